From an optimization exercise on the open Yosys and OpenROAD flow, aimed at small area and a short achievable clock period; shortcuts taken in it are not production practice. Where RTL was checked, it was by simulation tests only, not by an equivalence proof against the original. Order is by start time. A run may have started before the one above it ended, and the first run may already hold edits. The series may have gaps, and a smaller design here may also do less where the tests do not look. Function not checked in runs 2 to 7, 11, 13, 15, 16 and 22: the RTL went through the layout flow alone.

==> flow/run.sh <==
#!/bin/bash
# synth_recipe.tcl (not shown) runs the flow's synth.tcl, then flattens the netlist and writes it again
# the make line also repeats each setting of config.mk as NAME=value (left out here)
make -C /OpenROAD-flow-scripts/flow DESIGN_CONFIG=/design/flow/config.mk WORK_HOME=/design/flow/orfs CLKGATE_MAP_FILE= SYNTH_SCRIPT=/design/flow/synth_recipe.tcl finish
==> flow/config.mk <==
export PLATFORM = sky130hd
export DESIGN_NAME = imu_fp
export DESIGN_NICKNAME = imu_fp
export VERILOG_FILES = /design/flow/design.v
export SDC_FILE = /design/flow/constraint.sdc
export NUM_CORES = 4
export LEC_CHECK = 0
export CAP_MARGIN = 20
export CORE_MARGIN = 2
export CORE_UTILIZATION = 40
export SLEW_MARGIN = 20
==> flow/constraint.sdc <==
create_clock -name core_clock -period 13.0 [get_ports {clk}]
set_input_delay 2.6000 -clock core_clock [delete_from_list [all_inputs] [get_ports {clk}]]
set_output_delay 2.6000 -clock core_clock [all_outputs]
set_load 0.01 [all_outputs]
==> flow/design.v <==
module imu_fp (
  input  logic        clk,
  input  logic        rst,
  input  logic [31:0] value,
  input  logic [31:0] row,
  output logic [31:0] data
);
  localparam logic [31:0] QNAN = 32'h7FC0_0000;
  logic [31:0] data_d, data_q;
  logic        sgn, a_nan, b_nan, a_inf, b_inf, a_zero, b_zero;
  logic        g, st, up;
  logic [47:0] prod;
  logic [22:0] frac;
  logic [23:0] rnd;
  logic [9:0]  e;
  logic [7:0]  em;
  logic [31:0] inf, zero;
  always_comb begin
    sgn    = value[31] ^ row[31];
    a_nan  = (&value[30:23]) && (|value[22:0]);
    b_nan  = (&row[30:23]) && (|row[22:0]);
    a_inf  = (&value[30:23]) && !(|value[22:0]);
    b_inf  = (&row[30:23]) && !(|row[22:0]);
    a_zero = !(|value[30:23]);
    b_zero = !(|row[30:23]);
    prod   = {24'd0, 1'b1, value[22:0]} * {24'd0, 1'b1, row[22:0]};
    frac   = prod[47] ? prod[46:24] : prod[45:23];
    g      = prod[47] ? prod[23] : prod[22];
    st     = prod[47] ? |prod[22:0] : |prod[21:0];
    up     = g & (st | frac[0]);
    rnd    = {1'b0, frac} + {23'd0, up};
    e      = {2'd0, value[30:23]} + {2'd0, row[30:23]} + {9'd0, prod[47]} + {9'd0, rnd[23]};
    em     = e[7:0] - 8'd127;
    inf    = {sgn, 8'hFF, 23'd0};
    zero   = {sgn, 31'd0};
    data_d = (a_nan || b_nan)                       ? QNAN :
             ((a_inf && b_zero) || (b_inf && a_zero)) ? QNAN :
             (a_inf || b_inf)                       ? inf  :
             (a_zero || b_zero)                     ? zero :
             (e >= 10'd382)                         ? inf  :
             (e <= 10'd127)                         ? zero :
                                                      {sgn, em, rnd[22:0]};
  end
  always_ff @(posedge clk) begin
    if (rst) data_q <= '0;
    else     data_q <= data_d;
  end
  assign data = data_q;
endmodule
==> results of run 1 <==
==> worst min-delay path, cell delays in order <==
cell,delay [ns]
clkdlybuf4s50_1,0.41
xnor2_1,0.13
nor3_1,0.04
==> area by class of cell <==
class	instances	area share [%]
well taps	748	3.089
flip-flops and latches	32	2.114
multi-input cells	1885	66.59
inverters	581	7.288
clock inverters	1	0.09910
repair buffers	658	20.32
clock buffers	7	0.5038
==> layout by cell type (no fill, tap or decap), drive strengths merged, types with 23 or more instances in the layout <==
cell type / synthesis / layout
fa: 484 / 484
nand2: 331 / 331
a21oi: 76 / 76
a211oi: 23 / 23
xnor2: 44 / 44
nor3: 38 / 38
nor4: 30 / 30
nand4: 35 / 35
buf: 11 / 555
and2: 245 / 245
nor2: 112 / 112
dfxtp: 32 / 32
clkdlybuf4s50: 0 / 51
a21o: 26 / 26
inv: 579 / 573
ha: 191 / 191
o21ai: 50 / 50
clkbuf: 115 / 41
==> logic make-up (layout without fill, tap and decap cells) <==
logic type                 after synthesis  count (layout)
DFF                                     32              32
muxes                                    6               6
and+or+nand+nor                        869             869
adders and majority gates              675             675
AOI/OAI and AO/OA                      273             273
xor gates and xnor gates                62              62
buffers and inverters                  708            1247
==> worst paths after layout <==
kind	startpoint	endpoint	slack, ns	cells past startpoint
worst max-delay path	value[1]	data_q[0]	0.14	40
worst min-delay path	value[31]	data_q[31]	2.95	3
==> layer usage <==
layer,vias to the layer above,track usage [%],wire length [um]
li1,9138,-,-
met4,0,8.714,3071
met2,716,44.71,36470
met1,10300,33.30,30750
met3,170,2.790,4061
met5,-,0,0
==> timing repair <==
item                                    in CTS  in global routing
gates cloned                                 7                  9
setup buffers                               80                 54
pin swaps                                  129                206
resized for setup                          211                305
endpoints found under the setup margin      31                 31
==> per-stage QoR <==
stage | setup WS, ns | std cells | area [um^2] | utilization [%]
4_1_cts | -0.02711 | 3852 | 28990 | 52.62
3_3_place_gp | -1.118 | 3758 | 27230 | 49.43
5_1_grt | -0.08266 | 3912 | 30300 | 55.00
6_report | 0.1401 | 3912 | 30300 | 55.00
2_1_floorplan | 0.005474 | 2625 | 22310 | -
3_5_place_dp | -1.203 | 3758 | 27230 | 49.43
==> summary.txt, run 1 <==
STA
  • Finish-stage setup viols: 0
  • WHS: 2.949 ns
  • Peak Freq: 77.76 MHz
  • Setup TNS: 0 ns
  • Hold Fails Final Rpt: 0
  • RSZ-0062 raised after global routing: yes
  • Worst-Margin Slew: 0.7967 ns
  • Tcrit/Tclk final: 98.92%
  • Tmin final: 12.86 ns
  • Relative slew margins: 46.40%
  • Final count of pins violating max slew: 0

Drt
  • DR DRC count: 0
  • Total wire length: 74.35 mm
  • Vias: 20320
  • Post-DRT Antenna Nets: 0
  • DRT iter0 DRCs: 1153
  • Avg Vias per Cell: 5.195
  • DR WL/cell: 19.01 um
  • Drt pass-1 iters: 5

Clock network
  • CTS Sinks: 32
  • CTS tree: done
  • H-tree levels: 2
  • Hold-fix buffer count after cts: 0
  • Root buffer cell: clkbuf_16
  • CTS buffer count: 5
  • Clk pin slew, worst setup/hold paths: 0.05 ns
  • Clk buf depth: 2

GRT
  • Largest net degree at the start of global routing: 29
  • Initial antenna violation count: 0
  • Vias in the first global route: 21700
  • First-pass GRT wire length: 116.6 mm
  • Total track usage: 25.71%
  • Overflow after GRT: 0

Placed design
  • RePlAce Congestion: 0.9374
  • Port-buffer cells: 97
  • DP Wirelength: 59.45 mm

Floorplanning
  • Core area: 55090 um^2
  • Die boundary width: 240.1 um
  • Die span in y: 240.1 um
  • Num rows: 86
  • IO Count: 98
  • Die area: 57630 um^2
  • Initial Util: 40.46%

Yosys
  • Synth Area per Inst: 8.491 um^2
  • Post-synth top area share: 43.47%
  • Post-synthesis xor/xnor area fraction: 2.436%
  • Main combinational cell family by area after synthesis: adder cells
  • Dominant cells by area after synthesis: fa_1, ha_1, inv_1, and2_1, nand2_1
  • Top cells by count, synth: inv_1, fa_1, nand2_1
  • Count of cell types in the netlist: 89
  • Simple-gate share of the synthesized area: 19.62%
  • Synth async-reset ratio: 0%
  • Register area share after synthesis: 2.874%
  • Synth Register Bits: 32
  • Count of flip-flops with a built-in enable after synthesis: 0
  • Post-synthesis compound-gate area fraction: 8.594%
  • Synthesized cell area: 22290 um^2
  • Most frequent cell after synthesis: inv_1
  • Yosys synthesis warning count: 1
  • Post-Syn Instances: 2625
  • Mux share of post-synthesis cell area: 0.2807%
  • Adder-cell share of the synthesized area: 54.19%
  • Cell taking the most area after synthesis: fa_1
  • Main synth FF type: dfxtp_1

Cells and area
  • Multi-input logic area: 20180 um^2
  • Final #Nets: 3904
  • Fillers: 5007
  • Number of diodes: 0
  • Reg area: 640.6 um^2
  • Largest registers: data_q x32
  • Fraction of layout cells with a size suffix above 1: 28.16%
  • Max FFs per register: 32
  • Top reg by flops: data_q
  • P&R area growth vs syn: 35.95%

Setup path
  • Most Frequent Cell on Critical Path: fa_1
  • Crit path capture type: flop
  • Worst Setup Path Type: in -> reg
  • Crit-path max cell delay: 0.68 ns
  • CP arrival: 13.02 ns
  • Worst path slowest cell: fa_2
  • CP max FO: 10
  • Startpoint types: input port
  • Top cell family by delay on the critical path: adder cells
  • Req. time, crit path: 13.16 ns
  • WP buf/inv: 7

Run status
  • Status: no timing/DRC/antenna violations

Min path
  • Hold Path Class: in -> reg

Job
  • Max-cap violations: 0
Power of run 1 is left out: the tool's default activity adds up to more than one toggle a clock period on the data nets, which glitch-free logic cannot reach.
==> run 2: changes to the inputs <==
==> flow/design.v (replaced) <==
module imu_fp (
  input  logic        clk,
  input  logic        rst,
  input  logic [31:0] value,
  input  logic [31:0] row,
  output logic [31:0] data
);
  localparam logic [31:0] QNAN = 32'h7FC0_0000;
  logic [23:0] xb, yb;
  logic [11:0] one, two, neg;
  logic [24:0] pp0;
  logic [24:0] pp1;
  logic [24:0] pp2;
  logic [24:0] pp3;
  logic [24:0] pp4;
  logic [24:0] pp5;
  logic [24:0] pp6;
  logic [24:0] pp7;
  logic [24:0] pp8;
  logic [24:0] pp9;
  logic [24:0] pp10;
  logic [24:0] pp11;
  logic s1;
  logic c2;
  logic s3;
  logic c4;
  logic s5;
  logic c6;
  logic s7;
  logic c8;
  logic s9;
  logic c10;
  logic s11;
  logic c12;
  logic s13;
  logic c14;
  logic s15;
  logic c16;
  logic s17;
  logic c18;
  logic s19;
  logic c20;
  logic s21;
  logic c22;
  logic s23;
  logic c24;
  logic s25;
  logic c26;
  logic s27;
  logic c28;
  logic s29;
  logic c30;
  logic s31;
  logic c32;
  logic s33;
  logic c34;
  logic s35;
  logic c36;
  logic s37;
  logic c38;
  logic s39;
  logic c40;
  logic s41;
  logic c42;
  logic s43;
  logic c44;
  logic s45;
  logic c46;
  logic s47;
  logic c48;
  logic s49;
  logic c50;
  logic s51;
  logic c52;
  logic s53;
  logic c54;
  logic s55;
  logic c56;
  logic s57;
  logic c58;
  logic s59;
  logic c60;
  logic s61;
  logic c62;
  logic s63;
  logic c64;
  logic s65;
  logic c66;
  logic s67;
  logic c68;
  logic s69;
  logic c70;
  logic s71;
  logic c72;
  logic s73;
  logic c74;
  logic s75;
  logic c76;
  logic s77;
  logic c78;
  logic s79;
  logic c80;
  logic s81;
  logic c82;
  logic s83;
  logic c84;
  logic s85;
  logic c86;
  logic s87;
  logic c88;
  logic s89;
  logic c90;
  logic s91;
  logic c92;
  logic s93;
  logic c94;
  logic s95;
  logic c96;
  logic s97;
  logic c98;
  logic s99;
  logic c100;
  logic s101;
  logic c102;
  logic s103;
  logic c104;
  logic s105;
  logic c106;
  logic s107;
  logic c108;
  logic s109;
  logic c110;
  logic s111;
  logic c112;
  logic s113;
  logic c114;
  logic s115;
  logic c116;
  logic s117;
  logic c118;
  logic s119;
  logic c120;
  logic s121;
  logic c122;
  logic s123;
  logic c124;
  logic s125;
  logic c126;
  logic s127;
  logic c128;
  logic s129;
  logic c130;
  logic s131;
  logic c132;
  logic s133;
  logic c134;
  logic s135;
  logic c136;
  logic s137;
  logic c138;
  logic s139;
  logic c140;
  logic s141;
  logic c142;
  logic s143;
  logic c144;
  logic s145;
  logic c146;
  logic s147;
  logic c148;
  logic s149;
  logic c150;
  logic s151;
  logic c152;
  logic s153;
  logic c154;
  logic s155;
  logic c156;
  logic s157;
  logic c158;
  logic s159;
  logic c160;
  logic s161;
  logic c162;
  logic s163;
  logic c164;
  logic s165;
  logic c166;
  logic s167;
  logic c168;
  logic s169;
  logic c170;
  logic s171;
  logic c172;
  logic s173;
  logic c174;
  logic s175;
  logic c176;
  logic s177;
  logic c178;
  logic s179;
  logic c180;
  logic s181;
  logic c182;
  logic s183;
  logic c184;
  logic s185;
  logic c186;
  logic s187;
  logic c188;
  logic s189;
  logic c190;
  logic s191;
  logic c192;
  logic s193;
  logic c194;
  logic s195;
  logic c196;
  logic s197;
  logic c198;
  logic s199;
  logic c200;
  logic s201;
  logic c202;
  logic s203;
  logic c204;
  logic s205;
  logic c206;
  logic s207;
  logic c208;
  logic s209;
  logic c210;
  logic s211;
  logic c212;
  logic s213;
  logic c214;
  logic s215;
  logic c216;
  logic s217;
  logic c218;
  logic s219;
  logic c220;
  logic s221;
  logic c222;
  logic s223;
  logic c224;
  logic s225;
  logic c226;
  logic s227;
  logic c228;
  logic s229;
  logic c230;
  logic s231;
  logic c232;
  logic s233;
  logic c234;
  logic s235;
  logic c236;
  logic s237;
  logic c238;
  logic s239;
  logic c240;
  logic s241;
  logic c242;
  logic s243;
  logic c244;
  logic s245;
  logic c246;
  logic s247;
  logic c248;
  logic s249;
  logic c250;
  logic s251;
  logic c252;
  logic s253;
  logic c254;
  logic s255;
  logic c256;
  logic s257;
  logic c258;
  logic s259;
  logic c260;
  logic s261;
  logic c262;
  logic s263;
  logic c264;
  logic s265;
  logic c266;
  logic s267;
  logic c268;
  logic s269;
  logic c270;
  logic s271;
  logic c272;
  logic s273;
  logic c274;
  logic s275;
  logic c276;
  logic s277;
  logic c278;
  logic s279;
  logic c280;
  logic s281;
  logic c282;
  logic s283;
  logic c284;
  logic s285;
  logic c286;
  logic s287;
  logic c288;
  logic s289;
  logic c290;
  logic s291;
  logic c292;
  logic s293;
  logic c294;
  logic s295;
  logic c296;
  logic s297;
  logic c298;
  logic s299;
  logic c300;
  logic s301;
  logic c302;
  logic s303;
  logic c304;
  logic s305;
  logic c306;
  logic s307;
  logic c308;
  logic s309;
  logic c310;
  logic s311;
  logic c312;
  logic s313;
  logic c314;
  logic s315;
  logic c316;
  logic s317;
  logic c318;
  logic s319;
  logic c320;
  logic s321;
  logic c322;
  logic s323;
  logic c324;
  logic s325;
  logic c326;
  logic s327;
  logic c328;
  logic s329;
  logic c330;
  logic s331;
  logic c332;
  logic s333;
  logic c334;
  logic s335;
  logic c336;
  logic s337;
  logic c338;
  logic s339;
  logic c340;
  logic s341;
  logic c342;
  logic s343;
  logic c344;
  logic s345;
  logic c346;
  logic s347;
  logic c348;
  logic s349;
  logic c350;
  logic s351;
  logic c352;
  logic s353;
  logic c354;
  logic s355;
  logic c356;
  logic s357;
  logic c358;
  logic s359;
  logic c360;
  logic s361;
  logic c362;
  logic s363;
  logic c364;
  logic s365;
  logic c366;
  logic s367;
  logic c368;
  logic s369;
  logic c370;
  logic s371;
  logic c372;
  logic s373;
  logic c374;
  logic s375;
  logic c376;
  logic s377;
  logic c378;
  logic s379;
  logic c380;
  logic s381;
  logic c382;
  logic s383;
  logic c384;
  logic s385;
  logic c386;
  logic s387;
  logic c388;
  logic s389;
  logic c390;
  logic s391;
  logic c392;
  logic s393;
  logic c394;
  logic s395;
  logic c396;
  logic s397;
  logic c398;
  logic s399;
  logic c400;
  logic s401;
  logic c402;
  logic s403;
  logic c404;
  logic s405;
  logic c406;
  logic s407;
  logic c408;
  logic s409;
  logic c410;
  logic s411;
  logic c412;
  logic s413;
  logic c414;
  logic s415;
  logic c416;
  logic s417;
  logic c418;
  logic s419;
  logic c420;
  logic s421;
  logic c422;
  logic s423;
  logic c424;
  logic s425;
  logic c426;
  logic s427;
  logic c428;
  logic s429;
  logic c430;
  logic s431;
  logic c432;
  logic s433;
  logic c434;
  logic s435;
  logic c436;
  logic s437;
  logic c438;
  logic s439;
  logic c440;
  logic s441;
  logic c442;
  logic s443;
  logic c444;
  logic s445;
  logic c446;
  logic s447;
  logic c448;
  logic s449;
  logic c450;
  logic s451;
  logic c452;
  logic s453;
  logic c454;
  logic s455;
  logic c456;
  logic s457;
  logic c458;
  logic s459;
  logic c460;
  logic s461;
  logic c462;
  logic s463;
  logic c464;
  logic s465;
  logic c466;
  logic s467;
  logic c468;
  logic s469;
  logic c470;
  logic s471;
  logic c472;
  logic s473;
  logic c474;
  logic s475;
  logic c476;
  logic s477;
  logic c478;
  logic s479;
  logic c480;
  logic s481;
  logic c482;
  logic s483;
  logic c484;
  logic s485;
  logic c486;
  logic s487;
  logic c488;
  logic s489;
  logic c490;
  logic s491;
  logic c492;
  logic s493;
  logic c494;
  logic s495;
  logic c496;
  logic s497;
  logic c498;
  logic s499;
  logic c500;
  logic s501;
  logic c502;
  logic s503;
  logic c504;
  logic s505;
  logic c506;
  logic s507;
  logic c508;
  logic s509;
  logic c510;
  logic s511;
  logic c512;
  logic s513;
  logic c514;
  logic s515;
  logic c516;
  logic s517;
  logic c518;
  logic s519;
  logic c520;
  logic s521;
  logic c522;
  logic s523;
  logic c524;
  logic s525;
  logic c526;
  logic s527;
  logic c528;
  logic s529;
  logic c530;
  logic s531;
  logic c532;
  logic s533;
  logic c534;
  logic s535;
  logic c536;
  logic s537;
  logic c538;
  logic s539;
  logic c540;
  logic s541;
  logic c542;
  logic s543;
  logic c544;
  logic s545;
  logic c546;
  logic s547;
  logic c548;
  logic s549;
  logic c550;
  logic s551;
  logic c552;
  logic s553;
  logic c554;
  logic s555;
  logic c556;
  logic s557;
  logic c558;
  logic s559;
  logic c560;
  logic s561;
  logic c562;
  logic s563;
  logic c564;
  logic s565;
  logic c566;
  logic s567;
  logic c568;
  logic s569;
  logic c570;
  logic s571;
  logic c572;
  logic s573;
  logic c574;
  logic s575;
  logic c576;
  logic s577;
  logic c578;
  logic s579;
  logic c580;
  logic s581;
  logic c582;
  logic s583;
  logic c584;
  logic s585;
  logic c586;
  logic s587;
  logic c588;
  logic s589;
  logic c590;
  logic s591;
  logic c592;
  logic s593;
  logic c594;
  logic s595;
  logic c596;
  logic s597;
  logic c598;
  logic s599;
  logic c600;
  logic s601;
  logic c602;
  logic s603;
  logic c604;
  logic s605;
  logic c606;
  logic s607;
  logic c608;
  logic s609;
  logic c610;
  logic s611;
  logic c612;
  logic s613;
  logic c614;
  logic s615;
  logic c616;
  logic s617;
  logic c618;
  logic s619;
  logic c620;
  logic s621;
  logic c622;
  logic s623;
  logic c624;
  logic s625;
  logic c626;
  logic s627;
  logic c628;
  logic [47:0] ra, rb, prod;
  assign xb = {1'b1, value[22:0]};
  assign yb = {1'b1, row[22:0]};
  assign one[0] = yb[0] ^ 1'b0;
  assign two[0] = (yb[1] & ~yb[0] & ~1'b0) | (~yb[1] & yb[0] & 1'b0);
  assign neg[0] = yb[1];
  assign pp0[0] = (one[0] & xb[0]) ^ neg[0];
  assign pp0[1] = ((one[0] & xb[1]) | (two[0] & xb[0])) ^ neg[0];
  assign pp0[2] = ((one[0] & xb[2]) | (two[0] & xb[1])) ^ neg[0];
  assign pp0[3] = ((one[0] & xb[3]) | (two[0] & xb[2])) ^ neg[0];
  assign pp0[4] = ((one[0] & xb[4]) | (two[0] & xb[3])) ^ neg[0];
  assign pp0[5] = ((one[0] & xb[5]) | (two[0] & xb[4])) ^ neg[0];
  assign pp0[6] = ((one[0] & xb[6]) | (two[0] & xb[5])) ^ neg[0];
  assign pp0[7] = ((one[0] & xb[7]) | (two[0] & xb[6])) ^ neg[0];
  assign pp0[8] = ((one[0] & xb[8]) | (two[0] & xb[7])) ^ neg[0];
  assign pp0[9] = ((one[0] & xb[9]) | (two[0] & xb[8])) ^ neg[0];
  assign pp0[10] = ((one[0] & xb[10]) | (two[0] & xb[9])) ^ neg[0];
  assign pp0[11] = ((one[0] & xb[11]) | (two[0] & xb[10])) ^ neg[0];
  assign pp0[12] = ((one[0] & xb[12]) | (two[0] & xb[11])) ^ neg[0];
  assign pp0[13] = ((one[0] & xb[13]) | (two[0] & xb[12])) ^ neg[0];
  assign pp0[14] = ((one[0] & xb[14]) | (two[0] & xb[13])) ^ neg[0];
  assign pp0[15] = ((one[0] & xb[15]) | (two[0] & xb[14])) ^ neg[0];
  assign pp0[16] = ((one[0] & xb[16]) | (two[0] & xb[15])) ^ neg[0];
  assign pp0[17] = ((one[0] & xb[17]) | (two[0] & xb[16])) ^ neg[0];
  assign pp0[18] = ((one[0] & xb[18]) | (two[0] & xb[17])) ^ neg[0];
  assign pp0[19] = ((one[0] & xb[19]) | (two[0] & xb[18])) ^ neg[0];
  assign pp0[20] = ((one[0] & xb[20]) | (two[0] & xb[19])) ^ neg[0];
  assign pp0[21] = ((one[0] & xb[21]) | (two[0] & xb[20])) ^ neg[0];
  assign pp0[22] = ((one[0] & xb[22]) | (two[0] & xb[21])) ^ neg[0];
  assign pp0[23] = ((one[0] & xb[23]) | (two[0] & xb[22])) ^ neg[0];
  assign pp0[24] = (two[0] & xb[23]) ^ neg[0];
  assign one[1] = yb[2] ^ yb[1];
  assign two[1] = (yb[3] & ~yb[2] & ~yb[1]) | (~yb[3] & yb[2] & yb[1]);
  assign neg[1] = yb[3];
  assign pp1[0] = (one[1] & xb[0]) ^ neg[1];
  assign pp1[1] = ((one[1] & xb[1]) | (two[1] & xb[0])) ^ neg[1];
  assign pp1[2] = ((one[1] & xb[2]) | (two[1] & xb[1])) ^ neg[1];
  assign pp1[3] = ((one[1] & xb[3]) | (two[1] & xb[2])) ^ neg[1];
  assign pp1[4] = ((one[1] & xb[4]) | (two[1] & xb[3])) ^ neg[1];
  assign pp1[5] = ((one[1] & xb[5]) | (two[1] & xb[4])) ^ neg[1];
  assign pp1[6] = ((one[1] & xb[6]) | (two[1] & xb[5])) ^ neg[1];
  assign pp1[7] = ((one[1] & xb[7]) | (two[1] & xb[6])) ^ neg[1];
  assign pp1[8] = ((one[1] & xb[8]) | (two[1] & xb[7])) ^ neg[1];
  assign pp1[9] = ((one[1] & xb[9]) | (two[1] & xb[8])) ^ neg[1];
  assign pp1[10] = ((one[1] & xb[10]) | (two[1] & xb[9])) ^ neg[1];
  assign pp1[11] = ((one[1] & xb[11]) | (two[1] & xb[10])) ^ neg[1];
  assign pp1[12] = ((one[1] & xb[12]) | (two[1] & xb[11])) ^ neg[1];
  assign pp1[13] = ((one[1] & xb[13]) | (two[1] & xb[12])) ^ neg[1];
  assign pp1[14] = ((one[1] & xb[14]) | (two[1] & xb[13])) ^ neg[1];
  assign pp1[15] = ((one[1] & xb[15]) | (two[1] & xb[14])) ^ neg[1];
  assign pp1[16] = ((one[1] & xb[16]) | (two[1] & xb[15])) ^ neg[1];
  assign pp1[17] = ((one[1] & xb[17]) | (two[1] & xb[16])) ^ neg[1];
  assign pp1[18] = ((one[1] & xb[18]) | (two[1] & xb[17])) ^ neg[1];
  assign pp1[19] = ((one[1] & xb[19]) | (two[1] & xb[18])) ^ neg[1];
  assign pp1[20] = ((one[1] & xb[20]) | (two[1] & xb[19])) ^ neg[1];
  assign pp1[21] = ((one[1] & xb[21]) | (two[1] & xb[20])) ^ neg[1];
  assign pp1[22] = ((one[1] & xb[22]) | (two[1] & xb[21])) ^ neg[1];
  assign pp1[23] = ((one[1] & xb[23]) | (two[1] & xb[22])) ^ neg[1];
  assign pp1[24] = (two[1] & xb[23]) ^ neg[1];
  assign one[2] = yb[4] ^ yb[3];
  assign two[2] = (yb[5] & ~yb[4] & ~yb[3]) | (~yb[5] & yb[4] & yb[3]);
  assign neg[2] = yb[5];
  assign pp2[0] = (one[2] & xb[0]) ^ neg[2];
  assign pp2[1] = ((one[2] & xb[1]) | (two[2] & xb[0])) ^ neg[2];
  assign pp2[2] = ((one[2] & xb[2]) | (two[2] & xb[1])) ^ neg[2];
  assign pp2[3] = ((one[2] & xb[3]) | (two[2] & xb[2])) ^ neg[2];
  assign pp2[4] = ((one[2] & xb[4]) | (two[2] & xb[3])) ^ neg[2];
  assign pp2[5] = ((one[2] & xb[5]) | (two[2] & xb[4])) ^ neg[2];
  assign pp2[6] = ((one[2] & xb[6]) | (two[2] & xb[5])) ^ neg[2];
  assign pp2[7] = ((one[2] & xb[7]) | (two[2] & xb[6])) ^ neg[2];
  assign pp2[8] = ((one[2] & xb[8]) | (two[2] & xb[7])) ^ neg[2];
  assign pp2[9] = ((one[2] & xb[9]) | (two[2] & xb[8])) ^ neg[2];
  assign pp2[10] = ((one[2] & xb[10]) | (two[2] & xb[9])) ^ neg[2];
  assign pp2[11] = ((one[2] & xb[11]) | (two[2] & xb[10])) ^ neg[2];
  assign pp2[12] = ((one[2] & xb[12]) | (two[2] & xb[11])) ^ neg[2];
  assign pp2[13] = ((one[2] & xb[13]) | (two[2] & xb[12])) ^ neg[2];
  assign pp2[14] = ((one[2] & xb[14]) | (two[2] & xb[13])) ^ neg[2];
  assign pp2[15] = ((one[2] & xb[15]) | (two[2] & xb[14])) ^ neg[2];
  assign pp2[16] = ((one[2] & xb[16]) | (two[2] & xb[15])) ^ neg[2];
  assign pp2[17] = ((one[2] & xb[17]) | (two[2] & xb[16])) ^ neg[2];
  assign pp2[18] = ((one[2] & xb[18]) | (two[2] & xb[17])) ^ neg[2];
  assign pp2[19] = ((one[2] & xb[19]) | (two[2] & xb[18])) ^ neg[2];
  assign pp2[20] = ((one[2] & xb[20]) | (two[2] & xb[19])) ^ neg[2];
  assign pp2[21] = ((one[2] & xb[21]) | (two[2] & xb[20])) ^ neg[2];
  assign pp2[22] = ((one[2] & xb[22]) | (two[2] & xb[21])) ^ neg[2];
  assign pp2[23] = ((one[2] & xb[23]) | (two[2] & xb[22])) ^ neg[2];
  assign pp2[24] = (two[2] & xb[23]) ^ neg[2];
  assign one[3] = yb[6] ^ yb[5];
  assign two[3] = (yb[7] & ~yb[6] & ~yb[5]) | (~yb[7] & yb[6] & yb[5]);
  assign neg[3] = yb[7];
  assign pp3[0] = (one[3] & xb[0]) ^ neg[3];
  assign pp3[1] = ((one[3] & xb[1]) | (two[3] & xb[0])) ^ neg[3];
  assign pp3[2] = ((one[3] & xb[2]) | (two[3] & xb[1])) ^ neg[3];
  assign pp3[3] = ((one[3] & xb[3]) | (two[3] & xb[2])) ^ neg[3];
  assign pp3[4] = ((one[3] & xb[4]) | (two[3] & xb[3])) ^ neg[3];
  assign pp3[5] = ((one[3] & xb[5]) | (two[3] & xb[4])) ^ neg[3];
  assign pp3[6] = ((one[3] & xb[6]) | (two[3] & xb[5])) ^ neg[3];
  assign pp3[7] = ((one[3] & xb[7]) | (two[3] & xb[6])) ^ neg[3];
  assign pp3[8] = ((one[3] & xb[8]) | (two[3] & xb[7])) ^ neg[3];
  assign pp3[9] = ((one[3] & xb[9]) | (two[3] & xb[8])) ^ neg[3];
  assign pp3[10] = ((one[3] & xb[10]) | (two[3] & xb[9])) ^ neg[3];
  assign pp3[11] = ((one[3] & xb[11]) | (two[3] & xb[10])) ^ neg[3];
  assign pp3[12] = ((one[3] & xb[12]) | (two[3] & xb[11])) ^ neg[3];
  assign pp3[13] = ((one[3] & xb[13]) | (two[3] & xb[12])) ^ neg[3];
  assign pp3[14] = ((one[3] & xb[14]) | (two[3] & xb[13])) ^ neg[3];
  assign pp3[15] = ((one[3] & xb[15]) | (two[3] & xb[14])) ^ neg[3];
  assign pp3[16] = ((one[3] & xb[16]) | (two[3] & xb[15])) ^ neg[3];
  assign pp3[17] = ((one[3] & xb[17]) | (two[3] & xb[16])) ^ neg[3];
  assign pp3[18] = ((one[3] & xb[18]) | (two[3] & xb[17])) ^ neg[3];
  assign pp3[19] = ((one[3] & xb[19]) | (two[3] & xb[18])) ^ neg[3];
  assign pp3[20] = ((one[3] & xb[20]) | (two[3] & xb[19])) ^ neg[3];
  assign pp3[21] = ((one[3] & xb[21]) | (two[3] & xb[20])) ^ neg[3];
  assign pp3[22] = ((one[3] & xb[22]) | (two[3] & xb[21])) ^ neg[3];
  assign pp3[23] = ((one[3] & xb[23]) | (two[3] & xb[22])) ^ neg[3];
  assign pp3[24] = (two[3] & xb[23]) ^ neg[3];
  assign one[4] = yb[8] ^ yb[7];
  assign two[4] = (yb[9] & ~yb[8] & ~yb[7]) | (~yb[9] & yb[8] & yb[7]);
  assign neg[4] = yb[9];
  assign pp4[0] = (one[4] & xb[0]) ^ neg[4];
  assign pp4[1] = ((one[4] & xb[1]) | (two[4] & xb[0])) ^ neg[4];
  assign pp4[2] = ((one[4] & xb[2]) | (two[4] & xb[1])) ^ neg[4];
  assign pp4[3] = ((one[4] & xb[3]) | (two[4] & xb[2])) ^ neg[4];
  assign pp4[4] = ((one[4] & xb[4]) | (two[4] & xb[3])) ^ neg[4];
  assign pp4[5] = ((one[4] & xb[5]) | (two[4] & xb[4])) ^ neg[4];
  assign pp4[6] = ((one[4] & xb[6]) | (two[4] & xb[5])) ^ neg[4];
  assign pp4[7] = ((one[4] & xb[7]) | (two[4] & xb[6])) ^ neg[4];
  assign pp4[8] = ((one[4] & xb[8]) | (two[4] & xb[7])) ^ neg[4];
  assign pp4[9] = ((one[4] & xb[9]) | (two[4] & xb[8])) ^ neg[4];
  assign pp4[10] = ((one[4] & xb[10]) | (two[4] & xb[9])) ^ neg[4];
  assign pp4[11] = ((one[4] & xb[11]) | (two[4] & xb[10])) ^ neg[4];
  assign pp4[12] = ((one[4] & xb[12]) | (two[4] & xb[11])) ^ neg[4];
  assign pp4[13] = ((one[4] & xb[13]) | (two[4] & xb[12])) ^ neg[4];
  assign pp4[14] = ((one[4] & xb[14]) | (two[4] & xb[13])) ^ neg[4];
  assign pp4[15] = ((one[4] & xb[15]) | (two[4] & xb[14])) ^ neg[4];
  assign pp4[16] = ((one[4] & xb[16]) | (two[4] & xb[15])) ^ neg[4];
  assign pp4[17] = ((one[4] & xb[17]) | (two[4] & xb[16])) ^ neg[4];
  assign pp4[18] = ((one[4] & xb[18]) | (two[4] & xb[17])) ^ neg[4];
  assign pp4[19] = ((one[4] & xb[19]) | (two[4] & xb[18])) ^ neg[4];
  assign pp4[20] = ((one[4] & xb[20]) | (two[4] & xb[19])) ^ neg[4];
  assign pp4[21] = ((one[4] & xb[21]) | (two[4] & xb[20])) ^ neg[4];
  assign pp4[22] = ((one[4] & xb[22]) | (two[4] & xb[21])) ^ neg[4];
  assign pp4[23] = ((one[4] & xb[23]) | (two[4] & xb[22])) ^ neg[4];
  assign pp4[24] = (two[4] & xb[23]) ^ neg[4];
  assign one[5] = yb[10] ^ yb[9];
  assign two[5] = (yb[11] & ~yb[10] & ~yb[9]) | (~yb[11] & yb[10] & yb[9]);
  assign neg[5] = yb[11];
  assign pp5[0] = (one[5] & xb[0]) ^ neg[5];
  assign pp5[1] = ((one[5] & xb[1]) | (two[5] & xb[0])) ^ neg[5];
  assign pp5[2] = ((one[5] & xb[2]) | (two[5] & xb[1])) ^ neg[5];
  assign pp5[3] = ((one[5] & xb[3]) | (two[5] & xb[2])) ^ neg[5];
  assign pp5[4] = ((one[5] & xb[4]) | (two[5] & xb[3])) ^ neg[5];
  assign pp5[5] = ((one[5] & xb[5]) | (two[5] & xb[4])) ^ neg[5];
  assign pp5[6] = ((one[5] & xb[6]) | (two[5] & xb[5])) ^ neg[5];
  assign pp5[7] = ((one[5] & xb[7]) | (two[5] & xb[6])) ^ neg[5];
  assign pp5[8] = ((one[5] & xb[8]) | (two[5] & xb[7])) ^ neg[5];
  assign pp5[9] = ((one[5] & xb[9]) | (two[5] & xb[8])) ^ neg[5];
  assign pp5[10] = ((one[5] & xb[10]) | (two[5] & xb[9])) ^ neg[5];
  assign pp5[11] = ((one[5] & xb[11]) | (two[5] & xb[10])) ^ neg[5];
  assign pp5[12] = ((one[5] & xb[12]) | (two[5] & xb[11])) ^ neg[5];
  assign pp5[13] = ((one[5] & xb[13]) | (two[5] & xb[12])) ^ neg[5];
  assign pp5[14] = ((one[5] & xb[14]) | (two[5] & xb[13])) ^ neg[5];
  assign pp5[15] = ((one[5] & xb[15]) | (two[5] & xb[14])) ^ neg[5];
  assign pp5[16] = ((one[5] & xb[16]) | (two[5] & xb[15])) ^ neg[5];
  assign pp5[17] = ((one[5] & xb[17]) | (two[5] & xb[16])) ^ neg[5];
  assign pp5[18] = ((one[5] & xb[18]) | (two[5] & xb[17])) ^ neg[5];
  assign pp5[19] = ((one[5] & xb[19]) | (two[5] & xb[18])) ^ neg[5];
  assign pp5[20] = ((one[5] & xb[20]) | (two[5] & xb[19])) ^ neg[5];
  assign pp5[21] = ((one[5] & xb[21]) | (two[5] & xb[20])) ^ neg[5];
  assign pp5[22] = ((one[5] & xb[22]) | (two[5] & xb[21])) ^ neg[5];
  assign pp5[23] = ((one[5] & xb[23]) | (two[5] & xb[22])) ^ neg[5];
  assign pp5[24] = (two[5] & xb[23]) ^ neg[5];
  assign one[6] = yb[12] ^ yb[11];
  assign two[6] = (yb[13] & ~yb[12] & ~yb[11]) | (~yb[13] & yb[12] & yb[11]);
  assign neg[6] = yb[13];
  assign pp6[0] = (one[6] & xb[0]) ^ neg[6];
  assign pp6[1] = ((one[6] & xb[1]) | (two[6] & xb[0])) ^ neg[6];
  assign pp6[2] = ((one[6] & xb[2]) | (two[6] & xb[1])) ^ neg[6];
  assign pp6[3] = ((one[6] & xb[3]) | (two[6] & xb[2])) ^ neg[6];
  assign pp6[4] = ((one[6] & xb[4]) | (two[6] & xb[3])) ^ neg[6];
  assign pp6[5] = ((one[6] & xb[5]) | (two[6] & xb[4])) ^ neg[6];
  assign pp6[6] = ((one[6] & xb[6]) | (two[6] & xb[5])) ^ neg[6];
  assign pp6[7] = ((one[6] & xb[7]) | (two[6] & xb[6])) ^ neg[6];
  assign pp6[8] = ((one[6] & xb[8]) | (two[6] & xb[7])) ^ neg[6];
  assign pp6[9] = ((one[6] & xb[9]) | (two[6] & xb[8])) ^ neg[6];
  assign pp6[10] = ((one[6] & xb[10]) | (two[6] & xb[9])) ^ neg[6];
  assign pp6[11] = ((one[6] & xb[11]) | (two[6] & xb[10])) ^ neg[6];
  assign pp6[12] = ((one[6] & xb[12]) | (two[6] & xb[11])) ^ neg[6];
  assign pp6[13] = ((one[6] & xb[13]) | (two[6] & xb[12])) ^ neg[6];
  assign pp6[14] = ((one[6] & xb[14]) | (two[6] & xb[13])) ^ neg[6];
  assign pp6[15] = ((one[6] & xb[15]) | (two[6] & xb[14])) ^ neg[6];
  assign pp6[16] = ((one[6] & xb[16]) | (two[6] & xb[15])) ^ neg[6];
  assign pp6[17] = ((one[6] & xb[17]) | (two[6] & xb[16])) ^ neg[6];
  assign pp6[18] = ((one[6] & xb[18]) | (two[6] & xb[17])) ^ neg[6];
  assign pp6[19] = ((one[6] & xb[19]) | (two[6] & xb[18])) ^ neg[6];
  assign pp6[20] = ((one[6] & xb[20]) | (two[6] & xb[19])) ^ neg[6];
  assign pp6[21] = ((one[6] & xb[21]) | (two[6] & xb[20])) ^ neg[6];
  assign pp6[22] = ((one[6] & xb[22]) | (two[6] & xb[21])) ^ neg[6];
  assign pp6[23] = ((one[6] & xb[23]) | (two[6] & xb[22])) ^ neg[6];
  assign pp6[24] = (two[6] & xb[23]) ^ neg[6];
  assign one[7] = yb[14] ^ yb[13];
  assign two[7] = (yb[15] & ~yb[14] & ~yb[13]) | (~yb[15] & yb[14] & yb[13]);
  assign neg[7] = yb[15];
  assign pp7[0] = (one[7] & xb[0]) ^ neg[7];
  assign pp7[1] = ((one[7] & xb[1]) | (two[7] & xb[0])) ^ neg[7];
  assign pp7[2] = ((one[7] & xb[2]) | (two[7] & xb[1])) ^ neg[7];
  assign pp7[3] = ((one[7] & xb[3]) | (two[7] & xb[2])) ^ neg[7];
  assign pp7[4] = ((one[7] & xb[4]) | (two[7] & xb[3])) ^ neg[7];
  assign pp7[5] = ((one[7] & xb[5]) | (two[7] & xb[4])) ^ neg[7];
  assign pp7[6] = ((one[7] & xb[6]) | (two[7] & xb[5])) ^ neg[7];
  assign pp7[7] = ((one[7] & xb[7]) | (two[7] & xb[6])) ^ neg[7];
  assign pp7[8] = ((one[7] & xb[8]) | (two[7] & xb[7])) ^ neg[7];
  assign pp7[9] = ((one[7] & xb[9]) | (two[7] & xb[8])) ^ neg[7];
  assign pp7[10] = ((one[7] & xb[10]) | (two[7] & xb[9])) ^ neg[7];
  assign pp7[11] = ((one[7] & xb[11]) | (two[7] & xb[10])) ^ neg[7];
  assign pp7[12] = ((one[7] & xb[12]) | (two[7] & xb[11])) ^ neg[7];
  assign pp7[13] = ((one[7] & xb[13]) | (two[7] & xb[12])) ^ neg[7];
  assign pp7[14] = ((one[7] & xb[14]) | (two[7] & xb[13])) ^ neg[7];
  assign pp7[15] = ((one[7] & xb[15]) | (two[7] & xb[14])) ^ neg[7];
  assign pp7[16] = ((one[7] & xb[16]) | (two[7] & xb[15])) ^ neg[7];
  assign pp7[17] = ((one[7] & xb[17]) | (two[7] & xb[16])) ^ neg[7];
  assign pp7[18] = ((one[7] & xb[18]) | (two[7] & xb[17])) ^ neg[7];
  assign pp7[19] = ((one[7] & xb[19]) | (two[7] & xb[18])) ^ neg[7];
  assign pp7[20] = ((one[7] & xb[20]) | (two[7] & xb[19])) ^ neg[7];
  assign pp7[21] = ((one[7] & xb[21]) | (two[7] & xb[20])) ^ neg[7];
  assign pp7[22] = ((one[7] & xb[22]) | (two[7] & xb[21])) ^ neg[7];
  assign pp7[23] = ((one[7] & xb[23]) | (two[7] & xb[22])) ^ neg[7];
  assign pp7[24] = (two[7] & xb[23]) ^ neg[7];
  assign one[8] = yb[16] ^ yb[15];
  assign two[8] = (yb[17] & ~yb[16] & ~yb[15]) | (~yb[17] & yb[16] & yb[15]);
  assign neg[8] = yb[17];
  assign pp8[0] = (one[8] & xb[0]) ^ neg[8];
  assign pp8[1] = ((one[8] & xb[1]) | (two[8] & xb[0])) ^ neg[8];
  assign pp8[2] = ((one[8] & xb[2]) | (two[8] & xb[1])) ^ neg[8];
  assign pp8[3] = ((one[8] & xb[3]) | (two[8] & xb[2])) ^ neg[8];
  assign pp8[4] = ((one[8] & xb[4]) | (two[8] & xb[3])) ^ neg[8];
  assign pp8[5] = ((one[8] & xb[5]) | (two[8] & xb[4])) ^ neg[8];
  assign pp8[6] = ((one[8] & xb[6]) | (two[8] & xb[5])) ^ neg[8];
  assign pp8[7] = ((one[8] & xb[7]) | (two[8] & xb[6])) ^ neg[8];
  assign pp8[8] = ((one[8] & xb[8]) | (two[8] & xb[7])) ^ neg[8];
  assign pp8[9] = ((one[8] & xb[9]) | (two[8] & xb[8])) ^ neg[8];
  assign pp8[10] = ((one[8] & xb[10]) | (two[8] & xb[9])) ^ neg[8];
  assign pp8[11] = ((one[8] & xb[11]) | (two[8] & xb[10])) ^ neg[8];
  assign pp8[12] = ((one[8] & xb[12]) | (two[8] & xb[11])) ^ neg[8];
  assign pp8[13] = ((one[8] & xb[13]) | (two[8] & xb[12])) ^ neg[8];
  assign pp8[14] = ((one[8] & xb[14]) | (two[8] & xb[13])) ^ neg[8];
  assign pp8[15] = ((one[8] & xb[15]) | (two[8] & xb[14])) ^ neg[8];
  assign pp8[16] = ((one[8] & xb[16]) | (two[8] & xb[15])) ^ neg[8];
  assign pp8[17] = ((one[8] & xb[17]) | (two[8] & xb[16])) ^ neg[8];
  assign pp8[18] = ((one[8] & xb[18]) | (two[8] & xb[17])) ^ neg[8];
  assign pp8[19] = ((one[8] & xb[19]) | (two[8] & xb[18])) ^ neg[8];
  assign pp8[20] = ((one[8] & xb[20]) | (two[8] & xb[19])) ^ neg[8];
  assign pp8[21] = ((one[8] & xb[21]) | (two[8] & xb[20])) ^ neg[8];
  assign pp8[22] = ((one[8] & xb[22]) | (two[8] & xb[21])) ^ neg[8];
  assign pp8[23] = ((one[8] & xb[23]) | (two[8] & xb[22])) ^ neg[8];
  assign pp8[24] = (two[8] & xb[23]) ^ neg[8];
  assign one[9] = yb[18] ^ yb[17];
  assign two[9] = (yb[19] & ~yb[18] & ~yb[17]) | (~yb[19] & yb[18] & yb[17]);
  assign neg[9] = yb[19];
  assign pp9[0] = (one[9] & xb[0]) ^ neg[9];
  assign pp9[1] = ((one[9] & xb[1]) | (two[9] & xb[0])) ^ neg[9];
  assign pp9[2] = ((one[9] & xb[2]) | (two[9] & xb[1])) ^ neg[9];
  assign pp9[3] = ((one[9] & xb[3]) | (two[9] & xb[2])) ^ neg[9];
  assign pp9[4] = ((one[9] & xb[4]) | (two[9] & xb[3])) ^ neg[9];
  assign pp9[5] = ((one[9] & xb[5]) | (two[9] & xb[4])) ^ neg[9];
  assign pp9[6] = ((one[9] & xb[6]) | (two[9] & xb[5])) ^ neg[9];
  assign pp9[7] = ((one[9] & xb[7]) | (two[9] & xb[6])) ^ neg[9];
  assign pp9[8] = ((one[9] & xb[8]) | (two[9] & xb[7])) ^ neg[9];
  assign pp9[9] = ((one[9] & xb[9]) | (two[9] & xb[8])) ^ neg[9];
  assign pp9[10] = ((one[9] & xb[10]) | (two[9] & xb[9])) ^ neg[9];
  assign pp9[11] = ((one[9] & xb[11]) | (two[9] & xb[10])) ^ neg[9];
  assign pp9[12] = ((one[9] & xb[12]) | (two[9] & xb[11])) ^ neg[9];
  assign pp9[13] = ((one[9] & xb[13]) | (two[9] & xb[12])) ^ neg[9];
  assign pp9[14] = ((one[9] & xb[14]) | (two[9] & xb[13])) ^ neg[9];
  assign pp9[15] = ((one[9] & xb[15]) | (two[9] & xb[14])) ^ neg[9];
  assign pp9[16] = ((one[9] & xb[16]) | (two[9] & xb[15])) ^ neg[9];
  assign pp9[17] = ((one[9] & xb[17]) | (two[9] & xb[16])) ^ neg[9];
  assign pp9[18] = ((one[9] & xb[18]) | (two[9] & xb[17])) ^ neg[9];
  assign pp9[19] = ((one[9] & xb[19]) | (two[9] & xb[18])) ^ neg[9];
  assign pp9[20] = ((one[9] & xb[20]) | (two[9] & xb[19])) ^ neg[9];
  assign pp9[21] = ((one[9] & xb[21]) | (two[9] & xb[20])) ^ neg[9];
  assign pp9[22] = ((one[9] & xb[22]) | (two[9] & xb[21])) ^ neg[9];
  assign pp9[23] = ((one[9] & xb[23]) | (two[9] & xb[22])) ^ neg[9];
  assign pp9[24] = (two[9] & xb[23]) ^ neg[9];
  assign one[10] = yb[20] ^ yb[19];
  assign two[10] = (yb[21] & ~yb[20] & ~yb[19]) | (~yb[21] & yb[20] & yb[19]);
  assign neg[10] = yb[21];
  assign pp10[0] = (one[10] & xb[0]) ^ neg[10];
  assign pp10[1] = ((one[10] & xb[1]) | (two[10] & xb[0])) ^ neg[10];
  assign pp10[2] = ((one[10] & xb[2]) | (two[10] & xb[1])) ^ neg[10];
  assign pp10[3] = ((one[10] & xb[3]) | (two[10] & xb[2])) ^ neg[10];
  assign pp10[4] = ((one[10] & xb[4]) | (two[10] & xb[3])) ^ neg[10];
  assign pp10[5] = ((one[10] & xb[5]) | (two[10] & xb[4])) ^ neg[10];
  assign pp10[6] = ((one[10] & xb[6]) | (two[10] & xb[5])) ^ neg[10];
  assign pp10[7] = ((one[10] & xb[7]) | (two[10] & xb[6])) ^ neg[10];
  assign pp10[8] = ((one[10] & xb[8]) | (two[10] & xb[7])) ^ neg[10];
  assign pp10[9] = ((one[10] & xb[9]) | (two[10] & xb[8])) ^ neg[10];
  assign pp10[10] = ((one[10] & xb[10]) | (two[10] & xb[9])) ^ neg[10];
  assign pp10[11] = ((one[10] & xb[11]) | (two[10] & xb[10])) ^ neg[10];
  assign pp10[12] = ((one[10] & xb[12]) | (two[10] & xb[11])) ^ neg[10];
  assign pp10[13] = ((one[10] & xb[13]) | (two[10] & xb[12])) ^ neg[10];
  assign pp10[14] = ((one[10] & xb[14]) | (two[10] & xb[13])) ^ neg[10];
  assign pp10[15] = ((one[10] & xb[15]) | (two[10] & xb[14])) ^ neg[10];
  assign pp10[16] = ((one[10] & xb[16]) | (two[10] & xb[15])) ^ neg[10];
  assign pp10[17] = ((one[10] & xb[17]) | (two[10] & xb[16])) ^ neg[10];
  assign pp10[18] = ((one[10] & xb[18]) | (two[10] & xb[17])) ^ neg[10];
  assign pp10[19] = ((one[10] & xb[19]) | (two[10] & xb[18])) ^ neg[10];
  assign pp10[20] = ((one[10] & xb[20]) | (two[10] & xb[19])) ^ neg[10];
  assign pp10[21] = ((one[10] & xb[21]) | (two[10] & xb[20])) ^ neg[10];
  assign pp10[22] = ((one[10] & xb[22]) | (two[10] & xb[21])) ^ neg[10];
  assign pp10[23] = ((one[10] & xb[23]) | (two[10] & xb[22])) ^ neg[10];
  assign pp10[24] = (two[10] & xb[23]) ^ neg[10];
  assign one[11] = yb[22] ^ yb[21];
  assign two[11] = (yb[23] & ~yb[22] & ~yb[21]) | (~yb[23] & yb[22] & yb[21]);
  assign neg[11] = yb[23];
  assign pp11[0] = (one[11] & xb[0]) ^ neg[11];
  assign pp11[1] = ((one[11] & xb[1]) | (two[11] & xb[0])) ^ neg[11];
  assign pp11[2] = ((one[11] & xb[2]) | (two[11] & xb[1])) ^ neg[11];
  assign pp11[3] = ((one[11] & xb[3]) | (two[11] & xb[2])) ^ neg[11];
  assign pp11[4] = ((one[11] & xb[4]) | (two[11] & xb[3])) ^ neg[11];
  assign pp11[5] = ((one[11] & xb[5]) | (two[11] & xb[4])) ^ neg[11];
  assign pp11[6] = ((one[11] & xb[6]) | (two[11] & xb[5])) ^ neg[11];
  assign pp11[7] = ((one[11] & xb[7]) | (two[11] & xb[6])) ^ neg[11];
  assign pp11[8] = ((one[11] & xb[8]) | (two[11] & xb[7])) ^ neg[11];
  assign pp11[9] = ((one[11] & xb[9]) | (two[11] & xb[8])) ^ neg[11];
  assign pp11[10] = ((one[11] & xb[10]) | (two[11] & xb[9])) ^ neg[11];
  assign pp11[11] = ((one[11] & xb[11]) | (two[11] & xb[10])) ^ neg[11];
  assign pp11[12] = ((one[11] & xb[12]) | (two[11] & xb[11])) ^ neg[11];
  assign pp11[13] = ((one[11] & xb[13]) | (two[11] & xb[12])) ^ neg[11];
  assign pp11[14] = ((one[11] & xb[14]) | (two[11] & xb[13])) ^ neg[11];
  assign pp11[15] = ((one[11] & xb[15]) | (two[11] & xb[14])) ^ neg[11];
  assign pp11[16] = ((one[11] & xb[16]) | (two[11] & xb[15])) ^ neg[11];
  assign pp11[17] = ((one[11] & xb[17]) | (two[11] & xb[16])) ^ neg[11];
  assign pp11[18] = ((one[11] & xb[18]) | (two[11] & xb[17])) ^ neg[11];
  assign pp11[19] = ((one[11] & xb[19]) | (two[11] & xb[18])) ^ neg[11];
  assign pp11[20] = ((one[11] & xb[20]) | (two[11] & xb[19])) ^ neg[11];
  assign pp11[21] = ((one[11] & xb[21]) | (two[11] & xb[20])) ^ neg[11];
  assign pp11[22] = ((one[11] & xb[22]) | (two[11] & xb[21])) ^ neg[11];
  assign pp11[23] = ((one[11] & xb[23]) | (two[11] & xb[22])) ^ neg[11];
  assign pp11[24] = (two[11] & xb[23]) ^ neg[11];
  imu_ha us1 (.a(neg[8]), .b(pp0[16]), .s(s1), .co(c2));
  imu_ha us3 (.a(pp0[17]), .b(pp1[15]), .s(s3), .co(c4));
  imu_fa us5 (.a(neg[9]), .b(pp0[18]), .c(pp1[16]), .s(s5), .co(c6));
  imu_fa us7 (.a(pp0[19]), .b(pp1[17]), .c(pp2[15]), .s(s7), .co(c8));
  imu_fa us9 (.a(neg[10]), .b(pp0[20]), .c(pp10[0]), .s(s9), .co(c10));
  imu_ha us11 (.a(pp1[18]), .b(pp2[16]), .s(s11), .co(c12));
  imu_fa us13 (.a(pp0[21]), .b(pp10[1]), .c(pp1[19]), .s(s13), .co(c14));
  imu_ha us15 (.a(pp2[17]), .b(pp3[15]), .s(s15), .co(c16));
  imu_fa us17 (.a(neg[11]), .b(pp0[22]), .c(pp10[2]), .s(s17), .co(c18));
  imu_fa us19 (.a(pp11[0]), .b(pp1[20]), .c(pp2[18]), .s(s19), .co(c20));
  imu_fa us21 (.a(pp0[23]), .b(pp10[3]), .c(pp11[1]), .s(s21), .co(c22));
  imu_fa us23 (.a(pp1[21]), .b(pp2[19]), .c(pp3[17]), .s(s23), .co(c24));
  imu_fa us25 (.a((xb[0] & yb[23])), .b(pp0[24]), .c(pp10[4]), .s(s25), .co(c26));
  imu_fa us27 (.a(pp11[2]), .b(pp1[22]), .c(pp2[20]), .s(s27), .co(c28));
  imu_fa us29 (.a((xb[1] & yb[23])), .b(neg[0]), .c(pp10[5]), .s(s29), .co(c30));
  imu_fa us31 (.a(pp11[3]), .b(pp1[23]), .c(pp2[21]), .s(s31), .co(c32));
  imu_fa us33 (.a((xb[2] & yb[23])), .b(neg[0]), .c(pp10[6]), .s(s33), .co(c34));
  imu_fa us35 (.a(pp11[4]), .b(pp1[24]), .c(pp2[22]), .s(s35), .co(c36));
  imu_fa us37 (.a((xb[3] & yb[23])), .b(~neg[0]), .c(~neg[1]), .s(s37), .co(c38));
  imu_fa us39 (.a(pp10[7]), .b(pp11[5]), .c(pp2[23]), .s(s39), .co(c40));
  imu_fa us41 (.a(1'b1), .b((xb[4] & yb[23])), .c(pp10[8]), .s(s41), .co(c42));
  imu_fa us43 (.a(pp11[6]), .b(pp2[24]), .c(pp3[22]), .s(s43), .co(c44));
  imu_fa us45 (.a((xb[5] & yb[23])), .b(~neg[2]), .c(pp10[9]), .s(s45), .co(c46));
  imu_ha us47 (.a(pp11[7]), .b(pp3[23]), .s(s47), .co(c48));
  imu_fa us49 (.a(1'b1), .b((xb[6] & yb[23])), .c(pp10[10]), .s(s49), .co(c50));
  imu_ha us51 (.a(pp11[8]), .b(pp3[24]), .s(s51), .co(c52));
  imu_fa us53 (.a((xb[7] & yb[23])), .b(~neg[3]), .c(pp10[11]), .s(s53), .co(c54));
  imu_fa us55 (.a(1'b1), .b((xb[8] & yb[23])), .c(pp10[12]), .s(s55), .co(c56));
  imu_ha us57 (.a((xb[9] & yb[23])), .b(~neg[4]), .s(s57), .co(c58));
  imu_ha us59 (.a(1'b1), .b((xb[10] & yb[23])), .s(s59), .co(c60));
  imu_ha us61 (.a(pp2[14]), .b(pp3[12]), .s(s61), .co(c62));
  imu_ha us63 (.a(pp3[13]), .b(pp4[11]), .s(s63), .co(c64));
  imu_fa us65 (.a(pp3[14]), .b(pp4[12]), .c(pp5[10]), .s(s65), .co(c66));
  imu_fa us67 (.a(pp4[13]), .b(pp5[11]), .c(pp6[9]), .s(s67), .co(c68));
  imu_fa us69 (.a(pp3[16]), .b(pp4[14]), .c(pp5[12]), .s(s69), .co(c70));
  imu_fa us71 (.a(pp4[15]), .b(pp5[13]), .c(pp6[11]), .s(s71), .co(c72));
  imu_fa us73 (.a(pp3[18]), .b(pp4[16]), .c(pp5[14]), .s(s73), .co(c74));
  imu_fa us75 (.a(pp3[19]), .b(pp4[17]), .c(pp5[15]), .s(s75), .co(c76));
  imu_fa us77 (.a(pp3[20]), .b(pp4[18]), .c(pp5[16]), .s(s77), .co(c78));
  imu_fa us79 (.a(s37), .b(pp3[21]), .c(pp4[19]), .s(s79), .co(c80));
  imu_fa us81 (.a(c38), .b(pp4[20]), .c(pp5[18]), .s(s81), .co(c82));
  imu_fa us83 (.a(pp4[21]), .b(pp5[19]), .c(pp6[17]), .s(s83), .co(c84));
  imu_fa us85 (.a(pp4[22]), .b(pp5[20]), .c(pp6[18]), .s(s85), .co(c86));
  imu_fa us87 (.a(pp11[9]), .b(pp4[23]), .c(pp5[21]), .s(s87), .co(c88));
  imu_ha us89 (.a(pp11[10]), .b(pp4[24]), .s(s89), .co(c90));
  imu_ha us91 (.a(s57), .b(pp10[13]), .s(s91), .co(c92));
  imu_ha us93 (.a(c58), .b(s59), .s(s93), .co(c94));
  imu_ha us95 (.a((xb[11] & yb[23])), .b(~neg[5]), .s(s95), .co(c96));
  imu_ha us97 (.a(pp6[10]), .b(pp7[8]), .s(s97), .co(c98));
  imu_ha us99 (.a(pp7[9]), .b(pp8[7]), .s(s99), .co(c100));
  imu_fa us101 (.a(pp6[12]), .b(pp7[10]), .c(pp8[8]), .s(s101), .co(c102));
  imu_fa us103 (.a(pp6[13]), .b(pp7[11]), .c(pp8[9]), .s(s103), .co(c104));
  imu_fa us105 (.a(pp6[14]), .b(pp7[12]), .c(pp8[10]), .s(s105), .co(c106));
  imu_fa us107 (.a(pp5[17]), .b(pp6[15]), .c(pp7[13]), .s(s107), .co(c108));
  imu_ha us109 (.a(pp6[16]), .b(pp7[14]), .s(s109), .co(c110));
  imu_ha us111 (.a(pp7[15]), .b(pp8[13]), .s(s111), .co(c112));
  imu_ha us113 (.a(pp7[16]), .b(pp8[14]), .s(s113), .co(c114));
  imu_ha us115 (.a(pp6[19]), .b(pp7[17]), .s(s115), .co(c116));
  imu_ha us117 (.a(pp5[22]), .b(pp6[20]), .s(s117), .co(c118));
  imu_ha us119 (.a(pp11[11]), .b(pp5[23]), .s(s119), .co(c120));
  imu_ha us121 (.a(s93), .b(pp10[14]), .s(s121), .co(c122));
  imu_ha us123 (.a(c60), .b(s95), .s(s123), .co(c124));
  imu_ha us125 (.a(1'b1), .b((xb[12] & yb[23])), .s(s125), .co(c126));
  imu_ha us127 (.a(neg[5]), .b(pp0[10]), .s(s127), .co(c128));
  imu_ha us129 (.a(pp0[11]), .b(pp1[9]), .s(s129), .co(c130));
  imu_fa us131 (.a(neg[6]), .b(pp0[12]), .c(pp1[10]), .s(s131), .co(c132));
  imu_fa us133 (.a(pp0[13]), .b(pp1[11]), .c(pp2[9]), .s(s133), .co(c134));
  imu_fa us135 (.a(neg[7]), .b(pp0[14]), .c(pp1[12]), .s(s135), .co(c136));
  imu_ha us137 (.a(pp2[10]), .b(pp3[8]), .s(s137), .co(c138));
  imu_fa us139 (.a(pp0[15]), .b(pp1[13]), .c(pp2[11]), .s(s139), .co(c140));
  imu_ha us141 (.a(pp3[9]), .b(pp4[7]), .s(s141), .co(c142));
  imu_fa us143 (.a(pp1[14]), .b(pp2[12]), .c(pp3[10]), .s(s143), .co(c144));
  imu_fa us145 (.a(pp4[8]), .b(pp5[6]), .c(pp6[4]), .s(s145), .co(c146));
  imu_fa us147 (.a(pp2[13]), .b(pp3[11]), .c(pp4[9]), .s(s147), .co(c148));
  imu_fa us149 (.a(pp5[7]), .b(pp6[5]), .c(pp7[3]), .s(s149), .co(c150));
  imu_fa us151 (.a(pp4[10]), .b(pp5[8]), .c(pp6[6]), .s(s151), .co(c152));
  imu_fa us153 (.a(pp7[4]), .b(pp8[2]), .c(pp9[0]), .s(s153), .co(c154));
  imu_fa us155 (.a(pp5[9]), .b(pp6[7]), .c(pp7[5]), .s(s155), .co(c156));
  imu_fa us157 (.a(pp8[3]), .b(pp9[1]), .c(c62), .s(s157), .co(c158));
  imu_fa us159 (.a(pp6[8]), .b(pp7[6]), .c(pp8[4]), .s(s159), .co(c160));
  imu_fa us161 (.a(pp9[2]), .b(c64), .c(s11), .s(s161), .co(c162));
  imu_fa us163 (.a(pp7[7]), .b(pp8[5]), .c(pp9[3]), .s(s163), .co(c164));
  imu_fa us165 (.a(c12), .b(s15), .c(c10), .s(s165), .co(c166));
  imu_fa us167 (.a(pp8[6]), .b(pp9[4]), .c(c16), .s(s167), .co(c168));
  imu_fa us169 (.a(s97), .b(c14), .c(c68), .s(s169), .co(c170));
  imu_fa us171 (.a(pp9[5]), .b(c98), .c(s99), .s(s171), .co(c172));
  imu_fa us173 (.a(c18), .b(c20), .c(c70), .s(s173), .co(c174));
  imu_fa us175 (.a(pp9[6]), .b(c100), .c(c22), .s(s175), .co(c176));
  imu_fa us177 (.a(c24), .b(c72), .c(s101), .s(s177), .co(c178));
  imu_fa us179 (.a(pp9[7]), .b(c102), .c(c26), .s(s179), .co(c180));
  imu_fa us181 (.a(c28), .b(c74), .c(s103), .s(s181), .co(c182));
  imu_fa us183 (.a(pp9[8]), .b(c104), .c(c30), .s(s183), .co(c184));
  imu_fa us185 (.a(c32), .b(c76), .c(s105), .s(s185), .co(c186));
  imu_fa us187 (.a(pp8[11]), .b(pp9[9]), .c(c106), .s(s187), .co(c188));
  imu_fa us189 (.a(c34), .b(c36), .c(c78), .s(s189), .co(c190));
  imu_fa us191 (.a(pp8[12]), .b(pp9[10]), .c(s109), .s(s191), .co(c192));
  imu_fa us193 (.a(c108), .b(c40), .c(c80), .s(s193), .co(c194));
  imu_fa us195 (.a(pp9[11]), .b(c110), .c(s111), .s(s195), .co(c196));
  imu_fa us197 (.a(s47), .b(c42), .c(c44), .s(s197), .co(c198));
  imu_fa us199 (.a(pp9[12]), .b(c112), .c(c48), .s(s199), .co(c200));
  imu_fa us201 (.a(s113), .b(s51), .c(c46), .s(s201), .co(c202));
  imu_fa us203 (.a(pp8[15]), .b(pp9[13]), .c(c114), .s(s203), .co(c204));
  imu_fa us205 (.a(c52), .b(s115), .c(c50), .s(s205), .co(c206));
  imu_fa us207 (.a(pp7[18]), .b(pp8[16]), .c(pp9[14]), .s(s207), .co(c208));
  imu_fa us209 (.a(c116), .b(s117), .c(s89), .s(s209), .co(c210));
  imu_fa us211 (.a(pp6[21]), .b(pp7[19]), .c(pp8[17]), .s(s211), .co(c212));
  imu_fa us213 (.a(pp9[15]), .b(c118), .c(c90), .s(s213), .co(c214));
  imu_fa us215 (.a(pp11[12]), .b(pp5[24]), .c(pp6[22]), .s(s215), .co(c216));
  imu_fa us217 (.a(pp7[20]), .b(pp8[18]), .c(pp9[16]), .s(s217), .co(c218));
  imu_fa us219 (.a(c94), .b(s123), .c(pp10[15]), .s(s219), .co(c220));
  imu_fa us221 (.a(pp11[13]), .b(pp6[23]), .c(pp7[21]), .s(s221), .co(c222));
  imu_fa us223 (.a(c96), .b(s125), .c(c124), .s(s223), .co(c224));
  imu_fa us225 (.a(pp10[16]), .b(pp11[14]), .c(pp6[24]), .s(s225), .co(c226));
  imu_fa us227 (.a((xb[13] & yb[23])), .b(~neg[6]), .c(c126), .s(s227), .co(c228));
  imu_ha us229 (.a(pp10[17]), .b(pp11[15]), .s(s229), .co(c230));
  imu_fa us231 (.a(1'b1), .b((xb[14] & yb[23])), .c(pp10[18]), .s(s231), .co(c232));
  imu_ha us233 (.a((xb[15] & yb[23])), .b(~neg[7]), .s(s233), .co(c234));
  imu_ha us235 (.a(1'b1), .b((xb[16] & yb[23])), .s(s235), .co(c236));
  imu_ha us237 (.a(pp2[8]), .b(pp3[6]), .s(s237), .co(c238));
  imu_ha us239 (.a(pp3[7]), .b(pp4[5]), .s(s239), .co(c240));
  imu_fa us241 (.a(pp4[6]), .b(pp5[4]), .c(pp6[2]), .s(s241), .co(c242));
  imu_fa us243 (.a(pp5[5]), .b(pp6[3]), .c(pp7[1]), .s(s243), .co(c244));
  imu_fa us245 (.a(pp7[2]), .b(pp8[0]), .c(c142), .s(s245), .co(c246));
  imu_fa us247 (.a(pp8[1]), .b(c2), .c(s3), .s(s247), .co(c248));
  imu_fa us249 (.a(c4), .b(s61), .c(c148), .s(s249), .co(c250));
  imu_fa us251 (.a(s63), .b(c152), .c(c154), .s(s251), .co(c252));
  imu_fa us253 (.a(c156), .b(c8), .c(s159), .s(s253), .co(c254));
  imu_fa us255 (.a(c160), .b(c66), .c(s13), .s(s255), .co(c256));
  imu_fa us257 (.a(c164), .b(s17), .c(s19), .s(s257), .co(c258));
  imu_fa us259 (.a(s21), .b(s23), .c(s71), .s(s259), .co(c260));
  imu_fa us261 (.a(s25), .b(s27), .c(s73), .s(s261), .co(c262));
  imu_fa us263 (.a(s29), .b(s31), .c(s75), .s(s263), .co(c264));
  imu_fa us265 (.a(s33), .b(s35), .c(s77), .s(s265), .co(c266));
  imu_fa us267 (.a(s107), .b(s39), .c(s79), .s(s267), .co(c268));
  imu_fa us269 (.a(s41), .b(s43), .c(s81), .s(s269), .co(c270));
  imu_fa us271 (.a(c82), .b(s45), .c(s83), .s(s271), .co(c272));
  imu_fa us273 (.a(c84), .b(s49), .c(s85), .s(s273), .co(c274));
  imu_fa us275 (.a(c86), .b(s53), .c(s87), .s(s275), .co(c276));
  imu_fa us277 (.a(c54), .b(c88), .c(s207), .s(s277), .co(c278));
  imu_fa us279 (.a(s119), .b(s91), .c(c208), .s(s279), .co(c280));
  imu_fa us281 (.a(c120), .b(c92), .c(s121), .s(s281), .co(c282));
  imu_fa us283 (.a(pp8[19]), .b(pp9[17]), .c(c122), .s(s283), .co(c284));
  imu_fa us285 (.a(pp7[22]), .b(pp8[20]), .c(pp9[18]), .s(s285), .co(c286));
  imu_fa us287 (.a(pp7[23]), .b(pp8[21]), .c(pp9[19]), .s(s287), .co(c288));
  imu_fa us289 (.a(c228), .b(pp11[16]), .c(pp7[24]), .s(s289), .co(c290));
  imu_ha us291 (.a(s233), .b(pp10[19]), .s(s291), .co(c292));
  imu_ha us293 (.a(c234), .b(s235), .s(s293), .co(c294));
  imu_ha us295 (.a((xb[17] & yb[23])), .b(~neg[8]), .s(s295), .co(c296));
  imu_ha us297 (.a(neg[3]), .b(pp0[6]), .s(s297), .co(c298));
  imu_ha us299 (.a(pp0[7]), .b(pp1[5]), .s(s299), .co(c300));
  imu_fa us301 (.a(neg[4]), .b(pp0[8]), .c(pp1[6]), .s(s301), .co(c302));
  imu_fa us303 (.a(pp0[9]), .b(pp1[7]), .c(pp2[5]), .s(s303), .co(c304));
  imu_fa us305 (.a(pp1[8]), .b(pp2[6]), .c(pp3[4]), .s(s305), .co(c306));
  imu_fa us307 (.a(pp2[7]), .b(pp3[5]), .c(pp4[3]), .s(s307), .co(c308));
  imu_fa us309 (.a(pp4[4]), .b(pp5[2]), .c(pp6[0]), .s(s309), .co(c310));
  imu_fa us311 (.a(pp5[3]), .b(pp6[1]), .c(c238), .s(s311), .co(c312));
  imu_fa us313 (.a(pp7[0]), .b(c240), .c(s137), .s(s313), .co(c314));
  imu_fa us315 (.a(c138), .b(s141), .c(c136), .s(s315), .co(c316));
  imu_fa us317 (.a(s1), .b(c140), .c(c244), .s(s317), .co(c318));
  imu_fa us319 (.a(c144), .b(c146), .c(s147), .s(s319), .co(c320));
  imu_fa us321 (.a(c150), .b(s151), .c(s153), .s(s321), .co(c322));
  imu_fa us323 (.a(c6), .b(s155), .c(s7), .s(s323), .co(c324));
  imu_fa us325 (.a(s65), .b(s9), .c(c158), .s(s325), .co(c326));
  imu_fa us327 (.a(s163), .b(s67), .c(c162), .s(s327), .co(c328));
  imu_fa us329 (.a(s69), .b(s167), .c(c166), .s(s329), .co(c330));
  imu_fa us331 (.a(c168), .b(s171), .c(c170), .s(s331), .co(c332));
  imu_fa us333 (.a(c172), .b(c174), .c(s175), .s(s333), .co(c334));
  imu_fa us335 (.a(c176), .b(s179), .c(c178), .s(s335), .co(c336));
  imu_fa us337 (.a(c180), .b(s183), .c(c182), .s(s337), .co(c338));
  imu_fa us339 (.a(c184), .b(s187), .c(s189), .s(s339), .co(c340));
  imu_fa us341 (.a(s191), .b(c188), .c(c190), .s(s341), .co(c342));
  imu_fa us343 (.a(c192), .b(s195), .c(c194), .s(s343), .co(c344));
  imu_fa us345 (.a(c196), .b(s199), .c(c198), .s(s345), .co(c346));
  imu_fa us347 (.a(c200), .b(s203), .c(c202), .s(s347), .co(c348));
  imu_fa us349 (.a(s55), .b(c204), .c(s209), .s(s349), .co(c350));
  imu_fa us351 (.a(c56), .b(s211), .c(c210), .s(s351), .co(c352));
  imu_fa us353 (.a(c212), .b(s215), .c(s217), .s(s353), .co(c354));
  imu_fa us355 (.a(c216), .b(c218), .c(s219), .s(s355), .co(c356));
  imu_fa us357 (.a(c220), .b(c222), .c(s223), .s(s357), .co(c358));
  imu_fa us359 (.a(s227), .b(c224), .c(s229), .s(s359), .co(c360));
  imu_fa us361 (.a(pp8[22]), .b(pp9[20]), .c(c230), .s(s361), .co(c362));
  imu_fa us363 (.a(pp11[17]), .b(pp8[23]), .c(pp9[21]), .s(s363), .co(c364));
  imu_fa us365 (.a(s293), .b(pp10[20]), .c(pp11[18]), .s(s365), .co(c366));
  imu_fa us367 (.a(c236), .b(s295), .c(c294), .s(s367), .co(c368));
  imu_fa us369 (.a(1'b1), .b((xb[18] & yb[23])), .c(c296), .s(s369), .co(c370));
  imu_ha us371 (.a((xb[19] & yb[23])), .b(~neg[9]), .s(s371), .co(c372));
  imu_ha us373 (.a(1'b1), .b((xb[20] & yb[23])), .s(s373), .co(c374));
  imu_ha us375 (.a(pp2[4]), .b(pp3[2]), .s(s375), .co(c376));
  imu_ha us377 (.a(pp3[3]), .b(pp4[1]), .s(s377), .co(c378));
  imu_fa us379 (.a(pp4[2]), .b(pp5[0]), .c(s127), .s(s379), .co(c380));
  imu_fa us381 (.a(pp5[1]), .b(c128), .c(s129), .s(s381), .co(c382));
  imu_fa us383 (.a(c130), .b(s237), .c(c308), .s(s383), .co(c384));
  imu_fa us385 (.a(s239), .b(c132), .c(c310), .s(s385), .co(c386));
  imu_fa us387 (.a(c134), .b(s135), .c(s241), .s(s387), .co(c388));
  imu_fa us389 (.a(c242), .b(s139), .c(s243), .s(s389), .co(c390));
  imu_fa us391 (.a(s143), .b(s145), .c(s245), .s(s391), .co(c392));
  imu_fa us393 (.a(s149), .b(c246), .c(s247), .s(s393), .co(c394));
  imu_fa us395 (.a(s5), .b(c248), .c(s249), .s(s395), .co(c396));
  imu_fa us397 (.a(s157), .b(c250), .c(s251), .s(s397), .co(c398));
  imu_fa us399 (.a(s161), .b(c252), .c(c324), .s(s399), .co(c400));
  imu_fa us401 (.a(s165), .b(c254), .c(s255), .s(s401), .co(c402));
  imu_fa us403 (.a(s169), .b(c256), .c(s257), .s(s403), .co(c404));
  imu_fa us405 (.a(s173), .b(c258), .c(s259), .s(s405), .co(c406));
  imu_fa us407 (.a(c260), .b(s177), .c(s261), .s(s407), .co(c408));
  imu_fa us409 (.a(c262), .b(s181), .c(s263), .s(s409), .co(c410));
  imu_fa us411 (.a(c264), .b(s185), .c(s265), .s(s411), .co(c412));
  imu_fa us413 (.a(c186), .b(c266), .c(s267), .s(s413), .co(c414));
  imu_fa us415 (.a(s193), .b(c268), .c(s269), .s(s415), .co(c416));
  imu_fa us417 (.a(s197), .b(c270), .c(s271), .s(s417), .co(c418));
  imu_fa us419 (.a(s201), .b(c272), .c(s273), .s(s419), .co(c420));
  imu_fa us421 (.a(s205), .b(c274), .c(s275), .s(s421), .co(c422));
  imu_fa us423 (.a(c206), .b(c276), .c(s277), .s(s423), .co(c424));
  imu_fa us425 (.a(s213), .b(s279), .c(c278), .s(s425), .co(c426));
  imu_fa us427 (.a(c214), .b(s281), .c(c280), .s(s427), .co(c428));
  imu_fa us429 (.a(s221), .b(c282), .c(s283), .s(s429), .co(c430));
  imu_fa us431 (.a(s225), .b(s285), .c(c284), .s(s431), .co(c432));
  imu_fa us433 (.a(c226), .b(c286), .c(s287), .s(s433), .co(c434));
  imu_fa us435 (.a(c288), .b(s231), .c(s289), .s(s435), .co(c436));
  imu_fa us437 (.a(s291), .b(c232), .c(c290), .s(s437), .co(c438));
  imu_fa us439 (.a(pp8[24]), .b(pp9[22]), .c(c292), .s(s439), .co(c440));
  imu_fa us441 (.a(pp10[21]), .b(pp11[19]), .c(pp9[23]), .s(s441), .co(c442));
  imu_fa us443 (.a(pp10[22]), .b(pp11[20]), .c(pp9[24]), .s(s443), .co(c444));
  imu_ha us445 (.a(s371), .b(c370), .s(s445), .co(c446));
  imu_ha us447 (.a(c372), .b(s373), .s(s447), .co(c448));
  imu_ha us449 (.a((xb[21] & yb[23])), .b(~neg[10]), .s(s449), .co(c450));
  imu_ha us451 (.a(neg[2]), .b(pp0[4]), .s(s451), .co(c452));
  imu_ha us453 (.a(pp0[5]), .b(pp1[3]), .s(s453), .co(c454));
  imu_fa us455 (.a(pp1[4]), .b(pp2[2]), .c(pp3[0]), .s(s455), .co(c456));
  imu_fa us457 (.a(pp2[3]), .b(pp3[1]), .c(c298), .s(s457), .co(c458));
  imu_fa us459 (.a(pp4[0]), .b(c300), .c(s375), .s(s459), .co(c460));
  imu_fa us461 (.a(c376), .b(s377), .c(c302), .s(s461), .co(c462));
  imu_fa us463 (.a(c378), .b(c304), .c(s305), .s(s463), .co(c464));
  imu_fa us465 (.a(c306), .b(s307), .c(c380), .s(s465), .co(c466));
  imu_fa us467 (.a(s131), .b(s309), .c(c382), .s(s467), .co(c468));
  imu_fa us469 (.a(s133), .b(s311), .c(c384), .s(s469), .co(c470));
  imu_fa us471 (.a(c312), .b(s313), .c(c386), .s(s471), .co(c472));
  imu_fa us473 (.a(c314), .b(s315), .c(c388), .s(s473), .co(c474));
  imu_fa us475 (.a(c316), .b(s317), .c(c390), .s(s475), .co(c476));
  imu_fa us477 (.a(c318), .b(s319), .c(c392), .s(s477), .co(c478));
  imu_fa us479 (.a(c320), .b(s321), .c(c394), .s(s479), .co(c480));
  imu_fa us481 (.a(c322), .b(s323), .c(c396), .s(s481), .co(c482));
  imu_fa us483 (.a(s253), .b(s325), .c(c398), .s(s483), .co(c484));
  imu_fa us485 (.a(c326), .b(s327), .c(c400), .s(s485), .co(c486));
  imu_fa us487 (.a(c328), .b(s329), .c(c402), .s(s487), .co(c488));
  imu_fa us489 (.a(c330), .b(s331), .c(c404), .s(s489), .co(c490));
  imu_fa us491 (.a(c332), .b(c406), .c(s333), .s(s491), .co(c492));
  imu_fa us493 (.a(c334), .b(c408), .c(s335), .s(s493), .co(c494));
  imu_fa us495 (.a(c336), .b(c410), .c(s337), .s(s495), .co(c496));
  imu_fa us497 (.a(c338), .b(c412), .c(s339), .s(s497), .co(c498));
  imu_fa us499 (.a(c340), .b(s341), .c(c414), .s(s499), .co(c500));
  imu_fa us501 (.a(c342), .b(s343), .c(c416), .s(s501), .co(c502));
  imu_fa us503 (.a(c344), .b(s345), .c(c418), .s(s503), .co(c504));
  imu_fa us505 (.a(c346), .b(s347), .c(c420), .s(s505), .co(c506));
  imu_fa us507 (.a(c348), .b(s349), .c(c422), .s(s507), .co(c508));
  imu_fa us509 (.a(c350), .b(s351), .c(c424), .s(s509), .co(c510));
  imu_fa us511 (.a(s353), .b(c352), .c(c426), .s(s511), .co(c512));
  imu_fa us513 (.a(c354), .b(s355), .c(c428), .s(s513), .co(c514));
  imu_fa us515 (.a(s357), .b(c356), .c(c430), .s(s515), .co(c516));
  imu_fa us517 (.a(s359), .b(c358), .c(s433), .s(s517), .co(c518));
  imu_fa us519 (.a(c360), .b(s361), .c(c434), .s(s519), .co(c520));
  imu_fa us521 (.a(s363), .b(c362), .c(s437), .s(s521), .co(c522));
  imu_fa us523 (.a(c364), .b(s365), .c(s439), .s(s523), .co(c524));
  imu_fa us525 (.a(s367), .b(c366), .c(s441), .s(s525), .co(c526));
  imu_fa us527 (.a(s369), .b(c368), .c(c442), .s(s527), .co(c528));
  imu_fa us529 (.a(pp10[23]), .b(pp11[21]), .c(s445), .s(s529), .co(c530));
  imu_fa us531 (.a(s447), .b(pp10[24]), .c(pp11[22]), .s(s531), .co(c532));
  imu_fa us533 (.a(c374), .b(s449), .c(c448), .s(s533), .co(c534));
  imu_fa us535 (.a(1'b1), .b((xb[22] & yb[23])), .c(c450), .s(s535), .co(c536));
  imu_ha us537 (.a(neg[1]), .b(pp0[2]), .s(s537), .co(c538));
  imu_ha us539 (.a(pp0[3]), .b(pp1[1]), .s(s539), .co(c540));
  imu_fa us541 (.a(pp1[2]), .b(pp2[0]), .c(s451), .s(s541), .co(c542));
  imu_fa us543 (.a(pp2[1]), .b(c452), .c(s453), .s(s543), .co(c544));
  imu_fa us545 (.a(c454), .b(s297), .c(s455), .s(s545), .co(c546));
  imu_fa us547 (.a(s299), .b(c456), .c(s457), .s(s547), .co(c548));
  imu_fa us549 (.a(s301), .b(c458), .c(s459), .s(s549), .co(c550));
  imu_fa us551 (.a(s303), .b(c460), .c(s461), .s(s551), .co(c552));
  imu_fa us553 (.a(s379), .b(c462), .c(s463), .s(s553), .co(c554));
  imu_fa us555 (.a(s381), .b(c464), .c(s465), .s(s555), .co(c556));
  imu_fa us557 (.a(s383), .b(c466), .c(s467), .s(s557), .co(c558));
  imu_fa us559 (.a(s385), .b(c468), .c(s469), .s(s559), .co(c560));
  imu_fa us561 (.a(s387), .b(c470), .c(s471), .s(s561), .co(c562));
  imu_fa us563 (.a(s389), .b(c472), .c(s473), .s(s563), .co(c564));
  imu_fa us565 (.a(s391), .b(c474), .c(s475), .s(s565), .co(c566));
  imu_fa us567 (.a(s393), .b(c476), .c(s477), .s(s567), .co(c568));
  imu_fa us569 (.a(s395), .b(c478), .c(s479), .s(s569), .co(c570));
  imu_fa us571 (.a(s397), .b(c480), .c(s481), .s(s571), .co(c572));
  imu_fa us573 (.a(s399), .b(c482), .c(s483), .s(s573), .co(c574));
  imu_fa us575 (.a(s401), .b(c484), .c(s485), .s(s575), .co(c576));
  imu_fa us577 (.a(s403), .b(c486), .c(s487), .s(s577), .co(c578));
  imu_fa us579 (.a(s405), .b(c488), .c(s489), .s(s579), .co(c580));
  imu_fa us581 (.a(s407), .b(c490), .c(s491), .s(s581), .co(c582));
  imu_fa us583 (.a(s409), .b(c492), .c(s493), .s(s583), .co(c584));
  imu_fa us585 (.a(s411), .b(c494), .c(s495), .s(s585), .co(c586));
  imu_fa us587 (.a(s413), .b(c496), .c(s497), .s(s587), .co(c588));
  imu_fa us589 (.a(s415), .b(c498), .c(s499), .s(s589), .co(c590));
  imu_fa us591 (.a(s417), .b(c500), .c(s501), .s(s591), .co(c592));
  imu_fa us593 (.a(s419), .b(c502), .c(s503), .s(s593), .co(c594));
  imu_fa us595 (.a(s421), .b(c504), .c(s505), .s(s595), .co(c596));
  imu_fa us597 (.a(s423), .b(c506), .c(s507), .s(s597), .co(c598));
  imu_fa us599 (.a(s425), .b(c508), .c(s509), .s(s599), .co(c600));
  imu_fa us601 (.a(s427), .b(c510), .c(s511), .s(s601), .co(c602));
  imu_fa us603 (.a(s429), .b(c512), .c(s513), .s(s603), .co(c604));
  imu_fa us605 (.a(s431), .b(c514), .c(s515), .s(s605), .co(c606));
  imu_fa us607 (.a(c432), .b(c516), .c(s517), .s(s607), .co(c608));
  imu_fa us609 (.a(s435), .b(c518), .c(s519), .s(s609), .co(c610));
  imu_fa us611 (.a(c436), .b(c520), .c(s521), .s(s611), .co(c612));
  imu_fa us613 (.a(c438), .b(s523), .c(c522), .s(s613), .co(c614));
  imu_fa us615 (.a(c440), .b(s525), .c(c524), .s(s615), .co(c616));
  imu_fa us617 (.a(s443), .b(s527), .c(c526), .s(s617), .co(c618));
  imu_fa us619 (.a(c444), .b(s529), .c(c528), .s(s619), .co(c620));
  imu_fa us621 (.a(c446), .b(s531), .c(c530), .s(s621), .co(c622));
  imu_fa us623 (.a(pp11[23]), .b(s533), .c(c532), .s(s623), .co(c624));
  imu_fa us625 (.a(pp11[24]), .b(s535), .c(c534), .s(s625), .co(c626));
  imu_fa us627 (.a((xb[23] & yb[23])), .b(~neg[11]), .c(c536), .s(s627), .co(c628));
  assign ra = {c626, c624, c622, c620, c618, c616, c614, c612, c610, c608, c606, c604, c602, c600, c598, c596, c594, c592, c590, c588, c586, c584, c582, c580, c578, c576, c574, c572, c570, c568, c566, c564, c562, c560, c558, c556, c554, c552, c550, c548, c546, c544, c542, c540, c538, s537, pp0[1], neg[0]};
  assign rb = {s627, s625, s623, s621, s619, s617, s615, s613, s611, s609, s607, s605, s603, s601, s599, s597, s595, s593, s591, s589, s587, s585, s583, s581, s579, s577, s575, s573, s571, s569, s567, s565, s563, s561, s559, s557, s555, s553, s551, s549, s547, s545, s543, s541, s539, pp1[0], 1'b0, pp0[0]};
  assign prod = ra + rb;
  logic [31:0] data_d, data_q;
  logic        sgn, a_nan, b_nan, a_inf, b_inf, a_zero, b_zero;
  logic        g, st, up;
  logic [22:0] frac;
  logic [23:0] rnd;
  logic [9:0]  e;
  logic [7:0]  em;
  logic [31:0] inf, zero;
  always_comb begin
    sgn    = value[31] ^ row[31];
    a_nan  = (&value[30:23]) && (|value[22:0]);
    b_nan  = (&row[30:23]) && (|row[22:0]);
    a_inf  = (&value[30:23]) && !(|value[22:0]);
    b_inf  = (&row[30:23]) && !(|row[22:0]);
    a_zero = !(|value[30:23]);
    b_zero = !(|row[30:23]);
    frac   = prod[47] ? prod[46:24] : prod[45:23];
    g      = prod[47] ? prod[23] : prod[22];
    st     = prod[47] ? |prod[22:0] : |prod[21:0];
    up     = g & (st | frac[0]);
    rnd    = {1'b0, frac} + {23'd0, up};
    e      = {2'd0, value[30:23]} + {2'd0, row[30:23]} + {9'd0, prod[47]} + {9'd0, rnd[23]};
    em     = e[7:0] - 8'd127;
    inf    = {sgn, 8'hFF, 23'd0};
    zero   = {sgn, 31'd0};
    data_d = (a_nan || b_nan)                       ? QNAN :
             ((a_inf && b_zero) || (b_inf && a_zero)) ? QNAN :
             (a_inf || b_inf)                       ? inf  :
             (a_zero || b_zero)                     ? zero :
             (e >= 10'd382)                         ? inf  :
             (e <= 10'd127)                         ? zero :
                                                      {sgn, em, rnd[22:0]};
  end
  always_ff @(posedge clk) begin
    if (rst) data_q <= '0;
    else     data_q <= data_d;
  end
  assign data = data_q;
endmodule
module imu_fa (input logic a, b, c, output logic s, co);
  assign s  = a ^ b ^ c;
  assign co = (a & b) | (a & c) | (b & c);
endmodule
module imu_ha (input logic a, b, output logic s, co);
  assign s  = a ^ b;
  assign co = a & b;
endmodule
--- a/flow/config.mk
+++ b/flow/config.mk
@@ -9,3 +9,4 @@
 export CORE_MARGIN = 2
 export CORE_UTILIZATION = 40
 export SLEW_MARGIN = 20
+export SYNTH_HIERARCHICAL = 1
==> run 2 against run 1 <==
Net effect: still clean on timing, DRC and antenna; area after synthesis is 8.2% lower; sequential share of layout area is 0.46 points higher; non-clock buffer count is 168 lower; worst hold slack better by 0.041 ns; via count is 13% higher; first-iteration DRC count is 100% higher; core utilization is 5.7 points lower; fmax is 2.1% higher; global-route usage is 4.7 points higher; critical path type unchanged.
==> summary.txt, run 2 <==
STA
  • Worst-Margin Slew: 0.8540 ns
  • Final count of pins violating max slew: 0
  • Worst setup margin: 0.4019 ns
  • Tcrit/Tclk final: 96.91%
  • Tmin final: 12.60 ns
  • Finish-stage setup viols: 0
  • WHS: 2.990 ns
  • Peak Freq: 79.38 MHz
  • Hold Fails Final Rpt: 0
  • Relative slew margins: 43.07%

Yosys
  • Main synth FF type: dfxtp_1
  • Yosys synthesis warning count: 7
  • Top cells by count, synth: nand2_1, a21oi_1, nor2_1
  • Post-synthesis compound-gate area fraction: 27.51%
  • Simple-gate share of the synthesized area: 23.70%
  • Mux share of post-synthesis cell area: 0.6359%
  • Post-synthesis xor/xnor area fraction: 3.895%
  • Main combinational cell family by area after synthesis: adder cells
  • Most frequent cell after synthesis: nand2_1
  • Dominant cells by area after synthesis: fa_1, nand2_1, a221oi_1, a21oi_1, ha_1
  • Adder-cell share of the synthesized area: 34.53%
  • Synthesized cell area: 20460 um^2
  • Synth Register Bits: 32
  • Count of cell types in the netlist: 81
  • Cell taking the most area after synthesis: fa_1
  • Synth Area per Inst: 7.118 um^2
  • Synth async-reset ratio: 0%
  • Post-synth top area share: 26.02%
  • Register area share after synthesis: 3.130%
  • Post-Syn Instances: 2875
  • Count of flip-flops with a built-in enable after synthesis: 0

Floorplanning
  • Core area: 50380 um^2
  • Num rows: 82
  • Die span in y: 230.2 um
  • IO Count: 98
  • Die boundary width: 230.2 um
  • Die area: 52990 um^2
  • Initial Util: 40.62%

Drt
  • DR WL/cell: 22.27 um
  • DRT iter0 DRCs: 2349
  • Avg Vias per Cell: 6.170
  • Vias: 23030
  • DR DRC count: 0
  • Drt pass-1 iters: 6
  • Post-DRT Antenna Nets: 0
  • Total wire length: 83.12 mm

Clock network
  • H-tree levels: 2
  • Hold-fix buffer count after cts: 0
  • CTS Sinks: 32
  • Clk buf depth: 2
  • CTS tree: done
  • Root buffer cell: clkbuf_16
  • CTS buffer count: 5
  • Clk pin slew, worst setup/hold paths: 0.04 ns

Setup path
  • Startpoint types: input port
  • CP max FO: 17
  • Req. time, crit path: 13.15 ns
  • Worst path slowest cell: or4_4
  • CP arrival: 12.75 ns
  • Worst Setup Path Type: in -> reg
  • Most Frequent Cell on Critical Path: fa_1
  • Crit-path max cell delay: 0.60 ns
  • Crit path capture type: flop

Placed design
  • Placed cells: 3722
  • DP Area: 24190 um^2
  • DP Wirelength: 66.34 mm
  • RePlAce Congestion: 0.9601
  • Port-buffer cells: 97
  • Dpl ws: -0.4370 ns

Min path
  • Worst hold start: value[31]
  • Hold Path Class: in -> reg
  • WHS Endpoint: data_q[31]
  • Number of cells on the worst hold path: 3

GRT
  • Overflow after GRT: 0
  • Total track usage: 30.45%
  • Vias in the first global route: 21890
  • Largest net degree at the start of global routing: 60
  • Initial antenna violation count: 0
  • First-pass GRT wire length: 127.8 mm

Cells and area
  • Fillers: 4952
  • Fraction of layout cells with a size suffix above 1: 17.28%
  • Top reg by flops: data_q
  • Final #Nets: 3509
  • Most frequent cells in the layout: nand2_1, buf_4, a21oi_1, nor2_1, fa_1
  • Number of diodes: 0
  • Post-route cell area: 24850 um^2
  • Finished Layout Cells: 3733
  • Largest registers: data_q x32
  • Commonest non-fill, non-tap cell in the layout: nand2_1
  • P&R area growth vs syn: 21.43%
  • Max FFs per register: 32

Run status
  • Status: no timing/DRC/antenna violations

Job
  • Max-cap violations: 0
## run 2: changes by cell type after synthesis, sizes merged, moves of 150 or more
cell	delta
inv	-552
a21oi	+249
fa	-218
and2	-216
nor2	+214
a221oi	+198
nand2	+188
clkbuf	+150
## run 2: area by class of cell
cell class                 count  area (um^2)  share of cell area [%]
multi-input combinational   2505        18950                   76.26
timing repair buffer         490         4159                   16.74
tap                          672        840.8                   3.384
sequential                    32        640.6                   2.578
clock buffer                   7        152.6                  0.6143
inverter                      27        105.1                  0.4229
## run 2: worst max-delay path, delay by kind of cell
family	cells	cell delay, ns
AOI/OAI and AO/OA	10	1.61
xor gates and xnor gates	1	0.13
adders and majority gates	9	3.66
buffers and inverters	6	1.33
muxes	1	0.18
and+or+nand+nor	14	3.19
## run 2: logic make-up (layout without fill, tap and decap cells)
kind of cell | after synthesis | after routing
adder cells (fa/ha/maj) | 411 | 411
multiplexers | 12 | 12
XOR/XNOR | 91 | 91
flip-flops | 32 | 32
AND/OR/NAND/NOR | 1117 | 1117
other | 2 | 13
AO/OA/AOI/OAI | 861 | 861
buffers and inverters | 349 | 524
## run 2: worst max-delay path by stage
stage                  from          to  slack [ns]
floorplan           row[12]  data_q[12]        0.21
global placement     row[9]  data_q[20]       -0.26
detailed placement  row[16]  data_q[14]       -0.44
CTS                 row[11]  data_q[25]       0.004
global route        row[19]  data_q[25]       -0.06
finish              row[19]  data_q[17]        0.40
## run 2: routing by layer
layer / vias up / GRT usage [%] / routed length, um
li1: 10560 / - / -
met1: 11190 / 43.52 / 35990
met2: 1152 / 48.30 / 37150
met3: 125 / 3.596 / 7485
met4: 0 / 8.609 / 2497
met5: - / 0 / 0
## run 2: through the flow
step                      TNS (ns)  utilization [%]
final                            0            49.33
after global routing       -0.4620            49.33
after CTS                        0            48.38
after detailed placement    -10.77            48.03
after global placement      -4.535            48.03
after floorplan                  0                -
## run 2: what timing repair did
item                                    4_1_cts  5_1_grt
setup buffers                                 0        3
endpoints found under the setup margin       29       31
gates resized for setup                       7       98
gates cloned                                  0        1
pin swaps                                     0       19
## run 2: per-module statistics from Yosys (local to each module, per instance)
module / copies in the design / flip-flops and latches
imu_fp: 1 / 32
imu_fa: 264 / 0
imu_ha: 50 / 0
Power of run 2 is left out for the same reason.
==> run 3: changes to the inputs <==
==> flow/design.v (replaced) <==
module imu_fp (
  input  logic        clk,
  input  logic        rst,
  input  logic [31:0] value,
  input  logic [31:0] row,
  output logic [31:0] data
);
  logic [23:0] xb, yb;
  logic [11:0] one, two, neg;
  logic [24:0] pp0;
  logic [24:0] pp1;
  logic [24:0] pp2;
  logic [24:0] pp3;
  logic [24:0] pp4;
  logic [24:0] pp5;
  logic [24:0] pp6;
  logic [24:0] pp7;
  logic [24:0] pp8;
  logic [24:0] pp9;
  logic [24:0] pp10;
  logic [24:0] pp11;
  logic [23:0] pp12;
  logic [47:0] ta, tb;
  logic [24:0] hx;
  logic [23:0] hy, ux, uy, ug, upp, u0, u1;
  logic [22:0] lg, lp;
  logic [21:0] lo_or;
  logic        m23, m22, mz;
  logic s1;
  logic c2;
  logic s3;
  logic c4;
  logic s5;
  logic c6;
  logic s7;
  logic c8;
  logic s9;
  logic c10;
  logic s11;
  logic c12;
  logic s13;
  logic c14;
  logic s15;
  logic c16;
  logic s17;
  logic c18;
  logic s19;
  logic c20;
  logic s21;
  logic c22;
  logic s23;
  logic c24;
  logic s25;
  logic c26;
  logic s27;
  logic c28;
  logic s29;
  logic c30;
  logic s31;
  logic c32;
  logic s33;
  logic c34;
  logic s35;
  logic c36;
  logic s37;
  logic c38;
  logic s39;
  logic c40;
  logic s41;
  logic c42;
  logic s43;
  logic c44;
  logic s45;
  logic c46;
  logic s47;
  logic c48;
  logic s49;
  logic c50;
  logic s51;
  logic c52;
  logic s53;
  logic c54;
  logic s55;
  logic c56;
  logic s57;
  logic c58;
  logic s59;
  logic s60;
  logic c61;
  logic s62;
  logic c63;
  logic s64;
  logic c65;
  logic s66;
  logic c67;
  logic s68;
  logic c69;
  logic s70;
  logic c71;
  logic s72;
  logic c73;
  logic s74;
  logic c75;
  logic s76;
  logic c77;
  logic s78;
  logic c79;
  logic s80;
  logic c81;
  logic s82;
  logic c83;
  logic s84;
  logic c85;
  logic s86;
  logic c87;
  logic s88;
  logic c89;
  logic s90;
  logic c91;
  logic s92;
  logic c93;
  logic s94;
  logic c95;
  logic s96;
  logic c97;
  logic s98;
  logic c99;
  logic s100;
  logic c101;
  logic s102;
  logic c103;
  logic s104;
  logic c105;
  logic s106;
  logic c107;
  logic s108;
  logic c109;
  logic s110;
  logic c111;
  logic s112;
  logic c113;
  logic s114;
  logic c115;
  logic s116;
  logic c117;
  logic s118;
  logic c119;
  logic s120;
  logic c121;
  logic s122;
  logic c123;
  logic s124;
  logic s125;
  logic c126;
  logic s127;
  logic c128;
  logic s129;
  logic c130;
  logic s131;
  logic c132;
  logic s133;
  logic c134;
  logic s135;
  logic c136;
  logic s137;
  logic c138;
  logic s139;
  logic c140;
  logic s141;
  logic c142;
  logic s143;
  logic c144;
  logic s145;
  logic c146;
  logic s147;
  logic c148;
  logic s149;
  logic c150;
  logic s151;
  logic c152;
  logic s153;
  logic c154;
  logic s155;
  logic c156;
  logic s157;
  logic c158;
  logic s159;
  logic c160;
  logic s161;
  logic c162;
  logic s163;
  logic c164;
  logic s165;
  logic c166;
  logic s167;
  logic c168;
  logic s169;
  logic c170;
  logic s171;
  logic c172;
  logic s173;
  logic c174;
  logic s175;
  logic c176;
  logic s177;
  logic c178;
  logic s179;
  logic c180;
  logic s181;
  logic c182;
  logic s183;
  logic c184;
  logic s185;
  logic c186;
  logic s187;
  logic c188;
  logic s189;
  logic c190;
  logic s191;
  logic c192;
  logic s193;
  logic c194;
  logic s195;
  logic c196;
  logic s197;
  logic c198;
  logic s199;
  logic c200;
  logic s201;
  logic c202;
  logic s203;
  logic c204;
  logic s205;
  logic c206;
  logic s207;
  logic c208;
  logic s209;
  logic c210;
  logic s211;
  logic c212;
  logic s213;
  logic c214;
  logic s215;
  logic c216;
  logic s217;
  logic c218;
  logic s219;
  logic c220;
  logic s221;
  logic c222;
  logic s223;
  logic c224;
  logic s225;
  logic c226;
  logic s227;
  logic c228;
  logic s229;
  logic c230;
  logic s231;
  logic c232;
  logic s233;
  logic s234;
  logic c235;
  logic s236;
  logic c237;
  logic s238;
  logic c239;
  logic s240;
  logic c241;
  logic s242;
  logic c243;
  logic s244;
  logic c245;
  logic s246;
  logic c247;
  logic s248;
  logic c249;
  logic s250;
  logic c251;
  logic s252;
  logic c253;
  logic s254;
  logic c255;
  logic s256;
  logic c257;
  logic s258;
  logic c259;
  logic s260;
  logic c261;
  logic s262;
  logic c263;
  logic s264;
  logic c265;
  logic s266;
  logic c267;
  logic s268;
  logic c269;
  logic s270;
  logic c271;
  logic s272;
  logic c273;
  logic s274;
  logic c275;
  logic s276;
  logic c277;
  logic s278;
  logic c279;
  logic s280;
  logic c281;
  logic s282;
  logic c283;
  logic s284;
  logic c285;
  logic s286;
  logic c287;
  logic s288;
  logic c289;
  logic s290;
  logic c291;
  logic s292;
  logic c293;
  logic s294;
  logic c295;
  logic s296;
  logic c297;
  logic s298;
  logic c299;
  logic s300;
  logic c301;
  logic s302;
  logic c303;
  logic s304;
  logic c305;
  logic s306;
  logic c307;
  logic s308;
  logic c309;
  logic s310;
  logic c311;
  logic s312;
  logic c313;
  logic s314;
  logic c315;
  logic s316;
  logic c317;
  logic s318;
  logic c319;
  logic s320;
  logic c321;
  logic s322;
  logic c323;
  logic s324;
  logic c325;
  logic s326;
  logic c327;
  logic s328;
  logic c329;
  logic s330;
  logic c331;
  logic s332;
  logic c333;
  logic s334;
  logic c335;
  logic s336;
  logic c337;
  logic s338;
  logic c339;
  logic s340;
  logic c341;
  logic s342;
  logic c343;
  logic s344;
  logic c345;
  logic s346;
  logic c347;
  logic s348;
  logic c349;
  logic s350;
  logic c351;
  logic s352;
  logic c353;
  logic s354;
  logic c355;
  logic s356;
  logic c357;
  logic s358;
  logic c359;
  logic s360;
  logic c361;
  logic s362;
  logic c363;
  logic s364;
  logic c365;
  logic s366;
  logic c367;
  logic s368;
  logic c369;
  logic s370;
  logic s371;
  logic c372;
  logic s373;
  logic c374;
  logic s375;
  logic c376;
  logic s377;
  logic c378;
  logic s379;
  logic c380;
  logic s381;
  logic c382;
  logic s383;
  logic c384;
  logic s385;
  logic c386;
  logic s387;
  logic c388;
  logic s389;
  logic c390;
  logic s391;
  logic c392;
  logic s393;
  logic c394;
  logic s395;
  logic c396;
  logic s397;
  logic c398;
  logic s399;
  logic c400;
  logic s401;
  logic c402;
  logic s403;
  logic c404;
  logic s405;
  logic c406;
  logic s407;
  logic c408;
  logic s409;
  logic c410;
  logic s411;
  logic c412;
  logic s413;
  logic c414;
  logic s415;
  logic c416;
  logic s417;
  logic c418;
  logic s419;
  logic c420;
  logic s421;
  logic c422;
  logic s423;
  logic c424;
  logic s425;
  logic c426;
  logic s427;
  logic c428;
  logic s429;
  logic c430;
  logic s431;
  logic c432;
  logic s433;
  logic c434;
  logic s435;
  logic c436;
  logic s437;
  logic c438;
  logic s439;
  logic c440;
  logic s441;
  logic c442;
  logic s443;
  logic c444;
  logic s445;
  logic c446;
  logic s447;
  logic c448;
  logic s449;
  logic c450;
  logic s451;
  logic c452;
  logic s453;
  logic c454;
  logic s455;
  logic c456;
  logic s457;
  logic c458;
  logic s459;
  logic c460;
  logic s461;
  logic c462;
  logic s463;
  logic c464;
  logic s465;
  logic c466;
  logic s467;
  logic c468;
  logic s469;
  logic c470;
  logic s471;
  logic c472;
  logic s473;
  logic c474;
  logic s475;
  logic c476;
  logic s477;
  logic c478;
  logic s479;
  logic c480;
  logic s481;
  logic c482;
  logic s483;
  logic c484;
  logic s485;
  logic c486;
  logic s487;
  logic c488;
  logic s489;
  logic c490;
  logic s491;
  logic c492;
  logic s493;
  logic c494;
  logic s495;
  logic c496;
  logic s497;
  logic c498;
  logic s499;
  logic c500;
  logic s501;
  logic c502;
  logic s503;
  logic c504;
  logic s505;
  logic c506;
  logic s507;
  logic c508;
  logic s509;
  logic c510;
  logic s511;
  logic c512;
  logic s513;
  logic c514;
  logic s515;
  logic c516;
  logic s517;
  logic c518;
  logic s519;
  logic c520;
  logic s521;
  logic c522;
  logic s523;
  logic c524;
  logic s525;
  logic c526;
  logic s527;
  logic c528;
  logic s529;
  logic c530;
  logic s531;
  logic c532;
  logic s533;
  logic c534;
  logic s535;
  logic c536;
  logic s537;
  logic c538;
  logic s539;
  logic c540;
  logic s541;
  logic c542;
  logic s543;
  logic c544;
  logic s545;
  logic c546;
  logic s547;
  logic c548;
  logic s549;
  logic c550;
  logic s551;
  logic c552;
  logic s553;
  logic c554;
  logic s555;
  logic c556;
  logic s557;
  logic c558;
  logic s559;
  logic c560;
  logic s561;
  logic c562;
  logic s563;
  logic c564;
  logic s565;
  logic c566;
  logic s567;
  logic c568;
  logic s569;
  logic c570;
  logic s571;
  logic c572;
  logic s573;
  logic c574;
  logic s575;
  logic c576;
  logic s577;
  logic c578;
  logic s579;
  logic c580;
  logic s581;
  logic c582;
  logic s583;
  logic c584;
  logic s585;
  logic c586;
  logic s587;
  logic c588;
  logic s589;
  logic c590;
  logic s591;
  logic c592;
  logic s593;
  logic c594;
  logic s595;
  logic c596;
  logic s597;
  logic c598;
  logic s599;
  logic c600;
  logic s601;
  logic c602;
  logic s603;
  logic c604;
  logic s605;
  logic c606;
  logic s607;
  logic c608;
  logic s609;
  logic c610;
  logic s611;
  logic c612;
  logic s613;
  logic c614;
  logic s615;
  logic c616;
  logic s617;
  logic c618;
  logic s619;
  logic c620;
  logic s621;
  logic c622;
  logic s623;
  logic c624;
  logic ug625;
  logic up626;
  logic ug627;
  logic up628;
  logic ug629;
  logic up630;
  logic ug631;
  logic up632;
  logic ug633;
  logic up634;
  logic ug635;
  logic up636;
  logic ug637;
  logic up638;
  logic ug639;
  logic up640;
  logic ug641;
  logic up642;
  logic ug643;
  logic up644;
  logic ug645;
  logic up646;
  logic ug647;
  logic up648;
  logic ug649;
  logic up650;
  logic ug651;
  logic up652;
  logic ug653;
  logic up654;
  logic ug655;
  logic up656;
  logic ug657;
  logic up658;
  logic ug659;
  logic up660;
  logic ug661;
  logic up662;
  logic ug663;
  logic up664;
  logic ug665;
  logic up666;
  logic ug667;
  logic up668;
  logic ug669;
  logic up670;
  logic ug671;
  logic up672;
  logic ug673;
  logic up674;
  logic ug675;
  logic up676;
  logic ug677;
  logic up678;
  logic ug679;
  logic up680;
  logic ug681;
  logic up682;
  logic ug683;
  logic up684;
  logic ug685;
  logic up686;
  logic ug687;
  logic up688;
  logic ug689;
  logic up690;
  logic ug691;
  logic up692;
  logic ug693;
  logic up694;
  logic ug695;
  logic up696;
  logic ug697;
  logic up698;
  logic ug699;
  logic up700;
  logic ug701;
  logic up702;
  logic ug703;
  logic up704;
  logic ug705;
  logic up706;
  logic ug707;
  logic up708;
  logic ug709;
  logic up710;
  logic ug711;
  logic up712;
  logic ug713;
  logic up714;
  logic ug715;
  logic up716;
  logic ug717;
  logic up718;
  logic ug719;
  logic up720;
  logic ug721;
  logic up722;
  logic ug723;
  logic up724;
  logic ug725;
  logic up726;
  logic ug727;
  logic up728;
  logic lg729;
  logic lp730;
  logic lg731;
  logic lp732;
  logic lg733;
  logic lp734;
  logic lg735;
  logic lp736;
  logic lg737;
  logic lp738;
  logic lg739;
  logic lp740;
  logic lg741;
  logic lp742;
  logic lg743;
  logic lp744;
  logic lg745;
  logic lp746;
  logic lg747;
  logic lp748;
  logic lg749;
  logic lp750;
  logic lg751;
  logic lp752;
  logic lg753;
  logic lp754;
  logic lg755;
  logic lp756;
  logic lg757;
  logic lp758;
  logic lg759;
  logic lp760;
  logic lg761;
  logic lp762;
  logic lg763;
  logic lp764;
  logic lg765;
  logic lp766;
  logic lg767;
  logic lp768;
  logic lg769;
  logic lp770;
  logic lg771;
  logic lp772;
  logic lg773;
  logic lp774;
  logic lg775;
  logic lp776;
  logic lg777;
  logic lp778;
  logic lg779;
  logic lp780;
  logic lg781;
  logic lp782;
  logic lg783;
  logic lp784;
  logic lg785;
  logic lp786;
  logic lg787;
  logic lp788;
  logic lg789;
  logic lp790;
  logic lg791;
  logic lp792;
  logic lg793;
  logic lp794;
  logic lg795;
  logic lp796;
  logic lg797;
  logic lp798;
  logic lg799;
  logic lp800;
  logic lg801;
  logic lp802;
  logic lg803;
  logic lp804;
  logic lg805;
  logic lp806;
  logic lg807;
  logic lp808;
  logic lg809;
  logic lp810;
  logic lg811;
  logic lp812;
  logic lg813;
  logic lp814;
  logic lg815;
  logic lp816;
  logic lg817;
  logic lp818;
  logic lg819;
  logic lp820;
  logic lg821;
  logic lp822;
  logic lg823;
  logic lp824;
  assign xb = {1'b1, value[22:0]};
  assign yb = {1'b1, row[22:0]};
  assign one[0] = yb[0];
  assign two[0] = yb[1] & ~yb[0];
  assign neg[0] = yb[1];
  assign pp0[0] = ((one[0] & xb[0])) ^ neg[0];
  assign pp0[1] = ((one[0] & xb[1]) | (two[0] & xb[0])) ^ neg[0];
  assign pp0[2] = ((one[0] & xb[2]) | (two[0] & xb[1])) ^ neg[0];
  assign pp0[3] = ((one[0] & xb[3]) | (two[0] & xb[2])) ^ neg[0];
  assign pp0[4] = ((one[0] & xb[4]) | (two[0] & xb[3])) ^ neg[0];
  assign pp0[5] = ((one[0] & xb[5]) | (two[0] & xb[4])) ^ neg[0];
  assign pp0[6] = ((one[0] & xb[6]) | (two[0] & xb[5])) ^ neg[0];
  assign pp0[7] = ((one[0] & xb[7]) | (two[0] & xb[6])) ^ neg[0];
  assign pp0[8] = ((one[0] & xb[8]) | (two[0] & xb[7])) ^ neg[0];
  assign pp0[9] = ((one[0] & xb[9]) | (two[0] & xb[8])) ^ neg[0];
  assign pp0[10] = ((one[0] & xb[10]) | (two[0] & xb[9])) ^ neg[0];
  assign pp0[11] = ((one[0] & xb[11]) | (two[0] & xb[10])) ^ neg[0];
  assign pp0[12] = ((one[0] & xb[12]) | (two[0] & xb[11])) ^ neg[0];
  assign pp0[13] = ((one[0] & xb[13]) | (two[0] & xb[12])) ^ neg[0];
  assign pp0[14] = ((one[0] & xb[14]) | (two[0] & xb[13])) ^ neg[0];
  assign pp0[15] = ((one[0] & xb[15]) | (two[0] & xb[14])) ^ neg[0];
  assign pp0[16] = ((one[0] & xb[16]) | (two[0] & xb[15])) ^ neg[0];
  assign pp0[17] = ((one[0] & xb[17]) | (two[0] & xb[16])) ^ neg[0];
  assign pp0[18] = ((one[0] & xb[18]) | (two[0] & xb[17])) ^ neg[0];
  assign pp0[19] = ((one[0] & xb[19]) | (two[0] & xb[18])) ^ neg[0];
  assign pp0[20] = ((one[0] & xb[20]) | (two[0] & xb[19])) ^ neg[0];
  assign pp0[21] = ((one[0] & xb[21]) | (two[0] & xb[20])) ^ neg[0];
  assign pp0[22] = ((one[0] & xb[22]) | (two[0] & xb[21])) ^ neg[0];
  assign pp0[23] = ((one[0] & xb[23]) | (two[0] & xb[22])) ^ neg[0];
  assign pp0[24] = ((two[0] & xb[23])) ^ neg[0];
  assign one[1] = yb[2] ^ yb[1];
  assign two[1] = (yb[3] & ~yb[2] & ~yb[1]) | (~yb[3] & yb[2] & yb[1]);
  assign neg[1] = yb[3];
  assign pp1[0] = ((one[1] & xb[0])) ^ neg[1];
  assign pp1[1] = ((one[1] & xb[1]) | (two[1] & xb[0])) ^ neg[1];
  assign pp1[2] = ((one[1] & xb[2]) | (two[1] & xb[1])) ^ neg[1];
  assign pp1[3] = ((one[1] & xb[3]) | (two[1] & xb[2])) ^ neg[1];
  assign pp1[4] = ((one[1] & xb[4]) | (two[1] & xb[3])) ^ neg[1];
  assign pp1[5] = ((one[1] & xb[5]) | (two[1] & xb[4])) ^ neg[1];
  assign pp1[6] = ((one[1] & xb[6]) | (two[1] & xb[5])) ^ neg[1];
  assign pp1[7] = ((one[1] & xb[7]) | (two[1] & xb[6])) ^ neg[1];
  assign pp1[8] = ((one[1] & xb[8]) | (two[1] & xb[7])) ^ neg[1];
  assign pp1[9] = ((one[1] & xb[9]) | (two[1] & xb[8])) ^ neg[1];
  assign pp1[10] = ((one[1] & xb[10]) | (two[1] & xb[9])) ^ neg[1];
  assign pp1[11] = ((one[1] & xb[11]) | (two[1] & xb[10])) ^ neg[1];
  assign pp1[12] = ((one[1] & xb[12]) | (two[1] & xb[11])) ^ neg[1];
  assign pp1[13] = ((one[1] & xb[13]) | (two[1] & xb[12])) ^ neg[1];
  assign pp1[14] = ((one[1] & xb[14]) | (two[1] & xb[13])) ^ neg[1];
  assign pp1[15] = ((one[1] & xb[15]) | (two[1] & xb[14])) ^ neg[1];
  assign pp1[16] = ((one[1] & xb[16]) | (two[1] & xb[15])) ^ neg[1];
  assign pp1[17] = ((one[1] & xb[17]) | (two[1] & xb[16])) ^ neg[1];
  assign pp1[18] = ((one[1] & xb[18]) | (two[1] & xb[17])) ^ neg[1];
  assign pp1[19] = ((one[1] & xb[19]) | (two[1] & xb[18])) ^ neg[1];
  assign pp1[20] = ((one[1] & xb[20]) | (two[1] & xb[19])) ^ neg[1];
  assign pp1[21] = ((one[1] & xb[21]) | (two[1] & xb[20])) ^ neg[1];
  assign pp1[22] = ((one[1] & xb[22]) | (two[1] & xb[21])) ^ neg[1];
  assign pp1[23] = ((one[1] & xb[23]) | (two[1] & xb[22])) ^ neg[1];
  assign pp1[24] = ((two[1] & xb[23])) ^ neg[1];
  assign one[2] = yb[4] ^ yb[3];
  assign two[2] = (yb[5] & ~yb[4] & ~yb[3]) | (~yb[5] & yb[4] & yb[3]);
  assign neg[2] = yb[5];
  assign pp2[0] = ((one[2] & xb[0])) ^ neg[2];
  assign pp2[1] = ((one[2] & xb[1]) | (two[2] & xb[0])) ^ neg[2];
  assign pp2[2] = ((one[2] & xb[2]) | (two[2] & xb[1])) ^ neg[2];
  assign pp2[3] = ((one[2] & xb[3]) | (two[2] & xb[2])) ^ neg[2];
  assign pp2[4] = ((one[2] & xb[4]) | (two[2] & xb[3])) ^ neg[2];
  assign pp2[5] = ((one[2] & xb[5]) | (two[2] & xb[4])) ^ neg[2];
  assign pp2[6] = ((one[2] & xb[6]) | (two[2] & xb[5])) ^ neg[2];
  assign pp2[7] = ((one[2] & xb[7]) | (two[2] & xb[6])) ^ neg[2];
  assign pp2[8] = ((one[2] & xb[8]) | (two[2] & xb[7])) ^ neg[2];
  assign pp2[9] = ((one[2] & xb[9]) | (two[2] & xb[8])) ^ neg[2];
  assign pp2[10] = ((one[2] & xb[10]) | (two[2] & xb[9])) ^ neg[2];
  assign pp2[11] = ((one[2] & xb[11]) | (two[2] & xb[10])) ^ neg[2];
  assign pp2[12] = ((one[2] & xb[12]) | (two[2] & xb[11])) ^ neg[2];
  assign pp2[13] = ((one[2] & xb[13]) | (two[2] & xb[12])) ^ neg[2];
  assign pp2[14] = ((one[2] & xb[14]) | (two[2] & xb[13])) ^ neg[2];
  assign pp2[15] = ((one[2] & xb[15]) | (two[2] & xb[14])) ^ neg[2];
  assign pp2[16] = ((one[2] & xb[16]) | (two[2] & xb[15])) ^ neg[2];
  assign pp2[17] = ((one[2] & xb[17]) | (two[2] & xb[16])) ^ neg[2];
  assign pp2[18] = ((one[2] & xb[18]) | (two[2] & xb[17])) ^ neg[2];
  assign pp2[19] = ((one[2] & xb[19]) | (two[2] & xb[18])) ^ neg[2];
  assign pp2[20] = ((one[2] & xb[20]) | (two[2] & xb[19])) ^ neg[2];
  assign pp2[21] = ((one[2] & xb[21]) | (two[2] & xb[20])) ^ neg[2];
  assign pp2[22] = ((one[2] & xb[22]) | (two[2] & xb[21])) ^ neg[2];
  assign pp2[23] = ((one[2] & xb[23]) | (two[2] & xb[22])) ^ neg[2];
  assign pp2[24] = ((two[2] & xb[23])) ^ neg[2];
  assign one[3] = yb[6] ^ yb[5];
  assign two[3] = (yb[7] & ~yb[6] & ~yb[5]) | (~yb[7] & yb[6] & yb[5]);
  assign neg[3] = yb[7];
  assign pp3[0] = ((one[3] & xb[0])) ^ neg[3];
  assign pp3[1] = ((one[3] & xb[1]) | (two[3] & xb[0])) ^ neg[3];
  assign pp3[2] = ((one[3] & xb[2]) | (two[3] & xb[1])) ^ neg[3];
  assign pp3[3] = ((one[3] & xb[3]) | (two[3] & xb[2])) ^ neg[3];
  assign pp3[4] = ((one[3] & xb[4]) | (two[3] & xb[3])) ^ neg[3];
  assign pp3[5] = ((one[3] & xb[5]) | (two[3] & xb[4])) ^ neg[3];
  assign pp3[6] = ((one[3] & xb[6]) | (two[3] & xb[5])) ^ neg[3];
  assign pp3[7] = ((one[3] & xb[7]) | (two[3] & xb[6])) ^ neg[3];
  assign pp3[8] = ((one[3] & xb[8]) | (two[3] & xb[7])) ^ neg[3];
  assign pp3[9] = ((one[3] & xb[9]) | (two[3] & xb[8])) ^ neg[3];
  assign pp3[10] = ((one[3] & xb[10]) | (two[3] & xb[9])) ^ neg[3];
  assign pp3[11] = ((one[3] & xb[11]) | (two[3] & xb[10])) ^ neg[3];
  assign pp3[12] = ((one[3] & xb[12]) | (two[3] & xb[11])) ^ neg[3];
  assign pp3[13] = ((one[3] & xb[13]) | (two[3] & xb[12])) ^ neg[3];
  assign pp3[14] = ((one[3] & xb[14]) | (two[3] & xb[13])) ^ neg[3];
  assign pp3[15] = ((one[3] & xb[15]) | (two[3] & xb[14])) ^ neg[3];
  assign pp3[16] = ((one[3] & xb[16]) | (two[3] & xb[15])) ^ neg[3];
  assign pp3[17] = ((one[3] & xb[17]) | (two[3] & xb[16])) ^ neg[3];
  assign pp3[18] = ((one[3] & xb[18]) | (two[3] & xb[17])) ^ neg[3];
  assign pp3[19] = ((one[3] & xb[19]) | (two[3] & xb[18])) ^ neg[3];
  assign pp3[20] = ((one[3] & xb[20]) | (two[3] & xb[19])) ^ neg[3];
  assign pp3[21] = ((one[3] & xb[21]) | (two[3] & xb[20])) ^ neg[3];
  assign pp3[22] = ((one[3] & xb[22]) | (two[3] & xb[21])) ^ neg[3];
  assign pp3[23] = ((one[3] & xb[23]) | (two[3] & xb[22])) ^ neg[3];
  assign pp3[24] = ((two[3] & xb[23])) ^ neg[3];
  assign one[4] = yb[8] ^ yb[7];
  assign two[4] = (yb[9] & ~yb[8] & ~yb[7]) | (~yb[9] & yb[8] & yb[7]);
  assign neg[4] = yb[9];
  assign pp4[0] = ((one[4] & xb[0])) ^ neg[4];
  assign pp4[1] = ((one[4] & xb[1]) | (two[4] & xb[0])) ^ neg[4];
  assign pp4[2] = ((one[4] & xb[2]) | (two[4] & xb[1])) ^ neg[4];
  assign pp4[3] = ((one[4] & xb[3]) | (two[4] & xb[2])) ^ neg[4];
  assign pp4[4] = ((one[4] & xb[4]) | (two[4] & xb[3])) ^ neg[4];
  assign pp4[5] = ((one[4] & xb[5]) | (two[4] & xb[4])) ^ neg[4];
  assign pp4[6] = ((one[4] & xb[6]) | (two[4] & xb[5])) ^ neg[4];
  assign pp4[7] = ((one[4] & xb[7]) | (two[4] & xb[6])) ^ neg[4];
  assign pp4[8] = ((one[4] & xb[8]) | (two[4] & xb[7])) ^ neg[4];
  assign pp4[9] = ((one[4] & xb[9]) | (two[4] & xb[8])) ^ neg[4];
  assign pp4[10] = ((one[4] & xb[10]) | (two[4] & xb[9])) ^ neg[4];
  assign pp4[11] = ((one[4] & xb[11]) | (two[4] & xb[10])) ^ neg[4];
  assign pp4[12] = ((one[4] & xb[12]) | (two[4] & xb[11])) ^ neg[4];
  assign pp4[13] = ((one[4] & xb[13]) | (two[4] & xb[12])) ^ neg[4];
  assign pp4[14] = ((one[4] & xb[14]) | (two[4] & xb[13])) ^ neg[4];
  assign pp4[15] = ((one[4] & xb[15]) | (two[4] & xb[14])) ^ neg[4];
  assign pp4[16] = ((one[4] & xb[16]) | (two[4] & xb[15])) ^ neg[4];
  assign pp4[17] = ((one[4] & xb[17]) | (two[4] & xb[16])) ^ neg[4];
  assign pp4[18] = ((one[4] & xb[18]) | (two[4] & xb[17])) ^ neg[4];
  assign pp4[19] = ((one[4] & xb[19]) | (two[4] & xb[18])) ^ neg[4];
  assign pp4[20] = ((one[4] & xb[20]) | (two[4] & xb[19])) ^ neg[4];
  assign pp4[21] = ((one[4] & xb[21]) | (two[4] & xb[20])) ^ neg[4];
  assign pp4[22] = ((one[4] & xb[22]) | (two[4] & xb[21])) ^ neg[4];
  assign pp4[23] = ((one[4] & xb[23]) | (two[4] & xb[22])) ^ neg[4];
  assign pp4[24] = ((two[4] & xb[23])) ^ neg[4];
  assign one[5] = yb[10] ^ yb[9];
  assign two[5] = (yb[11] & ~yb[10] & ~yb[9]) | (~yb[11] & yb[10] & yb[9]);
  assign neg[5] = yb[11];
  assign pp5[0] = ((one[5] & xb[0])) ^ neg[5];
  assign pp5[1] = ((one[5] & xb[1]) | (two[5] & xb[0])) ^ neg[5];
  assign pp5[2] = ((one[5] & xb[2]) | (two[5] & xb[1])) ^ neg[5];
  assign pp5[3] = ((one[5] & xb[3]) | (two[5] & xb[2])) ^ neg[5];
  assign pp5[4] = ((one[5] & xb[4]) | (two[5] & xb[3])) ^ neg[5];
  assign pp5[5] = ((one[5] & xb[5]) | (two[5] & xb[4])) ^ neg[5];
  assign pp5[6] = ((one[5] & xb[6]) | (two[5] & xb[5])) ^ neg[5];
  assign pp5[7] = ((one[5] & xb[7]) | (two[5] & xb[6])) ^ neg[5];
  assign pp5[8] = ((one[5] & xb[8]) | (two[5] & xb[7])) ^ neg[5];
  assign pp5[9] = ((one[5] & xb[9]) | (two[5] & xb[8])) ^ neg[5];
  assign pp5[10] = ((one[5] & xb[10]) | (two[5] & xb[9])) ^ neg[5];
  assign pp5[11] = ((one[5] & xb[11]) | (two[5] & xb[10])) ^ neg[5];
  assign pp5[12] = ((one[5] & xb[12]) | (two[5] & xb[11])) ^ neg[5];
  assign pp5[13] = ((one[5] & xb[13]) | (two[5] & xb[12])) ^ neg[5];
  assign pp5[14] = ((one[5] & xb[14]) | (two[5] & xb[13])) ^ neg[5];
  assign pp5[15] = ((one[5] & xb[15]) | (two[5] & xb[14])) ^ neg[5];
  assign pp5[16] = ((one[5] & xb[16]) | (two[5] & xb[15])) ^ neg[5];
  assign pp5[17] = ((one[5] & xb[17]) | (two[5] & xb[16])) ^ neg[5];
  assign pp5[18] = ((one[5] & xb[18]) | (two[5] & xb[17])) ^ neg[5];
  assign pp5[19] = ((one[5] & xb[19]) | (two[5] & xb[18])) ^ neg[5];
  assign pp5[20] = ((one[5] & xb[20]) | (two[5] & xb[19])) ^ neg[5];
  assign pp5[21] = ((one[5] & xb[21]) | (two[5] & xb[20])) ^ neg[5];
  assign pp5[22] = ((one[5] & xb[22]) | (two[5] & xb[21])) ^ neg[5];
  assign pp5[23] = ((one[5] & xb[23]) | (two[5] & xb[22])) ^ neg[5];
  assign pp5[24] = ((two[5] & xb[23])) ^ neg[5];
  assign one[6] = yb[12] ^ yb[11];
  assign two[6] = (yb[13] & ~yb[12] & ~yb[11]) | (~yb[13] & yb[12] & yb[11]);
  assign neg[6] = yb[13];
  assign pp6[0] = ((one[6] & xb[0])) ^ neg[6];
  assign pp6[1] = ((one[6] & xb[1]) | (two[6] & xb[0])) ^ neg[6];
  assign pp6[2] = ((one[6] & xb[2]) | (two[6] & xb[1])) ^ neg[6];
  assign pp6[3] = ((one[6] & xb[3]) | (two[6] & xb[2])) ^ neg[6];
  assign pp6[4] = ((one[6] & xb[4]) | (two[6] & xb[3])) ^ neg[6];
  assign pp6[5] = ((one[6] & xb[5]) | (two[6] & xb[4])) ^ neg[6];
  assign pp6[6] = ((one[6] & xb[6]) | (two[6] & xb[5])) ^ neg[6];
  assign pp6[7] = ((one[6] & xb[7]) | (two[6] & xb[6])) ^ neg[6];
  assign pp6[8] = ((one[6] & xb[8]) | (two[6] & xb[7])) ^ neg[6];
  assign pp6[9] = ((one[6] & xb[9]) | (two[6] & xb[8])) ^ neg[6];
  assign pp6[10] = ((one[6] & xb[10]) | (two[6] & xb[9])) ^ neg[6];
  assign pp6[11] = ((one[6] & xb[11]) | (two[6] & xb[10])) ^ neg[6];
  assign pp6[12] = ((one[6] & xb[12]) | (two[6] & xb[11])) ^ neg[6];
  assign pp6[13] = ((one[6] & xb[13]) | (two[6] & xb[12])) ^ neg[6];
  assign pp6[14] = ((one[6] & xb[14]) | (two[6] & xb[13])) ^ neg[6];
  assign pp6[15] = ((one[6] & xb[15]) | (two[6] & xb[14])) ^ neg[6];
  assign pp6[16] = ((one[6] & xb[16]) | (two[6] & xb[15])) ^ neg[6];
  assign pp6[17] = ((one[6] & xb[17]) | (two[6] & xb[16])) ^ neg[6];
  assign pp6[18] = ((one[6] & xb[18]) | (two[6] & xb[17])) ^ neg[6];
  assign pp6[19] = ((one[6] & xb[19]) | (two[6] & xb[18])) ^ neg[6];
  assign pp6[20] = ((one[6] & xb[20]) | (two[6] & xb[19])) ^ neg[6];
  assign pp6[21] = ((one[6] & xb[21]) | (two[6] & xb[20])) ^ neg[6];
  assign pp6[22] = ((one[6] & xb[22]) | (two[6] & xb[21])) ^ neg[6];
  assign pp6[23] = ((one[6] & xb[23]) | (two[6] & xb[22])) ^ neg[6];
  assign pp6[24] = ((two[6] & xb[23])) ^ neg[6];
  assign one[7] = yb[14] ^ yb[13];
  assign two[7] = (yb[15] & ~yb[14] & ~yb[13]) | (~yb[15] & yb[14] & yb[13]);
  assign neg[7] = yb[15];
  assign pp7[0] = ((one[7] & xb[0])) ^ neg[7];
  assign pp7[1] = ((one[7] & xb[1]) | (two[7] & xb[0])) ^ neg[7];
  assign pp7[2] = ((one[7] & xb[2]) | (two[7] & xb[1])) ^ neg[7];
  assign pp7[3] = ((one[7] & xb[3]) | (two[7] & xb[2])) ^ neg[7];
  assign pp7[4] = ((one[7] & xb[4]) | (two[7] & xb[3])) ^ neg[7];
  assign pp7[5] = ((one[7] & xb[5]) | (two[7] & xb[4])) ^ neg[7];
  assign pp7[6] = ((one[7] & xb[6]) | (two[7] & xb[5])) ^ neg[7];
  assign pp7[7] = ((one[7] & xb[7]) | (two[7] & xb[6])) ^ neg[7];
  assign pp7[8] = ((one[7] & xb[8]) | (two[7] & xb[7])) ^ neg[7];
  assign pp7[9] = ((one[7] & xb[9]) | (two[7] & xb[8])) ^ neg[7];
  assign pp7[10] = ((one[7] & xb[10]) | (two[7] & xb[9])) ^ neg[7];
  assign pp7[11] = ((one[7] & xb[11]) | (two[7] & xb[10])) ^ neg[7];
  assign pp7[12] = ((one[7] & xb[12]) | (two[7] & xb[11])) ^ neg[7];
  assign pp7[13] = ((one[7] & xb[13]) | (two[7] & xb[12])) ^ neg[7];
  assign pp7[14] = ((one[7] & xb[14]) | (two[7] & xb[13])) ^ neg[7];
  assign pp7[15] = ((one[7] & xb[15]) | (two[7] & xb[14])) ^ neg[7];
  assign pp7[16] = ((one[7] & xb[16]) | (two[7] & xb[15])) ^ neg[7];
  assign pp7[17] = ((one[7] & xb[17]) | (two[7] & xb[16])) ^ neg[7];
  assign pp7[18] = ((one[7] & xb[18]) | (two[7] & xb[17])) ^ neg[7];
  assign pp7[19] = ((one[7] & xb[19]) | (two[7] & xb[18])) ^ neg[7];
  assign pp7[20] = ((one[7] & xb[20]) | (two[7] & xb[19])) ^ neg[7];
  assign pp7[21] = ((one[7] & xb[21]) | (two[7] & xb[20])) ^ neg[7];
  assign pp7[22] = ((one[7] & xb[22]) | (two[7] & xb[21])) ^ neg[7];
  assign pp7[23] = ((one[7] & xb[23]) | (two[7] & xb[22])) ^ neg[7];
  assign pp7[24] = ((two[7] & xb[23])) ^ neg[7];
  assign one[8] = yb[16] ^ yb[15];
  assign two[8] = (yb[17] & ~yb[16] & ~yb[15]) | (~yb[17] & yb[16] & yb[15]);
  assign neg[8] = yb[17];
  assign pp8[0] = ((one[8] & xb[0])) ^ neg[8];
  assign pp8[1] = ((one[8] & xb[1]) | (two[8] & xb[0])) ^ neg[8];
  assign pp8[2] = ((one[8] & xb[2]) | (two[8] & xb[1])) ^ neg[8];
  assign pp8[3] = ((one[8] & xb[3]) | (two[8] & xb[2])) ^ neg[8];
  assign pp8[4] = ((one[8] & xb[4]) | (two[8] & xb[3])) ^ neg[8];
  assign pp8[5] = ((one[8] & xb[5]) | (two[8] & xb[4])) ^ neg[8];
  assign pp8[6] = ((one[8] & xb[6]) | (two[8] & xb[5])) ^ neg[8];
  assign pp8[7] = ((one[8] & xb[7]) | (two[8] & xb[6])) ^ neg[8];
  assign pp8[8] = ((one[8] & xb[8]) | (two[8] & xb[7])) ^ neg[8];
  assign pp8[9] = ((one[8] & xb[9]) | (two[8] & xb[8])) ^ neg[8];
  assign pp8[10] = ((one[8] & xb[10]) | (two[8] & xb[9])) ^ neg[8];
  assign pp8[11] = ((one[8] & xb[11]) | (two[8] & xb[10])) ^ neg[8];
  assign pp8[12] = ((one[8] & xb[12]) | (two[8] & xb[11])) ^ neg[8];
  assign pp8[13] = ((one[8] & xb[13]) | (two[8] & xb[12])) ^ neg[8];
  assign pp8[14] = ((one[8] & xb[14]) | (two[8] & xb[13])) ^ neg[8];
  assign pp8[15] = ((one[8] & xb[15]) | (two[8] & xb[14])) ^ neg[8];
  assign pp8[16] = ((one[8] & xb[16]) | (two[8] & xb[15])) ^ neg[8];
  assign pp8[17] = ((one[8] & xb[17]) | (two[8] & xb[16])) ^ neg[8];
  assign pp8[18] = ((one[8] & xb[18]) | (two[8] & xb[17])) ^ neg[8];
  assign pp8[19] = ((one[8] & xb[19]) | (two[8] & xb[18])) ^ neg[8];
  assign pp8[20] = ((one[8] & xb[20]) | (two[8] & xb[19])) ^ neg[8];
  assign pp8[21] = ((one[8] & xb[21]) | (two[8] & xb[20])) ^ neg[8];
  assign pp8[22] = ((one[8] & xb[22]) | (two[8] & xb[21])) ^ neg[8];
  assign pp8[23] = ((one[8] & xb[23]) | (two[8] & xb[22])) ^ neg[8];
  assign pp8[24] = ((two[8] & xb[23])) ^ neg[8];
  assign one[9] = yb[18] ^ yb[17];
  assign two[9] = (yb[19] & ~yb[18] & ~yb[17]) | (~yb[19] & yb[18] & yb[17]);
  assign neg[9] = yb[19];
  assign pp9[0] = ((one[9] & xb[0])) ^ neg[9];
  assign pp9[1] = ((one[9] & xb[1]) | (two[9] & xb[0])) ^ neg[9];
  assign pp9[2] = ((one[9] & xb[2]) | (two[9] & xb[1])) ^ neg[9];
  assign pp9[3] = ((one[9] & xb[3]) | (two[9] & xb[2])) ^ neg[9];
  assign pp9[4] = ((one[9] & xb[4]) | (two[9] & xb[3])) ^ neg[9];
  assign pp9[5] = ((one[9] & xb[5]) | (two[9] & xb[4])) ^ neg[9];
  assign pp9[6] = ((one[9] & xb[6]) | (two[9] & xb[5])) ^ neg[9];
  assign pp9[7] = ((one[9] & xb[7]) | (two[9] & xb[6])) ^ neg[9];
  assign pp9[8] = ((one[9] & xb[8]) | (two[9] & xb[7])) ^ neg[9];
  assign pp9[9] = ((one[9] & xb[9]) | (two[9] & xb[8])) ^ neg[9];
  assign pp9[10] = ((one[9] & xb[10]) | (two[9] & xb[9])) ^ neg[9];
  assign pp9[11] = ((one[9] & xb[11]) | (two[9] & xb[10])) ^ neg[9];
  assign pp9[12] = ((one[9] & xb[12]) | (two[9] & xb[11])) ^ neg[9];
  assign pp9[13] = ((one[9] & xb[13]) | (two[9] & xb[12])) ^ neg[9];
  assign pp9[14] = ((one[9] & xb[14]) | (two[9] & xb[13])) ^ neg[9];
  assign pp9[15] = ((one[9] & xb[15]) | (two[9] & xb[14])) ^ neg[9];
  assign pp9[16] = ((one[9] & xb[16]) | (two[9] & xb[15])) ^ neg[9];
  assign pp9[17] = ((one[9] & xb[17]) | (two[9] & xb[16])) ^ neg[9];
  assign pp9[18] = ((one[9] & xb[18]) | (two[9] & xb[17])) ^ neg[9];
  assign pp9[19] = ((one[9] & xb[19]) | (two[9] & xb[18])) ^ neg[9];
  assign pp9[20] = ((one[9] & xb[20]) | (two[9] & xb[19])) ^ neg[9];
  assign pp9[21] = ((one[9] & xb[21]) | (two[9] & xb[20])) ^ neg[9];
  assign pp9[22] = ((one[9] & xb[22]) | (two[9] & xb[21])) ^ neg[9];
  assign pp9[23] = ((one[9] & xb[23]) | (two[9] & xb[22])) ^ neg[9];
  assign pp9[24] = ((two[9] & xb[23])) ^ neg[9];
  assign one[10] = yb[20] ^ yb[19];
  assign two[10] = (yb[21] & ~yb[20] & ~yb[19]) | (~yb[21] & yb[20] & yb[19]);
  assign neg[10] = yb[21];
  assign pp10[0] = ((one[10] & xb[0])) ^ neg[10];
  assign pp10[1] = ((one[10] & xb[1]) | (two[10] & xb[0])) ^ neg[10];
  assign pp10[2] = ((one[10] & xb[2]) | (two[10] & xb[1])) ^ neg[10];
  assign pp10[3] = ((one[10] & xb[3]) | (two[10] & xb[2])) ^ neg[10];
  assign pp10[4] = ((one[10] & xb[4]) | (two[10] & xb[3])) ^ neg[10];
  assign pp10[5] = ((one[10] & xb[5]) | (two[10] & xb[4])) ^ neg[10];
  assign pp10[6] = ((one[10] & xb[6]) | (two[10] & xb[5])) ^ neg[10];
  assign pp10[7] = ((one[10] & xb[7]) | (two[10] & xb[6])) ^ neg[10];
  assign pp10[8] = ((one[10] & xb[8]) | (two[10] & xb[7])) ^ neg[10];
  assign pp10[9] = ((one[10] & xb[9]) | (two[10] & xb[8])) ^ neg[10];
  assign pp10[10] = ((one[10] & xb[10]) | (two[10] & xb[9])) ^ neg[10];
  assign pp10[11] = ((one[10] & xb[11]) | (two[10] & xb[10])) ^ neg[10];
  assign pp10[12] = ((one[10] & xb[12]) | (two[10] & xb[11])) ^ neg[10];
  assign pp10[13] = ((one[10] & xb[13]) | (two[10] & xb[12])) ^ neg[10];
  assign pp10[14] = ((one[10] & xb[14]) | (two[10] & xb[13])) ^ neg[10];
  assign pp10[15] = ((one[10] & xb[15]) | (two[10] & xb[14])) ^ neg[10];
  assign pp10[16] = ((one[10] & xb[16]) | (two[10] & xb[15])) ^ neg[10];
  assign pp10[17] = ((one[10] & xb[17]) | (two[10] & xb[16])) ^ neg[10];
  assign pp10[18] = ((one[10] & xb[18]) | (two[10] & xb[17])) ^ neg[10];
  assign pp10[19] = ((one[10] & xb[19]) | (two[10] & xb[18])) ^ neg[10];
  assign pp10[20] = ((one[10] & xb[20]) | (two[10] & xb[19])) ^ neg[10];
  assign pp10[21] = ((one[10] & xb[21]) | (two[10] & xb[20])) ^ neg[10];
  assign pp10[22] = ((one[10] & xb[22]) | (two[10] & xb[21])) ^ neg[10];
  assign pp10[23] = ((one[10] & xb[23]) | (two[10] & xb[22])) ^ neg[10];
  assign pp10[24] = ((two[10] & xb[23])) ^ neg[10];
  assign one[11] = yb[22] ^ yb[21];
  assign two[11] = (yb[23] & ~yb[22] & ~yb[21]) | (~yb[23] & yb[22] & yb[21]);
  assign neg[11] = yb[23];
  assign pp11[0] = ((one[11] & xb[0])) ^ neg[11];
  assign pp11[1] = ((one[11] & xb[1]) | (two[11] & xb[0])) ^ neg[11];
  assign pp11[2] = ((one[11] & xb[2]) | (two[11] & xb[1])) ^ neg[11];
  assign pp11[3] = ((one[11] & xb[3]) | (two[11] & xb[2])) ^ neg[11];
  assign pp11[4] = ((one[11] & xb[4]) | (two[11] & xb[3])) ^ neg[11];
  assign pp11[5] = ((one[11] & xb[5]) | (two[11] & xb[4])) ^ neg[11];
  assign pp11[6] = ((one[11] & xb[6]) | (two[11] & xb[5])) ^ neg[11];
  assign pp11[7] = ((one[11] & xb[7]) | (two[11] & xb[6])) ^ neg[11];
  assign pp11[8] = ((one[11] & xb[8]) | (two[11] & xb[7])) ^ neg[11];
  assign pp11[9] = ((one[11] & xb[9]) | (two[11] & xb[8])) ^ neg[11];
  assign pp11[10] = ((one[11] & xb[10]) | (two[11] & xb[9])) ^ neg[11];
  assign pp11[11] = ((one[11] & xb[11]) | (two[11] & xb[10])) ^ neg[11];
  assign pp11[12] = ((one[11] & xb[12]) | (two[11] & xb[11])) ^ neg[11];
  assign pp11[13] = ((one[11] & xb[13]) | (two[11] & xb[12])) ^ neg[11];
  assign pp11[14] = ((one[11] & xb[14]) | (two[11] & xb[13])) ^ neg[11];
  assign pp11[15] = ((one[11] & xb[15]) | (two[11] & xb[14])) ^ neg[11];
  assign pp11[16] = ((one[11] & xb[16]) | (two[11] & xb[15])) ^ neg[11];
  assign pp11[17] = ((one[11] & xb[17]) | (two[11] & xb[16])) ^ neg[11];
  assign pp11[18] = ((one[11] & xb[18]) | (two[11] & xb[17])) ^ neg[11];
  assign pp11[19] = ((one[11] & xb[19]) | (two[11] & xb[18])) ^ neg[11];
  assign pp11[20] = ((one[11] & xb[20]) | (two[11] & xb[19])) ^ neg[11];
  assign pp11[21] = ((one[11] & xb[21]) | (two[11] & xb[20])) ^ neg[11];
  assign pp11[22] = ((one[11] & xb[22]) | (two[11] & xb[21])) ^ neg[11];
  assign pp11[23] = ((one[11] & xb[23]) | (two[11] & xb[22])) ^ neg[11];
  assign pp11[24] = ((two[11] & xb[23])) ^ neg[11];
  assign pp12[0] = xb[0] & yb[23];
  assign pp12[1] = xb[1] & yb[23];
  assign pp12[2] = xb[2] & yb[23];
  assign pp12[3] = xb[3] & yb[23];
  assign pp12[4] = xb[4] & yb[23];
  assign pp12[5] = xb[5] & yb[23];
  assign pp12[6] = xb[6] & yb[23];
  assign pp12[7] = xb[7] & yb[23];
  assign pp12[8] = xb[8] & yb[23];
  assign pp12[9] = xb[9] & yb[23];
  assign pp12[10] = xb[10] & yb[23];
  assign pp12[11] = xb[11] & yb[23];
  assign pp12[12] = xb[12] & yb[23];
  assign pp12[13] = xb[13] & yb[23];
  assign pp12[14] = xb[14] & yb[23];
  assign pp12[15] = xb[15] & yb[23];
  assign pp12[16] = xb[16] & yb[23];
  assign pp12[17] = xb[17] & yb[23];
  assign pp12[18] = xb[18] & yb[23];
  assign pp12[19] = xb[19] & yb[23];
  assign pp12[20] = xb[20] & yb[23];
  assign pp12[21] = xb[21] & yb[23];
  assign pp12[22] = xb[22] & yb[23];
  assign pp12[23] = xb[23] & yb[23];
  imu_ha u_s1 (.a(neg[8]), .b(pp0[16]), .s(s1), .co(c2));
  imu_ha u_s3 (.a(pp0[17]), .b(pp1[15]), .s(s3), .co(c4));
  imu_fa u_s5 (.a(neg[9]), .b(pp0[18]), .c(pp1[16]), .s(s5), .co(c6));
  imu_fa u_s7 (.a(pp0[19]), .b(pp1[17]), .c(pp2[15]), .s(s7), .co(c8));
  imu_fa u_s9 (.a(neg[10]), .b(pp0[20]), .c(pp1[18]), .s(s9), .co(c10));
  imu_ha u_s11 (.a(pp2[16]), .b(pp3[14]), .s(s11), .co(c12));
  imu_fa u_s13 (.a(pp0[21]), .b(pp1[19]), .c(pp2[17]), .s(s13), .co(c14));
  imu_ha u_s15 (.a(pp3[15]), .b(pp4[13]), .s(s15), .co(c16));
  imu_fa u_s17 (.a(neg[11]), .b(pp0[22]), .c(pp1[20]), .s(s17), .co(c18));
  imu_fa u_s19 (.a(pp2[18]), .b(pp3[16]), .c(pp4[14]), .s(s19), .co(c20));
  imu_fa u_s21 (.a(pp0[23]), .b(pp1[21]), .c(pp2[19]), .s(s21), .co(c22));
  imu_fa u_s23 (.a(pp3[17]), .b(pp4[15]), .c(pp5[13]), .s(s23), .co(c24));
  imu_fa u_s25 (.a(pp12[0]), .b(pp0[24]), .c(pp1[22]), .s(s25), .co(c26));
  imu_fa u_s27 (.a(pp2[20]), .b(pp3[18]), .c(pp4[16]), .s(s27), .co(c28));
  imu_fa u_s29 (.a(neg[0]), .b(pp12[1]), .c(pp1[23]), .s(s29), .co(c30));
  imu_fa u_s31 (.a(pp2[21]), .b(pp3[19]), .c(pp4[17]), .s(s31), .co(c32));
  imu_fa u_s33 (.a(neg[0]), .b(pp12[2]), .c(pp1[24]), .s(s33), .co(c34));
  imu_fa u_s35 (.a(pp2[22]), .b(pp3[20]), .c(pp4[18]), .s(s35), .co(c36));
  imu_fa u_s37 (.a(~neg[0]), .b(~neg[1]), .c(pp12[3]), .s(s37), .co(c38));
  imu_fa u_s39 (.a(pp2[23]), .b(pp3[21]), .c(pp4[19]), .s(s39), .co(c40));
  assign s41 = ~(pp12[4] ^ pp2[24]);
  assign c42 = pp12[4] | pp2[24];
  imu_fa u_s43 (.a(pp3[22]), .b(pp4[20]), .c(pp5[18]), .s(s43), .co(c44));
  imu_fa u_s45 (.a(~neg[2]), .b(pp12[5]), .c(pp3[23]), .s(s45), .co(c46));
  imu_ha u_s47 (.a(pp4[21]), .b(pp5[19]), .s(s47), .co(c48));
  assign s49 = ~(pp12[6] ^ pp3[24]);
  assign c50 = pp12[6] | pp3[24];
  imu_ha u_s51 (.a(pp4[22]), .b(pp5[20]), .s(s51), .co(c52));
  imu_fa u_s53 (.a(~neg[3]), .b(pp12[7]), .c(pp4[23]), .s(s53), .co(c54));
  assign s55 = ~(pp12[8] ^ pp4[24]);
  assign c56 = pp12[8] | pp4[24];
  imu_ha u_s57 (.a(~neg[4]), .b(pp12[9]), .s(s57), .co(c58));
  assign s59 = ~pp12[10];
  imu_ha u_s60 (.a(pp2[14]), .b(pp3[12]), .s(s60), .co(c61));
  imu_ha u_s62 (.a(pp3[13]), .b(pp4[11]), .s(s62), .co(c63));
  imu_fa u_s64 (.a(pp4[12]), .b(pp5[10]), .c(pp6[8]), .s(s64), .co(c65));
  imu_fa u_s66 (.a(pp5[11]), .b(pp6[9]), .c(pp7[7]), .s(s66), .co(c67));
  imu_fa u_s68 (.a(pp5[12]), .b(pp6[10]), .c(pp7[8]), .s(s68), .co(c69));
  imu_fa u_s70 (.a(pp6[11]), .b(pp7[9]), .c(pp8[7]), .s(s70), .co(c71));
  imu_fa u_s72 (.a(pp5[14]), .b(pp6[12]), .c(pp7[10]), .s(s72), .co(c73));
  imu_fa u_s74 (.a(pp5[15]), .b(pp6[13]), .c(pp7[11]), .s(s74), .co(c75));
  imu_fa u_s76 (.a(pp5[16]), .b(pp6[14]), .c(pp7[12]), .s(s76), .co(c77));
  imu_fa u_s78 (.a(s37), .b(pp5[17]), .c(pp6[15]), .s(s78), .co(c79));
  imu_fa u_s80 (.a(c38), .b(pp6[16]), .c(pp7[14]), .s(s80), .co(c81));
  imu_fa u_s82 (.a(pp6[17]), .b(pp7[15]), .c(pp8[13]), .s(s82), .co(c83));
  imu_fa u_s84 (.a(pp6[18]), .b(pp7[16]), .c(pp8[14]), .s(s84), .co(c85));
  imu_fa u_s86 (.a(pp5[21]), .b(pp6[19]), .c(pp7[17]), .s(s86), .co(c87));
  imu_ha u_s88 (.a(pp5[22]), .b(pp6[20]), .s(s88), .co(c89));
  imu_ha u_s90 (.a(s57), .b(pp5[23]), .s(s90), .co(c91));
  imu_ha u_s92 (.a(s59), .b(c58), .s(s92), .co(c93));
  imu_ha u_s94 (.a(pp12[10]), .b(~neg[5]), .s(s94), .co(c95));
  imu_ha u_s96 (.a(pp8[6]), .b(pp9[4]), .s(s96), .co(c97));
  imu_ha u_s98 (.a(pp9[5]), .b(pp10[3]), .s(s98), .co(c99));
  imu_fa u_s100 (.a(pp8[8]), .b(pp9[6]), .c(pp10[4]), .s(s100), .co(c101));
  imu_fa u_s102 (.a(pp8[9]), .b(pp9[7]), .c(pp10[5]), .s(s102), .co(c103));
  imu_fa u_s104 (.a(pp8[10]), .b(pp9[8]), .c(pp10[6]), .s(s104), .co(c105));
  imu_fa u_s106 (.a(pp7[13]), .b(pp8[11]), .c(pp9[9]), .s(s106), .co(c107));
  imu_ha u_s108 (.a(pp8[12]), .b(pp9[10]), .s(s108), .co(c109));
  imu_ha u_s110 (.a(pp9[11]), .b(pp10[9]), .s(s110), .co(c111));
  imu_ha u_s112 (.a(pp9[12]), .b(pp10[10]), .s(s112), .co(c113));
  imu_ha u_s114 (.a(pp8[15]), .b(pp9[13]), .s(s114), .co(c115));
  imu_ha u_s116 (.a(pp7[18]), .b(pp8[16]), .s(s116), .co(c117));
  imu_ha u_s118 (.a(pp6[21]), .b(pp7[19]), .s(s118), .co(c119));
  imu_ha u_s120 (.a(s92), .b(pp5[24]), .s(s120), .co(c121));
  imu_ha u_s122 (.a(pp12[11]), .b(s94), .s(s122), .co(c123));
  assign s124 = ~pp12[12];
  imu_ha u_s125 (.a(neg[5]), .b(pp0[10]), .s(s125), .co(c126));
  imu_ha u_s127 (.a(pp0[11]), .b(pp1[9]), .s(s127), .co(c128));
  imu_fa u_s129 (.a(neg[6]), .b(pp0[12]), .c(pp1[10]), .s(s129), .co(c130));
  imu_fa u_s131 (.a(pp0[13]), .b(pp1[11]), .c(pp2[9]), .s(s131), .co(c132));
  imu_fa u_s133 (.a(neg[7]), .b(pp0[14]), .c(pp1[12]), .s(s133), .co(c134));
  imu_ha u_s135 (.a(pp2[10]), .b(pp3[8]), .s(s135), .co(c136));
  imu_fa u_s137 (.a(pp0[15]), .b(pp1[13]), .c(pp2[11]), .s(s137), .co(c138));
  imu_ha u_s139 (.a(pp3[9]), .b(pp4[7]), .s(s139), .co(c140));
  imu_fa u_s141 (.a(pp1[14]), .b(pp2[12]), .c(pp3[10]), .s(s141), .co(c142));
  imu_fa u_s143 (.a(pp4[8]), .b(pp5[6]), .c(pp6[4]), .s(s143), .co(c144));
  imu_fa u_s145 (.a(pp2[13]), .b(pp3[11]), .c(pp4[9]), .s(s145), .co(c146));
  imu_fa u_s147 (.a(pp5[7]), .b(pp6[5]), .c(pp7[3]), .s(s147), .co(c148));
  imu_fa u_s149 (.a(pp4[10]), .b(pp5[8]), .c(pp6[6]), .s(s149), .co(c150));
  imu_fa u_s151 (.a(pp7[4]), .b(pp8[2]), .c(pp9[0]), .s(s151), .co(c152));
  imu_fa u_s153 (.a(pp5[9]), .b(pp6[7]), .c(pp7[5]), .s(s153), .co(c154));
  imu_fa u_s155 (.a(pp8[3]), .b(pp9[1]), .c(c61), .s(s155), .co(c156));
  imu_fa u_s157 (.a(pp7[6]), .b(pp8[4]), .c(pp9[2]), .s(s157), .co(c158));
  imu_fa u_s159 (.a(pp10[0]), .b(c63), .c(s11), .s(s159), .co(c160));
  imu_fa u_s161 (.a(pp8[5]), .b(pp9[3]), .c(pp10[1]), .s(s161), .co(c162));
  imu_fa u_s163 (.a(c12), .b(s15), .c(c65), .s(s163), .co(c164));
  imu_fa u_s165 (.a(pp10[2]), .b(pp11[0]), .c(c16), .s(s165), .co(c166));
  imu_fa u_s167 (.a(s96), .b(c67), .c(c14), .s(s167), .co(c168));
  imu_fa u_s169 (.a(pp11[1]), .b(c97), .c(s98), .s(s169), .co(c170));
  imu_fa u_s171 (.a(c69), .b(c18), .c(c20), .s(s171), .co(c172));
  imu_fa u_s173 (.a(pp11[2]), .b(c99), .c(c71), .s(s173), .co(c174));
  imu_fa u_s175 (.a(c22), .b(c24), .c(s100), .s(s175), .co(c176));
  imu_fa u_s177 (.a(pp11[3]), .b(c101), .c(c73), .s(s177), .co(c178));
  imu_fa u_s179 (.a(c26), .b(c28), .c(s102), .s(s179), .co(c180));
  imu_fa u_s181 (.a(pp11[4]), .b(c103), .c(c75), .s(s181), .co(c182));
  imu_fa u_s183 (.a(c30), .b(c32), .c(s104), .s(s183), .co(c184));
  imu_fa u_s185 (.a(pp10[7]), .b(pp11[5]), .c(c105), .s(s185), .co(c186));
  imu_fa u_s187 (.a(c77), .b(c34), .c(c36), .s(s187), .co(c188));
  imu_fa u_s189 (.a(pp10[8]), .b(pp11[6]), .c(s108), .s(s189), .co(c190));
  imu_fa u_s191 (.a(c107), .b(c79), .c(c40), .s(s191), .co(c192));
  imu_fa u_s193 (.a(pp11[7]), .b(c109), .c(s110), .s(s193), .co(c194));
  imu_fa u_s195 (.a(s47), .b(c81), .c(c42), .s(s195), .co(c196));
  imu_fa u_s197 (.a(pp11[8]), .b(c111), .c(c48), .s(s197), .co(c198));
  imu_fa u_s199 (.a(s112), .b(s51), .c(c83), .s(s199), .co(c200));
  imu_fa u_s201 (.a(pp10[11]), .b(pp11[9]), .c(c113), .s(s201), .co(c202));
  imu_fa u_s203 (.a(c52), .b(s114), .c(c85), .s(s203), .co(c204));
  imu_fa u_s205 (.a(pp9[14]), .b(pp10[12]), .c(pp11[10]), .s(s205), .co(c206));
  imu_fa u_s207 (.a(c115), .b(s116), .c(s88), .s(s207), .co(c208));
  imu_fa u_s209 (.a(pp8[17]), .b(pp9[15]), .c(pp10[13]), .s(s209), .co(c210));
  imu_fa u_s211 (.a(pp11[11]), .b(c117), .c(c89), .s(s211), .co(c212));
  imu_fa u_s213 (.a(pp6[22]), .b(pp7[20]), .c(pp8[18]), .s(s213), .co(c214));
  imu_fa u_s215 (.a(pp9[16]), .b(pp10[14]), .c(pp11[12]), .s(s215), .co(c216));
  imu_fa u_s217 (.a(c93), .b(s122), .c(pp6[23]), .s(s217), .co(c218));
  imu_fa u_s219 (.a(pp7[21]), .b(pp8[19]), .c(pp9[17]), .s(s219), .co(c220));
  imu_fa u_s221 (.a(s124), .b(c95), .c(c123), .s(s221), .co(c222));
  imu_fa u_s223 (.a(pp6[24]), .b(pp7[22]), .c(pp8[20]), .s(s223), .co(c224));
  imu_fa u_s225 (.a(pp12[12]), .b(~neg[6]), .c(pp12[13]), .s(s225), .co(c226));
  imu_ha u_s227 (.a(pp7[23]), .b(pp8[21]), .s(s227), .co(c228));
  assign s229 = ~(pp12[14] ^ pp7[24]);
  assign c230 = pp12[14] | pp7[24];
  imu_ha u_s231 (.a(~neg[7]), .b(pp12[15]), .s(s231), .co(c232));
  assign s233 = ~pp12[16];
  imu_ha u_s234 (.a(pp2[8]), .b(pp3[6]), .s(s234), .co(c235));
  imu_ha u_s236 (.a(pp3[7]), .b(pp4[5]), .s(s236), .co(c237));
  imu_fa u_s238 (.a(pp4[6]), .b(pp5[4]), .c(pp6[2]), .s(s238), .co(c239));
  imu_fa u_s240 (.a(pp5[5]), .b(pp6[3]), .c(pp7[1]), .s(s240), .co(c241));
  imu_fa u_s242 (.a(pp7[2]), .b(pp8[0]), .c(c140), .s(s242), .co(c243));
  imu_fa u_s244 (.a(pp8[1]), .b(c2), .c(s3), .s(s244), .co(c245));
  imu_fa u_s246 (.a(c4), .b(s60), .c(c146), .s(s246), .co(c247));
  imu_fa u_s248 (.a(s62), .b(c150), .c(c152), .s(s248), .co(c249));
  imu_fa u_s250 (.a(c154), .b(c8), .c(s157), .s(s250), .co(c251));
  imu_fa u_s252 (.a(c158), .b(c10), .c(s161), .s(s252), .co(c253));
  imu_fa u_s254 (.a(c162), .b(s68), .c(s17), .s(s254), .co(c255));
  imu_fa u_s256 (.a(s70), .b(s21), .c(s23), .s(s256), .co(c257));
  imu_fa u_s258 (.a(s72), .b(s25), .c(s27), .s(s258), .co(c259));
  imu_fa u_s260 (.a(s74), .b(s29), .c(s31), .s(s260), .co(c261));
  imu_fa u_s262 (.a(s76), .b(s33), .c(s35), .s(s262), .co(c263));
  imu_fa u_s264 (.a(s106), .b(s78), .c(s39), .s(s264), .co(c265));
  imu_fa u_s266 (.a(s80), .b(s41), .c(s43), .s(s266), .co(c267));
  imu_fa u_s268 (.a(c44), .b(s82), .c(s45), .s(s268), .co(c269));
  imu_fa u_s270 (.a(c46), .b(s84), .c(s49), .s(s270), .co(c271));
  imu_fa u_s272 (.a(c50), .b(s86), .c(s53), .s(s272), .co(c273));
  imu_fa u_s274 (.a(c87), .b(c54), .c(s205), .s(s274), .co(c275));
  imu_fa u_s276 (.a(s118), .b(s90), .c(c206), .s(s276), .co(c277));
  imu_fa u_s278 (.a(c119), .b(c91), .c(s120), .s(s278), .co(c279));
  imu_fa u_s280 (.a(pp10[15]), .b(pp11[13]), .c(c121), .s(s280), .co(c281));
  imu_fa u_s282 (.a(pp9[18]), .b(pp10[16]), .c(pp11[14]), .s(s282), .co(c283));
  imu_fa u_s284 (.a(s225), .b(pp9[19]), .c(pp10[17]), .s(s284), .co(c285));
  imu_fa u_s286 (.a(c226), .b(pp8[22]), .c(pp9[20]), .s(s286), .co(c287));
  imu_ha u_s288 (.a(s231), .b(pp8[23]), .s(s288), .co(c289));
  imu_ha u_s290 (.a(s233), .b(c232), .s(s290), .co(c291));
  imu_ha u_s292 (.a(pp12[16]), .b(~neg[8]), .s(s292), .co(c293));
  imu_ha u_s294 (.a(neg[3]), .b(pp0[6]), .s(s294), .co(c295));
  imu_ha u_s296 (.a(pp0[7]), .b(pp1[5]), .s(s296), .co(c297));
  imu_fa u_s298 (.a(neg[4]), .b(pp0[8]), .c(pp1[6]), .s(s298), .co(c299));
  imu_fa u_s300 (.a(pp0[9]), .b(pp1[7]), .c(pp2[5]), .s(s300), .co(c301));
  imu_fa u_s302 (.a(pp1[8]), .b(pp2[6]), .c(pp3[4]), .s(s302), .co(c303));
  imu_fa u_s304 (.a(pp2[7]), .b(pp3[5]), .c(pp4[3]), .s(s304), .co(c305));
  imu_fa u_s306 (.a(pp4[4]), .b(pp5[2]), .c(pp6[0]), .s(s306), .co(c307));
  imu_fa u_s308 (.a(pp5[3]), .b(pp6[1]), .c(c235), .s(s308), .co(c309));
  imu_fa u_s310 (.a(pp7[0]), .b(c237), .c(s135), .s(s310), .co(c311));
  imu_fa u_s312 (.a(c136), .b(s139), .c(c239), .s(s312), .co(c313));
  imu_fa u_s314 (.a(s1), .b(c241), .c(c138), .s(s314), .co(c315));
  imu_fa u_s316 (.a(c142), .b(c144), .c(s145), .s(s316), .co(c317));
  imu_fa u_s318 (.a(c148), .b(s149), .c(s151), .s(s318), .co(c319));
  imu_fa u_s320 (.a(c6), .b(s153), .c(s7), .s(s320), .co(c321));
  imu_fa u_s322 (.a(s64), .b(s9), .c(c156), .s(s322), .co(c323));
  imu_fa u_s324 (.a(s66), .b(s13), .c(c160), .s(s324), .co(c325));
  imu_fa u_s326 (.a(s19), .b(s165), .c(c164), .s(s326), .co(c327));
  imu_fa u_s328 (.a(c166), .b(s169), .c(c168), .s(s328), .co(c329));
  imu_fa u_s330 (.a(c170), .b(c172), .c(c257), .s(s330), .co(c331));
  imu_fa u_s332 (.a(c174), .b(c259), .c(c176), .s(s332), .co(c333));
  imu_fa u_s334 (.a(c178), .b(c261), .c(c180), .s(s334), .co(c335));
  imu_fa u_s336 (.a(c182), .b(c263), .c(c184), .s(s336), .co(c337));
  imu_fa u_s338 (.a(s189), .b(c186), .c(c188), .s(s338), .co(c339));
  imu_fa u_s340 (.a(c190), .b(s193), .c(c192), .s(s340), .co(c341));
  imu_fa u_s342 (.a(c194), .b(s197), .c(c196), .s(s342), .co(c343));
  imu_fa u_s344 (.a(c198), .b(s201), .c(c200), .s(s344), .co(c345));
  imu_fa u_s346 (.a(s55), .b(c202), .c(s207), .s(s346), .co(c347));
  imu_fa u_s348 (.a(c56), .b(s209), .c(c208), .s(s348), .co(c349));
  imu_fa u_s350 (.a(c210), .b(s213), .c(s215), .s(s350), .co(c351));
  imu_fa u_s352 (.a(c214), .b(c216), .c(s217), .s(s352), .co(c353));
  imu_fa u_s354 (.a(s221), .b(c218), .c(c220), .s(s354), .co(c355));
  imu_fa u_s356 (.a(pp11[15]), .b(s227), .c(c222), .s(s356), .co(c357));
  imu_fa u_s358 (.a(pp10[18]), .b(pp11[16]), .c(c228), .s(s358), .co(c359));
  imu_fa u_s360 (.a(pp9[21]), .b(pp10[19]), .c(pp11[17]), .s(s360), .co(c361));
  imu_fa u_s362 (.a(s290), .b(pp8[24]), .c(pp9[22]), .s(s362), .co(c363));
  imu_fa u_s364 (.a(pp12[17]), .b(s292), .c(c291), .s(s364), .co(c365));
  assign s366 = ~(pp12[18] ^ c293);
  assign c367 = pp12[18] | c293;
  imu_ha u_s368 (.a(~neg[9]), .b(pp12[19]), .s(s368), .co(c369));
  assign s370 = ~pp12[20];
  imu_ha u_s371 (.a(pp2[4]), .b(pp3[2]), .s(s371), .co(c372));
  imu_ha u_s373 (.a(pp3[3]), .b(pp4[1]), .s(s373), .co(c374));
  imu_fa u_s375 (.a(pp4[2]), .b(pp5[0]), .c(s125), .s(s375), .co(c376));
  imu_fa u_s377 (.a(pp5[1]), .b(c126), .c(s127), .s(s377), .co(c378));
  imu_fa u_s379 (.a(c128), .b(s234), .c(c305), .s(s379), .co(c380));
  imu_fa u_s381 (.a(s236), .b(c307), .c(c130), .s(s381), .co(c382));
  imu_fa u_s383 (.a(c132), .b(s238), .c(s133), .s(s383), .co(c384));
  imu_fa u_s385 (.a(c134), .b(s240), .c(s137), .s(s385), .co(c386));
  imu_fa u_s387 (.a(s141), .b(s143), .c(s242), .s(s387), .co(c388));
  imu_fa u_s389 (.a(s147), .b(c243), .c(s244), .s(s389), .co(c390));
  imu_fa u_s391 (.a(s5), .b(c245), .c(c317), .s(s391), .co(c392));
  imu_fa u_s393 (.a(s155), .b(c247), .c(c319), .s(s393), .co(c394));
  imu_fa u_s395 (.a(s159), .b(c249), .c(c321), .s(s395), .co(c396));
  imu_fa u_s397 (.a(c251), .b(s163), .c(s252), .s(s397), .co(c398));
  imu_fa u_s399 (.a(c253), .b(s167), .c(s254), .s(s399), .co(c400));
  imu_fa u_s401 (.a(c255), .b(s171), .c(s256), .s(s401), .co(c402));
  imu_fa u_s403 (.a(s173), .b(s258), .c(s175), .s(s403), .co(c404));
  imu_fa u_s405 (.a(s177), .b(s260), .c(s179), .s(s405), .co(c406));
  imu_fa u_s407 (.a(s181), .b(s262), .c(s183), .s(s407), .co(c408));
  imu_fa u_s409 (.a(s185), .b(s187), .c(s264), .s(s409), .co(c410));
  imu_fa u_s411 (.a(c265), .b(s191), .c(s266), .s(s411), .co(c412));
  imu_fa u_s413 (.a(c267), .b(s195), .c(s268), .s(s413), .co(c414));
  imu_fa u_s415 (.a(c269), .b(s199), .c(s270), .s(s415), .co(c416));
  imu_fa u_s417 (.a(c271), .b(s203), .c(s272), .s(s417), .co(c418));
  imu_fa u_s419 (.a(c204), .b(c273), .c(s274), .s(s419), .co(c420));
  imu_fa u_s421 (.a(s211), .b(c275), .c(s276), .s(s421), .co(c422));
  imu_fa u_s423 (.a(c212), .b(s278), .c(c277), .s(s423), .co(c424));
  imu_fa u_s425 (.a(s219), .b(c279), .c(s280), .s(s425), .co(c426));
  imu_fa u_s427 (.a(s282), .b(s223), .c(c281), .s(s427), .co(c428));
  imu_fa u_s429 (.a(c283), .b(c224), .c(s284), .s(s429), .co(c430));
  imu_fa u_s431 (.a(c285), .b(s286), .c(s229), .s(s431), .co(c432));
  imu_fa u_s433 (.a(s288), .b(c287), .c(c230), .s(s433), .co(c434));
  imu_fa u_s435 (.a(pp10[20]), .b(pp11[18]), .c(c289), .s(s435), .co(c436));
  imu_fa u_s437 (.a(pp9[23]), .b(pp10[21]), .c(pp11[19]), .s(s437), .co(c438));
  imu_fa u_s439 (.a(pp9[24]), .b(pp10[22]), .c(pp11[20]), .s(s439), .co(c440));
  imu_ha u_s441 (.a(s368), .b(pp10[23]), .s(s441), .co(c442));
  imu_ha u_s443 (.a(s370), .b(c369), .s(s443), .co(c444));
  imu_ha u_s445 (.a(pp12[20]), .b(~neg[10]), .s(s445), .co(c446));
  imu_ha u_s447 (.a(neg[2]), .b(pp0[4]), .s(s447), .co(c448));
  imu_ha u_s449 (.a(pp0[5]), .b(pp1[3]), .s(s449), .co(c450));
  imu_fa u_s451 (.a(pp1[4]), .b(pp2[2]), .c(pp3[0]), .s(s451), .co(c452));
  imu_fa u_s453 (.a(pp2[3]), .b(pp3[1]), .c(c295), .s(s453), .co(c454));
  imu_fa u_s455 (.a(pp4[0]), .b(c297), .c(s371), .s(s455), .co(c456));
  imu_fa u_s457 (.a(c372), .b(s373), .c(c299), .s(s457), .co(c458));
  imu_fa u_s459 (.a(c374), .b(c301), .c(s302), .s(s459), .co(c460));
  imu_fa u_s461 (.a(c303), .b(s304), .c(c376), .s(s461), .co(c462));
  imu_fa u_s463 (.a(s306), .b(s129), .c(c378), .s(s463), .co(c464));
  imu_fa u_s465 (.a(s131), .b(s308), .c(c380), .s(s465), .co(c466));
  imu_fa u_s467 (.a(c309), .b(s310), .c(c382), .s(s467), .co(c468));
  imu_fa u_s469 (.a(c311), .b(c384), .c(s312), .s(s469), .co(c470));
  imu_fa u_s471 (.a(c313), .b(c386), .c(s314), .s(s471), .co(c472));
  imu_fa u_s473 (.a(c315), .b(s316), .c(c388), .s(s473), .co(c474));
  imu_fa u_s475 (.a(s246), .b(s318), .c(c390), .s(s475), .co(c476));
  imu_fa u_s477 (.a(s248), .b(s320), .c(c392), .s(s477), .co(c478));
  imu_fa u_s479 (.a(s250), .b(s322), .c(c394), .s(s479), .co(c480));
  imu_fa u_s481 (.a(c323), .b(s324), .c(c396), .s(s481), .co(c482));
  imu_fa u_s483 (.a(c325), .b(s326), .c(c398), .s(s483), .co(c484));
  imu_fa u_s485 (.a(c327), .b(s328), .c(c400), .s(s485), .co(c486));
  imu_fa u_s487 (.a(c329), .b(c402), .c(s330), .s(s487), .co(c488));
  imu_fa u_s489 (.a(c331), .b(c404), .c(s332), .s(s489), .co(c490));
  imu_fa u_s491 (.a(c333), .b(c406), .c(s334), .s(s491), .co(c492));
  imu_fa u_s493 (.a(c335), .b(c408), .c(s336), .s(s493), .co(c494));
  imu_fa u_s495 (.a(c337), .b(s338), .c(c410), .s(s495), .co(c496));
  imu_fa u_s497 (.a(c339), .b(s340), .c(c412), .s(s497), .co(c498));
  imu_fa u_s499 (.a(c341), .b(s342), .c(c414), .s(s499), .co(c500));
  imu_fa u_s501 (.a(c343), .b(s344), .c(c416), .s(s501), .co(c502));
  imu_fa u_s503 (.a(s346), .b(c345), .c(c418), .s(s503), .co(c504));
  imu_fa u_s505 (.a(s348), .b(c347), .c(c420), .s(s505), .co(c506));
  imu_fa u_s507 (.a(s350), .b(c349), .c(c422), .s(s507), .co(c508));
  imu_fa u_s509 (.a(c351), .b(s352), .c(s425), .s(s509), .co(c510));
  imu_fa u_s511 (.a(c353), .b(s354), .c(s427), .s(s511), .co(c512));
  imu_fa u_s513 (.a(s356), .b(c355), .c(s429), .s(s513), .co(c514));
  imu_fa u_s515 (.a(s358), .b(c357), .c(c430), .s(s515), .co(c516));
  imu_fa u_s517 (.a(s360), .b(c359), .c(c432), .s(s517), .co(c518));
  imu_fa u_s519 (.a(c361), .b(s362), .c(s435), .s(s519), .co(c520));
  imu_fa u_s521 (.a(s364), .b(c363), .c(s437), .s(s521), .co(c522));
  imu_fa u_s523 (.a(s366), .b(c365), .c(c438), .s(s523), .co(c524));
  imu_fa u_s525 (.a(pp11[21]), .b(c367), .c(s441), .s(s525), .co(c526));
  imu_fa u_s527 (.a(s443), .b(pp10[24]), .c(pp11[22]), .s(s527), .co(c528));
  imu_fa u_s529 (.a(pp12[21]), .b(s445), .c(c444), .s(s529), .co(c530));
  assign s531 = ~(pp12[22] ^ c446);
  assign c532 = pp12[22] | c446;
  imu_ha u_s533 (.a(neg[1]), .b(pp0[2]), .s(s533), .co(c534));
  imu_ha u_s535 (.a(pp0[3]), .b(pp1[1]), .s(s535), .co(c536));
  imu_fa u_s537 (.a(pp1[2]), .b(pp2[0]), .c(s447), .s(s537), .co(c538));
  imu_fa u_s539 (.a(pp2[1]), .b(c448), .c(s449), .s(s539), .co(c540));
  imu_fa u_s541 (.a(c450), .b(s294), .c(s451), .s(s541), .co(c542));
  imu_fa u_s543 (.a(s296), .b(c452), .c(s453), .s(s543), .co(c544));
  imu_fa u_s545 (.a(s298), .b(c454), .c(s455), .s(s545), .co(c546));
  imu_fa u_s547 (.a(s300), .b(c456), .c(s457), .s(s547), .co(c548));
  imu_fa u_s549 (.a(s375), .b(c458), .c(s459), .s(s549), .co(c550));
  imu_fa u_s551 (.a(s377), .b(c460), .c(s461), .s(s551), .co(c552));
  imu_fa u_s553 (.a(s379), .b(c462), .c(s463), .s(s553), .co(c554));
  imu_fa u_s555 (.a(s381), .b(c464), .c(s465), .s(s555), .co(c556));
  imu_fa u_s557 (.a(s383), .b(c466), .c(s467), .s(s557), .co(c558));
  imu_fa u_s559 (.a(s385), .b(c468), .c(s469), .s(s559), .co(c560));
  imu_fa u_s561 (.a(s387), .b(c470), .c(s471), .s(s561), .co(c562));
  imu_fa u_s563 (.a(s389), .b(c472), .c(s473), .s(s563), .co(c564));
  imu_fa u_s565 (.a(s391), .b(c474), .c(s475), .s(s565), .co(c566));
  imu_fa u_s567 (.a(s393), .b(c476), .c(s477), .s(s567), .co(c568));
  imu_fa u_s569 (.a(s395), .b(c478), .c(s479), .s(s569), .co(c570));
  imu_fa u_s571 (.a(s397), .b(c480), .c(s481), .s(s571), .co(c572));
  imu_fa u_s573 (.a(s399), .b(c482), .c(s483), .s(s573), .co(c574));
  imu_fa u_s575 (.a(s401), .b(c484), .c(s485), .s(s575), .co(c576));
  imu_fa u_s577 (.a(s403), .b(c486), .c(s487), .s(s577), .co(c578));
  imu_fa u_s579 (.a(s405), .b(c488), .c(s489), .s(s579), .co(c580));
  imu_fa u_s581 (.a(s407), .b(c490), .c(s491), .s(s581), .co(c582));
  imu_fa u_s583 (.a(s409), .b(c492), .c(s493), .s(s583), .co(c584));
  imu_fa u_s585 (.a(s411), .b(c494), .c(s495), .s(s585), .co(c586));
  imu_fa u_s587 (.a(s413), .b(c496), .c(s497), .s(s587), .co(c588));
  imu_fa u_s589 (.a(s415), .b(c498), .c(s499), .s(s589), .co(c590));
  imu_fa u_s591 (.a(s417), .b(c500), .c(s501), .s(s591), .co(c592));
  imu_fa u_s593 (.a(s419), .b(c502), .c(s503), .s(s593), .co(c594));
  imu_fa u_s595 (.a(s421), .b(c504), .c(s505), .s(s595), .co(c596));
  imu_fa u_s597 (.a(s423), .b(c506), .c(s507), .s(s597), .co(c598));
  imu_fa u_s599 (.a(c424), .b(s509), .c(c508), .s(s599), .co(c600));
  imu_fa u_s601 (.a(c426), .b(c510), .c(s511), .s(s601), .co(c602));
  imu_fa u_s603 (.a(c428), .b(s513), .c(c512), .s(s603), .co(c604));
  imu_fa u_s605 (.a(s431), .b(c514), .c(s515), .s(s605), .co(c606));
  imu_fa u_s607 (.a(s433), .b(c516), .c(s517), .s(s607), .co(c608));
  imu_fa u_s609 (.a(c434), .b(s519), .c(c518), .s(s609), .co(c610));
  imu_fa u_s611 (.a(c436), .b(s521), .c(c520), .s(s611), .co(c612));
  imu_fa u_s613 (.a(s439), .b(c522), .c(s523), .s(s613), .co(c614));
  imu_fa u_s615 (.a(c440), .b(s525), .c(c524), .s(s615), .co(c616));
  imu_fa u_s617 (.a(c442), .b(s527), .c(c526), .s(s617), .co(c618));
  imu_fa u_s619 (.a(pp11[23]), .b(s529), .c(c528), .s(s619), .co(c620));
  imu_fa u_s621 (.a(pp11[24]), .b(s531), .c(c530), .s(s621), .co(c622));
  imu_fa u_s623 (.a(~neg[11]), .b(pp12[23]), .c(c532), .s(s623), .co(c624));
  assign ta[0] = neg[0];
  assign tb[0] = pp0[0];
  assign ta[1] = pp0[1];
  assign tb[1] = 1'b0;
  assign ta[2] = s533;
  assign tb[2] = pp1[0];
  assign ta[3] = c534;
  assign tb[3] = s535;
  assign ta[4] = c536;
  assign tb[4] = s537;
  assign ta[5] = c538;
  assign tb[5] = s539;
  assign ta[6] = c540;
  assign tb[6] = s541;
  assign ta[7] = c542;
  assign tb[7] = s543;
  assign ta[8] = c544;
  assign tb[8] = s545;
  assign ta[9] = c546;
  assign tb[9] = s547;
  assign ta[10] = c548;
  assign tb[10] = s549;
  assign ta[11] = c550;
  assign tb[11] = s551;
  assign ta[12] = c552;
  assign tb[12] = s553;
  assign ta[13] = c554;
  assign tb[13] = s555;
  assign ta[14] = c556;
  assign tb[14] = s557;
  assign ta[15] = c558;
  assign tb[15] = s559;
  assign ta[16] = c560;
  assign tb[16] = s561;
  assign ta[17] = c562;
  assign tb[17] = s563;
  assign ta[18] = c564;
  assign tb[18] = s565;
  assign ta[19] = c566;
  assign tb[19] = s567;
  assign ta[20] = c568;
  assign tb[20] = s569;
  assign ta[21] = c570;
  assign tb[21] = s571;
  assign ta[22] = c572;
  assign tb[22] = s573;
  assign ta[23] = c574;
  assign tb[23] = s575;
  assign ta[24] = c576;
  assign tb[24] = s577;
  assign ta[25] = c578;
  assign tb[25] = s579;
  assign ta[26] = c580;
  assign tb[26] = s581;
  assign ta[27] = c582;
  assign tb[27] = s583;
  assign ta[28] = c584;
  assign tb[28] = s585;
  assign ta[29] = c586;
  assign tb[29] = s587;
  assign ta[30] = c588;
  assign tb[30] = s589;
  assign ta[31] = c590;
  assign tb[31] = s591;
  assign ta[32] = c592;
  assign tb[32] = s593;
  assign ta[33] = c594;
  assign tb[33] = s595;
  assign ta[34] = c596;
  assign tb[34] = s597;
  assign ta[35] = c598;
  assign tb[35] = s599;
  assign ta[36] = c600;
  assign tb[36] = s601;
  assign ta[37] = c602;
  assign tb[37] = s603;
  assign ta[38] = c604;
  assign tb[38] = s605;
  assign ta[39] = c606;
  assign tb[39] = s607;
  assign ta[40] = c608;
  assign tb[40] = s609;
  assign ta[41] = c610;
  assign tb[41] = s611;
  assign ta[42] = c612;
  assign tb[42] = s613;
  assign ta[43] = c614;
  assign tb[43] = s615;
  assign ta[44] = c616;
  assign tb[44] = s617;
  assign ta[45] = c618;
  assign tb[45] = s619;
  assign ta[46] = c620;
  assign tb[46] = s621;
  assign ta[47] = c622;
  assign tb[47] = s623;
  imu_ha u_h23 (.a(ta[23]), .b(tb[23]), .s(hx[0]), .co(hy[0]));
  imu_ha u_h24 (.a(ta[24]), .b(tb[24]), .s(hx[1]), .co(hy[1]));
  imu_ha u_h25 (.a(ta[25]), .b(tb[25]), .s(hx[2]), .co(hy[2]));
  imu_ha u_h26 (.a(ta[26]), .b(tb[26]), .s(hx[3]), .co(hy[3]));
  imu_ha u_h27 (.a(ta[27]), .b(tb[27]), .s(hx[4]), .co(hy[4]));
  imu_ha u_h28 (.a(ta[28]), .b(tb[28]), .s(hx[5]), .co(hy[5]));
  imu_ha u_h29 (.a(ta[29]), .b(tb[29]), .s(hx[6]), .co(hy[6]));
  imu_ha u_h30 (.a(ta[30]), .b(tb[30]), .s(hx[7]), .co(hy[7]));
  imu_ha u_h31 (.a(ta[31]), .b(tb[31]), .s(hx[8]), .co(hy[8]));
  imu_ha u_h32 (.a(ta[32]), .b(tb[32]), .s(hx[9]), .co(hy[9]));
  imu_ha u_h33 (.a(ta[33]), .b(tb[33]), .s(hx[10]), .co(hy[10]));
  imu_ha u_h34 (.a(ta[34]), .b(tb[34]), .s(hx[11]), .co(hy[11]));
  imu_ha u_h35 (.a(ta[35]), .b(tb[35]), .s(hx[12]), .co(hy[12]));
  imu_ha u_h36 (.a(ta[36]), .b(tb[36]), .s(hx[13]), .co(hy[13]));
  imu_ha u_h37 (.a(ta[37]), .b(tb[37]), .s(hx[14]), .co(hy[14]));
  imu_ha u_h38 (.a(ta[38]), .b(tb[38]), .s(hx[15]), .co(hy[15]));
  imu_ha u_h39 (.a(ta[39]), .b(tb[39]), .s(hx[16]), .co(hy[16]));
  imu_ha u_h40 (.a(ta[40]), .b(tb[40]), .s(hx[17]), .co(hy[17]));
  imu_ha u_h41 (.a(ta[41]), .b(tb[41]), .s(hx[18]), .co(hy[18]));
  imu_ha u_h42 (.a(ta[42]), .b(tb[42]), .s(hx[19]), .co(hy[19]));
  imu_ha u_h43 (.a(ta[43]), .b(tb[43]), .s(hx[20]), .co(hy[20]));
  imu_ha u_h44 (.a(ta[44]), .b(tb[44]), .s(hx[21]), .co(hy[21]));
  imu_ha u_h45 (.a(ta[45]), .b(tb[45]), .s(hx[22]), .co(hy[22]));
  imu_ha u_h46 (.a(ta[46]), .b(tb[46]), .s(hx[23]), .co(hy[23]));
  assign hx[24] = ta[47] ^ tb[47];
  assign ux = hx[24:1];
  assign uy = hy[23:0];
  imu_ha u_u0 (.a(ux[0]), .b(uy[0]), .s(upp[0]), .co(ug[0]));
  imu_ha u_u1 (.a(ux[1]), .b(uy[1]), .s(upp[1]), .co(ug[1]));
  imu_ha u_u2 (.a(ux[2]), .b(uy[2]), .s(upp[2]), .co(ug[2]));
  imu_ha u_u3 (.a(ux[3]), .b(uy[3]), .s(upp[3]), .co(ug[3]));
  imu_ha u_u4 (.a(ux[4]), .b(uy[4]), .s(upp[4]), .co(ug[4]));
  imu_ha u_u5 (.a(ux[5]), .b(uy[5]), .s(upp[5]), .co(ug[5]));
  imu_ha u_u6 (.a(ux[6]), .b(uy[6]), .s(upp[6]), .co(ug[6]));
  imu_ha u_u7 (.a(ux[7]), .b(uy[7]), .s(upp[7]), .co(ug[7]));
  imu_ha u_u8 (.a(ux[8]), .b(uy[8]), .s(upp[8]), .co(ug[8]));
  imu_ha u_u9 (.a(ux[9]), .b(uy[9]), .s(upp[9]), .co(ug[9]));
  imu_ha u_u10 (.a(ux[10]), .b(uy[10]), .s(upp[10]), .co(ug[10]));
  imu_ha u_u11 (.a(ux[11]), .b(uy[11]), .s(upp[11]), .co(ug[11]));
  imu_ha u_u12 (.a(ux[12]), .b(uy[12]), .s(upp[12]), .co(ug[12]));
  imu_ha u_u13 (.a(ux[13]), .b(uy[13]), .s(upp[13]), .co(ug[13]));
  imu_ha u_u14 (.a(ux[14]), .b(uy[14]), .s(upp[14]), .co(ug[14]));
  imu_ha u_u15 (.a(ux[15]), .b(uy[15]), .s(upp[15]), .co(ug[15]));
  imu_ha u_u16 (.a(ux[16]), .b(uy[16]), .s(upp[16]), .co(ug[16]));
  imu_ha u_u17 (.a(ux[17]), .b(uy[17]), .s(upp[17]), .co(ug[17]));
  imu_ha u_u18 (.a(ux[18]), .b(uy[18]), .s(upp[18]), .co(ug[18]));
  imu_ha u_u19 (.a(ux[19]), .b(uy[19]), .s(upp[19]), .co(ug[19]));
  imu_ha u_u20 (.a(ux[20]), .b(uy[20]), .s(upp[20]), .co(ug[20]));
  imu_ha u_u21 (.a(ux[21]), .b(uy[21]), .s(upp[21]), .co(ug[21]));
  imu_ha u_u22 (.a(ux[22]), .b(uy[22]), .s(upp[22]), .co(ug[22]));
  imu_ha u_u23 (.a(ux[23]), .b(uy[23]), .s(upp[23]), .co(ug[23]));
  assign ug625 = ug[1] | (upp[1] & ug[0]);
  assign up626 = upp[1] & upp[0];
  assign ug627 = ug[3] | (upp[3] & ug[2]);
  assign up628 = upp[3] & upp[2];
  assign ug629 = ug[5] | (upp[5] & ug[4]);
  assign up630 = upp[5] & upp[4];
  assign ug631 = ug[7] | (upp[7] & ug[6]);
  assign up632 = upp[7] & upp[6];
  assign ug633 = ug[9] | (upp[9] & ug[8]);
  assign up634 = upp[9] & upp[8];
  assign ug635 = ug[11] | (upp[11] & ug[10]);
  assign up636 = upp[11] & upp[10];
  assign ug637 = ug[13] | (upp[13] & ug[12]);
  assign up638 = upp[13] & upp[12];
  assign ug639 = ug[15] | (upp[15] & ug[14]);
  assign up640 = upp[15] & upp[14];
  assign ug641 = ug[17] | (upp[17] & ug[16]);
  assign up642 = upp[17] & upp[16];
  assign ug643 = ug[19] | (upp[19] & ug[18]);
  assign up644 = upp[19] & upp[18];
  assign ug645 = ug[21] | (upp[21] & ug[20]);
  assign up646 = upp[21] & upp[20];
  assign ug647 = ug[23] | (upp[23] & ug[22]);
  assign up648 = upp[23] & upp[22];
  assign ug649 = ug[2] | (upp[2] & ug625);
  assign up650 = upp[2] & up626;
  assign ug651 = ug627 | (up628 & ug625);
  assign up652 = up628 & up626;
  assign ug653 = ug[6] | (upp[6] & ug629);
  assign up654 = upp[6] & up630;
  assign ug655 = ug631 | (up632 & ug629);
  assign up656 = up632 & up630;
  assign ug657 = ug[10] | (upp[10] & ug633);
  assign up658 = upp[10] & up634;
  assign ug659 = ug635 | (up636 & ug633);
  assign up660 = up636 & up634;
  assign ug661 = ug[14] | (upp[14] & ug637);
  assign up662 = upp[14] & up638;
  assign ug663 = ug639 | (up640 & ug637);
  assign up664 = up640 & up638;
  assign ug665 = ug[18] | (upp[18] & ug641);
  assign up666 = upp[18] & up642;
  assign ug667 = ug643 | (up644 & ug641);
  assign up668 = up644 & up642;
  assign ug669 = ug[22] | (upp[22] & ug645);
  assign up670 = upp[22] & up646;
  assign ug671 = ug647 | (up648 & ug645);
  assign up672 = up648 & up646;
  assign ug673 = ug[4] | (upp[4] & ug651);
  assign up674 = upp[4] & up652;
  assign ug675 = ug629 | (up630 & ug651);
  assign up676 = up630 & up652;
  assign ug677 = ug653 | (up654 & ug651);
  assign up678 = up654 & up652;
  assign ug679 = ug655 | (up656 & ug651);
  assign up680 = up656 & up652;
  assign ug681 = ug[12] | (upp[12] & ug659);
  assign up682 = upp[12] & up660;
  assign ug683 = ug637 | (up638 & ug659);
  assign up684 = up638 & up660;
  assign ug685 = ug661 | (up662 & ug659);
  assign up686 = up662 & up660;
  assign ug687 = ug663 | (up664 & ug659);
  assign up688 = up664 & up660;
  assign ug689 = ug[20] | (upp[20] & ug667);
  assign up690 = upp[20] & up668;
  assign ug691 = ug645 | (up646 & ug667);
  assign up692 = up646 & up668;
  assign ug693 = ug669 | (up670 & ug667);
  assign up694 = up670 & up668;
  assign ug695 = ug671 | (up672 & ug667);
  assign up696 = up672 & up668;
  assign ug697 = ug[8] | (upp[8] & ug679);
  assign up698 = upp[8] & up680;
  assign ug699 = ug633 | (up634 & ug679);
  assign up700 = up634 & up680;
  assign ug701 = ug657 | (up658 & ug679);
  assign up702 = up658 & up680;
  assign ug703 = ug659 | (up660 & ug679);
  assign up704 = up660 & up680;
  assign ug705 = ug681 | (up682 & ug679);
  assign up706 = up682 & up680;
  assign ug707 = ug683 | (up684 & ug679);
  assign up708 = up684 & up680;
  assign ug709 = ug685 | (up686 & ug679);
  assign up710 = up686 & up680;
  assign ug711 = ug687 | (up688 & ug679);
  assign up712 = up688 & up680;
  assign ug713 = ug[16] | (upp[16] & ug711);
  assign up714 = upp[16] & up712;
  assign ug715 = ug641 | (up642 & ug711);
  assign up716 = up642 & up712;
  assign ug717 = ug665 | (up666 & ug711);
  assign up718 = up666 & up712;
  assign ug719 = ug667 | (up668 & ug711);
  assign up720 = up668 & up712;
  assign ug721 = ug689 | (up690 & ug711);
  assign up722 = up690 & up712;
  assign ug723 = ug691 | (up692 & ug711);
  assign up724 = up692 & up712;
  assign ug725 = ug693 | (up694 & ug711);
  assign up726 = up694 & up712;
  assign ug727 = ug695 | (up696 & ug711);
  assign up728 = up696 & up712;
  assign u0[0] = upp[0];
  assign u1[0] = ~upp[0];
  assign u0[1] = upp[1] ^ ug[0];
  assign u1[1] = upp[1] ^ (ug[0] | upp[0]);
  assign u0[2] = upp[2] ^ ug625;
  assign u1[2] = upp[2] ^ (ug625 | up626);
  assign u0[3] = upp[3] ^ ug649;
  assign u1[3] = upp[3] ^ (ug649 | up650);
  assign u0[4] = upp[4] ^ ug651;
  assign u1[4] = upp[4] ^ (ug651 | up652);
  assign u0[5] = upp[5] ^ ug673;
  assign u1[5] = upp[5] ^ (ug673 | up674);
  assign u0[6] = upp[6] ^ ug675;
  assign u1[6] = upp[6] ^ (ug675 | up676);
  assign u0[7] = upp[7] ^ ug677;
  assign u1[7] = upp[7] ^ (ug677 | up678);
  assign u0[8] = upp[8] ^ ug679;
  assign u1[8] = upp[8] ^ (ug679 | up680);
  assign u0[9] = upp[9] ^ ug697;
  assign u1[9] = upp[9] ^ (ug697 | up698);
  assign u0[10] = upp[10] ^ ug699;
  assign u1[10] = upp[10] ^ (ug699 | up700);
  assign u0[11] = upp[11] ^ ug701;
  assign u1[11] = upp[11] ^ (ug701 | up702);
  assign u0[12] = upp[12] ^ ug703;
  assign u1[12] = upp[12] ^ (ug703 | up704);
  assign u0[13] = upp[13] ^ ug705;
  assign u1[13] = upp[13] ^ (ug705 | up706);
  assign u0[14] = upp[14] ^ ug707;
  assign u1[14] = upp[14] ^ (ug707 | up708);
  assign u0[15] = upp[15] ^ ug709;
  assign u1[15] = upp[15] ^ (ug709 | up710);
  assign u0[16] = upp[16] ^ ug711;
  assign u1[16] = upp[16] ^ (ug711 | up712);
  assign u0[17] = upp[17] ^ ug713;
  assign u1[17] = upp[17] ^ (ug713 | up714);
  assign u0[18] = upp[18] ^ ug715;
  assign u1[18] = upp[18] ^ (ug715 | up716);
  assign u0[19] = upp[19] ^ ug717;
  assign u1[19] = upp[19] ^ (ug717 | up718);
  assign u0[20] = upp[20] ^ ug719;
  assign u1[20] = upp[20] ^ (ug719 | up720);
  assign u0[21] = upp[21] ^ ug721;
  assign u1[21] = upp[21] ^ (ug721 | up722);
  assign u0[22] = upp[22] ^ ug723;
  assign u1[22] = upp[22] ^ (ug723 | up724);
  assign u0[23] = upp[23] ^ ug725;
  assign u1[23] = upp[23] ^ (ug725 | up726);
  imu_ha u_l0 (.a(ta[0]), .b(tb[0]), .s(lp[0]), .co(lg[0]));
  imu_ha u_l1 (.a(ta[1]), .b(tb[1]), .s(lp[1]), .co(lg[1]));
  imu_ha u_l2 (.a(ta[2]), .b(tb[2]), .s(lp[2]), .co(lg[2]));
  imu_ha u_l3 (.a(ta[3]), .b(tb[3]), .s(lp[3]), .co(lg[3]));
  imu_ha u_l4 (.a(ta[4]), .b(tb[4]), .s(lp[4]), .co(lg[4]));
  imu_ha u_l5 (.a(ta[5]), .b(tb[5]), .s(lp[5]), .co(lg[5]));
  imu_ha u_l6 (.a(ta[6]), .b(tb[6]), .s(lp[6]), .co(lg[6]));
  imu_ha u_l7 (.a(ta[7]), .b(tb[7]), .s(lp[7]), .co(lg[7]));
  imu_ha u_l8 (.a(ta[8]), .b(tb[8]), .s(lp[8]), .co(lg[8]));
  imu_ha u_l9 (.a(ta[9]), .b(tb[9]), .s(lp[9]), .co(lg[9]));
  imu_ha u_l10 (.a(ta[10]), .b(tb[10]), .s(lp[10]), .co(lg[10]));
  imu_ha u_l11 (.a(ta[11]), .b(tb[11]), .s(lp[11]), .co(lg[11]));
  imu_ha u_l12 (.a(ta[12]), .b(tb[12]), .s(lp[12]), .co(lg[12]));
  imu_ha u_l13 (.a(ta[13]), .b(tb[13]), .s(lp[13]), .co(lg[13]));
  imu_ha u_l14 (.a(ta[14]), .b(tb[14]), .s(lp[14]), .co(lg[14]));
  imu_ha u_l15 (.a(ta[15]), .b(tb[15]), .s(lp[15]), .co(lg[15]));
  imu_ha u_l16 (.a(ta[16]), .b(tb[16]), .s(lp[16]), .co(lg[16]));
  imu_ha u_l17 (.a(ta[17]), .b(tb[17]), .s(lp[17]), .co(lg[17]));
  imu_ha u_l18 (.a(ta[18]), .b(tb[18]), .s(lp[18]), .co(lg[18]));
  imu_ha u_l19 (.a(ta[19]), .b(tb[19]), .s(lp[19]), .co(lg[19]));
  imu_ha u_l20 (.a(ta[20]), .b(tb[20]), .s(lp[20]), .co(lg[20]));
  imu_ha u_l21 (.a(ta[21]), .b(tb[21]), .s(lp[21]), .co(lg[21]));
  imu_ha u_l22 (.a(ta[22]), .b(tb[22]), .s(lp[22]), .co(lg[22]));
  assign lg729 = lg[1] | (lp[1] & lg[0]);
  assign lp730 = lp[1] & lp[0];
  assign lg731 = lg[3] | (lp[3] & lg[2]);
  assign lp732 = lp[3] & lp[2];
  assign lg733 = lg[5] | (lp[5] & lg[4]);
  assign lp734 = lp[5] & lp[4];
  assign lg735 = lg[7] | (lp[7] & lg[6]);
  assign lp736 = lp[7] & lp[6];
  assign lg737 = lg[9] | (lp[9] & lg[8]);
  assign lp738 = lp[9] & lp[8];
  assign lg739 = lg[11] | (lp[11] & lg[10]);
  assign lp740 = lp[11] & lp[10];
  assign lg741 = lg[13] | (lp[13] & lg[12]);
  assign lp742 = lp[13] & lp[12];
  assign lg743 = lg[15] | (lp[15] & lg[14]);
  assign lp744 = lp[15] & lp[14];
  assign lg745 = lg[17] | (lp[17] & lg[16]);
  assign lp746 = lp[17] & lp[16];
  assign lg747 = lg[19] | (lp[19] & lg[18]);
  assign lp748 = lp[19] & lp[18];
  assign lg749 = lg[21] | (lp[21] & lg[20]);
  assign lp750 = lp[21] & lp[20];
  assign lg751 = lg[2] | (lp[2] & lg729);
  assign lp752 = lp[2] & lp730;
  assign lg753 = lg731 | (lp732 & lg729);
  assign lp754 = lp732 & lp730;
  assign lg755 = lg[6] | (lp[6] & lg733);
  assign lp756 = lp[6] & lp734;
  assign lg757 = lg735 | (lp736 & lg733);
  assign lp758 = lp736 & lp734;
  assign lg759 = lg[10] | (lp[10] & lg737);
  assign lp760 = lp[10] & lp738;
  assign lg761 = lg739 | (lp740 & lg737);
  assign lp762 = lp740 & lp738;
  assign lg763 = lg[14] | (lp[14] & lg741);
  assign lp764 = lp[14] & lp742;
  assign lg765 = lg743 | (lp744 & lg741);
  assign lp766 = lp744 & lp742;
  assign lg767 = lg[18] | (lp[18] & lg745);
  assign lp768 = lp[18] & lp746;
  assign lg769 = lg747 | (lp748 & lg745);
  assign lp770 = lp748 & lp746;
  assign lg771 = lg[22] | (lp[22] & lg749);
  assign lp772 = lp[22] & lp750;
  assign lg773 = lg[4] | (lp[4] & lg753);
  assign lp774 = lp[4] & lp754;
  assign lg775 = lg733 | (lp734 & lg753);
  assign lp776 = lp734 & lp754;
  assign lg777 = lg755 | (lp756 & lg753);
  assign lp778 = lp756 & lp754;
  assign lg779 = lg757 | (lp758 & lg753);
  assign lp780 = lp758 & lp754;
  assign lg781 = lg[12] | (lp[12] & lg761);
  assign lp782 = lp[12] & lp762;
  assign lg783 = lg741 | (lp742 & lg761);
  assign lp784 = lp742 & lp762;
  assign lg785 = lg763 | (lp764 & lg761);
  assign lp786 = lp764 & lp762;
  assign lg787 = lg765 | (lp766 & lg761);
  assign lp788 = lp766 & lp762;
  assign lg789 = lg[20] | (lp[20] & lg769);
  assign lp790 = lp[20] & lp770;
  assign lg791 = lg749 | (lp750 & lg769);
  assign lp792 = lp750 & lp770;
  assign lg793 = lg771 | (lp772 & lg769);
  assign lp794 = lp772 & lp770;
  assign lg795 = lg[8] | (lp[8] & lg779);
  assign lp796 = lp[8] & lp780;
  assign lg797 = lg737 | (lp738 & lg779);
  assign lp798 = lp738 & lp780;
  assign lg799 = lg759 | (lp760 & lg779);
  assign lp800 = lp760 & lp780;
  assign lg801 = lg761 | (lp762 & lg779);
  assign lp802 = lp762 & lp780;
  assign lg803 = lg781 | (lp782 & lg779);
  assign lp804 = lp782 & lp780;
  assign lg805 = lg783 | (lp784 & lg779);
  assign lp806 = lp784 & lp780;
  assign lg807 = lg785 | (lp786 & lg779);
  assign lp808 = lp786 & lp780;
  assign lg809 = lg787 | (lp788 & lg779);
  assign lp810 = lp788 & lp780;
  assign lg811 = lg[16] | (lp[16] & lg809);
  assign lp812 = lp[16] & lp810;
  assign lg813 = lg745 | (lp746 & lg809);
  assign lp814 = lp746 & lp810;
  assign lg815 = lg767 | (lp768 & lg809);
  assign lp816 = lp768 & lp810;
  assign lg817 = lg769 | (lp770 & lg809);
  assign lp818 = lp770 & lp810;
  assign lg819 = lg789 | (lp790 & lg809);
  assign lp820 = lp790 & lp810;
  assign lg821 = lg791 | (lp792 & lg809);
  assign lp822 = lp792 & lp810;
  assign lg823 = lg793 | (lp794 & lg809);
  assign lp824 = lp794 & lp810;
  assign m23 = lg823;
  assign m22 = lp[22] ^ lg821;
  assign lo_or = ta[21:0] | tb[21:0];
  assign mz = &(lp[21:0] ~^ {lo_or[20:0], 1'b0});
  logic       p23, cq, cr, q23, tie_q, tie_r, hi;
  logic [2:0] tq, tr;
  logic [23:0] uq, ur;
  logic [22:0] frac;
  assign p23   = hx[0];
  assign tq    = {1'b0, p23, 1'b0} + {1'b0, m23, m22} + 3'd1;
  assign tr    = {1'b0, p23, 1'b0} + {1'b0, m23, m22} + 3'd2;
  assign cq    = tq[2];
  assign cr    = tr[2];
  assign q23   = tq[1];
  assign tie_q = ~tq[0] & mz;
  assign tie_r = (tr[1:0] == 2'b00) & mz;
  assign uq    = cq ? u1 : u0;
  assign ur    = cr ? u1 : u0;
  assign hi    = uq[23];
  assign frac  = hi ? {ur[22:1], ur[0] & ~tie_r} : {uq[21:0], q23 & ~tie_q};
  logic        sgn, a_nan, b_nan, a_inf, b_inf, a_zero, b_zero;
  logic        nan, inf_in, zero_in, ovf0, ovf1, unf0, unf1, ovf, unf, norm, big;
  logic [8:0]  es;
  logic [7:0]  e0, e1, ex;
  logic [31:0] data_d, data_q;
  assign sgn    = value[31] ^ row[31];
  assign a_nan  = (&value[30:23]) & (|value[22:0]);
  assign b_nan  = (&row[30:23]) & (|row[22:0]);
  assign a_inf  = (&value[30:23]) & ~(|value[22:0]);
  assign b_inf  = (&row[30:23]) & ~(|row[22:0]);
  assign a_zero = ~(|value[30:23]);
  assign b_zero = ~(|row[30:23]);
  assign nan    = a_nan | b_nan | (a_inf & b_zero) | (b_inf & a_zero);
  assign inf_in = a_inf | b_inf;
  assign zero_in = a_zero | b_zero;
  assign es     = {1'b0, value[30:23]} + {1'b0, row[30:23]};
  assign ovf0   = es >= 9'd382;
  assign ovf1   = es >= 9'd381;
  assign unf0   = es <= 9'd127;
  assign unf1   = es <= 9'd126;
  assign e0     = es[7:0] + 8'd129;
  assign e1     = es[7:0] + 8'd130;
  assign ovf    = hi ? ovf1 : ovf0;
  assign unf    = hi ? unf1 : unf0;
  assign ex     = hi ? e1 : e0;
  assign norm   = ~nan & ~inf_in & ~zero_in & ~ovf & ~unf;
  assign big    = nan | inf_in | (~zero_in & ovf);
  assign data_d = {sgn & ~nan,
                   big ? 8'hFF : (norm ? ex : 8'h00),
                   nan | (norm & frac[22]),
                   norm ? frac[21:0] : 22'd0};
  always_ff @(posedge clk) begin
    if (rst) data_q <= '0;
    else     data_q <= data_d;
  end
  assign data = data_q;
endmodule
module imu_fa (input logic a, b, c, output logic s, co);
  assign s  = a ^ b ^ c;
  assign co = (a & b) | (a & c) | (b & c);
endmodule
module imu_ha (input logic a, b, output logic s, co);
  assign s  = a ^ b;
  assign co = a & b;
endmodule
--- a/flow/config.mk
+++ b/flow/config.mk
@@ -5,6 +5,7 @@
 export SDC_FILE = /design/flow/constraint.sdc
 export NUM_CORES = 4
 export LEC_CHECK = 0
+export ABC_AREA = 1
 export CAP_MARGIN = 20
 export CORE_MARGIN = 2
 export CORE_UTILIZATION = 40
==> run 3 against run 2 <==
Net effect: still clean on timing, DRC and antenna; first-iteration DRC count down 44%; die area shrank 18%; non-clock buffer count fell by 356; synthesized cell count shrank 28%; wire length shrank 34%; final area is 27% lower; global-route usage fell by 4.8 points; critical endpoint unchanged; largest cell class unchanged.
==> summary.txt, run 3 <==
Floorplanning
  • IO Count: 98
  • Die area: 43210 um^2
  • Die span in y: 207.9 um
  • Die boundary width: 207.9 um
  • Initial Util: 40.63%
  • Core area: 40920 um^2
  • Num rows: 74

STA
  • Worst-Margin Slew: 1.084 ns
  • RSZ-0062 raised after global routing: no
  • Peak Freq: 89.54 MHz
  • Tcrit/Tclk final: 85.91%
  • Hold Fails Final Rpt: 0
  • Final count of pins violating max slew: 0
  • Finish-stage setup viols: 0
  • Setup TNS: 0 ns
  • Tmin final: 11.17 ns
  • Relative slew margins: 27.32%

Placed design
  • RePlAce Congestion: 0.8810
  • DP Wirelength: 41.50 mm
  • Port-buffer cells: 97

Job
  • Max-cap violations: 0

Yosys
  • Most frequent cell after synthesis: nand2_1
  • Synthesized cell area: 16630 um^2
  • Synth Register Bits: 32
  • Count of cell types in the netlist: 47
  • Main synth FF type: dfxtp_1
  • Register area share after synthesis: 3.853%
  • Count of flip-flops with a built-in enable after synthesis: 0
  • Top cells by count, synth: nand2_1, xor2_1, o22ai_1
  • Cell taking the most area after synthesis: fa_1
  • Yosys synthesis warning count: 7
  • Synth Area per Inst: 8.036 um^2
  • Dominant cells by area after synthesis: fa_1, xor2_1, ha_1, o22ai_1, nand2_1
  • Synth async-reset ratio: 0%
  • Post-Syn Instances: 2069
  • Post-synth top area share: 31.30%

Cells and area
  • Max FFs per register: 32
  • Fraction of layout cells with a size suffix above 1: 5.268%
  • Fin util: 44.21%
  • Fillers: 4082
  • Commonest non-fill, non-tap cell in the layout: nand2_1
  • Top reg by flops: data_q
  • Final #Nets: 2539
  • Largest registers: data_q x32
  • Number of diodes: 0
  • Most frequent cells in the layout: nand2_1, xor2_1, o22ai_1, fa_1, inv_1
  • P&R area growth vs syn: 8.804%

GRT
  • Total track usage: 25.61%
  • Largest net degree at the start of global routing: 35
  • Initial antenna violation count: 0
  • Vias in the first global route: 15800
  • Overflow after GRT: 0
  • First-pass GRT wire length: 88.05 mm

Clock network
  • Clk pin slew, worst setup/hold paths: 0.06 ns
  • Clk buf depth: 2
  • CTS Sinks: 32
  • Hold-fix buffer count after cts: 0
  • Root buffer cell: clkbuf_16
  • CTS resizes: 0
  • Postcts setup bufs: 0
  • H-tree levels: 2
  • CTS tree: done
  • CTS buffer count: 5

Setup path
  • Req. time, crit path: 13.16 ns
  • Startpoint types: input port
  • Crit path capture type: flop
  • Worst Setup Path Type: in -> reg
  • CP arrival: 11.33 ns
  • Crit-path max cell delay: 1.01 ns
  • Worst path slowest cell: clkdlybuf4s50_1
  • Top cell family by delay on the critical path: adder cells
  • WP buf/inv: 3
  • CP max FO: 29
  • Setup crit start: row[5]
  • Most Frequent Cell on Critical Path: nand2_1

Min path
  • Worst hold start: row[31]
  • Hold Path Class: in -> reg

Drt
  • DR WL/cell: 21.01 um
  • Post-DRT Antenna Nets: 0
  • DRT iter0 DRCs: 1321
  • Avg Vias per Cell: 5.772
  • DR DRC count: 0
  • Vias: 15010
  • Total wire length: 54.65 mm
  • Drt pass-1 iters: 5

Run status
  • Status: no timing/DRC/antenna violations
## run 3: worst paths after layout
kind,cells after the start,end
worst min-delay path,2,data_q[31]
worst max-delay path,29,data_q[17]
## run 3: area by class of cell
| class | instances | area [um^2] | area share [%] |
|---|---|---|---|
| multi-input cells | 1700 | 14660 | 81.04 |
| clock inverters | 3 | 42.54 | 0.2351 |
| inverters | 195 | 732.0 | 4.046 |
| flip-flops and latches | 32 | 640.6 | 3.541 |
| well taps | 532 | 665.6 | 3.679 |
| repair buffers | 134 | 1224 | 6.764 |
| clock buffers | 5 | 125.1 | 0.6916 |
## run 3: modules after synthesis, one instance, submodules excluded
module	area (um^2)	times used	flip-flops and latches
imu_fa	20.02	258	0
imu_fp	9998	1	32
imu_ha	12.51	117	0
## run 3: logic make-up (layout without fill, tap and decap cells)
logic type	Yosys count	after routing	synth area share [%]
adders and majority gates	405	405	42.22
DFF	32	32	3.853
other	2	4	0.04517
xor gates and xnor gates	303	303	15.96
buffers and inverters	339	337	8.014
AOI/OAI and AO/OA	394	394	14.36
and+or+nand+nor	594	594	15.55
## run 3: metrics by stage
step	hold WS [ns]	area, um^2	setup WS [ns]	instances
after floorplan	2.693	16630	4.364	2071
final	2.893	18090	1.832	2601
after global routing	2.916	18090	1.233	2601
after global placement	3.190	17920	1.911	2593
after CTS	2.893	18090	2.020	2601
after detailed placement	3.199	17920	1.745	2593
## run 3: layer usage
metal | share of wire (%) | global-route usage [%] | vias up
met1 | 41 | 32.92 | 7314
met5 | 0 | 0 | -
met4 | 4.7 | 11.01 | 0
li1 | - | - | 6872
met3 | 6.8 | 3.071 | 146
met2 | 48 | 43.42 | 682
Power of run 3 is left out for the same reason.
==> run 4: changes to the inputs <==
--- a/flow/config.mk
+++ b/flow/config.mk
@@ -9,5 +9,6 @@
 export CAP_MARGIN = 20
 export CORE_MARGIN = 2
 export CORE_UTILIZATION = 40
+export SETUP_SLACK_MARGIN = 3
 export SLEW_MARGIN = 20
 export SYNTH_HIERARCHICAL = 1
==> run 4 against run 3 <==
Net effect: area after synthesis unchanged; final cell count grew 0.27%; first-iteration DRC count down 5.1%; fmax up 15%; still clean on timing, DRC and antenna; count of clock-buffer cells in the layout stayed put; worst setup slack better by 1.5 ns; wire length grew 1.8%; worst hold slack better by 0.0015 ns; final area is 0.74% higher.
==> summary.txt, run 4 <==
Drt
  • Avg Vias per Cell: 5.801
  • Vias: 15130
  • DRT iter0 DRCs: 1253
  • Drt pass-1 iters: 5
  • Post-DRT Antenna Nets: 0
  • DR WL/cell: 21.34 um
  • Total wire length: 55.65 mm
  • DR DRC count: 0

Floorplanning
  • IO Count: 98
  • Die area: 43210 um^2
  • Die boundary width: 207.9 um
  • Die span in y: 207.9 um
  • Initial Util: 40.63%
  • Num rows: 74
  • Core area: 40920 um^2

Min path
  • Worst hold start: row[31]
  • Hold Path Class: in -> reg
  • WHS Endpoint: data_q[31]
  • Number of cells on the worst hold path: 2

Placed design
  • RePlAce Congestion: 0.8810
  • Port-buffer cells: 97
  • DP Wirelength: 41.50 mm

STA
  • Finish-stage setup viols: 0
  • Peak Freq: 103.1 MHz
  • Setup TNS: 0 ns
  • Relative slew margins: 38.87%
  • Final count of pins violating max slew: 0
  • Tmin final: 9.699 ns
  • Tcrit/Tclk final: 74.61%
  • RSZ-0062 raised after global routing: yes
  • Hold Fails Final Rpt: 0
  • Worst-Margin Slew: 0.9159 ns

Yosys
  • Top cells by count, synth: nand2_1, xor2_1, o22ai_1
  • Post-Syn Instances: 2069
  • Synth Area per Inst: 8.036 um^2
  • Main synth FF type: dfxtp_1
  • Dominant cells by area after synthesis: fa_1, xor2_1, ha_1, o22ai_1, nand2_1
  • Synth Register Bits: 32
  • Post-synth top area share: 31.30%
  • Cell taking the most area after synthesis: fa_1
  • Count of cell types in the netlist: 47
  • Most frequent cell after synthesis: nand2_1
  • Synthesized cell area: 16630 um^2
  • Count of flip-flops with a built-in enable after synthesis: 0
  • Synth async-reset ratio: 0%
  • Yosys synthesis warning count: 7
  • Register area share after synthesis: 3.853%

Setup path
  • Top cell family by delay on the critical path: adder cells
  • Startpoint types: input port
  • Worst Setup Path Type: in -> reg
  • WP buf/inv: 6
  • Crit-path max cell delay: 0.51 ns
  • Worst path slowest cell: fa_1
  • CP arrival: 9.91 ns
  • Req. time, crit path: 13.21 ns
  • Crit path capture type: flop
  • CP max FO: 34
  • Most Frequent Cell on Critical Path: fa_1

Cells and area
  • Most frequent cells in the layout: nand2_1, xor2_1, o22ai_1, fa_1, inv_1
  • Final #Nets: 2546
  • Fin util: 44.53%
  • P&R area growth vs syn: 9.610%
  • Largest registers: data_q x32
  • Number of diodes: 0
  • Fraction of layout cells with a size suffix above 1: 6.407%
  • Top reg by flops: data_q
  • Commonest non-fill, non-tap cell in the layout: nand2_1
  • Max FFs per register: 32

GRT
  • Largest net degree at the start of global routing: 35
  • Overflow after GRT: 0
  • Vias in the first global route: 15800
  • Initial antenna violation count: 0
  • Total track usage: 25.65%
  • First-pass GRT wire length: 88.27 mm

Job
  • Max-cap violations: 0

Clock network
  • CTS buffer count: 5
  • CTS Sinks: 32
  • Root buffer cell: clkbuf_16
  • H-tree levels: 2
  • Hold-fix buffer count after cts: 0
  • Clk pin slew, worst setup/hold paths: 0.06 ns
  • CTS tree: done
  • Clk buf depth: 2

Run status
  • Status: no timing/DRC/antenna violations
## run 4: metrics by stage
stage	hold slack [ns]	setup slack (ns)	cells	instance area (um^2)
after floorplan	2.693	4.364	2071	16630
after global placement	3.190	1.911	2593	17920
after detailed placement	3.199	1.745	2593	17920
after CTS	2.893	3.019	2601	18120
after global routing	2.916	2.935	2608	18230
final	2.894	3.301	2608	18230
## run 4: final cells by class
| type | instances | area [um^2] |
|---|---|---|
| Timing Repair inverter | 3 | 15.01 |
| Tap cell | 532 | 665.6 |
| Fill cell | 4079 | 22700 |
| Inverter | 195 | 750.7 |
| Clock inverter | 3 | 42.54 |
| Timing Repair Buffer | 138 | 1266 |
| Clock buffer | 5 | 125.1 |
| Sequential cell | 32 | 640.6 |
| Multi-Input combinational cell | 1700 | 14720 |
## run 4: how the worst max path moves through the flow
stage / startpoint / endpoint / slack [ns] / cells after the start
detailed placement: row[5] / data_q[17] / 1.75 / 29
finish: row[13] / data_q[17] / 3.30 / 31
global route: row[4] / data_q[17] / 2.94 / 30
global placement: row[5] / data_q[18] / 1.91 / 29
CTS: row[7] / data_q[17] / 3.02 / 32
floorplan: row[9] / data_q[17] / 4.36 / 34
## run 4: logic make-up after synthesis
family,share of synthesized area (%)
simple gates,15.55
fa+ha+maj,42.22
compound gates,14.36
buf+inv,8.014
xor+xnor,15.96
flops,3.853
other cells,0.04517
## run 4: per-layer routing
metal	part of all wire, %	wire length, um	track usage (%)
met5	0	0	0
met4	4.7	2624	10.61
met3	6.9	3843	2.678
met2	48	26530	43.54
met1	41	22650	33.31
## run 4: what timing repair did
action,in CTS,in global routing
setup buffers,0,4
gates resized for setup,14,25
pin swaps,0,0
setup endpoints to repair,31,31
gates cloned,0,3
## run 4: modules after synthesis, one instance, submodules excluded
| module | flops+latches | copies in the design | cells inside |
|---|---|---|---|
| imu_fp | 32 | 1 | 1694 |
| imu_fa | 0 | 258 | 1 |
| imu_ha | 0 | 117 | 1 |
Power of run 4 is left out for the same reason.
==> run 5: changes to the inputs <==
--- a/flow/config.mk
+++ b/flow/config.mk
@@ -8,7 +8,7 @@
 export ABC_AREA = 1
 export CAP_MARGIN = 20
 export CORE_MARGIN = 2
-export CORE_UTILIZATION = 40
+export CORE_UTILIZATION = 60
 export SETUP_SLACK_MARGIN = 3
 export SLEW_MARGIN = 20
 export SYNTH_HIERARCHICAL = 1
==> run 5 against run 4 <==
Net effect: still clean; die area decreased by 33%; via count decreased by 1.0%; worst setup slack got worse by 0.0045 ns; count of clock-buffer cells in the layout unchanged; synthesized cell count unchanged; global-route usage increased by 11 points; area after synthesis unchanged; final area decreased by 0.80%; non-clock buffer count decreased by 6; wire length decreased by 7.0%; critical path depth decreased by 2; critical path type unchanged; largest cell class unchanged; highest routed layer unchanged.
==> summary.txt, run 5 <==
Placed design
  • DP Area: 17700 um^2
  • Dpl ws: 1.965 ns
  • Port-buffer cells: 97
  • RePlAce Congestion: 0.9324
  • DP Wirelength: 39.42 mm

Clock network
  • Clk buf depth: 2
  • Hold-fix buffer count after cts: 0
  • CTS tree: done
  • H-tree levels: 2
  • CTS buffer count: 5
  • CTS Sinks: 32
  • Clk pin slew, worst setup/hold paths: 0.05 ns
  • Root buffer cell: clkbuf_16

Min path
  • Number of cells on the worst hold path: 2
  • Worst hold start: value[31]
  • WHS Endpoint: data_q[31]
  • Hold Path Class: in -> reg

GRT
  • M1 GR Usage: 47.42%
  • GRT busiest layer: met2
  • Met3 Use GR: 5.349%
  • Overflow after GRT: 0
  • Vias in the first global route: 15150
  • Initial antenna violation count: 0
  • Total track usage: 36.48%
  • First-pass GRT wire length: 82.30 mm
  • Met2 Usage GRT: 59.44%
  • Largest net degree at the start of global routing: 35

Cells and area
  • Most frequent cells in the layout: nand2_1, xor2_1, o22ai_1, fa_1, inv_1
  • Number of diodes: 0
  • Top reg by flops: data_q
  • Max FFs per register: 32
  • Fraction of layout cells with a size suffix above 1: 6.235%
  • Post-route cell area: 18080 um^2
  • Fillers: 2329
  • P&R area growth vs syn: 8.736%
  • Largest registers: data_q x32
  • Commonest non-fill, non-tap cell in the layout: nand2_1
  • Final #Nets: 2540

Yosys
  • Most frequent cell after synthesis: nand2_1
  • Synth async-reset ratio: 0%
  • Yosys synthesis warning count: 7
  • Dominant cells by area after synthesis: fa_1, xor2_1, ha_1, o22ai_1, nand2_1
  • Post-synthesis xor/xnor area fraction: 15.96%
  • Adder-cell share of the synthesized area: 42.22%
  • Cell taking the most area after synthesis: fa_1
  • Synth Register Bits: 32
  • Count of flip-flops with a built-in enable after synthesis: 0
  • Synth Area per Inst: 8.036 um^2
  • Register area share after synthesis: 3.853%
  • Simple-gate share of the synthesized area: 15.55%
  • Main synth FF type: dfxtp_1
  • Post-Syn Instances: 2069
  • Top cells by count, synth: nand2_1, xor2_1, o22ai_1
  • Synthesized cell area: 16630 um^2
  • Post-synth top area share: 31.30%
  • Mux share of post-synthesis cell area: 0%
  • Count of cell types in the netlist: 47
  • Post-synthesis compound-gate area fraction: 14.36%
  • Main combinational cell family by area after synthesis: adder cells

Drt
  • Avg Vias per Cell: 6.134
  • Total wire length: 51.74 mm
  • DR DRC count: 0
  • Post-DRT Antenna Nets: 0
  • Vias: 14970
  • Drt pass-1 iters: 5
  • DR WL/cell: 21.20 um
  • DRT iter0 DRCs: 1090

Floorplanning
  • IO Count: 98
  • Num rows: 60
  • Initial Util: 61.35%
  • Die area: 29060 um^2
  • Die span in y: 170.5 um
  • Die boundary width: 170.5 um
  • Core area: 27100 um^2

STA
  • Worst setup margin: 3.296 ns
  • Setup TNS: 0 ns
  • WHS: 2.902 ns
  • Relative slew margins: 31.10%
  • RSZ-0062 raised after global routing: no
  • Tcrit/Tclk final: 74.64%
  • Final count of pins violating max slew: 0
  • Hold Fails Final Rpt: 0
  • Finish-stage setup viols: 0
  • Tmin final: 9.704 ns
  • Worst-Margin Slew: 1.032 ns
  • Peak Freq: 103.1 MHz

Setup path
  • Crit-path max cell delay: 0.79 ns
  • Worst Setup Path Type: in -> reg
  • Worst path slowest cell: inv_1
  • Most Frequent Cell on Critical Path: fa_1
  • Req. time, crit path: 13.22 ns
  • CP arrival: 9.93 ns
  • Startpoint types: input port
  • Crit path capture type: flop
  • CP max FO: 34

Run status
  • Status: no timing/DRC/antenna violations

Job
  • Max-cap violations: 0
-- run 5: per-stage QoR --
stage	utilization, %	cells
after global routing	66.71	2441
final	66.71	2441
after floorplan	-	2071
after detailed placement	65.30	2427
after global placement	65.30	2427
after CTS	66.15	2438
-- run 5: cell type report --
cell class	count	area [um^2]	share of cell area, %
inverters	195	743.2	4.111
well taps	372	465.4	2.574
flip-flops and latches	32	640.6	3.543
repair buffers	132	1267	7.010
repair inverters	1	7.507	0.04152
multi-input cells	1702	14820	81.96
clock buffers	5	125.1	0.6920
clock inverters	2	12.51	0.06920
-- run 5: worst max path at each step --
stage                         from          to  slack, ns  depth (start not counted)
after detailed placement    row[7]   data_q[0]       1.96                         30
final                     value[5]  data_q[19]       3.30                         29
after global routing        row[3]  data_q[19]       2.97                         32
after floorplan             row[9]  data_q[17]       4.36                         34
after global placement      row[7]   data_q[0]       2.21                         30
after CTS                   row[5]   data_q[2]       3.08                         31
-- run 5: cell families (layout without fill, tap and decap cells) --
kind of cell	count (synthesis)	after routing
flops	32	32
buf+inv	339	335
simple gates	594	596
other cells	2	4
xor+xnor	303	303
compound gates	394	394
fa+ha+maj	405	405
-- run 5: worst max-delay path: cells and delay by family --
kind / cells / cell delay (ns)
xor gates and xnor gates: 1 / 0.21
adders and majority gates: 7 / 3.08
AOI/OAI and AO/OA: 5 / 0.83
buffers and inverters: 5 / 1.81
and+or+nand+nor: 11 / 1.37
-- run 5: repair_timing --
item,CTS,global route
hold endpoints to repair,0,0
pin swaps,0,1
setup buffers,3,1
cloned,1,2
gates resized for setup,23,39
setup endpoints to repair,31,31
-- run 5: Yosys stat by module, one instance, submodules excluded --
module  cells inside  times used
imu_fa             1         258
imu_fp          1694           1
imu_ha             1         117
-- run 5: per-layer routing --
metal  part of all wire, %  wire length, um
met5                     0                0
met4                   5.1             2655
met3                   8.6             4432
met2                    46            24040
met1                    40            20610
Power of run 5 is left out for the same reason.
==> run 6: changes to the inputs <==
--- a/flow/config.mk
+++ b/flow/config.mk
@@ -9,6 +9,6 @@
 export CAP_MARGIN = 20
 export CORE_MARGIN = 2
 export CORE_UTILIZATION = 60
-export SETUP_SLACK_MARGIN = 3
+export SETUP_SLACK_MARGIN = 5
 export SLEW_MARGIN = 20
 export SYNTH_HIERARCHICAL = 1
==> run 6 against run 5 <==
Net effect: non-clock buffer count increased by 87; synthesized cell count is the same; still clean on timing, DRC and antenna; core utilization is 10 points higher; final area rose by 15%; wire length increased by 29%; highest routed layer is now met5; worst hold slack better by 0.0062 ns; critical path depth increased by 3; fmax is 12% higher; die area unchanged.
==> summary.txt, run 6 <==
Yosys
  • Synth async-reset ratio: 0%
  • Most frequent cell after synthesis: nand2_1
  • Post-synthesis xor/xnor area fraction: 15.96%
  • Mux share of post-synthesis cell area: 0%
  • Dominant cells by area after synthesis: fa_1, xor2_1, ha_1, o22ai_1, nand2_1
  • Synthesized cell area: 16630 um^2
  • Simple-gate share of the synthesized area: 15.55%
  • Synth Area per Inst: 8.036 um^2
  • Main combinational cell family by area after synthesis: adder cells
  • Top cells by count, synth: nand2_1, xor2_1, o22ai_1
  • Count of cell types in the netlist: 47
  • Main synth FF type: dfxtp_1
  • Synth Register Bits: 32
  • Register area share after synthesis: 3.853%
  • Adder-cell share of the synthesized area: 42.22%
  • Post-synthesis compound-gate area fraction: 14.36%
  • Post-synth top area share: 31.30%
  • Post-Syn Instances: 2069
  • Cell taking the most area after synthesis: fa_1
  • Yosys synthesis warning count: 7
  • Count of flip-flops with a built-in enable after synthesis: 0

STA
  • Hold Fails Final Rpt: 0
  • Peak Freq: 115.2 MHz
  • Worst-Margin Slew: 1.069 ns
  • Finish-stage setup viols: 0
  • RSZ-0062 raised after global routing: yes
  • Relative slew margins: 28.52%
  • Tcrit/Tclk final: 66.75%
  • Final count of pins violating max slew: 0
  • Setup TNS: 0 ns
  • Tmin final: 8.678 ns

GRT
  • First-pass GRT wire length: 100.1 mm
  • Initial antenna violation count: 3
  • Largest net degree at the start of global routing: 33
  • Overflow after GRT: 0
  • Total track usage: 46.23%
  • Vias in the first global route: 17260

Clock network
  • Clk pin slew, worst setup/hold paths: 0.05 ns
  • Hold-fix buffer count after cts: 0
  • CTS buffer count: 5
  • H-tree levels: 2
  • Root buffer cell: clkbuf_16
  • Clk buf depth: 2
  • CTS tree: done
  • CTS Sinks: 32

Floorplanning
  • Die span in y: 170.5 um
  • IO Count: 98
  • Core area: 27100 um^2
  • Die boundary width: 170.5 um
  • Die area: 29060 um^2
  • Initial Util: 61.35%
  • Num rows: 60

Setup path
  • CP max FO: 23
  • End point of the critical path: data_q[22]
  • Startpoint types: input port
  • Crit path capture type: flop
  • Setup crit start: row[14]
  • Worst Setup Path Type: in -> reg
  • Crit-path max cell delay: 0.57 ns
  • Req. time, crit path: 13.18 ns
  • Worst path slowest cell: fa_1
  • CP arrival: 8.86 ns

Cells and area
  • Max FFs per register: 32
  • Top reg by flops: data_q
  • Commonest non-fill, non-tap cell in the layout: xor2_1
  • Fraction of layout cells with a size suffix above 1: 19.82%
  • P&R area growth vs syn: 25.43%
  • Most frequent cells in the layout: xor2_1, nand2_1, fa_1, o22ai_1, inv_1
  • Final #Nets: 2646
  • Largest registers: data_q x32

Job
  • Max-cap violations: 0

Drt
  • Avg Vias per Cell: 6.700
  • Drt pass-1 iters: 16
  • Vias: 17080
  • DRT iter0 DRCs: 2194
  • Total wire length: 66.53 mm
  • DR WL/cell: 26.10 um
  • DR DRC count: 0
  • Post-DRT Antenna Nets: 0

Min path
  • Hold Path Class: in -> reg

Placed design
  • Port-buffer cells: 97
  • RePlAce Congestion: 1.035
  • DP Wirelength: 39.77 mm

Run status
  • Status: no timing/DRC/antenna violations
run 6: cell counts after synthesis:
No cell type changed its count.
run 6: worst min-delay path by stage:
| stage | slack (ns) | depth (start not counted) | to | startpoint |
|---|---|---|---|---|
| global placement | 3.20 | 2 | data_q[31] | row[31] |
| CTS | 2.90 | 2 | data_q[31] | row[31] |
| finish | 2.91 | 2 | data_q[31] | row[31] |
| detailed placement | 3.20 | 2 | data_q[31] | row[31] |
| floorplan | 2.69 | 1 | data_q[31] | row[31] |
| global route | 2.95 | 2 | data_q[31] | value[31] |
run 6: final cells by class:
cell class              count  area (um^2)
well taps                 372        465.4
inverters                 195        898.4
multi-input cells        1714        16160
fillers                  1894         6245
clock buffers               7        152.6
flip-flops and latches     32        640.6
repair buffers            219         2471
repair inverters            8        58.81
diodes                      2        5.005
run 6: worst max-delay path, delay by kind of cell:
| family | cells | cell delay (ns) |
|---|---|---|
| adder cells (fa/ha/maj) | 7 | 2.86 |
| AND/OR/NAND/NOR | 14 | 1.47 |
| AO/OA/AOI/OAI | 3 | 0.48 |
| XOR/XNOR | 1 | 0.18 |
| buffers and inverters | 7 | 1.22 |
run 6: what timing repair did:
item                       in CTS  in global routing
resized for setup             345                 59
setup endpoints to repair      31                 31
gates cloned                   32                  2
pin swaps                      96                 31
setup buffers                  72                 10
run 6: cells by family (layout without fill, tap and decap cells):
family	after synthesis	count (layout)
DFF	32	32
other	2	6
buffers and inverters	339	429
xor gates and xnor gates	303	303
adders and majority gates	405	405
and+or+nand+nor	594	608
AOI/OAI and AO/OA	394	394
run 6: through the flow:
| stage | std cells | utilization (%) | worst slack (ns) | hold WS (ns) | area [um^2] |
|---|---|---|---|---|---|
| CTS | 2534 | 75.78 | 4.639 | 2.901 | 20540 |
| finish | 2549 | 76.96 | 4.322 | 2.908 | 20860 |
| floorplan | 2071 | - | 4.911 | 2.693 | 17270 |
| detailed placement | 2423 | 66.38 | 2.145 | 3.201 | 17990 |
| global route | 2547 | 76.94 | 4.156 | 2.951 | 20850 |
| global placement | 2423 | 66.38 | 2.410 | 3.195 | 17990 |
run 6: metal layers:
| metal | track usage (%) | up-vias | share of wire [%] |
|---|---|---|---|
| li1 | - | 7122 | - |
| met1 | 53.28 | 7982 | 34 |
| met2 | 68.52 | 1446 | 42 |
| met3 | 20.37 | 520 | 15 |
| met4 | 32.33 | 8 | 9.4 |
| met5 | 3.130 | - | 0.24 |
run 6: Yosys stat by module (local to each module, per instance):
module,flops+latches,cells,area [um^2],times used
imu_fa,0,1,20.02,258
imu_fp,32,1694,9998,1
imu_ha,0,1,12.51,117
Power of run 6 is left out for the same reason.
==> run 7: changes to the inputs <==
--- a/flow/config.mk
+++ b/flow/config.mk
@@ -9,6 +9,6 @@
 export CAP_MARGIN = 20
 export CORE_MARGIN = 2
 export CORE_UTILIZATION = 60
-export SETUP_SLACK_MARGIN = 5
+export SETUP_SLACK_MARGIN = 4
 export SLEW_MARGIN = 20
 export SYNTH_HIERARCHICAL = 1
==> run 7 against run 6 <==
Net effect: sequential cell count unchanged; die area did not move; largest cell class unchanged; final cell count down 0.90%; area after synthesis stayed put; via count down 7.2%; still clean; sequential share of layout area rose by 0.17 points; first-iteration DRC count is 39% lower; final area shrank 5.3%.
==> summary.txt, run 7 <==
Clock network
  • Root buffer cell: clkbuf_16
  • CTS tree: done
  • CTS Sinks: 32
  • Clk buf depth: 2
  • Hold-fix buffer count after cts: 0
  • Clk pin slew, worst setup/hold paths: 0.05 ns
  • H-tree levels: 2
  • CTS buffer count: 5

Setup path
  • WP buf/inv: 5
  • Worst Setup Path Type: in -> reg
  • Top cell family by delay on the critical path: adder cells
  • Crit path capture type: flop
  • Worst path slowest cell: clkdlybuf4s50_1
  • CP arrival: 9.09 ns
  • Most Frequent Cell on Critical Path: fa_1
  • Crit-path max cell delay: 0.56 ns
  • Startpoint types: input port
  • Setup crit start: value[13]
  • Req. time, crit path: 13.22 ns
  • CP max FO: 25

Cells and area
  • Max FFs per register: 32
  • Fraction of layout cells with a size suffix above 1: 15.14%
  • Reg area: 640.6 um^2
  • Largest registers: data_q x32
  • Multi-input logic area: 15590 um^2
  • Final #Nets: 2624
  • Fillers: 2116
  • Top reg by flops: data_q
  • Commonest non-fill, non-tap cell in the layout: xor2_1
  • Most frequent cells in the layout: xor2_1, nand2_1, o22ai_1, fa_1, inv_1
  • P&R area growth vs syn: 18.77%

Yosys
  • Post-synthesis xor/xnor area fraction: 15.96%
  • Count of cell types in the netlist: 47
  • Synth Register Bits: 32
  • Synth Area per Inst: 8.036 um^2
  • Most frequent cell after synthesis: nand2_1
  • Cell taking the most area after synthesis: fa_1
  • Yosys synthesis warning count: 7
  • Simple-gate share of the synthesized area: 15.55%
  • Synth async-reset ratio: 0%
  • Post-synthesis compound-gate area fraction: 14.36%
  • Main combinational cell family by area after synthesis: adder cells
  • Adder-cell share of the synthesized area: 42.22%
  • Main synth FF type: dfxtp_1
  • Post-Syn Instances: 2069
  • Top cells by count, synth: nand2_1, xor2_1, o22ai_1
  • Synthesized cell area: 16630 um^2
  • Dominant cells by area after synthesis: fa_1, xor2_1, ha_1, o22ai_1, nand2_1
  • Post-synth top area share: 31.30%
  • Register area share after synthesis: 3.853%
  • Count of flip-flops with a built-in enable after synthesis: 0
  • Mux share of post-synthesis cell area: 0%

STA
  • Setup TNS: 0 ns
  • RSZ-0062 raised after global routing: yes
  • Finish-stage setup viols: 0
  • Tcrit/Tclk final: 68.18%
  • Peak Freq: 112.8 MHz
  • Worst-Margin Slew: 0.8973 ns
  • WHS: 2.902 ns
  • Relative slew margins: 39.55%
  • Tmin final: 8.864 ns
  • Hold Fails Final Rpt: 0
  • Final count of pins violating max slew: 0

Drt
  • Vias: 15840
  • Post-DRT Antenna Nets: 0
  • Drt pass-1 iters: 6
  • DR WL/cell: 22.78 um
  • DR DRC count: 0
  • Total wire length: 57.55 mm
  • DRT iter0 DRCs: 1330
  • Avg Vias per Cell: 6.272

GRT
  • M1 GR Usage: 48.22%
  • Largest net degree at the start of global routing: 33
  • Met3 Use GR: 8.744%
  • Total track usage: 39.93%
  • First-pass GRT wire length: 88.99 mm
  • GRT busiest layer: met2
  • Met2 Usage GRT: 64.76%
  • Initial antenna violation count: 1
  • Vias in the first global route: 15970
  • Overflow after GRT: 0

Floorplanning
  • IO Count: 98
  • Die boundary width: 170.5 um
  • Die area: 29060 um^2
  • Die span in y: 170.5 um
  • Num rows: 60
  • Initial Util: 61.35%
  • Core area: 27100 um^2

Placed design
  • DP Wirelength: 39.42 mm
  • RePlAce Congestion: 0.9324
  • Port-buffer cells: 97

Min path
  • Worst hold start: value[31]
  • Hold Path Class: in -> reg

Job
  • Max-cap violations: 0

Run status
  • Status: no timing/DRC/antenna violations
run 7: worst paths after layout:
kind	end	slack, ns	cells past startpoint
hold / removal	data_q[31]	2.90	2
setup / recovery	data_q[2]	4.14	29
run 7: logic make-up after synthesis:
group,count (synthesis)
fa+ha+maj,405
compound gates,394
simple gates,594
other cells,2
xor+xnor,303
flops,32
buf+inv,339
run 7: final cells by class:
class                           instances  share of cell area (%)
Clock inverter                          2                 0.06336
Antenna cell                            1                 0.01267
Clock buffer                            5                  0.6336
Multi-Input combinational cell       1713                   78.95
Timing Repair Buffer                  199                   10.42
Timing Repair inverter                  7                  0.2154
Tap cell                              372                   2.357
Inverter                              195                   4.112
Sequential cell                        32                   3.244
run 7: stage by stage:
step / worst slack (ns) / utilization [%] / cell area, um^2 / instances
2_1_floorplan: 4.364 / - / 16630 / 2071
3_3_place_gp: 2.208 / 65.30 / 17700 / 2427
3_5_place_dp: 1.965 / 65.30 / 17700 / 2427
4_1_cts: 4.001 / 69.76 / 18910 / 2488
5_1_grt: 3.922 / 72.86 / 19750 / 2525
6_report: 4.136 / 72.87 / 19750 / 2526
run 7: layer usage:
metal / share of wire [%] / vias to the layer above
met5: 0 / -
met4: 7.0 / 0
met3: 9.2 / 254
met2: 46 / 907
met1: 38 / 7623
li1: - / 7059
run 7: per-module statistics from Yosys (local to each module, per instance):
module,times used,area (um^2),cells inside,flops+latches
imu_fp,1,9998,1694,32
imu_fa,258,20.02,1,0
imu_ha,117,12.51,1,0
run 7: what timing repair did:
item                       in CTS  in global routing
gates cloned                   24                  3
pin swaps                      25                 65
setup endpoints to repair      31                 31
setup buffers                  30                 34
resized for setup             174                110
Power of run 7 is left out for the same reason.
==> run 8: changes to the inputs <==
--- a/flow/design.v
+++ b/flow/design.v
@@ -25,7 +25,7 @@
   logic [23:0] hy, ux, uy, ug, upp, u0, u1;
   logic [22:0] lg, lp;
   logic [21:0] lo_or;
-  logic        m23, m22, mz;
+  logic        cin22, mz;
   logic s1;
   logic c2;
   logic s3;
@@ -844,12 +844,6 @@
   logic lp816;
   logic lg817;
   logic lp818;
-  logic lg819;
-  logic lp820;
-  logic lg821;
-  logic lp822;
-  logic lg823;
-  logic lp824;
   assign xb = {1'b1, value[22:0]};
   assign yb = {1'b1, row[22:0]};
   assign one[0] = yb[0];
@@ -1896,76 +1890,68 @@
   assign lp768 = lp[18] & lp746;
   assign lg769 = lg747 | (lp748 & lg745);
   assign lp770 = lp748 & lp746;
-  assign lg771 = lg[22] | (lp[22] & lg749);
-  assign lp772 = lp[22] & lp750;
-  assign lg773 = lg[4] | (lp[4] & lg753);
-  assign lp774 = lp[4] & lp754;
-  assign lg775 = lg733 | (lp734 & lg753);
-  assign lp776 = lp734 & lp754;
-  assign lg777 = lg755 | (lp756 & lg753);
-  assign lp778 = lp756 & lp754;
-  assign lg779 = lg757 | (lp758 & lg753);
-  assign lp780 = lp758 & lp754;
-  assign lg781 = lg[12] | (lp[12] & lg761);
-  assign lp782 = lp[12] & lp762;
-  assign lg783 = lg741 | (lp742 & lg761);
-  assign lp784 = lp742 & lp762;
-  assign lg785 = lg763 | (lp764 & lg761);
-  assign lp786 = lp764 & lp762;
-  assign lg787 = lg765 | (lp766 & lg761);
-  assign lp788 = lp766 & lp762;
-  assign lg789 = lg[20] | (lp[20] & lg769);
-  assign lp790 = lp[20] & lp770;
-  assign lg791 = lg749 | (lp750 & lg769);
-  assign lp792 = lp750 & lp770;
-  assign lg793 = lg771 | (lp772 & lg769);
-  assign lp794 = lp772 & lp770;
-  assign lg795 = lg[8] | (lp[8] & lg779);
-  assign lp796 = lp[8] & lp780;
-  assign lg797 = lg737 | (lp738 & lg779);
-  assign lp798 = lp738 & lp780;
-  assign lg799 = lg759 | (lp760 & lg779);
-  assign lp800 = lp760 & lp780;
-  assign lg801 = lg761 | (lp762 & lg779);
-  assign lp802 = lp762 & lp780;
-  assign lg803 = lg781 | (lp782 & lg779);
-  assign lp804 = lp782 & lp780;
-  assign lg805 = lg783 | (lp784 & lg779);
-  assign lp806 = lp784 & lp780;
-  assign lg807 = lg785 | (lp786 & lg779);
-  assign lp808 = lp786 & lp780;
-  assign lg809 = lg787 | (lp788 & lg779);
-  assign lp810 = lp788 & lp780;
-  assign lg811 = lg[16] | (lp[16] & lg809);
-  assign lp812 = lp[16] & lp810;
-  assign lg813 = lg745 | (lp746 & lg809);
-  assign lp814 = lp746 & lp810;
-  assign lg815 = lg767 | (lp768 & lg809);
-  assign lp816 = lp768 & lp810;
-  assign lg817 = lg769 | (lp770 & lg809);
-  assign lp818 = lp770 & lp810;
-  assign lg819 = lg789 | (lp790 & lg809);
-  assign lp820 = lp790 & lp810;
-  assign lg821 = lg791 | (lp792 & lg809);
-  assign lp822 = lp792 & lp810;
-  assign lg823 = lg793 | (lp794 & lg809);
-  assign lp824 = lp794 & lp810;
-  assign m23 = lg823;
-  assign m22 = lp[22] ^ lg821;
+  assign lg771 = lg[4] | (lp[4] & lg753);
+  assign lp772 = lp[4] & lp754;
+  assign lg773 = lg733 | (lp734 & lg753);
+  assign lp774 = lp734 & lp754;
+  assign lg775 = lg755 | (lp756 & lg753);
+  assign lp776 = lp756 & lp754;
+  assign lg777 = lg757 | (lp758 & lg753);
+  assign lp778 = lp758 & lp754;
+  assign lg779 = lg[12] | (lp[12] & lg761);
+  assign lp780 = lp[12] & lp762;
+  assign lg781 = lg741 | (lp742 & lg761);
+  assign lp782 = lp742 & lp762;
+  assign lg783 = lg763 | (lp764 & lg761);
+  assign lp784 = lp764 & lp762;
+  assign lg785 = lg765 | (lp766 & lg761);
+  assign lp786 = lp766 & lp762;
+  assign lg787 = lg[20] | (lp[20] & lg769);
+  assign lp788 = lp[20] & lp770;
+  assign lg789 = lg749 | (lp750 & lg769);
+  assign lp790 = lp750 & lp770;
+  assign lg791 = lg[8] | (lp[8] & lg777);
+  assign lp792 = lp[8] & lp778;
+  assign lg793 = lg737 | (lp738 & lg777);
+  assign lp794 = lp738 & lp778;
+  assign lg795 = lg759 | (lp760 & lg777);
+  assign lp796 = lp760 & lp778;
+  assign lg797 = lg761 | (lp762 & lg777);
+  assign lp798 = lp762 & lp778;
+  assign lg799 = lg779 | (lp780 & lg777);
+  assign lp800 = lp780 & lp778;
+  assign lg801 = lg781 | (lp782 & lg777);
+  assign lp802 = lp782 & lp778;
+  assign lg803 = lg783 | (lp784 & lg777);
+  assign lp804 = lp784 & lp778;
+  assign lg805 = lg785 | (lp786 & lg777);
+  assign lp806 = lp786 & lp778;
+  assign lg807 = lg[16] | (lp[16] & lg805);
+  assign lp808 = lp[16] & lp806;
+  assign lg809 = lg745 | (lp746 & lg805);
+  assign lp810 = lp746 & lp806;
+  assign lg811 = lg767 | (lp768 & lg805);
+  assign lp812 = lp768 & lp806;
+  assign lg813 = lg769 | (lp770 & lg805);
+  assign lp814 = lp770 & lp806;
+  assign lg815 = lg787 | (lp788 & lg805);
+  assign lp816 = lp788 & lp806;
+  assign lg817 = lg789 | (lp790 & lg805);
+  assign lp818 = lp790 & lp806;
+  assign cin22 = lg817;
   assign lo_or = ta[21:0] | tb[21:0];
   assign mz = &(lp[21:0] ~^ {lo_or[20:0], 1'b0});
-  logic       p23, cq, cr, q23, tie_q, tie_r, hi;
-  logic [2:0] tq, tr;
+  logic       p23, g22, p22, cq, cr, q23, tie_q, tie_r, hi;
   logic [23:0] uq, ur;
   logic [22:0] frac;
   assign p23   = hx[0];
-  assign tq    = {1'b0, p23, 1'b0} + {1'b0, m23, m22} + 3'd1;
-  assign tr    = {1'b0, p23, 1'b0} + {1'b0, m23, m22} + 3'd2;
-  assign cq    = tq[2];
-  assign cr    = tr[2];
-  assign q23   = tq[1];
-  assign tie_q = ~tq[0] & mz;
-  assign tie_r = (tr[1:0] == 2'b00) & mz;
+  assign g22   = lg[22];
+  assign p22   = lp[22];
+  assign cq    = cin22 ? (p23 | g22) : (p23 & (g22 | p22));
+  assign cr    = p23 | g22 | (p22 & cin22);
+  assign q23   = p23 ^ g22 ^ (p22 | cin22);
+  assign tie_q = (p22 ^ cin22) & mz;
+  assign tie_r = ~(p22 ^ cin22) & (p23 ^ (g22 | (p22 & cin22))) & mz;
   assign uq    = cq ? u1 : u0;
   assign ur    = cr ? u1 : u0;
   assign hi    = uq[23];
==> run 8 against run 7 <==
Net effect: still clean on timing, DRC and antenna; worst setup slack worse by 0.062 ns; area after synthesis is 0.49% higher; fmax is 0.70% lower; critical path type unchanged; critical endpoint is now data_q[6].
==> summary.txt, run 8 <==
Run status
  • Status: no timing/DRC/antenna violations

Placed design
  • Port-buffer cells: 97
  • DP Wirelength: 39.38 mm
  • RePlAce Congestion: 0.9052

Drt
  • Post-DRT Antenna Nets: 0
  • Drt pass-1 iters: 6
  • DRT iter0 DRCs: 2104
  • Vias: 16010
  • DR DRC count: 0
  • DR WL/cell: 23.58 um
  • Total wire length: 58.06 mm
  • Avg Vias per Cell: 6.504

Setup path
  • Worst Setup Path Type: in -> reg
  • Crit-path max cell delay: 0.52 ns
  • WP depth: 30
  • Req. time, crit path: 13.16 ns
  • Crit path capture type: flop
  • Startpoint types: input port
  • WP buf/inv: 4
  • CP arrival: 9.09 ns
  • CP max FO: 12
  • Top cell family by delay on the critical path: adder cells
  • Worst path slowest cell: fa_1

Yosys
  • Synth Register Bits: 32
  • Post-Syn Instances: 2026
  • Main synth FF type: dfxtp_1
  • Most frequent cell after synthesis: xor2_1
  • Synthesized cell area: 16710 um^2
  • Post-synth top area share: 31.03%
  • Cell taking the most area after synthesis: fa_1
  • Yosys synthesis warning count: 7
  • Count of flip-flops with a built-in enable after synthesis: 0
  • Count of cell types in the netlist: 50
  • Synth async-reset ratio: 0%
  • Synth Area per Inst: 8.247 um^2
  • Dominant cells by area after synthesis: fa_1, xor2_1, ha_1, o22ai_1, nand2_1
  • Top cells by count, synth: xor2_1, nand2_1, o22ai_1
  • Register area share after synthesis: 3.834%

Clock network
  • Hold-fix buffer count after cts: 0
  • CTS Sinks: 32
  • Clk buf depth: 2
  • Clk pin slew, worst setup/hold paths: 0.05 ns
  • H-tree levels: 2
  • Root buffer cell: clkbuf_16
  • CTS tree: done
  • CTS buffer count: 5

Floorplanning
  • Die boundary width: 170.9 um
  • Core area: 27630 um^2
  • Initial Util: 60.47%
  • Die area: 29200 um^2
  • IO Count: 98
  • Num rows: 61
  • Die span in y: 170.9 um

GRT
  • Largest net degree at the start of global routing: 31
  • Overflow after GRT: 0
  • Vias in the first global route: 15930
  • Initial antenna violation count: 0
  • First-pass GRT wire length: 88.64 mm
  • Total track usage: 39.61%

Cells and area
  • Number of diodes: 0
  • Commonest non-fill, non-tap cell in the layout: xor2_1
  • Largest registers: data_q x32
  • Max FFs per register: 32
  • Fraction of layout cells with a size suffix above 1: 14.97%
  • Fin util: 70.99%
  • Final #Nets: 2555
  • Top reg by flops: data_q
  • P&R area growth vs syn: 17.39%
  • Most frequent cells in the layout: xor2_1, nand2_1, o22ai_1, fa_1, inv_1

STA
  • Worst-Margin Slew: 0.6268 ns
  • Finish-stage setup viols: 0
  • Tcrit/Tclk final: 68.66%
  • Tmin final: 8.926 ns
  • Relative slew margins: 57.83%
  • Final count of pins violating max slew: 0
  • Peak Freq: 112.0 MHz
  • RSZ-0062 raised after global routing: yes
  • Hold Fails Final Rpt: 0
  • Setup TNS: 0 ns

Min path
  • Hold Path Class: in -> reg
  • Number of cells on the worst hold path: 2

Job
  • Max-cap violations: 0
run 8: changes by cell type in the layout (fill, tap and decap cells not counted), sizes merged, moves of 8 or more:
cell | previous run | this run
o211ai | 6 | 15
xor2 | 295 | 315
dlygate4sd2 | 11 | 1
a21oi | 52 | 40
nand3 | 72 | 46
dlymetal6s2s | 2 | 10
nor2 | 149 | 114
buf | 98 | 72
xnor2 | 8 | 16
run 8: metal layers:
metal,track usage [%],vias up,wire [um]
met3,8.304,293,6895
met2,62.70,1196,25330
li1,-,6882,-
met5,0,-,0
met4,19.71,0,3910
met1,51.71,7641,21920
run 8: kinds of logic after synthesis:
logic type | Yosys count | synth area share [%]
AO/OA/AOI/OAI | 399 | 14.47
flip-flops | 32 | 3.834
adder cells (fa/ha/maj) | 405 | 41.96
AND/OR/NAND/NOR | 520 | 14.21
XOR/XNOR | 331 | 17.60
other | 2 | 0.04495
buffers and inverters | 337 | 7.878
run 8: area by class of cell:
| type | count | area (um^2) |
|---|---|---|
| clock buffer | 6 | 128.9 |
| clock inverter | 1 | 5.005 |
| fill | 2247 | 8015 |
| inverter | 194 | 827.0 |
| multi-input combinational | 1675 | 15670 |
| sequential | 32 | 640.6 |
| tap | 378 | 473.0 |
| timing repair buffer | 170 | 1829 |
| timing repair inverter | 6 | 42.54 |
run 8: repair_timing:
item | CTS | global route
gates cloned | 20 | 7
endpoints found under the setup margin | 31 | 31
setup buffers | 15 | 27
resized for setup | 125 | 177
pin swaps | 12 | 56
run 8: final timing paths:
check	start	to	slack, ns
max	row[10]	data_q[6]	4.07
min	value[31]	data_q[31]	2.91
run 8: modules after synthesis (local to each module, per instance):
| module | area, um^2 | cells | flip-flops and latches | copies in the design |
|---|---|---|---|---|
| imu_ha | 12.51 | 1 | 0 | 117 |
| imu_fp | 10080 | 1651 | 32 | 1 |
| imu_fa | 20.02 | 1 | 0 | 258 |
run 8: stage by stage:
| step | setup slack [ns] | hold slack, ns | std cells | cell area (um^2) |
|---|---|---|---|---|
| finish | 4.074 | 2.908 | 2462 | 19610 |
| global route | 3.927 | 2.938 | 2462 | 19610 |
| CTS | 4.000 | 2.906 | 2428 | 18640 |
| detailed placement | 2.305 | 3.202 | 2386 | 17750 |
| global placement | 2.453 | 3.191 | 2386 | 17750 |
| floorplan | 4.406 | 2.693 | 2028 | 16720 |
Power of run 8 is left out for the same reason.
==> run 9: changes to the inputs <==
==> flow/flow/run.sh (new file) <==
#!/bin/bash
# The standard layout (standard.sh, unchanged), with the port
# buffers that global placement inserts made plain buffers (buf_2) instead of
# the library's default pick, a delay cell.
set -euo pipefail
export BUFFER_PORTS_ARGS="-buffer_cell sky130_fd_sc_hd__buf_2"
bash standard.sh finish > standard_flow.log 2>&1
==> flow/standard.sh (new file) <==
#!/bin/bash
# synth_recipe.tcl (not shown) runs the flow's synth.tcl, then flattens the netlist and writes it again
# the make line also repeats each setting of config.mk as NAME=value (left out here)
make -C /OpenROAD-flow-scripts/flow DESIGN_CONFIG=/design/flow/config.mk WORK_HOME=/design/flow/orfs CLKGATE_MAP_FILE= SYNTH_SCRIPT=/design/flow/synth_recipe.tcl "${@:-finish}"
--- a/flow/config.mk
+++ b/flow/config.mk
@@ -9,6 +9,6 @@
 export CAP_MARGIN = 20
 export CORE_MARGIN = 2
 export CORE_UTILIZATION = 60
-export SETUP_SLACK_MARGIN = 4
+export SETUP_SLACK_MARGIN = 3
 export SLEW_MARGIN = 20
 export SYNTH_HIERARCHICAL = 1
removed: flow/run.sh
==> run 9 against run 8 <==
Net effect: worst hold slack worse by 0.39 ns; highest routed layer unchanged; non-clock buffer count is 41 lower; critical path type unchanged; worst setup slack got worse by 0.70 ns.
==> summary.txt, run 9 <==
Placed design
  • Placed cells: 2392
  • RePlAce Congestion: 0.9107
  • DP Wirelength: 38.95 mm
  • Dpl ws: 2.548 ns
  • Port-buffer cells: 97

Setup path
  • Most Frequent Cell on Critical Path: nand2_1
  • Crit path capture type: flop
  • Worst Setup Path Type: in -> reg
  • Worst path slowest cell: fa_1
  • Req. time, crit path: 13.18 ns
  • Startpoint types: input port
  • CP max FO: 16
  • Crit-path max cell delay: 0.51 ns
  • CP arrival: 9.81 ns

Min path
  • Worst hold start: row[31]
  • Number of cells on the worst hold path: 2
  • Hold Path Class: in -> reg
  • WHS Endpoint: data_q[31]

Cells and area
  • Commonest non-fill, non-tap cell in the layout: xor2_1
  • Most frequent cells in the layout: xor2_1, nand2_1, o22ai_1, fa_1, inv_1
  • Max FFs per register: 32
  • Fraction of layout cells with a size suffix above 1: 11.52%
  • Largest registers: data_q x32
  • Fillers: 2518
  • Number of diodes: 0
  • Top reg by flops: data_q
  • Final #Nets: 2492
  • P&R area growth vs syn: 5.010%
  • Finished Layout Cells: 2400

Drt
  • DR DRC count: 0
  • DRT iter0 DRCs: 1305
  • Total wire length: 51.78 mm
  • Drt pass-1 iters: 6
  • DR WL/cell: 21.57 um
  • Avg Vias per Cell: 6.154
  • Vias: 14770
  • Post-DRT Antenna Nets: 0

Floorplanning
  • Core area: 27630 um^2
  • Die boundary width: 170.9 um
  • Initial Util: 60.47%
  • IO Count: 98
  • Die span in y: 170.9 um
  • Num rows: 61
  • Die area: 29200 um^2

Yosys
  • Main synth FF type: dfxtp_1
  • Count of flip-flops with a built-in enable after synthesis: 0
  • Register area share after synthesis: 3.834%
  • Cell taking the most area after synthesis: fa_1
  • Top cells by count, synth: xor2_1, nand2_1, o22ai_1
  • Count of cell types in the netlist: 50
  • Most frequent cell after synthesis: xor2_1
  • Dominant cells by area after synthesis: fa_1, xor2_1, ha_1, o22ai_1, nand2_1
  • Post-Syn Instances: 2026
  • Yosys synthesis warning count: 7
  • Synth async-reset ratio: 0%
  • Synth Area per Inst: 8.247 um^2
  • Synthesized cell area: 16710 um^2
  • Post-synth top area share: 31.03%
  • Synth Register Bits: 32

GRT
  • Total track usage: 36.82%
  • Initial antenna violation count: 0
  • First-pass GRT wire length: 82.89 mm
  • Largest net degree at the start of global routing: 44
  • Vias in the first global route: 15140
  • Overflow after GRT: 0

STA
  • RSZ-0062 raised after global routing: no
  • Finish-stage setup viols: 0
  • Setup TNS: 0 ns
  • Tmin final: 9.624 ns
  • Worst-Margin Slew: 0.9925 ns
  • WHS: 2.514 ns
  • Hold Fails Final Rpt: 0
  • Relative slew margins: 33.76%
  • Final count of pins violating max slew: 0
  • Tcrit/Tclk final: 74.03%
  • Worst setup margin: 3.376 ns
  • Peak Freq: 103.9 MHz

Clock network
  • Clk pin slew, worst setup/hold paths: 0.06 ns
  • CTS buffer count: 5
  • CTS Sinks: 32
  • Hold-fix buffer count after cts: 0
  • Clk buf depth: 2
  • H-tree levels: 2
  • CTS tree: done
  • Root buffer cell: clkbuf_16

Job
  • Max-cap violations: 0

Run status
  • Status: no timing/DRC/antenna violations
==> run 9: cell counts after synthesis <==
No cell type changed its count.
==> run 9: worst max-delay path: cells and delay by family <==
family          cells  cell delay, ns
buf+inv             7            1.37
fa+ha+maj           7            3.01
compound gates      1            0.18
xor+xnor            1            0.27
simple gates       16            2.33
==> run 9: repair_timing <==
| action | 4_1_cts | 5_1_grt |
|---|---|---|
| setup buffers | 0 | 0 |
| gates resized for setup | 8 | 11 |
| pin swaps | 0 | 0 |
| endpoints found under the setup margin | 22 | 31 |
==> run 9: routing by layer <==
layer	vias to the layer above	part of all wire, %	global-route usage [%]
met2	760	47	61.87
met3	150	8.3	6.269
met5	-	0	0
li1	6710	-	-
met4	0	4.3	13.56
met1	7149	40	47.91
==> run 9: worst max-delay path by stage <==
stage / start / end / slack, ns / cells after the start
floorplan: row[11] / data_q[10] / 4.41 / 35
global placement: row[5] / data_q[19] / 2.70 / 32
detailed placement: row[5] / data_q[19] / 2.55 / 32
CTS: row[17] / data_q[19] / 3.16 / 34
global route: row[17] / data_q[19] / 3.04 / 29
finish: row[19] / data_q[22] / 3.38 / 32
==> run 9: cells by family after synthesis <==
| kind of cell | share of synthesized area (%) |
|---|---|
| other | 0.04495 |
| buffers and inverters | 7.878 |
| adders and majority gates | 41.96 |
| AOI/OAI and AO/OA | 14.47 |
| DFF | 3.834 |
| and+or+nand+nor | 14.21 |
| xor gates and xnor gates | 17.60 |
==> run 9: modules after synthesis, one instance, submodules excluded <==
module  cell area, um^2  flip-flops and latches  times used  cells
imu_ha            12.51                       0         117      1
imu_fa            20.02                       0         258      1
imu_fp            10080                      32           1   1651
==> run 9: layout make-up <==
| cell class | instances | area (um^2) | area share [%] |
|---|---|---|---|
| clock buffer | 6 | 138.9 | 0.7916 |
| clock inverter | 2 | 15.01 | 0.08557 |
| inverter | 194 | 733.2 | 4.179 |
| multi-input combinational | 1659 | 14800 | 84.35 |
| sequential | 32 | 640.6 | 3.651 |
| tap | 378 | 473.0 | 2.696 |
| timing repair buffer | 129 | 745.7 | 4.250 |
==> run 9: through the flow <==
stage	area, um^2	util, %
2_1_floorplan	16720	-
5_1_grt	17550	63.50
6_report	17550	63.50
4_1_cts	17500	63.35
3_3_place_gp	17330	62.72
3_5_place_dp	17330	62.72
Power of run 9 is left out for the same reason.
==> run 10: changes to the inputs <==
--- a/flow/config.mk
+++ b/flow/config.mk
@@ -9,6 +9,6 @@
 export CAP_MARGIN = 20
 export CORE_MARGIN = 2
 export CORE_UTILIZATION = 60
-export SETUP_SLACK_MARGIN = 3
+export SETUP_SLACK_MARGIN = 5
 export SLEW_MARGIN = 20
 export SYNTH_HIERARCHICAL = 1
==> run 10 against run 9 <==
Net effect: core utilization increased by 12 points; critical path type unchanged; worst setup slack improved by 1.2 ns; area after synthesis unchanged; die area unchanged; first-iteration DRC count increased by 56%.
==> summary.txt, run 10 <==
Run status
  • Status: no timing/DRC/antenna violations

Setup path
  • Most Frequent Cell on Critical Path: nand2_4
  • Crit-path max cell delay: 0.59 ns
  • CP arrival: 8.60 ns
  • Setup crit start: row[7]
  • CP max FO: 11
  • Startpoint types: input port
  • Worst path slowest cell: fa_1
  • Crit path capture type: flop
  • Worst Setup Path Type: in -> reg
  • Req. time, crit path: 13.18 ns

Floorplanning
  • Core area: 27630 um^2
  • Die area: 29200 um^2
  • IO Count: 98
  • Die span in y: 170.9 um
  • Initial Util: 60.47%
  • Num rows: 61
  • Die boundary width: 170.9 um

Drt
  • Vias: 16890
  • DR DRC count: 0
  • Total wire length: 65.18 mm
  • Post-DRT Antenna Nets: 0
  • DR WL/cell: 25.71 um
  • Drt pass-1 iters: 7
  • DRT iter0 DRCs: 2040
  • Avg Vias per Cell: 6.663

Cells and area
  • Max FFs per register: 32
  • Top reg by flops: data_q
  • P&R area growth vs syn: 25.60%
  • Fraction of layout cells with a size suffix above 1: 27.86%
  • Number of diodes: 0
  • Final #Nets: 2627
  • Largest registers: data_q x32
  • Most frequent cells in the layout: xor2_1, o22ai_1, nand2_1, fa_1, inv_1
  • Commonest non-fill, non-tap cell in the layout: xor2_1

Clock network
  • Hold-fix buffer count after cts: 0
  • Clk buf depth: 2
  • CTS Sinks: 32
  • Clk pin slew, worst setup/hold paths: 0.05 ns
  • CTS buffer count: 5
  • H-tree levels: 2
  • CTS tree: done
  • Root buffer cell: clkbuf_16

Yosys
  • Synthesized cell area: 16710 um^2
  • Yosys synthesis warning count: 7
  • Register area share after synthesis: 3.834%
  • Synth async-reset ratio: 0%
  • Count of cell types in the netlist: 50
  • Cell taking the most area after synthesis: fa_1
  • Dominant cells by area after synthesis: fa_1, xor2_1, ha_1, o22ai_1, nand2_1
  • Top cells by count, synth: xor2_1, nand2_1, o22ai_1
  • Most frequent cell after synthesis: xor2_1
  • Synth Area per Inst: 8.247 um^2
  • Post-Syn Instances: 2026
  • Count of flip-flops with a built-in enable after synthesis: 0
  • Main synth FF type: dfxtp_1
  • Post-synth top area share: 31.03%
  • Synth Register Bits: 32

STA
  • Relative slew margins: 50.55%
  • Hold Fails Final Rpt: 0
  • WHS: 2.503 ns
  • RSZ-0062 raised after global routing: yes
  • Finish-stage setup viols: 0
  • Worst setup margin: 4.581 ns
  • Tcrit/Tclk final: 64.76%
  • Worst-Margin Slew: 0.7407 ns
  • Tmin final: 8.419 ns
  • Peak Freq: 118.8 MHz
  • Setup TNS: 0 ns
  • Final count of pins violating max slew: 0

Placed design
  • RePlAce Congestion: 0.9551
  • DP Wirelength: 38.37 mm
  • Dpl ws: 2.270 ns
  • Port-buffer cells: 97

GRT
  • Largest net degree at the start of global routing: 31
  • Total track usage: 45.40%
  • Vias in the first global route: 17420
  • Initial antenna violation count: 0
  • Overflow after GRT: 0
  • First-pass GRT wire length: 99.56 mm

Min path
  • Hold Path Class: in -> reg
  • WHS Endpoint: data_q[31]
  • Number of cells on the worst hold path: 2
  • Worst hold start: value[31]

Job
  • Max-cap violations: 0
[run 10: changes by cell type in the layout (fill, tap and decap cells not counted), sizes merged, moves of 10 or more]
cell / delta
nand2: +25
inv: -10
buf: +89
bufbuf: +10
clkinvlp: +18
[run 10: layout make-up]
type	count	area, um^2
Clock inverter	1	30.03
Fill cell	2001	6643
Timing Repair Buffer	228	2017
Timing Repair inverter	10	70.07
Tap cell	378	473.0
Clock buffer	7	152.6
Multi-Input combinational cell	1685	16770
Inverter	194	832.0
Sequential cell	32	640.6
[run 10: through the flow]
step	cell area (um^2)	utilization [%]	cells
final	20990	75.96	2535
after global routing	20990	75.96	2535
after CTS	20340	73.60	2510
after detailed placement	17510	63.37	2374
after global placement	17510	63.37	2374
after floorplan	17270	-	2028
[run 10: worst max-delay path by stage]
stage	endpoint	slack (ns)	cells past startpoint
global route	data_q[26]	4.50	36
CTS	data_q[27]	4.79	36
floorplan	data_q[10]	4.95	35
detailed placement	data_q[8]	2.27	24
global placement	data_q[22]	2.41	27
finish	data_q[17]	4.58	36
[run 10: layer usage]
layer	GRT usage (%)	share of wire, %	up-vias
met5	0	0	-
met4	24.58	7.5	0
met3	16.98	14	421
met2	69.05	43	1387
met1	56.03	35	8054
li1	-	-	7028
[run 10: timing repair]
| action | in CTS | in global routing |
|---|---|---|
| gates resized for setup | 308 | 101 |
| pin swaps | 114 | 78 |
| setup buffers | 85 | 22 |
| endpoints found under the setup margin | 31 | 31 |
| gates cloned | 43 | 3 |
| hold endpoints to repair | 0 | 0 |
[run 10: critical path: cells and delay by family]
kind            cells  cell delay, ns
compound gates      3            0.51
fa+ha+maj           8            2.88
simple gates       16            1.43
xor+xnor            1            0.14
buf+inv             8            1.04
[run 10: cells by family (layout without fill, tap and decap cells)]
logic type / after synthesis / count (layout) / synth area share [%]
simple gates: 520 / 546 / 14.21
fa+ha+maj: 405 / 405 / 41.96
compound gates: 399 / 399 / 14.47
buf+inv: 337 / 440 / 7.878
xor+xnor: 331 / 331 / 17.60
flops: 32 / 32 / 3.834
other cells: 2 / 4 / 0.04495
[run 10: per-module statistics from Yosys, one instance, submodules excluded]
module / times used / flops+latches
imu_ha: 117 / 0
imu_fp: 1 / 32
imu_fa: 258 / 0
Power of run 10 is left out for the same reason.
==> run 11: changes to the inputs <==
--- a/flow/design.v
+++ b/flow/design.v
@@ -754,80 +754,80 @@
   logic up726;
   logic ug727;
   logic up728;
-  logic lg729;
-  logic lp730;
-  logic lg731;
-  logic lp732;
-  logic lg733;
-  logic lp734;
-  logic lg735;
-  logic lp736;
-  logic lg737;
-  logic lp738;
-  logic lg739;
-  logic lp740;
-  logic lg741;
-  logic lp742;
-  logic lg743;
-  logic lp744;
-  logic lg745;
-  logic lp746;
-  logic lg747;
-  logic lp748;
-  logic lg749;
-  logic lp750;
-  logic lg751;
-  logic lp752;
-  logic lg753;
-  logic lp754;
-  logic lg755;
-  logic lp756;
-  logic lg757;
-  logic lp758;
-  logic lg759;
-  logic lp760;
-  logic lg761;
-  logic lp762;
-  logic lg763;
-  logic lp764;
-  logic lg765;
-  logic lp766;
-  logic lg767;
-  logic lp768;
-  logic lg769;
-  logic lp770;
-  logic lg771;
-  logic lp772;
-  logic lg773;
-  logic lp774;
-  logic lg775;
-  logic lp776;
-  logic lg777;
-  logic lp778;
-  logic lg779;
-  logic lp780;
-  logic lg781;
-  logic lp782;
-  logic lg783;
-  logic lp784;
-  logic lg785;
-  logic lp786;
-  logic lg787;
-  logic lp788;
-  logic lg789;
-  logic lp790;
-  logic lg791;
-  logic lp792;
-  logic lg793;
-  logic lp794;
-  logic lg795;
-  logic lp796;
-  logic lg797;
-  logic lp798;
-  logic lg799;
-  logic lp800;
-  logic lg801;
-  logic lp802;
+  logic ug729;
+  logic up730;
+  logic ug731;
+  logic up732;
+  logic ug733;
+  logic up734;
+  logic ug735;
+  logic up736;
+  logic ug737;
+  logic up738;
+  logic ug739;
+  logic up740;
+  logic ug741;
+  logic up742;
+  logic ug743;
+  logic up744;
+  logic ug745;
+  logic up746;
+  logic ug747;
+  logic up748;
+  logic ug749;
+  logic up750;
+  logic ug751;
+  logic up752;
+  logic ug753;
+  logic up754;
+  logic ug755;
+  logic up756;
+  logic ug757;
+  logic up758;
+  logic ug759;
+  logic up760;
+  logic ug761;
+  logic up762;
+  logic ug763;
+  logic up764;
+  logic ug765;
+  logic up766;
+  logic ug767;
+  logic up768;
+  logic ug769;
+  logic up770;
+  logic ug771;
+  logic up772;
+  logic ug773;
+  logic up774;
+  logic ug775;
+  logic up776;
+  logic ug777;
+  logic up778;
+  logic ug779;
+  logic up780;
+  logic ug781;
+  logic up782;
+  logic ug783;
+  logic up784;
+  logic ug785;
+  logic up786;
+  logic ug787;
+  logic up788;
+  logic ug789;
+  logic up790;
+  logic ug791;
+  logic up792;
+  logic ug793;
+  logic up794;
+  logic ug795;
+  logic up796;
+  logic ug797;
+  logic up798;
+  logic ug799;
+  logic up800;
+  logic ug801;
+  logic up802;
   logic lg803;
   logic lp804;
   logic lg805;
@@ -844,6 +844,148 @@
   logic lp816;
   logic lg817;
   logic lp818;
+  logic lg819;
+  logic lp820;
+  logic lg821;
+  logic lp822;
+  logic lg823;
+  logic lp824;
+  logic lg825;
+  logic lp826;
+  logic lg827;
+  logic lp828;
+  logic lg829;
+  logic lp830;
+  logic lg831;
+  logic lp832;
+  logic lg833;
+  logic lp834;
+  logic lg835;
+  logic lp836;
+  logic lg837;
+  logic lp838;
+  logic lg839;
+  logic lp840;
+  logic lg841;
+  logic lp842;
+  logic lg843;
+  logic lp844;
+  logic lg845;
+  logic lp846;
+  logic lg847;
+  logic lp848;
+  logic lg849;
+  logic lp850;
+  logic lg851;
+  logic lp852;
+  logic lg853;
+  logic lp854;
+  logic lg855;
+  logic lp856;
+  logic lg857;
+  logic lp858;
+  logic lg859;
+  logic lp860;
+  logic lg861;
+  logic lp862;
+  logic lg863;
+  logic lp864;
+  logic lg865;
+  logic lp866;
+  logic lg867;
+  logic lp868;
+  logic lg869;
+  logic lp870;
+  logic lg871;
+  logic lp872;
+  logic lg873;
+  logic lp874;
+  logic lg875;
+  logic lp876;
+  logic lg877;
+  logic lp878;
+  logic lg879;
+  logic lp880;
+  logic lg881;
+  logic lp882;
+  logic lg883;
+  logic lp884;
+  logic lg885;
+  logic lp886;
+  logic lg887;
+  logic lp888;
+  logic lg889;
+  logic lp890;
+  logic lg891;
+  logic lp892;
+  logic lg893;
+  logic lp894;
+  logic lg895;
+  logic lp896;
+  logic lg897;
+  logic lp898;
+  logic lg899;
+  logic lp900;
+  logic lg901;
+  logic lp902;
+  logic lg903;
+  logic lp904;
+  logic lg905;
+  logic lp906;
+  logic lg907;
+  logic lp908;
+  logic lg909;
+  logic lp910;
+  logic lg911;
+  logic lp912;
+  logic lg913;
+  logic lp914;
+  logic lg915;
+  logic lp916;
+  logic lg917;
+  logic lp918;
+  logic lg919;
+  logic lp920;
+  logic lg921;
+  logic lp922;
+  logic lg923;
+  logic lp924;
+  logic lg925;
+  logic lp926;
+  logic lg927;
+  logic lp928;
+  logic lg929;
+  logic lp930;
+  logic lg931;
+  logic lp932;
+  logic lg933;
+  logic lp934;
+  logic lg935;
+  logic lp936;
+  logic lg937;
+  logic lp938;
+  logic lg939;
+  logic lp940;
+  logic lg941;
+  logic lp942;
+  logic lg943;
+  logic lp944;
+  logic lg945;
+  logic lp946;
+  logic lg947;
+  logic lp948;
+  logic lg949;
+  logic lp950;
+  logic lg951;
+  logic lp952;
+  logic lg953;
+  logic lp954;
+  logic lg955;
+  logic lp956;
+  logic lg957;
+  logic lp958;
+  logic lg959;
+  logic lp960;
   assign xb = {1'b1, value[22:0]};
   assign yb = {1'b1, row[22:0]};
   assign one[0] = yb[0];
@@ -1675,156 +1817,230 @@
   imu_ha u_u23 (.a(ux[23]), .b(uy[23]), .s(upp[23]), .co(ug[23]));
   assign ug625 = ug[1] | (upp[1] & ug[0]);
   assign up626 = upp[1] & upp[0];
-  assign ug627 = ug[3] | (upp[3] & ug[2]);
-  assign up628 = upp[3] & upp[2];
-  assign ug629 = ug[5] | (upp[5] & ug[4]);
-  assign up630 = upp[5] & upp[4];
-  assign ug631 = ug[7] | (upp[7] & ug[6]);
-  assign up632 = upp[7] & upp[6];
-  assign ug633 = ug[9] | (upp[9] & ug[8]);
-  assign up634 = upp[9] & upp[8];
-  assign ug635 = ug[11] | (upp[11] & ug[10]);
-  assign up636 = upp[11] & upp[10];
-  assign ug637 = ug[13] | (upp[13] & ug[12]);
-  assign up638 = upp[13] & upp[12];
-  assign ug639 = ug[15] | (upp[15] & ug[14]);
-  assign up640 = upp[15] & upp[14];
-  assign ug641 = ug[17] | (upp[17] & ug[16]);
-  assign up642 = upp[17] & upp[16];
-  assign ug643 = ug[19] | (upp[19] & ug[18]);
-  assign up644 = upp[19] & upp[18];
-  assign ug645 = ug[21] | (upp[21] & ug[20]);
-  assign up646 = upp[21] & upp[20];
-  assign ug647 = ug[23] | (upp[23] & ug[22]);
-  assign up648 = upp[23] & upp[22];
-  assign ug649 = ug[2] | (upp[2] & ug625);
-  assign up650 = upp[2] & up626;
-  assign ug651 = ug627 | (up628 & ug625);
-  assign up652 = up628 & up626;
-  assign ug653 = ug[6] | (upp[6] & ug629);
-  assign up654 = upp[6] & up630;
-  assign ug655 = ug631 | (up632 & ug629);
-  assign up656 = up632 & up630;
-  assign ug657 = ug[10] | (upp[10] & ug633);
-  assign up658 = upp[10] & up634;
-  assign ug659 = ug635 | (up636 & ug633);
-  assign up660 = up636 & up634;
-  assign ug661 = ug[14] | (upp[14] & ug637);
-  assign up662 = upp[14] & up638;
-  assign ug663 = ug639 | (up640 & ug637);
-  assign up664 = up640 & up638;
-  assign ug665 = ug[18] | (upp[18] & ug641);
-  assign up666 = upp[18] & up642;
-  assign ug667 = ug643 | (up644 & ug641);
-  assign up668 = up644 & up642;
-  assign ug669 = ug[22] | (upp[22] & ug645);
-  assign up670 = upp[22] & up646;
-  assign ug671 = ug647 | (up648 & ug645);
-  assign up672 = up648 & up646;
-  assign ug673 = ug[4] | (upp[4] & ug651);
-  assign up674 = upp[4] & up652;
-  assign ug675 = ug629 | (up630 & ug651);
-  assign up676 = up630 & up652;
-  assign ug677 = ug653 | (up654 & ug651);
-  assign up678 = up654 & up652;
-  assign ug679 = ug655 | (up656 & ug651);
-  assign up680 = up656 & up652;
-  assign ug681 = ug[12] | (upp[12] & ug659);
-  assign up682 = upp[12] & up660;
-  assign ug683 = ug637 | (up638 & ug659);
-  assign up684 = up638 & up660;
-  assign ug685 = ug661 | (up662 & ug659);
-  assign up686 = up662 & up660;
-  assign ug687 = ug663 | (up664 & ug659);
-  assign up688 = up664 & up660;
-  assign ug689 = ug[20] | (upp[20] & ug667);
-  assign up690 = upp[20] & up668;
-  assign ug691 = ug645 | (up646 & ug667);
-  assign up692 = up646 & up668;
-  assign ug693 = ug669 | (up670 & ug667);
-  assign up694 = up670 & up668;
-  assign ug695 = ug671 | (up672 & ug667);
-  assign up696 = up672 & up668;
-  assign ug697 = ug[8] | (upp[8] & ug679);
-  assign up698 = upp[8] & up680;
-  assign ug699 = ug633 | (up634 & ug679);
-  assign up700 = up634 & up680;
-  assign ug701 = ug657 | (up658 & ug679);
-  assign up702 = up658 & up680;
-  assign ug703 = ug659 | (up660 & ug679);
-  assign up704 = up660 & up680;
-  assign ug705 = ug681 | (up682 & ug679);
-  assign up706 = up682 & up680;
-  assign ug707 = ug683 | (up684 & ug679);
-  assign up708 = up684 & up680;
-  assign ug709 = ug685 | (up686 & ug679);
-  assign up710 = up686 & up680;
-  assign ug711 = ug687 | (up688 & ug679);
-  assign up712 = up688 & up680;
-  assign ug713 = ug[16] | (upp[16] & ug711);
-  assign up714 = upp[16] & up712;
-  assign ug715 = ug641 | (up642 & ug711);
-  assign up716 = up642 & up712;
-  assign ug717 = ug665 | (up666 & ug711);
-  assign up718 = up666 & up712;
-  assign ug719 = ug667 | (up668 & ug711);
-  assign up720 = up668 & up712;
-  assign ug721 = ug689 | (up690 & ug711);
-  assign up722 = up690 & up712;
-  assign ug723 = ug691 | (up692 & ug711);
-  assign up724 = up692 & up712;
-  assign ug725 = ug693 | (up694 & ug711);
-  assign up726 = up694 & up712;
-  assign ug727 = ug695 | (up696 & ug711);
-  assign up728 = up696 & up712;
+  assign ug627 = ug[2] | (upp[2] & ug[1]);
+  assign up628 = upp[2] & upp[1];
+  assign ug629 = ug[3] | (upp[3] & ug[2]);
+  assign up630 = upp[3] & upp[2];
+  assign ug631 = ug[4] | (upp[4] & ug[3]);
+  assign up632 = upp[4] & upp[3];
+  assign ug633 = ug[5] | (upp[5] & ug[4]);
+  assign up634 = upp[5] & upp[4];
+  assign ug635 = ug[6] | (upp[6] & ug[5]);
+  assign up636 = upp[6] & upp[5];
+  assign ug637 = ug[7] | (upp[7] & ug[6]);
+  assign up638 = upp[7] & upp[6];
+  assign ug639 = ug[8] | (upp[8] & ug[7]);
+  assign up640 = upp[8] & upp[7];
+  assign ug641 = ug[9] | (upp[9] & ug[8]);
+  assign up642 = upp[9] & upp[8];
+  assign ug643 = ug[10] | (upp[10] & ug[9]);
+  assign up644 = upp[10] & upp[9];
+  assign ug645 = ug[11] | (upp[11] & ug[10]);
+  assign up646 = upp[11] & upp[10];
+  assign ug647 = ug[12] | (upp[12] & ug[11]);
+  assign up648 = upp[12] & upp[11];
+  assign ug649 = ug[13] | (upp[13] & ug[12]);
+  assign up650 = upp[13] & upp[12];
+  assign ug651 = ug[14] | (upp[14] & ug[13]);
+  assign up652 = upp[14] & upp[13];
+  assign ug653 = ug[15] | (upp[15] & ug[14]);
+  assign up654 = upp[15] & upp[14];
+  assign ug655 = ug[16] | (upp[16] & ug[15]);
+  assign up656 = upp[16] & upp[15];
+  assign ug657 = ug[17] | (upp[17] & ug[16]);
+  assign up658 = upp[17] & upp[16];
+  assign ug659 = ug[18] | (upp[18] & ug[17]);
+  assign up660 = upp[18] & upp[17];
+  assign ug661 = ug[19] | (upp[19] & ug[18]);
+  assign up662 = upp[19] & upp[18];
+  assign ug663 = ug[20] | (upp[20] & ug[19]);
+  assign up664 = upp[20] & upp[19];
+  assign ug665 = ug[21] | (upp[21] & ug[20]);
+  assign up666 = upp[21] & upp[20];
+  assign ug667 = ug[22] | (upp[22] & ug[21]);
+  assign up668 = upp[22] & upp[21];
+  assign ug669 = ug[23] | (upp[23] & ug[22]);
+  assign up670 = upp[23] & upp[22];
+  assign ug671 = ug627 | (up628 & ug[0]);
+  assign up672 = up628 & upp[0];
+  assign ug673 = ug629 | (up630 & ug625);
+  assign up674 = up630 & up626;
+  assign ug675 = ug631 | (up632 & ug627);
+  assign up676 = up632 & up628;
+  assign ug677 = ug633 | (up634 & ug629);
+  assign up678 = up634 & up630;
+  assign ug679 = ug635 | (up636 & ug631);
+  assign up680 = up636 & up632;
+  assign ug681 = ug637 | (up638 & ug633);
+  assign up682 = up638 & up634;
+  assign ug683 = ug639 | (up640 & ug635);
+  assign up684 = up640 & up636;
+  assign ug685 = ug641 | (up642 & ug637);
+  assign up686 = up642 & up638;
+  assign ug687 = ug643 | (up644 & ug639);
+  assign up688 = up644 & up640;
+  assign ug689 = ug645 | (up646 & ug641);
+  assign up690 = up646 & up642;
+  assign ug691 = ug647 | (up648 & ug643);
+  assign up692 = up648 & up644;
+  assign ug693 = ug649 | (up650 & ug645);
+  assign up694 = up650 & up646;
+  assign ug695 = ug651 | (up652 & ug647);
+  assign up696 = up652 & up648;
+  assign ug697 = ug653 | (up654 & ug649);
+  assign up698 = up654 & up650;
+  assign ug699 = ug655 | (up656 & ug651);
+  assign up700 = up656 & up652;
+  assign ug701 = ug657 | (up658 & ug653);
+  assign up702 = up658 & up654;
+  assign ug703 = ug659 | (up660 & ug655);
+  assign up704 = up660 & up656;
+  assign ug705 = ug661 | (up662 & ug657);
+  assign up706 = up662 & up658;
+  assign ug707 = ug663 | (up664 & ug659);
+  assign up708 = up664 & up660;
+  assign ug709 = ug665 | (up666 & ug661);
+  assign up710 = up666 & up662;
+  assign ug711 = ug667 | (up668 & ug663);
+  assign up712 = up668 & up664;
+  assign ug713 = ug669 | (up670 & ug665);
+  assign up714 = up670 & up666;
+  assign ug715 = ug675 | (up676 & ug[0]);
+  assign up716 = up676 & upp[0];
+  assign ug717 = ug677 | (up678 & ug625);
+  assign up718 = up678 & up626;
+  assign ug719 = ug679 | (up680 & ug671);
+  assign up720 = up680 & up672;
+  assign ug721 = ug681 | (up682 & ug673);
+  assign up722 = up682 & up674;
+  assign ug723 = ug683 | (up684 & ug675);
+  assign up724 = up684 & up676;
+  assign ug725 = ug685 | (up686 & ug677);
+  assign up726 = up686 & up678;
+  assign ug727 = ug687 | (up688 & ug679);
+  assign up728 = up688 & up680;
+  assign ug729 = ug689 | (up690 & ug681);
+  assign up730 = up690 & up682;
+  assign ug731 = ug691 | (up692 & ug683);
+  assign up732 = up692 & up684;
+  assign ug733 = ug693 | (up694 & ug685);
+  assign up734 = up694 & up686;
+  assign ug735 = ug695 | (up696 & ug687);
+  assign up736 = up696 & up688;
+  assign ug737 = ug697 | (up698 & ug689);
+  assign up738 = up698 & up690;
+  assign ug739 = ug699 | (up700 & ug691);
+  assign up740 = up700 & up692;
+  assign ug741 = ug701 | (up702 & ug693);
+  assign up742 = up702 & up694;
+  assign ug743 = ug703 | (up704 & ug695);
+  assign up744 = up704 & up696;
+  assign ug745 = ug705 | (up706 & ug697);
+  assign up746 = up706 & up698;
+  assign ug747 = ug707 | (up708 & ug699);
+  assign up748 = up708 & up700;
+  assign ug749 = ug709 | (up710 & ug701);
+  assign up750 = up710 & up702;
+  assign ug751 = ug711 | (up712 & ug703);
+  assign up752 = up712 & up704;
+  assign ug753 = ug713 | (up714 & ug705);
+  assign up754 = up714 & up706;
+  assign ug755 = ug723 | (up724 & ug[0]);
+  assign up756 = up724 & upp[0];
+  assign ug757 = ug725 | (up726 & ug625);
+  assign up758 = up726 & up626;
+  assign ug759 = ug727 | (up728 & ug671);
+  assign up760 = up728 & up672;
+  assign ug761 = ug729 | (up730 & ug673);
+  assign up762 = up730 & up674;
+  assign ug763 = ug731 | (up732 & ug715);
+  assign up764 = up732 & up716;
+  assign ug765 = ug733 | (up734 & ug717);
+  assign up766 = up734 & up718;
+  assign ug767 = ug735 | (up736 & ug719);
+  assign up768 = up736 & up720;
+  assign ug769 = ug737 | (up738 & ug721);
+  assign up770 = up738 & up722;
+  assign ug771 = ug739 | (up740 & ug723);
+  assign up772 = up740 & up724;
+  assign ug773 = ug741 | (up742 & ug725);
+  assign up774 = up742 & up726;
+  assign ug775 = ug743 | (up744 & ug727);
+  assign up776 = up744 & up728;
+  assign ug777 = ug745 | (up746 & ug729);
+  assign up778 = up746 & up730;
+  assign ug779 = ug747 | (up748 & ug731);
+  assign up780 = up748 & up732;
+  assign ug781 = ug749 | (up750 & ug733);
+  assign up782 = up750 & up734;
+  assign ug783 = ug751 | (up752 & ug735);
+  assign up784 = up752 & up736;
+  assign ug785 = ug753 | (up754 & ug737);
+  assign up786 = up754 & up738;
+  assign ug787 = ug771 | (up772 & ug[0]);
+  assign up788 = up772 & upp[0];
+  assign ug789 = ug773 | (up774 & ug625);
+  assign up790 = up774 & up626;
+  assign ug791 = ug775 | (up776 & ug671);
+  assign up792 = up776 & up672;
+  assign ug793 = ug777 | (up778 & ug673);
+  assign up794 = up778 & up674;
+  assign ug795 = ug779 | (up780 & ug715);
+  assign up796 = up780 & up716;
+  assign ug797 = ug781 | (up782 & ug717);
+  assign up798 = up782 & up718;
+  assign ug799 = ug783 | (up784 & ug719);
+  assign up800 = up784 & up720;
+  assign ug801 = ug785 | (up786 & ug721);
+  assign up802 = up786 & up722;
   assign u0[0] = upp[0];
   assign u1[0] = ~upp[0];
   assign u0[1] = upp[1] ^ ug[0];
   assign u1[1] = upp[1] ^ (ug[0] | upp[0]);
   assign u0[2] = upp[2] ^ ug625;
   assign u1[2] = upp[2] ^ (ug625 | up626);
-  assign u0[3] = upp[3] ^ ug649;
-  assign u1[3] = upp[3] ^ (ug649 | up650);
-  assign u0[4] = upp[4] ^ ug651;
-  assign u1[4] = upp[4] ^ (ug651 | up652);
-  assign u0[5] = upp[5] ^ ug673;
-  assign u1[5] = upp[5] ^ (ug673 | up674);
-  assign u0[6] = upp[6] ^ ug675;
-  assign u1[6] = upp[6] ^ (ug675 | up676);
-  assign u0[7] = upp[7] ^ ug677;
-  assign u1[7] = upp[7] ^ (ug677 | up678);
-  assign u0[8] = upp[8] ^ ug679;
-  assign u1[8] = upp[8] ^ (ug679 | up680);
-  assign u0[9] = upp[9] ^ ug697;
-  assign u1[9] = upp[9] ^ (ug697 | up698);
-  assign u0[10] = upp[10] ^ ug699;
-  assign u1[10] = upp[10] ^ (ug699 | up700);
-  assign u0[11] = upp[11] ^ ug701;
-  assign u1[11] = upp[11] ^ (ug701 | up702);
-  assign u0[12] = upp[12] ^ ug703;
-  assign u1[12] = upp[12] ^ (ug703 | up704);
-  assign u0[13] = upp[13] ^ ug705;
-  assign u1[13] = upp[13] ^ (ug705 | up706);
-  assign u0[14] = upp[14] ^ ug707;
-  assign u1[14] = upp[14] ^ (ug707 | up708);
-  assign u0[15] = upp[15] ^ ug709;
-  assign u1[15] = upp[15] ^ (ug709 | up710);
-  assign u0[16] = upp[16] ^ ug711;
-  assign u1[16] = upp[16] ^ (ug711 | up712);
-  assign u0[17] = upp[17] ^ ug713;
-  assign u1[17] = upp[17] ^ (ug713 | up714);
-  assign u0[18] = upp[18] ^ ug715;
-  assign u1[18] = upp[18] ^ (ug715 | up716);
-  assign u0[19] = upp[19] ^ ug717;
-  assign u1[19] = upp[19] ^ (ug717 | up718);
-  assign u0[20] = upp[20] ^ ug719;
-  assign u1[20] = upp[20] ^ (ug719 | up720);
-  assign u0[21] = upp[21] ^ ug721;
-  assign u1[21] = upp[21] ^ (ug721 | up722);
-  assign u0[22] = upp[22] ^ ug723;
-  assign u1[22] = upp[22] ^ (ug723 | up724);
-  assign u0[23] = upp[23] ^ ug725;
-  assign u1[23] = upp[23] ^ (ug725 | up726);
+  assign u0[3] = upp[3] ^ ug671;
+  assign u1[3] = upp[3] ^ (ug671 | up672);
+  assign u0[4] = upp[4] ^ ug673;
+  assign u1[4] = upp[4] ^ (ug673 | up674);
+  assign u0[5] = upp[5] ^ ug715;
+  assign u1[5] = upp[5] ^ (ug715 | up716);
+  assign u0[6] = upp[6] ^ ug717;
+  assign u1[6] = upp[6] ^ (ug717 | up718);
+  assign u0[7] = upp[7] ^ ug719;
+  assign u1[7] = upp[7] ^ (ug719 | up720);
+  assign u0[8] = upp[8] ^ ug721;
+  assign u1[8] = upp[8] ^ (ug721 | up722);
+  assign u0[9] = upp[9] ^ ug755;
+  assign u1[9] = upp[9] ^ (ug755 | up756);
+  assign u0[10] = upp[10] ^ ug757;
+  assign u1[10] = upp[10] ^ (ug757 | up758);
+  assign u0[11] = upp[11] ^ ug759;
+  assign u1[11] = upp[11] ^ (ug759 | up760);
+  assign u0[12] = upp[12] ^ ug761;
+  assign u1[12] = upp[12] ^ (ug761 | up762);
+  assign u0[13] = upp[13] ^ ug763;
+  assign u1[13] = upp[13] ^ (ug763 | up764);
+  assign u0[14] = upp[14] ^ ug765;
+  assign u1[14] = upp[14] ^ (ug765 | up766);
+  assign u0[15] = upp[15] ^ ug767;
+  assign u1[15] = upp[15] ^ (ug767 | up768);
+  assign u0[16] = upp[16] ^ ug769;
+  assign u1[16] = upp[16] ^ (ug769 | up770);
+  assign u0[17] = upp[17] ^ ug787;
+  assign u1[17] = upp[17] ^ (ug787 | up788);
+  assign u0[18] = upp[18] ^ ug789;
+  assign u1[18] = upp[18] ^ (ug789 | up790);
+  assign u0[19] = upp[19] ^ ug791;
+  assign u1[19] = upp[19] ^ (ug791 | up792);
+  assign u0[20] = upp[20] ^ ug793;
+  assign u1[20] = upp[20] ^ (ug793 | up794);
+  assign u0[21] = upp[21] ^ ug795;
+  assign u1[21] = upp[21] ^ (ug795 | up796);
+  assign u0[22] = upp[22] ^ ug797;
+  assign u1[22] = upp[22] ^ (ug797 | up798);
+  assign u0[23] = upp[23] ^ ug799;
+  assign u1[23] = upp[23] ^ (ug799 | up800);
   imu_ha u_l0 (.a(ta[0]), .b(tb[0]), .s(lp[0]), .co(lg[0]));
   imu_ha u_l1 (.a(ta[1]), .b(tb[1]), .s(lp[1]), .co(lg[1]));
   imu_ha u_l2 (.a(ta[2]), .b(tb[2]), .s(lp[2]), .co(lg[2]));
@@ -1848,97 +2064,165 @@
   imu_ha u_l20 (.a(ta[20]), .b(tb[20]), .s(lp[20]), .co(lg[20]));
   imu_ha u_l21 (.a(ta[21]), .b(tb[21]), .s(lp[21]), .co(lg[21]));
   imu_ha u_l22 (.a(ta[22]), .b(tb[22]), .s(lp[22]), .co(lg[22]));
-  assign lg729 = lg[1] | (lp[1] & lg[0]);
-  assign lp730 = lp[1] & lp[0];
-  assign lg731 = lg[3] | (lp[3] & lg[2]);
-  assign lp732 = lp[3] & lp[2];
-  assign lg733 = lg[5] | (lp[5] & lg[4]);
-  assign lp734 = lp[5] & lp[4];
-  assign lg735 = lg[7] | (lp[7] & lg[6]);
-  assign lp736 = lp[7] & lp[6];
-  assign lg737 = lg[9] | (lp[9] & lg[8]);
-  assign lp738 = lp[9] & lp[8];
-  assign lg739 = lg[11] | (lp[11] & lg[10]);
-  assign lp740 = lp[11] & lp[10];
-  assign lg741 = lg[13] | (lp[13] & lg[12]);
-  assign lp742 = lp[13] & lp[12];
-  assign lg743 = lg[15] | (lp[15] & lg[14]);
-  assign lp744 = lp[15] & lp[14];
-  assign lg745 = lg[17] | (lp[17] & lg[16]);
-  assign lp746 = lp[17] & lp[16];
-  assign lg747 = lg[19] | (lp[19] & lg[18]);
-  assign lp748 = lp[19] & lp[18];
-  assign lg749 = lg[21] | (lp[21] & lg[20]);
-  assign lp750 = lp[21] & lp[20];
-  assign lg751 = lg[2] | (lp[2] & lg729);
-  assign lp752 = lp[2] & lp730;
-  assign lg753 = lg731 | (lp732 & lg729);
-  assign lp754 = lp732 & lp730;
-  assign lg755 = lg[6] | (lp[6] & lg733);
-  assign lp756 = lp[6] & lp734;
-  assign lg757 = lg735 | (lp736 & lg733);
-  assign lp758 = lp736 & lp734;
-  assign lg759 = lg[10] | (lp[10] & lg737);
-  assign lp760 = lp[10] & lp738;
-  assign lg761 = lg739 | (lp740 & lg737);
-  assign lp762 = lp740 & lp738;
-  assign lg763 = lg[14] | (lp[14] & lg741);
-  assign lp764 = lp[14] & lp742;
-  assign lg765 = lg743 | (lp744 & lg741);
-  assign lp766 = lp744 & lp742;
-  assign lg767 = lg[18] | (lp[18] & lg745);
-  assign lp768 = lp[18] & lp746;
-  assign lg769 = lg747 | (lp748 & lg745);
-  assign lp770 = lp748 & lp746;
-  assign lg771 = lg[4] | (lp[4] & lg753);
-  assign lp772 = lp[4] & lp754;
-  assign lg773 = lg733 | (lp734 & lg753);
-  assign lp774 = lp734 & lp754;
-  assign lg775 = lg755 | (lp756 & lg753);
-  assign lp776 = lp756 & lp754;
-  assign lg777 = lg757 | (lp758 & lg753);
-  assign lp778 = lp758 & lp754;
-  assign lg779 = lg[12] | (lp[12] & lg761);
-  assign lp780 = lp[12] & lp762;
-  assign lg781 = lg741 | (lp742 & lg761);
-  assign lp782 = lp742 & lp762;
-  assign lg783 = lg763 | (lp764 & lg761);
-  assign lp784 = lp764 & lp762;
-  assign lg785 = lg765 | (lp766 & lg761);
-  assign lp786 = lp766 & lp762;
-  assign lg787 = lg[20] | (lp[20] & lg769);
-  assign lp788 = lp[20] & lp770;
-  assign lg789 = lg749 | (lp750 & lg769);
-  assign lp790 = lp750 & lp770;
-  assign lg791 = lg[8] | (lp[8] & lg777);
-  assign lp792 = lp[8] & lp778;
-  assign lg793 = lg737 | (lp738 & lg777);
-  assign lp794 = lp738 & lp778;
-  assign lg795 = lg759 | (lp760 & lg777);
-  assign lp796 = lp760 & lp778;
-  assign lg797 = lg761 | (lp762 & lg777);
-  assign lp798 = lp762 & lp778;
-  assign lg799 = lg779 | (lp780 & lg777);
-  assign lp800 = lp780 & lp778;
-  assign lg801 = lg781 | (lp782 & lg777);
-  assign lp802 = lp782 & lp778;
-  assign lg803 = lg783 | (lp784 & lg777);
-  assign lp804 = lp784 & lp778;
-  assign lg805 = lg785 | (lp786 & lg777);
-  assign lp806 = lp786 & lp778;
-  assign lg807 = lg[16] | (lp[16] & lg805);
-  assign lp808 = lp[16] & lp806;
-  assign lg809 = lg745 | (lp746 & lg805);
-  assign lp810 = lp746 & lp806;
-  assign lg811 = lg767 | (lp768 & lg805);
-  assign lp812 = lp768 & lp806;
-  assign lg813 = lg769 | (lp770 & lg805);
-  assign lp814 = lp770 & lp806;
-  assign lg815 = lg787 | (lp788 & lg805);
-  assign lp816 = lp788 & lp806;
-  assign lg817 = lg789 | (lp790 & lg805);
-  assign lp818 = lp790 & lp806;
-  assign cin22 = lg817;
+  assign lg803 = lg[1] | (lp[1] & lg[0]);
+  assign lp804 = lp[1] & lp[0];
+  assign lg805 = lg[2] | (lp[2] & lg[1]);
+  assign lp806 = lp[2] & lp[1];
+  assign lg807 = lg[3] | (lp[3] & lg[2]);
+  assign lp808 = lp[3] & lp[2];
+  assign lg809 = lg[4] | (lp[4] & lg[3]);
+  assign lp810 = lp[4] & lp[3];
+  assign lg811 = lg[5] | (lp[5] & lg[4]);
+  assign lp812 = lp[5] & lp[4];
+  assign lg813 = lg[6] | (lp[6] & lg[5]);
+  assign lp814 = lp[6] & lp[5];
+  assign lg815 = lg[7] | (lp[7] & lg[6]);
+  assign lp816 = lp[7] & lp[6];
+  assign lg817 = lg[8] | (lp[8] & lg[7]);
+  assign lp818 = lp[8] & lp[7];
+  assign lg819 = lg[9] | (lp[9] & lg[8]);
+  assign lp820 = lp[9] & lp[8];
+  assign lg821 = lg[10] | (lp[10] & lg[9]);
+  assign lp822 = lp[10] & lp[9];
+  assign lg823 = lg[11] | (lp[11] & lg[10]);
+  assign lp824 = lp[11] & lp[10];
+  assign lg825 = lg[12] | (lp[12] & lg[11]);
+  assign lp826 = lp[12] & lp[11];
+  assign lg827 = lg[13] | (lp[13] & lg[12]);
+  assign lp828 = lp[13] & lp[12];
+  assign lg829 = lg[14] | (lp[14] & lg[13]);
+  assign lp830 = lp[14] & lp[13];
+  assign lg831 = lg[15] | (lp[15] & lg[14]);
+  assign lp832 = lp[15] & lp[14];
+  assign lg833 = lg[16] | (lp[16] & lg[15]);
+  assign lp834 = lp[16] & lp[15];
+  assign lg835 = lg[17] | (lp[17] & lg[16]);
+  assign lp836 = lp[17] & lp[16];
+  assign lg837 = lg[18] | (lp[18] & lg[17]);
+  assign lp838 = lp[18] & lp[17];
+  assign lg839 = lg[19] | (lp[19] & lg[18]);
+  assign lp840 = lp[19] & lp[18];
+  assign lg841 = lg[20] | (lp[20] & lg[19]);
+  assign lp842 = lp[20] & lp[19];
+  assign lg843 = lg[21] | (lp[21] & lg[20]);
+  assign lp844 = lp[21] & lp[20];
+  assign lg845 = lg805 | (lp806 & lg[0]);
+  assign lp846 = lp806 & lp[0];
+  assign lg847 = lg807 | (lp808 & lg803);
+  assign lp848 = lp808 & lp804;
+  assign lg849 = lg809 | (lp810 & lg805);
+  assign lp850 = lp810 & lp806;
+  assign lg851 = lg811 | (lp812 & lg807);
+  assign lp852 = lp812 & lp808;
+  assign lg853 = lg813 | (lp814 & lg809);
+  assign lp854 = lp814 & lp810;
+  assign lg855 = lg815 | (lp816 & lg811);
+  assign lp856 = lp816 & lp812;
+  assign lg857 = lg817 | (lp818 & lg813);
+  assign lp858 = lp818 & lp814;
+  assign lg859 = lg819 | (lp820 & lg815);
+  assign lp860 = lp820 & lp816;
+  assign lg861 = lg821 | (lp822 & lg817);
+  assign lp862 = lp822 & lp818;
+  assign lg863 = lg823 | (lp824 & lg819);
+  assign lp864 = lp824 & lp820;
+  assign lg865 = lg825 | (lp826 & lg821);
+  assign lp866 = lp826 & lp822;
+  assign lg867 = lg827 | (lp828 & lg823);
+  assign lp868 = lp828 & lp824;
+  assign lg869 = lg829 | (lp830 & lg825);
+  assign lp870 = lp830 & lp826;
+  assign lg871 = lg831 | (lp832 & lg827);
+  assign lp872 = lp832 & lp828;
+  assign lg873 = lg833 | (lp834 & lg829);
+  assign lp874 = lp834 & lp830;
+  assign lg875 = lg835 | (lp836 & lg831);
+  assign lp876 = lp836 & lp832;
+  assign lg877 = lg837 | (lp838 & lg833);
+  assign lp878 = lp838 & lp834;
+  assign lg879 = lg839 | (lp840 & lg835);
+  assign lp880 = lp840 & lp836;
+  assign lg881 = lg841 | (lp842 & lg837);
+  assign lp882 = lp842 & lp838;
+  assign lg883 = lg843 | (lp844 & lg839);
+  assign lp884 = lp844 & lp840;
+  assign lg885 = lg849 | (lp850 & lg[0]);
+  assign lp886 = lp850 & lp[0];
+  assign lg887 = lg851 | (lp852 & lg803);
+  assign lp888 = lp852 & lp804;
+  assign lg889 = lg853 | (lp854 & lg845);
+  assign lp890 = lp854 & lp846;
+  assign lg891 = lg855 | (lp856 & lg847);
+  assign lp892 = lp856 & lp848;
+  assign lg893 = lg857 | (lp858 & lg849);
+  assign lp894 = lp858 & lp850;
+  assign lg895 = lg859 | (lp860 & lg851);
+  assign lp896 = lp860 & lp852;
+  assign lg897 = lg861 | (lp862 & lg853);
+  assign lp898 = lp862 & lp854;
+  assign lg899 = lg863 | (lp864 & lg855);
+  assign lp900 = lp864 & lp856;
+  assign lg901 = lg865 | (lp866 & lg857);
+  assign lp902 = lp866 & lp858;
+  assign lg903 = lg867 | (lp868 & lg859);
+  assign lp904 = lp868 & lp860;
+  assign lg905 = lg869 | (lp870 & lg861);
+  assign lp906 = lp870 & lp862;
+  assign lg907 = lg871 | (lp872 & lg863);
+  assign lp908 = lp872 & lp864;
+  assign lg909 = lg873 | (lp874 & lg865);
+  assign lp910 = lp874 & lp866;
+  assign lg911 = lg875 | (lp876 & lg867);
+  assign lp912 = lp876 & lp868;
+  assign lg913 = lg877 | (lp878 & lg869);
+  assign lp914 = lp878 & lp870;
+  assign lg915 = lg879 | (lp880 & lg871);
+  assign lp916 = lp880 & lp872;
+  assign lg917 = lg881 | (lp882 & lg873);
+  assign lp918 = lp882 & lp874;
+  assign lg919 = lg883 | (lp884 & lg875);
+  assign lp920 = lp884 & lp876;
+  assign lg921 = lg893 | (lp894 & lg[0]);
+  assign lp922 = lp894 & lp[0];
+  assign lg923 = lg895 | (lp896 & lg803);
+  assign lp924 = lp896 & lp804;
+  assign lg925 = lg897 | (lp898 & lg845);
+  assign lp926 = lp898 & lp846;
+  assign lg927 = lg899 | (lp900 & lg847);
+  assign lp928 = lp900 & lp848;
+  assign lg929 = lg901 | (lp902 & lg885);
+  assign lp930 = lp902 & lp886;
+  assign lg931 = lg903 | (lp904 & lg887);
+  assign lp932 = lp904 & lp888;
+  assign lg933 = lg905 | (lp906 & lg889);
+  assign lp934 = lp906 & lp890;
+  assign lg935 = lg907 | (lp908 & lg891);
+  assign lp936 = lp908 & lp892;
+  assign lg937 = lg909 | (lp910 & lg893);
+  assign lp938 = lp910 & lp894;
+  assign lg939 = lg911 | (lp912 & lg895);
+  assign lp940 = lp912 & lp896;
+  assign lg941 = lg913 | (lp914 & lg897);
+  assign lp942 = lp914 & lp898;
+  assign lg943 = lg915 | (lp916 & lg899);
+  assign lp944 = lp916 & lp900;
+  assign lg945 = lg917 | (lp918 & lg901);
+  assign lp946 = lp918 & lp902;
+  assign lg947 = lg919 | (lp920 & lg903);
+  assign lp948 = lp920 & lp904;
+  assign lg949 = lg937 | (lp938 & lg[0]);
+  assign lp950 = lp938 & lp[0];
+  assign lg951 = lg939 | (lp940 & lg803);
+  assign lp952 = lp940 & lp804;
+  assign lg953 = lg941 | (lp942 & lg845);
+  assign lp954 = lp942 & lp846;
+  assign lg955 = lg943 | (lp944 & lg847);
+  assign lp956 = lp944 & lp848;
+  assign lg957 = lg945 | (lp946 & lg885);
+  assign lp958 = lp946 & lp886;
+  assign lg959 = lg947 | (lp948 & lg887);
+  assign lp960 = lp948 & lp888;
+  assign cin22 = lg959;
   assign lo_or = ta[21:0] | tb[21:0];
   assign mz = &(lp[21:0] ~^ {lo_or[20:0], 1'b0});
   logic       p23, g22, p22, cq, cr, q23, tie_q, tie_r, hi;
--- a/flow/config.mk
+++ b/flow/config.mk
@@ -9,6 +9,6 @@
 export CAP_MARGIN = 20
 export CORE_MARGIN = 2
 export CORE_UTILIZATION = 60
-export SETUP_SLACK_MARGIN = 5
+export SETUP_SLACK_MARGIN = 4
 export SLEW_MARGIN = 20
 export SYNTH_HIERARCHICAL = 1
==> run 11 against run 10 <==
Net effect: critical endpoint is now data_q[3]; first-iteration DRC count fell by 11%; via count fell by 2.4%; worst setup slack got worse by 0.44 ns; highest routed layer unchanged; die area rose by 2.1%; critical path depth fell by 9; non-clock buffer count fell by 103; final cell count barely moved; sequential share of layout area rose by 0.42 points.
==> summary.txt, run 11 <==
Run status
  • Status: no timing/DRC/antenna violations

STA
  • WHS: 2.505 ns
  • Relative slew margins: 32.92%
  • RSZ-0062 raised after global routing: no
  • Tcrit/Tclk final: 68.12%
  • Hold Fails Final Rpt: 0
  • Tmin final: 8.855 ns
  • Worst-Margin Slew: 1.005 ns
  • Finish-stage setup viols: 0
  • Final count of pins violating max slew: 0
  • Setup TNS: 0 ns
  • Peak Freq: 112.9 MHz

Cells and area
  • Fraction of layout cells with a size suffix above 1: 12.23%
  • Final #Nets: 2624
  • Number of diodes: 0
  • Multi-input logic area: 15440 um^2
  • Finished Layout Cells: 2536
  • Fin util: 66.01%
  • Largest registers: data_q x32
  • Most frequent cells in the layout: nand2_1, xor2_1, o22ai_1, fa_1, inv_1
  • Top reg by flops: data_q
  • Reg area: 640.6 um^2
  • Commonest non-fill, non-tap cell in the layout: nand2_1
  • P&R area growth vs syn: 8.026%
  • Fillers: 2480
  • Max FFs per register: 32

Drt
  • Met2 WL: 25.18 mm
  • Routed wl met3: 7.846 mm
  • Routed length on met1: 23.92 mm
  • Post-DRT Antenna Nets: 0
  • Avg Vias per Cell: 6.502
  • Drt pass-1 iters: 6
  • Total wire length: 59.60 mm
  • DR DRC count: 0
  • DR WL/cell: 23.50 um
  • Max Used Layer: met4
  • Vias: 16490
  • DRT iter0 DRCs: 1820

Floorplanning
  • IO Count: 98
  • Initial Util: 61.11%
  • Num rows: 61
  • Die area: 29810 um^2
  • Die boundary width: 172.7 um
  • Core area: 27930 um^2
  • Die span in y: 172.7 um

GRT
  • Largest net degree at the start of global routing: 35
  • First-pass GRT wire length: 89.52 mm
  • Initial antenna violation count: 0
  • Total track usage: 38.11%
  • Vias in the first global route: 15680
  • Overflow after GRT: 0

Yosys
  • Count of cell types in the netlist: 50
  • Synthesized cell area: 17070 um^2
  • Synth Area per Inst: 7.892 um^2
  • Post-Syn Instances: 2163
  • Post-synth top area share: 30.37%
  • Most frequent cell after synthesis: nand2_1
  • Count of flip-flops with a built-in enable after synthesis: 0
  • Synth Register Bits: 32
  • Cell taking the most area after synthesis: fa_1
  • Register area share after synthesis: 3.753%
  • Main synth FF type: dfxtp_1
  • Yosys synthesis warning count: 7
  • Synth async-reset ratio: 0%
  • Top cells by count, synth: nand2_1, xor2_1, o22ai_1
  • Dominant cells by area after synthesis: fa_1, xor2_1, ha_1, o22ai_1, nand2_1

Placed design
  • RePlAce Congestion: 1.028
  • Port-buffer cells: 97
  • DP Wirelength: 43.31 mm
  • Placed cells: 2518

Clock network
  • Hold-fix buffer count after cts: 0
  • CTS tree: done
  • Clk buf depth: 2
  • H-tree levels: 2
  • Root buffer cell: clkbuf_16
  • CTS buffer count: 5
  • Clk pin slew, worst setup/hold paths: 0.05 ns
  • CTS Sinks: 32

Setup path
  • Req. time, crit path: 13.17 ns
  • End point of the critical path: data_q[3]
  • CP max FO: 29
  • Crit path capture type: flop
  • Worst Setup Path Type: in -> reg
  • CP arrival: 9.02 ns
  • Setup crit start: value[22]
  • Startpoint types: input port

Job
  • Max-cap violations: 0

Min path
  • Hold Path Class: in -> reg
## run 11: cell types whose count changed in the layout (fill, tap and decap cells not counted), moves of 21 or more
cell	delta
inv_1	+47
o21ai_0	+21
o22ai_1	+28
nor2_1	+32
fa_2	-34
nand2_4	-38
fa_1	+34
nand2_8	-22
buf_4	-81
nand2_1	+116
nand3_1	+32
## run 11: per-layer routing
layer  global-route usage, %  up-vias
met5                       0        -
met4                   14.34        0
met3                   10.31      220
met2                   56.93     1206
met1                   53.00     7912
li1                        -     7152
## run 11: metrics by stage
step / setup WS, ns / area (um^2)
after floorplan: 4.693 / 17080
after detailed placement: 2.553 / 17600
after global routing: 3.994 / 18440
after global placement: 2.615 / 17600
after CTS: 4.004 / 18040
final: 4.145 / 18440
## run 11: area by class of cell
type / instances / area share (%)
timing repair inverter: 4 / 0.1357
tap: 378 / 2.565
clock inverter: 3 / 0.2307
multi-input combinational: 1779 / 83.72
timing repair buffer: 125 / 4.736
clock buffer: 5 / 0.6785
sequential: 32 / 3.474
inverter: 210 / 4.465
## run 11: worst min-delay path by stage
stage	from	to	cells after the start
5_1_grt	row[31]	data_q[31]	2
4_1_cts	row[31]	data_q[31]	2
3_3_place_gp	row[31]	data_q[31]	2
3_5_place_dp	row[31]	data_q[31]	2
2_1_floorplan	row[31]	data_q[31]	1
6_report	row[31]	data_q[31]	2
## run 11: critical path: stages
cell and delay, ns:
buf_2 0.16, inv_1 0.74, o21ai_0 0.26, xor2_1 0.25, fa_1 0.50, fa_1 0.47, fa_1 0.39, fa_1 0.52
fa_1 0.47, ha_1 0.32, ha_1 0.44, nand2_1 0.14, nor2_2 0.22, nand2_1 0.11, nor2_1 0.09, nand2_1 0.07
nand3_2 0.09, nor2_1 0.04, nand3_1 0.08, nand3_1 0.10, nand2_1 0.11, buf_8 0.22, nand2_1 0.13, nand2_2 0.13
inv_2 0.07, nand2_8 0.19, nor2_1 0.08
## run 11: kinds of logic (layout without fill, tap and decap cells)
| group | Yosys count | in the layout | synth area share, % |
|---|---|---|---|
| fa+ha+maj | 401 | 401 | 40.78 |
| other cells | 2 | 4 | 0.04400 |
| flops | 32 | 32 | 3.753 |
| xor+xnor | 319 | 319 | 16.37 |
| buf+inv | 356 | 347 | 8.246 |
| simple gates | 640 | 642 | 16.16 |
| compound gates | 413 | 413 | 14.64 |
## run 11: Yosys stat by module (local to each module, per instance)
module / copies in the design / cells
imu_fp: 1 / 1788
imu_fa: 258 / 1
imu_ha: 117 / 1
## run 11: what timing repair did
action                     4_1_cts  5_1_grt
cloned                           1        6
setup buffers                    1        2
pin swaps                        1        4
gates resized for setup         71       77
setup endpoints to repair       31       31
Power of run 11 is left out for the same reason.
==> run 12: changes to the inputs <==
==> flow/design.v: back to that of run 8 <==
==> run 12 against run 11 <==
Net effect: global-route usage is 0.43 points lower; core utilization is 1.3 points higher; final cell count is 3.4% lower; count of clock-buffer cells in the layout is 1 higher; critical path type unchanged; die area is 2.1% lower; worst setup slack worse by 0.0049 ns; largest cell class unchanged; via count is 6.5% lower; wire length is 7.8% lower; sequential cell count stayed put.
==> summary.txt, run 12 <==
Min path
  • Hold Path Class: in -> reg

Yosys
  • Synth Register Bits: 32
  • Main synth FF type: dfxtp_1
  • Post-synth top area share: 31.03%
  • Count of flip-flops with a built-in enable after synthesis: 0
  • Synth Area per Inst: 8.247 um^2
  • Main combinational cell family by area after synthesis: adder cells
  • Post-Syn Instances: 2026
  • Mux share of post-synthesis cell area: 0%
  • Register area share after synthesis: 3.834%
  • Synth async-reset ratio: 0%
  • Cell taking the most area after synthesis: fa_1
  • Most frequent cell after synthesis: xor2_1
  • Post-synthesis xor/xnor area fraction: 17.60%
  • Dominant cells by area after synthesis: fa_1, xor2_1, ha_1, o22ai_1, nand2_1
  • Post-synthesis compound-gate area fraction: 14.47%
  • Count of cell types in the netlist: 50
  • Top cells by count, synth: xor2_1, nand2_1, o22ai_1
  • Synthesized cell area: 16710 um^2
  • Simple-gate share of the synthesized area: 14.21%
  • Yosys synthesis warning count: 7
  • Adder-cell share of the synthesized area: 41.96%

STA
  • Tmin final: 8.860 ns
  • Relative slew margins: 34.08%
  • Tcrit/Tclk final: 68.15%
  • Finish-stage setup viols: 0
  • Setup TNS: 0 ns
  • Peak Freq: 112.9 MHz
  • Final count of pins violating max slew: 0
  • Hold Fails Final Rpt: 0
  • WHS: 2.510 ns
  • RSZ-0062 raised after global routing: no
  • Worst-Margin Slew: 0.9878 ns

Floorplanning
  • Num rows: 61
  • Die area: 29200 um^2
  • Die boundary width: 170.9 um
  • Core area: 27630 um^2
  • Die span in y: 170.9 um
  • Initial Util: 60.47%
  • IO Count: 98

Setup path
  • Top cell family by delay on the critical path: adder cells
  • Worst Setup Path Type: in -> reg
  • Startpoint types: input port
  • Req. time, crit path: 13.16 ns
  • Worst path slowest cell: fa_1
  • Crit path capture type: flop
  • CP arrival: 9.02 ns
  • Most Frequent Cell on Critical Path: fa_1
  • WP buf/inv: 4
  • Crit-path max cell delay: 0.55 ns
  • CP max FO: 21

Clock network
  • Root buffer cell: clkbuf_16
  • CTS tree: done
  • Clk pin slew, worst setup/hold paths: 0.06 ns
  • CTS buffer count: 5
  • H-tree levels: 2
  • CTS Sinks: 32
  • Clk buf depth: 2

GRT
  • Overflow after GRT: 0
  • First-pass GRT wire length: 84.65 mm
  • Largest net degree at the start of global routing: 32
  • Initial antenna violation count: 0
  • Vias in the first global route: 15440
  • Total track usage: 37.68%

Cells and area
  • Final #Nets: 2543
  • Fillers: 2401
  • Commonest non-fill, non-tap cell in the layout: xor2_1
  • Number of diodes: 0
  • Fraction of layout cells with a size suffix above 1: 16.16%
  • Top reg by flops: data_q
  • Largest registers: data_q x32
  • Most frequent cells in the layout: xor2_1, nand2_1, o22ai_1, fa_1, inv_1
  • P&R area growth vs syn: 11.38%
  • Max FFs per register: 32
  • Post-route cell area: 18610 um^2

Placed design
  • DP Wirelength: 38.95 mm
  • DP Area: 17330 um^2
  • Port-buffer cells: 97
  • RePlAce Congestion: 0.9107

Drt
  • DRT iter0 DRCs: 1458
  • DR WL/cell: 22.42 um
  • Post-DRT Antenna Nets: 0
  • DR DRC count: 0
  • Drt pass-1 iters: 5
  • Vias: 15410
  • Total wire length: 54.94 mm
  • Avg Vias per Cell: 6.287

Run status
  • Status: no timing/DRC/antenna violations

Job
  • Max-cap violations: 0
## run 12: changes by cell type in the layout (fill, tap and decap cells not counted), moves of 15 or more
cell and change:
buf_4 +39, inv_1 -26, nand2_1 -70, nand2_4 +15, nand3_1 -29, nor2_1 -24
## run 12: layout make-up
cell class | count | area [um^2] | area share (%)
Clock buffer | 6 | 138.9 | 0.7463
Clock inverter | 2 | 15.01 | 0.08068
Sequential cell | 32 | 640.6 | 3.442
Inverter | 194 | 772.0 | 4.148
Timing Repair inverter | 3 | 22.52 | 0.1210
Multi-Input combinational cell | 1668 | 15310 | 82.26
Timing Repair Buffer | 168 | 1239 | 6.656
Tap cell | 378 | 473.0 | 2.541
## run 12: cells by family after synthesis
group / Yosys count
AOI/OAI and AO/OA: 399
xor gates and xnor gates: 331
adders and majority gates: 405
buffers and inverters: 337
DFF: 32
other: 2
and+or+nand+nor: 520
## run 12: timing repair
action,CTS,global route
endpoints found under the setup margin,31,31
pin swaps,4,31
gates resized for setup,65,103
gates cloned,5,8
hold buffers,0,0
setup buffers,9,29
## run 12: per-stage QoR
stage | cells | setup slack (ns) | utilization (%)
2_1_floorplan | 2028 | 4.406 | -
5_1_grt | 2451 | 3.939 | 67.36
3_3_place_gp | 2392 | 2.697 | 62.72
4_1_cts | 2414 | 3.994 | 64.49
3_5_place_dp | 2392 | 2.548 | 62.72
6_report | 2451 | 4.140 | 67.36
## run 12: final timing paths
| kind | startpoint | to | slack [ns] | cells past startpoint |
|---|---|---|---|---|
| max | row[11] | data_q[7] | 4.14 | 26 |
| min | row[31] | data_q[31] | 2.51 | 2 |
## run 12: metal layers
metal  wire length (um)  up-vias  GRT usage (%)
li1                   -     6836              -
met1              21720     7449          48.53
met2              25250      926          62.77
met3               5224      199          7.078
met4               2750        0          15.14
met5                  0        -              0
## run 12: per-module statistics from Yosys, one instance, submodules excluded
module / flops+latches / cells / area, um^2 / times used
imu_fp: 32 / 1651 / 10080 / 1
imu_fa: 0 / 1 / 20.02 / 258
imu_ha: 0 / 1 / 12.51 / 117
Power of run 12 is left out for the same reason.
==> run 13: changes to the inputs <==
--- a/flow/design.v
+++ b/flow/design.v
@@ -22,10 +22,11 @@
   logic [23:0] pp12;
   logic [47:0] ta, tb;
   logic [24:0] hx;
-  logic [23:0] hy, ux, uy, ug, upp, u0, u1;
+  logic [23:0] hy, ux, uy, ug, upp, uq, ur;
   logic [22:0] lg, lp;
   logic [21:0] lo_or;
   logic        cin22, mz;
+  logic        p23, g22, p22, cq, cr, q23, tie_q, tie_r, hi;
   logic s1;
   logic c2;
   logic s3;
@@ -1777,54 +1778,54 @@
   assign up726 = up694 & up712;
   assign ug727 = ug695 | (up696 & ug711);
   assign up728 = up696 & up712;
-  assign u0[0] = upp[0];
-  assign u1[0] = ~upp[0];
-  assign u0[1] = upp[1] ^ ug[0];
-  assign u1[1] = upp[1] ^ (ug[0] | upp[0]);
-  assign u0[2] = upp[2] ^ ug625;
-  assign u1[2] = upp[2] ^ (ug625 | up626);
-  assign u0[3] = upp[3] ^ ug649;
-  assign u1[3] = upp[3] ^ (ug649 | up650);
-  assign u0[4] = upp[4] ^ ug651;
-  assign u1[4] = upp[4] ^ (ug651 | up652);
-  assign u0[5] = upp[5] ^ ug673;
-  assign u1[5] = upp[5] ^ (ug673 | up674);
-  assign u0[6] = upp[6] ^ ug675;
-  assign u1[6] = upp[6] ^ (ug675 | up676);
-  assign u0[7] = upp[7] ^ ug677;
-  assign u1[7] = upp[7] ^ (ug677 | up678);
-  assign u0[8] = upp[8] ^ ug679;
-  assign u1[8] = upp[8] ^ (ug679 | up680);
-  assign u0[9] = upp[9] ^ ug697;
-  assign u1[9] = upp[9] ^ (ug697 | up698);
-  assign u0[10] = upp[10] ^ ug699;
-  assign u1[10] = upp[10] ^ (ug699 | up700);
-  assign u0[11] = upp[11] ^ ug701;
-  assign u1[11] = upp[11] ^ (ug701 | up702);
-  assign u0[12] = upp[12] ^ ug703;
-  assign u1[12] = upp[12] ^ (ug703 | up704);
-  assign u0[13] = upp[13] ^ ug705;
-  assign u1[13] = upp[13] ^ (ug705 | up706);
-  assign u0[14] = upp[14] ^ ug707;
-  assign u1[14] = upp[14] ^ (ug707 | up708);
-  assign u0[15] = upp[15] ^ ug709;
-  assign u1[15] = upp[15] ^ (ug709 | up710);
-  assign u0[16] = upp[16] ^ ug711;
-  assign u1[16] = upp[16] ^ (ug711 | up712);
-  assign u0[17] = upp[17] ^ ug713;
-  assign u1[17] = upp[17] ^ (ug713 | up714);
-  assign u0[18] = upp[18] ^ ug715;
-  assign u1[18] = upp[18] ^ (ug715 | up716);
-  assign u0[19] = upp[19] ^ ug717;
-  assign u1[19] = upp[19] ^ (ug717 | up718);
-  assign u0[20] = upp[20] ^ ug719;
-  assign u1[20] = upp[20] ^ (ug719 | up720);
-  assign u0[21] = upp[21] ^ ug721;
-  assign u1[21] = upp[21] ^ (ug721 | up722);
-  assign u0[22] = upp[22] ^ ug723;
-  assign u1[22] = upp[22] ^ (ug723 | up724);
-  assign u0[23] = upp[23] ^ ug725;
-  assign u1[23] = upp[23] ^ (ug725 | up726);
+  assign uq[0] = upp[0] ^ cq;
+  assign ur[0] = upp[0] ^ cr;
+  assign uq[1] = upp[1] ^ (ug[0] | (upp[0] & cq));
+  assign ur[1] = upp[1] ^ (ug[0] | (upp[0] & cr));
+  assign uq[2] = upp[2] ^ (ug625 | (up626 & cq));
+  assign ur[2] = upp[2] ^ (ug625 | (up626 & cr));
+  assign uq[3] = upp[3] ^ (ug649 | (up650 & cq));
+  assign ur[3] = upp[3] ^ (ug649 | (up650 & cr));
+  assign uq[4] = upp[4] ^ (ug651 | (up652 & cq));
+  assign ur[4] = upp[4] ^ (ug651 | (up652 & cr));
+  assign uq[5] = upp[5] ^ (ug673 | (up674 & cq));
+  assign ur[5] = upp[5] ^ (ug673 | (up674 & cr));
+  assign uq[6] = upp[6] ^ (ug675 | (up676 & cq));
+  assign ur[6] = upp[6] ^ (ug675 | (up676 & cr));
+  assign uq[7] = upp[7] ^ (ug677 | (up678 & cq));
+  assign ur[7] = upp[7] ^ (ug677 | (up678 & cr));
+  assign uq[8] = upp[8] ^ (ug679 | (up680 & cq));
+  assign ur[8] = upp[8] ^ (ug679 | (up680 & cr));
+  assign uq[9] = upp[9] ^ (ug697 | (up698 & cq));
+  assign ur[9] = upp[9] ^ (ug697 | (up698 & cr));
+  assign uq[10] = upp[10] ^ (ug699 | (up700 & cq));
+  assign ur[10] = upp[10] ^ (ug699 | (up700 & cr));
+  assign uq[11] = upp[11] ^ (ug701 | (up702 & cq));
+  assign ur[11] = upp[11] ^ (ug701 | (up702 & cr));
+  assign uq[12] = upp[12] ^ (ug703 | (up704 & cq));
+  assign ur[12] = upp[12] ^ (ug703 | (up704 & cr));
+  assign uq[13] = upp[13] ^ (ug705 | (up706 & cq));
+  assign ur[13] = upp[13] ^ (ug705 | (up706 & cr));
+  assign uq[14] = upp[14] ^ (ug707 | (up708 & cq));
+  assign ur[14] = upp[14] ^ (ug707 | (up708 & cr));
+  assign uq[15] = upp[15] ^ (ug709 | (up710 & cq));
+  assign ur[15] = upp[15] ^ (ug709 | (up710 & cr));
+  assign uq[16] = upp[16] ^ (ug711 | (up712 & cq));
+  assign ur[16] = upp[16] ^ (ug711 | (up712 & cr));
+  assign uq[17] = upp[17] ^ (ug713 | (up714 & cq));
+  assign ur[17] = upp[17] ^ (ug713 | (up714 & cr));
+  assign uq[18] = upp[18] ^ (ug715 | (up716 & cq));
+  assign ur[18] = upp[18] ^ (ug715 | (up716 & cr));
+  assign uq[19] = upp[19] ^ (ug717 | (up718 & cq));
+  assign ur[19] = upp[19] ^ (ug717 | (up718 & cr));
+  assign uq[20] = upp[20] ^ (ug719 | (up720 & cq));
+  assign ur[20] = upp[20] ^ (ug719 | (up720 & cr));
+  assign uq[21] = upp[21] ^ (ug721 | (up722 & cq));
+  assign ur[21] = upp[21] ^ (ug721 | (up722 & cr));
+  assign uq[22] = upp[22] ^ (ug723 | (up724 & cq));
+  assign ur[22] = upp[22] ^ (ug723 | (up724 & cr));
+  assign uq[23] = upp[23] ^ (ug725 | (up726 & cq));
+  assign ur[23] = upp[23] ^ (ug725 | (up726 & cr));
   imu_ha u_l0 (.a(ta[0]), .b(tb[0]), .s(lp[0]), .co(lg[0]));
   imu_ha u_l1 (.a(ta[1]), .b(tb[1]), .s(lp[1]), .co(lg[1]));
   imu_ha u_l2 (.a(ta[2]), .b(tb[2]), .s(lp[2]), .co(lg[2]));
@@ -1941,8 +1942,6 @@
   assign cin22 = lg817;
   assign lo_or = ta[21:0] | tb[21:0];
   assign mz = &(lp[21:0] ~^ {lo_or[20:0], 1'b0});
-  logic       p23, g22, p22, cq, cr, q23, tie_q, tie_r, hi;
-  logic [23:0] uq, ur;
   logic [22:0] frac;
   assign p23   = hx[0];
   assign g22   = lg[22];
@@ -1952,8 +1951,6 @@
   assign q23   = p23 ^ g22 ^ (p22 | cin22);
   assign tie_q = (p22 ^ cin22) & mz;
   assign tie_r = ~(p22 ^ cin22) & (p23 ^ (g22 | (p22 & cin22))) & mz;
-  assign uq    = cq ? u1 : u0;
-  assign ur    = cr ? u1 : u0;
   assign hi    = uq[23];
   assign frac  = hi ? {ur[22:1], ur[0] & ~tie_r} : {uq[21:0], q23 & ~tie_q};
   logic        sgn, a_nan, b_nan, a_inf, b_inf, a_zero, b_zero;
==> run 13 against run 12 <==
Net effect: wire length is 0.51% lower; still clean; first-iteration DRC count is 3.2% higher; global-route usage is 0.27 points lower.
==> summary.txt, run 13 <==
STA
  • Setup TNS: 0 ns
  • Hold Fails Final Rpt: 0
  • Finish-stage setup viols: 0
  • Relative slew margins: 37.48%
  • Tmin final: 8.785 ns
  • RSZ-0062 raised after global routing: no
  • Worst-Margin Slew: 0.9368 ns
  • Final count of pins violating max slew: 0
  • Worst setup margin: 4.215 ns
  • Peak Freq: 113.8 MHz
  • Tcrit/Tclk final: 67.57%

Cells and area
  • Largest registers: data_q x32
  • P&R area growth vs syn: 8.781%
  • Number of diodes: 0
  • Reg area: 640.6 um^2
  • Fillers: 2352
  • Multi-input logic area: 15050 um^2
  • Most frequent cells in the layout: xor2_1, nand2_1, fa_1, o22ai_1, inv_1
  • Fraction of layout cells with a size suffix above 1: 14.24%
  • Max FFs per register: 32
  • Finished Layout Cells: 2370
  • Final #Nets: 2496
  • Top reg by flops: data_q
  • Commonest non-fill, non-tap cell in the layout: xor2_1

GRT
  • Overflow after GRT: 0
  • Largest net degree at the start of global routing: 31
  • First-pass GRT wire length: 82.77 mm
  • Total track usage: 37.41%
  • Initial antenna violation count: 0
  • Vias in the first global route: 14790

Run status
  • Status: no timing/DRC/antenna violations

Drt
  • DR WL/cell: 23.06 um
  • Post-DRT Antenna Nets: 0
  • DR DRC count: 0
  • Avg Vias per Cell: 6.439
  • Drt pass-1 iters: 7
  • Vias: 15260
  • Total wire length: 54.66 mm
  • DRT iter0 DRCs: 1505

Yosys
  • Synthesized cell area: 16530 um^2
  • Post-synth top area share: 31.37%
  • Yosys synthesis warning count: 7
  • Main synth FF type: dfxtp_1
  • Most frequent cell after synthesis: xor2_1
  • Top cells by count, synth: xor2_1, nand2_1, o22ai_1
  • Synth Register Bits: 32
  • Synth Area per Inst: 8.231 um^2
  • Dominant cells by area after synthesis: fa_1, xor2_1, ha_1, o22ai_1, nand2_1
  • Count of flip-flops with a built-in enable after synthesis: 0
  • Cell taking the most area after synthesis: fa_1
  • Register area share after synthesis: 3.876%
  • Post-Syn Instances: 2008
  • Count of cell types in the netlist: 53
  • Synth async-reset ratio: 0%

Placed design
  • RePlAce Congestion: 0.9475
  • Placed cells: 2339
  • Port-buffer cells: 97
  • Dpl ws: 2.602 ns
  • DP Wirelength: 39.90 mm

Floorplanning
  • Core area: 27030 um^2
  • Die boundary width: 170.0 um
  • Die span in y: 170.0 um
  • IO Count: 98
  • Num rows: 60
  • Die area: 28890 um^2
  • Initial Util: 61.16%

Clock network
  • CTS buffer count: 5
  • Root buffer cell: clkbuf_16
  • Clk buf depth: 2
  • Clk pin slew, worst setup/hold paths: 0.06 ns
  • CTS tree: done
  • Hold-fix buffer count after cts: 0
  • CTS Sinks: 32
  • H-tree levels: 2

Setup path
  • Worst Setup Path Type: in -> reg
  • Crit-path max cell delay: 0.52 ns
  • Req. time, crit path: 13.17 ns
  • Worst path slowest cell: fa_1
  • Most Frequent Cell on Critical Path: fa_1
  • CP max FO: 30
  • CP arrival: 8.95 ns
  • Startpoint types: input port
  • Crit path capture type: flop

Job
  • Max-cap violations: 0

Min path
  • Hold Path Class: in -> reg
## run 13: cell types whose count changed after synthesis, moves of 7 or more
cell and change:
buf_2 -7, o211ai_1 -13, inv_1 +7, xor2_1 -14
nand2_1 -11, nand3_1 +24, buf_1 -7
## run 13: area by class of cell
cell class / instances / share of cell area (%)
Inverter: 195 / 4.175
Sequential cell: 32 / 3.563
Timing Repair Buffer: 138 / 5.247
Timing Repair inverter: 2 / 0.06959
Tap cell: 341 / 2.373
Multi-Input combinational cell: 1654 / 83.72
Clock inverter: 2 / 0.08351
Clock buffer: 6 / 0.7724
## run 13: cell families (layout without fill, tap and decap cells)
| logic type | count (synthesis) | after routing | synth area share [%] |
|---|---|---|---|
| DFF | 32 | 32 | 3.876 |
| adders and majority gates | 402 | 402 | 42.20 |
| xor gates and xnor gates | 311 | 311 | 16.48 |
| buffers and inverters | 332 | 343 | 7.850 |
| other | 2 | 4 | 0.04544 |
| and+or+nand+nor | 533 | 541 | 15.04 |
| AOI/OAI and AO/OA | 396 | 396 | 14.51 |
## run 13: path summary, 6_finish.rpt
path  startpoint         end  cells past startpoint
max       row[9]  data_q[18]                     29
min    value[31]  data_q[31]                      2
## run 13: through the flow
stage          hold slack [ns]  utilization (%)  cell area [um^2]
6_report                 2.509            66.53             17980
3_3_place_gp             2.795            63.26             17100
2_1_floorplan            2.693                -             16540
3_5_place_dp             2.805            63.26             17100
5_1_grt                  2.512            66.53             17980
4_1_cts                  2.503            64.85             17530
## run 13: per-layer routing
metal	track usage (%)	share of wire, %	up-vias
met5	0	0	-
met4	16.31	4.9	0
met3	6.279	9.2	180
met2	59.49	46	918
met1	50.60	40	7395
li1	-	-	6767
## run 13: timing repair
action	in CTS	in global routing
resized for setup	60	75
gates cloned	4	6
setup buffers	1	12
pin swaps	3	19
setup endpoints to repair	31	31
## run 13: worst max-delay path, delay by kind of cell
family                     cells  cell delay [ns]
xor gates and xnor gates       1             0.26
buffers and inverters          3             0.46
AOI/OAI and AO/OA              1             0.16
and+or+nand+nor               17             2.38
adders and majority gates      7             3.04
## run 13: Yosys stat by module (local to each module, per instance)
| module | times used | cells inside | flops+latches |
|---|---|---|---|
| imu_ha | 117 | 1 | 0 |
| imu_fp | 1 | 1633 | 32 |
| imu_fa | 258 | 1 | 0 |
Power of run 13 is left out for the same reason.
==> run 14: changes to the inputs <==
==> flow/design.v: back to that of run 8 <==
--- a/flow/flow/run.sh
+++ b/flow/flow/run.sh
@@ -4,4 +4,5 @@
 # the library's default pick, a delay cell.
 set -euo pipefail
 export BUFFER_PORTS_ARGS="-buffer_cell sky130_fd_sc_hd__buf_2"
+export RECOVER_POWER=100
 bash standard.sh finish > standard_flow.log 2>&1
==> run 14 against run 13 <==
Net effect: area after synthesis up 1.1%; now fails the layout checks on max-capacitance violations, max-slew violations; highest routed layer unchanged; critical path type unchanged; non-clock buffer count is 30 higher; worst hold slack is essentially flat.
==> summary.txt, run 14 <==
Cells and area
  • Max FFs per register: 32
  • Most frequent cells in the layout: xor2_1, nand2_1, o22ai_1, fa_1, inv_1
  • Multi-input logic area: 15250 um^2
  • Fillers: 2423
  • Final #Nets: 2543
  • P&R area growth vs syn: 10.73%
  • Largest registers: data_q x32
  • Top reg by flops: data_q
  • Reg area: 640.6 um^2
  • Number of diodes: 0
  • Commonest non-fill, non-tap cell in the layout: xor2_1
  • Fraction of layout cells with a size suffix above 1: 14.09%

Yosys
  • Count of cell types in the netlist: 50
  • Top cells by count, synth: xor2_1, nand2_1, o22ai_1
  • Synth async-reset ratio: 0%
  • Synth Register Bits: 32
  • Most frequent cell after synthesis: xor2_1
  • Count of flip-flops with a built-in enable after synthesis: 0
  • Post-Syn Instances: 2026
  • Yosys synthesis warning count: 7
  • Register area share after synthesis: 3.834%
  • Cell taking the most area after synthesis: fa_1
  • Synthesized cell area: 16710 um^2
  • Main synth FF type: dfxtp_1
  • Synth Area per Inst: 8.247 um^2
  • Dominant cells by area after synthesis: fa_1, xor2_1, ha_1, o22ai_1, nand2_1
  • Post-synth top area share: 31.03%

Run status
  • Status: finished with violations
  • Layout Check Fails: max-capacitance violations, max-slew violations

GRT
  • Largest net degree at the start of global routing: 32
  • Vias in the first global route: 15440
  • Total track usage: 37.68%
  • First-pass GRT wire length: 84.65 mm
  • Overflow after GRT: 0
  • Initial antenna violation count: 0

Drt
  • Total wire length: 55.04 mm
  • Max Used Layer: met4
  • Met2 WL: 25.31 mm
  • Routed wl met3: 5.208 mm
  • DRT iter0 DRCs: 1521
  • Avg Vias per Cell: 6.279
  • DR DRC count: 0
  • Vias: 15390
  • Routed length on met1: 21.84 mm
  • DR WL/cell: 22.46 um
  • Drt pass-1 iters: 6
  • Post-DRT Antenna Nets: 0

STA
  • Setup TNS: 0 ns
  • Finish-stage setup viols: 0
  • RSZ-0062 raised after global routing: no
  • Relative slew margins: -41.87%
  • Worst-Margin Slew: 2.128 ns
  • Final count of pins violating max slew: 32
  • Tmin final: 10.68 ns
  • Tcrit/Tclk final: 82.18%
  • Hold Fails Final Rpt: 0
  • Peak Freq: 93.61 MHz

Clock network
  • Clk pin slew, worst setup/hold paths: 0.06 ns
  • CTS Sinks: 32
  • Root buffer cell: clkbuf_16
  • H-tree levels: 2
  • CTS tree: done
  • CTS buffer count: 5
  • Hold-fix buffer count after cts: 0
  • Clk buf depth: 2

Placed design
  • RePlAce Congestion: 0.9107
  • Port-buffer cells: 97
  • DP Wirelength: 38.95 mm

Floorplanning
  • Initial Util: 60.47%
  • Die span in y: 170.9 um
  • Core area: 27630 um^2
  • IO Count: 98
  • Die area: 29200 um^2
  • Die boundary width: 170.9 um
  • Num rows: 61

Setup path
  • Req. time, crit path: 13.18 ns
  • Crit path capture type: flop
  • CP max FO: 31
  • Most Frequent Cell on Critical Path: fa_1
  • Worst path slowest cell: clkbuf_1
  • CP arrival: 10.86 ns
  • Top cell family by delay on the critical path: adder cells
  • Crit-path max cell delay: 1.49 ns
  • Startpoint types: input port
  • WP buf/inv: 4
  • Worst Setup Path Type: in -> reg

Min path
  • Hold Path Class: in -> reg
  • WHS Endpoint: data_q[31]
  • Worst hold start: row[31]
  • Number of cells on the worst hold path: 2

Job
  • Max-cap violations: 1
==> run 14: layout make-up <==
cell class,count,area share [%]
Sequential cell,32,3.462
Clock inverter,2,0.08115
Multi-Input combinational cell,1668,82.44
Tap cell,378,2.556
Timing Repair Buffer,168,6.418
Inverter,194,4.173
Clock buffer,6,0.7507
Timing Repair inverter,3,0.1217
==> run 14: per-layer routing <==
metal,up-vias,track usage [%]
li1,6828,-
met1,7413,48.53
met2,963,62.77
met3,186,7.078
met4,0,15.14
met5,-,0
==> run 14: repair_timing <==
action,in CTS,in global routing
pin swaps,4,31
setup buffers,9,29
gates resized for setup,65,103
setup endpoints to repair,31,31
gates cloned,5,8
==> run 14: stage by stage <==
| step | instances | util [%] | hold WS [ns] | instance area, um^2 | setup slack (ns) |
|---|---|---|---|---|---|
| 6_report | 2451 | 66.96 | 2.510 | 18500 | 2.317 |
| 3_3_place_gp | 2392 | 62.72 | 2.793 | 17330 | 2.697 |
| 2_1_floorplan | 2028 | - | 2.693 | 16720 | 4.406 |
| 3_5_place_dp | 2392 | 62.72 | 2.811 | 17330 | 2.548 |
| 5_1_grt | 2451 | 66.96 | 2.517 | 18500 | 2.021 |
| 4_1_cts | 2414 | 64.49 | 2.511 | 17820 | 3.994 |
==> run 14: how the worst max path moves through the flow <==
stage                      end  slack, ns  depth (start not counted)    start
finish              data_q[14]       2.32                         26   row[7]
detailed placement  data_q[19]       2.55                         32   row[5]
global route        data_q[14]       2.02                         26   row[7]
global placement    data_q[19]       2.70                         32   row[5]
floorplan           data_q[10]       4.41                         35  row[11]
CTS                 data_q[19]       3.99                         34   row[1]
==> run 14: Yosys stat by module (local to each module, per instance) <==
module  cells  copies in the design  area [um^2]
imu_fa      1                   258        20.02
imu_ha      1                   117        12.51
imu_fp   1651                     1        10080
==> run 14: kinds of logic after synthesis <==
family	synth area share (%)
simple gates	14.21
fa+ha+maj	41.96
compound gates	14.47
buf+inv	7.878
xor+xnor	17.60
flops	3.834
other cells	0.04495
Power of run 14 is left out for the same reason.
==> run 15: changes to the inputs <==
==> flow/design.v: back to that of run 13 <==
--- a/flow/flow/run.sh
+++ b/flow/flow/run.sh
@@ -4,5 +4,4 @@
 # the library's default pick, a delay cell.
 set -euo pipefail
 export BUFFER_PORTS_ARGS="-buffer_cell sky130_fd_sc_hd__buf_2"
-export RECOVER_POWER=100
 bash standard.sh finish > standard_flow.log 2>&1
--- a/flow/config.mk
+++ b/flow/config.mk
@@ -8,7 +8,8 @@
 export ABC_AREA = 1
 export CAP_MARGIN = 20
 export CORE_MARGIN = 2
-export CORE_UTILIZATION = 60
+export CORE_UTILIZATION = 75
+export PLACE_DENSITY = 0.8
 export SETUP_SLACK_MARGIN = 4
 export SLEW_MARGIN = 20
 export SYNTH_HIERARCHICAL = 1
==> run 15 against run 14 <==
Net effect: the run now finishes clean; count of clock-buffer cells in the layout decreased by 1; final area decreased by 3.1%; worst hold slack improved by 0.018 ns; non-clock buffer count decreased by 34; critical path depth increased by 5; synthesized cell count decreased by 0.89%; sequential cell count unchanged; wire length increased by 0.20%; via count increased by 4.3%; critical path type unchanged; largest cell class unchanged.
==> summary.txt, run 15 <==
Run status
  • Status: no timing/DRC/antenna violations

Setup path
  • Worst Setup Path Type: in -> reg
  • Startpoint types: input port
  • Crit-path max cell delay: 0.53 ns
  • Req. time, crit path: 13.16 ns
  • CP arrival: 9.02 ns
  • Most Frequent Cell on Critical Path: fa_1
  • Crit path capture type: flop
  • Worst path slowest cell: fa_1
  • CP max FO: 21

Min path
  • Worst hold start: row[31]
  • Number of cells on the worst hold path: 2
  • WHS Endpoint: data_q[31]
  • Hold Path Class: in -> reg

Cells and area
  • Largest registers: data_q x32
  • Commonest non-fill, non-tap cell in the layout: xor2_1
  • Max FFs per register: 32
  • Reg area: 640.6 um^2
  • Most frequent cells in the layout: xor2_1, nand2_1, o22ai_1, fa_1, inv_1
  • Fillers: 1400
  • Finished Layout Cells: 2305
  • P&R area growth vs syn: 8.524%
  • Multi-input logic area: 15060 um^2
  • Top reg by flops: data_q
  • Fraction of layout cells with a size suffix above 1: 14.18%
  • Final #Nets: 2494

GRT
  • Total track usage: 44.63%
  • Vias in the first global route: 15280
  • First-pass GRT wire length: 82.43 mm
  • Overflow after GRT: 0
  • Initial antenna violation count: 0
  • Largest net degree at the start of global routing: 31

Placed design
  • DP Wirelength: 38.90 mm
  • Placed cells: 2270
  • Port-buffer cells: 97
  • RePlAce Congestion: 1.006

STA
  • Peak Freq: 112.8 MHz
  • Tmin final: 8.865 ns
  • Setup TNS: 0 ns
  • Worst-Margin Slew: 0.8982 ns
  • Tcrit/Tclk final: 68.19%
  • Finish-stage setup viols: 0
  • RSZ-0062 raised after global routing: no
  • Final count of pins violating max slew: 0
  • Relative slew margins: 40.05%
  • Hold Fails Final Rpt: 0

Clock network
  • CTS Sinks: 32
  • Clk buf depth: 2
  • CTS buffer count: 5
  • Clk pin slew, worst setup/hold paths: 0.04 ns
  • Hold-fix buffer count after cts: 0
  • H-tree levels: 2
  • CTS tree: done
  • Root buffer cell: clkbuf_16

Floorplanning
  • Num rows: 54
  • Die boundary width: 152.5 um
  • Die area: 23240 um^2
  • Initial Util: 75.97%
  • Die span in y: 152.5 um
  • Core area: 21760 um^2
  • IO Count: 98

Yosys
  • Yosys synthesis warning count: 7
  • Cell taking the most area after synthesis: fa_1
  • Synthesized cell area: 16530 um^2
  • Main synth FF type: dfxtp_1
  • Post-synth top area share: 31.37%
  • Count of flip-flops with a built-in enable after synthesis: 0
  • Count of cell types in the netlist: 53
  • Synth Register Bits: 32
  • Synth Area per Inst: 8.231 um^2
  • Synth async-reset ratio: 0%
  • Post-Syn Instances: 2008
  • Top cells by count, synth: xor2_1, nand2_1, o22ai_1
  • Dominant cells by area after synthesis: fa_1, xor2_1, ha_1, o22ai_1, nand2_1
  • Register area share after synthesis: 3.876%
  • Most frequent cell after synthesis: xor2_1

Drt
  • Post-DRT Antenna Nets: 0
  • Total wire length: 55.16 mm
  • DR WL/cell: 23.93 um
  • DR DRC count: 0
  • DRT iter0 DRCs: 2195
  • Vias: 16050
  • Drt pass-1 iters: 8
  • Avg Vias per Cell: 6.961

Job
  • Max-cap violations: 0
run 15: cell count changes after synthesis, moves of 5 or more:
cell / delta
buf_1: -7
buf_2: -7
clkbuf_1: +6
inv_1: +7
inv_2: -5
nand2_1: -11
nand2_2: -5
nand3_1: +24
o211ai_1: -13
or2_2: +6
xor2_1: -14
run 15: routing by layer:
metal	part of all wire, %	track usage, %	up-vias
met2	45	69.97	1334
met3	13	9.386	352
met1	35	59.27	7603
met4	7.4	22.40	0
li1	-	-	6757
met5	0	0	-
run 15: kinds of logic (layout without fill, tap and decap cells):
group,Yosys count,count (layout),synth area share (%)
and+or+nand+nor,533,542,15.04
adders and majority gates,402,402,42.20
AOI/OAI and AO/OA,396,396,14.51
buffers and inverters,332,337,7.850
xor gates and xnor gates,311,311,16.48
DFF,32,32,3.876
other,2,5,0.04544
run 15: critical path: cells and delay by family:
| kind | cells | cell delay (ns) |
|---|---|---|
| xor gates and xnor gates | 1 | 0.20 |
| and+or+nand+nor | 12 | 1.42 |
| buffers and inverters | 7 | 1.10 |
| AOI/OAI and AO/OA | 4 | 0.69 |
| adders and majority gates | 7 | 2.99 |
run 15: layout make-up:
cell class	count	share of cell area, %
clock buffer	5	0.6975
timing repair inverter	3	0.1046
multi-input combinational	1655	83.94
sequential	32	3.571
inverter	195	4.206
antenna	1	0.01395
tap	280	1.953
timing repair buffer	134	5.518
run 15: per-module statistics from Yosys, one instance, submodules excluded:
| module | copies in the design | cells inside | cell area (um^2) | flip-flops and latches |
|---|---|---|---|---|
| imu_fa | 258 | 1 | 20.02 | 0 |
| imu_fp | 1 | 1633 | 9899 | 32 |
| imu_ha | 117 | 1 | 12.51 | 0 |
run 15: through the flow:
step / setup WS, ns / instance area (um^2) / hold slack, ns / util [%]
4_1_cts: 4.005 / 17340 / 2.522 / 79.71
3_3_place_gp: 2.931 / 16960 / 2.795 / 77.96
3_5_place_dp: 2.686 / 16960 / 2.805 / 77.96
2_1_floorplan: 4.413 / 16540 / 2.693 / -
5_1_grt: 3.925 / 17930 / 2.531 / 82.44
6_report: 4.135 / 17940 / 2.528 / 82.45
run 15: worst max-delay path by stage:
| stage | startpoint | to | slack [ns] | cells past startpoint |
|---|---|---|---|---|
| after floorplan | row[9] | data_q[3] | 4.41 | 30 |
| after global placement | row[7] | data_q[18] | 2.93 | 28 |
| after detailed placement | row[15] | data_q[0] | 2.69 | 28 |
| after CTS | row[21] | data_q[0] | 4.00 | 28 |
| after global routing | row[7] | data_q[10] | 3.92 | 28 |
| final | row[19] | data_q[22] | 4.13 | 31 |
run 15: timing repair:
action	CTS	global route
endpoints found under the setup margin	31	31
resized for setup	65	81
cloned	3	11
setup buffers	1	14
pin swaps	2	17
Power of run 15 is left out for the same reason.
==> run 16: changes to the inputs <==
--- a/flow/config.mk
+++ b/flow/config.mk
@@ -8,8 +8,8 @@
 export ABC_AREA = 1
 export CAP_MARGIN = 20
 export CORE_MARGIN = 2
-export CORE_UTILIZATION = 75
-export PLACE_DENSITY = 0.8
+export CORE_UTILIZATION = 60
+export CTS_BUF_LIST = sky130_fd_sc_hd__clkbuf_4 sky130_fd_sc_hd__clkbuf_8
 export SETUP_SLACK_MARGIN = 4
 export SLEW_MARGIN = 20
 export SYNTH_HIERARCHICAL = 1
==> run 16 against run 15 <==
Net effect: still clean; die area rose by 24%; non-clock buffer count grew 4; worst setup slack improved by 0.042 ns; critical path depth decreased by 2; count of clock-buffer cells in the layout up 1; final cell count up 2.8%; critical path type unchanged.
==> summary.txt, run 16 <==
Floorplanning
  • Die span in y: 170.0 um
  • Die area: 28890 um^2
  • Initial Util: 61.16%
  • Core area: 27030 um^2
  • Num rows: 60
  • IO Count: 98
  • Die boundary width: 170.0 um

GRT
  • Overflow after GRT: 0
  • Total track usage: 37.18%
  • Vias in the first global route: 14790
  • Largest net degree at the start of global routing: 31
  • Initial antenna violation count: 0
  • First-pass GRT wire length: 82.45 mm

Yosys
  • Register area share after synthesis: 3.876%
  • Count of flip-flops with a built-in enable after synthesis: 0
  • Main synth FF type: dfxtp_1
  • Post-synth top area share: 31.37%
  • Synth Register Bits: 32
  • Count of cell types in the netlist: 53
  • Synth Area per Inst: 8.231 um^2
  • Synth async-reset ratio: 0%
  • Synthesized cell area: 16530 um^2
  • Post-Syn Instances: 2008
  • Cell taking the most area after synthesis: fa_1
  • Most frequent cell after synthesis: xor2_1
  • Yosys synthesis warning count: 7
  • Top cells by count, synth: xor2_1, nand2_1, o22ai_1
  • Dominant cells by area after synthesis: fa_1, xor2_1, ha_1, o22ai_1, nand2_1

STA
  • Worst-Margin Slew: 0.9207 ns
  • Tmin final: 8.823 ns
  • Finish-stage setup viols: 0
  • WHS: 2.493 ns
  • Hold Fails Final Rpt: 0
  • Setup TNS: 0 ns
  • Tcrit/Tclk final: 67.87%
  • Relative slew margins: 38.55%
  • Final count of pins violating max slew: 0
  • Peak Freq: 113.3 MHz
  • RSZ-0062 raised after global routing: no

Cells and area
  • Post-route cell area: 17880 um^2
  • Finished Layout Cells: 2370
  • Fraction of layout cells with a size suffix above 1: 13.90%
  • Largest registers: data_q x32
  • Final #Nets: 2496
  • Max FFs per register: 32
  • Top reg by flops: data_q
  • Fillers: 2364
  • Most frequent cells in the layout: xor2_1, nand2_1, fa_1, o22ai_1, inv_1
  • Number of diodes: 0
  • P&R area growth vs syn: 8.183%
  • Commonest non-fill, non-tap cell in the layout: xor2_1

Min path
  • WHS Endpoint: data_q[31]
  • Hold Path Class: in -> reg
  • Worst hold start: value[31]
  • Number of cells on the worst hold path: 2

Clock network
  • CTS buffer count: 5
  • CTS Sinks: 32
  • CTS tree: done
  • H-tree levels: 2
  • Clk buf depth: 2
  • Hold-fix buffer count after cts: 0
  • Root buffer cell: clkbuf_8
  • Clk pin slew, worst setup/hold paths: 0.08 ns

Drt
  • DRT iter0 DRCs: 1503
  • DR WL/cell: 23.19 um
  • Drt pass-1 iters: 6
  • Avg Vias per Cell: 6.445
  • Vias: 15270
  • Total wire length: 54.95 mm
  • Post-DRT Antenna Nets: 0
  • DR DRC count: 0

Placed design
  • DP Area: 17100 um^2
  • DP Wirelength: 39.90 mm
  • Port-buffer cells: 97
  • Placed cells: 2339
  • RePlAce Congestion: 0.9475

Setup path
  • Most Frequent Cell on Critical Path: fa_1
  • Worst Setup Path Type: in -> reg
  • Crit path capture type: flop
  • CP arrival: 9.01 ns
  • Startpoint types: input port
  • Req. time, crit path: 13.18 ns
  • CP max FO: 30
  • Worst path slowest cell: fa_1
  • Crit-path max cell delay: 0.57 ns

Run status
  • Status: no timing/DRC/antenna violations

Job
  • Max-cap violations: 0
run 16: changes by cell type in the layout (fill, tap and decap cells not counted), sizes merged:
cell      delta
buf          +3
diode        -1
clkinv       +2
clkbuf       +2
clkinvlp     -1
nor2         -1
run 16: what timing repair did:
action / 4_1_cts / 5_1_grt
endpoints found under the setup margin: 31 / 31
resized for setup: 53 / 68
pin swaps: 3 / 18
cloned: 3 / 8
setup buffers: 1 / 11
run 16: through the flow:
stage	util (%)	setup slack (ns)
2_1_floorplan	-	4.413
3_3_place_gp	63.26	2.637
3_5_place_dp	63.26	2.602
4_1_cts	64.50	4.007
5_1_grt	66.16	3.937
6_report	66.16	4.177
run 16: cell families (layout without fill, tap and decap cells):
family | after synthesis | count (layout) | synth area share [%]
other cells | 2 | 4 | 0.04544
buf+inv | 332 | 343 | 7.850
flops | 32 | 32 | 3.876
compound gates | 396 | 396 | 14.51
fa+ha+maj | 402 | 402 | 42.20
xor+xnor | 311 | 311 | 16.48
simple gates | 533 | 541 | 15.04
run 16: how the worst max path moves through the flow:
stage                      start         end  slack [ns]
after floorplan           row[9]   data_q[3]        4.41
after global placement    row[5]  data_q[18]        2.64
after detailed placement  row[5]  data_q[18]        2.60
after CTS                 row[9]  data_q[18]        4.01
after global routing      row[1]  data_q[13]        3.94
final                     row[9]  data_q[18]        4.18
run 16: area by class of cell:
cell class / count / area (um^2) / area share [%]
sequential: 32 / 640.6 / 3.583
timing repair buffer: 138 / 952.2 / 5.325
clock inverter: 2 / 15.01 / 0.08397
timing repair inverter: 2 / 12.51 / 0.06997
tap: 341 / 426.7 / 2.386
multi-input combinational: 1654 / 15010 / 83.92
inverter: 195 / 745.7 / 4.170
clock buffer: 6 / 82.58 / 0.4618
run 16: per-module statistics from Yosys, one instance, submodules excluded:
module  area (um^2)  cells  flip-flops and latches  times used
imu_fa        20.02      1                       0         258
imu_fp         9899   1633                      32           1
imu_ha        12.51      1                       0         117
run 16: metal layers:
layer  part of all wire [%]  wire length (um)  GRT usage (%)  vias up
met1                     40             22070          49.86     7456
met2                     46             25260          59.47      881
li1                       -                 -              -     6761
met3                    8.9              4902          6.279      176
met5                      0                 0              0        -
met4                    4.9              2718          16.46        0
run 16: worst max-delay path, delay by kind of cell:
kind	cells	cell delay, ns
AO/OA/AOI/OAI	3	0.47
XOR/XNOR	1	0.20
adder cells (fa/ha/maj)	7	3.12
buffers and inverters	4	0.54
AND/OR/NAND/NOR	14	2.01
Power of run 16 is left out for the same reason.
==> run 17: changes to the inputs <==
--- a/flow/design.v
+++ b/flow/design.v
@@ -1623,31 +1623,8 @@
   assign tb[46] = s621;
   assign ta[47] = c622;
   assign tb[47] = s623;
-  imu_ha u_h23 (.a(ta[23]), .b(tb[23]), .s(hx[0]), .co(hy[0]));
-  imu_ha u_h24 (.a(ta[24]), .b(tb[24]), .s(hx[1]), .co(hy[1]));
-  imu_ha u_h25 (.a(ta[25]), .b(tb[25]), .s(hx[2]), .co(hy[2]));
-  imu_ha u_h26 (.a(ta[26]), .b(tb[26]), .s(hx[3]), .co(hy[3]));
-  imu_ha u_h27 (.a(ta[27]), .b(tb[27]), .s(hx[4]), .co(hy[4]));
-  imu_ha u_h28 (.a(ta[28]), .b(tb[28]), .s(hx[5]), .co(hy[5]));
-  imu_ha u_h29 (.a(ta[29]), .b(tb[29]), .s(hx[6]), .co(hy[6]));
-  imu_ha u_h30 (.a(ta[30]), .b(tb[30]), .s(hx[7]), .co(hy[7]));
-  imu_ha u_h31 (.a(ta[31]), .b(tb[31]), .s(hx[8]), .co(hy[8]));
-  imu_ha u_h32 (.a(ta[32]), .b(tb[32]), .s(hx[9]), .co(hy[9]));
-  imu_ha u_h33 (.a(ta[33]), .b(tb[33]), .s(hx[10]), .co(hy[10]));
-  imu_ha u_h34 (.a(ta[34]), .b(tb[34]), .s(hx[11]), .co(hy[11]));
-  imu_ha u_h35 (.a(ta[35]), .b(tb[35]), .s(hx[12]), .co(hy[12]));
-  imu_ha u_h36 (.a(ta[36]), .b(tb[36]), .s(hx[13]), .co(hy[13]));
-  imu_ha u_h37 (.a(ta[37]), .b(tb[37]), .s(hx[14]), .co(hy[14]));
-  imu_ha u_h38 (.a(ta[38]), .b(tb[38]), .s(hx[15]), .co(hy[15]));
-  imu_ha u_h39 (.a(ta[39]), .b(tb[39]), .s(hx[16]), .co(hy[16]));
-  imu_ha u_h40 (.a(ta[40]), .b(tb[40]), .s(hx[17]), .co(hy[17]));
-  imu_ha u_h41 (.a(ta[41]), .b(tb[41]), .s(hx[18]), .co(hy[18]));
-  imu_ha u_h42 (.a(ta[42]), .b(tb[42]), .s(hx[19]), .co(hy[19]));
-  imu_ha u_h43 (.a(ta[43]), .b(tb[43]), .s(hx[20]), .co(hy[20]));
-  imu_ha u_h44 (.a(ta[44]), .b(tb[44]), .s(hx[21]), .co(hy[21]));
-  imu_ha u_h45 (.a(ta[45]), .b(tb[45]), .s(hx[22]), .co(hy[22]));
-  imu_ha u_h46 (.a(ta[46]), .b(tb[46]), .s(hx[23]), .co(hy[23]));
-  assign hx[24] = ta[47] ^ tb[47];
+  assign hx = ta[47:23] ^ tb[47:23];
+  assign hy = ta[46:23] & tb[46:23];
   assign ux = hx[24:1];
   assign uy = hy[23:0];
   imu_ha u_u0 (.a(ux[0]), .b(uy[0]), .s(upp[0]), .co(ug[0]));
--- a/flow/config.mk
+++ b/flow/config.mk
@@ -10,6 +10,6 @@
 export CORE_MARGIN = 2
 export CORE_UTILIZATION = 60
 export CTS_BUF_LIST = sky130_fd_sc_hd__clkbuf_4 sky130_fd_sc_hd__clkbuf_8
-export SETUP_SLACK_MARGIN = 4
+export SETUP_SLACK_MARGIN = 4.5
 export SLEW_MARGIN = 20
 export SYNTH_HIERARCHICAL = 1
==> run 17 against run 16 <==
Net effect: first-iteration DRC count up 36%; worst hold slack worse by 0.0083 ns; sequential cell count unchanged; worst setup slack better by 0.42 ns; core utilization up 4.6 points; non-clock buffer count up 15; critical endpoint is now data_q[21]; highest routed layer unchanged.
==> summary.txt, run 17 <==
Run status
  • Status: no timing/DRC/antenna violations

Yosys
  • Dominant cells by area after synthesis: fa_1, xor2_1, ha_1, o22ai_1, nand2_1
  • Yosys synthesis warning count: 7
  • Cell taking the most area after synthesis: fa_1
  • Synthesized cell area: 16270 um^2
  • Synth async-reset ratio: 0%
  • Count of flip-flops with a built-in enable after synthesis: 0
  • Top cells by count, synth: xor2_1, nand2_1, o22ai_1
  • Synth Register Bits: 32
  • Post-Syn Instances: 1955
  • Synth Area per Inst: 8.323 um^2
  • Count of cell types in the netlist: 53
  • Main synth FF type: dfxtp_1
  • Most frequent cell after synthesis: xor2_1
  • Register area share after synthesis: 3.937%
  • Post-synth top area share: 31.86%

Floorplanning
  • Core area: 26800 um^2
  • IO Count: 98
  • Die boundary width: 168.7 um
  • Die span in y: 168.7 um
  • Die area: 28450 um^2
  • Initial Util: 60.71%
  • Num rows: 60

Placed design
  • Port-buffer cells: 97
  • Placed cells: 2271
  • RePlAce Congestion: 0.9352
  • DP Wirelength: 39.26 mm

Drt
  • DR DRC count: 0
  • Total wire length: 59.12 mm
  • Vias: 15630
  • Post-DRT Antenna Nets: 0
  • Avg Vias per Cell: 6.655
  • DRT iter0 DRCs: 2041
  • DR WL/cell: 25.18 um
  • Drt pass-1 iters: 6

Cells and area
  • Most frequent cells in the layout: xor2_1, o22ai_1, fa_1, nand2_1, inv_1
  • Fin util: 70.76%
  • Final #Nets: 2473
  • Commonest non-fill, non-tap cell in the layout: xor2_1
  • Top reg by flops: data_q
  • Max FFs per register: 32
  • Largest registers: data_q x32
  • Finished Layout Cells: 2348
  • P&R area growth vs syn: 16.54%
  • Fillers: 2142
  • Fraction of layout cells with a size suffix above 1: 20.09%

Setup path
  • Startpoint types: input port
  • Worst Setup Path Type: in -> reg
  • Top cell family by delay on the critical path: adder cells
  • Worst path slowest cell: fa_1
  • Crit path capture type: flop
  • Req. time, crit path: 13.25 ns
  • CP max FO: 24
  • Most Frequent Cell on Critical Path: fa_1
  • CP arrival: 8.65 ns
  • WP buf/inv: 4
  • Crit-path max cell delay: 0.52 ns

Clock network
  • Clk pin slew, worst setup/hold paths: 0.07 ns
  • CTS Sinks: 32
  • Root buffer cell: clkbuf_8
  • CTS tree: done
  • H-tree levels: 2
  • Clk buf depth: 2
  • Hold-fix buffer count after cts: 0
  • CTS buffer count: 5

STA
  • RSZ-0062 raised after global routing: yes
  • Peak Freq: 119.0 MHz
  • Hold Fails Final Rpt: 0
  • Relative slew margins: 33.60%
  • Final count of pins violating max slew: 0
  • Setup TNS: 0 ns
  • Tmin final: 8.400 ns
  • Tcrit/Tclk final: 64.62%
  • Worst-Margin Slew: 0.9869 ns
  • Finish-stage setup viols: 0

GRT
  • Overflow after GRT: 0
  • Total track usage: 38.18%
  • Vias in the first global route: 14770
  • Largest net degree at the start of global routing: 33
  • Initial antenna violation count: 1
  • First-pass GRT wire length: 83.59 mm

Min path
  • Hold Path Class: in -> reg

Job
  • Max-cap violations: 0
-- run 17: changes by cell type in the layout (fill, tap and decap cells not counted), sizes merged, moves of 4 or more --
cell / delta
inv: -25
clkinvlp: +25
a21oi: +5
clkinv: -4
nand2: -22
clkbuf: +7
buf: +9
xor2: +8
nand3: -18
-- run 17: per-layer routing --
layer / vias up / wire length [um] / track usage, %
met5: - / 0 / 0
met4: 0 / 3713 / 17.43
met3: 285 / 6698 / 6.921
met2: 1126 / 27150 / 62.03
met1: 7566 / 21560 / 49.91
li1: 6649 / - / -
-- run 17: cells by family after synthesis --
logic type                 share of synthesized area [%]
adders and majority gates                          42.86
xor gates and xnor gates                           17.36
DFF                                                3.937
other                                            0.04615
and+or+nand+nor                                    13.33
AOI/OAI and AO/OA                                  14.86
buffers and inverters                              7.597
-- run 17: layout make-up --
| class | count | area [um^2] | share of cell area, % |
|---|---|---|---|
| Tap cell | 341 | 426.7 | 2.250 |
| Sequential cell | 32 | 640.6 | 3.378 |
| Clock inverter | 1 | 30.03 | 0.1584 |
| Clock buffer | 7 | 96.34 | 0.5080 |
| Timing Repair Buffer | 153 | 1340 | 7.067 |
| Inverter | 182 | 772.0 | 4.071 |
| Multi-Input combinational cell | 1618 | 15570 | 82.11 |
| Antenna cell | 1 | 2.502 | 0.01320 |
| Timing Repair inverter | 13 | 85.08 | 0.4487 |
-- run 17: final timing paths --
check	startpoint	to	slack (ns)	depth (start not counted)
worst max-delay path	row[11]	data_q[21]	4.60	29
worst min-delay path	row[31]	data_q[31]	2.48	2
-- run 17: per-module statistics from Yosys (local to each module, per instance) --
module | area, um^2 | cells | copies in the design
imu_ha | 12.51 | 1 | 93
imu_fp | 9943 | 1604 | 1
imu_fa | 20.02 | 1 | 258
-- run 17: stage by stage --
stage               hold WS, ns  instance area [um^2]  worst slack, ns
finish                    2.485                 18960            4.600
global route              2.479                 18960            4.419
CTS                       2.475                 17520            4.485
detailed placement        2.803                 16730            2.684
global placement          2.801                 16730            2.776
floorplan                 2.693                 16280            4.501
-- run 17: timing repair --
action | CTS | global route
pin swaps | 9 | 62
setup buffers | 7 | 29
resized for setup | 132 | 178
setup endpoints to repair | 31 | 31
gates cloned | 11 | 21
Power of run 17 is left out for the same reason.
==> run 18: changes to the inputs <==
--- a/flow/config.mk
+++ b/flow/config.mk
@@ -10,6 +10,6 @@
 export CORE_MARGIN = 2
 export CORE_UTILIZATION = 60
 export CTS_BUF_LIST = sky130_fd_sc_hd__clkbuf_4 sky130_fd_sc_hd__clkbuf_8
-export SETUP_SLACK_MARGIN = 4.5
+export SETUP_SLACK_MARGIN = 4
 export SLEW_MARGIN = 20
 export SYNTH_HIERARCHICAL = 1
==> run 18 against run 17 <==
Net effect: final cell count fell by 2.4%; critical path type unchanged; area after synthesis unchanged; still clean; sequential cell count is the same; count of clock-buffer cells in the layout unchanged; final area decreased by 8.4%.
==> summary.txt, run 18 <==
Yosys
  • Main combinational cell family by area after synthesis: adder cells
  • Synthesized cell area: 16270 um^2
  • Main synth FF type: dfxtp_1
  • Synth Area per Inst: 8.323 um^2
  • Yosys synthesis warning count: 7
  • Cell taking the most area after synthesis: fa_1
  • Most frequent cell after synthesis: xor2_1
  • Post-synthesis xor/xnor area fraction: 17.36%
  • Dominant cells by area after synthesis: fa_1, xor2_1, ha_1, o22ai_1, nand2_1
  • Synth async-reset ratio: 0%
  • Count of flip-flops with a built-in enable after synthesis: 0
  • Synth Register Bits: 32
  • Register area share after synthesis: 3.937%
  • Post-Syn Instances: 1955
  • Post-synth top area share: 31.86%
  • Top cells by count, synth: xor2_1, nand2_1, o22ai_1
  • Count of cell types in the netlist: 53
  • Mux share of post-synthesis cell area: 0%
  • Simple-gate share of the synthesized area: 13.33%
  • Post-synthesis compound-gate area fraction: 14.86%
  • Adder-cell share of the synthesized area: 42.86%

Run status
  • Status: no timing/DRC/antenna violations

GRT
  • Largest net degree at the start of global routing: 33
  • Initial antenna violation count: 0
  • Overflow after GRT: 0
  • Total track usage: 37.25%
  • First-pass GRT wire length: 81.79 mm
  • Vias in the first global route: 14570

Floorplanning
  • Die boundary width: 168.7 um
  • Num rows: 60
  • Die area: 28450 um^2
  • IO Count: 98
  • Core area: 26800 um^2
  • Die span in y: 168.7 um
  • Initial Util: 60.71%

STA
  • Tcrit/Tclk final: 67.16%
  • RSZ-0062 raised after global routing: no
  • Final count of pins violating max slew: 0
  • Hold Fails Final Rpt: 0
  • WHS: 2.486 ns
  • Relative slew margins: 26.94%
  • Finish-stage setup viols: 0
  • Worst-Margin Slew: 1.095 ns
  • Setup TNS: 0 ns
  • Peak Freq: 114.5 MHz
  • Tmin final: 8.730 ns

Cells and area
  • Top reg by flops: data_q
  • Largest registers: data_q x32
  • Number of diodes: 0
  • P&R area growth vs syn: 6.728%
  • Final #Nets: 2417
  • Fraction of layout cells with a size suffix above 1: 12.41%
  • Commonest non-fill, non-tap cell in the layout: xor2_1
  • Most frequent cells in the layout: xor2_1, o22ai_1, fa_1, nand2_1, inv_1
  • Max FFs per register: 32

Drt
  • DRT iter0 DRCs: 1612
  • Total wire length: 53.39 mm
  • Post-DRT Antenna Nets: 0
  • Avg Vias per Cell: 6.454
  • Drt pass-1 iters: 6
  • DR DRC count: 0
  • Vias: 14790
  • DR WL/cell: 23.30 um

Setup path
  • Most Frequent Cell on Critical Path: fa_1
  • Worst path slowest cell: fa_1
  • End point of the critical path: data_q[8]
  • Setup crit start: row[7]
  • Worst Setup Path Type: in -> reg
  • Crit-path max cell delay: 0.53 ns
  • CP arrival: 8.91 ns
  • CP max FO: 30
  • Startpoint types: input port
  • Crit path capture type: flop
  • Req. time, crit path: 13.18 ns

Clock network
  • CTS tree: done
  • CTS Sinks: 32
  • Root buffer cell: clkbuf_8
  • Clk pin slew, worst setup/hold paths: 0.07 ns
  • H-tree levels: 2
  • CTS buffer count: 5
  • Clk buf depth: 2

Job
  • Max-cap violations: 0

Placed design
  • RePlAce Congestion: 0.9352
  • Port-buffer cells: 97
  • DP Wirelength: 39.26 mm

Min path
  • Hold Path Class: in -> reg
  • Number of cells on the worst hold path: 2
  • Worst hold start: row[31]
==> run 18: metrics by stage <==
stage / std cells / area (um^2) / worst slack (ns) / util, %
after floorplan: 1957 / 16280 / 4.501 / -
after global placement: 2271 / 16730 / 2.776 / 62.43
after detailed placement: 2271 / 16730 / 2.684 / 62.43
after CTS: 2285 / 17090 / 4.074 / 63.77
after global routing: 2291 / 17370 / 4.000 / 64.80
final: 2291 / 17370 / 4.270 / 64.80
==> run 18: how the worst min path moves through the flow <==
| stage | slack [ns] | endpoint |
|---|---|---|
| finish | 2.49 | data_q[31] |
| global route | 2.48 | data_q[31] |
| CTS | 2.48 | data_q[31] |
| detailed placement | 2.80 | data_q[31] |
| global placement | 2.80 | data_q[31] |
| floorplan | 2.69 | data_q[31] |
==> run 18: kinds of logic (layout without fill, tap and decap cells) <==
logic type | Yosys count | in the layout
xor gates and xnor gates | 320 | 320
other | 2 | 4
DFF | 32 | 32
and+or+nand+nor | 482 | 484
AOI/OAI and AO/OA | 399 | 399
adders and majority gates | 402 | 402
buffers and inverters | 318 | 309
==> run 18: layer usage <==
layer | vias up | routed length (um) | track usage, %
met3 | 152 | 4831 | 6.827
met5 | - | 0 | 0
li1 | 6521 | - | -
met4 | 0 | 2723 | 18.29
met1 | 7302 | 20780 | 48.38
met2 | 812 | 25060 | 60.21
==> run 18: modules after synthesis (local to each module, per instance) <==
module,cell area [um^2],cells,copies in the design,flops+latches
imu_fp,9943,1604,1,32
imu_fa,20.02,1,258,0
imu_ha,12.51,1,93,0
==> run 18: worst max-delay path: cells and delay by family <==
kind / cells / cell delay, ns
xor+xnor: 1 / 0.26
fa+ha+maj: 7 / 3.02
simple gates: 12 / 1.51
compound gates: 4 / 0.74
buf+inv: 4 / 0.72
==> run 18: final cells by class <==
cell class              count  area, um^2
inverters                 182       732.0
repair inverters            3       22.52
flip-flops and latches     32       640.6
clock inverters             1       30.03
fillers                  2378        9434
multi-input cells        1609       14660
repair buffers            116       763.2
clock buffers               7       96.34
well taps                 341       426.7
==> run 18: timing repair <==
action / CTS / global route
gates cloned: 4 / 1
pin swaps: 1 / 4
hold buffers: 0 / 0
setup buffers: 2 / 5
gates resized for setup: 49 / 64
endpoints found under the setup margin: 31 / 31
Power of run 18 is left out for the same reason.
==> run 19: changes to the inputs <==
--- a/flow/config.mk
+++ b/flow/config.mk
@@ -10,6 +10,6 @@
 export CORE_MARGIN = 2
 export CORE_UTILIZATION = 60
 export CTS_BUF_LIST = sky130_fd_sc_hd__clkbuf_4 sky130_fd_sc_hd__clkbuf_8
-export SETUP_SLACK_MARGIN = 4
+export SETUP_SLACK_MARGIN = 3.5
 export SLEW_MARGIN = 20
 export SYNTH_HIERARCHICAL = 1
==> run 19 against run 18 <==
Net effect: critical endpoint unchanged; wire length is 1.4% lower; final area is 1.8% lower; sequential share of layout area is 0.069 points higher; critical path type unchanged; sequential cell count stayed put; global-route usage is 0.54 points lower; fmax is 5.0% lower; synthesized cell count stayed put; core utilization is 1.2 points lower; non-clock buffer count is 5 lower.
==> summary.txt, run 19 <==
Floorplanning
  • Die boundary width: 168.7 um
  • Num rows: 60
  • IO Count: 98
  • Core area: 26800 um^2
  • Die span in y: 168.7 um
  • Die area: 28450 um^2
  • Initial Util: 60.71%

STA
  • Hold Fails Final Rpt: 0
  • Finish-stage setup viols: 0
  • Setup TNS: 0 ns
  • RSZ-0062 raised after global routing: no
  • Worst setup margin: 3.811 ns
  • Final count of pins violating max slew: 0
  • Peak Freq: 108.8 MHz
  • Tmin final: 9.189 ns
  • Relative slew margins: 22.46%
  • Tcrit/Tclk final: 70.69%
  • Worst-Margin Slew: 1.162 ns

Yosys
  • Main combinational cell family by area after synthesis: adder cells
  • Most frequent cell after synthesis: xor2_1
  • Adder-cell share of the synthesized area: 42.86%
  • Count of flip-flops with a built-in enable after synthesis: 0
  • Main synth FF type: dfxtp_1
  • Post-synthesis compound-gate area fraction: 14.86%
  • Synth Area per Inst: 8.323 um^2
  • Yosys synthesis warning count: 7
  • Dominant cells by area after synthesis: fa_1, xor2_1, ha_1, o22ai_1, nand2_1
  • Count of cell types in the netlist: 53
  • Post-synth top area share: 31.86%
  • Mux share of post-synthesis cell area: 0%
  • Cell taking the most area after synthesis: fa_1
  • Synth async-reset ratio: 0%
  • Simple-gate share of the synthesized area: 13.33%
  • Synthesized cell area: 16270 um^2
  • Post-Syn Instances: 1955
  • Register area share after synthesis: 3.937%
  • Post-synthesis xor/xnor area fraction: 17.36%
  • Top cells by count, synth: xor2_1, nand2_1, o22ai_1
  • Synth Register Bits: 32

Placed design
  • Port-buffer cells: 97
  • Dpl ws: 2.684 ns
  • RePlAce Congestion: 0.9352
  • DP Area: 16730 um^2
  • DP Wirelength: 39.26 mm

GRT
  • Vias in the first global route: 14510
  • Largest net degree at the start of global routing: 45
  • Initial antenna violation count: 0
  • Overflow after GRT: 0
  • Total track usage: 36.72%
  • First-pass GRT wire length: 80.86 mm

Clock network
  • Root buffer cell: clkbuf_8
  • Clk pin slew, worst setup/hold paths: 0.07 ns
  • CTS Sinks: 32
  • CTS buffer count: 5
  • H-tree levels: 2
  • CTS tree: done
  • Clk buf depth: 2

Run status
  • Status: no timing/DRC/antenna violations

Setup path
  • CP max FO: 44
  • Req. time, crit path: 13.18 ns
  • Startpoint types: input port
  • Crit path capture type: flop
  • CP arrival: 9.37 ns
  • Worst Setup Path Type: in -> reg

Cells and area
  • Most frequent cells in the layout: xor2_1, o22ai_1, fa_1, nand2_1, inv_1
  • Fraction of layout cells with a size suffix above 1: 11.07%
  • Max FFs per register: 32
  • Post-route cell area: 17050 um^2
  • Commonest non-fill, non-tap cell in the layout: xor2_1
  • Largest registers: data_q x32
  • Top reg by flops: data_q
  • Fillers: 2422
  • P&R area growth vs syn: 4.775%
  • Number of diodes: 0
  • Final #Nets: 2409

Drt
  • DR DRC count: 0
  • Avg Vias per Cell: 6.439
  • Drt pass-1 iters: 6
  • DRT iter0 DRCs: 1514
  • Vias: 14700
  • Total wire length: 52.65 mm
  • DR WL/cell: 23.06 um
  • Post-DRT Antenna Nets: 0

Job
  • Max-cap violations: 0

Min path
  • Hold Path Class: in -> reg
  • Number of cells on the worst hold path: 2
run 19: path summary, 6_finish.rpt:
path | from | end | slack, ns
worst min-delay path | row[31] | data_q[31] | 2.49
worst max-delay path | row[7] | data_q[8] | 3.81
run 19: through the flow:
step / util (%) / std cells / hold WS, ns
after CTS: 63.07 / 2279 / 2.475
after global routing: 63.61 / 2283 / 2.479
after floorplan: - / 1957 / 2.693
after detailed placement: 62.43 / 2271 / 2.803
final: 63.61 / 2283 / 2.486
after global placement: 62.43 / 2271 / 2.801
run 19: layer usage:
| layer | share of wire (%) | global-route usage (%) | up-vias |
|---|---|---|---|
| met2 | 47 | 60.16 | 837 |
| li1 | - | - | 6490 |
| met1 | 39 | 47.47 | 7208 |
| met3 | 8.8 | 6.313 | 165 |
| met4 | 5.0 | 17.50 | 0 |
| met5 | 0 | 0 | - |
run 19: cells by family (layout without fill, tap and decap cells):
group	after synthesis	in the layout
and+or+nand+nor	482	482
adders and majority gates	402	402
AOI/OAI and AO/OA	399	399
xor gates and xnor gates	320	320
buffers and inverters	318	303
DFF	32	32
other	2	4
run 19: worst max-delay path, cell delays in order:
cell and delay, ns:
buf_6 0.30, inv_1 0.25, nand2_1 0.24, nand2_2 0.24, buf_4 0.27, o22ai_1 0.20
xor2_1 0.27, fa_1 0.49, fa_1 0.48, fa_1 0.43, fa_1 0.53, fa_1 0.41
ha_1 0.29, ha_1 0.41, a21oi_1 0.21, o21ai_2 0.13, nand2_2 0.10, nand3_4 0.11
nand2_2 0.11, nand2_4 0.09, a21oi_4 0.17, nand3_2 0.17, nand2_8 0.28, nand2_1 0.10
nand2_2 0.11, inv_2 0.07, nand2_8 0.18, nor2_2 0.06
run 19: final cells by class:
type                       instances  area [um^2]  area share (%)
clock buffer                       7        96.34          0.5651
multi-input combinational       1607        14500           85.07
inverter                         182        701.9           4.117
sequential                        32        640.6           3.758
timing repair inverter             2        12.51         0.07339
tap                              341        426.7           2.503
clock inverter                     1        30.03          0.1761
timing repair buffer             111        638.1           3.743
run 19: per-module statistics from Yosys, one instance, submodules excluded:
module	cells	cell area [um^2]	flops+latches	copies in the design
imu_fa	1	20.02	0	258
imu_fp	1604	9943	32	1
imu_ha	1	12.51	0	93
run 19: repair_timing:
item                       4_1_cts  5_1_grt
hold buffers                     0        0
cloned                           0        2
setup buffers                    0        2
setup endpoints to repair       31       31
gates resized for setup         15       33
Power of run 19 is left out for the same reason.
==> run 20: changes to the inputs <==
--- a/flow/config.mk
+++ b/flow/config.mk
@@ -10,6 +10,7 @@
 export CORE_MARGIN = 2
 export CORE_UTILIZATION = 60
 export CTS_BUF_LIST = sky130_fd_sc_hd__clkbuf_4 sky130_fd_sc_hd__clkbuf_8
-export SETUP_SLACK_MARGIN = 3.5
+export GPL_ROUTABILITY_DRIVEN = 0
+export SETUP_SLACK_MARGIN = 4
 export SLEW_MARGIN = 20
 export SYNTH_HIERARCHICAL = 1
==> run 20 against run 19 <==
Net effect: fmax up 4.4%; die area unchanged; worst setup slack better by 0.39 ns; still clean; critical path type unchanged; global-route usage up 0.19 points; final area is 1.6% higher; critical path depth down 5; wire length increased by 0.41%; area after synthesis stayed put; synthesized cell count is the same.
==> summary.txt, run 20 <==
Drt
  • Total wire length: 52.86 mm
  • DR WL/cell: 23.05 um
  • Avg Vias per Cell: 6.389
  • Drt pass-1 iters: 5
  • DR DRC count: 0
  • DRT iter0 DRCs: 1486
  • Post-DRT Antenna Nets: 0
  • Vias: 14650

GRT
  • Vias in the first global route: 14700
  • Initial antenna violation count: 0
  • Total track usage: 36.90%
  • Overflow after GRT: 0
  • Largest net degree at the start of global routing: 33
  • First-pass GRT wire length: 81.56 mm

Yosys
  • Cell taking the most area after synthesis: fa_1
  • Yosys synthesis warning count: 7
  • Count of cell types in the netlist: 53
  • Post-synth top area share: 31.86%
  • Adder-cell share of the synthesized area: 42.86%
  • Count of flip-flops with a built-in enable after synthesis: 0
  • Post-synthesis xor/xnor area fraction: 17.36%
  • Register area share after synthesis: 3.937%
  • Synth Register Bits: 32
  • Post-synthesis compound-gate area fraction: 14.86%
  • Synthesized cell area: 16270 um^2
  • Most frequent cell after synthesis: xor2_1
  • Mux share of post-synthesis cell area: 0%
  • Dominant cells by area after synthesis: fa_1, xor2_1, ha_1, o22ai_1, nand2_1
  • Synth Area per Inst: 8.323 um^2
  • Synth async-reset ratio: 0%
  • Top cells by count, synth: xor2_1, nand2_1, o22ai_1
  • Main combinational cell family by area after synthesis: adder cells
  • Post-Syn Instances: 1955
  • Main synth FF type: dfxtp_1
  • Simple-gate share of the synthesized area: 13.33%

Cells and area
  • Post-route cell area: 17320 um^2
  • Most frequent cells in the layout: xor2_1, o22ai_1, fa_1, nand2_1, inv_1
  • Max FFs per register: 32
  • Reg area: 640.6 um^2
  • Commonest non-fill, non-tap cell in the layout: xor2_1
  • Fraction of layout cells with a size suffix above 1: 12.40%
  • Largest registers: data_q x32
  • P&R area growth vs syn: 6.451%
  • Number of diodes: 0
  • Top reg by flops: data_q
  • Final #Nets: 2419
  • Multi-input logic area: 14700 um^2
  • Fillers: 2364

Clock network
  • Hold-fix buffer count after cts: 0
  • CTS tree: done
  • H-tree levels: 2
  • CTS buffer count: 5
  • Clk buf depth: 2
  • CTS Sinks: 32
  • Root buffer cell: clkbuf_8
  • Clk pin slew, worst setup/hold paths: 0.07 ns

Setup path
  • Req. time, crit path: 13.18 ns
  • Worst Setup Path Type: in -> reg
  • Crit path capture type: flop
  • CP arrival: 8.99 ns
  • Startpoint types: input port
  • CP max FO: 28

Floorplanning
  • Core area: 26800 um^2
  • Num rows: 60
  • Die span in y: 168.7 um
  • Die area: 28450 um^2
  • Initial Util: 60.71%
  • IO Count: 98
  • Die boundary width: 168.7 um

STA
  • Final count of pins violating max slew: 0
  • RSZ-0062 raised after global routing: no
  • Setup TNS: 0 ns
  • Tcrit/Tclk final: 67.71%
  • Tmin final: 8.802 ns
  • Relative slew margins: 26.92%
  • Hold Fails Final Rpt: 0
  • Peak Freq: 113.6 MHz
  • Worst-Margin Slew: 1.095 ns
  • Finish-stage setup viols: 0

Placed design
  • DP Wirelength: 39.14 mm
  • DP Area: 16760 um^2
  • Port-buffer cells: 97

Min path
  • Hold Path Class: in -> reg
  • Number of cells on the worst hold path: 2

Job
  • Max-cap violations: 0

Run status
  • Status: no timing/DRC/antenna violations
run 20: cell counts after synthesis:
No cell type changed its count.
run 20: cells by family after synthesis:
logic type      count (synthesis)
other cells                     2
flops                          32
buf+inv                       318
fa+ha+maj                     402
xor+xnor                      320
compound gates                399
simple gates                  482
run 20: worst paths after layout:
check,startpoint,endpoint,slack (ns)
setup / recovery,row[21],data_q[23],4.20
hold / removal,row[31],data_q[31],2.48
run 20: per-layer routing:
metal | part of all wire, % | routed length [um] | up-vias | global-route usage (%)
met4 | 5.4 | 2857 | 0 | 17.39
met3 | 8.1 | 4294 | 166 | 6.360
met1 | 39 | 20820 | 7178 | 47.44
li1 | - | - | 6516 | -
met5 | 0 | 0 | - | 0
met2 | 47 | 24890 | 791 | 60.85
run 20: repair_timing:
action / 4_1_cts / 5_1_grt
gates cloned: 3 / 4
endpoints found under the setup margin: 31 / 31
pin swaps: 1 / 6
gates resized for setup: 54 / 47
setup buffers: 3 / 0
run 20: cell type report:
type,instances,area share [%]
repair inverters,4,0.1445
repair buffers,116,4.125
multi-input cells,1610,84.86
well taps,341,2.463
inverters,182,4.146
clock buffers,6,0.4767
clock inverters,2,0.08668
flip-flops and latches,32,3.698
run 20: critical path, stage by stage:
cell and delay (ns):
buf_2 0.10, buf_6 0.21, inv_1 0.16, ha_1 0.28, clkinvlp_2 0.64, o22ai_1 0.39, inv_1 0.08, fa_1 0.41
fa_1 0.58, fa_1 0.44, fa_1 0.60, ha_1 0.25, ha_1 0.42, a21oi_1 0.23, o21ai_0 0.12, a31oi_2 0.23
nand2_4 0.12, a21oi_4 0.18, nand3_4 0.19, nand3_2 0.14, nand2_1 0.12, a21oi_4 0.33, nand2_1 0.10
run 20: metrics by stage:
stage	utilization (%)	instances	setup WS (ns)	hold WS (ns)
after global routing	64.63	2293	3.958	2.485
final	64.63	2293	4.198	2.483
after floorplan	-	1957	4.501	2.693
after CTS	63.79	2289	4.021	2.477
after global placement	62.54	2275	2.926	2.801
after detailed placement	62.54	2275	2.804	2.802
run 20: modules after synthesis (local to each module, per instance):
| module | cells inside | cell area (um^2) | times used | flops+latches |
|---|---|---|---|---|
| imu_fp | 1604 | 9943 | 1 | 32 |
| imu_fa | 1 | 20.02 | 258 | 0 |
| imu_ha | 1 | 12.51 | 93 | 0 |
Power of run 20 is left out for the same reason.
==> run 21: changes to the inputs <==
--- a/flow/config.mk
+++ b/flow/config.mk
@@ -6,11 +6,10 @@
 export NUM_CORES = 4
 export LEC_CHECK = 0
 export ABC_AREA = 1
-export CAP_MARGIN = 20
+export CAP_MARGIN = 10
 export CORE_MARGIN = 2
 export CORE_UTILIZATION = 60
 export CTS_BUF_LIST = sky130_fd_sc_hd__clkbuf_4 sky130_fd_sc_hd__clkbuf_8
-export GPL_ROUTABILITY_DRIVEN = 0
 export SETUP_SLACK_MARGIN = 4
-export SLEW_MARGIN = 20
+export SLEW_MARGIN = 10
 export SYNTH_HIERARCHICAL = 1
==> run 21 against run 20 <==
Net effect: final cell count about the same; critical path type unchanged; synthesized cell count unchanged; die area unchanged; wire length grew 1.0%.
==> summary.txt, run 21 <==
Yosys
  • Count of cell types in the netlist: 53
  • Most frequent cell after synthesis: xor2_1
  • Post-Syn Instances: 1955
  • Yosys synthesis warning count: 7
  • Synth Register Bits: 32
  • Synth async-reset ratio: 0%
  • Synthesized cell area: 16270 um^2
  • Count of flip-flops with a built-in enable after synthesis: 0
  • Post-synth top area share: 31.86%
  • Synth Area per Inst: 8.323 um^2
  • Cell taking the most area after synthesis: fa_1
  • Register area share after synthesis: 3.937%
  • Main synth FF type: dfxtp_1
  • Dominant cells by area after synthesis: fa_1, xor2_1, ha_1, o22ai_1, nand2_1
  • Top cells by count, synth: xor2_1, nand2_1, o22ai_1

Drt
  • Avg Vias per Cell: 6.454
  • DR WL/cell: 23.30 um
  • Post-DRT Antenna Nets: 0
  • DR DRC count: 0
  • DRT iter0 DRCs: 1612
  • Drt pass-1 iters: 6
  • Vias: 14790
  • Total wire length: 53.39 mm

Cells and area
  • Number of diodes: 0
  • Most frequent cells in the layout: xor2_1, o22ai_1, fa_1, nand2_1, inv_1
  • Max FFs per register: 32
  • Post-route cell area: 17370 um^2
  • Top reg by flops: data_q
  • P&R area growth vs syn: 6.728%
  • Commonest non-fill, non-tap cell in the layout: xor2_1
  • Fillers: 2378
  • Fraction of layout cells with a size suffix above 1: 12.41%
  • Finished Layout Cells: 2291
  • Largest registers: data_q x32
  • Fin util: 64.80%
  • Final #Nets: 2417

Setup path
  • Worst path slowest cell: fa_1
  • Most Frequent Cell on Critical Path: fa_1
  • Worst Setup Path Type: in -> reg
  • Top cell family by delay on the critical path: adder cells
  • WP buf/inv: 4
  • CP arrival: 8.91 ns
  • Startpoint types: input port
  • Req. time, crit path: 13.18 ns
  • Crit path capture type: flop
  • Crit-path max cell delay: 0.53 ns
  • CP max FO: 30

STA
  • Relative slew margins: 26.94%
  • RSZ-0062 raised after global routing: no
  • Final count of pins violating max slew: 0
  • Hold Fails Final Rpt: 0
  • Finish-stage setup viols: 0
  • Tcrit/Tclk final: 67.16%
  • Worst-Margin Slew: 1.095 ns
  • Peak Freq: 114.5 MHz
  • Tmin final: 8.730 ns
  • Setup TNS: 0 ns

Floorplanning
  • Die boundary width: 168.7 um
  • Die span in y: 168.7 um
  • Initial Util: 60.71%
  • Core area: 26800 um^2
  • Num rows: 60
  • Die area: 28450 um^2
  • IO Count: 98

Job
  • Max-cap violations: 0

GRT
  • Initial antenna violation count: 0
  • First-pass GRT wire length: 81.79 mm
  • Vias in the first global route: 14570
  • Total track usage: 37.25%
  • Overflow after GRT: 0
  • Largest net degree at the start of global routing: 33

Clock network
  • CTS buffer count: 5
  • Root buffer cell: clkbuf_8
  • Clk buf depth: 2
  • Clk pin slew, worst setup/hold paths: 0.07 ns
  • H-tree levels: 2
  • CTS Sinks: 32
  • CTS tree: done
  • Hold-fix buffer count after cts: 0

Min path
  • Hold Path Class: in -> reg

Placed design
  • DP Area: 16730 um^2
  • RePlAce Congestion: 0.9352
  • Port-buffer cells: 97
  • Placed cells: 2271
  • DP Wirelength: 39.26 mm

Run status
  • Status: no timing/DRC/antenna violations
## run 21: path summary, 6_finish.rpt
check	depth (start not counted)	startpoint	to	slack, ns
max	28	row[7]	data_q[8]	4.27
min	2	row[31]	data_q[31]	2.49
## run 21: what timing repair did
action	CTS	global route
gates resized for setup	49	64
setup endpoints to repair	31	31
gates cloned	4	1
pin swaps	1	4
setup buffers	2	5
## run 21: per-layer routing
layer / track usage [%] / part of all wire [%] / vias up
met2: 60.21 / 47 / 812
met4: 18.29 / 5.1 / 0
met5: 0 / 0 / -
li1: - / - / 6521
met1: 48.38 / 39 / 7302
met3: 6.827 / 9.0 / 152
## run 21: cell type report
| type | instances | area (um^2) | area share, % |
|---|---|---|---|
| clock buffers | 7 | 96.34 | 0.5548 |
| inverters | 182 | 732.0 | 4.215 |
| well taps | 341 | 426.7 | 2.457 |
| repair inverters | 3 | 22.52 | 0.1297 |
| repair buffers | 116 | 763.2 | 4.395 |
| multi-input cells | 1609 | 14660 | 84.39 |
| clock inverters | 1 | 30.03 | 0.1729 |
| flip-flops and latches | 32 | 640.6 | 3.689 |
## run 21: per-module statistics from Yosys (local to each module, per instance)
module	copies in the design	cells inside	flops+latches
imu_fp	1	1604	32
imu_fa	258	1	0
imu_ha	93	1	0
## run 21: logic make-up after synthesis
logic type | Yosys count | synth area share, %
adders and majority gates | 402 | 42.86
other | 2 | 0.04615
and+or+nand+nor | 482 | 13.33
DFF | 32 | 3.937
AOI/OAI and AO/OA | 399 | 14.86
xor gates and xnor gates | 320 | 17.36
buffers and inverters | 318 | 7.597
## run 21: metrics by stage
stage          hold slack, ns  worst slack (ns)
3_5_place_dp            2.803             2.684
4_1_cts                 2.475             4.074
2_1_floorplan           2.693             4.501
6_report                2.486             4.270
3_3_place_gp            2.801             2.776
5_1_grt                 2.479             4.000
Power of run 21 is left out for the same reason.
==> run 22: changes to the inputs <==
--- a/flow/design.v
+++ b/flow/design.v
@@ -1627,30 +1627,8 @@
   assign hy = ta[46:23] & tb[46:23];
   assign ux = hx[24:1];
   assign uy = hy[23:0];
-  imu_ha u_u0 (.a(ux[0]), .b(uy[0]), .s(upp[0]), .co(ug[0]));
-  imu_ha u_u1 (.a(ux[1]), .b(uy[1]), .s(upp[1]), .co(ug[1]));
-  imu_ha u_u2 (.a(ux[2]), .b(uy[2]), .s(upp[2]), .co(ug[2]));
-  imu_ha u_u3 (.a(ux[3]), .b(uy[3]), .s(upp[3]), .co(ug[3]));
-  imu_ha u_u4 (.a(ux[4]), .b(uy[4]), .s(upp[4]), .co(ug[4]));
-  imu_ha u_u5 (.a(ux[5]), .b(uy[5]), .s(upp[5]), .co(ug[5]));
-  imu_ha u_u6 (.a(ux[6]), .b(uy[6]), .s(upp[6]), .co(ug[6]));
-  imu_ha u_u7 (.a(ux[7]), .b(uy[7]), .s(upp[7]), .co(ug[7]));
-  imu_ha u_u8 (.a(ux[8]), .b(uy[8]), .s(upp[8]), .co(ug[8]));
-  imu_ha u_u9 (.a(ux[9]), .b(uy[9]), .s(upp[9]), .co(ug[9]));
-  imu_ha u_u10 (.a(ux[10]), .b(uy[10]), .s(upp[10]), .co(ug[10]));
-  imu_ha u_u11 (.a(ux[11]), .b(uy[11]), .s(upp[11]), .co(ug[11]));
-  imu_ha u_u12 (.a(ux[12]), .b(uy[12]), .s(upp[12]), .co(ug[12]));
-  imu_ha u_u13 (.a(ux[13]), .b(uy[13]), .s(upp[13]), .co(ug[13]));
-  imu_ha u_u14 (.a(ux[14]), .b(uy[14]), .s(upp[14]), .co(ug[14]));
-  imu_ha u_u15 (.a(ux[15]), .b(uy[15]), .s(upp[15]), .co(ug[15]));
-  imu_ha u_u16 (.a(ux[16]), .b(uy[16]), .s(upp[16]), .co(ug[16]));
-  imu_ha u_u17 (.a(ux[17]), .b(uy[17]), .s(upp[17]), .co(ug[17]));
-  imu_ha u_u18 (.a(ux[18]), .b(uy[18]), .s(upp[18]), .co(ug[18]));
-  imu_ha u_u19 (.a(ux[19]), .b(uy[19]), .s(upp[19]), .co(ug[19]));
-  imu_ha u_u20 (.a(ux[20]), .b(uy[20]), .s(upp[20]), .co(ug[20]));
-  imu_ha u_u21 (.a(ux[21]), .b(uy[21]), .s(upp[21]), .co(ug[21]));
-  imu_ha u_u22 (.a(ux[22]), .b(uy[22]), .s(upp[22]), .co(ug[22]));
-  imu_ha u_u23 (.a(ux[23]), .b(uy[23]), .s(upp[23]), .co(ug[23]));
+  assign ug = ux & uy;
+  assign upp = ux ^ uy;
   assign ug625 = ug[1] | (upp[1] & ug[0]);
   assign up626 = upp[1] & upp[0];
   assign ug627 = ug[3] | (upp[3] & ug[2]);
--- a/flow/config.mk
+++ b/flow/config.mk
@@ -6,10 +6,10 @@
 export NUM_CORES = 4
 export LEC_CHECK = 0
 export ABC_AREA = 1
-export CAP_MARGIN = 10
+export CAP_MARGIN = 20
 export CORE_MARGIN = 2
 export CORE_UTILIZATION = 60
 export CTS_BUF_LIST = sky130_fd_sc_hd__clkbuf_4 sky130_fd_sc_hd__clkbuf_8
 export SETUP_SLACK_MARGIN = 4
-export SLEW_MARGIN = 10
+export SLEW_MARGIN = 20
 export SYNTH_HIERARCHICAL = 1
==> run 22 against run 21 <==
Net effect: highest routed layer unchanged; count of clock-buffer cells in the layout fell by 1; core utilization rose by 1.1 points; non-clock buffer count rose by 31; fmax fell by 0.60%; worst hold slack improved by 0.0089 ns; sequential share of layout area fell by 0.073 points; synthesized cell count did not move; global-route usage fell by 0.36 points; final cell count rose by 1.3%; critical path depth fell by 2.
==> summary.txt, run 22 <==
Drt
  • Vias: 14730
  • DRT iter0 DRCs: 1360
  • Drt pass-1 iters: 6
  • Routed length on met1: 19.90 mm
  • Post-DRT Antenna Nets: 0
  • DR DRC count: 0
  • Max Used Layer: met4
  • Met2 WL: 25.35 mm
  • DR WL/cell: 23.03 um
  • Routed wl met3: 5.106 mm
  • Avg Vias per Cell: 6.351
  • Total wire length: 53.42 mm

Setup path
  • Top cell family by delay on the critical path: adder cells
  • Worst Setup Path Type: in -> reg
  • Worst path slowest cell: inv_1
  • Startpoint types: input port
  • WP buf/inv: 5
  • Crit path capture type: flop
  • Most Frequent Cell on Critical Path: fa_1
  • Req. time, crit path: 13.23 ns
  • Crit-path max cell delay: 0.72 ns
  • CP arrival: 9.01 ns
  • CP max FO: 24

STA
  • Final count of pins violating max slew: 0
  • Finish-stage setup viols: 0
  • RSZ-0062 raised after global routing: no
  • Peak Freq: 113.9 MHz
  • Tcrit/Tclk final: 67.56%
  • Relative slew margins: 18.82%
  • Setup TNS: 0 ns
  • Hold Fails Final Rpt: 0
  • Tmin final: 8.783 ns
  • Worst-Margin Slew: 1.207 ns

Yosys
  • Yosys synthesis warning count: 7
  • Cell taking the most area after synthesis: fa_1
  • Dominant cells by area after synthesis: fa_1, xor2_1, ha_1, o22ai_1, nand2_1
  • Count of cell types in the netlist: 53
  • Post-Syn Instances: 1955
  • Top cells by count, synth: xor2_1, o22ai_1, fa_1
  • Post-synth top area share: 31.92%
  • Main synth FF type: dfxtp_1
  • Synth Area per Inst: 8.373 um^2
  • Synth async-reset ratio: 0%
  • Count of flip-flops with a built-in enable after synthesis: 0
  • Synthesized cell area: 16370 um^2
  • Most frequent cell after synthesis: xor2_1
  • Register area share after synthesis: 3.913%
  • Synth Register Bits: 32

Clock network
  • Root buffer cell: clkbuf_8
  • Clk pin slew, worst setup/hold paths: 0.07 ns
  • CTS tree: done
  • CTS buffer count: 5
  • CTS Sinks: 32
  • Clk buf depth: 2
  • H-tree levels: 2

Floorplanning
  • Initial Util: 60.91%
  • Core area: 26880 um^2
  • Die area: 28620 um^2
  • Die boundary width: 169.2 um
  • Die span in y: 169.2 um
  • IO Count: 98
  • Num rows: 60

Cells and area
  • Number of diodes: 0
  • P&R area growth vs syn: 8.232%
  • Commonest non-fill, non-tap cell in the layout: xor2_1
  • Fraction of layout cells with a size suffix above 1: 14.20%
  • Largest registers: data_q x32
  • Final #Nets: 2445
  • Most frequent cells in the layout: xor2_1, o22ai_1, fa_1, nand2_1, inv_1
  • Max FFs per register: 32
  • Top reg by flops: data_q

GRT
  • Overflow after GRT: 0
  • Largest net degree at the start of global routing: 39
  • Vias in the first global route: 15000
  • Total track usage: 36.89%
  • Initial antenna violation count: 0
  • First-pass GRT wire length: 81.41 mm

Placed design
  • DP Wirelength: 39.71 mm
  • RePlAce Congestion: 0.9297
  • Port-buffer cells: 97

Min path
  • Hold Path Class: in -> reg

Job
  • Max-cap violations: 0

Run status
  • Status: no timing/DRC/antenna violations
-- run 22: cell types whose count changed in the layout (fill, tap and decap cells not counted), sizes merged, moves of 4 or more --
cell / change
clkinv: +16
buf: +29
xnor2: +4
clkinvlp: -10
o21ai: -5
nor2: -5
nand2: -6
nand3: -4
-- run 22: modules after synthesis, one instance, submodules excluded --
module	times used	cells inside	flip-flops and latches	area, um^2
imu_ha	69	1	0	12.51
imu_fp	1	1628	32	10340
imu_fa	258	1	0	20.02
-- run 22: stage by stage --
step	hold slack [ns]	area, um^2	util [%]	instances	worst slack (ns)
detailed placement	2.806	16950	63.06	2290	2.559
CTS	2.491	17290	64.33	2306	4.000
floorplan	2.693	16380	-	1957	4.542
global route	2.491	17720	65.92	2320	4.008
global placement	2.799	16950	63.06	2290	2.724
finish	2.495	17720	65.92	2320	4.217
-- run 22: area by class of cell --
cell class | count | area (um^2)
multi-input combinational | 1601 | 14770
fill | 2384 | 9159
clock buffer | 6 | 76.32
tap | 341 | 426.7
timing repair inverter | 2 | 15.01
inverter | 189 | 740.7
clock inverter | 2 | 35.03
sequential | 32 | 640.6
timing repair buffer | 147 | 1015
-- run 22: cell families after synthesis --
group	share of synthesized area (%)
adder cells (fa/ha/maj)	42.62
other	0.04588
AND/OR/NAND/NOR	13.35
flip-flops	3.913
AO/OA/AOI/OAI	14.54
buffers and inverters	7.942
XOR/XNOR	17.60
-- run 22: timing repair --
action,in CTS,in global routing
gates cloned,3,3
endpoints found under the hold margin,0,0
endpoints found under the setup margin,31,31
hold buffers,0,0
pin swaps,2,12
resized for setup,51,61
setup buffers,5,11
-- run 22: worst paths after layout --
kind / from / end / cells after the start
max: value[9] / data_q[14] / 26
min: row[31] / data_q[31] / 2
-- run 22: routing by layer --
| layer | vias up | track usage, % |
|---|---|---|
| li1 | 6565 | - |
| met1 | 7124 | 45.35 |
| met2 | 836 | 61.81 |
| met3 | 209 | 7.929 |
| met4 | 0 | 18.02 |
| met5 | - | 0 |
Power of run 22 is left out for the same reason.
==> run 23: changes to the inputs <==
--- a/flow/design.v
+++ b/flow/design.v
@@ -1627,8 +1627,30 @@
   assign hy = ta[46:23] & tb[46:23];
   assign ux = hx[24:1];
   assign uy = hy[23:0];
-  assign ug = ux & uy;
-  assign upp = ux ^ uy;
+  imu_ha u_u0 (.a(ux[0]), .b(uy[0]), .s(upp[0]), .co(ug[0]));
+  imu_ha u_u1 (.a(ux[1]), .b(uy[1]), .s(upp[1]), .co(ug[1]));
+  imu_ha u_u2 (.a(ux[2]), .b(uy[2]), .s(upp[2]), .co(ug[2]));
+  imu_ha u_u3 (.a(ux[3]), .b(uy[3]), .s(upp[3]), .co(ug[3]));
+  imu_ha u_u4 (.a(ux[4]), .b(uy[4]), .s(upp[4]), .co(ug[4]));
+  imu_ha u_u5 (.a(ux[5]), .b(uy[5]), .s(upp[5]), .co(ug[5]));
+  imu_ha u_u6 (.a(ux[6]), .b(uy[6]), .s(upp[6]), .co(ug[6]));
+  imu_ha u_u7 (.a(ux[7]), .b(uy[7]), .s(upp[7]), .co(ug[7]));
+  imu_ha u_u8 (.a(ux[8]), .b(uy[8]), .s(upp[8]), .co(ug[8]));
+  imu_ha u_u9 (.a(ux[9]), .b(uy[9]), .s(upp[9]), .co(ug[9]));
+  imu_ha u_u10 (.a(ux[10]), .b(uy[10]), .s(upp[10]), .co(ug[10]));
+  imu_ha u_u11 (.a(ux[11]), .b(uy[11]), .s(upp[11]), .co(ug[11]));
+  imu_ha u_u12 (.a(ux[12]), .b(uy[12]), .s(upp[12]), .co(ug[12]));
+  imu_ha u_u13 (.a(ux[13]), .b(uy[13]), .s(upp[13]), .co(ug[13]));
+  imu_ha u_u14 (.a(ux[14]), .b(uy[14]), .s(upp[14]), .co(ug[14]));
+  imu_ha u_u15 (.a(ux[15]), .b(uy[15]), .s(upp[15]), .co(ug[15]));
+  imu_ha u_u16 (.a(ux[16]), .b(uy[16]), .s(upp[16]), .co(ug[16]));
+  imu_ha u_u17 (.a(ux[17]), .b(uy[17]), .s(upp[17]), .co(ug[17]));
+  imu_ha u_u18 (.a(ux[18]), .b(uy[18]), .s(upp[18]), .co(ug[18]));
+  imu_ha u_u19 (.a(ux[19]), .b(uy[19]), .s(upp[19]), .co(ug[19]));
+  imu_ha u_u20 (.a(ux[20]), .b(uy[20]), .s(upp[20]), .co(ug[20]));
+  imu_ha u_u21 (.a(ux[21]), .b(uy[21]), .s(upp[21]), .co(ug[21]));
+  imu_ha u_u22 (.a(ux[22]), .b(uy[22]), .s(upp[22]), .co(ug[22]));
+  imu_ha u_u23 (.a(ux[23]), .b(uy[23]), .s(upp[23]), .co(ug[23]));
   assign ug625 = ug[1] | (upp[1] & ug[0]);
   assign up626 = upp[1] & upp[0];
   assign ug627 = ug[3] | (upp[3] & ug[2]);
==> flow/flow/run.sh (replaced) <==
#!/bin/bash
# The standard layout (standard.sh, unchanged), with the port
# buffers that global placement inserts made plain buffers (buf_1) instead of
# the library's default pick, a delay cell.
set -euo pipefail
export BUFFER_PORTS_ARGS="-buffer_cell sky130_fd_sc_hd__buf_1"
bash standard.sh finish > standard_flow.log 2>&1
==> run 23 against run 22 <==
Net effect: worst setup slack worse by 0.014 ns; critical endpoint is now data_q[5]; non-clock buffer count down 21; via count up 0.96%; sequential share of layout area up 0.064 points; count of clock-buffer cells in the layout unchanged; highest routed layer unchanged; sequential cell count unchanged; first-iteration DRC count up 2.4%; core utilization down 0.97 points; area after synthesis down 0.60%; die area down 0.58%; final cell count down 0.60%.
==> summary.txt, run 23 <==
Cells and area
  • Top reg by flops: data_q
  • Multi-input logic area: 14760 um^2
  • Max FFs per register: 32
  • Reg area: 640.6 um^2
  • Post-route cell area: 17410 um^2
  • P&R area growth vs syn: 6.974%
  • Fin util: 64.95%
  • Number of diodes: 0
  • Fillers: 2414
  • Fraction of layout cells with a size suffix above 1: 9.008%
  • Most frequent cells in the layout: xor2_1, o22ai_1, fa_1, nand2_1, inv_1
  • Final #Nets: 2432
  • Largest registers: data_q x32
  • Commonest non-fill, non-tap cell in the layout: xor2_1

Drt
  • Post-DRT Antenna Nets: 0
  • Avg Vias per Cell: 6.451
  • Total wire length: 54.24 mm
  • DR DRC count: 0
  • Vias: 14880
  • DR WL/cell: 23.52 um
  • DRT iter0 DRCs: 1393
  • Drt pass-1 iters: 8

Clock network
  • CTS buffer count: 5
  • CTS tree: done
  • Clk pin slew, worst setup/hold paths: 0.08 ns
  • Root buffer cell: clkbuf_8
  • CTS Sinks: 32
  • H-tree levels: 2
  • Clk buf depth: 2

STA
  • Tcrit/Tclk final: 67.66%
  • Finish-stage setup viols: 0
  • Tmin final: 8.796 ns
  • WHS: 2.497 ns
  • Setup TNS: 0 ns
  • Hold Fails Final Rpt: 0
  • Peak Freq: 113.7 MHz
  • Relative slew margins: 25.13%
  • Final count of pins violating max slew: 0
  • Worst-Margin Slew: 1.122 ns
  • RSZ-0062 raised after global routing: no

Setup path
  • Crit-path max cell delay: 0.82 ns
  • Most Frequent Cell on Critical Path: fa_1
  • CP arrival: 8.97 ns
  • Crit path capture type: flop
  • Top cell family by delay on the critical path: adder cells
  • WP depth: 28
  • Worst path slowest cell: inv_1
  • CP max FO: 24
  • Req. time, crit path: 13.17 ns
  • Startpoint types: input port
  • Worst Setup Path Type: in -> reg
  • WP buf/inv: 6
  • Setup crit start: value[11]

Yosys
  • Yosys synthesis warning count: 7
  • Synth async-reset ratio: 0%
  • Top cells by count, synth: xor2_1, nand2_1, o22ai_1
  • Most frequent cell after synthesis: xor2_1
  • Synth Area per Inst: 8.323 um^2
  • Synth Register Bits: 32
  • Post-Syn Instances: 1955
  • Post-synth top area share: 31.86%
  • Dominant cells by area after synthesis: fa_1, xor2_1, ha_1, o22ai_1, nand2_1
  • Main synth FF type: dfxtp_1
  • Count of flip-flops with a built-in enable after synthesis: 0
  • Register area share after synthesis: 3.937%
  • Count of cell types in the netlist: 53
  • Cell taking the most area after synthesis: fa_1
  • Synthesized cell area: 16270 um^2

Floorplanning
  • Num rows: 60
  • Die boundary width: 168.7 um
  • Die area: 28450 um^2
  • Die span in y: 168.7 um
  • Initial Util: 60.71%
  • IO Count: 98
  • Core area: 26800 um^2

Placed design
  • Port-buffer cells: 97
  • DP Area: 16660 um^2
  • RePlAce Congestion: 0.9444
  • DP Wirelength: 39.19 mm

Run status
  • Status: no timing/DRC/antenna violations

Min path
  • Worst hold start: row[31]
  • Hold Path Class: in -> reg
  • WHS Endpoint: data_q[31]
  • Number of cells on the worst hold path: 2

GRT
  • Overflow after GRT: 0
  • Initial antenna violation count: 0
  • Total track usage: 37.23%
  • Vias in the first global route: 14920
  • First-pass GRT wire length: 82.25 mm
  • Largest net degree at the start of global routing: 33

Job
  • Max-cap violations: 0
-- run 23: cell count changes after synthesis, sizes merged, moves of 3 or more --
cell    previous run  this run
a211oi             4         1
nor3              10         7
nand2            274       280
nand3             46        50
inv              173       178
nand3b             4         1
ha               140       143
o21ai             62        67
clkinv            16         4
nor2             101       106
xnor2             17        13
-- run 23: how the worst max path moves through the flow --
stage | slack, ns | endpoint
2_1_floorplan | 4.50 | data_q[3]
3_3_place_gp | 2.79 | data_q[18]
3_5_place_dp | 2.67 | data_q[18]
4_1_cts | 4.01 | data_q[22]
5_1_grt | 3.99 | data_q[0]
6_report | 4.20 | data_q[5]
-- run 23: area by class of cell --
cell class | count | share of cell area, %
clock buffer | 6 | 0.4744
clock inverter | 2 | 0.08626
inverter | 182 | 4.119
multi-input combinational | 1612 | 84.77
sequential | 32 | 3.680
tap | 341 | 2.451
timing repair buffer | 126 | 4.234
timing repair inverter | 5 | 0.1869
-- run 23: through the flow --
step	worst slack [ns]	std cells
floorplan	4.501	1957
CTS	4.009	2292
global placement	2.795	2276
global route	3.985	2306
detailed placement	2.669	2276
finish	4.204	2306
-- run 23: Yosys stat by module, one instance, submodules excluded --
module	area [um^2]	cells	times used	flops+latches
imu_fp	9943	1604	1	32
imu_fa	20.02	1	258	0
imu_ha	12.51	1	93	0
-- run 23: logic make-up (layout without fill, tap and decap cells) --
logic type / Yosys count / after routing / share of synthesized area, %
flip-flops: 32 / 32 / 3.937
buffers and inverters: 318 / 321 / 7.597
AND/OR/NAND/NOR: 482 / 487 / 13.33
AO/OA/AOI/OAI: 399 / 399 / 14.86
adder cells (fa/ha/maj): 402 / 402 / 42.86
other: 2 / 4 / 0.04615
XOR/XNOR: 320 / 320 / 17.36
-- run 23: layer usage --
metal / vias up / routed length (um) / track usage, %
li1: 6544 / - / -
met1: 7253 / 20990 / 47.75
met2: 887 / 25160 / 60.94
met3: 191 / 5085 / 7.061
met4: 0 / 3006 / 17.84
met5: - / 0 / 0
-- run 23: timing repair --
action	4_1_cts	5_1_grt
pin swaps	2	10
hold buffers	0	0
setup endpoints to repair	31	31
gates resized for setup	54	68
setup buffers	3	7
endpoints found under the hold margin	0	0
gates cloned	5	7
Power of run 23 is left out for the same reason.
==> run 24: changes to the inputs <==
==> flow/flow/run.sh (replaced) <==
#!/bin/bash
# The standard layout (standard.sh, unchanged), with the port
# buffers that global placement inserts made plain buffers (buf_2) instead of
# the library's default pick, a delay cell.
set -euo pipefail
export BUFFER_PORTS_ARGS="-buffer_cell sky130_fd_sc_hd__buf_2"
bash standard.sh finish > standard_flow.log 2>&1
--- a/flow/config.mk
+++ b/flow/config.mk
@@ -10,6 +10,6 @@
 export CORE_MARGIN = 2
 export CORE_UTILIZATION = 60
 export CTS_BUF_LIST = sky130_fd_sc_hd__clkbuf_4 sky130_fd_sc_hd__clkbuf_8
-export SETUP_SLACK_MARGIN = 4
+export SETUP_SLACK_MARGIN = 4.2
 export SLEW_MARGIN = 20
 export SYNTH_HIERARCHICAL = 1
==> run 24 against run 23 <==
Net effect: count of clock-buffer cells in the layout rose by 1; non-clock buffer count fell by 3; worst hold slack got worse by 0.0088 ns; sequential cell count did not move; final cell count rose by 0.17%; first-iteration DRC count rose by 25%; fmax rose by 1.5%; worst setup slack improved by 0.13 ns.
==> summary.txt, run 24 <==
Yosys
  • Count of cell types in the netlist: 53
  • Synth Register Bits: 32
  • Post-synthesis compound-gate area fraction: 14.86%
  • Most frequent cell after synthesis: xor2_1
  • Synthesized cell area: 16270 um^2
  • Mux share of post-synthesis cell area: 0%
  • Post-synth top area share: 31.86%
  • Dominant cells by area after synthesis: fa_1, xor2_1, ha_1, o22ai_1, nand2_1
  • Main synth FF type: dfxtp_1
  • Cell taking the most area after synthesis: fa_1
  • Synth async-reset ratio: 0%
  • Synth Area per Inst: 8.323 um^2
  • Top cells by count, synth: xor2_1, nand2_1, o22ai_1
  • Adder-cell share of the synthesized area: 42.86%
  • Post-Syn Instances: 1955
  • Register area share after synthesis: 3.937%
  • Simple-gate share of the synthesized area: 13.33%
  • Count of flip-flops with a built-in enable after synthesis: 0
  • Yosys synthesis warning count: 7
  • Post-synthesis xor/xnor area fraction: 17.36%
  • Main combinational cell family by area after synthesis: adder cells

Setup path
  • CP max FO: 30
  • Startpoint types: input port
  • Worst path slowest cell: fa_1
  • Most Frequent Cell on Critical Path: fa_1
  • Crit-path max cell delay: 0.53 ns
  • Top cell family by delay on the critical path: adder cells
  • CP arrival: 8.91 ns
  • WP buf/inv: 4
  • Crit path capture type: flop
  • Worst Setup Path Type: in -> reg
  • Req. time, crit path: 13.24 ns

Cells and area
  • Number of diodes: 0
  • Final #Nets: 2436
  • Top reg by flops: data_q
  • Largest registers: data_q x32
  • Most frequent cells in the layout: xor2_1, o22ai_1, fa_1, nand2_1, inv_1
  • Commonest non-fill, non-tap cell in the layout: xor2_1
  • Fillers: 2315
  • Max FFs per register: 32
  • P&R area growth vs syn: 9.519%
  • Fraction of layout cells with a size suffix above 1: 14.83%

Floorplanning
  • Die area: 28450 um^2
  • Core area: 26800 um^2
  • Die span in y: 168.7 um
  • Die boundary width: 168.7 um
  • Num rows: 60
  • Initial Util: 60.71%
  • IO Count: 98

Placed design
  • DP Wirelength: 39.26 mm
  • Port-buffer cells: 97
  • RePlAce Congestion: 0.9352

GRT
  • First-pass GRT wire length: 82.08 mm
  • Total track usage: 37.44%
  • Overflow after GRT: 0
  • Vias in the first global route: 14580
  • Largest net degree at the start of global routing: 33
  • Initial antenna violation count: 0

Drt
  • Met2 WL: 25.64 mm
  • Routed length on met1: 21.02 mm
  • Drt pass-1 iters: 5
  • DRT iter0 DRCs: 1740
  • Max Used Layer: met4
  • Post-DRT Antenna Nets: 0
  • Routed wl met3: 6.013 mm
  • Total wire length: 55.56 mm
  • DR DRC count: 0
  • Avg Vias per Cell: 6.486
  • DR WL/cell: 24.05 um
  • Vias: 14980

Clock network
  • Clk pin slew, worst setup/hold paths: 0.07 ns
  • CTS tree: done
  • Hold-fix buffer count after cts: 0
  • Root buffer cell: clkbuf_8
  • Clk buf depth: 2
  • CTS buffer count: 5
  • CTS Sinks: 32
  • H-tree levels: 2

STA
  • Peak Freq: 115.4 MHz
  • Final count of pins violating max slew: 0
  • Setup TNS: 0 ns
  • Hold Fails Final Rpt: 0
  • Tcrit/Tclk final: 66.68%
  • Worst-Margin Slew: 0.9820 ns
  • Finish-stage setup viols: 0
  • Tmin final: 8.669 ns
  • Relative slew margins: 33.93%
  • RSZ-0062 raised after global routing: yes

Run status
  • Status: no timing/DRC/antenna violations

Min path
  • WHS Endpoint: data_q[31]
  • Hold Path Class: in -> reg
  • Worst hold start: row[31]
  • Number of cells on the worst hold path: 2

Job
  • Max-cap violations: 0
## run 24: metal layers
metal | vias to the layer above | track usage [%]
li1 | 6558 | -
met1 | 7327 | 48.67
met2 | 913 | 60.66
met3 | 184 | 7.084
met4 | 0 | 17.58
met5 | - | 0
## run 24: modules after synthesis (local to each module, per instance)
module	cells inside	cell area (um^2)	flip-flops and latches	times used
imu_ha	1	12.51	0	93
imu_fa	1	20.02	0	258
imu_fp	1604	9943	32	1
## run 24: worst max path at each step
| stage | to | slack (ns) | cells after the start | start |
|---|---|---|---|---|
| global placement | data_q[18] | 2.78 | 27 | row[3] |
| detailed placement | data_q[18] | 2.68 | 27 | row[7] |
| CTS | data_q[15] | 4.22 | 26 | row[1] |
| floorplan | data_q[3] | 4.50 | 28 | row[9] |
| finish | data_q[21] | 4.33 | 29 | row[7] |
| global route | data_q[29] | 4.15 | 28 | row[13] |
## run 24: repair_timing
action | 4_1_cts | 5_1_grt
pin swaps | 2 | 24
gates resized for setup | 77 | 99
setup buffers | 4 | 9
cloned | 5 | 13
setup endpoints to repair | 31 | 31
## run 24: area by class of cell
cell class	instances	area [um^2]	share of cell area, %
multi-input cells	1616	14940	83.84
clock buffers	7	96.34	0.5406
well taps	341	426.7	2.394
repair inverters	8	47.55	0.2668
clock inverters	1	30.03	0.1685
flip-flops and latches	32	640.6	3.595
repair buffers	123	880.8	4.943
inverters	182	757.0	4.248
## run 24: cells by family (layout without fill, tap and decap cells)
kind of cell | after synthesis | in the layout
simple gates | 482 | 491
other cells | 2 | 4
compound gates | 399 | 399
fa+ha+maj | 402 | 402
flops | 32 | 32
buf+inv | 318 | 321
xor+xnor | 320 | 320
## run 24: through the flow
step                      utilization (%)  setup slack [ns]  hold slack, ns  cells  instance area (um^2)
after global placement              62.43             2.776           2.801   2271                 16730
after CTS                           64.22             4.218           2.475   2288                 17210
final                               66.49             4.331           2.488   2310                 17820
after global routing                66.49             4.145           2.479   2310                 17820
after floorplan                         -             4.501           2.693   1957                 16280
after detailed placement            62.43             2.684           2.803   2271                 16730
Power of run 24 is left out for the same reason.
==> run 25: changes to the inputs <==
--- a/flow/config.mk
+++ b/flow/config.mk
@@ -8,8 +8,8 @@
 export ABC_AREA = 1
 export CAP_MARGIN = 20
 export CORE_MARGIN = 2
-export CORE_UTILIZATION = 60
+export CORE_UTILIZATION = 50
 export CTS_BUF_LIST = sky130_fd_sc_hd__clkbuf_4 sky130_fd_sc_hd__clkbuf_8
-export SETUP_SLACK_MARGIN = 4.2
+export SETUP_SLACK_MARGIN = 4
 export SLEW_MARGIN = 20
 export SYNTH_HIERARCHICAL = 1
==> run 25 against run 24 <==
Net effect: critical path depth stayed put; wire length shrank 0.12%; final area decreased by 1.8%; sequential cell count unchanged; worst hold slack improved by 0.014 ns; area after synthesis stayed put; final cell count rose by 3.9%.
==> summary.txt, run 25 <==
Setup path
  • Worst path slowest cell: fa_1
  • Startpoint types: input port
  • Crit path capture type: flop
  • Crit-path max cell delay: 0.57 ns
  • Req. time, crit path: 13.19 ns
  • CP arrival: 8.95 ns
  • WP buf/inv: 4
  • Worst Setup Path Type: in -> reg
  • Top cell family by delay on the critical path: adder cells
  • CP max FO: 30

STA
  • Relative slew margins: 25.36%
  • Tcrit/Tclk final: 67.37%
  • Setup TNS: 0 ns
  • Hold Fails Final Rpt: 0
  • Finish-stage setup viols: 0
  • RSZ-0062 raised after global routing: no
  • Peak Freq: 114.2 MHz
  • Final count of pins violating max slew: 0
  • Tmin final: 8.758 ns
  • Worst-Margin Slew: 1.109 ns

Placed design
  • Placed cells: 2380
  • DP Area: 16920 um^2
  • RePlAce Congestion: 0.9667
  • Port-buffer cells: 97
  • DP Wirelength: 40.50 mm

Clock network
  • H-tree levels: 2
  • Root buffer cell: clkbuf_8
  • CTS Sinks: 32
  • Clk pin slew, worst setup/hold paths: 0.07 ns
  • CTS tree: done
  • CTS buffer count: 5
  • Hold-fix buffer count after cts: 0
  • Clk buf depth: 2

Cells and area
  • Commonest non-fill, non-tap cell in the layout: xor2_1
  • P&R area growth vs syn: 7.559%
  • Fillers: 3085
  • Top reg by flops: data_q
  • Post-route cell area: 17500 um^2
  • Max FFs per register: 32
  • Fraction of layout cells with a size suffix above 1: 12.56%
  • Largest registers: data_q x32
  • Number of diodes: 0
  • Fin util: 54.20%
  • Most frequent cells in the layout: xor2_1, o22ai_1, fa_1, nand2_1, inv_1
  • Final #Nets: 2425
  • Finished Layout Cells: 2400

GRT
  • Total track usage: 32.17%
  • First-pass GRT wire length: 83.59 mm
  • Initial antenna violation count: 0
  • Vias in the first global route: 14620
  • Overflow after GRT: 0
  • Largest net degree at the start of global routing: 45

Drt
  • Avg Vias per Cell: 6.115
  • Vias: 14680
  • DRT iter0 DRCs: 1354
  • Met2 WL: 26.17 mm
  • DR DRC count: 0
  • Max Used Layer: met4
  • Routed length on met1: 21.91 mm
  • Post-DRT Antenna Nets: 0
  • Drt pass-1 iters: 7
  • DR WL/cell: 23.12 um
  • Routed wl met3: 4.359 mm
  • Total wire length: 55.49 mm

Job
  • Max-cap violations: 0

Yosys
  • Synth async-reset ratio: 0%
  • Main synth FF type: dfxtp_1
  • Most frequent cell after synthesis: xor2_1
  • Synthesized cell area: 16270 um^2
  • Synth Area per Inst: 8.323 um^2
  • Post-synth top area share: 31.86%
  • Cell taking the most area after synthesis: fa_1
  • Synth Register Bits: 32
  • Post-Syn Instances: 1955
  • Yosys synthesis warning count: 7
  • Top cells by count, synth: xor2_1, nand2_1, o22ai_1
  • Dominant cells by area after synthesis: fa_1, xor2_1, ha_1, o22ai_1, nand2_1
  • Count of cell types in the netlist: 53
  • Register area share after synthesis: 3.937%
  • Count of flip-flops with a built-in enable after synthesis: 0

Run status
  • Status: no timing/DRC/antenna violations

Min path
  • Hold Path Class: in -> reg
  • WHS Endpoint: data_q[31]
  • Number of cells on the worst hold path: 2
  • Worst hold start: row[31]

Floorplanning
  • Num rows: 66
  • IO Count: 98
  • Die span in y: 184.4 um
  • Die area: 34000 um^2
  • Core area: 32290 um^2
  • Die boundary width: 184.4 um
  • Initial Util: 50.40%
==> run 25: cell counts after synthesis <==
No cell type changed its count.
==> run 25: per-layer routing <==
metal	up-vias	GRT usage, %
li1	6537	-
met1	7258	41.09
met2	712	52.74
met3	168	5.651
met4	0	15.68
met5	-	0
==> run 25: Yosys stat by module, one instance, submodules excluded <==
| module | copies in the design | cells inside | cell area (um^2) | flops+latches |
|---|---|---|---|---|
| imu_fp | 1 | 1604 | 9943 | 32 |
| imu_fa | 258 | 1 | 20.02 | 0 |
| imu_ha | 93 | 1 | 12.51 | 0 |
==> run 25: cell families (layout without fill, tap and decap cells) <==
| logic type | Yosys count | in the layout | synth area share [%] |
|---|---|---|---|
| xor+xnor | 320 | 320 | 17.36 |
| fa+ha+maj | 402 | 402 | 42.86 |
| buf+inv | 318 | 316 | 7.597 |
| other cells | 2 | 4 | 0.04615 |
| compound gates | 399 | 399 | 14.86 |
| flops | 32 | 32 | 3.937 |
| simple gates | 482 | 485 | 13.33 |
==> run 25: cell type report <==
type,instances,area (um^2),share of cell area (%)
Clock inverter,2,15.01,0.08579
Sequential cell,32,640.6,3.660
Multi-Input combinational cell,1610,14670,83.81
Clock buffer,6,82.58,0.4718
Timing Repair Buffer,123,807.0,4.611
Inverter,182,714.4,4.082
Tap cell,442,553.0,3.160
Timing Repair inverter,3,20.02,0.1144
==> run 25: how the worst max path moves through the flow <==
stage,to,from,slack (ns),cells after the start
final,data_q[15],row[9],4.24,29
after global routing,data_q[18],row[17],4.00,31
after CTS,data_q[20],row[9],4.01,27
after detailed placement,data_q[20],row[7],2.76,27
after global placement,data_q[18],row[7],2.81,27
after floorplan,data_q[3],row[9],4.50,28
==> run 25: per-stage QoR <==
stage | setup slack [ns] | hold slack, ns
finish | 4.242 | 2.502
detailed placement | 2.758 | 2.822
global placement | 2.810 | 2.808
global route | 3.999 | 2.497
floorplan | 4.501 | 2.693
CTS | 4.010 | 2.501
==> run 25: what timing repair did <==
item	in CTS	in global routing
resized for setup	48	54
setup buffers	3	2
setup endpoints to repair	31	31
cloned	2	5
pin swaps	0	5
Power of run 25 is left out for the same reason.
==> run 26: changes to the inputs <==
--- a/flow/config.mk
+++ b/flow/config.mk
@@ -8,8 +8,9 @@
 export ABC_AREA = 1
 export CAP_MARGIN = 20
 export CORE_MARGIN = 2
-export CORE_UTILIZATION = 50
+export CORE_UTILIZATION = 60
 export CTS_BUF_LIST = sky130_fd_sc_hd__clkbuf_4 sky130_fd_sc_hd__clkbuf_8
+export GPL_TIMING_DRIVEN = 0
 export SETUP_SLACK_MARGIN = 4
 export SLEW_MARGIN = 20
 export SYNTH_HIERARCHICAL = 1
==> run 26 against run 25 <==
Net effect: critical endpoint is now data_q[9]; core utilization increased by 11 points; still clean; sequential share of layout area about the same; critical path depth is 3 higher; fmax is 1.2% lower; synthesized cell count did not move; first-iteration DRC count up 15%; final cell count is 0.21% higher; non-clock buffer count up 111.
==> summary.txt, run 26 <==
Setup path
  • CP arrival: 9.05 ns
  • Startpoint types: input port
  • Crit path capture type: flop
  • Worst Setup Path Type: in -> reg
  • Worst path slowest cell: fa_2
  • Req. time, crit path: 13.19 ns
  • CP max FO: 10
  • Crit-path max cell delay: 0.57 ns

Yosys
  • Post-synthesis compound-gate area fraction: 14.86%
  • Count of cell types in the netlist: 53
  • Post-synthesis xor/xnor area fraction: 17.36%
  • Mux share of post-synthesis cell area: 0%
  • Post-Syn Instances: 1955
  • Synth Register Bits: 32
  • Main synth FF type: dfxtp_1
  • Main combinational cell family by area after synthesis: adder cells
  • Synth Area per Inst: 8.323 um^2
  • Register area share after synthesis: 3.937%
  • Cell taking the most area after synthesis: fa_1
  • Synth async-reset ratio: 0%
  • Adder-cell share of the synthesized area: 42.86%
  • Simple-gate share of the synthesized area: 13.33%
  • Post-synth top area share: 31.86%
  • Top cells by count, synth: xor2_1, nand2_1, o22ai_1
  • Synthesized cell area: 16270 um^2
  • Dominant cells by area after synthesis: fa_1, xor2_1, ha_1, o22ai_1, nand2_1
  • Count of flip-flops with a built-in enable after synthesis: 0
  • Yosys synthesis warning count: 7
  • Most frequent cell after synthesis: xor2_1

STA
  • RSZ-0062 raised after global routing: yes
  • Peak Freq: 112.9 MHz
  • Setup TNS: 0 ns
  • Relative slew margins: 22.63%
  • Finish-stage setup viols: 0
  • Final count of pins violating max slew: 0
  • Tmin final: 8.861 ns
  • Worst-Margin Slew: 1.161 ns
  • Tcrit/Tclk final: 68.16%
  • Hold Fails Final Rpt: 0

Floorplanning
  • Initial Util: 60.71%
  • Die boundary width: 168.7 um
  • Core area: 26800 um^2
  • Num rows: 60
  • IO Count: 98
  • Die span in y: 168.7 um
  • Die area: 28450 um^2

Cells and area
  • Top reg by flops: data_q
  • Commonest non-fill, non-tap cell in the layout: xor2_1
  • Post-route cell area: 17590 um^2
  • P&R area growth vs syn: 8.128%
  • Fin util: 65.65%
  • Fraction of layout cells with a size suffix above 1: 12.80%
  • Finished Layout Cells: 2405
  • Fillers: 2342
  • Most frequent cells in the layout: xor2_1, o22ai_1, nand2_1, fa_1, inv_1
  • Max FFs per register: 32
  • Final #Nets: 2530
  • Largest registers: data_q x32

Run status
  • Status: no timing/DRC/antenna violations

Drt
  • DR DRC count: 0
  • Avg Vias per Cell: 6.441
  • DRT iter0 DRCs: 1558
  • Vias: 15490
  • Post-DRT Antenna Nets: 0
  • Total wire length: 58.54 mm
  • DR WL/cell: 24.34 um
  • Drt pass-1 iters: 8

GRT
  • Largest net degree at the start of global routing: 11
  • Vias in the first global route: 15490
  • First-pass GRT wire length: 87.71 mm
  • Total track usage: 40.81%
  • Initial antenna violation count: 1
  • Overflow after GRT: 0

Clock network
  • Root buffer cell: clkbuf_8
  • Clk pin slew, worst setup/hold paths: 0.08 ns
  • CTS Sinks: 32
  • CTS buffer count: 5
  • Clk buf depth: 2
  • CTS tree: done
  • H-tree levels: 2

Placed design
  • DP Area: 17190 um^2
  • DP Wirelength: 48.53 mm
  • Port-buffer cells: 97
  • Placed cells: 2395
  • RePlAce Congestion: 1.046

Job
  • Max-cap violations: 0

Min path
  • Hold Path Class: in -> reg
==> run 26: cell counts after synthesis <==
Identical to the previous run, type by type.
==> run 26: cells by family after synthesis <==
| kind of cell | after synthesis |
|---|---|
| other | 2 |
| adders and majority gates | 402 |
| DFF | 32 |
| and+or+nand+nor | 482 |
| AOI/OAI and AO/OA | 399 |
| xor gates and xnor gates | 320 |
| buffers and inverters | 318 |
==> run 26: final timing paths <==
path | startpoint | endpoint | slack [ns] | cells after the start
worst max-delay path | row[9] | data_q[9] | 4.14 | 32
worst min-delay path | row[31] | data_q[31] | 2.47 | 2
==> run 26: per-layer routing <==
layer  global-route usage, %  vias up  wire length, um
li1                        -     6747                -
met1                   51.82     7524            22380
met2                   64.40      957            26360
met3                   9.142      262             5785
met4                   23.69        0             4012
met5                       0        -                0
==> run 26: repair_timing <==
action,CTS,global route
hold buffers,0,0
setup buffers,0,1
resized for setup,49,83
pin swaps,0,7
setup endpoints to repair,31,31
==> run 26: area by class of cell <==
| class | count | area [um^2] | area share (%) |
|---|---|---|---|
| inverters | 182 | 690.7 | 3.925 |
| multi-input cells | 1607 | 14540 | 82.65 |
| plain buffers | 136 | 673.1 | 3.826 |
| diodes | 1 | 2.502 | 0.01422 |
| clock inverters | 1 | 30.03 | 0.1707 |
| clock buffers | 7 | 96.34 | 0.5476 |
| well taps | 341 | 426.7 | 2.425 |
| flip-flops and latches | 32 | 640.6 | 3.641 |
| repair buffers | 98 | 493.0 | 2.802 |
==> run 26: worst max-delay path, delay by kind of cell <==
kind                       cells  cell delay, ns
AOI/OAI and AO/OA              1            0.16
xor gates and xnor gates       1            0.37
adders and majority gates      7            3.12
buffers and inverters          7            0.88
and+or+nand+nor               16            1.89
==> run 26: modules after synthesis (local to each module, per instance) <==
module / area, um^2 / copies in the design
imu_ha: 12.51 / 93
imu_fa: 20.02 / 258
imu_fp: 9943 / 1
==> run 26: through the flow <==
stage | hold WS [ns] | worst slack (ns)
5_1_grt | 2.465 | 3.963
3_5_place_dp | 2.798 | 2.920
2_1_floorplan | 2.693 | 4.501
6_report | 2.468 | 4.139
3_3_place_gp | 2.801 | 3.043
4_1_cts | 2.464 | 4.002
Power of run 26 is left out for the same reason.
==> run 27: changes to the inputs <==
==> flow/run.sh (new file) <==
#!/bin/bash
# synth_recipe.tcl (not shown) runs the flow's synth.tcl, then flattens the netlist and writes it again
# the make line also repeats each setting of config.mk as NAME=value (left out here)
make -C /OpenROAD-flow-scripts/flow DESIGN_CONFIG=/design/flow/config.mk WORK_HOME=/design/flow/orfs CLKGATE_MAP_FILE= SYNTH_SCRIPT=/design/flow/synth_recipe.tcl finish
--- a/flow/config.mk
+++ b/flow/config.mk
@@ -10,7 +10,6 @@
 export CORE_MARGIN = 2
 export CORE_UTILIZATION = 60
 export CTS_BUF_LIST = sky130_fd_sc_hd__clkbuf_4 sky130_fd_sc_hd__clkbuf_8
-export GPL_TIMING_DRIVEN = 0
 export SETUP_SLACK_MARGIN = 4
 export SLEW_MARGIN = 20
 export SYNTH_HIERARCHICAL = 1
removed: flow/flow/run.sh
removed: flow/standard.sh
==> run 27 against run 26 <==
Net effect: sequential share of layout area decreased by 0.19 points; critical endpoint is now data_q[27]; fmax grew 0.14%; via count is 0.66% higher; worst hold slack better by 0.41 ns; sequential cell count unchanged; non-clock buffer count is 80 lower; area after synthesis unchanged; core utilization up 3.7 points; synthesized cell count is the same.
==> summary.txt, run 27 <==
STA
  • RSZ-0062 raised after global routing: no
  • Tmin final: 8.848 ns
  • Final count of pins violating max slew: 0
  • Finish-stage setup viols: 0
  • Relative slew margins: 25.99%
  • Peak Freq: 113.0 MHz
  • Setup TNS: 0 ns
  • Worst-Margin Slew: 1.100 ns
  • Tcrit/Tclk final: 68.06%
  • Hold Fails Final Rpt: 0

Floorplanning
  • Die boundary width: 168.7 um
  • IO Count: 98
  • Num rows: 60
  • Core area: 26800 um^2
  • Die span in y: 168.7 um
  • Initial Util: 60.71%
  • Die area: 28450 um^2

Clock network
  • CTS tree: done
  • H-tree levels: 2
  • Root buffer cell: clkbuf_8
  • Clk pin slew, worst setup/hold paths: 0.08 ns
  • CTS Sinks: 32
  • CTS buffer count: 5
  • Clk buf depth: 2

Yosys
  • Count of cell types in the netlist: 53
  • Synth async-reset ratio: 0%
  • Yosys synthesis warning count: 7
  • Post-Syn Instances: 1955
  • Main synth FF type: dfxtp_1
  • Dominant cells by area after synthesis: fa_1, xor2_1, ha_1, o22ai_1, nand2_1
  • Cell taking the most area after synthesis: fa_1
  • Top cells by count, synth: xor2_1, nand2_1, o22ai_1
  • Synth Register Bits: 32
  • Synthesized cell area: 16270 um^2
  • Synth Area per Inst: 8.323 um^2
  • Register area share after synthesis: 3.937%
  • Post-synth top area share: 31.86%
  • Count of flip-flops with a built-in enable after synthesis: 0
  • Most frequent cell after synthesis: xor2_1

Drt
  • DR WL/cell: 24.89 um
  • Post-DRT Antenna Nets: 0
  • Vias: 15590
  • Drt pass-1 iters: 8
  • Avg Vias per Cell: 6.658
  • DRT iter0 DRCs: 1797
  • Total wire length: 58.29 mm
  • DR DRC count: 0

Cells and area
  • P&R area growth vs syn: 14.22%
  • Reg area: 640.6 um^2
  • Final #Nets: 2468
  • Commonest non-fill, non-tap cell in the layout: xor2_1
  • Most frequent cells in the layout: xor2_1, o22ai_1, fa_1, nand2_1, inv_1
  • Max FFs per register: 32
  • Multi-input logic area: 14880 um^2
  • Top reg by flops: data_q
  • Fraction of layout cells with a size suffix above 1: 11.24%
  • Number of diodes: 0
  • Fillers: 2252
  • Largest registers: data_q x32

Min path
  • Hold Path Class: in -> reg

GRT
  • Total track usage: 38.69%
  • Vias in the first global route: 15210
  • First-pass GRT wire length: 84.64 mm
  • Largest net degree at the start of global routing: 33
  • Initial antenna violation count: 1
  • Overflow after GRT: 0

Setup path
  • CP arrival: 9.03 ns
  • CP max FO: 12
  • Startpoint types: input port
  • Crit path capture type: flop
  • Req. time, crit path: 13.18 ns
  • Worst Setup Path Type: in -> reg

Job
  • Max-cap violations: 0

Placed design
  • DP Wirelength: 40.34 mm
  • Port-buffer cells: 97
  • RePlAce Congestion: 0.9758

Run status
  • Status: no timing/DRC/antenna violations
==> run 27: final cells by class <==
class                      instances  share of cell area (%)
multi-input combinational       1615                   80.04
timing repair buffer             154                   9.311
inverter                         182                   4.006
sequential                        32                   3.447
tap                              341                   2.296
clock buffer                       6                  0.4443
timing repair inverter            10                  0.3770
clock inverter                     2                 0.08079
==> run 27: final timing paths <==
check | slack [ns] | depth (start not counted) | to | start
worst max-delay path | 4.15 | 25 | data_q[27] | row[6]
worst min-delay path | 2.88 | 2 | data_q[31] | row[31]
==> run 27: layer usage <==
metal / routed length [um] / GRT usage, % / vias to the layer above / part of all wire [%]
met5: 13 / 0 / - / 0.022
met4: 3980 / 20.91 / 2 / 6.8
met3: 6495 / 8.020 / 311 / 11
met2: 26600 / 63.76 / 1173 / 46
met1: 21210 / 47.84 / 7470 / 36
li1: - / - / 6637 / -
==> run 27: cells by family (layout without fill, tap and decap cells) <==
kind of cell | Yosys count | in the layout | share of synthesized area [%]
AOI/OAI and AO/OA | 399 | 399 | 14.86
buffers and inverters | 318 | 354 | 7.597
xor gates and xnor gates | 320 | 320 | 17.36
DFF | 32 | 32 | 3.937
adders and majority gates | 402 | 402 | 42.86
other | 2 | 4 | 0.04615
and+or+nand+nor | 482 | 490 | 13.33
==> run 27: repair_timing <==
action,in CTS,in global routing
hold buffers,0,0
hold endpoints to repair,0,0
setup buffers,9,16
pin swaps,12,11
endpoints found under the setup margin,31,31
resized for setup,108,73
gates cloned,14,12
==> run 27: modules after synthesis, one instance, submodules excluded <==
module,cells inside,flip-flops and latches,cell area [um^2]
imu_ha,1,0,12.51
imu_fa,1,0,20.02
imu_fp,1604,32,9943
==> run 27: critical path, stage by stage <==
cell	delay, ns
clkdlybuf4s50_1	0.58
inv_1	0.15
o21ai_4	0.22
nand2_4	0.15
o22ai_1	0.17
xor2_1	0.29
fa_1	0.53
fa_1	0.50
fa_1	0.44
fa_1	0.53
fa_1	0.41
ha_1	0.29
ha_2	0.34
a21oi_1	0.20
o21ai_2	0.13
nand2_2	0.10
nand3_4	0.11
nand2_2	0.11
nand2_4	0.09
a21oi_4	0.18
nand3_4	0.20
nand3_2	0.14
nand2_1	0.12
a21oi_4	0.33
nand2_1	0.10
==> run 27: through the flow <==
stage / hold WS [ns] / util (%) / instances / setup slack [ns] / cell area [um^2]
floorplan: 2.693 / - / 1957 / 4.501 / 16280
global placement: 3.190 / 64.54 / 2283 / 2.594 / 17300
detailed placement: 3.203 / 64.54 / 2283 / 2.513 / 17300
finish: 2.882 / 69.35 / 2342 / 4.152 / 18590
CTS: 2.880 / 67.21 / 2314 / 4.003 / 18010
global route: 2.910 / 69.35 / 2342 / 4.000 / 18590
Power of run 27 is left out for the same reason.
==> run 28: changes to the inputs <==
==> flow/flow/run.sh (new file) <==
#!/bin/bash
# The standard layout (standard.sh, unchanged), with the port
# buffers that global placement inserts made plain buffers (buf_2) instead of
# the library's default pick, a delay cell.
set -euo pipefail
export BUFFER_PORTS_ARGS="-buffer_cell sky130_fd_sc_hd__buf_2"
bash standard.sh finish > standard_flow.log 2>&1
==> flow/standard.sh (new file) <==
#!/bin/bash
# synth_recipe.tcl (not shown) runs the flow's synth.tcl, then flattens the netlist and writes it again
# the make line also repeats each setting of config.mk as NAME=value (left out here)
make -C /OpenROAD-flow-scripts/flow DESIGN_CONFIG=/design/flow/config.mk WORK_HOME=/design/flow/orfs CLKGATE_MAP_FILE= SYNTH_SCRIPT=/design/flow/synth_recipe.tcl "${@:-finish}"
--- a/flow/config.mk
+++ b/flow/config.mk
@@ -10,6 +10,6 @@
 export CORE_MARGIN = 2
 export CORE_UTILIZATION = 60
 export CTS_BUF_LIST = sky130_fd_sc_hd__clkbuf_4 sky130_fd_sc_hd__clkbuf_8
-export SETUP_SLACK_MARGIN = 4
+export SETUP_SLACK_MARGIN = 3.9
 export SLEW_MARGIN = 20
 export SYNTH_HIERARCHICAL = 1
removed: flow/run.sh
==> run 28 against run 27 <==
Net effect: worst setup slack improved by 0.011 ns; sequential share of layout area increased by 0.26 points; critical path depth increased by 3; non-clock buffer count decreased by 42; core utilization decreased by 4.9 points; critical endpoint is now data_q[8].
==> summary.txt, run 28 <==
Yosys
  • Top cells by count, synth: xor2_1, nand2_1, o22ai_1
  • Post-Syn Instances: 1955
  • Most frequent cell after synthesis: xor2_1
  • Synth Area per Inst: 8.323 um^2
  • Yosys synthesis warning count: 7
  • Synthesized cell area: 16270 um^2
  • Dominant cells by area after synthesis: fa_1, xor2_1, ha_1, o22ai_1, nand2_1
  • Register area share after synthesis: 3.937%
  • Count of flip-flops with a built-in enable after synthesis: 0
  • Main synth FF type: dfxtp_1
  • Synth async-reset ratio: 0%
  • Count of cell types in the netlist: 53
  • Synth Register Bits: 32
  • Cell taking the most area after synthesis: fa_1
  • Post-synth top area share: 31.86%

GRT
  • Vias in the first global route: 14560
  • Overflow after GRT: 0
  • Total track usage: 36.94%
  • Initial antenna violation count: 0
  • Largest net degree at the start of global routing: 45
  • First-pass GRT wire length: 81.22 mm

Cells and area
  • Commonest non-fill, non-tap cell in the layout: xor2_1
  • Largest registers: data_q x32
  • Fraction of layout cells with a size suffix above 1: 12.08%
  • Top reg by flops: data_q
  • Max FFs per register: 32
  • P&R area growth vs syn: 6.098%
  • Final #Nets: 2413
  • Fillers: 2389
  • Number of diodes: 0
  • Most frequent cells in the layout: xor2_1, o22ai_1, fa_1, nand2_1, inv_1

Drt
  • DR DRC count: 0
  • Drt pass-1 iters: 6
  • Vias: 14720
  • Total wire length: 53.44 mm
  • DR WL/cell: 23.37 um
  • DRT iter0 DRCs: 1537
  • Avg Vias per Cell: 6.438
  • Post-DRT Antenna Nets: 0

Floorplanning
  • Die span in y: 168.7 um
  • Die area: 28450 um^2
  • Num rows: 60
  • Core area: 26800 um^2
  • IO Count: 98
  • Die boundary width: 168.7 um
  • Initial Util: 60.71%

Clock network
  • Clk pin slew, worst setup/hold paths: 0.07 ns
  • H-tree levels: 2
  • CTS buffer count: 5
  • CTS tree: done
  • Hold-fix buffer count after cts: 0
  • Root buffer cell: clkbuf_8
  • CTS Sinks: 32
  • Clk buf depth: 2

Min path
  • Worst hold start: row[31]
  • Number of cells on the worst hold path: 2
  • WHS Endpoint: data_q[31]
  • Hold Path Class: in -> reg

Placed design
  • RePlAce Congestion: 0.9352
  • DP Wirelength: 39.26 mm
  • Port-buffer cells: 97

Job
  • Max-cap violations: 0

STA
  • Relative slew margins: 23.26%
  • Tcrit/Tclk final: 67.98%
  • Peak Freq: 113.2 MHz
  • Tmin final: 8.837 ns
  • Hold Fails Final Rpt: 0
  • Setup TNS: 0 ns
  • Worst-Margin Slew: 1.150 ns
  • Final count of pins violating max slew: 0
  • Finish-stage setup viols: 0
  • RSZ-0062 raised after global routing: yes

Setup path
  • Crit path capture type: flop
  • CP max FO: 30
  • Worst Setup Path Type: in -> reg
  • Startpoint types: input port
  • Top cell family by delay on the critical path: adder cells
  • Crit-path max cell delay: 0.53 ns
  • CP arrival: 9.02 ns
  • Worst path slowest cell: fa_1
  • Req. time, crit path: 13.18 ns
  • WP buf/inv: 4
  • Most Frequent Cell on Critical Path: fa_1

Run status
  • Status: no timing/DRC/antenna violations
==> run 28: modules after synthesis (local to each module, per instance) <==
module,area (um^2),cells inside,copies in the design,flip-flops and latches
imu_fa,20.02,1,258,0
imu_fp,9943,1604,1,32
imu_ha,12.51,1,93,0
==> run 28: layout make-up <==
| type | instances | area [um^2] | share of cell area [%] |
|---|---|---|---|
| multi-input combinational | 1609 | 14640 | 84.81 |
| inverter | 182 | 723.2 | 4.189 |
| timing repair buffer | 112 | 685.7 | 3.972 |
| sequential | 32 | 640.6 | 3.711 |
| tap | 341 | 426.7 | 2.471 |
| clock buffer | 7 | 96.34 | 0.5581 |
| clock inverter | 1 | 30.03 | 0.1739 |
| timing repair inverter | 3 | 20.02 | 0.1160 |
==> run 28: worst max-delay path by stage <==
stage               cells past startpoint  slack, ns         end     from
floorplan                              28       4.50   data_q[3]   row[9]
global placement                       27       2.78  data_q[18]   row[3]
detailed placement                     27       2.68  data_q[18]   row[7]
CTS                                    28       3.92  data_q[18]   row[7]
global route                           32       3.89  data_q[18]  row[17]
finish                                 28       4.16   data_q[8]   row[7]
==> run 28: logic make-up (layout without fill, tap and decap cells) <==
kind of cell | after synthesis | in the layout | synth area share, %
compound gates | 399 | 399 | 14.86
xor+xnor | 320 | 320 | 17.36
fa+ha+maj | 402 | 402 | 42.86
buf+inv | 318 | 305 | 7.597
flops | 32 | 32 | 3.937
other cells | 2 | 4 | 0.04615
simple gates | 482 | 484 | 13.33
==> run 28: per-stage QoR <==
| stage | instance area (um^2) | hold slack [ns] | util [%] | worst slack [ns] | cells |
|---|---|---|---|---|---|
| final | 17260 | 2.488 | 64.42 | 4.163 | 2287 |
| after detailed placement | 16730 | 2.803 | 62.43 | 2.684 | 2271 |
| after floorplan | 16280 | 2.693 | - | 4.501 | 1957 |
| after global routing | 17260 | 2.479 | 64.42 | 3.891 | 2287 |
| after global placement | 16730 | 2.801 | 62.43 | 2.776 | 2271 |
| after CTS | 17040 | 2.475 | 63.58 | 3.924 | 2283 |
==> run 28: layer usage <==
metal  up-vias  track usage, %  wire [um]
li1       6509               -          -
met1      7224           47.50      20630
met2       830           60.03      25010
met3       160           6.851       5000
met4         0           18.48       2793
met5         -               0          0
==> run 28: what timing repair did <==
item                                    4_1_cts  5_1_grt
endpoints found under the hold margin         0        0
setup buffers                                 2        1
resized for setup                            43       50
endpoints found under the setup margin       31       31
pin swaps                                     0        5
cloned                                        2        3
Power of run 28 is left out for the same reason.
==> run 29: changes to the inputs <==
--- a/flow/config.mk
+++ b/flow/config.mk
@@ -10,6 +10,6 @@
 export CORE_MARGIN = 2
 export CORE_UTILIZATION = 60
 export CTS_BUF_LIST = sky130_fd_sc_hd__clkbuf_4 sky130_fd_sc_hd__clkbuf_8
-export SETUP_SLACK_MARGIN = 3.9
+export SETUP_SLACK_MARGIN = 4.1
 export SLEW_MARGIN = 20
 export SYNTH_HIERARCHICAL = 1
==> run 29 against run 28 <==
Net effect: fmax grew 1.5%; core utilization increased by 1.2 points; still clean on timing, DRC and antenna; area after synthesis is the same; via count rose by 0.87%; worst setup slack improved by 0.13 ns; wire length is 2.4% higher; critical path depth rose by 1.
==> summary.txt, run 29 <==
Run status
  • Status: no timing/DRC/antenna violations

Yosys
  • Yosys synthesis warning count: 7
  • Top cells by count, synth: xor2_1, nand2_1, o22ai_1
  • Cell taking the most area after synthesis: fa_1
  • Main synth FF type: dfxtp_1
  • Dominant cells by area after synthesis: fa_1, xor2_1, ha_1, o22ai_1, nand2_1
  • Most frequent cell after synthesis: xor2_1
  • Synth Area per Inst: 8.323 um^2
  • Synth async-reset ratio: 0%
  • Synth Register Bits: 32
  • Count of flip-flops with a built-in enable after synthesis: 0
  • Register area share after synthesis: 3.937%
  • Synthesized cell area: 16270 um^2
  • Post-synth top area share: 31.86%
  • Count of cell types in the netlist: 53
  • Post-Syn Instances: 1955

Cells and area
  • Post-route cell area: 17580 um^2
  • P&R area growth vs syn: 8.066%
  • Reg area: 640.6 um^2
  • Top reg by flops: data_q
  • Number of diodes: 0
  • Max FFs per register: 32
  • Most frequent cells in the layout: xor2_1, o22ai_1, fa_1, nand2_1, inv_1
  • Fraction of layout cells with a size suffix above 1: 13.69%
  • Finished Layout Cells: 2299
  • Multi-input logic area: 14810 um^2
  • Fillers: 2348
  • Largest registers: data_q x32
  • Final #Nets: 2425
  • Commonest non-fill, non-tap cell in the layout: xor2_1

Drt
  • DRT iter0 DRCs: 1771
  • DR WL/cell: 23.79 um
  • Post-DRT Antenna Nets: 0
  • DR DRC count: 0
  • Avg Vias per Cell: 6.460
  • Total wire length: 54.70 mm
  • Drt pass-1 iters: 6
  • Vias: 14850

STA
  • RSZ-0062 raised after global routing: no
  • Tcrit/Tclk final: 66.99%
  • Final count of pins violating max slew: 0
  • Peak Freq: 114.8 MHz
  • Setup TNS: 0 ns
  • Tmin final: 8.708 ns
  • Worst setup margin: 4.292 ns
  • Hold Fails Final Rpt: 0
  • Relative slew margins: 32.40%
  • Finish-stage setup viols: 0
  • Worst-Margin Slew: 1.005 ns

Placed design
  • Placed cells: 2271
  • DP Area: 16730 um^2
  • RePlAce Congestion: 0.9352
  • Port-buffer cells: 97
  • Dpl ws: 2.684 ns
  • DP Wirelength: 39.26 mm

Setup path
  • Worst Setup Path Type: in -> reg
  • CP arrival: 8.90 ns
  • Crit path capture type: flop
  • CP max FO: 30
  • Worst path slowest cell: fa_1
  • Crit-path max cell delay: 0.54 ns
  • Startpoint types: input port
  • Req. time, crit path: 13.19 ns

Min path
  • Hold Path Class: in -> reg

Floorplanning
  • IO Count: 98
  • Num rows: 60
  • Die span in y: 168.7 um
  • Die boundary width: 168.7 um
  • Initial Util: 60.71%
  • Core area: 26800 um^2
  • Die area: 28450 um^2

Clock network
  • CTS buffer count: 5
  • Hold-fix buffer count after cts: 0
  • Root buffer cell: clkbuf_8
  • Clk buf depth: 2
  • CTS Sinks: 32
  • CTS tree: done
  • H-tree levels: 2
  • Clk pin slew, worst setup/hold paths: 0.08 ns

GRT
  • Initial antenna violation count: 0
  • Overflow after GRT: 0
  • Largest net degree at the start of global routing: 33
  • First-pass GRT wire length: 81.83 mm
  • Total track usage: 37.32%
  • Vias in the first global route: 14550

Job
  • Max-cap violations: 0
-- run 29: layout make-up --
cell class	instances	area share [%]
repair inverters	6	0.2135
well taps	341	2.426
flip-flops and latches	32	3.643
clock buffers	7	0.5479
multi-input cells	1614	84.24
clock inverters	1	0.1708
repair buffers	116	4.518
inverters	182	4.241
-- run 29: worst paths after layout --
check                    from    endpoint  slack, ns  depth (start not counted)
worst max-delay path   row[7]  data_q[17]       4.29                         29
worst min-delay path  row[31]  data_q[31]       2.48                          2
-- run 29: timing repair --
item                       in CTS  in global routing
gates resized for setup        58                 89
setup buffers                   4                  2
setup endpoints to repair      31                 31
pin swaps                       1                 13
hold endpoints to repair        0                  0
cloned                          4                 10
-- run 29: modules after synthesis (local to each module, per instance) --
module,cell area [um^2],times used,flip-flops and latches,cells inside
imu_ha,12.51,93,0,1
imu_fa,20.02,258,0,1
imu_fp,9943,1,32,1604
-- run 29: metrics by stage --
| stage | hold WS [ns] | util [%] |
|---|---|---|
| after CTS | 2.475 | 63.95 |
| after detailed placement | 2.803 | 62.43 |
| after global placement | 2.801 | 62.43 |
| after floorplan | 2.693 | - |
| after global routing | 2.479 | 65.61 |
| final | 2.485 | 65.61 |
-- run 29: critical path: cells and delay by family --
kind	cells	cell delay (ns)
adders and majority gates	7	3.06
and+or+nand+nor	14	1.62
buffers and inverters	4	0.74
AOI/OAI and AO/OA	3	0.56
xor gates and xnor gates	1	0.26
-- run 29: cell families after synthesis --
group                    Yosys count  share of synthesized area [%]
AO/OA/AOI/OAI                    399                          14.86
XOR/XNOR                         320                          17.36
adder cells (fa/ha/maj)          402                          42.86
buffers and inverters            318                          7.597
flip-flops                        32                          3.937
other                              2                        0.04615
AND/OR/NAND/NOR                  482                          13.33
-- run 29: metal layers --
metal  up-vias  global-route usage (%)  part of all wire, %
li1       6543                       -                    -
met4         0                   17.80                  5.0
met1      7270                   48.76                   39
met2       877                   60.35                   47
met3       161                   6.664                  9.6
met5         -                       0                    0
Power of run 29 is left out for the same reason.

[separate check: timing with driven ports]
The flow's constraints put no driver on any port. The routed layouts listed below were extracted and timed again, unchanged, in two steps.
Step 1, drivers: a clkbuf_16 drives clk and a buf_2 each remaining input, both assumed.
Step 2 also shifts input and output timing later by t, the mid clock arrival at the registers, as if the neighbouring blocks saw the same clock.
Three values: ideal ports, drivers, drivers and shift; two values: the first two.
| run | t, ns | setup slack, ns | worst setup path at the end | worst register clock-pin slew, ns |
|---|---|---|---|---|
| run 1 | 0.309 | 0.140 / 0.150 / -0.159 | input to register | 0.05 / 0.05 |
| run 2 | 0.302 | 0.402 / 0.357 / 0.054 | input to register | 0.05 / 0.05 |
| run 3 | 0.327 | 1.832 / 1.843 / 1.516 | input to register | 0.06 / 0.06 |
| run 4 | 0.326 | 3.301 / 3.314 / 2.988 | input to register | 0.06 / 0.06 |
| run 5 | 0.322 | 3.296 / 3.310 / 2.988 | input to register | 0.05 / 0.05 |
| run 6 | 0.321 | 4.322 / 4.320 / 3.999 | input to register | 0.05 / 0.05 |
| run 7 | 0.328 | 4.136 / 4.157 / 3.829 | input to register | 0.05 / 0.05 |
| run 8 | 0.312 | 4.074 / 4.087 / 3.775 | input to register | 0.05 / 0.05 |
| run 9 | 0.311 | 3.376 / 3.356 / 3.045 | input to register | 0.06 / 0.06 |
| run 10 | 0.322 | 4.581 / 4.550 / 4.228 | input to register | 0.05 / 0.05 |
| run 11 | 0.316 | 4.145 / 4.158 / 3.842 | input to register | 0.05 / 0.05 |
| run 12 | 0.316 | 4.140 / 4.100 / 3.784 | input to register | 0.06 / 0.06 |
| run 13 | 0.316 | 4.215 / 4.226 / 3.910 | input to register | 0.06 / 0.06 |
| run 14 | 0.316 | 2.317 / 2.313 / 1.997 | input to register | 0.06 / 0.06 |
| run 15 | 0.299 | 4.135 / 4.122 / 3.823 | input to register | 0.05 / 0.05 |
| run 16 | 0.324 | 4.177 / 4.189 / 3.865 | input to register | 0.08 / 0.08 |
| run 17 | 0.325 | 4.600 / 4.450 / 4.125 | input to register | 0.07 / 0.07 |
| run 18 | 0.324 | 4.270 / 4.225 / 3.901 | input to register | 0.07 / 0.07 |
| run 19 | 0.325 | 3.811 / 3.791 / 3.467 | input to register | 0.07 / 0.07 |
| run 20 | 0.328 | 4.198 / 4.175 / 3.848 | input to register | 0.08 / 0.08 |
| run 21 | 0.324 | 4.270 / 4.225 / 3.901 | input to register | 0.07 / 0.07 |
| run 22 | 0.317 | 4.217 / 4.225 / 3.908 | input to register | 0.07 / 0.07 |
| run 23 | 0.320 | 4.204 / 4.208 / 3.888 | input to register | 0.08 / 0.08 |
| run 24 | 0.323 | 4.331 / 4.266 / 3.944 | input to register | 0.07 / 0.07 |
| run 25 | 0.325 | 4.242 / 4.219 / 3.894 | input to register | 0.07 / 0.07 |
| run 26 | 0.335 | 4.139 / 4.149 / 3.814 | input to register | 0.08 / 0.08 |
| run 27 | 0.329 | 4.152 / 4.152 / 3.823 | input to register | 0.08 / 0.08 |
| run 28 | 0.323 | 4.163 / 4.130 / 3.807 | input to register | 0.07 / 0.07 |
| run 29 | 0.324 | 4.292 / 4.246 / 3.922 | input to register | 0.08 / 0.08 |
With both steps, setup timing fails in run 1, where it was met with ideal ports. For run 17, which loses most, drivers alone change the setup slack by -0.150 ns; drivers and shift together by -0.475 ns.
